This is an optimization exercise on Yosys and OpenROAD, whose aim is small area, not a production implementation. At most, simulation tests tie the RTL to the original design; equivalence was not proved. The runs stand in the order in which they began. Some may have run side by side, so a run need not build on the results above it, and the first need not be the original design. Some runs may be left out. An edit can pass the tests and still lose a function that they never use. For runs 4, 5, 18 and 19, only the layout was checked, not whether the RTL still works. The clock port is modelled as an ideal driver; clocking choices that lean on that would not hold on a real chip. Power figures rest on the tool's default switching activity, not on a simulated workload.

==> flow/config.mk <==
export PLATFORM = sky130hd
export DESIGN_NAME = prize_field
export DESIGN_NICKNAME = prize_field
export VERILOG_FILES = /design/flow/design.v
export SDC_FILE = /design/flow/constraint.sdc
export NUM_CORES = 4
export LEC_CHECK = 0
export CAP_MARGIN = 20
export CORE_MARGIN = 2
export CORE_UTILIZATION = 40
export SLEW_MARGIN = 20
==> flow/constraint.sdc <==
create_clock -name core_clock -period 5.0 [get_ports {clk}]
set_input_delay 1.0000 -clock core_clock [delete_from_list [all_inputs] [get_ports {clk}]]
set_output_delay 1.0000 -clock core_clock [all_outputs]
set_load 0.01 [all_outputs]
==> flow/design.v <==
`timescale 1ns/1ps
package prize_pkg;
	localparam int GRID_COLS = 10;
	localparam int GRID_ROWS = 7;
	function automatic logic [1:0] level_map(input int layer, input int lvl,
			input int row, input int col);
		logic [1:0] k;
		k = 2'd0;
		if (layer == 0 && lvl == 0) begin
			if (row == 1 && (col == 1 || col == 2 || col == 3)) k = 2'd1;
			if (row == 2 && col == 7) k = 2'd2;
			if (row == 4 && (col == 0 || col == 9)) k = 2'd1;
			if (row == 4 && col == 5) k = 2'd2;
			if (row == 6 && (col == 2 || col == 3)) k = 2'd1;
		end else if (layer == 0 && lvl == 1) begin
			if (row == 0 && col == 9) k = 2'd2;
			if (row == 1) k = 2'd1;
			if (row == 3 && (col == 4 || col == 5)) k = 2'd1;
			if (row == 5 && col == 0) k = 2'd2;
			if (row == 5 && col == 8) k = 2'd1;
		end else if (layer == 1 && lvl == 0) begin
			if (row == 3 && col == 2) k = 2'd1;
			if (row == 4 && col == 5) k = 2'd1;
		end else if (layer == 1 && lvl == 1) begin
			if (row == 2 && col == 6) k = 2'd1;
		end
		level_map = k;
	endfunction
endpackage
`timescale 1ns/1ps
`timescale 1ns/1ps
`timescale 1ns/1ps
`timescale 1ns/1ps
module prize_field (
	input  logic        clk,
	input  logic        resetN,
	input  logic [10:0] pixel_x,
	input  logic [10:0] pixel_y,
	input  logic [10:0] player_x,
	input  logic [10:0] player_y,
	input  logic        prize_hit,
	input  logic        block_hit,
	input  logic [3:0]  hit_edge,
	input  logic        level,
	input  logic        next_level,
	input  logic        player_alive,
	input  logic [9:0]  random_bits,
	output logic        draw,
	output logic [2:0]  prize_kind,
	output logic [10:0] tile_left,
	output logic [10:0] tile_top,
	output logic [1:0]  color_variant
);
	localparam int ROWS = prize_pkg::GRID_ROWS;
	localparam int COLS = prize_pkg::GRID_COLS;
	logic [3:0] qc;
	logic [2:0] qr;
	logic       q_on;
	logic       rl;
	logic       lv;
	logic       take;
	logic       bump;
	assign qc   = player_x[9:6];
	assign qr   = player_y[8:6];
	assign q_on = !player_x[10] && (qc < 4'(COLS)) && (player_y[10:9] == 2'b00) && (qr < 3'(ROWS));
	assign rl   = !resetN || next_level || !player_alive;
	assign lv   = resetN && level;
	assign take = prize_hit && q_on;
	assign bump = block_hit && (hit_edge == 4'b0100) && !prize_hit && q_on;
	logic [ROWS*COLS-1:0] t_coin;
	logic [ROWS*COLS-1:0] t_gem;
	for (genvar r = 0; r < ROWS; r++) begin : g_row
		for (genvar c = 0; c < COLS; c++) begin : g_col
			localparam logic [1:0] K00 = prize_pkg::level_map(0, 0, r, c);
			localparam logic [1:0] K01 = prize_pkg::level_map(0, 1, r, c);
			localparam logic [1:0] K10 = prize_pkg::level_map(1, 0, r, c);
			localparam logic [1:0] K11 = prize_pkg::level_map(1, 1, r, c);
			localparam logic [1:0] KIND0 = K00 | K01;
			logic here;
			logic l1;
			assign here = (qr == 3'(r)) && (qc == 4'(c));
			always_ff @(posedge clk) begin
				if (rl) begin
					l1 <= lv ? K11[0] : K10[0];
				end else if (bump && here) begin
					l1 <= 1'b1;
				end
			end
			if (KIND0 != 2'd0) begin : g_l0
				logic p0;
				always_ff @(posedge clk) begin
					if (rl) begin
						p0 <= lv ? (K01 != 2'd0) : (K00 != 2'd0);
					end else if (take && here) begin
						p0 <= 1'b0;
					end
				end
				if (KIND0 == 2'd2) begin : g_gem
					assign t_gem[r*COLS+c]  = p0;
					assign t_coin[r*COLS+c] = l1 && !p0;
				end else begin : g_coin
					assign t_gem[r*COLS+c]  = 1'b0;
					assign t_coin[r*COLS+c] = l1 || p0;
				end
			end else begin : g_no_l0
				assign t_gem[r*COLS+c]  = 1'b0;
				assign t_coin[r*COLS+c] = l1;
			end
		end
	end
	logic [3:0] pc;
	logic [2:0] pr;
	logic       p_on;
	logic       a_gem_d;
	logic       a_coin_d;
	logic       a_none;
	assign pc   = pixel_x[9:6];
	assign pr   = pixel_y[8:6];
	assign p_on = !pixel_x[10] && (pc < 4'(COLS)) && (pixel_y[10:9] == 2'b00) && (pr < 3'(ROWS));
	always_comb begin
		a_gem_d  = 1'b0;
		a_coin_d = 1'b0;
		for (int r = 0; r < ROWS; r++) begin
			for (int c = 0; c < COLS; c++) begin
				if (pr == 3'(r) && pc == 4'(c)) begin
					a_gem_d  = t_gem[r*COLS+c];
					a_coin_d = t_coin[r*COLS+c];
				end
			end
		end
	end
	assign a_none = !(p_on && (a_gem_d || a_coin_d));
	logic [3:0] a_col, b_col, c_col;
	logic [2:0] a_row, b_row, c_row;
	logic       a_gem, b_gem, c_gem;
	logic [1:0] c_cv;
	always_ff @(posedge clk) begin
		a_col <= {pc[3] | a_none, pc[2], pc[1] | a_none, pc[0]};
		a_row <= pr;
		a_gem <= p_on && a_gem_d;
		b_col <= a_col;
		b_row <= a_row;
		b_gem <= a_gem;
		c_col <= b_col;
		c_row <= b_row;
		c_gem <= b_gem;
		c_cv  <= {random_bits[b_row], b_col[3] ? random_bits[{3'b100, b_col[0]}] : random_bits[b_col[2:0]]};
	end
	assign draw          = !(c_col[3] && (c_col[2] || c_col[1]));
	assign prize_kind    = {1'b0, c_gem, draw && !c_gem};
	assign tile_left     = {1'b0, c_col, 6'd0};
	assign tile_top      = {2'b00, c_row, 6'd0};
	assign color_variant = c_cv;
endmodule
==> flow/run.sh <==
#!/bin/bash
# synth_recipe.tcl (not shown) runs the flow's synth.tcl, then flattens the netlist and writes it again
# the make line also repeats each setting of config.mk as NAME=value (left out here)
make -C /OpenROAD-flow-scripts/flow DESIGN_CONFIG=/design/flow/config.mk WORK_HOME=/design/flow/orfs CLKGATE_MAP_FILE= SYNTH_SCRIPT=/design/flow/synth_recipe.tcl finish
==> flow_metrics.env, run 1 <==
export IMPL_status="timing/DRC/antenna clean"
export IMPL_cts_sinks=117
export IMPL_dr_pass1_iters=5
export IMPL_power_share_sequential_pct=41.5
export IMPL_layout_min_cycle_time_ns=3.538
export IMPL_worst_pin_slew_ns=0.9458
export IMPL_power_leakage_nw=2.275
export IMPL_crit_start="pixel_x[8]"
export IMPL_layout_drive_gt1_share_pct=9.050
export IMPL_drt_total_wl_um=16280
export IMPL_finalHoldViolCount=0
export IMPL_setup_violations=0
export IMPL_power_density_mw_per_mm2=370.8
export IMPL_required_ns=5.36
export IMPL_die_w_um=119.5
export IMPL_clk_path_buf_depth=2
export IMPL_chipHeight_um=119.5
export IMPL_crit_fanout=23
export IMPL_nNetsFinal=715
export IMPL_internal_power_mw=1.864
export IMPL_max_freq_mhz=282.6
export IMPL_yosysWarnings=1
export IMPL_core_area_mm2=0.01314
export IMPL_clk_pin_slew_ns=0.05
export IMPL_ctsResizeCount=0
export IMPL_routabilityCongestion=0.9380
export IMPL_rows=42
export IMPL_avgSynthCellArea_um2=8.689
export IMPL_grt_usage_pct=23.77
export IMPL_area_growth_pct=21.58
export IMPL_maxCapViolCount=0
export IMPL_switchingPower_uw=540.9
export IMPL_antennaDiodeCount=0
export IMPL_peakVddDrop_mv=0.1951
export IMPL_cts_tree="done"
export IMPL_dpl_worst_slack_ns=1.018
export IMPL_regArea_mm2=0.002552
export IMPL_antenna_found_initial=0
export IMPL_finalWorstSetupSlack_ns=1.462
export IMPL_arrival_ns=3.90
export IMPL_drcViolationCount=0
export IMPL_yosys_area_top_type="dfxtp_1"
export IMPL_first_global_vias=4586
export IMPL_drt_iter0_drc=399
export IMPL_hold_buffers=0
export IMPL_cts_root_buffer="clkbuf_16"
export IMPL_grt_pass1_wl_um=25610
export IMPL_synth_ff_latch_count=117
export IMPL_synth_edff_count=21
export IMPL_path_class="input pin to register"
export IMPL_clockPowerShare_pct=50.6
export IMPL_num_vias=4747
export IMPL_netlist_area_mm2=0.005335
export IMPL_cp_end_kind="register"
export IMPL_skew_ns=0.005285
export IMPL_synthFlopType="dfxtp_1"
export IMPL_synthTopCellsByArea="dfxtp_1 36%, edfxtp_1 12%, a21oi_1 8.1%, nor2_1 6.6%, nand2_1 3.0%"
export IMPL_r2r_start="g_row[1].g_col[0].l1$_SDFFE_PP0P_"
export IMPL_synth_top_area_share_pct=36.02
export IMPL_htreeDepth=4
export IMPL_die_area_mm2=0.01428
export IMPL_postCtsSetupBuffers=0
export IMPL_holdCritPathClass="register to register"
export IMPL_critPathCapture="a_col[3]$_DFF_P_"
export IMPL_ys_seq_area_share_pct=47.84
export IMPL_min_delay_start="a_col[2]$_DFF_P_"
export IMPL_n_fill_cell=1272
export IMPL_post_synth_num_cell_types=68
export IMPL_start_util_pct=40.61
export IMPL_r2r_end="a_col[3]$_DFF_P_"
export IMPL_clock_latency_ns=0.42
export IMPL_post_dp_hpwl_um=11480
export IMPL_synthArstFlopShare_pct=0
export IMPL_slew_headroom_pct=36.75
export IMPL_vias_per_cell=5.658
export IMPL_synth_cells=614
export IMPL_r2r_setup_slack_ns=3.00
export IMPL_ff2ff_path_depth=8
export IMPL_switching_share_pct=22.49
export IMPL_fin_crit_sh_pct=70.77
export IMPL_io_pins=93
export IMPL_overflow=0
export IMPL_start_kind="input pin"
export IMPL_power_share_combinational_pct=7.9
export IMPL_grt_max_degree=71
export IMPL_wl_per_cell_um=19.40
export IMPL_rsz0062_at_grt="no"
export IMPL_io_buffers=52
export IMPL_timing_setup_tns_ns=0
export IMPL_ant_nets=0
export IMPL_slew_viol_final=0
export IMPL_multi_input_area_mm2=0.002450
export IMPL_numCtsBuffers=17
==> Yosys cell counts (all sizes together) (3+ instances only) <==
| cell | instances |
|---|---|
| nand2 | 43 |
| nor2 | 94 |
| buf | 33 |
| nor3b | 6 |
| nand3 | 14 |
| nand3b | 3 |
| a21o | 4 |
| o2111ai | 3 |
| a21oi | 86 |
| and2 | 8 |
| dfxtp | 96 |
| edfxtp | 21 |
| nor4 | 5 |
| nor2b | 17 |
| nand2b | 4 |
| or3 | 3 |
| nor4b | 3 |
| mux4 | 5 |
| o221ai | 5 |
| and3 | 3 |
| o21ai | 36 |
| o32ai | 4 |
| clkbuf | 30 |
| and3b | 5 |
| nand4 | 3 |
| nor3 | 16 |
| a31oi | 6 |
| inv | 14 |
| or2 | 3 |
| mux2i | 6 |
==> stage by stage <==
stage / util [%] / area, µm² / hold slack, ns / power (mW) / instances
finish: 49.37 / 6486 / 0.3234 / 2.405 / 839
CTS: 49.37 / 6486 / 0.3241 / 2.416 / 839
floorplan: - / 5391 / 0.3096 / 1.131 / 629
global route: 49.37 / 6486 / 0.3239 / 2.487 / 839
detailed placement: 44.82 / 5888 / 0.3136 / 1.204 / 807
global placement: 44.82 / 5888 / 0.3106 / 1.203 / 807
==> sequential cells by signal, summed over array words and instances, names as in the netlist <==
register             cells
b_gem                    1
a_col                    4
c_row                    3
g_row.g_col.l1          70
a_gem                    1
b_col                    4
a_row                    3
b_row                    3
c_col                    4
c_cv                     2
g_row.g_col.g_l0.p0     21
c_gem                    1
==> per-layer routing <==
layer | track usage [%] | part of all wire (%) | vias up | wire length (µm)
met2 | 38.50 | 48 | 204 | 7745
met1 | 30.50 | 43 | 2299 | 7002
met4 | 9.779 | 2.5 | 0 | 403
li1 | - | - | 2216 | -
met3 | 5.703 | 6.9 | 28 | 1126
met5 | 0 | 0 | - | 0
==> area by class of cell <==
type	count	area share [%]
Clock inverter	8	1.466
Timing Repair Buffer	65	9.452
Tap cell	176	3.395
Clock buffer	24	7.755
Multi-Input combinational cell	435	37.77
Sequential cell	117	39.35
Inverter	14	0.8102
==> power groups by stage <==
stage / registers (mW) / logic (mW) / clock network, mW
3_5_place_dp: 1.02 / 0.187 / 0
6_report: 0.998 / 0.190 / 1.22
2_1_floorplan: 1.01 / 0.116 / 0
4_1_cts: 0.997 / 0.188 / 1.23
5_1_grt: 0.999 / 0.204 / 1.28
3_3_place_gp: 1.02 / 0.187 / 0
==> how the worst min path moves through the flow <==
| stage | endpoint | slack, ns | depth (start not counted) |
|---|---|---|---|
| global placement | b_row[2]$_DFF_P_ | 0.31 | 0 |
| detailed placement | c_gem$_DFF_P_ | 0.31 | 0 |
| CTS | c_gem$_DFF_P_ | 0.32 | 0 |
| floorplan | b_col[0]$_DFF_P_ | 0.31 | 0 |
| finish | b_col[2]$_DFF_P_ | 0.32 | 0 |
| global route | c_gem$_DFF_P_ | 0.32 | 0 |
==> cell families after synthesis <==
group,after synthesis,share of synthesized area [%]
flip-flops,117,47.84
AO/OA/AOI/OAI,166,18.48
multiplexers,12,3.448
other,1,0.07029
buffers and inverters,77,7.294
AND/OR/NAND/NOR,241,22.87
==> placed cells by master, fill, tap and decap left out, types with 4 or more instances in the layout <==
cell type | netlist | final
a21o_1 | 4 | 4
a21oi_1 | 86 | 86
a31oi_1 | 6 | 6
and2_1 | 7 | 7
and3b_1 | 5 | 5
buf_4 | 18 | 13
clkbuf_16 | 0 | 18
clkdlybuf4s50_1 | 0 | 51
clkinv_2 | 0 | 4
conb_1 | 1 | 16
dfxtp_1 | 96 | 96
edfxtp_1 | 21 | 21
inv_1 | 14 | 14
mux2i_1 | 6 | 6
mux4_2 | 5 | 5
nand2_1 | 43 | 43
nand2b_1 | 4 | 4
nand3_1 | 14 | 14
nor2_1 | 94 | 94
nor2b_1 | 17 | 17
nor3_1 | 16 | 16
nor3b_1 | 6 | 6
nor4_1 | 4 | 4
o21ai_0 | 30 | 30
o21ai_1 | 6 | 6
o221ai_1 | 5 | 5
==> critical path: stages <==
cell and delay (ns):
clkdlybuf4s50_1 0.90, buf_4 0.39, or4_4 0.54, o32ai_2 0.30, o21ai_1 0.11, nand2_1 0.10
o221ai_1 0.14, a221oi_2 0.23, o21ai_1 0.11, nand2_1 0.07
==> inputs of run 2 (changes only) <==
==> flow/flow/run.sh (new file) <==
#!/bin/bash
# Standard layout, with smaller port buffers and a clock tree of small
# buffers without dummy loads. Each make step's full log stays under
# orfs/logs/; the make output as a whole goes to make.log here.
set -euo pipefail
export BUFFER_PORTS_ARGS="-buffer_cell sky130_fd_sc_hd__buf_1"
export CTS_ARGS="-sink_clustering_enable -repair_clock_nets -dont_use_dummy_load -buf_list {sky130_fd_sc_hd__clkbuf_2 sky130_fd_sc_hd__clkbuf_4 sky130_fd_sc_hd__clkbuf_8}"
bash standard.sh > make.log 2>&1
==> flow/standard.sh (new file) <==
#!/bin/bash
# synth_recipe.tcl (not shown) runs the flow's synth.tcl, then flattens the netlist and writes it again
# the make line also repeats each setting of config.mk as NAME=value (left out here)
make -C /OpenROAD-flow-scripts/flow DESIGN_CONFIG=/design/flow/config.mk WORK_HOME=/design/flow/orfs CLKGATE_MAP_FILE= SYNTH_SCRIPT=/design/flow/synth_recipe.tcl "${@:-finish}"
--- a/flow/config.mk
+++ b/flow/config.mk
@@ -5,6 +5,7 @@
 export SDC_FILE = /design/flow/constraint.sdc
 export NUM_CORES = 4
 export LEC_CHECK = 0
+export ABC_AREA = 1
 export CAP_MARGIN = 20
 export CORE_MARGIN = 2
 export CORE_UTILIZATION = 40
removed: flow/run.sh
==> run 2 against run 1 <==
  * Still clean
  * Non-clock buffer count grew 23
  * Combinational power shrank 23%
  * Core utilization shrank 2.3 points
  * Via count grew 2.4%
  * Die area shrank 2.2%
  * Clock power shrank about 50%
==> flow_metrics.env, run 2 <==
export IMPL_clk_pin_slew_ns=0.06
export IMPL_antenna_found_initial=0
export IMPL_worst_pin_slew_ns=1.071
export IMPL_vias_per_cell=5.356
export IMPL_post_synth_top_count_cell="nor2_1"
export IMPL_power_leakage_nw=2.117
export IMPL_ant_nets=0
export IMPL_postCtsSetupBuffers=0
export IMPL_skew_ns=0.01580
export IMPL_start_util_pct=41.14
export IMPL_area_growth_pct=14.45
export IMPL_layout_drive_gt1_share_pct=10.33
export IMPL_synthFlopType="dfxtp_1"
export IMPL_crit_top_cell="nand4_1"
export IMPL_synthArstFlopShare_pct=0
export IMPL_setup_violations=0
export IMPL_finalHoldViolCount=0
export IMPL_core_area_mm2=0.01267
export IMPL_start_kind="input pin"
export IMPL_synth_ff_latch_count=117
export IMPL_synth_edff_count=21
export IMPL_yosysWarnings=1
export IMPL_yosys_area_top_type="dfxtp_1"
export IMPL_largest_register_ffs=70
export IMPL_power_density_mw_per_mm2=294.6
export IMPL_cp_slowest_cell="buf_1"
export IMPL_clk_path_buf_depth=2
export IMPL_synthAdderAreaFrac_pct=0
export IMPL_rows=41
export IMPL_post_dp_hpwl_um=10370
export IMPL_holdCritPathClass="register to register"
export IMPL_overflow=0
export IMPL_path_class="input pin to register"
export IMPL_ys_seq_area_share_pct=48.97
export IMPL_num_vias=4863
export IMPL_ys_top_cells_by_count="105 x nor2_1, 96 x dfxtp_1, 93 x inv_1"
export IMPL_max_stage_delay_ns=0.19
export IMPL_avgSynthCellArea_um2=7.910
export IMPL_slew_viol_final=0
export IMPL_maxCapViolCount=0
export IMPL_synth_top_area_share_pct=36.87
export IMPL_antennaDiodeCount=0
export IMPL_peakVddDrop_mv=0.1557
export IMPL_drt_total_wl_um=14900
export IMPL_nNetsFinal=803
export IMPL_cts_tree="done"
export IMPL_timing_setup_tns_ns=0
export IMPL_cp_num_buf_inv=4
export IMPL_die_w_um=118.2
export IMPL_synth_xor_area_share_pct=0
export IMPL_max_freq_mhz=223.2
export IMPL_grt_usage_pct=21.83
export IMPL_crit_fanout=5
export IMPL_top_regs="g_row.g_col.l1: 70 flops, g_row.g_col.g_l0.p0: 21 flops"
export IMPL_placed_cells=891
export IMPL_post_synth_num_cell_types=32
export IMPL_status="timing/DRC/antenna clean"
export IMPL_instances_no_fill=908
export IMPL_layout_commonest_cell="nor2_1"
export IMPL_die_area_mm2=0.01396
export IMPL_first_global_vias=4639
export IMPL_drcViolationCount=0
export IMPL_rsz0062_at_grt="no"
export IMPL_routabilityCongestion=0.8826
export IMPL_synth_mux_area_share_pct=0.1920
export IMPL_cp_end_kind="register"
export IMPL_synthTopCellsByArea="dfxtp_1 37%, edfxtp_1 12%, nor2_1 7.6%, inv_1 6.7%, a31oi_1 6.6%"
export IMPL_drt_iter0_drc=386
export IMPL_required_ns=5.38
export IMPL_cts_sinks=117
export IMPL_final_cell_mix="104 x nor2_1, 96 x dfxtp_1, 92 x inv_1"
export IMPL_layout_min_cycle_time_ns=4.481
export IMPL_clock_latency_ns=0.44
export IMPL_htreeDepth=4
export IMPL_wl_per_cell_um=16.40
export IMPL_slew_headroom_pct=28.33
export IMPL_synth_compound_area_share_pct=16.42
export IMPL_io_buffers=52
export IMPL_cts_root_buffer="clkbuf_8"
export IMPL_regMostFlops="g_row.g_col.l1"
export IMPL_netlist_area_mm2=0.005212
export IMPL_synth_comb_area_leader="simple AND/OR/NAND/NOR gates"
export IMPL_numCtsBuffers=17
export IMPL_grt_pass1_wl_um=23470
export IMPL_yosys_area_share_simple_pct=22.83
export IMPL_critPathTopFamily="simple AND/OR/NAND/NOR gates"
export IMPL_io_pins=93
export IMPL_arrival_ns=4.87
export IMPL_chipHeight_um=118.2
export IMPL_dr_pass1_iters=5
export IMPL_synth_cells=659
export IMPL_grt_max_degree=69
export IMPL_fin_crit_sh_pct=89.61
-- run 2: cell count changes in the layout (fill, tap and decap cells not counted), sizes merged, moves of 16 or more --
cell / previous run / this run
buf: 14 / 87
o21ai: 36 / 13
a21oi: 86 / 24
inv: 15 / 97
clkdlybuf4s50: 51 / 0
a31oi: 6 / 55
o31ai: 1 / 22
nor2b: 17 / 0
nor2: 94 / 110
nand3: 14 / 55
-- run 2: repair_timing --
item,4_1_cts,5_1_grt
hold buffers,0,0
endpoints found under the setup margin,0,2
resized for setup,0,3
-- run 2: path summary, 6_finish.rpt --
check,startpoint,endpoint,slack (ns),cells past startpoint
max reg2reg,g_row[0].g_col[2].l1$_SDFFE_PP0P_,a_col[3]$_DFF_P_,1.26,39
max,pixel_y[6],a_col[3]$_DFF_P_,0.52,41
min reg2reg,a_row[2]$_DFF_P_,b_row[2]$_DFF_P_,0.32,0
min,a_row[2]$_DFF_P_,b_row[2]$_DFF_P_,0.32,0
-- run 2: kinds of logic after synthesis --
kind of cell | after synthesis
flops | 117
simple gates | 265
other cells | 1
compound gates | 134
buf+inv | 141
mux | 1
-- run 2: cell type report --
type | instances | area [µm²]
fillers | 1287 | 6705
flip-flops and latches | 117 | 2552
multi-input cells | 416 | 2132
repair buffers | 88 | 464.2
inverters | 98 | 367.9
clock buffers | 17 | 234.0
well taps | 172 | 215.2
-- run 2: report_power, final --
| part | internal [mW] | total, mW | switching [mW] |
|---|---|---|---|
| registers | 0.986 | 0.998 | 0.0111 |
| logic | 0.0427 | 0.147 | 0.104 |
| clock network | 0.297 | 0.613 | 0.316 |
| total | 1.33 | 1.76 | 0.431 |
-- run 2: routing by layer --
layer	vias to the layer above	routed length, µm	global-route usage (%)
li1	2363	-	-
met1	2238	6424	28.33
met2	233	6604	34.36
met3	29	1398	4.778
met4	0	467	10.69
met5	-	0	0
-- run 2: through the flow --
step / util [%] / hold slack (ns) / area, µm² / power (mW) / setup WS (ns)
after floorplan: - / 0.3096 / 5269 / 1.104 / 1.160
after global placement: 45.15 / 0.3105 / 5720 / 1.158 / 0.1664
after detailed placement: 45.19 / 0.3121 / 5725 / 1.162 / 0.04662
after CTS: 47.03 / 0.3163 / 5959 / 1.770 / 0.4980
after global routing: 47.08 / 0.3257 / 5966 / 1.826 / 0.001732
final: 47.08 / 0.3163 / 5966 / 1.757 / 0.5193
-- run 2: worst register-to-register path: cells and delay by family (launching register included) --
kind	cells	cell delay, ns
buffers and inverters	1	0.07
flip-flops	1	0.29
AND/OR/NAND/NOR	37	3.27
AO/OA/AOI/OAI	1	0.08
==> inputs of run 3 (changes only) <==
==> flow/run.sh (new file) <==
#!/bin/bash
# synth_recipe.tcl (not shown) runs the flow's synth.tcl, then flattens the netlist and writes it again
# the make line also repeats each setting of config.mk as NAME=value (left out here)
make -C /OpenROAD-flow-scripts/flow DESIGN_CONFIG=/design/flow/config.mk WORK_HOME=/design/flow/orfs CLKGATE_MAP_FILE= SYNTH_SCRIPT=/design/flow/synth_recipe.tcl finish
--- a/flow/config.mk
+++ b/flow/config.mk
@@ -9,4 +9,5 @@
 export CAP_MARGIN = 20
 export CORE_MARGIN = 2
 export CORE_UTILIZATION = 40
+export CTS_BUF_LIST = sky130_fd_sc_hd__clkbuf_2 sky130_fd_sc_hd__clkbuf_4
 export SLEW_MARGIN = 20
removed: flow/flow/run.sh
removed: flow/standard.sh
==> run 3 against run 2 <==
  * Flip-flop and latch count unchanged
  * Register-to-register slack worse by 0.13 ns
  * Sequential share of layout area down 3.6 points
  * Routed wire length up 2.2%
  * Critical path depth up 1
  * Core utilization grew 4.4 points
  * Non-clock buffer count grew 22
  * Count of clock-buffer cells in the layout increased by 6
  * Cell area is 9.3% higher
  * Hold slack improved by 0.015 ns
  * Critical path type unchanged
==> flow_metrics.env, run 3 <==
export IMPL_status="timing/DRC/antenna clean"
export IMPL_r2r_setup_slack_ns=1.13
export IMPL_peakVddDrop_mv=0.1033
export IMPL_clk_pin_slew_ns=0.08
export IMPL_dr_pass1_iters=5
export IMPL_placed_cells=913
export IMPL_layout_commonest_cell="nor2_1"
export IMPL_synthFlopType="dfxtp_1"
export IMPL_io_pins=93
export IMPL_post_synth_num_cell_types=32
export IMPL_crit_top_cell="nand4_1"
export IMPL_synth_ff_latch_count=117
export IMPL_grt_max_degree=68
export IMPL_chipHeight_um=118.2
export IMPL_ctsResizeCount=0
export IMPL_power_density_mw_per_mm2=280.7
export IMPL_worst_pin_slew_ns=1.039
export IMPL_yosysWarnings=1
export IMPL_largest_register_ffs=70
export IMPL_antennaDiodeCount=0
export IMPL_skew_ns=0.01982
export IMPL_start_util_pct=41.14
export IMPL_rows=41
export IMPL_maxCapViolCount=0
export IMPL_required_ns=5.47
export IMPL_finalWorstSetupSlack_ns=0.5770
export IMPL_cts_tree="done"
export IMPL_htreeDepth=4
export IMPL_dpl_worst_slack_ns=-0.1766
export IMPL_io_buffers=52
export IMPL_synthArstFlopShare_pct=0
export IMPL_clock_latency_ns=0.53
export IMPL_instances_no_fill=944
export IMPL_post_synth_top_count_cell="nor2_1"
export IMPL_netlist_area_mm2=0.005212
export IMPL_routabilityCongestion=0.9080
export IMPL_arrival_ns=4.89
export IMPL_antenna_found_initial=0
export IMPL_drt_total_wl_um=15220
export IMPL_num_vias=5059
export IMPL_area_growth_pct=25.11
export IMPL_ant_nets=0
export IMPL_holdCritPathClass="register to register"
export IMPL_ys_seq_area_share_pct=48.97
export IMPL_synth_top_area_share_pct=36.87
export IMPL_crit_fanout=4
export IMPL_power_leakage_nw=2.443
export IMPL_nNetsFinal=825
export IMPL_drcViolationCount=0
export IMPL_cts_sinks=117
export IMPL_whs_ns=0.3316
export IMPL_drt_iter0_drc=454
export IMPL_timing_setup_tns_ns=0
export IMPL_first_global_vias=4680
export IMPL_wl_per_cell_um=16.13
export IMPL_setup_violations=0
export IMPL_cp_slowest_cell="dlymetal6s2s_1"
export IMPL_rsz0062_at_grt="no"
export IMPL_die_area_mm2=0.01396
export IMPL_yosys_area_top_type="dfxtp_1"
export IMPL_finalHoldViolCount=0
export IMPL_synthTopCellsByArea="dfxtp_1 37%, edfxtp_1 12%, nor2_1 7.6%, inv_1 6.7%, a31oi_1 6.6%"
export IMPL_numCtsBuffers=17
export IMPL_slew_viol_final=0
export IMPL_layout_min_cycle_time_ns=4.423
export IMPL_synth_edff_count=21
export IMPL_post_dp_hpwl_um=10790
export IMPL_top_regs="g_row.g_col.l1: 70 flops, g_row.g_col.g_l0.p0: 21 flops"
export IMPL_max_stage_delay_ns=0.22
export IMPL_layout_drive_gt1_share_pct=14.77
export IMPL_die_w_um=118.2
export IMPL_ys_top_cells_by_count="105 x nor2_1, 96 x dfxtp_1, 93 x inv_1"
export IMPL_grt_usage_pct=22.58
export IMPL_regMostFlops="g_row.g_col.l1"
export IMPL_postCtsSetupBuffers=0
export IMPL_cp_end_kind="register"
export IMPL_final_cell_mix="102 x nor2_1, 96 x dfxtp_1, 87 x inv_1"
export IMPL_slew_headroom_pct=30.50
export IMPL_fin_crit_sh_pct=88.46
export IMPL_max_freq_mhz=226.1
export IMPL_hold_buffers=0
export IMPL_start_kind="input pin"
export IMPL_overflow=0
export IMPL_core_area_mm2=0.01267
export IMPL_vias_per_cell=5.359
export IMPL_synth_cells=659
export IMPL_path_class="input pin to register"
export IMPL_cts_root_buffer="clkbuf_4"
export IMPL_clk_path_buf_depth=2
export IMPL_grt_pass1_wl_um=24330
export IMPL_avgSynthCellArea_um2=7.910
[run 3: power by group]
part | switching (mW) | internal (mW)
sequential | 0.0117 | 0.985
combinational | 0.107 | 0.0767
clock | 0.332 | 0.319
[run 3: critical path, delay by kind of cell]
family        cells  cell delay (ns)
simple gates     39             3.49
buf+inv           3             0.40
[run 3: logic make-up after synthesis]
logic type | synth area share, %
simple gates | 22.83
flops | 48.97
mux | 0.1920
compound gates | 16.42
buf+inv | 11.52
other cells | 0.07194
[run 3: area by class of cell]
cell class              instances  area (µm²)
fillers                      1237        6150
flip-flops and latches        117        2552
multi-input cells             416        2155
repair buffers                110       973.4
inverters                      98       369.1
well taps                     172       215.2
clock buffers                  23       172.7
clock inverters                 8       83.83
[run 3: metal layers]
metal  part of all wire [%]  track usage, %
met5                      0               0
met4                    2.9           10.17
met3                    9.2           6.129
met2                     46           35.55
met1                     42           28.92
[run 3: per-stage QoR]
| stage | power [mW] | util, % | instance area [µm²] |
|---|---|---|---|
| after CTS | 1.837 | 51.06 | 6470 |
| after global placement | 1.193 | 49.04 | 6213 |
| final | 1.831 | 51.47 | 6521 |
| after detailed placement | 1.197 | 49.04 | 6213 |
| after floorplan | 1.104 | - | 5269 |
| after global routing | 1.920 | 51.47 | 6521 |
[run 3: worst paths after layout]
path	start	end	depth (start not counted)
setup / recovery	pixel_x[9]	a_col[1]$_DFF_P_	42
hold / removal	a_col[3]$_DFF_P_	b_col[3]$_DFF_P_	0
setup reg to reg	g_row[0].g_col[0].l1$_SDFFE_PP0P_	a_col[1]$_DFF_P_	39
hold reg to reg	a_col[3]$_DFF_P_	b_col[3]$_DFF_P_	0
==> inputs of run 4 (changes only) <==
--- a/flow/design.v
+++ b/flow/design.v
@@ -53,20 +53,20 @@
 );
 	localparam int ROWS = prize_pkg::GRID_ROWS;
 	localparam int COLS = prize_pkg::GRID_COLS;
-	logic [3:0] qc;
-	logic [2:0] qr;
-	logic       q_on;
-	logic       rl;
-	logic       lv;
-	logic       take;
-	logic       bump;
-	assign qc   = player_x[9:6];
-	assign qr   = player_y[8:6];
-	assign q_on = !player_x[10] && (qc < 4'(COLS)) && (player_y[10:9] == 2'b00) && (qr < 3'(ROWS));
-	assign rl   = !resetN || next_level || !player_alive;
-	assign lv   = resetN && level;
-	assign take = prize_hit && q_on;
-	assign bump = block_hit && (hit_edge == 4'b0100) && !prize_hit && q_on;
+	logic [ROWS-1:0] q_row;
+	logic [COLS-1:0] q_col;
+	logic            rl;
+	logic            lv;
+	logic [ROWS-1:0] take_row;
+	logic [ROWS-1:0] bump_row;
+	always_comb begin
+		for (int r = 0; r < ROWS; r++) q_row[r] = (player_y[10:6] == 5'(r));
+		for (int c = 0; c < COLS; c++) q_col[c] = (player_x[10:6] == 5'(c));
+	end
+	assign rl = !resetN || next_level || !player_alive;
+	assign lv = resetN && level;
+	assign take_row = {ROWS{prize_hit && !rl}} & q_row;
+	assign bump_row = {ROWS{block_hit && (hit_edge == 4'b0100) && !prize_hit && !rl}} & q_row;
 	logic [ROWS*COLS-1:0] t_coin;
 	logic [ROWS*COLS-1:0] t_gem;
 	for (genvar r = 0; r < ROWS; r++) begin : g_row
@@ -76,24 +76,14 @@
 			localparam logic [1:0] K10 = prize_pkg::level_map(1, 0, r, c);
 			localparam logic [1:0] K11 = prize_pkg::level_map(1, 1, r, c);
 			localparam logic [1:0] KIND0 = K00 | K01;
-			logic here;
 			logic l1;
-			assign here = (qr == 3'(r)) && (qc == 4'(c));
 			always_ff @(posedge clk) begin
-				if (rl) begin
-					l1 <= lv ? K11[0] : K10[0];
-				end else if (bump && here) begin
-					l1 <= 1'b1;
-				end
+				l1 <= (rl ? (lv ? K11[0] : K10[0]) : l1) | (bump_row[r] && q_col[c]);
 			end
 			if (KIND0 != 2'd0) begin : g_l0
 				logic p0;
 				always_ff @(posedge clk) begin
-					if (rl) begin
-						p0 <= lv ? (K01 != 2'd0) : (K00 != 2'd0);
-					end else if (take && here) begin
-						p0 <= 1'b0;
-					end
+					p0 <= rl ? (lv ? (K01 != 2'd0) : (K00 != 2'd0)) : (p0 && !(take_row[r] && q_col[c]));
 				end
 				if (KIND0 == 2'd2) begin : g_gem
 					assign t_gem[r*COLS+c]  = p0;
@@ -111,6 +101,8 @@
 	logic [3:0] pc;
 	logic [2:0] pr;
 	logic       p_on;
+	logic [ROWS-1:0] rc_coin;
+	logic [ROWS-1:0] rc_gem;
 	logic       a_gem_d;
 	logic       a_coin_d;
 	logic       a_none;
@@ -118,16 +110,12 @@
 	assign pr   = pixel_y[8:6];
 	assign p_on = !pixel_x[10] && (pc < 4'(COLS)) && (pixel_y[10:9] == 2'b00) && (pr < 3'(ROWS));
 	always_comb begin
-		a_gem_d  = 1'b0;
-		a_coin_d = 1'b0;
 		for (int r = 0; r < ROWS; r++) begin
-			for (int c = 0; c < COLS; c++) begin
-				if (pr == 3'(r) && pc == 4'(c)) begin
-					a_gem_d  = t_gem[r*COLS+c];
-					a_coin_d = t_coin[r*COLS+c];
-				end
-			end
+			rc_coin[r] = t_coin[r*COLS + int'(pc)];
+			rc_gem[r]  = t_gem[r*COLS + int'(pc)];
 		end
+		a_coin_d = rc_coin[pr];
+		a_gem_d  = rc_gem[pr];
 	end
 	assign a_none = !(p_on && (a_gem_d || a_coin_d));
 	logic [3:0] a_col, b_col, c_col;
==> flow/flow/run.sh (new file) <==
#!/bin/bash
# Standard layout, with smaller port buffers and a clock tree of small
# buffers without dummy loads. Each make step's full log stays under
# orfs/logs/; the make output as a whole goes to make.log here.
set -euo pipefail
export BUFFER_PORTS_ARGS="-buffer_cell sky130_fd_sc_hd__buf_1"
export CTS_ARGS="-sink_clustering_enable -repair_clock_nets -dont_use_dummy_load -buf_list {sky130_fd_sc_hd__clkbuf_2 sky130_fd_sc_hd__clkbuf_4}"
bash standard.sh > make.log 2>&1
==> flow/standard.sh (new file) <==
#!/bin/bash
# synth_recipe.tcl (not shown) runs the flow's synth.tcl, then flattens the netlist and writes it again
# the make line also repeats each setting of config.mk as NAME=value (left out here)
make -C /OpenROAD-flow-scripts/flow DESIGN_CONFIG=/design/flow/config.mk WORK_HOME=/design/flow/orfs CLKGATE_MAP_FILE= SYNTH_SCRIPT=/design/flow/synth_recipe.tcl "${@:-finish}"
==> flow/config.mk (replaced) <==
export PLATFORM = sky130hd
export DESIGN_NAME = prize_field
export DESIGN_NICKNAME = prize_field
export VERILOG_FILES = /design/flow/design.v
export SDC_FILE = /design/flow/constraint.sdc
export NUM_CORES = 4
export LEC_CHECK = 0
export CAP_MARGIN = 20
export CORE_MARGIN = 2
export CORE_UTILIZATION = 40
export GPL_TIMING_DRIVEN = 0
export SLEW_MARGIN = 20
removed: flow/run.sh
==> run 4 against run 3 <==
  * Synthesized cell count decreased by 17%
  * Synthesized area decreased by 4.3%
  * Routed wire length decreased by 7.7%
  * Hold slack got worse by 0.0034 ns
  * Sequential power decreased by 2.9%
  * Clock skew increased by 0.0025 ns
  * Fmax increased by 79%
  * Worst setup slack improved by 2.0 ns
  * Core utilization decreased by 5.5 points
  * Largest power group unchanged
==> flow_metrics.env, run 4 <==
export IMPL_first_global_vias=4037
export IMPL_start_util_pct=41.19
export IMPL_overflow=0
export IMPL_clk_path_buf_depth=2
export IMPL_htreeDepth=4
export IMPL_drt_iter0_drc=326
export IMPL_peakVddDrop_mv=0.1565
export IMPL_rows=40
export IMPL_start_kind="input pin"
export IMPL_chipHeight_um=115.7
export IMPL_io_pins=93
export IMPL_die_w_um=115.7
export IMPL_cp_num_buf_inv=3
export IMPL_numCtsBuffers=17
export IMPL_n_fill_cell=1232
export IMPL_wl_per_cell_um=17.62
export IMPL_synthTopCellsByArea="dfxtp_1 47%, o21ai_0 8.4%, nand2_1 7.9%, mux4_2 5.0%, buf_4 2.9%"
export IMPL_fin_crit_sh_pct=49.32
export IMPL_cts_sinks=117
export IMPL_nNetsFinal=695
export IMPL_power_leakage_nw=2.047
export IMPL_synth_top_area_share_pct=46.95
export IMPL_skew_ns=0.02230
export IMPL_postCtsSetupBuffers=0
export IMPL_synthFlopType="dfxtp_1"
export IMPL_ys_seq_area_share_pct=46.95
export IMPL_post_synth_num_cell_types=56
export IMPL_setup_violations=0
export IMPL_path_class="input pin to register"
export IMPL_layout_commonest_cell="dfxtp_1"
export IMPL_cts_tree="done"
export IMPL_routabilityCongestion=0.9595
export IMPL_fin_util_pct=46.01
export IMPL_drt_total_wl_um=14050
export IMPL_placed_cells=779
export IMPL_top_regs="g_row.g_col.l1: 70 flops, g_row.g_col.g_l0.p0: 21 flops"
export IMPL_post_dp_hpwl_um=10310
export IMPL_slew_headroom_pct=54.36
export IMPL_largest_register_ffs=70
export IMPL_vias_per_cell=5.460
export IMPL_core_area_mm2=0.01211
export IMPL_netlist_area_mm2=0.004989
export IMPL_slew_viol_final=0
export IMPL_status="timing/DRC/antenna clean"
export IMPL_cp_slowest_cell="mux4_2"
export IMPL_finalHoldViolCount=0
export IMPL_ant_nets=0
export IMPL_ys_top_cells_by_count="117 x dfxtp_1, 105 x nand2_1, 84 x o21ai_0"
export IMPL_max_freq_mhz=405.5
export IMPL_final_cell_mix="117 x dfxtp_1, 105 x nand2_1, 84 x o21ai_0"
export IMPL_die_area_mm2=0.01338
export IMPL_yosysWarnings=1
export IMPL_multi_input_area_mm2=0.002384
export IMPL_ff2ff_path_depth=6
export IMPL_crit_fanout=10
export IMPL_regArea_mm2=0.002342
export IMPL_grt_max_degree=17
export IMPL_layout_drive_gt1_share_pct=10.35
export IMPL_layout_min_cycle_time_ns=2.466
export IMPL_grt_pass1_wl_um=21650
export IMPL_holdPathStages=0
export IMPL_yosys_area_top_type="dfxtp_1"
export IMPL_avgSynthCellArea_um2=9.137
export IMPL_instances_no_fill=797
export IMPL_crit_cells=8
export IMPL_path_cells="buf_1 -> buf_6 -> buf_12 -> mux4_2 -> o31ai_1 -> o211ai_1 -> o32ai_1 -> o21ai_1"
export IMPL_max_stage_delay_ns=0.55
export IMPL_critPathTopFamily="compound AO/OA/AOI/OAI gates"
export IMPL_cp_end_kind="register"
export IMPL_post_synth_top_count_cell="dfxtp_1"
export IMPL_drcViolationCount=0
export IMPL_antenna_found_initial=1
export IMPL_synthArstFlopShare_pct=0
export IMPL_timing_setup_tns_ns=0
export IMPL_grt_usage_pct=22.12
export IMPL_clock_latency_ns=0.51
export IMPL_ctsResizeCount=0
export IMPL_holdCritPathClass="register to register"
export IMPL_synth_ff_latch_count=117
export IMPL_clk_pin_slew_ns=0.09
export IMPL_worst_pin_slew_ns=0.6846
export IMPL_power_density_mw_per_mm2=280.0
export IMPL_io_buffers=50
export IMPL_arrival_ns=2.86
export IMPL_regMostFlops="g_row.g_col.l1"
export IMPL_area_growth_pct=11.71
export IMPL_rsz0062_at_grt="no"
export IMPL_synth_cells=546
export IMPL_required_ns=5.40
export IMPL_synth_edff_count=0
export IMPL_num_vias=4352
export IMPL_hold_buffers=0
export IMPL_dr_pass1_iters=5
export IMPL_maxCapViolCount=0
export IMPL_cts_root_buffer="clkbuf_4"
## run 4: cell count changes after synthesis, sizes merged, moves of 43 or more
cell and change:
inv -88, nand2 +53, o21ai +73, nand3 -43
a31oi -52, nor2 -83
## run 4: kinds of logic (layout without fill, tap and decap cells)
| group | Yosys count | count (layout) | synth area share, % |
|---|---|---|---|
| muxes | 31 | 31 | 10.66 |
| AOI/OAI and AO/OA | 142 | 142 | 17.38 |
| buffers and inverters | 54 | 121 | 6.396 |
| DFF | 117 | 117 | 46.95 |
| and+or+nand+nor | 201 | 201 | 18.54 |
| other | 1 | 17 | 0.07517 |
## run 4: area by class of cell
type | instances | share of cell area, %
well taps | 168 | 3.772
repair buffers | 50 | 3.368
diodes | 1 | 0.04490
flip-flops and latches | 117 | 42.03
plain buffers | 45 | 5.119
multi-input cells | 390 | 42.77
clock buffers | 17 | 2.290
inverters | 9 | 0.6062
## run 4: through the flow
step | setup slack, ns | area (µm²) | total power, mW | hold WS, ns
2_1_floorplan | 2.558 | 5045 | 1.089 | 0.3096
3_3_place_gp | 2.040 | 5443 | 1.145 | 0.3112
3_5_place_dp | 2.035 | 5443 | 1.147 | 0.3135
4_1_cts | 2.570 | 5570 | 1.573 | 0.3276
5_1_grt | 2.393 | 5573 | 1.636 | 0.3384
6_report | 2.534 | 5573 | 1.561 | 0.3282
## run 4: worst register-to-register path: cells and delay by family, from the launching register on
kind	cells	cell delay, ns
flops	1	0.33
mux	1	0.51
compound gates	5	0.86
## run 4: routing by layer
metal  global-route usage [%]  wire length (µm)  vias up
met3                    5.492              1085       25
met1                    29.26              6277     2042
met2                    34.15              6315      197
met4                    10.40               369        0
li1                         -                 -     2088
met5                        0                 0        -
## run 4: final timing paths
path,slack [ns],startpoint,endpoint
worst min-delay path,0.33,a_col[2]$_DFF_P_,b_col[2]$_DFF_P_
worst max-delay path,2.53,pixel_x[6],a_col[3]$_DFF_P_
worst min register to register,0.33,a_col[2]$_DFF_P_,b_col[2]$_DFF_P_
worst max register to register,3.23,g_row[6].g_col[5].l1$_DFF_P_,a_col[3]$_DFF_P_
## run 4: where the power goes
part | switching [mW] | internal [mW]
clock network | 0.279 | 0.155
registers | 0.0143 | 0.953
logic | 0.0952 | 0.0649
==> inputs of run 5 (changes only) <==
==> flow/flow/run.sh (replaced) <==
#!/bin/bash
# Standard layout, with smaller port buffers and a clock tree of small
# buffers without dummy loads. Each make step's full log stays under
# orfs/logs/; the make output as a whole goes to make.log here.
set -euo pipefail
export BUFFER_PORTS_ARGS="-buffer_cell sky130_fd_sc_hd__buf_1"
export CTS_ARGS="-sink_clustering_enable -repair_clock_nets -dont_use_dummy_load -sink_clustering_size 30 -sink_clustering_max_diameter 100 -buf_list {sky130_fd_sc_hd__clkbuf_4} -root_buf sky130_fd_sc_hd__clkbuf_4"
bash standard.sh > make.log 2>&1
==> run 5 against run 4 <==
  * Largest power group unchanged
  * Critical path depth stayed put
  * Synthesized area stayed put
  * Routed wire length stayed put
  * Combinational power hardly changed
  * Clock skew stayed put
  * Fmax stayed put
  * Synthesized cell count stayed put
  * Final cell count stayed put
  * Register-to-register slack hardly changed
  * Critical path type unchanged
  * Sequential power hardly changed
==> flow_metrics.env, run 5 <==
export IMPL_synthArstFlopShare_pct=0
export IMPL_synthTopCellsByArea="dfxtp_1 47%, o21ai_0 8.4%, nand2_1 7.9%, mux4_2 5.0%, buf_4 2.9%"
export IMPL_synthFlopType="dfxtp_1"
export IMPL_power_density_mw_per_mm2=280.0
export IMPL_cts_root_buffer="clkbuf_4"
export IMPL_timing_setup_tns_ns=0
export IMPL_hold_path_endpoint="b_col[2]$_DFF_P_"
export IMPL_core_area_mm2=0.01211
export IMPL_clk_path_buf_depth=2
export IMPL_drt_total_wl_um=14050
export IMPL_numCtsBuffers=17
export IMPL_layout_min_cycle_time_ns=2.466
export IMPL_setup_violations=0
export IMPL_maxCapViolCount=0
export IMPL_drcViolationCount=0
export IMPL_post_synth_top_count_cell="dfxtp_1"
export IMPL_rsz0062_at_grt="no"
export IMPL_hold_buffers=0
export IMPL_num_vias=4352
export IMPL_post_dp_hpwl_um=10310
export IMPL_postCtsSetupBuffers=0
export IMPL_overflow=0
export IMPL_r2r_start="g_row[6].g_col[5].l1$_DFF_P_"
export IMPL_layout_drive_gt1_share_pct=10.35
export IMPL_multi_input_area_mm2=0.002384
export IMPL_met3WireLength_um=1085
export IMPL_max_stage_delay_ns=0.55
export IMPL_die_area_mm2=0.01338
export IMPL_io_pins=93
export IMPL_nNetsFinal=695
export IMPL_area_growth_pct=11.71
export IMPL_holdCritPathClass="register to register"
export IMPL_met2RoutedLength_um=6315
export IMPL_chipHeight_um=115.7
export IMPL_start_util_pct=41.19
export IMPL_cp_end_kind="register"
export IMPL_crit_fanout=10
export IMPL_netlist_area_mm2=0.004989
export IMPL_grt_pass1_wl_um=21650
export IMPL_largest_register_ffs=70
export IMPL_layout_commonest_cell="dfxtp_1"
export IMPL_ctsResizeCount=0
export IMPL_wl_per_cell_um=17.62
export IMPL_power_leakage_nw=2.047
export IMPL_internal_power_mw=1.172
export IMPL_avgSynthCellArea_um2=9.137
export IMPL_clock_latency_ns=0.51
export IMPL_fin_crit_sh_pct=49.32
export IMPL_routed_top_layer="met4"
export IMPL_holdPathStages=0
export IMPL_synth_edff_count=0
export IMPL_ff2ff_path_depth=6
export IMPL_rows=40
export IMPL_antenna_found_initial=1
export IMPL_status="timing/DRC/antenna clean"
export IMPL_first_global_vias=4037
export IMPL_required_ns=5.40
export IMPL_critPathTopFamily="compound AO/OA/AOI/OAI gates"
export IMPL_finalHoldViolCount=0
export IMPL_synth_top_area_share_pct=46.95
export IMPL_r2r_setup_slack_ns=3.23
export IMPL_switching_share_pct=24.88
export IMPL_top_regs="g_row.g_col.l1: 70 flops, g_row.g_col.g_l0.p0: 21 flops"
export IMPL_ant_nets=0
export IMPL_worst_pin_slew_ns=0.6846
export IMPL_synth_cells=546
export IMPL_grt_max_degree=17
export IMPL_die_w_um=115.7
export IMPL_power_share_combinational_pct=10.3
export IMPL_placed_area_mm2=0.005443
export IMPL_peakVddDrop_mv=0.1565
export IMPL_dr_pass1_iters=5
export IMPL_vias_per_cell=5.460
export IMPL_clockPowerShare_pct=27.8
export IMPL_skew_ns=0.02230
export IMPL_r2r_end="a_col[3]$_DFF_P_"
export IMPL_finalInstanceArea_mm2=0.005573
export IMPL_start_kind="input pin"
export IMPL_wl_met1_um=6277
export IMPL_drt_iter0_drc=326
export IMPL_synth_ff_latch_count=117
export IMPL_cp_slowest_cell="mux4_2"
export IMPL_clk_pin_slew_ns=0.09
export IMPL_htreeDepth=4
export IMPL_regMostFlops="g_row.g_col.l1"
export IMPL_regArea_mm2=0.002342
export IMPL_yosys_area_top_type="dfxtp_1"
export IMPL_io_buffers=50
export IMPL_cp_num_buf_inv=3
export IMPL_path_cells="buf_1 -> buf_6 -> buf_12 -> mux4_2 -> o31ai_1 -> o211ai_1 -> o32ai_1 -> o21ai_1"
export IMPL_crit_cells=8
export IMPL_fin_util_pct=46.01
export IMPL_slew_headroom_pct=54.36
export IMPL_arrival_ns=2.86
export IMPL_yosysWarnings=1
export IMPL_grt_usage_pct=22.12
export IMPL_slew_viol_final=0
export IMPL_max_freq_mhz=405.5
export IMPL_switchingPower_uw=388.2
export IMPL_cts_sinks=117
export IMPL_min_delay_start="a_col[2]$_DFF_P_"
export IMPL_post_synth_num_cell_types=56
export IMPL_power_share_sequential_pct=62.0
export IMPL_n_fill_cell=1232
export IMPL_cts_tree="done"
export IMPL_ys_top_cells_by_count="117 x dfxtp_1, 105 x nand2_1, 84 x o21ai_0"
export IMPL_final_cell_mix="117 x dfxtp_1, 105 x nand2_1, 84 x o21ai_0"
export IMPL_routabilityCongestion=0.9595
export IMPL_p_total_mw=1.561
export IMPL_path_class="input pin to register"
export IMPL_ys_seq_area_share_pct=46.95
[run 5: cell counts after synthesis]
No cell type changed its count.
[run 5: power groups by stage]
stage | Clock, mW | Sequential (mW) | Combinational (mW)
6_report | 0.433 | 0.967 | 0.160
5_1_grt | 0.491 | 0.970 | 0.175
4_1_cts | 0.448 | 0.967 | 0.159
3_5_place_dp | 0 | 0.989 | 0.158
3_3_place_gp | 0 | 0.988 | 0.156
2_1_floorplan | 0 | 0.985 | 0.104
[run 5: worst max path at each step]
stage / end / slack [ns] / start
6_report: a_col[3]$_DFF_P_ / 2.53 / pixel_x[6]
5_1_grt: a_col[3]$_DFF_P_ / 2.39 / pixel_x[7]
3_3_place_gp: a_col[1]$_DFF_P_ / 2.04 / pixel_x[6]
3_5_place_dp: a_col[3]$_DFF_P_ / 2.04 / pixel_x[6]
4_1_cts: prize_kind[0] / 2.57 / c_col[1]$_DFF_P_
2_1_floorplan: a_col[1]$_DFF_P_ / 2.56 / pixel_x[7]
[run 5: routing by layer]
layer	GRT usage, %	vias to the layer above
met3	5.492	25
li1	-	2088
met4	10.40	0
met1	29.26	2042
met5	0	-
met2	34.15	197
[run 5: per-stage QoR]
stage / instances / setup WS [ns] / hold slack [ns]
2_1_floorplan: 561 / 2.558 / 0.3096
3_3_place_gp: 779 / 2.040 / 0.3112
3_5_place_dp: 779 / 2.035 / 0.3135
4_1_cts: 796 / 2.570 / 0.3276
5_1_grt: 797 / 2.393 / 0.3384
6_report: 797 / 2.534 / 0.3282
[run 5: layout make-up]
cell class                 count  area share (%)
tap                          168           3.772
buffer                        45           5.119
multi-input combinational    390           42.77
inverter                       9          0.6062
sequential                   117           42.03
clock buffer                  17           2.290
antenna                        1         0.04490
timing repair buffer          50           3.368
[run 5: cell families (layout without fill, tap and decap cells)]
| group | count (synthesis) | in the layout | synth area share [%] |
|---|---|---|---|
| buffers and inverters | 54 | 121 | 6.396 |
| other | 1 | 17 | 0.07517 |
| AOI/OAI and AO/OA | 142 | 142 | 17.38 |
| muxes | 31 | 31 | 10.66 |
| and+or+nand+nor | 201 | 201 | 18.54 |
| DFF | 117 | 117 | 46.95 |
==> inputs of run 6 (changes only) <==
--- a/flow/design.v
+++ b/flow/design.v
@@ -28,8 +28,47 @@
 	endfunction
 endpackage
 `timescale 1ns/1ps
+module grid_addresser (
+	input  logic [4:0] cx,
+	input  logic [4:0] cy,
+	output logic [9:0] col,
+	output logic [6:0] row
+);
+	always_comb begin
+		for (int c = 0; c < 10; c++) col[c] = (cx == 5'(c));
+		for (int r = 0; r < 7; r++) row[r] = (cy == 5'(r));
+	end
+endmodule
 `timescale 1ns/1ps
+module prize_layer (
+	input  logic q,
+	input  logic nrl,
+	input  logic row,
+	input  logic col,
+	input  logic ld,
+	output logic d
+);
+	assign d = (q && nrl) || (row && col) || ld;
+endmodule
+module prize_bit (
+	input  logic q,
+	input  logic nrl,
+	input  logic row,
+	input  logic col,
+	output logic d
+);
+	assign d = (q && nrl) || (row && col);
+endmodule
 `timescale 1ns/1ps
+module prize_mixer #(
+	parameter int N = 10
+) (
+	input  logic [N-1:0] v,
+	input  logic [N-1:0] sel,
+	output logic         y
+);
+	assign y = |(v & sel);
+endmodule
 `timescale 1ns/1ps
 module prize_field (
 	input  logic        clk,
@@ -53,21 +92,29 @@
 );
 	localparam int ROWS = prize_pkg::GRID_ROWS;
 	localparam int COLS = prize_pkg::GRID_COLS;
+	logic rl;
+	logic nrl;
+	logic ld0;
+	logic ld1;
+	assign rl  = !resetN || next_level || !player_alive;
+	assign nrl = !rl;
+	assign ld0 = rl && !(resetN && level);
+	assign ld1 = rl && resetN && level;
+	logic [COLS-1:0] q_col;
 	logic [ROWS-1:0] q_row;
-	logic [COLS-1:0] q_col;
-	logic            rl;
-	logic            lv;
 	logic [ROWS-1:0] take_row;
 	logic [ROWS-1:0] bump_row;
-	always_comb begin
-		for (int r = 0; r < ROWS; r++) q_row[r] = (player_y[10:6] == 5'(r));
-		for (int c = 0; c < COLS; c++) q_col[c] = (player_x[10:6] == 5'(c));
-	end
-	assign rl = !resetN || next_level || !player_alive;
-	assign lv = resetN && level;
-	assign take_row = {ROWS{prize_hit && !rl}} & q_row;
-	assign bump_row = {ROWS{block_hit && (hit_edge == 4'b0100) && !prize_hit && !rl}} & q_row;
-	logic [ROWS*COLS-1:0] t_coin;
+	grid_addresser player_addr (
+		.cx  (player_x[10:6]),
+		.cy  (player_y[10:6]),
+		.col (q_col),
+		.row (q_row)
+	);
+	assign take_row = {ROWS{prize_hit && nrl}} & q_row;
+	assign bump_row = {ROWS{block_hit && (hit_edge == 4'b0100) && !prize_hit && nrl}} & q_row;
+	logic [ROWS*COLS-1:0] l1;
+	logic [ROWS*COLS-1:0] l1_d;
+	logic [ROWS*COLS-1:0] t_any;
 	logic [ROWS*COLS-1:0] t_gem;
 	for (genvar r = 0; r < ROWS; r++) begin : g_row
 		for (genvar c = 0; c < COLS; c++) begin : g_col
@@ -76,56 +123,64 @@
 			localparam logic [1:0] K10 = prize_pkg::level_map(1, 0, r, c);
 			localparam logic [1:0] K11 = prize_pkg::level_map(1, 1, r, c);
 			localparam logic [1:0] KIND0 = K00 | K01;
-			logic l1;
-			always_ff @(posedge clk) begin
-				l1 <= (rl ? (lv ? K11[0] : K10[0]) : l1) | (bump_row[r] && q_col[c]);
+			localparam int I = r * COLS + c;
+			if (K10 != 2'd0) begin : g_l1_ld0
+				prize_layer u_l1 (.q(l1[I]), .nrl(nrl), .row(bump_row[r]), .col(q_col[c]), .ld(ld0), .d(l1_d[I]));
+			end else if (K11 != 2'd0) begin : g_l1_ld1
+				prize_layer u_l1 (.q(l1[I]), .nrl(nrl), .row(bump_row[r]), .col(q_col[c]), .ld(ld1), .d(l1_d[I]));
+			end else begin : g_l1
+				prize_bit u_l1 (.q(l1[I]), .nrl(nrl), .row(bump_row[r]), .col(q_col[c]), .d(l1_d[I]));
 			end
 			if (KIND0 != 2'd0) begin : g_l0
-				logic p0;
-				always_ff @(posedge clk) begin
-					p0 <= rl ? (lv ? (K01 != 2'd0) : (K00 != 2'd0)) : (p0 && !(take_row[r] && q_col[c]));
+				logic e0;
+				logic e0_d;
+				if (K00 == 2'd0) begin : g_ld0
+					prize_layer u_e0 (.q(e0), .nrl(nrl), .row(take_row[r]), .col(q_col[c]), .ld(ld0), .d(e0_d));
+				end else if (K01 == 2'd0) begin : g_ld1
+					prize_layer u_e0 (.q(e0), .nrl(nrl), .row(take_row[r]), .col(q_col[c]), .ld(ld1), .d(e0_d));
+				end else begin : g_both
+					prize_bit u_e0 (.q(e0), .nrl(nrl), .row(take_row[r]), .col(q_col[c]), .d(e0_d));
 				end
-				if (KIND0 == 2'd2) begin : g_gem
-					assign t_gem[r*COLS+c]  = p0;
-					assign t_coin[r*COLS+c] = l1 && !p0;
-				end else begin : g_coin
-					assign t_gem[r*COLS+c]  = 1'b0;
-					assign t_coin[r*COLS+c] = l1 || p0;
-				end
+				always_ff @(posedge clk) e0 <= e0_d;
+				assign t_any[I] = l1[I] || !e0;
+				assign t_gem[I] = (KIND0 == 2'd2) && !e0;
 			end else begin : g_no_l0
-				assign t_gem[r*COLS+c]  = 1'b0;
-				assign t_coin[r*COLS+c] = l1;
+				assign t_any[I] = l1[I];
+				assign t_gem[I] = 1'b0;
 			end
 		end
 	end
+	always_ff @(posedge clk) l1 <= l1_d;
+	logic [COLS-1:0] p_col;
+	logic [ROWS-1:0] p_row;
+	logic [ROWS-1:0] row_any;
+	logic [ROWS-1:0] row_gem;
+	logic            a_any;
+	logic            a_gem_d;
+	grid_addresser pixel_addr (
+		.cx  (pixel_x[10:6]),
+		.cy  (pixel_y[10:6]),
+		.col (p_col),
+		.row (p_row)
+	);
+	for (genvar r = 0; r < ROWS; r++) begin : g_lookup
+		prize_mixer #(.N(COLS)) u_any (.v(t_any[r*COLS +: COLS]), .sel(p_col), .y(row_any[r]));
+		assign row_gem[r] = |(t_gem[r*COLS +: COLS] & p_col);
+	end
+	prize_mixer #(.N(ROWS)) u_any_r (.v(row_any), .sel(p_row), .y(a_any));
+	assign a_gem_d = |(row_gem & p_row);
 	logic [3:0] pc;
 	logic [2:0] pr;
-	logic       p_on;
-	logic [ROWS-1:0] rc_coin;
-	logic [ROWS-1:0] rc_gem;
-	logic       a_gem_d;
-	logic       a_coin_d;
-	logic       a_none;
-	assign pc   = pixel_x[9:6];
-	assign pr   = pixel_y[8:6];
-	assign p_on = !pixel_x[10] && (pc < 4'(COLS)) && (pixel_y[10:9] == 2'b00) && (pr < 3'(ROWS));
-	always_comb begin
-		for (int r = 0; r < ROWS; r++) begin
-			rc_coin[r] = t_coin[r*COLS + int'(pc)];
-			rc_gem[r]  = t_gem[r*COLS + int'(pc)];
-		end
-		a_coin_d = rc_coin[pr];
-		a_gem_d  = rc_gem[pr];
-	end
-	assign a_none = !(p_on && (a_gem_d || a_coin_d));
 	logic [3:0] a_col, b_col, c_col;
 	logic [2:0] a_row, b_row, c_row;
 	logic       a_gem, b_gem, c_gem;
 	logic [1:0] c_cv;
+	assign pc = pixel_x[9:6];
+	assign pr = pixel_y[8:6];
 	always_ff @(posedge clk) begin
-		a_col <= {pc[3] | a_none, pc[2], pc[1] | a_none, pc[0]};
+		a_col <= {pc[3] | !a_any, pc[2], pc[1] | !a_any, pc[0]};
 		a_row <= pr;
-		a_gem <= p_on && a_gem_d;
+		a_gem <= a_gem_d;
 		b_col <= a_col;
 		b_row <= a_row;
 		b_gem <= a_gem;
==> flow/flow/run.sh (replaced) <==
#!/bin/bash
# The standard layout (standard.sh), with three changes:
#  - synthesis maps the logic with an area-oriented ABC script (synth.tcl,
#    area.abc); flip-flops are mapped as in the standard synthesis;
#  - port buffers are buf_1;
#  - the clock tree uses small clock buffers and no dummy loads.
# Each make step's full log stays under orfs/logs/; the make output as a
# whole goes to make.log here.
set -euo pipefail
here=$(pwd)
export AREA_ABC_SCRIPT=$here/flow/area.abc
export BUFFER_PORTS_ARGS="-buffer_cell sky130_fd_sc_hd__buf_1"
export CTS_ARGS="-sink_clustering_enable -repair_clock_nets -dont_use_dummy_load -buf_list {sky130_fd_sc_hd__clkbuf_2 sky130_fd_sc_hd__clkbuf_4}"
bash standard.sh SYNTH_SCRIPT=$here/flow/synth.tcl finish > make.log 2>&1
==> flow/flow/area.abc (new file) <==
strash
dc2
&get -n
&dch -f
&nf -a -R 1000
&put
==> flow/flow/synth.tcl (new file) <==
# synth_recipe.tcl (the standard synthesis) with one change: ABC maps the
# logic for area with an area-recovering script, and only with the
# smallest drive strength of each cell (placement and timing repair
# resize where needed). Flip-flops are mapped before ABC runs, as before.
proc synth {args} { yosys synth -nofsm -noshare {*}$args }
proc abc {args} {
  set out {}
  set skip 0
  foreach a $args {
    if {$skip} { set skip 0; continue }
    if {$a eq "-script"} {
      set skip 1
      continue
    }
    lappend out $a
  }
  foreach p {_2 _3 _4 _6 _8 _12 _16} { lappend out -dont_use "*$p" }
  yosys abc -script $::env(AREA_ABC_SCRIPT) {*}$out
}
source $::env(SCRIPTS_DIR)/synth.tcl
# left out here: clear keep_hierarchy, flatten, clean up, hide names made inside functions, write 1_2_yosys.v
==> run 6 against run 5 <==
  * Synthesized area is 11% lower
  * Routed wire length is 14% lower
  * Hold slack hardly changed
  * Worst setup slack worse by 0.69 ns
  * Core utilization is 1.0 points higher
  * Global-route usage is 1.1 points lower
  * Clock skew is 0.0090 ns higher
  * Largest power group unchanged
==> flow_metrics.env, run 6 <==
export IMPL_holdCritPathClass="register to register"
export IMPL_crit_top_cell="nand4_1"
export IMPL_hold_path_endpoint="b_row[0]$_DFF_P_"
export IMPL_routabilityCongestion=0.7775
export IMPL_netlist_area_mm2=0.004438
export IMPL_area_growth_pct=14.83
export IMPL_synth_ff_latch_count=117
export IMPL_avgSynthCellArea_um2=9.094
export IMPL_wl_met1_um=5559
export IMPL_layout_commonest_cell="dfxtp_1"
export IMPL_ys_seq_area_share_pct=52.78
export IMPL_slew_viol_final=0
export IMPL_r2r_start="g_row[5].g_col[0].g_l0.e0$_DFF_P_"
export IMPL_top_regs="l1: 70 flops, g_row.g_col.g_l0.e0: 21 flops"
export IMPL_yosysWarnings=2
export IMPL_critPathTopFamily="simple AND/OR/NAND/NOR gates"
export IMPL_num_vias=3977
export IMPL_die_w_um=109.3
export IMPL_r2r_end="a_col[1]$_DFF_P_"
export IMPL_first_global_vias=3519
export IMPL_dr_pass1_iters=5
export IMPL_synth_top_area_share_pct=52.78
export IMPL_arrival_ns=3.55
export IMPL_clock_latency_ns=0.50
export IMPL_met2RoutedLength_um=5298
export IMPL_min_delay_start="a_row[0]$_DFF_P_"
export IMPL_timing_setup_tns_ns=0
export IMPL_placed_area_mm2=0.004959
export IMPL_ff2ff_path_depth=8
export IMPL_maxCapViolCount=0
export IMPL_cp_num_buf_inv=1
export IMPL_cp_slowest_cell="nor3_1"
export IMPL_hold_buffers=0
export IMPL_met3WireLength_um=934
export IMPL_r2r_setup_slack_ns=3.20
export IMPL_rsz0062_at_grt="no"
export IMPL_status="timing/DRC/antenna clean"
export IMPL_max_stage_delay_ns=0.90
export IMPL_drcViolationCount=0
export IMPL_finalHoldViolCount=0
export IMPL_rows=38
export IMPL_antenna_found_initial=0
export IMPL_numCtsBuffers=17
export IMPL_io_pins=93
export IMPL_start_util_pct=40.94
export IMPL_synthTopCellsByArea="dfxtp_1 53%, o21ai_0 11%, nand2_1 7.4%, buf_4 2.9%, nand2b_1 2.8%"
export IMPL_synthArstFlopShare_pct=0
export IMPL_nNetsFinal=643
export IMPL_antennaDiodeCount=0
export IMPL_dpl_worst_slack_ns=1.271
export IMPL_io_buffers=52
export IMPL_clk_pin_slew_ns=0.09
export IMPL_power_density_mw_per_mm2=297.8
export IMPL_grt_pass1_wl_um=18580
export IMPL_grt_usage_pct=21.00
export IMPL_regMostFlops="l1"
export IMPL_synth_edff_count=0
export IMPL_finalWorstSetupSlack_ns=1.840
export IMPL_setup_violations=0
export IMPL_ant_nets=0
export IMPL_largest_register_ffs=70
export IMPL_layout_drive_gt1_share_pct=7.639
export IMPL_routed_top_layer="met4"
export IMPL_fin_util_pct=47.01
export IMPL_core_area_mm2=0.01084
export IMPL_drt_total_wl_um=12030
export IMPL_cts_root_buffer="clkbuf_4"
export IMPL_overflow=0
export IMPL_max_freq_mhz=316.4
export IMPL_p_total_mw=1.518
export IMPL_path_cells="buf_1 -> or3b_1 -> nor3_1 -> o21ai_0 -> nand4_1 -> a21oi_1 -> nand4_1 -> a31oi_1 -> nand3_1 -> nand2b_1"
export IMPL_post_dp_hpwl_um=8290
export IMPL_htreeDepth=4
export IMPL_required_ns=5.39
export IMPL_post_synth_top_count_cell="dfxtp_1"
export IMPL_layout_min_cycle_time_ns=3.160
export IMPL_n_fill_cell=1110
export IMPL_fin_crit_sh_pct=63.21
export IMPL_cp_end_kind="register"
export IMPL_final_cell_mix="117 x dfxtp_1, 96 x o21ai_0, 87 x nand2_1"
export IMPL_grt_max_degree=36
export IMPL_cts_tree="done"
export IMPL_crit_fanout=7
export IMPL_postCtsSetupBuffers=0
export IMPL_finalInstanceArea_mm2=0.005096
export IMPL_path_class="input pin to register"
export IMPL_vias_per_cell=5.554
export IMPL_synthFlopType="dfxtp_1"
export IMPL_skew_ns=0.03130
export IMPL_slew_headroom_pct=21.35
export IMPL_yosys_area_top_type="dfxtp_1"
export IMPL_holdPathStages=0
export IMPL_die_area_mm2=0.01195
export IMPL_ctsResizeCount=0
export IMPL_worst_pin_slew_ns=1.171
export IMPL_drt_iter0_drc=366
export IMPL_post_synth_num_cell_types=36
export IMPL_synth_cells=488
export IMPL_cts_sinks=117
export IMPL_start_kind="input pin"
export IMPL_clk_path_buf_depth=2
export IMPL_chipHeight_um=109.3
export IMPL_wl_per_cell_um=16.80
export IMPL_power_leakage_nw=1.781
export IMPL_ys_top_cells_by_count="117 x dfxtp_1, 96 x o21ai_0, 87 x nand2_1"
export IMPL_peakVddDrop_mv=0.1260
## run 6: changes by cell type in the layout (fill, tap and decap cells not counted), moves of 12 or more
cell,before,now
a222oi_1,0,12
clkbuf_1,17,0
o21ai_0,84,96
o211ai_1,14,0
nand2_1,105,87
nor2_1,27,14
clkinv_1,0,13
## run 6: worst register-to-register path: stages, from the launching register on
cell      delay [ns]
dfxtp_1         0.41
nand2b_1        0.07
a222oi_1        0.29
nand3_1         0.13
a221oi_1        0.29
nor2_1          0.07
a311oi_1        0.22
nand3_1         0.16
nand2b_1        0.11
## run 6: per-layer routing
| layer | global-route usage (%) | up-vias |
|---|---|---|
| li1 | - | 1919 |
| met1 | 28.52 | 1855 |
| met2 | 33.07 | 181 |
| met3 | 4.031 | 22 |
| met4 | 8.047 | 0 |
| met5 | 0 | - |
## run 6: per-stage QoR
stage	instances	hold slack [ns]
after global placement	695	0.3105
after floorplan	503	0.3096
after CTS	715	0.3295
after detailed placement	698	0.3121
after global routing	716	0.3389
final	716	0.3281
## run 6: worst max-delay path by stage
| stage | slack [ns] | end | start | depth (start not counted) |
|---|---|---|---|---|
| final | 1.84 | a_col[1]$_DFF_P_ | pixel_x[7] | 10 |
| after global routing | 1.78 | a_col[1]$_DFF_P_ | pixel_x[7] | 10 |
| after CTS | 1.88 | a_col[1]$_DFF_P_ | pixel_x[7] | 10 |
| after detailed placement | 1.27 | a_col[1]$_DFF_P_ | pixel_x[7] | 10 |
| after global placement | -0.60 | g_row[1].g_col[7].g_l0.e0$_DFF_P_ | resetN | 5 |
| after floorplan | 1.06 | g_row[0].g_col[9].g_l0.e0$_DFF_P_ | player_alive | 4 |
## run 6: layout make-up
type	instances	area, µm²	share of cell area (%)
inverter	13	48.80	0.9575
timing repair buffer	56	267.8	5.254
multi-input combinational	356	2007	39.38
sequential	117	2342	45.96
tap	140	175.2	3.437
clock buffer	17	127.6	2.504
buffer	17	127.6	2.504
## run 6: cells by family (layout without fill, tap and decap cells)
group	Yosys count	after routing	share of synthesized area [%]
AOI/OAI and AO/OA	151	151	20.64
buffers and inverters	30	103	3.975
DFF	117	117	52.78
muxes	4	4	1.635
other	1	16	0.08450
and+or+nand+nor	185	185	20.89
## run 6: where the power goes
group          internal [mW]  switching (mW)
combinational         0.0464          0.0688
clock                  0.155           0.281
sequential             0.953          0.0136
total                   1.15           0.363
==> inputs of run 7 (changes only) <==
--- a/flow/flow/run.sh
+++ b/flow/flow/run.sh
@@ -11,4 +11,4 @@
 export AREA_ABC_SCRIPT=$here/flow/area.abc
 export BUFFER_PORTS_ARGS="-buffer_cell sky130_fd_sc_hd__buf_1"
 export CTS_ARGS="-sink_clustering_enable -repair_clock_nets -dont_use_dummy_load -buf_list {sky130_fd_sc_hd__clkbuf_2 sky130_fd_sc_hd__clkbuf_4}"
-bash standard.sh SYNTH_SCRIPT=$here/flow/synth.tcl finish > make.log 2>&1
+bash standard.sh SYNTH_SCRIPT=$here/flow/synth.tcl SKIP_REPAIR_TIE_FANOUT=1 finish > make.log 2>&1
--- a/flow/config.mk
+++ b/flow/config.mk
@@ -7,6 +7,6 @@
 export LEC_CHECK = 0
 export CAP_MARGIN = 20
 export CORE_MARGIN = 2
-export CORE_UTILIZATION = 40
+export CORE_UTILIZATION = 55
 export GPL_TIMING_DRIVEN = 0
 export SLEW_MARGIN = 20
==> run 7 against run 6 <==
  * Routed wire length fell by 3.2%
  * First-iteration DRC count fell by 24%
  * Total power fell by 0.45%
  * Cell area fell by 1.9%
  * Clock power fell by 2%
  * Largest power group unchanged
  * Worst setup slack improved by 0.18 ns
==> flow_metrics.env, run 7 <==
export IMPL_synth_top_area_share_pct=52.78
export IMPL_ys_top_cells_by_count="117 x dfxtp_1, 96 x o21ai_0, 87 x nand2_1"
export IMPL_clk_path_buf_depth=2
export IMPL_rsz0062_at_grt="no"
export IMPL_ant_nets=0
export IMPL_first_global_vias=3577
export IMPL_maxCapViolCount=0
export IMPL_power_density_mw_per_mm2=302.3
export IMPL_start_kind="input pin"
export IMPL_synth_mux_area_share_pct=1.635
export IMPL_ys_seq_area_share_pct=52.78
export IMPL_clk_pin_slew_ns=0.08
export IMPL_grt_pass1_wl_um=18230
export IMPL_rows=32
export IMPL_cts_tree="done"
export IMPL_worst_pin_slew_ns=1.168
export IMPL_wl_per_cell_um=17.55
export IMPL_overflow=0
export IMPL_holdCritPathClass="register to register"
export IMPL_slew_headroom_pct=21.52
export IMPL_power_leakage_nw=1.733
export IMPL_synthFlopType="dfxtp_1"
export IMPL_status="timing/DRC/antenna clean"
export IMPL_yosys_area_share_simple_pct=20.89
export IMPL_fin_crit_sh_pct=59.59
export IMPL_arrival_ns=3.35
export IMPL_slew_viol_final=0
export IMPL_layout_commonest_cell="dfxtp_1"
export IMPL_synth_xor_area_share_pct=0
export IMPL_post_dp_hpwl_um=8030
export IMPL_hold_buffers=0
export IMPL_start_util_pct=57.14
export IMPL_area_growth_pct=12.60
export IMPL_fin_util_pct=64.34
export IMPL_synthTopCellsByArea="dfxtp_1 53%, o21ai_0 11%, nand2_1 7.4%, buf_4 2.9%, nand2b_1 2.8%"
export IMPL_antenna_found_initial=1
export IMPL_required_ns=5.37
export IMPL_top_regs="l1: 70 flops, g_row.g_col.g_l0.e0: 21 flops"
export IMPL_cts_root_buffer="clkbuf_4"
export IMPL_path_cells="buf_1 -> nand3b_1 -> nor3_1 -> o21ai_0 -> and3_1 -> nand4_1 -> and4b_1 -> a31oi_1 -> nand3_1 -> nand2b_1"
export IMPL_cts_sinks=117
export IMPL_synth_cells=488
export IMPL_skew_ns=0.02671
export IMPL_finalHoldViolCount=0
export IMPL_postCtsSetupBuffers=0
export IMPL_drt_iter0_drc=279
export IMPL_finalInstanceArea_mm2=0.004997
export IMPL_setup_violations=0
export IMPL_grt_usage_pct=27.77
export IMPL_max_stage_delay_ns=0.91
export IMPL_max_freq_mhz=335.6
export IMPL_die_w_um=93.83
export IMPL_numCtsBuffers=17
export IMPL_synth_comb_area_leader="simple AND/OR/NAND/NOR gates"
export IMPL_peakVddDrop_mv=0.2056
export IMPL_die_area_mm2=0.008804
export IMPL_synthAdderAreaFrac_pct=0
export IMPL_crit_fanout=7
export IMPL_ctsResizeCount=0
export IMPL_drcViolationCount=0
export IMPL_io_pins=93
export IMPL_cp_end_kind="register"
export IMPL_synth_edff_count=0
export IMPL_yosys_area_top_type="dfxtp_1"
export IMPL_final_cell_mix="117 x dfxtp_1, 96 x o21ai_0, 87 x nand2_1"
export IMPL_cp_slowest_cell="nor3_1"
export IMPL_layout_min_cycle_time_ns=2.980
export IMPL_io_buffers=52
export IMPL_synth_compound_area_share_pct=20.64
export IMPL_htreeDepth=4
export IMPL_netlist_area_mm2=0.004438
export IMPL_grt_max_degree=39
export IMPL_avgSynthCellArea_um2=9.094
export IMPL_nNetsFinal=628
export IMPL_num_vias=3974
export IMPL_synth_ff_latch_count=117
export IMPL_n_fill_cell=710
export IMPL_post_synth_top_count_cell="dfxtp_1"
export IMPL_post_synth_num_cell_types=36
export IMPL_placed_area_mm2=0.004862
export IMPL_regMostFlops="l1"
export IMPL_layout_drive_gt1_share_pct=7.843
export IMPL_vias_per_cell=5.985
export IMPL_synthArstFlopShare_pct=0
export IMPL_routabilityCongestion=0.7950
export IMPL_path_class="input pin to register"
export IMPL_drt_total_wl_um=11650
export IMPL_chipHeight_um=93.83
export IMPL_largest_register_ffs=70
export IMPL_yosysWarnings=2
export IMPL_instances_no_fill=664
export IMPL_placed_cells=646
export IMPL_dr_pass1_iters=6
export IMPL_core_area_mm2=0.007767
export IMPL_clock_latency_ns=0.50
[run 7: cell type report]
type                            count  area (µm²)  share of cell area, %
Antenna cell                        1       2.502                0.05008
Tap cell                          102       127.6                  2.554
Buffer                             17       127.6                  2.554
Sequential cell                   117        2342                  46.87
Timing Repair Buffer               56       270.3                  5.408
Inverter                           13       48.80                 0.9765
Multi-Input combinational cell    341        1951                  39.03
Clock buffer                       17       127.6                  2.554
[run 7: per-stage QoR]
step / setup TNS (ns) / worst slack [ns] / power [mW] / hold WS [ns]
after CTS: 0 / 1.902 / 1.519 / 0.3324
after detailed placement: 0 / 1.387 / 1.101 / 0.3121
after floorplan: 0 / 1.064 / 1.050 / 0.3096
after global routing: 0 / 1.947 / 1.572 / 0.3300
after global placement: -11.22 / -0.5600 / 1.092 / 0.3099
final: 0 / 2.020 / 1.511 / 0.3259
[run 7: metal layers]
layer | track usage (%) | vias up | routed length (µm)
met2 | 43.69 | 192 | 5288
met5 | 0 | - | 0
met4 | 12.20 | 0 | 309
met3 | 6.982 | 23 | 962
li1 | - | 1918 | -
met1 | 36.18 | 1841 | 5089
[run 7: final timing paths]
check	slack (ns)	start	endpoint	cells after the start
max reg2reg	3.22	l1[58]$_DFF_P_	a_col[1]$_DFF_P_	8
min reg2reg	0.33	a_gem$_DFF_P_	b_gem$_DFF_P_	0
max	2.02	pixel_x[7]	a_col[1]$_DFF_P_	10
min	0.33	a_gem$_DFF_P_	b_gem$_DFF_P_	0
[run 7: worst max-delay path, delay by kind of cell]
kind	cells	cell delay (ns)
simple gates	7	1.86
compound gates	2	0.27
buf+inv	1	0.23
[run 7: where the power goes]
group,internal (mW),switching (mW),leakage (nW)
registers,0.953,0.0137,0.956
clock network,0.155,0.274,0.0782
logic,0.0465,0.0687,0.699
total,1.15,0.356,1.73
[run 7: cell families (layout without fill, tap and decap cells)]
kind of cell / Yosys count / in the layout
flops: 117 / 117
simple gates: 185 / 185
buf+inv: 30 / 103
compound gates: 151 / 151
mux: 4 / 4
other cells: 1 / 2
==> inputs of run 8 (changes only) <==
--- a/flow/flow/run.sh
+++ b/flow/flow/run.sh
@@ -8,6 +8,7 @@
 # whole goes to make.log here.
 set -euo pipefail
 here=$(pwd)
+export SYNTH_INSBUF=0
 export AREA_ABC_SCRIPT=$here/flow/area.abc
 export BUFFER_PORTS_ARGS="-buffer_cell sky130_fd_sc_hd__buf_1"
 export CTS_ARGS="-sink_clustering_enable -repair_clock_nets -dont_use_dummy_load -buf_list {sky130_fd_sc_hd__clkbuf_2 sky130_fd_sc_hd__clkbuf_4}"
==> run 8 against run 7 <==
  * Cell area is 3.1% lower
  * Total power fell by 0.73%
  * Combinational power shrank 9.6%
  * Highest routed layer unchanged
  * Clock power is essentially flat
  * Still clean
==> flow_metrics.env, run 8 <==
export IMPL_status="timing/DRC/antenna clean"
export IMPL_yosys_area_top_type="dfxtp_1"
export IMPL_top_regs="l1: 70 flops, g_row.g_col.g_l0.e0: 21 flops"
export IMPL_dr_pass1_iters=6
export IMPL_synth_cells=471
export IMPL_synthTopCellsByArea="dfxtp_1 54%, o21ai_0 11%, nand2_1 7.6%, nand2b_1 2.9%, a222oi_1 2.8%"
export IMPL_rsz0062_at_grt="no"
export IMPL_largest_register_ffs=70
export IMPL_slew_viol_final=0
export IMPL_synth_edff_count=0
export IMPL_path_cells="buf_1 -> or3b_1 -> nor3_1 -> o21ai_0 -> nand4_1 -> and4b_1 -> a31oi_1 -> nand3_1 -> nand2b_1"
export IMPL_fin_crit_sh_pct=61.30
export IMPL_synth_ff_latch_count=117
export IMPL_finalWorstSetupSlack_ns=1.935
export IMPL_routabilityCongestion=0.7983
export IMPL_post_synth_num_cell_types=35
export IMPL_cts_root_buffer="clkbuf_4"
export IMPL_drt_iter0_drc=352
export IMPL_path_class="input pin to register"
export IMPL_cts_sinks=117
export IMPL_ctsResizeCount=0
export IMPL_skew_ns=0.02223
export IMPL_hold_buffers=0
export IMPL_clk_pin_slew_ns=0.10
export IMPL_vias_per_cell=5.952
export IMPL_cp_slowest_cell="nor3_1"
export IMPL_critPathTopFamily="simple AND/OR/NAND/NOR gates"
export IMPL_cp_num_buf_inv=1
export IMPL_ys_top_cells_by_count="117 x dfxtp_1, 96 x o21ai_0, 87 x nand2_1"
export IMPL_placed_cells=627
export IMPL_post_dp_hpwl_um=7907
export IMPL_htreeDepth=4
export IMPL_grt_pass1_wl_um=18130
export IMPL_clock_latency_ns=0.50
export IMPL_io_buffers=52
export IMPL_chipHeight_um=92.53
export IMPL_rows=32
export IMPL_worst_pin_slew_ns=1.133
export IMPL_synthFlopType="dfxtp_1"
export IMPL_antennaDiodeCount=0
export IMPL_required_ns=5.39
export IMPL_power_share_combinational_pct=6.9
export IMPL_wl_per_cell_um=18.02
export IMPL_maxCapViolCount=0
export IMPL_first_global_vias=3476
export IMPL_ys_seq_area_share_pct=54.34
export IMPL_avgSynthCellArea_um2=9.152
export IMPL_drcViolationCount=0
export IMPL_arrival_ns=3.46
export IMPL_drt_total_wl_um=11610
export IMPL_post_synth_top_count_cell="dfxtp_1"
export IMPL_ant_nets=0
export IMPL_power_density_mw_per_mm2=309.6
export IMPL_die_area_mm2=0.008561
export IMPL_layout_min_cycle_time_ns=3.065
export IMPL_start_util_pct=56.36
export IMPL_start_kind="input pin"
export IMPL_regMostFlops="l1"
export IMPL_io_pins=93
export IMPL_num_vias=3833
export IMPL_layout_drive_gt1_share_pct=4.797
export IMPL_nNetsFinal=609
export IMPL_overflow=0
export IMPL_switching_share_pct=23.65
export IMPL_synthArstFlopShare_pct=0
export IMPL_layout_commonest_cell="dfxtp_1"
export IMPL_slew_headroom_pct=23.88
export IMPL_power_leakage_nw=1.628
export IMPL_final_cell_mix="117 x dfxtp_1, 96 x o21ai_0, 87 x nand2_1"
export IMPL_switchingPower_uw=354.6
export IMPL_grt_max_degree=38
export IMPL_numCtsBuffers=17
export IMPL_synth_top_area_share_pct=54.34
export IMPL_postCtsSetupBuffers=0
export IMPL_netlist_area_mm2=0.004310
export IMPL_cts_tree="done"
export IMPL_crit_fanout=7
export IMPL_area_growth_pct=12.39
export IMPL_dpl_worst_slack_ns=1.349
export IMPL_peakVddDrop_mv=0.2036
export IMPL_grt_usage_pct=28.37
export IMPL_finalHoldViolCount=0
export IMPL_power_share_sequential_pct=64.4
export IMPL_clk_path_buf_depth=2
export IMPL_max_stage_delay_ns=0.87
export IMPL_clockPowerShare_pct=28.7
export IMPL_setup_violations=0
export IMPL_antenna_found_initial=0
export IMPL_instances_no_fill=644
export IMPL_core_area_mm2=0.007647
export IMPL_max_freq_mhz=326.3
export IMPL_yosysWarnings=2
export IMPL_internal_power_mw=1.145
export IMPL_cp_end_kind="register"
export IMPL_holdCritPathClass="register to register"
export IMPL_die_w_um=92.53
==> run 8: cell count changes after synthesis, sizes merged <==
cell and delta:
buf -17
==> run 8: kinds of logic (layout without fill, tap and decap cells) <==
logic type	after synthesis	in the layout	synth area share (%)
AOI/OAI and AO/OA	151	151	21.25
buffers and inverters	13	84	1.132
DFF	117	117	54.34
muxes	4	4	1.684
other	1	1	0.08700
and+or+nand+nor	185	185	21.51
==> run 8: power by group through the flow <==
stage / Combinational [mW] / Sequential (mW) / Clock [mW]
after global routing: 0.115 / 0.969 / 0.482
final: 0.104 / 0.966 / 0.430
after floorplan: 0.0552 / 0.985 / 0
after detailed placement: 0.102 / 0.987 / 0
after CTS: 0.103 / 0.965 / 0.438
after global placement: 0.0956 / 0.986 / 0
==> run 8: area by class of cell <==
type | count | area [µm²]
Tap cell | 102 | 127.6
Multi-Input combinational cell | 341 | 1956
Sequential cell | 117 | 2342
Timing Repair Buffer | 54 | 242.7
Inverter | 13 | 48.80
Clock buffer | 17 | 127.6
Fill cell | 679 | 2803
==> run 8: metal layers <==
metal  track usage, %  routed length, µm
met5                0                  0
met4            8.458                139
met3            7.893                772
met2            44.16               5392
met1            38.61               5304
==> run 8: path summary, 6_finish.rpt <==
path | from | end | slack (ns) | cells after the start
min | a_gem$_DFF_P_ | b_gem$_DFF_P_ | 0.31 | 0
max reg2reg | l1[58]$_DFF_P_ | a_col[1]$_DFF_P_ | 3.16 | 8
max | pixel_x[7] | a_col[1]$_DFF_P_ | 1.94 | 9
min reg2reg | a_gem$_DFF_P_ | b_gem$_DFF_P_ | 0.31 | 0
==> run 8: metrics by stage <==
stage | cell area [µm²] | setup TNS (ns) | hold slack [ns] | power (mW) | util, %
finish | 4845 | 0 | 0.3055 | 1.500 | 63.35
global route | 4845 | 0 | 0.3151 | 1.566 | 63.35
CTS | 4840 | 0 | 0.3064 | 1.506 | 63.29
detailed placement | 4712 | 0 | 0.3121 | 1.090 | 61.62
global placement | 4636 | -12.79 | 0.3101 | 1.082 | 60.62
floorplan | 4313 | 0 | 0.3096 | 1.041 | -
==> inputs of run 9 (changes only) <==
--- a/flow/config.mk
+++ b/flow/config.mk
@@ -5,8 +5,8 @@
 export SDC_FILE = /design/flow/constraint.sdc
 export NUM_CORES = 4
 export LEC_CHECK = 0
-export CAP_MARGIN = 20
+export CAP_MARGIN = 0
 export CORE_MARGIN = 2
 export CORE_UTILIZATION = 55
 export GPL_TIMING_DRIVEN = 0
-export SLEW_MARGIN = 20
+export SLEW_MARGIN = 0
==> run 9 against run 8 <==
  * Non-clock buffer count is 1 higher
  * Global-route usage grew 0.074 points
  * Routed wire length about the same
  * Critical path type unchanged
  * Critical endpoint unchanged
  * Largest cell class unchanged
  * Highest routed layer unchanged
==> flow_metrics.env, run 9 <==
export IMPL_status="timing/DRC/antenna clean"
export IMPL_ys_seq_area_share_pct=54.34
export IMPL_chipHeight_um=92.53
export IMPL_nNetsFinal=610
export IMPL_start_kind="input pin"
export IMPL_io_pins=93
export IMPL_grt_max_degree=38
export IMPL_drt_total_wl_um=11610
export IMPL_required_ns=5.40
export IMPL_top_regs="l1: 70 flops, g_row.g_col.g_l0.e0: 21 flops"
export IMPL_p_total_mw=1.502
export IMPL_cts_sinks=117
export IMPL_slew_headroom_pct=7.227
export IMPL_dr_pass1_iters=6
export IMPL_setup_violations=0
export IMPL_post_synth_top_count_cell="dfxtp_1"
export IMPL_first_global_vias=3542
export IMPL_wl_per_cell_um=18.00
export IMPL_rsz0062_at_grt="no"
export IMPL_synthArstFlopShare_pct=0
export IMPL_finalInstanceArea_mm2=0.004823
export IMPL_finalHoldViolCount=0
export IMPL_drcViolationCount=0
export IMPL_power_leakage_nw=1.626
export IMPL_netlist_area_mm2=0.004310
export IMPL_worst_pin_slew_ns=1.381
export IMPL_rows=32
export IMPL_post_synth_num_cell_types=35
export IMPL_synth_cells=471
export IMPL_antenna_found_initial=0
export IMPL_layout_commonest_cell="dfxtp_1"
export IMPL_ant_nets=0
export IMPL_num_vias=3855
export IMPL_cts_tree="done"
export IMPL_switching_share_pct=23.73
export IMPL_drt_iter0_drc=270
export IMPL_regMostFlops="l1"
export IMPL_cts_root_buffer="clkbuf_4"
export IMPL_synthTopCellsByArea="dfxtp_1 54%, o21ai_0 11%, nand2_1 7.6%, nand2b_1 2.9%, a222oi_1 2.8%"
export IMPL_arrival_ns=3.66
export IMPL_final_cell_mix="117 x dfxtp_1, 96 x o21ai_0, 87 x nand2_1"
export IMPL_power_share_sequential_pct=64.3
export IMPL_avgSynthCellArea_um2=9.152
export IMPL_yosysWarnings=2
export IMPL_routabilityCongestion=0.7983
export IMPL_htreeDepth=4
export IMPL_synthFlopType="dfxtp_1"
export IMPL_die_w_um=92.53
export IMPL_io_buffers=52
export IMPL_crit_fanout=7
export IMPL_synth_top_area_share_pct=54.34
export IMPL_layout_drive_gt1_share_pct=3.867
export IMPL_start_util_pct=56.36
export IMPL_path_class="input pin to register"
export IMPL_placed_area_mm2=0.004688
export IMPL_max_freq_mhz=306.8
export IMPL_maxCapViolCount=0
export IMPL_clk_path_buf_depth=2
export IMPL_area_growth_pct=11.90
export IMPL_clockPowerShare_pct=28.8
export IMPL_die_area_mm2=0.008561
export IMPL_power_density_mw_per_mm2=311.3
export IMPL_core_area_mm2=0.007647
export IMPL_hold_buffers=0
export IMPL_internal_power_mw=1.145
export IMPL_power_share_combinational_pct=6.9
export IMPL_clk_pin_slew_ns=0.09
export IMPL_largest_register_ffs=70
export IMPL_ctsResizeCount=0
export IMPL_antennaDiodeCount=0
export IMPL_overflow=0
export IMPL_post_dp_hpwl_um=7921
export IMPL_grt_pass1_wl_um=18290
export IMPL_numCtsBuffers=17
export IMPL_ys_top_cells_by_count="117 x dfxtp_1, 96 x o21ai_0, 87 x nand2_1"
export IMPL_slew_viol_final=0
export IMPL_grt_usage_pct=28.45
export IMPL_fin_crit_sh_pct=65.18
export IMPL_holdCritPathClass="register to register"
export IMPL_skew_ns=0.02565
export IMPL_vias_per_cell=5.977
export IMPL_clock_latency_ns=0.50
export IMPL_synth_ff_latch_count=117
export IMPL_layout_min_cycle_time_ns=3.259
export IMPL_yosys_area_top_type="dfxtp_1"
export IMPL_switchingPower_uw=356.4
export IMPL_postCtsSetupBuffers=0
export IMPL_cp_end_kind="register"
export IMPL_peakVddDrop_mv=0.1689
export IMPL_synth_edff_count=0
[run 9: cell type report]
type	instances	area [µm²]
inverters	13	48.80
repair buffers	55	250.2
multi-input cells	341	1927
well taps	102	127.6
flip-flops and latches	117	2342
clock buffers	17	127.6
fillers	684	2824
[run 9: critical path, stage by stage]
cell and delay, ns:
buf_1 0.20, or3b_1 0.39, nor3_1 0.94, a222oi_1 0.28
and3_1 0.25, nand4_1 0.13, and4b_1 0.21, a31oi_1 0.05
nand3_1 0.15, nand2b_1 0.06
[run 9: power by group through the flow]
stage	Sequential, mW	Combinational, mW	Clock (mW)
final	0.966	0.103	0.433
after detailed placement	0.987	0.101	0
after global placement	0.986	0.0956	0
after global routing	0.968	0.114	0.481
after CTS	0.966	0.102	0.440
after floorplan	0.985	0.0552	0
[run 9: final timing paths]
kind | cells after the start | startpoint | slack [ns] | end
worst max-delay path | 10 | pixel_x[6] | 1.74 | a_col[1]$_DFF_P_
worst max register to register | 8 | l1[58]$_DFF_P_ | 3.24 | a_col[1]$_DFF_P_
worst min register to register | 0 | a_row[1]$_DFF_P_ | 0.33 | b_row[1]$_DFF_P_
worst min-delay path | 0 | a_row[1]$_DFF_P_ | 0.33 | b_row[1]$_DFF_P_
[run 9: per-stage QoR]
step	util (%)	std cells	setup WS, ns	hold WS [ns]	setup TNS [ns]
CTS	62.97	644	1.731	0.3278	0
finish	63.07	645	1.741	0.3271	0
detailed placement	61.31	627	1.193	0.3121	0
global placement	60.62	625	-0.5554	0.3101	-12.79
floorplan	-	471	1.064	0.3096	0
global route	63.07	645	1.603	0.3349	0
[run 9: metal layers]
| layer | up-vias | part of all wire, % | GRT usage, % |
|---|---|---|---|
| met1 | 1782 | 45 | 38.16 |
| met3 | 26 | 7.4 | 7.974 |
| met4 | 0 | 2.1 | 9.826 |
| li1 | 1878 | - | - |
| met5 | - | 0 | 0 |
| met2 | 169 | 45 | 44.22 |
[run 9: cells by family (layout without fill, tap and decap cells)]
logic type,after synthesis,in the layout,share of synthesized area (%)
AOI/OAI and AO/OA,151,151,21.25
buffers and inverters,13,85,1.132
DFF,117,117,54.34
muxes,4,4,1.684
other,1,1,0.08700
and+or+nand+nor,185,185,21.51
==> inputs of run 10 (changes only) <==
--- a/flow/flow/run.sh
+++ b/flow/flow/run.sh
@@ -9,6 +9,8 @@
 set -euo pipefail
 here=$(pwd)
 export SYNTH_INSBUF=0
+# Keep timing repair from picking very large cells.
+export DONT_USE_CELLS="sky130_fd_sc_hd__buf_12 sky130_fd_sc_hd__buf_16 sky130_fd_sc_hd__buf_6 sky130_fd_sc_hd__buf_8 sky130_fd_sc_hd__bufbuf_16 sky130_fd_sc_hd__bufbuf_8 sky130_fd_sc_hd__bufinv_16 sky130_fd_sc_hd__bufinv_8 sky130_fd_sc_hd__clkbuf_16 sky130_fd_sc_hd__clkbuf_8 sky130_fd_sc_hd__clkinv_16 sky130_fd_sc_hd__clkinv_8 sky130_fd_sc_hd__ebufn_8 sky130_fd_sc_hd__einvn_8 sky130_fd_sc_hd__einvp_8 sky130_fd_sc_hd__inv_12 sky130_fd_sc_hd__inv_16 sky130_fd_sc_hd__inv_6 sky130_fd_sc_hd__inv_8 sky130_fd_sc_hd__mux2_8 sky130_fd_sc_hd__nand2_8 sky130_fd_sc_hd__nor2_8 "
 export AREA_ABC_SCRIPT=$here/flow/area.abc
 export BUFFER_PORTS_ARGS="-buffer_cell sky130_fd_sc_hd__buf_1"
 export CTS_ARGS="-sink_clustering_enable -repair_clock_nets -dont_use_dummy_load -buf_list {sky130_fd_sc_hd__clkbuf_2 sky130_fd_sc_hd__clkbuf_4}"
==> run 10 against run 9 <==
  * Still clean
  * Worst setup slack unchanged
  * Clock power about the same
  * Combinational power about the same
  * Count of clock-buffer cells in the layout unchanged
  * Via count unchanged
  * Clock skew unchanged
  * Cell area unchanged
  * Core utilization unchanged
  * Die area unchanged
  * Largest power group unchanged
==> flow_metrics.env, run 10 <==
export IMPL_status="timing/DRC/antenna clean"
export IMPL_synthArstFlopShare_pct=0
export IMPL_synthTopCellsByArea="dfxtp_1 54%, o21ai_0 11%, nand2_1 7.6%, nand2b_1 2.9%, a222oi_1 2.8%"
export IMPL_cts_sinks=117
export IMPL_largest_register_ffs=70
export IMPL_timing_setup_tns_ns=0
export IMPL_path_class="input pin to register"
export IMPL_placed_cells=627
export IMPL_drcViolationCount=0
export IMPL_layout_commonest_cell="dfxtp_1"
export IMPL_power_share_sequential_pct=64.3
export IMPL_regArea_mm2=0.002342
export IMPL_synthFlopType="dfxtp_1"
export IMPL_skew_ns=0.02565
export IMPL_max_freq_mhz=306.8
export IMPL_antenna_found_initial=0
export IMPL_placed_area_mm2=0.004688
export IMPL_power_leakage_nw=1.626
export IMPL_fin_crit_sh_pct=65.18
export IMPL_yosys_area_top_type="dfxtp_1"
export IMPL_cts_root_buffer="clkbuf_4"
export IMPL_required_ns=5.40
export IMPL_post_dp_hpwl_um=7921
export IMPL_numCtsBuffers=17
export IMPL_crit_fanout=7
export IMPL_synth_cells=471
export IMPL_antennaDiodeCount=0
export IMPL_power_share_combinational_pct=6.9
export IMPL_grt_pass1_wl_um=18290
export IMPL_num_vias=3855
export IMPL_p_total_mw=1.502
export IMPL_cp_end_kind="register"
export IMPL_dr_pass1_iters=6
export IMPL_ff2ff_path_depth=8
export IMPL_ys_seq_area_share_pct=54.34
export IMPL_clk_path_buf_depth=2
export IMPL_top_regs="l1: 70 flops, g_row.g_col.g_l0.e0: 21 flops"
export IMPL_core_area_mm2=0.007647
export IMPL_clock_latency_ns=0.50
export IMPL_io_pins=93
export IMPL_layout_min_cycle_time_ns=3.259
export IMPL_netlist_area_mm2=0.004310
export IMPL_instances_no_fill=645
export IMPL_holdPathStages=0
export IMPL_arrival_ns=3.66
export IMPL_start_kind="input pin"
export IMPL_rsz0062_at_grt="no"
export IMPL_wl_per_cell_um=18.00
export IMPL_routabilityCongestion=0.7983
export IMPL_drt_iter0_drc=270
export IMPL_post_synth_num_cell_types=35
export IMPL_maxCapViolCount=0
export IMPL_n_fill_cell=684
export IMPL_vias_per_cell=5.977
export IMPL_die_area_mm2=0.008561
export IMPL_clockPowerShare_pct=28.8
export IMPL_ant_nets=0
export IMPL_internal_power_mw=1.145
export IMPL_rows=32
export IMPL_switchingPower_uw=356.4
export IMPL_post_synth_top_count_cell="dfxtp_1"
export IMPL_multi_input_area_mm2=0.001927
export IMPL_synth_edff_count=0
export IMPL_synth_top_area_share_pct=54.34
export IMPL_grt_usage_pct=28.45
export IMPL_power_density_mw_per_mm2=311.3
export IMPL_die_w_um=92.53
export IMPL_finalInstanceArea_mm2=0.004823
export IMPL_slew_viol_final=0
export IMPL_setup_violations=0
export IMPL_drt_total_wl_um=11610
export IMPL_first_global_vias=3542
export IMPL_layout_drive_gt1_share_pct=3.867
export IMPL_grt_max_degree=38
export IMPL_htreeDepth=4
export IMPL_chipHeight_um=92.53
export IMPL_postCtsSetupBuffers=0
export IMPL_final_cell_mix="117 x dfxtp_1, 96 x o21ai_0, 87 x nand2_1"
export IMPL_nNetsFinal=610
export IMPL_ys_top_cells_by_count="117 x dfxtp_1, 96 x o21ai_0, 87 x nand2_1"
export IMPL_regMostFlops="l1"
export IMPL_avgSynthCellArea_um2=9.152
export IMPL_synth_ff_latch_count=117
export IMPL_clk_pin_slew_ns=0.09
export IMPL_io_buffers=52
export IMPL_start_util_pct=56.36
export IMPL_worst_pin_slew_ns=1.381
export IMPL_ctsResizeCount=0
export IMPL_switching_share_pct=23.73
export IMPL_peakVddDrop_mv=0.1689
export IMPL_area_growth_pct=11.90
export IMPL_overflow=0
export IMPL_finalHoldViolCount=0
export IMPL_slew_headroom_pct=7.227
export IMPL_cts_tree="done"
export IMPL_hold_buffers=0
export IMPL_yosysWarnings=2
export IMPL_holdCritPathClass="register to register"
[run 10: metrics by stage]
stage	worst slack, ns	util, %	hold slack, ns
6_report	1.741	63.07	0.3271
5_1_grt	1.603	63.07	0.3349
4_1_cts	1.731	62.97	0.3278
3_5_place_dp	1.193	61.31	0.3121
3_3_place_gp	-0.5554	60.62	0.3101
2_1_floorplan	1.064	-	0.3096
[run 10: cell families (layout without fill, tap and decap cells)]
group / count (synthesis) / after routing / share of synthesized area (%)
AOI/OAI and AO/OA: 151 / 151 / 21.25
buffers and inverters: 13 / 85 / 1.132
DFF: 117 / 117 / 54.34
and+or+nand+nor: 185 / 185 / 21.51
muxes: 4 / 4 / 1.684
other: 1 / 1 / 0.08700
[run 10: final timing paths]
| kind | slack, ns | start | to |
|---|---|---|---|
| max | 1.74 | pixel_x[6] | a_col[1]$_DFF_P_ |
| max reg2reg | 3.24 | l1[58]$_DFF_P_ | a_col[1]$_DFF_P_ |
| min reg2reg | 0.33 | a_row[1]$_DFF_P_ | b_row[1]$_DFF_P_ |
| min | 0.33 | a_row[1]$_DFF_P_ | b_row[1]$_DFF_P_ |
[run 10: metal layers]
metal	vias to the layer above	GRT usage, %	part of all wire (%)
li1	1878	-	-
met1	1782	38.16	45
met2	169	44.22	45
met3	26	7.974	7.4
met4	0	9.826	2.1
met5	-	0	0
[run 10: power by group through the flow]
stage	Combinational, mW	Clock (mW)	Sequential [mW]
2_1_floorplan	0.0552	0	0.985
3_3_place_gp	0.0956	0	0.986
3_5_place_dp	0.101	0	0.987
4_1_cts	0.102	0.440	0.966
5_1_grt	0.114	0.481	0.968
6_report	0.103	0.433	0.966
[run 10: final cells by class]
| cell class | count | area share, % |
|---|---|---|
| clock buffer | 17 | 2.646 |
| inverter | 13 | 1.012 |
| multi-input combinational | 341 | 39.95 |
| sequential | 117 | 48.56 |
| tap | 102 | 2.646 |
| timing repair buffer | 55 | 5.188 |
[run 10: worst max-delay path: stages]
cell and delay (ns):
buf_1 0.20, or3b_1 0.39, nor3_1 0.94, a222oi_1 0.28, and3_1 0.25, nand4_1 0.13
and4b_1 0.21, a31oi_1 0.05, nand3_1 0.15, nand2b_1 0.06
==> inputs of run 11 (changes only) <==
==> flow/flow/run.sh (replaced) <==
#!/bin/bash
# The standard layout (standard.sh), with three changes:
#  - synthesis maps the logic with an area-oriented ABC script (synth.tcl,
#    area.abc); flip-flops are mapped as in the standard synthesis;
#  - port buffers are buf_1;
#  - the clock tree uses small clock buffers and no dummy loads.
# Each make step's full log stays under orfs/logs/; the make output as a
# whole goes to make.log here.
set -euo pipefail
here=$(pwd)
export SYNTH_INSBUF=0
# Keep timing repair from picking very large cells.
export DONT_USE_CELLS="sky130_fd_sc_hd__buf_12 sky130_fd_sc_hd__buf_16 sky130_fd_sc_hd__buf_6 sky130_fd_sc_hd__buf_8 sky130_fd_sc_hd__bufbuf_16 sky130_fd_sc_hd__bufbuf_8 sky130_fd_sc_hd__bufinv_16 sky130_fd_sc_hd__bufinv_8 sky130_fd_sc_hd__clkbuf_16 sky130_fd_sc_hd__clkbuf_8 sky130_fd_sc_hd__clkinv_16 sky130_fd_sc_hd__clkinv_8 sky130_fd_sc_hd__ebufn_8 sky130_fd_sc_hd__einvn_8 sky130_fd_sc_hd__einvp_8 sky130_fd_sc_hd__inv_12 sky130_fd_sc_hd__inv_16 sky130_fd_sc_hd__inv_6 sky130_fd_sc_hd__inv_8 sky130_fd_sc_hd__mux2_8 sky130_fd_sc_hd__nand2_8 sky130_fd_sc_hd__nor2_8  sky130_fd_sc_hd__a2111o_4 sky130_fd_sc_hd__a2111oi_4 sky130_fd_sc_hd__a211o_4 sky130_fd_sc_hd__a211oi_4 sky130_fd_sc_hd__a21bo_4 sky130_fd_sc_hd__a21boi_4 sky130_fd_sc_hd__a21o_4 sky130_fd_sc_hd__a21oi_4 sky130_fd_sc_hd__a221o_4 sky130_fd_sc_hd__a221oi_4 sky130_fd_sc_hd__a22o_4 sky130_fd_sc_hd__a22oi_4 sky130_fd_sc_hd__a2bb2o_4 sky130_fd_sc_hd__a2bb2oi_4 sky130_fd_sc_hd__a311o_4 sky130_fd_sc_hd__a311oi_4 sky130_fd_sc_hd__a31o_4 sky130_fd_sc_hd__a31oi_4 sky130_fd_sc_hd__a32o_4 sky130_fd_sc_hd__a32oi_4 sky130_fd_sc_hd__a41o_4 sky130_fd_sc_hd__a41oi_4 sky130_fd_sc_hd__and2_4 sky130_fd_sc_hd__and2b_4 sky130_fd_sc_hd__and3_4 sky130_fd_sc_hd__and3b_4 sky130_fd_sc_hd__and4_4 sky130_fd_sc_hd__and4b_4 sky130_fd_sc_hd__and4bb_4 sky130_fd_sc_hd__clkinv_4 sky130_fd_sc_hd__clkinvlp_4 sky130_fd_sc_hd__dfrtp_4 sky130_fd_sc_hd__dfstp_4 sky130_fd_sc_hd__dfxtp_4 sky130_fd_sc_hd__dlclkp_4 sky130_fd_sc_hd__dlrtn_4 sky130_fd_sc_hd__dlrtp_4 sky130_fd_sc_hd__dlxtn_4 sky130_fd_sc_hd__ebufn_4 sky130_fd_sc_hd__einvn_4 sky130_fd_sc_hd__einvp_4 sky130_fd_sc_hd__fa_4 sky130_fd_sc_hd__ha_4 sky130_fd_sc_hd__inv_4 sky130_fd_sc_hd__maj3_4 sky130_fd_sc_hd__mux2_4 sky130_fd_sc_hd__mux2i_4 sky130_fd_sc_hd__mux4_4 sky130_fd_sc_hd__nand2_4 sky130_fd_sc_hd__nand2b_4 sky130_fd_sc_hd__nand3_4 sky130_fd_sc_hd__nand3b_4 sky130_fd_sc_hd__nand4_4 sky130_fd_sc_hd__nand4b_4 sky130_fd_sc_hd__nand4bb_4 sky130_fd_sc_hd__nor2_4 sky130_fd_sc_hd__nor2b_4 sky130_fd_sc_hd__nor3_4 sky130_fd_sc_hd__nor3b_4 sky130_fd_sc_hd__nor4_4 sky130_fd_sc_hd__nor4b_4 sky130_fd_sc_hd__nor4bb_4 sky130_fd_sc_hd__o2111a_4 sky130_fd_sc_hd__o2111ai_4 sky130_fd_sc_hd__o211a_4 sky130_fd_sc_hd__o211ai_4 sky130_fd_sc_hd__o21a_4 sky130_fd_sc_hd__o21ai_4 sky130_fd_sc_hd__o21ba_4 sky130_fd_sc_hd__o21bai_4 sky130_fd_sc_hd__o221a_4 sky130_fd_sc_hd__o221ai_4 sky130_fd_sc_hd__o22a_4 sky130_fd_sc_hd__o22ai_4 sky130_fd_sc_hd__o2bb2a_4 sky130_fd_sc_hd__o2bb2ai_4 sky130_fd_sc_hd__o311a_4 sky130_fd_sc_hd__o311ai_4 sky130_fd_sc_hd__o31a_4 sky130_fd_sc_hd__o31ai_4 sky130_fd_sc_hd__o32a_4 sky130_fd_sc_hd__o32ai_4 sky130_fd_sc_hd__o41a_4 sky130_fd_sc_hd__o41ai_4 sky130_fd_sc_hd__or2_4 sky130_fd_sc_hd__or2b_4 sky130_fd_sc_hd__or3_4 sky130_fd_sc_hd__or3b_4 sky130_fd_sc_hd__or4_4 sky130_fd_sc_hd__or4b_4 sky130_fd_sc_hd__or4bb_4 sky130_fd_sc_hd__sdfrtp_4 sky130_fd_sc_hd__sdfstp_4 sky130_fd_sc_hd__sdfxtp_4 sky130_fd_sc_hd__sdlclkp_4 sky130_fd_sc_hd__sedfxtp_4 sky130_fd_sc_hd__xnor2_4 sky130_fd_sc_hd__xnor3_4 sky130_fd_sc_hd__xor2_4 sky130_fd_sc_hd__xor3_4 "
export AREA_ABC_SCRIPT=$here/flow/area.abc
export BUFFER_PORTS_ARGS="-buffer_cell sky130_fd_sc_hd__buf_1"
export CTS_ARGS="-sink_clustering_enable -repair_clock_nets -dont_use_dummy_load -buf_list {sky130_fd_sc_hd__clkbuf_2 sky130_fd_sc_hd__clkbuf_4}"
bash standard.sh SYNTH_SCRIPT=$here/flow/synth.tcl SKIP_REPAIR_TIE_FANOUT=1 finish > make.log 2>&1
==> run 11 against run 10 <==
  * Still clean on timing, DRC and antenna
  * Register-to-register slack is essentially flat
  * Clock skew is the same
  * Synthesized cell count unchanged
  * Non-clock buffer count did not move
  * Count of clock-buffer cells in the layout is the same
  * Critical path depth stayed put
  * Die area unchanged
  * Critical path type unchanged
  * Critical endpoint unchanged
  * Largest cell class unchanged
  * Highest routed layer unchanged
==> flow_metrics.env, run 11 <==
export IMPL_status="timing/DRC/antenna clean"
export IMPL_numCtsBuffers=17
export IMPL_met3_usage_pct=7.974
export IMPL_slew_headroom_pct=7.227
export IMPL_setup_violations=0
export IMPL_synthTopCellsByArea="dfxtp_1 54%, o21ai_0 11%, nand2_1 7.6%, nand2b_1 2.9%, a222oi_1 2.8%"
export IMPL_finalWorstSetupSlack_ns=1.741
export IMPL_netlist_area_mm2=0.004310
export IMPL_ys_seq_area_share_pct=54.34
export IMPL_rsz0062_at_grt="no"
export IMPL_internal_power_mw=1.145
export IMPL_overflow=0
export IMPL_use_met1_pct=38.16
export IMPL_p_total_mw=1.502
export IMPL_whs_ns=0.3271
export IMPL_cts_tree="done"
export IMPL_die_w_um=92.53
export IMPL_largest_register_ffs=70
export IMPL_switching_share_pct=23.73
export IMPL_start_kind="input pin"
export IMPL_top_regs="l1: 70 flops, g_row.g_col.g_l0.e0: 21 flops"
export IMPL_nNetsFinal=610
export IMPL_clockPowerShare_pct=28.8
export IMPL_power_share_combinational_pct=6.9
export IMPL_layout_commonest_cell="dfxtp_1"
export IMPL_vias_per_cell=5.977
export IMPL_gr_usage_met2_pct=44.22
export IMPL_timing_setup_tns_ns=0
export IMPL_cts_root_buffer="clkbuf_4"
export IMPL_synthFlopType="dfxtp_1"
export IMPL_chipHeight_um=92.53
export IMPL_regMostFlops="l1"
export IMPL_dr_pass1_iters=6
export IMPL_drt_iter0_drc=270
export IMPL_hold_buffers=0
export IMPL_ctsResizeCount=0
export IMPL_grt_busiest_layer="met2"
export IMPL_arrival_ns=3.66
export IMPL_path_class="input pin to register"
export IMPL_n_fill_cell=684
export IMPL_switchingPower_uw=356.4
export IMPL_peakVddDrop_mv=0.1689
export IMPL_fin_crit_sh_pct=65.18
export IMPL_power_density_mw_per_mm2=311.3
export IMPL_antenna_found_initial=0
export IMPL_cp_end_kind="register"
export IMPL_slew_viol_final=0
export IMPL_first_global_vias=3542
export IMPL_start_util_pct=56.36
export IMPL_finalHoldViolCount=0
export IMPL_clk_pin_slew_ns=0.09
export IMPL_skew_ns=0.02565
export IMPL_holdCritPathClass="register to register"
export IMPL_io_buffers=52
export IMPL_synthArstFlopShare_pct=0
export IMPL_post_dp_hpwl_um=7921
export IMPL_final_cell_mix="117 x dfxtp_1, 96 x o21ai_0, 87 x nand2_1"
export IMPL_post_synth_top_count_cell="dfxtp_1"
export IMPL_power_share_sequential_pct=64.3
export IMPL_grt_max_degree=38
export IMPL_crit_fanout=7
export IMPL_yosysWarnings=2
export IMPL_max_freq_mhz=306.8
export IMPL_antennaDiodeCount=0
export IMPL_ant_nets=0
export IMPL_required_ns=5.40
export IMPL_dpl_worst_slack_ns=1.193
export IMPL_cts_sinks=117
export IMPL_clk_path_buf_depth=2
export IMPL_synth_top_area_share_pct=54.34
export IMPL_drcViolationCount=0
export IMPL_worst_pin_slew_ns=1.381
export IMPL_layout_drive_gt1_share_pct=3.867
export IMPL_htreeDepth=4
export IMPL_avgSynthCellArea_um2=9.152
export IMPL_post_synth_num_cell_types=35
export IMPL_yosys_area_top_type="dfxtp_1"
export IMPL_layout_min_cycle_time_ns=3.259
export IMPL_io_pins=93
export IMPL_synth_edff_count=0
export IMPL_maxCapViolCount=0
export IMPL_num_vias=3855
export IMPL_postCtsSetupBuffers=0
export IMPL_clock_latency_ns=0.50
export IMPL_core_area_mm2=0.007647
export IMPL_fin_util_pct=63.07
export IMPL_power_leakage_nw=1.626
export IMPL_die_area_mm2=0.008561
export IMPL_area_growth_pct=11.90
export IMPL_ys_top_cells_by_count="117 x dfxtp_1, 96 x o21ai_0, 87 x nand2_1"
export IMPL_rows=32
export IMPL_grt_usage_pct=28.45
export IMPL_synth_ff_latch_count=117
export IMPL_drt_total_wl_um=11610
export IMPL_grt_pass1_wl_um=18290
export IMPL_routabilityCongestion=0.7983
export IMPL_wl_per_cell_um=18.00
export IMPL_synth_cells=471
run 11: cell counts in the layout (fill, tap and decap cells not counted):
Identical to the previous run, type by type.
run 11: per-stage QoR:
step                      cells  area [µm²]
final                       645        4823
after global routing        645        4823
after CTS                   644        4816
after detailed placement    627        4688
after global placement      625        4636
after floorplan             471        4313
run 11: layout make-up:
| cell class | count | area, µm² | share of cell area [%] |
|---|---|---|---|
| sequential | 117 | 2342 | 48.56 |
| multi-input combinational | 341 | 1927 | 39.95 |
| timing repair buffer | 55 | 250.2 | 5.188 |
| clock buffer | 17 | 127.6 | 2.646 |
| tap | 102 | 127.6 | 2.646 |
| inverter | 13 | 48.80 | 1.012 |
run 11: metal layers:
layer	share of wire (%)	vias up
li1	-	1878
met1	45	1782
met2	45	169
met3	7.4	26
met4	2.1	0
met5	0	-
run 11: worst max-delay path: stages:
cell and delay, ns:
buf_1 0.20, or3b_1 0.39, nor3_1 0.94, a222oi_1 0.28, and3_1 0.25, nand4_1 0.13, and4b_1 0.21, a31oi_1 0.05
nand3_1 0.15, nand2b_1 0.06
run 11: cell families (layout without fill, tap and decap cells):
family | count (synthesis) | in the layout | synth area share (%)
muxes | 4 | 4 | 1.684
DFF | 117 | 117 | 54.34
and+or+nand+nor | 185 | 185 | 21.51
AOI/OAI and AO/OA | 151 | 151 | 21.25
buffers and inverters | 13 | 85 | 1.132
other | 1 | 1 | 0.08700
run 11: final timing paths:
kind               startpoint                to  slack (ns)  cells past startpoint
min          a_row[1]$_DFF_P_  b_row[1]$_DFF_P_        0.33                      0
min reg2reg  a_row[1]$_DFF_P_  b_row[1]$_DFF_P_        0.33                      0
max reg2reg    l1[58]$_DFF_P_  a_col[1]$_DFF_P_        3.24                      8
max                pixel_x[6]  a_col[1]$_DFF_P_        1.74                     10
run 11: power groups by stage:
stage                     clock network [mW]  registers, mW  logic (mW)
final                                  0.433          0.966       0.103
after global routing                   0.481          0.968       0.114
after CTS                              0.440          0.966       0.102
after detailed placement                   0          0.987       0.101
after global placement                     0          0.986      0.0956
after floorplan                            0          0.985      0.0552
==> inputs of run 12 (changes only) <==
==> flow/flow/run.sh (replaced) <==
#!/bin/bash
# The standard layout (standard.sh), with three changes:
#  - synthesis maps the logic with an area-oriented ABC script (synth.tcl,
#    area.abc); flip-flops are mapped as in the standard synthesis;
#  - port buffers are buf_1;
#  - the clock tree uses small clock buffers and no dummy loads.
# Each make step's full log stays under orfs/logs/; the make output as a
# whole goes to make.log here.
set -euo pipefail
here=$(pwd)
# The platform's don't-use cells, and very large cells that timing repair
# would otherwise pick for the one high-fanout net (given on the make command
# line, since ORFS re-runs make for each step without the environment's
# additions to this list).
dont_use="sky130_fd_sc_hd__probe_p_8 sky130_fd_sc_hd__probec_p_8 sky130_fd_sc_hd__lpflow_bleeder_1 sky130_fd_sc_hd__lpflow_clkbufkapwr_1 sky130_fd_sc_hd__lpflow_clkbufkapwr_16 sky130_fd_sc_hd__lpflow_clkbufkapwr_2 sky130_fd_sc_hd__lpflow_clkbufkapwr_4 sky130_fd_sc_hd__lpflow_clkbufkapwr_8 sky130_fd_sc_hd__lpflow_clkinvkapwr_1 sky130_fd_sc_hd__lpflow_clkinvkapwr_16 sky130_fd_sc_hd__lpflow_clkinvkapwr_2 sky130_fd_sc_hd__lpflow_clkinvkapwr_4 sky130_fd_sc_hd__lpflow_clkinvkapwr_8 sky130_fd_sc_hd__lpflow_decapkapwr_12 sky130_fd_sc_hd__lpflow_decapkapwr_3 sky130_fd_sc_hd__lpflow_decapkapwr_4 sky130_fd_sc_hd__lpflow_decapkapwr_6 sky130_fd_sc_hd__lpflow_decapkapwr_8 sky130_fd_sc_hd__lpflow_inputiso0n_1 sky130_fd_sc_hd__lpflow_inputiso0p_1 sky130_fd_sc_hd__lpflow_inputiso1n_1 sky130_fd_sc_hd__lpflow_inputiso1p_1 sky130_fd_sc_hd__lpflow_inputisolatch_1 sky130_fd_sc_hd__lpflow_isobufsrc_1 sky130_fd_sc_hd__lpflow_isobufsrc_16 sky130_fd_sc_hd__lpflow_isobufsrc_2 sky130_fd_sc_hd__lpflow_isobufsrc_4 sky130_fd_sc_hd__lpflow_isobufsrc_8 sky130_fd_sc_hd__lpflow_isobufsrckapwr_16 sky130_fd_sc_hd__lpflow_lsbuf_lh_hl_isowell_tap_1 sky130_fd_sc_hd__lpflow_lsbuf_lh_hl_isowell_tap_2 sky130_fd_sc_hd__lpflow_lsbuf_lh_hl_isowell_tap_4 sky130_fd_sc_hd__lpflow_lsbuf_lh_isowell_4 sky130_fd_sc_hd__lpflow_lsbuf_lh_isowell_tap_1 sky130_fd_sc_hd__lpflow_lsbuf_lh_isowell_tap_2 sky130_fd_sc_hd__lpflow_lsbuf_lh_isowell_tap_4 sky130_fd_sc_hd__buf_12 sky130_fd_sc_hd__buf_16 sky130_fd_sc_hd__buf_6 sky130_fd_sc_hd__buf_8 sky130_fd_sc_hd__bufbuf_16 sky130_fd_sc_hd__bufbuf_8 sky130_fd_sc_hd__bufinv_16 sky130_fd_sc_hd__bufinv_8 sky130_fd_sc_hd__clkbuf_16 sky130_fd_sc_hd__clkbuf_8 sky130_fd_sc_hd__clkinv_16 sky130_fd_sc_hd__clkinv_8 sky130_fd_sc_hd__ebufn_8 sky130_fd_sc_hd__einvn_8 sky130_fd_sc_hd__einvp_8 sky130_fd_sc_hd__inv_12 sky130_fd_sc_hd__inv_16 sky130_fd_sc_hd__inv_6 sky130_fd_sc_hd__inv_8 sky130_fd_sc_hd__mux2_8 sky130_fd_sc_hd__nand2_8 sky130_fd_sc_hd__nor2_8  sky130_fd_sc_hd__a2111o_4 sky130_fd_sc_hd__a2111oi_4 sky130_fd_sc_hd__a211o_4 sky130_fd_sc_hd__a211oi_4 sky130_fd_sc_hd__a21bo_4 sky130_fd_sc_hd__a21boi_4 sky130_fd_sc_hd__a21o_4 sky130_fd_sc_hd__a21oi_4 sky130_fd_sc_hd__a221o_4 sky130_fd_sc_hd__a221oi_4 sky130_fd_sc_hd__a22o_4 sky130_fd_sc_hd__a22oi_4 sky130_fd_sc_hd__a2bb2o_4 sky130_fd_sc_hd__a2bb2oi_4 sky130_fd_sc_hd__a311o_4 sky130_fd_sc_hd__a311oi_4 sky130_fd_sc_hd__a31o_4 sky130_fd_sc_hd__a31oi_4 sky130_fd_sc_hd__a32o_4 sky130_fd_sc_hd__a32oi_4 sky130_fd_sc_hd__a41o_4 sky130_fd_sc_hd__a41oi_4 sky130_fd_sc_hd__and2_4 sky130_fd_sc_hd__and2b_4 sky130_fd_sc_hd__and3_4 sky130_fd_sc_hd__and3b_4 sky130_fd_sc_hd__and4_4 sky130_fd_sc_hd__and4b_4 sky130_fd_sc_hd__and4bb_4 sky130_fd_sc_hd__clkinv_4 sky130_fd_sc_hd__clkinvlp_4 sky130_fd_sc_hd__dfrtp_4 sky130_fd_sc_hd__dfstp_4 sky130_fd_sc_hd__dfxtp_4 sky130_fd_sc_hd__dlclkp_4 sky130_fd_sc_hd__dlrtn_4 sky130_fd_sc_hd__dlrtp_4 sky130_fd_sc_hd__dlxtn_4 sky130_fd_sc_hd__ebufn_4 sky130_fd_sc_hd__einvn_4 sky130_fd_sc_hd__einvp_4 sky130_fd_sc_hd__fa_4 sky130_fd_sc_hd__ha_4 sky130_fd_sc_hd__inv_4 sky130_fd_sc_hd__maj3_4 sky130_fd_sc_hd__mux2_4 sky130_fd_sc_hd__mux2i_4 sky130_fd_sc_hd__mux4_4 sky130_fd_sc_hd__nand2_4 sky130_fd_sc_hd__nand2b_4 sky130_fd_sc_hd__nand3_4 sky130_fd_sc_hd__nand3b_4 sky130_fd_sc_hd__nand4_4 sky130_fd_sc_hd__nand4b_4 sky130_fd_sc_hd__nand4bb_4 sky130_fd_sc_hd__nor2_4 sky130_fd_sc_hd__nor2b_4 sky130_fd_sc_hd__nor3_4 sky130_fd_sc_hd__nor3b_4 sky130_fd_sc_hd__nor4_4 sky130_fd_sc_hd__nor4b_4 sky130_fd_sc_hd__nor4bb_4 sky130_fd_sc_hd__o2111a_4 sky130_fd_sc_hd__o2111ai_4 sky130_fd_sc_hd__o211a_4 sky130_fd_sc_hd__o211ai_4 sky130_fd_sc_hd__o21a_4 sky130_fd_sc_hd__o21ai_4 sky130_fd_sc_hd__o21ba_4 sky130_fd_sc_hd__o21bai_4 sky130_fd_sc_hd__o221a_4 sky130_fd_sc_hd__o221ai_4 sky130_fd_sc_hd__o22a_4 sky130_fd_sc_hd__o22ai_4 sky130_fd_sc_hd__o2bb2a_4 sky130_fd_sc_hd__o2bb2ai_4 sky130_fd_sc_hd__o311a_4 sky130_fd_sc_hd__o311ai_4 sky130_fd_sc_hd__o31a_4 sky130_fd_sc_hd__o31ai_4 sky130_fd_sc_hd__o32a_4 sky130_fd_sc_hd__o32ai_4 sky130_fd_sc_hd__o41a_4 sky130_fd_sc_hd__o41ai_4 sky130_fd_sc_hd__or2_4 sky130_fd_sc_hd__or2b_4 sky130_fd_sc_hd__or3_4 sky130_fd_sc_hd__or3b_4 sky130_fd_sc_hd__or4_4 sky130_fd_sc_hd__or4b_4 sky130_fd_sc_hd__or4bb_4 sky130_fd_sc_hd__sdfrtp_4 sky130_fd_sc_hd__sdfstp_4 sky130_fd_sc_hd__sdfxtp_4 sky130_fd_sc_hd__sdlclkp_4 sky130_fd_sc_hd__sedfxtp_4 sky130_fd_sc_hd__xnor2_4 sky130_fd_sc_hd__xnor3_4 sky130_fd_sc_hd__xor2_4 sky130_fd_sc_hd__xor3_4"
export SYNTH_INSBUF=0
export AREA_ABC_SCRIPT=$here/flow/area.abc
export BUFFER_PORTS_ARGS="-buffer_cell sky130_fd_sc_hd__buf_1"
export CTS_ARGS="-sink_clustering_enable -repair_clock_nets -dont_use_dummy_load -buf_list {sky130_fd_sc_hd__clkbuf_2 sky130_fd_sc_hd__clkbuf_4}"
bash standard.sh SYNTH_SCRIPT=$here/flow/synth.tcl SKIP_REPAIR_TIE_FANOUT=1 DONT_USE_CELLS="$dont_use" finish > make.log 2>&1
==> run 12 against run 11 <==
  * Still clean
  * Clock skew fell by 0.0051 ns
  * Routed wire length decreased by 0.23%
  * Core utilization down 0.33 points
  * Cell area fell by 0.52%
  * Worst setup slack worse by 0.034 ns
  * Total power is 0.28% lower
  * Largest cell class unchanged
  * Highest routed layer unchanged
==> flow_metrics.env, run 12 <==
export IMPL_status="timing/DRC/antenna clean"
export IMPL_start_util_pct=56.36
export IMPL_synth_edff_count=0
export IMPL_yosysWarnings=2
export IMPL_switchingPower_uw=353.4
export IMPL_io_pins=93
export IMPL_drt_total_wl_um=11580
export IMPL_maxCapViolCount=0
export IMPL_power_density_mw_per_mm2=312.0
export IMPL_max_freq_mhz=303.7
export IMPL_cp_slowest_cell="nor3_1"
export IMPL_arrival_ns=3.68
export IMPL_r2r_setup_slack_ns=3.24
export IMPL_cts_root_buffer="clkbuf_4"
export IMPL_ys_seq_area_share_pct=54.34
export IMPL_synth_cells=471
export IMPL_routed_top_layer="met4"
export IMPL_finalInstanceArea_mm2=0.004798
export IMPL_synth_top_area_share_pct=54.34
export IMPL_instances_no_fill=647
export IMPL_top_regs="l1: 70 flops, g_row.g_col.g_l0.e0: 21 flops"
export IMPL_required_ns=5.39
export IMPL_vias_per_cell=5.947
export IMPL_post_synth_num_cell_types=35
export IMPL_start_kind="input pin"
export IMPL_finalHoldViolCount=0
export IMPL_final_cell_mix="117 x dfxtp_1, 96 x o21ai_0, 87 x nand2_1"
export IMPL_switching_share_pct=23.60
export IMPL_chipHeight_um=92.53
export IMPL_worst_pin_slew_ns=1.384
export IMPL_power_leakage_nw=1.626
export IMPL_wl_met1_um=5153
export IMPL_slew_viol_final=0
export IMPL_whs_ns=0.3195
export IMPL_post_dp_hpwl_um=8063
export IMPL_layout_drive_gt1_share_pct=4.220
export IMPL_drt_iter0_drc=442
export IMPL_cp_end_kind="register"
export IMPL_holdCritPathClass="register to register"
export IMPL_synth_ff_latch_count=117
export IMPL_synthTopCellsByArea="dfxtp_1 54%, o21ai_0 11%, nand2_1 7.6%, nand2b_1 2.9%, a222oi_1 2.8%"
export IMPL_clockPowerShare_pct=28.8
export IMPL_die_area_mm2=0.008561
export IMPL_core_area_mm2=0.007647
export IMPL_drcViolationCount=0
export IMPL_ys_top_cells_by_count="117 x dfxtp_1, 96 x o21ai_0, 87 x nand2_1"
export IMPL_fin_util_pct=62.75
export IMPL_regMostFlops="l1"
export IMPL_grt_max_degree=27
export IMPL_placed_area_mm2=0.004666
export IMPL_clk_pin_slew_ns=0.09
export IMPL_rsz0062_at_grt="no"
export IMPL_met3WireLength_um=1000
export IMPL_overflow=0
export IMPL_power_share_sequential_pct=64.5
export IMPL_synthArstFlopShare_pct=0
export IMPL_layout_commonest_cell="dfxtp_1"
export IMPL_ctsResizeCount=0
export IMPL_avgSynthCellArea_um2=9.152
export IMPL_power_share_combinational_pct=6.7
export IMPL_post_synth_top_count_cell="dfxtp_1"
export IMPL_netlist_area_mm2=0.004310
export IMPL_peakVddDrop_mv=0.1550
export IMPL_antennaDiodeCount=0
export IMPL_path_cells="buf_1 -> or3b_1 -> nor3_1 -> a222oi_1 -> and3_1 -> nand4_1 -> and4b_1 -> a31oi_1 -> nand3_1 -> nand2b_1"
export IMPL_path_class="input pin to register"
export IMPL_ant_nets=0
export IMPL_antenna_found_initial=0
export IMPL_layout_min_cycle_time_ns=3.293
export IMPL_cts_tree="done"
export IMPL_synthFlopType="dfxtp_1"
export IMPL_first_global_vias=3505
export IMPL_grt_usage_pct=28.72
export IMPL_grt_pass1_wl_um=18460
export IMPL_hold_buffers=0
export IMPL_wl_per_cell_um=17.90
export IMPL_routabilityCongestion=0.7983
export IMPL_skew_ns=0.02053
export IMPL_cts_sinks=117
export IMPL_nNetsFinal=612
export IMPL_fin_crit_sh_pct=65.86
export IMPL_dr_pass1_iters=5
export IMPL_clock_latency_ns=0.48
export IMPL_n_fill_cell=703
export IMPL_numCtsBuffers=17
export IMPL_num_vias=3848
export IMPL_met2RoutedLength_um=5283
export IMPL_slew_headroom_pct=7.720
export IMPL_io_buffers=52
export IMPL_htreeDepth=4
export IMPL_setup_violations=0
export IMPL_placed_cells=629
export IMPL_area_growth_pct=11.32
export IMPL_largest_register_ffs=70
export IMPL_yosys_area_top_type="dfxtp_1"
export IMPL_internal_power_mw=1.144
export IMPL_max_stage_delay_ns=0.96
export IMPL_rows=32
export IMPL_postCtsSetupBuffers=0
export IMPL_clk_path_buf_depth=2
export IMPL_crit_fanout=7
export IMPL_die_w_um=92.53
==> run 12: cell counts after synthesis <==
No cell type changed its count.
==> run 12: worst max-delay path, delay by kind of cell <==
| kind | cells | cell delay (ns) |
|---|---|---|
| buffers and inverters | 1 | 0.19 |
| and+or+nand+nor | 7 | 2.15 |
| AOI/OAI and AO/OA | 2 | 0.33 |
==> run 12: logic make-up after synthesis <==
kind of cell	share of synthesized area, %
other	0.08700
AO/OA/AOI/OAI	21.25
buffers and inverters	1.132
AND/OR/NAND/NOR	21.51
flip-flops	54.34
multiplexers	1.684
==> run 12: area by class of cell <==
class / count / area, µm² / share of cell area [%]
clock buffer: 17 / 127.6 / 2.660
tap: 102 / 127.6 / 2.660
inverter: 13 / 48.80 / 1.017
timing repair buffer: 57 / 230.2 / 4.798
sequential: 117 / 2342 / 48.81
multi-input combinational: 341 / 1922 / 40.05
==> run 12: path summary, 6_finish.rpt <==
kind	from	to	depth (start not counted)
setup reg to reg	l1[58]$_DFF_P_	a_col[1]$_DFF_P_	8
hold reg to reg	a_row[0]$_DFF_P_	b_row[0]$_DFF_P_	0
setup / recovery	pixel_x[6]	a_col[1]$_DFF_P_	10
hold / removal	a_row[0]$_DFF_P_	b_row[0]$_DFF_P_	0
==> run 12: power groups by stage <==
| stage | Clock [mW] | Combinational (mW) | Sequential [mW] |
|---|---|---|---|
| 2_1_floorplan | 0 | 0.0552 | 0.985 |
| 3_3_place_gp | 0 | 0.0956 | 0.986 |
| 3_5_place_dp | 0 | 0.0990 | 0.988 |
| 4_1_cts | 0.443 | 0.0994 | 0.966 |
| 5_1_grt | 0.490 | 0.112 | 0.969 |
| 6_report | 0.431 | 0.101 | 0.966 |
==> run 12: routing by layer <==
layer,up-vias,GRT usage [%]
met5,-,0
met4,0,9.826
met3,18,7.974
met2,189,43.61
met1,1764,39.50
li1,1877,-
==> run 12: stage by stage <==
step                      total power, mW  setup TNS (ns)  setup WS, ns
after global routing                1.570               0         1.639
final                               1.497               0         1.707
after floorplan                     1.041               0         1.064
after global placement              1.082          -12.79       -0.5554
after CTS                           1.508               0         1.750
after detailed placement            1.087               0         1.200
==> inputs of run 13 (changes only) <==
==> flow/flow/run.sh (replaced) <==
#!/bin/bash
# The standard layout (standard.sh), with three changes:
#  - synthesis maps the logic with an area-oriented ABC script (synth.tcl,
#    area.abc); flip-flops are mapped as in the standard synthesis;
#  - port buffers are buf_1;
#  - the clock tree uses small clock buffers and no dummy loads.
# Each make step's full log stays under orfs/logs/; the make output as a
# whole goes to make.log here.
set -euo pipefail
here=$(pwd)
# The platform's don't-use cells, and very large cells that timing repair
# would otherwise pick for the one high-fanout net (given on the make command
# line, since ORFS re-runs make for each step without the environment's
# additions to this list).
dont_use="sky130_fd_sc_hd__probe_p_8 sky130_fd_sc_hd__probec_p_8 sky130_fd_sc_hd__lpflow_bleeder_1 sky130_fd_sc_hd__lpflow_clkbufkapwr_1 sky130_fd_sc_hd__lpflow_clkbufkapwr_16 sky130_fd_sc_hd__lpflow_clkbufkapwr_2 sky130_fd_sc_hd__lpflow_clkbufkapwr_4 sky130_fd_sc_hd__lpflow_clkbufkapwr_8 sky130_fd_sc_hd__lpflow_clkinvkapwr_1 sky130_fd_sc_hd__lpflow_clkinvkapwr_16 sky130_fd_sc_hd__lpflow_clkinvkapwr_2 sky130_fd_sc_hd__lpflow_clkinvkapwr_4 sky130_fd_sc_hd__lpflow_clkinvkapwr_8 sky130_fd_sc_hd__lpflow_decapkapwr_12 sky130_fd_sc_hd__lpflow_decapkapwr_3 sky130_fd_sc_hd__lpflow_decapkapwr_4 sky130_fd_sc_hd__lpflow_decapkapwr_6 sky130_fd_sc_hd__lpflow_decapkapwr_8 sky130_fd_sc_hd__lpflow_inputiso0n_1 sky130_fd_sc_hd__lpflow_inputiso0p_1 sky130_fd_sc_hd__lpflow_inputiso1n_1 sky130_fd_sc_hd__lpflow_inputiso1p_1 sky130_fd_sc_hd__lpflow_inputisolatch_1 sky130_fd_sc_hd__lpflow_isobufsrc_1 sky130_fd_sc_hd__lpflow_isobufsrc_16 sky130_fd_sc_hd__lpflow_isobufsrc_2 sky130_fd_sc_hd__lpflow_isobufsrc_4 sky130_fd_sc_hd__lpflow_isobufsrc_8 sky130_fd_sc_hd__lpflow_isobufsrckapwr_16 sky130_fd_sc_hd__lpflow_lsbuf_lh_hl_isowell_tap_1 sky130_fd_sc_hd__lpflow_lsbuf_lh_hl_isowell_tap_2 sky130_fd_sc_hd__lpflow_lsbuf_lh_hl_isowell_tap_4 sky130_fd_sc_hd__lpflow_lsbuf_lh_isowell_4 sky130_fd_sc_hd__lpflow_lsbuf_lh_isowell_tap_1 sky130_fd_sc_hd__lpflow_lsbuf_lh_isowell_tap_2 sky130_fd_sc_hd__lpflow_lsbuf_lh_isowell_tap_4 sky130_fd_sc_hd__buf_12 sky130_fd_sc_hd__buf_16 sky130_fd_sc_hd__buf_6 sky130_fd_sc_hd__buf_8 sky130_fd_sc_hd__bufbuf_16 sky130_fd_sc_hd__bufbuf_8 sky130_fd_sc_hd__bufinv_16 sky130_fd_sc_hd__bufinv_8 sky130_fd_sc_hd__clkbuf_16 sky130_fd_sc_hd__clkbuf_8 sky130_fd_sc_hd__clkinv_16 sky130_fd_sc_hd__clkinv_8 sky130_fd_sc_hd__ebufn_8 sky130_fd_sc_hd__einvn_8 sky130_fd_sc_hd__einvp_8 sky130_fd_sc_hd__inv_12 sky130_fd_sc_hd__inv_16 sky130_fd_sc_hd__inv_6 sky130_fd_sc_hd__inv_8 sky130_fd_sc_hd__mux2_8 sky130_fd_sc_hd__nand2_8 sky130_fd_sc_hd__nor2_8"
export SYNTH_INSBUF=0
export AREA_ABC_SCRIPT=$here/flow/area.abc
export BUFFER_PORTS_ARGS="-buffer_cell sky130_fd_sc_hd__buf_1"
export CTS_ARGS="-sink_clustering_enable -repair_clock_nets -dont_use_dummy_load -buf_list {sky130_fd_sc_hd__clkbuf_2 sky130_fd_sc_hd__clkbuf_4}"
bash standard.sh SYNTH_SCRIPT=$here/flow/synth.tcl SKIP_REPAIR_TIE_FANOUT=1 DONT_USE_CELLS="$dont_use" finish > make.log 2>&1
==> run 13 against run 12 <==
  * Synthesized area stayed put
  * Clock power hardly changed
  * Largest cell class unchanged
  * Critical path type unchanged
  * Non-clock buffer count is 3 lower
  * Cell area is 0.13% lower
==> flow_metrics.env, run 13 <==
export IMPL_min_delay_start="a_col[2]$_DFF_P_"
export IMPL_holdCritPathClass="register to register"
export IMPL_status="timing/DRC/antenna clean"
export IMPL_cp_slowest_cell="nor3_1"
export IMPL_die_w_um=92.53
export IMPL_synthFlopType="dfxtp_1"
export IMPL_ant_nets=0
export IMPL_first_global_vias=3467
export IMPL_synth_xor_area_share_pct=0
export IMPL_core_area_mm2=0.007647
export IMPL_whs_ns=0.3143
export IMPL_wl_per_cell_um=17.95
export IMPL_p_total_mw=1.499
export IMPL_synth_cells=471
export IMPL_clock_latency_ns=0.49
export IMPL_hold_buffers=0
export IMPL_synthTopCellsByArea="dfxtp_1 54%, o21ai_0 11%, nand2_1 7.6%, nand2b_1 2.9%, a222oi_1 2.8%"
export IMPL_regMostFlops="l1"
export IMPL_routabilityCongestion=0.7983
export IMPL_start_kind="input pin"
export IMPL_grt_usage_pct=28.11
export IMPL_yosysWarnings=2
export IMPL_synth_mux_area_share_pct=1.684
export IMPL_placed_area_mm2=0.004656
export IMPL_start_util_pct=56.36
export IMPL_overflow=0
export IMPL_n_fill_cell=721
export IMPL_max_stage_delay_ns=0.96
export IMPL_netlist_area_mm2=0.004310
export IMPL_drcViolationCount=0
export IMPL_drt_total_wl_um=11560
export IMPL_cts_tree="done"
export IMPL_multi_input_area_mm2=0.001936
export IMPL_path_cells="buf_1 -> or3b_1 -> nor3_1 -> a222oi_1 -> and3_1 -> nand4_1 -> and4b_1 -> a31oi_1 -> nand3_1 -> nand2b_1"
export IMPL_cp_end_kind="register"
export IMPL_largest_register_ffs=70
export IMPL_arrival_ns=3.69
export IMPL_maxCapViolCount=0
export IMPL_peakVddDrop_mv=0.2001
export IMPL_post_synth_num_cell_types=35
export IMPL_ys_top_cells_by_count="117 x dfxtp_1, 96 x o21ai_0, 87 x nand2_1"
export IMPL_ys_seq_area_share_pct=54.34
export IMPL_synth_ff_latch_count=117
export IMPL_layout_min_cycle_time_ns=3.298
export IMPL_postCtsSetupBuffers=0
export IMPL_yosys_area_share_simple_pct=21.51
export IMPL_top_regs="l1: 70 flops, g_row.g_col.g_l0.e0: 21 flops"
export IMPL_yosys_area_top_type="dfxtp_1"
export IMPL_hold_path_endpoint="b_col[2]$_DFF_P_"
export IMPL_r2r_start="l1[58]$_DFF_P_"
export IMPL_antenna_found_initial=0
export IMPL_worst_pin_slew_ns=1.386
export IMPL_clk_pin_slew_ns=0.08
export IMPL_instances_no_fill=644
export IMPL_drt_iter0_drc=363
export IMPL_dpl_worst_slack_ns=1.166
export IMPL_vias_per_cell=5.967
export IMPL_grt_pass1_wl_um=18030
export IMPL_io_buffers=52
export IMPL_numCtsBuffers=17
export IMPL_synthArstFlopShare_pct=0
export IMPL_htreeDepth=4
export IMPL_dr_pass1_iters=6
export IMPL_fin_crit_sh_pct=65.95
export IMPL_clk_path_buf_depth=2
export IMPL_cts_root_buffer="clkbuf_4"
export IMPL_final_cell_mix="117 x dfxtp_1, 96 x o21ai_0, 87 x nand2_1"
export IMPL_rows=32
export IMPL_nNetsFinal=609
export IMPL_power_density_mw_per_mm2=312.9
export IMPL_required_ns=5.39
export IMPL_finalInstanceArea_mm2=0.004792
export IMPL_skew_ns=0.02261
export IMPL_synth_comb_area_leader="simple AND/OR/NAND/NOR gates"
export IMPL_timing_setup_tns_ns=0
export IMPL_die_area_mm2=0.008561
export IMPL_layout_drive_gt1_share_pct=4.059
export IMPL_finalHoldViolCount=0
export IMPL_synth_edff_count=0
export IMPL_chipHeight_um=92.53
export IMPL_max_freq_mhz=303.3
export IMPL_synth_compound_area_share_pct=21.25
export IMPL_placed_cells=627
export IMPL_area_growth_pct=11.18
export IMPL_post_synth_top_count_cell="dfxtp_1"
export IMPL_io_pins=93
export IMPL_ctsResizeCount=0
export IMPL_slew_headroom_pct=6.866
export IMPL_layout_commonest_cell="dfxtp_1"
export IMPL_num_vias=3843
export IMPL_holdPathStages=0
export IMPL_synthAdderAreaFrac_pct=0
export IMPL_path_class="input pin to register"
export IMPL_setup_violations=0
export IMPL_r2r_setup_slack_ns=3.24
export IMPL_grt_max_degree=38
export IMPL_fin_util_pct=62.66
export IMPL_r2r_end="a_col[1]$_DFF_P_"
export IMPL_power_leakage_nw=1.613
export IMPL_antennaDiodeCount=0
export IMPL_ff2ff_path_depth=8
export IMPL_cts_sinks=117
export IMPL_finalWorstSetupSlack_ns=1.702
export IMPL_synth_top_area_share_pct=54.34
export IMPL_regArea_mm2=0.002342
export IMPL_post_dp_hpwl_um=7919
export IMPL_avgSynthCellArea_um2=9.152
export IMPL_slew_viol_final=0
export IMPL_crit_fanout=7
export IMPL_rsz0062_at_grt="no"
-- run 13: metal layers --
| layer | up-vias | global-route usage [%] | part of all wire, % |
|---|---|---|---|
| li1 | 1868 | - | - |
| met1 | 1794 | 38.23 | 45 |
| met2 | 161 | 44.16 | 46 |
| met3 | 20 | 7.404 | 8.0 |
| met4 | 0 | 8.209 | 1.5 |
| met5 | - | 0 | 0 |
-- run 13: layout make-up --
class	instances	share of cell area, %
flip-flops and latches	117	48.88
multi-input cells	341	40.39
repair buffers	54	4.386
clock buffers	17	2.663
well taps	102	2.663
inverters	13	1.018
-- run 13: kinds of logic (layout without fill, tap and decap cells) --
group           Yosys count  count (layout)
compound gates          151             151
buf+inv                  13              84
flops                   117             117
mux                       4               4
other cells               1               1
simple gates            185             185
-- run 13: worst max-delay path, delay by kind of cell --
| family | cells | cell delay (ns) |
|---|---|---|
| buffers and inverters | 1 | 0.20 |
| AND/OR/NAND/NOR | 7 | 2.14 |
| AO/OA/AOI/OAI | 2 | 0.33 |
-- run 13: power by group --
part | switching (mW) | internal (mW) | total, mW
clock | 0.278 | 0.155 | 0.433
combinational | 0.0657 | 0.0349 | 0.101
sequential | 0.0127 | 0.953 | 0.966
total | 0.356 | 1.14 | 1.50
-- run 13: how the worst max path moves through the flow --
stage | cells past startpoint | endpoint | startpoint
after floorplan | 4 | g_row[0].g_col[9].g_l0.e0$_DFF_P_ | player_alive
after global placement | 5 | g_row[3].g_col[4].g_l0.e0$_DFF_P_ | resetN
after detailed placement | 10 | a_col[1]$_DFF_P_ | pixel_x[6]
after CTS | 10 | a_col[1]$_DFF_P_ | pixel_x[6]
after global routing | 10 | a_col[1]$_DFF_P_ | pixel_x[6]
final | 10 | a_col[1]$_DFF_P_ | pixel_x[6]
==> inputs of run 14 (changes only) <==
==> flow/design.v (replaced) <==
`timescale 1ns/1ps
package prize_pkg;
	localparam int GRID_COLS = 10;
	localparam int GRID_ROWS = 7;
	function automatic logic [1:0] level_map(input int layer, input int lvl,
			input int row, input int col);
		logic [1:0] k;
		k = 2'd0;
		if (layer == 0 && lvl == 0) begin
			if (row == 1 && (col == 1 || col == 2 || col == 3)) k = 2'd1;
			if (row == 2 && col == 7) k = 2'd2;
			if (row == 4 && (col == 0 || col == 9)) k = 2'd1;
			if (row == 4 && col == 5) k = 2'd2;
			if (row == 6 && (col == 2 || col == 3)) k = 2'd1;
		end else if (layer == 0 && lvl == 1) begin
			if (row == 0 && col == 9) k = 2'd2;
			if (row == 1) k = 2'd1;
			if (row == 3 && (col == 4 || col == 5)) k = 2'd1;
			if (row == 5 && col == 0) k = 2'd2;
			if (row == 5 && col == 8) k = 2'd1;
		end else if (layer == 1 && lvl == 0) begin
			if (row == 3 && col == 2) k = 2'd1;
			if (row == 4 && col == 5) k = 2'd1;
		end else if (layer == 1 && lvl == 1) begin
			if (row == 2 && col == 6) k = 2'd1;
		end
		level_map = k;
	endfunction
endpackage
`timescale 1ns/1ps
`timescale 1ns/1ps
`timescale 1ns/1ps
`timescale 1ns/1ps
module prize_field (
	input  logic        clk,
	input  logic        resetN,
	input  logic [10:0] pixel_x,
	input  logic [10:0] pixel_y,
	input  logic [10:0] player_x,
	input  logic [10:0] player_y,
	input  logic        prize_hit,
	input  logic        block_hit,
	input  logic [3:0]  hit_edge,
	input  logic        level,
	input  logic        next_level,
	input  logic        player_alive,
	input  logic [9:0]  random_bits,
	output logic        draw,
	output logic [2:0]  prize_kind,
	output logic [10:0] tile_left,
	output logic [10:0] tile_top,
	output logic [1:0]  color_variant
);
	logic rl, nrl, lv, ld0, ld1;
	assign rl  = !resetN || next_level || !player_alive;
	assign nrl = !rl;
	assign lv  = resetN && level;
	assign ld0 = rl && !lv;
	assign ld1 = rl && lv;
	logic lvq;
	always_ff @(posedge clk) lvq <= rl ? lv : lvq;
	logic [9:0] q_col;
	logic [6:0] q_row;
	logic [6:0] take_row;
	logic [6:0] bump_row;
	always_comb begin
		for (int c = 0; c < 10; c++) q_col[c] = (player_x[10:6] == 5'(c));
		for (int r = 0; r < 7; r++) q_row[r] = (player_y[10:6] == 5'(r));
	end
	assign take_row = {7{prize_hit && nrl}} & q_row;
	assign bump_row = {7{block_hit && (hit_edge == 4'b0100) && !prize_hit && nrl}} & q_row;
	logic take0_row2;
	assign take0_row2 = take_row[2] && !lvq;
	logic take0_row4;
	assign take0_row4 = take_row[4] && !lvq;
	logic take1_row1;
	assign take1_row1 = take_row[1] && lvq;
	logic l1_0_0;
	always_ff @(posedge clk) l1_0_0 <= (l1_0_0 && nrl) || (bump_row[0] && q_col[0]);
	logic l1_0_1;
	always_ff @(posedge clk) l1_0_1 <= (l1_0_1 && nrl) || (bump_row[0] && q_col[1]);
	logic l1_0_2;
	always_ff @(posedge clk) l1_0_2 <= (l1_0_2 && nrl) || (bump_row[0] && q_col[2]);
	logic l1_0_3;
	always_ff @(posedge clk) l1_0_3 <= (l1_0_3 && nrl) || (bump_row[0] && q_col[3]);
	logic l1_0_4;
	always_ff @(posedge clk) l1_0_4 <= (l1_0_4 && nrl) || (bump_row[0] && q_col[4]);
	logic l1_0_5;
	always_ff @(posedge clk) l1_0_5 <= (l1_0_5 && nrl) || (bump_row[0] && q_col[5]);
	logic l1_0_6;
	always_ff @(posedge clk) l1_0_6 <= (l1_0_6 && nrl) || (bump_row[0] && q_col[6]);
	logic l1_0_7;
	always_ff @(posedge clk) l1_0_7 <= (l1_0_7 && nrl) || (bump_row[0] && q_col[7]);
	logic l1_0_8;
	always_ff @(posedge clk) l1_0_8 <= (l1_0_8 && nrl) || (bump_row[0] && q_col[8]);
	logic l1_0_9;
	always_ff @(posedge clk) l1_0_9 <= (l1_0_9 && nrl) || (bump_row[0] && q_col[9]);
	logic e0_0_9;
	always_ff @(posedge clk) e0_0_9 <= (e0_0_9 && nrl) || (take_row[0] && q_col[9]) || ld0;
	logic l1_1_0;
	always_ff @(posedge clk) l1_1_0 <= (l1_1_0 && nrl) || (bump_row[1] && q_col[0]);
	logic l1_1_1;
	always_ff @(posedge clk) l1_1_1 <= (l1_1_1 && nrl) || (bump_row[1] && q_col[1]);
	logic e0_1_1;
	always_ff @(posedge clk) e0_1_1 <= (e0_1_1 && nrl) || (take_row[1] && q_col[1]);
	logic l1_1_2;
	always_ff @(posedge clk) l1_1_2 <= (l1_1_2 && nrl) || (bump_row[1] && q_col[2]);
	logic e0_1_2;
	always_ff @(posedge clk) e0_1_2 <= (e0_1_2 && nrl) || (take_row[1] && q_col[2]);
	logic l1_1_3;
	always_ff @(posedge clk) l1_1_3 <= (l1_1_3 && nrl) || (bump_row[1] && q_col[3]);
	logic e0_1_3;
	always_ff @(posedge clk) e0_1_3 <= (e0_1_3 && nrl) || (take_row[1] && q_col[3]);
	logic l1_1_4;
	always_ff @(posedge clk) l1_1_4 <= (l1_1_4 && nrl) || (bump_row[1] && q_col[4]);
	logic e0_1_4;
	always_ff @(posedge clk) e0_1_4 <= (e0_1_4 && nrl) || (take_row[1] && q_col[4]) || ld0;
	logic l1_1_5;
	always_ff @(posedge clk) l1_1_5 <= (l1_1_5 && nrl) || (bump_row[1] && q_col[5]);
	logic l1_1_6;
	always_ff @(posedge clk) l1_1_6 <= (l1_1_6 && nrl) || (bump_row[1] && q_col[6]);
	logic e0_1_6;
	always_ff @(posedge clk) e0_1_6 <= (e0_1_6 && nrl) || (take_row[1] && q_col[6]) || ld0;
	logic l1_1_7;
	always_ff @(posedge clk) l1_1_7 <= (l1_1_7 && nrl) || (bump_row[1] && q_col[7]);
	logic l1_1_8;
	always_ff @(posedge clk) l1_1_8 <= (l1_1_8 && nrl) || (bump_row[1] && q_col[8]);
	logic e0_1_8;
	always_ff @(posedge clk) e0_1_8 <= (e0_1_8 && nrl) || (take_row[1] && q_col[8]) || ld0;
	logic l1_1_9;
	always_ff @(posedge clk) l1_1_9 <= (l1_1_9 && nrl) || (bump_row[1] && q_col[9]);
	logic l1_2_0;
	always_ff @(posedge clk) l1_2_0 <= (l1_2_0 && nrl) || (bump_row[2] && q_col[0]);
	logic l1_2_1;
	always_ff @(posedge clk) l1_2_1 <= (l1_2_1 && nrl) || (bump_row[2] && q_col[1]);
	logic l1_2_2;
	always_ff @(posedge clk) l1_2_2 <= (l1_2_2 && nrl) || (bump_row[2] && q_col[2]);
	logic l1_2_3;
	always_ff @(posedge clk) l1_2_3 <= (l1_2_3 && nrl) || (bump_row[2] && q_col[3]);
	logic l1_2_4;
	always_ff @(posedge clk) l1_2_4 <= (l1_2_4 && nrl) || (bump_row[2] && q_col[4]);
	logic l1_2_5;
	always_ff @(posedge clk) l1_2_5 <= (l1_2_5 && nrl) || (bump_row[2] && q_col[5]);
	logic l1_2_6;
	always_ff @(posedge clk) l1_2_6 <= (l1_2_6 && nrl) || (bump_row[2] && q_col[6]) || ld1;
	logic l1_2_7;
	always_ff @(posedge clk) l1_2_7 <= (l1_2_7 && nrl) || (bump_row[2] && q_col[7]);
	logic e0_2_7;
	always_ff @(posedge clk) e0_2_7 <= (e0_2_7 && nrl) || (q_col[7] && (take0_row2 || take1_row1));
	logic l1_2_8;
	always_ff @(posedge clk) l1_2_8 <= (l1_2_8 && nrl) || (bump_row[2] && q_col[8]);
	logic l1_2_9;
	always_ff @(posedge clk) l1_2_9 <= (l1_2_9 && nrl) || (bump_row[2] && q_col[9]);
	logic l1_3_0;
	always_ff @(posedge clk) l1_3_0 <= (l1_3_0 && nrl) || (bump_row[3] && q_col[0]);
	logic l1_3_1;
	always_ff @(posedge clk) l1_3_1 <= (l1_3_1 && nrl) || (bump_row[3] && q_col[1]);
	logic l1_3_2;
	always_ff @(posedge clk) l1_3_2 <= (l1_3_2 && nrl) || (bump_row[3] && q_col[2]) || ld0;
	logic l1_3_3;
	always_ff @(posedge clk) l1_3_3 <= (l1_3_3 && nrl) || (bump_row[3] && q_col[3]);
	logic l1_3_4;
	always_ff @(posedge clk) l1_3_4 <= (l1_3_4 && nrl) || (bump_row[3] && q_col[4]);
	logic e0_3_4;
	always_ff @(posedge clk) e0_3_4 <= (e0_3_4 && nrl) || (take_row[3] && q_col[4]) || ld0;
	logic l1_3_5;
	always_ff @(posedge clk) l1_3_5 <= (l1_3_5 && nrl) || (bump_row[3] && q_col[5]);
	logic e0_3_5;
	always_ff @(posedge clk) e0_3_5 <= (e0_3_5 && nrl) || (take_row[3] && q_col[5]) || ld0;
	logic l1_3_6;
	always_ff @(posedge clk) l1_3_6 <= (l1_3_6 && nrl) || (bump_row[3] && q_col[6]);
	logic l1_3_7;
	always_ff @(posedge clk) l1_3_7 <= (l1_3_7 && nrl) || (bump_row[3] && q_col[7]);
	logic l1_3_8;
	always_ff @(posedge clk) l1_3_8 <= (l1_3_8 && nrl) || (bump_row[3] && q_col[8]);
	logic l1_3_9;
	always_ff @(posedge clk) l1_3_9 <= (l1_3_9 && nrl) || (bump_row[3] && q_col[9]);
	logic l1_4_0;
	always_ff @(posedge clk) l1_4_0 <= (l1_4_0 && nrl) || (bump_row[4] && q_col[0]);
	logic e0_4_0;
	always_ff @(posedge clk) e0_4_0 <= (e0_4_0 && nrl) || (q_col[0] && (take0_row4 || take1_row1));
	logic l1_4_1;
	always_ff @(posedge clk) l1_4_1 <= (l1_4_1 && nrl) || (bump_row[4] && q_col[1]);
	logic l1_4_2;
	always_ff @(posedge clk) l1_4_2 <= (l1_4_2 && nrl) || (bump_row[4] && q_col[2]);
	logic l1_4_3;
	always_ff @(posedge clk) l1_4_3 <= (l1_4_3 && nrl) || (bump_row[4] && q_col[3]);
	logic l1_4_4;
	always_ff @(posedge clk) l1_4_4 <= (l1_4_4 && nrl) || (bump_row[4] && q_col[4]);
	logic l1_4_5;
	always_ff @(posedge clk) l1_4_5 <= (l1_4_5 && nrl) || (bump_row[4] && q_col[5]) || ld0;
	logic e0_4_5;
	always_ff @(posedge clk) e0_4_5 <= (e0_4_5 && nrl) || (q_col[5] && (take0_row4 || take1_row1));
	logic l1_4_6;
	always_ff @(posedge clk) l1_4_6 <= (l1_4_6 && nrl) || (bump_row[4] && q_col[6]);
	logic l1_4_7;
	always_ff @(posedge clk) l1_4_7 <= (l1_4_7 && nrl) || (bump_row[4] && q_col[7]);
	logic l1_4_8;
	always_ff @(posedge clk) l1_4_8 <= (l1_4_8 && nrl) || (bump_row[4] && q_col[8]);
	logic l1_4_9;
	always_ff @(posedge clk) l1_4_9 <= (l1_4_9 && nrl) || (bump_row[4] && q_col[9]);
	logic e0_4_9;
	always_ff @(posedge clk) e0_4_9 <= (e0_4_9 && nrl) || (q_col[9] && (take0_row4 || take1_row1));
	logic l1_5_0;
	always_ff @(posedge clk) l1_5_0 <= (l1_5_0 && nrl) || (bump_row[5] && q_col[0]);
	logic e0_5_0;
	always_ff @(posedge clk) e0_5_0 <= (e0_5_0 && nrl) || (take_row[5] && q_col[0]) || ld0;
	logic l1_5_1;
	always_ff @(posedge clk) l1_5_1 <= (l1_5_1 && nrl) || (bump_row[5] && q_col[1]);
	logic l1_5_2;
	always_ff @(posedge clk) l1_5_2 <= (l1_5_2 && nrl) || (bump_row[5] && q_col[2]);
	logic l1_5_3;
	always_ff @(posedge clk) l1_5_3 <= (l1_5_3 && nrl) || (bump_row[5] && q_col[3]);
	logic l1_5_4;
	always_ff @(posedge clk) l1_5_4 <= (l1_5_4 && nrl) || (bump_row[5] && q_col[4]);
	logic l1_5_5;
	always_ff @(posedge clk) l1_5_5 <= (l1_5_5 && nrl) || (bump_row[5] && q_col[5]);
	logic l1_5_6;
	always_ff @(posedge clk) l1_5_6 <= (l1_5_6 && nrl) || (bump_row[5] && q_col[6]);
	logic l1_5_7;
	always_ff @(posedge clk) l1_5_7 <= (l1_5_7 && nrl) || (bump_row[5] && q_col[7]);
	logic l1_5_8;
	always_ff @(posedge clk) l1_5_8 <= (l1_5_8 && nrl) || (bump_row[5] && q_col[8]);
	logic e0_5_8;
	always_ff @(posedge clk) e0_5_8 <= (e0_5_8 && nrl) || (take_row[5] && q_col[8]) || ld0;
	logic l1_5_9;
	always_ff @(posedge clk) l1_5_9 <= (l1_5_9 && nrl) || (bump_row[5] && q_col[9]);
	logic l1_6_0;
	always_ff @(posedge clk) l1_6_0 <= (l1_6_0 && nrl) || (bump_row[6] && q_col[0]);
	logic l1_6_1;
	always_ff @(posedge clk) l1_6_1 <= (l1_6_1 && nrl) || (bump_row[6] && q_col[1]);
	logic l1_6_2;
	always_ff @(posedge clk) l1_6_2 <= (l1_6_2 && nrl) || (bump_row[6] && q_col[2]);
	logic e0_6_2;
	always_ff @(posedge clk) e0_6_2 <= (e0_6_2 && nrl) || (take_row[6] && q_col[2]) || ld1;
	logic l1_6_3;
	always_ff @(posedge clk) l1_6_3 <= (l1_6_3 && nrl) || (bump_row[6] && q_col[3]);
	logic e0_6_3;
	always_ff @(posedge clk) e0_6_3 <= (e0_6_3 && nrl) || (take_row[6] && q_col[3]) || ld1;
	logic l1_6_4;
	always_ff @(posedge clk) l1_6_4 <= (l1_6_4 && nrl) || (bump_row[6] && q_col[4]);
	logic l1_6_5;
	always_ff @(posedge clk) l1_6_5 <= (l1_6_5 && nrl) || (bump_row[6] && q_col[5]);
	logic l1_6_6;
	always_ff @(posedge clk) l1_6_6 <= (l1_6_6 && nrl) || (bump_row[6] && q_col[6]);
	logic l1_6_7;
	always_ff @(posedge clk) l1_6_7 <= (l1_6_7 && nrl) || (bump_row[6] && q_col[7]);
	logic l1_6_8;
	always_ff @(posedge clk) l1_6_8 <= (l1_6_8 && nrl) || (bump_row[6] && q_col[8]);
	logic l1_6_9;
	always_ff @(posedge clk) l1_6_9 <= (l1_6_9 && nrl) || (bump_row[6] && q_col[9]);
	logic [69:0] t_any;
	assign t_any[0] = l1_0_0;
	assign t_any[1] = l1_0_1;
	assign t_any[2] = l1_0_2;
	assign t_any[3] = l1_0_3;
	assign t_any[4] = l1_0_4;
	assign t_any[5] = l1_0_5;
	assign t_any[6] = l1_0_6;
	assign t_any[7] = l1_0_7;
	assign t_any[8] = l1_0_8;
	assign t_any[9] = l1_0_9 || !e0_0_9;
	assign t_any[10] = l1_1_0 || (!e0_4_0 && lvq);
	assign t_any[11] = l1_1_1 || !e0_1_1;
	assign t_any[12] = l1_1_2 || !e0_1_2;
	assign t_any[13] = l1_1_3 || !e0_1_3;
	assign t_any[14] = l1_1_4 || !e0_1_4;
	assign t_any[15] = l1_1_5 || (!e0_4_5 && lvq);
	assign t_any[16] = l1_1_6 || !e0_1_6;
	assign t_any[17] = l1_1_7 || (!e0_2_7 && lvq);
	assign t_any[18] = l1_1_8 || !e0_1_8;
	assign t_any[19] = l1_1_9 || (!e0_4_9 && lvq);
	assign t_any[20] = l1_2_0;
	assign t_any[21] = l1_2_1;
	assign t_any[22] = l1_2_2;
	assign t_any[23] = l1_2_3;
	assign t_any[24] = l1_2_4;
	assign t_any[25] = l1_2_5;
	assign t_any[26] = l1_2_6;
	assign t_any[27] = l1_2_7 || (!e0_2_7 && !lvq);
	assign t_any[28] = l1_2_8;
	assign t_any[29] = l1_2_9;
	assign t_any[30] = l1_3_0;
	assign t_any[31] = l1_3_1;
	assign t_any[32] = l1_3_2;
	assign t_any[33] = l1_3_3;
	assign t_any[34] = l1_3_4 || !e0_3_4;
	assign t_any[35] = l1_3_5 || !e0_3_5;
	assign t_any[36] = l1_3_6;
	assign t_any[37] = l1_3_7;
	assign t_any[38] = l1_3_8;
	assign t_any[39] = l1_3_9;
	assign t_any[40] = l1_4_0 || (!e0_4_0 && !lvq);
	assign t_any[41] = l1_4_1;
	assign t_any[42] = l1_4_2;
	assign t_any[43] = l1_4_3;
	assign t_any[44] = l1_4_4;
	assign t_any[45] = l1_4_5 || (!e0_4_5 && !lvq);
	assign t_any[46] = l1_4_6;
	assign t_any[47] = l1_4_7;
	assign t_any[48] = l1_4_8;
	assign t_any[49] = l1_4_9 || (!e0_4_9 && !lvq);
	assign t_any[50] = l1_5_0 || !e0_5_0;
	assign t_any[51] = l1_5_1;
	assign t_any[52] = l1_5_2;
	assign t_any[53] = l1_5_3;
	assign t_any[54] = l1_5_4;
	assign t_any[55] = l1_5_5;
	assign t_any[56] = l1_5_6;
	assign t_any[57] = l1_5_7;
	assign t_any[58] = l1_5_8 || !e0_5_8;
	assign t_any[59] = l1_5_9;
	assign t_any[60] = l1_6_0;
	assign t_any[61] = l1_6_1;
	assign t_any[62] = l1_6_2 || !e0_6_2;
	assign t_any[63] = l1_6_3 || !e0_6_3;
	assign t_any[64] = l1_6_4;
	assign t_any[65] = l1_6_5;
	assign t_any[66] = l1_6_6;
	assign t_any[67] = l1_6_7;
	assign t_any[68] = l1_6_8;
	assign t_any[69] = l1_6_9;
	logic [9:0] p_col;
	logic [6:0] p_row;
	logic [6:0] row_any;
	logic       a_any;
	logic       a_gem_d;
	always_comb begin
		for (int c = 0; c < 10; c++) p_col[c] = (pixel_x[10:6] == 5'(c));
		for (int r = 0; r < 7; r++) p_row[r] = (pixel_y[10:6] == 5'(r));
		for (int r = 0; r < 7; r++) row_any[r] = |(t_any[r*10 +: 10] & p_col);
	end
	assign a_any = |(row_any & p_row);
	assign a_gem_d = (p_row[0] && p_col[9] && !e0_0_9) || (p_row[2] && p_col[7] && (!e0_2_7 && !lvq)) || (p_row[4] && p_col[5] && (!e0_4_5 && !lvq)) || (p_row[5] && p_col[0] && !e0_5_0);
	logic [3:0] pc;
	logic [2:0] pr;
	logic [3:0] a_col, b_col, c_col;
	logic [2:0] a_row, b_row, c_row;
	logic       a_gem, b_gem, c_gem;
	logic [1:0] c_cv;
	assign pc = pixel_x[9:6];
	assign pr = pixel_y[8:6];
	always_ff @(posedge clk) begin
		a_col <= {pc[3] | !a_any, pc[2], pc[1] | !a_any, pc[0]};
		a_row <= pr;
		a_gem <= a_gem_d;
		b_col <= a_col;
		b_row <= a_row;
		b_gem <= a_gem;
		c_col <= b_col;
		c_row <= b_row;
		c_gem <= b_gem;
		c_cv  <= {random_bits[b_row], b_col[3] ? random_bits[{3'b100, b_col[0]}] : random_bits[b_col[2:0]]};
	end
	assign draw          = !(c_col[3] && (c_col[2] || c_col[1]));
	assign prize_kind    = {1'b0, c_gem, draw && !c_gem};
	assign tile_left     = {1'b0, c_col, 6'd0};
	assign tile_top      = {2'b00, c_row, 6'd0};
	assign color_variant = c_cv;
endmodule
==> run 14 against run 13 <==
  * Sequential power fell by 2.9%
  * Routed wire length decreased by 2.6%
  * Largest power group unchanged
  * Synthesized area fell by 3.1%
==> flow_metrics.env, run 14 <==
export IMPL_chipHeight_um=91.16
export IMPL_cts_tree="done"
export IMPL_power_share_sequential_pct=64.2
export IMPL_grt_usage_pct=28.84
export IMPL_worst_pin_slew_ns=1.249
export IMPL_ff2ff_path_depth=9
export IMPL_holdPathStages=0
export IMPL_rows=31
export IMPL_setup_violations=0
export IMPL_vias_per_cell=5.828
export IMPL_min_delay_start="a_row[2]$_DFF_P_"
export IMPL_ys_seq_area_share_pct=54.87
export IMPL_clock_latency_ns=0.50
export IMPL_synth_ff_latch_count=114
export IMPL_path_class="input pin to register"
export IMPL_dr_pass1_iters=6
export IMPL_power_density_mw_per_mm2=314.5
export IMPL_layout_min_cycle_time_ns=3.519
export IMPL_ant_nets=0
export IMPL_finalWorstSetupSlack_ns=1.481
export IMPL_yosysWarnings=1
export IMPL_nNetsFinal=613
export IMPL_synthFlopType="dfxtp_1"
export IMPL_antenna_found_initial=0
export IMPL_clockPowerShare_pct=29.3
export IMPL_area_growth_pct=11.23
export IMPL_grt_pass1_wl_um=18050
export IMPL_internal_power_mw=1.114
export IMPL_post_synth_top_count_cell="dfxtp_1"
export IMPL_power_leakage_nw=1.577
export IMPL_postCtsSetupBuffers=0
export IMPL_synth_edff_count=1
export IMPL_post_dp_hpwl_um=7787
export IMPL_clk_pin_slew_ns=0.08
export IMPL_crit_fanout=27
export IMPL_max_freq_mhz=284.2
export IMPL_required_ns=5.39
export IMPL_cts_root_buffer="clkbuf_4"
export IMPL_hold_path_endpoint="b_row[2]$_DFF_P_"
export IMPL_holdCritPathClass="register to register"
export IMPL_yosys_area_top_type="dfxtp_1"
export IMPL_synth_cells=475
export IMPL_drcViolationCount=0
export IMPL_num_vias=3759
export IMPL_numCtsBuffers=17
export IMPL_slew_headroom_pct=16.09
export IMPL_io_buffers=52
export IMPL_netlist_area_mm2=0.004178
export IMPL_finalHoldViolCount=0
export IMPL_die_area_mm2=0.008309
export IMPL_antennaDiodeCount=0
export IMPL_cp_end_kind="register"
export IMPL_htreeDepth=4
export IMPL_avgSynthCellArea_um2=8.795
export IMPL_placed_area_mm2=0.004519
export IMPL_start_kind="input pin"
export IMPL_switching_share_pct=23.78
export IMPL_top_regs="a_col: 4 flops, b_col: 4 flops, c_col: 4 flops"
export IMPL_wl_per_cell_um=17.45
export IMPL_io_pins=93
export IMPL_arrival_ns=3.90
export IMPL_synthArstFlopShare_pct=0
export IMPL_skew_ns=0.03373
export IMPL_fin_crit_sh_pct=70.38
export IMPL_die_w_um=91.16
export IMPL_drt_iter0_drc=341
export IMPL_synth_top_area_share_pct=54.15
export IMPL_maxCapViolCount=0
export IMPL_slew_viol_final=0
export IMPL_ctsResizeCount=0
export IMPL_drt_total_wl_um=11260
export IMPL_cts_sinks=114
export IMPL_start_util_pct=57.29
export IMPL_power_share_combinational_pct=6.5
export IMPL_layout_drive_gt1_share_pct=3.663
export IMPL_grt_max_degree=43
export IMPL_post_synth_num_cell_types=34
export IMPL_peakVddDrop_mv=0.1851
export IMPL_r2r_setup_slack_ns=2.58
export IMPL_layout_commonest_cell="dfxtp_1"
export IMPL_overflow=0
export IMPL_switchingPower_uw=347.5
export IMPL_dpl_worst_slack_ns=0.9741
export IMPL_r2r_end="a_col[3]$_DFF_P_"
export IMPL_ys_top_cells_by_count="113 x dfxtp_1, 101 x o21ai_0, 99 x nand2_1"
export IMPL_synthTopCellsByArea="dfxtp_1 54%, o21ai_0 12%, nand2_1 8.9%, a222oi_1 2.2%, nor2_1 2.1%"
export IMPL_r2r_start="lvq$_DFFE_PP_"
export IMPL_rsz0062_at_grt="no"
export IMPL_status="timing/DRC/antenna clean"
export IMPL_finalInstanceArea_mm2=0.004647
export IMPL_core_area_mm2=0.007292
export IMPL_final_cell_mix="113 x dfxtp_1, 101 x o21ai_0, 99 x nand2_1"
export IMPL_first_global_vias=3405
export IMPL_routabilityCongestion=0.9273
export IMPL_clk_path_buf_depth=2
export IMPL_hold_buffers=0
-- run 14: changes by cell type after synthesis, moves of 3 or more --
cell	previous run	this run
o21ai_0	96	101
o22ai_1	2	6
a222oi_1	12	9
and3_1	6	0
nand3_1	5	14
nor2b_1	7	10
nor2_1	15	23
dfxtp_1	117	113
a22oi_1	6	3
nand2_1	87	99
a221o_1	11	0
nand2b_1	20	12
-- run 14: worst max-delay path, stage by stage --
cell and delay [ns]:
buf_1 0.08, nand2_1 0.08, nor2_4 0.41, buf_4 0.38, clkinv_1 0.28, nor4_1 0.88, nand2_1 0.48, o21ai_0 0.29
-- run 14: power by group through the flow --
stage               registers [mW]  logic [mW]  clock network (mW)
floorplan                    0.958      0.0526                   0
global placement             0.959      0.0913                   0
detailed placement           0.959      0.0945                   0
CTS                          0.938      0.0947               0.435
global route                 0.940       0.107               0.478
finish                       0.938      0.0957               0.428
-- run 14: layout make-up --
class,instances,area (µm²)
fillers,711,2645
multi-input cells,348,1844
inverters,13,48.80
repair buffers,54,210.2
well taps,99,123.9
clock buffers,17,127.6
flip-flops and latches,114,2292
-- run 14: worst max-delay path by stage --
stage                             from             end  slack (ns)  cells after the start
final                           resetN  l1_0_9$_DFF_P_        1.48                      8
after global routing            resetN  l1_0_1$_DFF_P_        1.15                      8
after CTS                       resetN  l1_0_9$_DFF_P_        1.48                      8
after detailed placement        resetN  l1_0_1$_DFF_P_        0.97                      8
after global placement          resetN  l1_2_4$_DFF_P_       -1.46                      7
after floorplan           player_alive  l1_0_0$_DFF_P_        0.38                      6
-- run 14: logic make-up (layout without fill, tap and decap cells) --
group                  count (synthesis)  after routing  share of synthesized area [%]
buffers and inverters                 13             84                          1.168
flip-flops                           114            114                          54.87
AND/OR/NAND/NOR                      189            189                          20.54
other                                  1              1                        0.08976
AO/OA/AOI/OAI                        153            153                          20.96
multiplexers                           5              5                          2.366
-- run 14: routing by layer --
metal | share of wire, % | wire length, µm | vias to the layer above | GRT usage, %
li1 | - | - | 1839 | -
met5 | 0 | 0 | - | 0
met4 | 1.7 | 194 | 0 | 8.081
met2 | 47 | 5261 | 165 | 45.68
met1 | 44 | 4911 | 1740 | 38.41
met3 | 7.9 | 888 | 15 | 8.714
-- run 14: stage by stage --
| stage | cells | hold WS, ns | total power, mW | setup TNS, ns | util, % |
|---|---|---|---|---|---|
| floorplan | 475 | 0.3096 | 1.011 | 0 | - |
| global placement | 626 | 0.3101 | 1.050 | -101.53 | 61.70 |
| detailed placement | 628 | 0.3121 | 1.053 | 0 | 61.98 |
| CTS | 645 | 0.3269 | 1.468 | 0 | 63.73 |
| global route | 645 | 0.3332 | 1.525 | 0 | 63.73 |
| finish | 645 | 0.3246 | 1.461 | 0 | 63.73 |
==> inputs of run 15 (changes only) <==
--- a/flow/config.mk
+++ b/flow/config.mk
@@ -7,6 +7,6 @@
 export LEC_CHECK = 0
 export CAP_MARGIN = 0
 export CORE_MARGIN = 2
-export CORE_UTILIZATION = 55
+export CORE_UTILIZATION = 65
 export GPL_TIMING_DRIVEN = 0
 export SLEW_MARGIN = 0
==> run 15 against run 14 <==
  * Register-to-register slack lost 0.07 ns
  * Combinational power hardly changed
  * Still clean on timing, DRC and antenna
  * First-iteration DRC count grew 18%
  * Routed wire length fell by 2.1%
  * Sequential power is essentially flat
  * Largest cell class unchanged
==> flow_metrics.env, run 15 <==
export IMPL_path_cells="buf_1 -> nand2_1 -> nor2_4 -> clkinv_1 -> nor4_1 -> nand2_1 -> o21ai_0"
export IMPL_cts_sinks=114
export IMPL_power_share_sequential_pct=63.9
export IMPL_antenna_found_initial=0
export IMPL_overflow=0
export IMPL_synth_top_area_share_pct=54.15
export IMPL_yosys_area_top_type="dfxtp_1"
export IMPL_internal_power_mw=1.114
export IMPL_ant_nets=0
export IMPL_final_cell_mix="113 x dfxtp_1, 101 x o21ai_0, 99 x nand2_1"
export IMPL_holdCritPathClass="register to register"
export IMPL_cp_slowest_cell="nor4_1"
export IMPL_regArea_mm2=0.002292
export IMPL_cp_num_buf_inv=2
export IMPL_path_class="input pin to register"
export IMPL_placed_cells=605
export IMPL_io_buffers=52
export IMPL_synth_comb_area_leader="compound AO/OA/AOI/OAI gates"
export IMPL_layout_commonest_cell="dfxtp_1"
export IMPL_routabilityCongestion=0.9294
export IMPL_yosysWarnings=1
export IMPL_layout_min_cycle_time_ns=3.627
export IMPL_grt_max_degree=50
export IMPL_cp_end_kind="register"
export IMPL_synthFlopType="dfxtp_1"
export IMPL_synth_ff_latch_count=114
export IMPL_placed_area_mm2=0.004484
export IMPL_top_regs="a_col: 4 flops, b_col: 4 flops, c_col: 4 flops"
export IMPL_cts_tree="done"
export IMPL_die_area_mm2=0.007085
export IMPL_synth_cells=475
export IMPL_core_area_mm2=0.006277
export IMPL_grt_pass1_wl_um=17210
export IMPL_synthAdderAreaFrac_pct=0
export IMPL_htreeDepth=4
export IMPL_power_leakage_nw=1.576
export IMPL_hold_buffers=0
export IMPL_wl_per_cell_um=17.69
export IMPL_slew_headroom_pct=17.69
export IMPL_nNetsFinal=613
export IMPL_holdPathStages=0
export IMPL_power_share_combinational_pct=6.5
export IMPL_netlist_area_mm2=0.004178
export IMPL_switching_share_pct=24.18
export IMPL_clock_latency_ns=0.51
export IMPL_crit_fanout=43
export IMPL_drcViolationCount=0
export IMPL_finalInstanceArea_mm2=0.004617
export IMPL_layout_drive_gt1_share_pct=3.663
export IMPL_antennaDiodeCount=0
export IMPL_start_kind="input pin"
export IMPL_arrival_ns=4.02
export IMPL_required_ns=5.39
export IMPL_num_vias=3854
export IMPL_post_synth_top_count_cell="dfxtp_1"
export IMPL_vias_per_cell=6.186
export IMPL_instances_no_fill=623
export IMPL_crit_cells=7
export IMPL_finalHoldViolCount=0
export IMPL_clk_pin_slew_ns=0.08
export IMPL_switchingPower_uw=355.2
export IMPL_postCtsSetupBuffers=0
export IMPL_status="timing/DRC/antenna clean"
export IMPL_synthTopCellsByArea="dfxtp_1 54%, o21ai_0 12%, nand2_1 8.9%, a222oi_1 2.2%, nor2_1 2.1%"
export IMPL_dr_pass1_iters=9
export IMPL_avgSynthCellArea_um2=8.795
export IMPL_fin_crit_sh_pct=72.54
export IMPL_io_pins=93
export IMPL_multi_input_area_mm2=0.001844
export IMPL_cts_root_buffer="clkbuf_4"
export IMPL_rsz0062_at_grt="no"
export IMPL_synth_mux_area_share_pct=2.366
export IMPL_chipHeight_um=84.17
export IMPL_maxCapViolCount=0
export IMPL_ff2ff_path_depth=9
export IMPL_slew_viol_final=0
export IMPL_numCtsBuffers=17
export IMPL_first_global_vias=3407
export IMPL_ys_top_cells_by_count="113 x dfxtp_1, 101 x o21ai_0, 99 x nand2_1"
export IMPL_drt_iter0_drc=404
export IMPL_post_dp_hpwl_um=7661
export IMPL_area_growth_pct=10.51
export IMPL_post_synth_num_cell_types=34
export IMPL_peakVddDrop_mv=0.3005
export IMPL_ctsResizeCount=0
export IMPL_crit_top_cell="nand2_1"
export IMPL_skew_ns=0.02728
export IMPL_critPathTopFamily="simple AND/OR/NAND/NOR gates"
export IMPL_grt_usage_pct=32.15
export IMPL_die_w_um=84.17
export IMPL_worst_pin_slew_ns=1.225
export IMPL_synthArstFlopShare_pct=0
export IMPL_ys_seq_area_share_pct=54.87
export IMPL_synth_xor_area_share_pct=0
export IMPL_yosys_area_share_simple_pct=20.55
export IMPL_power_density_mw_per_mm2=318.1
export IMPL_synth_compound_area_share_pct=20.96
export IMPL_synth_edff_count=1
export IMPL_drt_total_wl_um=11020
export IMPL_clk_path_buf_depth=2
export IMPL_max_freq_mhz=275.7
export IMPL_max_stage_delay_ns=0.94
export IMPL_clockPowerShare_pct=29.6
export IMPL_start_util_pct=66.55
export IMPL_n_fill_cell=505
export IMPL_rows=29
export IMPL_setup_violations=0
run 15: worst paths after layout:
| path | from | endpoint | slack, ns |
|---|---|---|---|
| min reg2reg | a_col[0]$_DFF_P_ | b_col[0]$_DFF_P_ | 0.33 |
| max | resetN | l1_2_9$_DFF_P_ | 1.37 |
| max reg2reg | lvq$_DFFE_PP_ | a_col[3]$_DFF_P_ | 2.51 |
| min | a_col[0]$_DFF_P_ | b_col[0]$_DFF_P_ | 0.33 |
run 15: power groups by stage:
stage | registers [mW] | clock network (mW) | logic [mW]
after floorplan | 0.958 | 0 | 0.0526
after global placement | 0.958 | 0 | 0.0893
after detailed placement | 0.960 | 0 | 0.0932
after CTS | 0.938 | 0.433 | 0.0936
after global routing | 0.940 | 0.469 | 0.104
final | 0.939 | 0.435 | 0.0956
run 15: logic make-up after synthesis:
logic type / Yosys count
other cells: 1
flops: 114
simple gates: 189
mux: 5
buf+inv: 13
compound gates: 153
run 15: area by class of cell:
| class | instances | share of cell area [%] |
|---|---|---|
| multi-input combinational | 348 | 39.95 |
| inverter | 13 | 1.057 |
| tap | 77 | 2.087 |
| clock buffer | 17 | 2.764 |
| timing repair buffer | 54 | 4.499 |
| sequential | 114 | 49.65 |
run 15: metal layers:
metal  track usage [%]  vias to the layer above  part of all wire [%]
met3             7.670                       33                   9.8
li1                  -                     1847                     -
met2             50.07                      203                    46
met1             43.44                     1771                    42
met5                 0                        -                     0
met4             13.20                        0                   2.8
run 15: per-stage QoR:
step	hold WS (ns)	total power, mW	util (%)	TNS (ns)	setup WS [ns]
2_1_floorplan	0.3096	1.011	-	0	0.3838
3_3_place_gp	0.3097	1.048	71.24	-85.00	-1.241
3_5_place_dp	0.3121	1.053	71.44	0	0.9470
4_1_cts	0.3292	1.465	73.47	0	1.447
5_1_grt	0.3336	1.514	73.55	0	1.149
6_report	0.3260	1.469	73.55	0	1.373
==> inputs of run 16 (changes only) <==
--- a/flow/design.v
+++ b/flow/design.v
@@ -249,88 +249,161 @@
 	always_ff @(posedge clk) l1_6_8 <= (l1_6_8 && nrl) || (bump_row[6] && q_col[8]);
 	logic l1_6_9;
 	always_ff @(posedge clk) l1_6_9 <= (l1_6_9 && nrl) || (bump_row[6] && q_col[9]);
-	logic [69:0] t_any;
-	assign t_any[0] = l1_0_0;
-	assign t_any[1] = l1_0_1;
-	assign t_any[2] = l1_0_2;
-	assign t_any[3] = l1_0_3;
-	assign t_any[4] = l1_0_4;
-	assign t_any[5] = l1_0_5;
-	assign t_any[6] = l1_0_6;
-	assign t_any[7] = l1_0_7;
-	assign t_any[8] = l1_0_8;
-	assign t_any[9] = l1_0_9 || !e0_0_9;
-	assign t_any[10] = l1_1_0 || (!e0_4_0 && lvq);
-	assign t_any[11] = l1_1_1 || !e0_1_1;
-	assign t_any[12] = l1_1_2 || !e0_1_2;
-	assign t_any[13] = l1_1_3 || !e0_1_3;
-	assign t_any[14] = l1_1_4 || !e0_1_4;
-	assign t_any[15] = l1_1_5 || (!e0_4_5 && lvq);
-	assign t_any[16] = l1_1_6 || !e0_1_6;
-	assign t_any[17] = l1_1_7 || (!e0_2_7 && lvq);
-	assign t_any[18] = l1_1_8 || !e0_1_8;
-	assign t_any[19] = l1_1_9 || (!e0_4_9 && lvq);
-	assign t_any[20] = l1_2_0;
-	assign t_any[21] = l1_2_1;
-	assign t_any[22] = l1_2_2;
-	assign t_any[23] = l1_2_3;
-	assign t_any[24] = l1_2_4;
-	assign t_any[25] = l1_2_5;
-	assign t_any[26] = l1_2_6;
-	assign t_any[27] = l1_2_7 || (!e0_2_7 && !lvq);
-	assign t_any[28] = l1_2_8;
-	assign t_any[29] = l1_2_9;
-	assign t_any[30] = l1_3_0;
-	assign t_any[31] = l1_3_1;
-	assign t_any[32] = l1_3_2;
-	assign t_any[33] = l1_3_3;
-	assign t_any[34] = l1_3_4 || !e0_3_4;
-	assign t_any[35] = l1_3_5 || !e0_3_5;
-	assign t_any[36] = l1_3_6;
-	assign t_any[37] = l1_3_7;
-	assign t_any[38] = l1_3_8;
-	assign t_any[39] = l1_3_9;
-	assign t_any[40] = l1_4_0 || (!e0_4_0 && !lvq);
-	assign t_any[41] = l1_4_1;
-	assign t_any[42] = l1_4_2;
-	assign t_any[43] = l1_4_3;
-	assign t_any[44] = l1_4_4;
-	assign t_any[45] = l1_4_5 || (!e0_4_5 && !lvq);
-	assign t_any[46] = l1_4_6;
-	assign t_any[47] = l1_4_7;
-	assign t_any[48] = l1_4_8;
-	assign t_any[49] = l1_4_9 || (!e0_4_9 && !lvq);
-	assign t_any[50] = l1_5_0 || !e0_5_0;
-	assign t_any[51] = l1_5_1;
-	assign t_any[52] = l1_5_2;
-	assign t_any[53] = l1_5_3;
-	assign t_any[54] = l1_5_4;
-	assign t_any[55] = l1_5_5;
-	assign t_any[56] = l1_5_6;
-	assign t_any[57] = l1_5_7;
-	assign t_any[58] = l1_5_8 || !e0_5_8;
-	assign t_any[59] = l1_5_9;
-	assign t_any[60] = l1_6_0;
-	assign t_any[61] = l1_6_1;
-	assign t_any[62] = l1_6_2 || !e0_6_2;
-	assign t_any[63] = l1_6_3 || !e0_6_3;
-	assign t_any[64] = l1_6_4;
-	assign t_any[65] = l1_6_5;
-	assign t_any[66] = l1_6_6;
-	assign t_any[67] = l1_6_7;
-	assign t_any[68] = l1_6_8;
-	assign t_any[69] = l1_6_9;
+	logic [69:0] t_l1;
+	logic [69:0] t_l0;
+	assign t_l1[0] = l1_0_0;
+	assign t_l0[0] = 1'b0;
+	assign t_l1[1] = l1_0_1;
+	assign t_l0[1] = 1'b0;
+	assign t_l1[2] = l1_0_2;
+	assign t_l0[2] = 1'b0;
+	assign t_l1[3] = l1_0_3;
+	assign t_l0[3] = 1'b0;
+	assign t_l1[4] = l1_0_4;
+	assign t_l0[4] = 1'b0;
+	assign t_l1[5] = l1_0_5;
+	assign t_l0[5] = 1'b0;
+	assign t_l1[6] = l1_0_6;
+	assign t_l0[6] = 1'b0;
+	assign t_l1[7] = l1_0_7;
+	assign t_l0[7] = 1'b0;
+	assign t_l1[8] = l1_0_8;
+	assign t_l0[8] = 1'b0;
+	assign t_l1[9] = l1_0_9;
+	assign t_l0[9] = !e0_0_9;
+	assign t_l1[10] = l1_1_0;
+	assign t_l0[10] = (!e0_4_0 && lvq);
+	assign t_l1[11] = l1_1_1;
+	assign t_l0[11] = !e0_1_1;
+	assign t_l1[12] = l1_1_2;
+	assign t_l0[12] = !e0_1_2;
+	assign t_l1[13] = l1_1_3;
+	assign t_l0[13] = !e0_1_3;
+	assign t_l1[14] = l1_1_4;
+	assign t_l0[14] = !e0_1_4;
+	assign t_l1[15] = l1_1_5;
+	assign t_l0[15] = (!e0_4_5 && lvq);
+	assign t_l1[16] = l1_1_6;
+	assign t_l0[16] = !e0_1_6;
+	assign t_l1[17] = l1_1_7;
+	assign t_l0[17] = (!e0_2_7 && lvq);
+	assign t_l1[18] = l1_1_8;
+	assign t_l0[18] = !e0_1_8;
+	assign t_l1[19] = l1_1_9;
+	assign t_l0[19] = (!e0_4_9 && lvq);
+	assign t_l1[20] = l1_2_0;
+	assign t_l0[20] = 1'b0;
+	assign t_l1[21] = l1_2_1;
+	assign t_l0[21] = 1'b0;
+	assign t_l1[22] = l1_2_2;
+	assign t_l0[22] = 1'b0;
+	assign t_l1[23] = l1_2_3;
+	assign t_l0[23] = 1'b0;
+	assign t_l1[24] = l1_2_4;
+	assign t_l0[24] = 1'b0;
+	assign t_l1[25] = l1_2_5;
+	assign t_l0[25] = 1'b0;
+	assign t_l1[26] = l1_2_6;
+	assign t_l0[26] = 1'b0;
+	assign t_l1[27] = l1_2_7;
+	assign t_l0[27] = (!e0_2_7 && !lvq);
+	assign t_l1[28] = l1_2_8;
+	assign t_l0[28] = 1'b0;
+	assign t_l1[29] = l1_2_9;
+	assign t_l0[29] = 1'b0;
+	assign t_l1[30] = l1_3_0;
+	assign t_l0[30] = 1'b0;
+	assign t_l1[31] = l1_3_1;
+	assign t_l0[31] = 1'b0;
+	assign t_l1[32] = l1_3_2;
+	assign t_l0[32] = 1'b0;
+	assign t_l1[33] = l1_3_3;
+	assign t_l0[33] = 1'b0;
+	assign t_l1[34] = l1_3_4;
+	assign t_l0[34] = !e0_3_4;
+	assign t_l1[35] = l1_3_5;
+	assign t_l0[35] = !e0_3_5;
+	assign t_l1[36] = l1_3_6;
+	assign t_l0[36] = 1'b0;
+	assign t_l1[37] = l1_3_7;
+	assign t_l0[37] = 1'b0;
+	assign t_l1[38] = l1_3_8;
+	assign t_l0[38] = 1'b0;
+	assign t_l1[39] = l1_3_9;
+	assign t_l0[39] = 1'b0;
+	assign t_l1[40] = l1_4_0;
+	assign t_l0[40] = (!e0_4_0 && !lvq);
+	assign t_l1[41] = l1_4_1;
+	assign t_l0[41] = 1'b0;
+	assign t_l1[42] = l1_4_2;
+	assign t_l0[42] = 1'b0;
+	assign t_l1[43] = l1_4_3;
+	assign t_l0[43] = 1'b0;
+	assign t_l1[44] = l1_4_4;
+	assign t_l0[44] = 1'b0;
+	assign t_l1[45] = l1_4_5;
+	assign t_l0[45] = (!e0_4_5 && !lvq);
+	assign t_l1[46] = l1_4_6;
+	assign t_l0[46] = 1'b0;
+	assign t_l1[47] = l1_4_7;
+	assign t_l0[47] = 1'b0;
+	assign t_l1[48] = l1_4_8;
+	assign t_l0[48] = 1'b0;
+	assign t_l1[49] = l1_4_9;
+	assign t_l0[49] = (!e0_4_9 && !lvq);
+	assign t_l1[50] = l1_5_0;
+	assign t_l0[50] = !e0_5_0;
+	assign t_l1[51] = l1_5_1;
+	assign t_l0[51] = 1'b0;
+	assign t_l1[52] = l1_5_2;
+	assign t_l0[52] = 1'b0;
+	assign t_l1[53] = l1_5_3;
+	assign t_l0[53] = 1'b0;
+	assign t_l1[54] = l1_5_4;
+	assign t_l0[54] = 1'b0;
+	assign t_l1[55] = l1_5_5;
+	assign t_l0[55] = 1'b0;
+	assign t_l1[56] = l1_5_6;
+	assign t_l0[56] = 1'b0;
+	assign t_l1[57] = l1_5_7;
+	assign t_l0[57] = 1'b0;
+	assign t_l1[58] = l1_5_8;
+	assign t_l0[58] = !e0_5_8;
+	assign t_l1[59] = l1_5_9;
+	assign t_l0[59] = 1'b0;
+	assign t_l1[60] = l1_6_0;
+	assign t_l0[60] = 1'b0;
+	assign t_l1[61] = l1_6_1;
+	assign t_l0[61] = 1'b0;
+	assign t_l1[62] = l1_6_2;
+	assign t_l0[62] = !e0_6_2;
+	assign t_l1[63] = l1_6_3;
+	assign t_l0[63] = !e0_6_3;
+	assign t_l1[64] = l1_6_4;
+	assign t_l0[64] = 1'b0;
+	assign t_l1[65] = l1_6_5;
+	assign t_l0[65] = 1'b0;
+	assign t_l1[66] = l1_6_6;
+	assign t_l0[66] = 1'b0;
+	assign t_l1[67] = l1_6_7;
+	assign t_l0[67] = 1'b0;
+	assign t_l1[68] = l1_6_8;
+	assign t_l0[68] = 1'b0;
+	assign t_l1[69] = l1_6_9;
+	assign t_l0[69] = 1'b0;
 	logic [9:0] p_col;
 	logic [6:0] p_row;
-	logic [6:0] row_any;
+	logic [6:0] row_l1;
+	logic [6:0] row_l0;
 	logic       a_any;
 	logic       a_gem_d;
 	always_comb begin
 		for (int c = 0; c < 10; c++) p_col[c] = (pixel_x[10:6] == 5'(c));
 		for (int r = 0; r < 7; r++) p_row[r] = (pixel_y[10:6] == 5'(r));
-		for (int r = 0; r < 7; r++) row_any[r] = |(t_any[r*10 +: 10] & p_col);
+		for (int r = 0; r < 7; r++) row_l1[r] = |(t_l1[r*10 +: 10] & p_col);
+		for (int r = 0; r < 7; r++) row_l0[r] = |(t_l0[r*10 +: 10] & p_col);
 	end
-	assign a_any = |(row_any & p_row);
+	assign a_any = |(row_l1 & p_row) || |(row_l0 & p_row);
 	assign a_gem_d = (p_row[0] && p_col[9] && !e0_0_9) || (p_row[2] && p_col[7] && (!e0_2_7 && !lvq)) || (p_row[4] && p_col[5] && (!e0_4_5 && !lvq)) || (p_row[5] && p_col[0] && !e0_5_0);
 	logic [3:0] pc;
 	logic [2:0] pr;
--- a/flow/config.mk
+++ b/flow/config.mk
@@ -7,6 +7,6 @@
 export LEC_CHECK = 0
 export CAP_MARGIN = 0
 export CORE_MARGIN = 2
-export CORE_UTILIZATION = 65
+export CORE_UTILIZATION = 55
 export GPL_TIMING_DRIVEN = 0
 export SLEW_MARGIN = 0
==> run 16 against run 15 <==
  * Still clean
  * Non-clock buffer count stayed put
  * Clock power is 3% lower
  * Die area is 17% higher
  * Sequential share of layout area is 0.28 points lower
  * Highest routed layer unchanged
==> flow_metrics.env, run 16 <==
export IMPL_status="timing/DRC/antenna clean"
export IMPL_io_pins=93
export IMPL_io_buffers=52
export IMPL_top_regs="a_col: 4 flops, b_col: 4 flops, c_col: 4 flops"
export IMPL_hold_buffers=0
export IMPL_netlist_area_mm2=0.004164
export IMPL_cts_root_buffer="clkbuf_4"
export IMPL_first_global_vias=3368
export IMPL_drt_total_wl_um=11220
export IMPL_wl_per_cell_um=17.73
export IMPL_max_freq_mhz=299.1
export IMPL_synth_ff_latch_count=114
export IMPL_grt_busiest_layer="met2"
export IMPL_rsz0062_at_grt="no"
export IMPL_nNetsFinal=601
export IMPL_yosysWarnings=1
export IMPL_cts_sinks=114
export IMPL_arrival_ns=3.71
export IMPL_finalWorstSetupSlack_ns=1.657
export IMPL_met3_usage_pct=8.299
export IMPL_finalHoldViolCount=0
export IMPL_slew_headroom_pct=10.57
export IMPL_antenna_found_initial=0
export IMPL_layout_min_cycle_time_ns=3.343
export IMPL_grt_usage_pct=28.27
export IMPL_overflow=0
export IMPL_start_util_pct=57.10
export IMPL_skew_ns=0.02166
export IMPL_crit_fanout=7
export IMPL_r2r_setup_slack_ns=3.03
export IMPL_layout_drive_gt1_share_pct=4.120
export IMPL_dr_pass1_iters=6
export IMPL_synth_cells=463
export IMPL_synthFlopType="dfxtp_1"
export IMPL_clk_path_buf_depth=2
export IMPL_placed_cells=616
export IMPL_post_dp_hpwl_um=7782
export IMPL_area_growth_pct=11.51
export IMPL_holdCritPathClass="register to register"
export IMPL_grt_pass1_wl_um=17770
export IMPL_power_leakage_nw=1.540
export IMPL_worst_pin_slew_ns=1.331
export IMPL_cp_end_kind="register"
export IMPL_postCtsSetupBuffers=0
export IMPL_ant_nets=0
export IMPL_r2r_end="a_col[3]$_DFF_P_"
export IMPL_ys_top_cells_by_count="113 x dfxtp_1, 97 x nand2_1, 94 x o21ai_0"
export IMPL_post_synth_top_count_cell="dfxtp_1"
export IMPL_synth_top_area_share_pct=54.33
export IMPL_maxCapViolCount=0
export IMPL_gr_usage_met2_pct=44.32
export IMPL_ctsResizeCount=0
export IMPL_post_synth_num_cell_types=38
export IMPL_yosys_area_top_type="dfxtp_1"
export IMPL_n_fill_cell=706
export IMPL_holdPathStages=0
export IMPL_fin_crit_sh_pct=66.87
export IMPL_path_class="input pin to register"
export IMPL_use_met1_pct=37.18
export IMPL_grt_max_degree=37
export IMPL_slew_viol_final=0
export IMPL_core_area_mm2=0.007292
export IMPL_setup_violations=0
export IMPL_power_density_mw_per_mm2=312.0
export IMPL_die_area_mm2=0.008283
export IMPL_min_delay_start="a_row[1]$_DFF_P_"
export IMPL_clk_pin_slew_ns=0.10
export IMPL_synthArstFlopShare_pct=0
export IMPL_synth_edff_count=1
export IMPL_drcViolationCount=0
export IMPL_die_w_um=91.01
export IMPL_p_total_mw=1.449
export IMPL_synthTopCellsByArea="dfxtp_1 54%, o21ai_0 11%, nand2_1 8.7%, a222oi_1 3.1%, a21oi_1 2.0%"
export IMPL_hold_path_endpoint="b_row[1]$_DFF_P_"
export IMPL_cts_tree="done"
export IMPL_required_ns=5.37
export IMPL_chipHeight_um=91.01
export IMPL_avgSynthCellArea_um2=8.994
export IMPL_dpl_worst_slack_ns=1.185
export IMPL_start_kind="input pin"
export IMPL_rows=31
export IMPL_vias_per_cell=5.893
export IMPL_final_cell_mix="113 x dfxtp_1, 97 x nand2_1, 94 x o21ai_0"
export IMPL_peakVddDrop_mv=0.1912
export IMPL_r2r_start="e0_6_3$_DFF_P_"
export IMPL_instances_no_fill=633
export IMPL_antennaDiodeCount=0
export IMPL_num_vias=3730
export IMPL_ff2ff_path_depth=10
export IMPL_layout_commonest_cell="dfxtp_1"
export IMPL_clock_latency_ns=0.47
export IMPL_ys_seq_area_share_pct=55.05
export IMPL_numCtsBuffers=17
export IMPL_drt_iter0_drc=309
export IMPL_routabilityCongestion=0.8185
export IMPL_htreeDepth=4
==> run 16: kinds of logic after synthesis <==
family / synth area share [%]
DFF: 55.05
other: 0.09006
muxes: 2.374
and+or+nand+nor: 19.74
buffers and inverters: 0.9916
AOI/OAI and AO/OA: 21.75
==> run 16: worst max path at each step <==
stage / from / slack [ns] / cells past startpoint / endpoint
after floorplan: player_alive / 0.41 / 6 / l1_0_0$_DFF_P_
after global placement: resetN / -1.34 / 7 / l1_4_0$_DFF_P_
after detailed placement: pixel_x[8] / 1.19 / 9 / a_col[3]$_DFF_P_
after CTS: pixel_x[8] / 1.71 / 9 / a_col[3]$_DFF_P_
after global routing: resetN / 1.42 / 7 / l1_5_5$_DFF_P_
final: pixel_x[8] / 1.66 / 9 / a_col[3]$_DFF_P_
==> run 16: final cells by class <==
type / count / area (µm²) / share of cell area [%]
flip-flops and latches: 114 / 2292 / 49.37
repair buffers: 54 / 210.2 / 4.527
clock buffers: 17 / 127.6 / 2.749
inverters: 11 / 41.29 / 0.8892
well taps: 99 / 123.9 / 2.668
multi-input cells: 338 / 1848 / 39.80
==> run 16: power by group <==
part	internal, mW	total [mW]	switching (mW)
Combinational	0.0296	0.0915	0.0619
Sequential	0.926	0.936	0.00974
Clock	0.155	0.421	0.266
Total	1.11	1.45	0.337
==> run 16: routing by layer <==
layer	up-vias	part of all wire, %	wire (µm)
li1	1826	-	-
met1	1729	43	4845
met2	155	46	5192
met3	20	8.1	909
met4	0	2.5	275
met5	-	0	0
==> run 16: per-stage QoR <==
| step | utilization, % | setup TNS, ns | hold slack (ns) | area [µm²] |
|---|---|---|---|---|
| 6_report | 63.68 | 0 | 0.3131 | 4643 |
| 5_1_grt | 63.68 | 0 | 0.3080 | 4643 |
| 4_1_cts | 63.68 | 0 | 0.3172 | 4643 |
| 3_5_place_dp | 61.93 | 0 | 0.3121 | 4516 |
| 3_3_place_gp | 61.51 | -91.42 | 0.3100 | 4486 |
| 2_1_floorplan | - | 0 | 0.3096 | 4167 |
==> run 16: critical path, cell delays in order <==
cell and delay, ns:
buf_1 0.11, or3_1 0.47, nor3_1 1.04, a221oi_1 0.25, and4_1 0.25, a311oi_1 0.27, o21ai_0 0.12, nand4_1 0.13
nand2b_1 0.07
==> inputs of run 17 (changes only) <==
--- a/flow/config.mk
+++ b/flow/config.mk
@@ -5,8 +5,8 @@
 export SDC_FILE = /design/flow/constraint.sdc
 export NUM_CORES = 4
 export LEC_CHECK = 0
-export CAP_MARGIN = 0
+export CAP_MARGIN = 10
 export CORE_MARGIN = 2
 export CORE_UTILIZATION = 55
 export GPL_TIMING_DRIVEN = 0
-export SLEW_MARGIN = 0
+export SLEW_MARGIN = 10
==> run 17 against run 16 <==
  * Fmax rose by 4.3%
  * Count of clock-buffer cells in the layout did not move
  * Clock power barely moved
  * Critical path type unchanged
  * Critical endpoint is now l1_0_5$_DFF_P_
  * Largest power group unchanged
==> flow_metrics.env, run 17 <==
export IMPL_path_class="input pin to register"
export IMPL_arrival_ns=3.59
export IMPL_rsz0062_at_grt="no"
export IMPL_area_growth_pct=11.63
export IMPL_cts_tree="done"
export IMPL_antennaDiodeCount=0
export IMPL_drt_iter0_drc=295
export IMPL_start_util_pct=57.10
export IMPL_min_delay_start="a_row[1]$_DFF_P_"
export IMPL_wl_per_cell_um=17.74
export IMPL_required_ns=5.39
export IMPL_grt_usage_pct=28.27
export IMPL_worst_pin_slew_ns=0.9736
export IMPL_synth_cells=463
export IMPL_holdCritPathClass="register to register"
export IMPL_start_kind="input pin"
export IMPL_dr_pass1_iters=5
export IMPL_p_total_mw=1.448
export IMPL_io_pins=93
export IMPL_first_global_vias=3368
export IMPL_postCtsSetupBuffers=0
export IMPL_max_freq_mhz=312.1
export IMPL_grt_max_degree=37
export IMPL_clk_path_buf_depth=2
export IMPL_fin_crit_sh_pct=64.09
export IMPL_post_synth_num_cell_types=38
export IMPL_r2r_start="e0_6_3$_DFF_P_"
export IMPL_ff2ff_path_depth=10
export IMPL_drt_total_wl_um=11230
export IMPL_maxCapViolCount=0
export IMPL_post_dp_hpwl_um=7782
export IMPL_finalHoldViolCount=0
export IMPL_avgSynthCellArea_um2=8.994
export IMPL_layout_min_cycle_time_ns=3.204
export IMPL_yosysWarnings=1
export IMPL_placed_area_mm2=0.004516
export IMPL_yosys_area_top_type="dfxtp_1"
export IMPL_overflow=0
export IMPL_num_vias=3732
export IMPL_routabilityCongestion=0.8185
export IMPL_synth_edff_count=1
export IMPL_vias_per_cell=5.896
export IMPL_synth_ff_latch_count=114
export IMPL_layout_commonest_cell="dfxtp_1"
export IMPL_slew_viol_final=0
export IMPL_htreeDepth=4
export IMPL_core_area_mm2=0.007292
export IMPL_synthTopCellsByArea="dfxtp_1 54%, o21ai_0 11%, nand2_1 8.7%, a222oi_1 3.1%, a21oi_1 2.0%"
export IMPL_numCtsBuffers=17
export IMPL_holdPathStages=0
export IMPL_hold_buffers=0
export IMPL_r2r_end="a_col[3]$_DFF_P_"
export IMPL_post_synth_top_count_cell="dfxtp_1"
export IMPL_rows=31
export IMPL_cts_sinks=114
export IMPL_power_leakage_nw=1.541
export IMPL_antenna_found_initial=0
export IMPL_peakVddDrop_mv=0.1919
export IMPL_die_area_mm2=0.008283
export IMPL_slew_headroom_pct=34.49
export IMPL_layout_drive_gt1_share_pct=4.307
export IMPL_top_regs="a_col: 4 flops, b_col: 4 flops, c_col: 4 flops"
export IMPL_crit_fanout=25
export IMPL_drcViolationCount=0
export IMPL_cts_root_buffer="clkbuf_4"
export IMPL_placed_cells=616
export IMPL_ys_top_cells_by_count="113 x dfxtp_1, 97 x nand2_1, 94 x o21ai_0"
export IMPL_setup_violations=0
export IMPL_instances_no_fill=633
export IMPL_ys_seq_area_share_pct=55.05
export IMPL_io_buffers=52
export IMPL_clk_pin_slew_ns=0.10
export IMPL_power_density_mw_per_mm2=311.4
export IMPL_ant_nets=0
export IMPL_finalInstanceArea_mm2=0.004648
export IMPL_final_cell_mix="113 x dfxtp_1, 97 x nand2_1, 94 x o21ai_0"
export IMPL_synth_top_area_share_pct=54.33
export IMPL_grt_pass1_wl_um=17770
export IMPL_nNetsFinal=601
export IMPL_cp_end_kind="register"
export IMPL_hold_path_endpoint="b_row[1]$_DFF_P_"
export IMPL_netlist_area_mm2=0.004164
export IMPL_r2r_setup_slack_ns=3.06
export IMPL_status="timing/DRC/antenna clean"
export IMPL_clock_latency_ns=0.47
export IMPL_synthFlopType="dfxtp_1"
export IMPL_synthArstFlopShare_pct=0
export IMPL_skew_ns=0.02249
export IMPL_die_w_um=91.01
export IMPL_ctsResizeCount=0
export IMPL_chipHeight_um=91.01
-- run 17: cell counts after synthesis --
No cell type changed its count.
-- run 17: cell families after synthesis --
family | after synthesis | share of synthesized area, %
mux | 5 | 2.374
other cells | 1 | 0.09006
compound gates | 152 | 21.75
simple gates | 180 | 19.74
flops | 114 | 55.05
buf+inv | 11 | 0.9916
-- run 17: where the power goes --
| part | switching (mW) | total [mW] | internal, mW |
|---|---|---|---|
| combinational | 0.0621 | 0.0917 | 0.0296 |
| clock | 0.264 | 0.420 | 0.155 |
| sequential | 0.00970 | 0.936 | 0.926 |
-- run 17: worst max path at each step --
stage / startpoint / end / slack, ns / cells after the start
2_1_floorplan: player_alive / l1_0_0$_DFF_P_ / 0.41 / 6
3_3_place_gp: resetN / l1_4_0$_DFF_P_ / -1.34 / 7
3_5_place_dp: pixel_x[8] / a_col[3]$_DFF_P_ / 1.19 / 9
4_1_cts: pixel_x[8] / a_col[3]$_DFF_P_ / 1.71 / 9
5_1_grt: resetN / l1_5_5$_DFF_P_ / 1.42 / 7
6_report: resetN / l1_0_5$_DFF_P_ / 1.80 / 7
-- run 17: final cells by class --
class | count | area (µm²)
fillers | 706 | 2644
flip-flops and latches | 114 | 2292
multi-input cells | 338 | 1853
repair buffers | 54 | 210.2
clock buffers | 17 | 127.6
well taps | 99 | 123.9
inverters | 11 | 41.29
-- run 17: through the flow --
| step | util [%] | setup slack, ns | hold WS [ns] | TNS (ns) |
|---|---|---|---|---|
| 2_1_floorplan | - | 0.4116 | 0.3096 | 0 |
| 3_3_place_gp | 61.51 | -1.335 | 0.3100 | -91.42 |
| 3_5_place_dp | 61.93 | 1.185 | 0.3121 | 0 |
| 4_1_cts | 63.68 | 1.705 | 0.3172 | 0 |
| 5_1_grt | 63.74 | 1.419 | 0.3080 | 0 |
| 6_report | 63.74 | 1.796 | 0.3119 | 0 |
-- run 17: critical path, stage by stage --
cell and delay, ns:
buf_1 0.09, nand2_1 0.09, nor2_4 0.43, clkinv_1 0.33, nor4_1 0.90, nand2_1 0.45
o21ai_0 0.29
-- run 17: routing by layer --
metal	share of wire, %	GRT usage, %	routed length (µm)	vias to the layer above
met5	0	0	0	-
met4	2.8	10.35	318	0
met3	8.0	8.299	893	28
met2	46	44.32	5144	157
met1	43	37.18	4870	1717
li1	-	-	-	1830
==> inputs of run 18 (changes only) <==
--- a/flow/design.v
+++ b/flow/design.v
@@ -61,14 +61,16 @@
 	always_ff @(posedge clk) lvq <= rl ? lv : lvq;
 	logic [9:0] q_col;
 	logic [6:0] q_row;
+	logic       q_hi;
 	logic [6:0] take_row;
 	logic [6:0] bump_row;
 	always_comb begin
-		for (int c = 0; c < 10; c++) q_col[c] = (player_x[10:6] == 5'(c));
-		for (int r = 0; r < 7; r++) q_row[r] = (player_y[10:6] == 5'(r));
+		for (int c = 0; c < 10; c++) q_col[c] = (player_x[9:6] == 4'(c));
+		for (int r = 0; r < 7; r++) q_row[r] = (player_y[8:6] == 3'(r));
 	end
-	assign take_row = {7{prize_hit && nrl}} & q_row;
-	assign bump_row = {7{block_hit && (hit_edge == 4'b0100) && !prize_hit && nrl}} & q_row;
+	assign q_hi = !player_x[10] && (player_y[10:9] == 2'b00);
+	assign take_row = {7{prize_hit && nrl && q_hi}} & q_row;
+	assign bump_row = {7{block_hit && (hit_edge == 4'b0100) && !prize_hit && nrl && q_hi}} & q_row;
 	logic take0_row2;
 	assign take0_row2 = take_row[2] && !lvq;
 	logic take0_row4;
@@ -393,18 +395,19 @@
 	assign t_l0[69] = 1'b0;
 	logic [9:0] p_col;
 	logic [6:0] p_row;
-	logic [6:0] row_l1;
-	logic [6:0] row_l0;
+	logic [7:0] row_any;
 	logic       a_any;
 	logic       a_gem_d;
+	logic       p_hi;
+	assign p_hi = !pixel_x[10] && (pixel_y[10:9] == 2'b00);
 	always_comb begin
-		for (int c = 0; c < 10; c++) p_col[c] = (pixel_x[10:6] == 5'(c));
-		for (int r = 0; r < 7; r++) p_row[r] = (pixel_y[10:6] == 5'(r));
-		for (int r = 0; r < 7; r++) row_l1[r] = |(t_l1[r*10 +: 10] & p_col);
-		for (int r = 0; r < 7; r++) row_l0[r] = |(t_l0[r*10 +: 10] & p_col);
+		for (int c = 0; c < 10; c++) p_col[c] = (pixel_x[9:6] == 4'(c));
+		for (int r = 0; r < 7; r++) p_row[r] = (pixel_y[8:6] == 3'(r));
+		for (int r = 0; r < 7; r++) row_any[r] = |(t_l1[r*10 +: 10] & p_col) || |(t_l0[r*10 +: 10] & p_col);
+		row_any[7] = 1'b0;
 	end
-	assign a_any = |(row_l1 & p_row) || |(row_l0 & p_row);
-	assign a_gem_d = (p_row[0] && p_col[9] && !e0_0_9) || (p_row[2] && p_col[7] && (!e0_2_7 && !lvq)) || (p_row[4] && p_col[5] && (!e0_4_5 && !lvq)) || (p_row[5] && p_col[0] && !e0_5_0);
+	assign a_any = p_hi && row_any[pixel_y[8:6]];
+	assign a_gem_d = p_hi && ((p_row[0] && p_col[9] && !e0_0_9) || (p_row[2] && p_col[7] && (!e0_2_7 && !lvq)) || (p_row[4] && p_col[5] && (!e0_4_5 && !lvq)) || (p_row[5] && p_col[0] && !e0_5_0));
 	logic [3:0] pc;
 	logic [2:0] pr;
 	logic [3:0] a_col, b_col, c_col;
==> run 18 against run 17 <==
  * Critical path type unchanged
  * Flip-flop and latch count unchanged
  * Largest cell class unchanged
  * Clock skew fell by 0.0032 ns
  * Combinational power up 21%
  * Largest power group unchanged
  * Highest routed layer unchanged
  * Count of clock-buffer cells in the layout unchanged
  * Final cell count down 12%
  * Die area fell by 0.71%
  * Core utilization increased by 0.82 points
  * Sequential share of layout area shrank 0.37 points
  * Clock power rose by 2%
  * Total power rose by 2.2%
  * First-iteration DRC count decreased by 1.7%
==> flow_metrics.env, run 18 <==
export IMPL_clock_latency_ns=0.49
export IMPL_instances_no_fill=555
export IMPL_grt_usage_pct=28.99
export IMPL_vias_per_cell=6.384
export IMPL_clk_path_buf_depth=2
export IMPL_synth_cells=379
export IMPL_slew_viol_final=0
export IMPL_ctsResizeCount=0
export IMPL_top_regs="a_col: 4 flops, b_col: 4 flops, c_col: 4 flops"
export IMPL_die_w_um=90.69
export IMPL_power_density_mw_per_mm2=315.8
export IMPL_synthTopCellsByArea="dfxtp_1 55%, a22o_1 15%, a221o_1 2.9%, o21ai_0 2.7%, nor2_1 2.4%"
export IMPL_synthArstFlopShare_pct=0
export IMPL_fin_crit_sh_pct=71.81
export IMPL_cp_slowest_cell="nor2_1"
export IMPL_power_share_combinational_pct=7.5
export IMPL_core_area_mm2=0.007253
export IMPL_cts_root_buffer="clkbuf_4"
export IMPL_drt_total_wl_um=11410
export IMPL_wl_per_cell_um=20.55
export IMPL_ant_nets=0
export IMPL_overflow=0
export IMPL_grt_busiest_layer="met2"
export IMPL_ys_top_cells_by_count="113 x dfxtp_1, 72 x a22o_1, 26 x nor2_1"
export IMPL_hold_buffers=0
export IMPL_max_freq_mhz=278.5
export IMPL_io_buffers=52
export IMPL_max_stage_delay_ns=0.50
export IMPL_holdCritPathClass="register to register"
export IMPL_dr_pass1_iters=6
export IMPL_num_vias=3543
export IMPL_rows=31
export IMPL_placed_area_mm2=0.004556
export IMPL_layout_commonest_cell="dfxtp_1"
export IMPL_rsz0062_at_grt="no"
export IMPL_netlist_area_mm2=0.004133
export IMPL_dpl_worst_slack_ns=0.9521
export IMPL_p_total_mw=1.479
export IMPL_finalInstanceArea_mm2=0.004683
export IMPL_yosysWarnings=1
export IMPL_routabilityCongestion=0.8425
export IMPL_antennaDiodeCount=0
export IMPL_setup_violations=0
export IMPL_drcViolationCount=0
export IMPL_power_share_sequential_pct=63.4
export IMPL_area_growth_pct=13.32
export IMPL_synth_ff_latch_count=114
export IMPL_clockPowerShare_pct=29.1
export IMPL_ys_seq_area_share_pct=55.46
export IMPL_first_global_vias=3394
export IMPL_post_synth_num_cell_types=34
export IMPL_multi_input_area_mm2=0.001863
export IMPL_antenna_found_initial=0
export IMPL_switchingPower_uw=359.9
export IMPL_drt_iter0_drc=290
export IMPL_synth_top_area_share_pct=54.74
export IMPL_required_ns=5.42
export IMPL_synthFlopType="dfxtp_1"
export IMPL_post_synth_top_count_cell="dfxtp_1"
export IMPL_cts_sinks=114
export IMPL_post_dp_hpwl_um=7817
export IMPL_layout_min_cycle_time_ns=3.590
export IMPL_power_leakage_nw=1.680
export IMPL_status="timing/DRC/antenna clean"
export IMPL_htreeDepth=4
export IMPL_skew_ns=0.01927
export IMPL_die_area_mm2=0.008224
export IMPL_start_kind="input pin"
export IMPL_path_class="input pin to register"
export IMPL_whs_ns=0.3186
export IMPL_maxCapViolCount=0
export IMPL_cts_tree="done"
export IMPL_slew_headroom_pct=14.70
export IMPL_numCtsBuffers=17
export IMPL_chipHeight_um=90.69
export IMPL_path_cells="buf_1 -> nand2_1 -> nor2_4 -> buf_4 -> clkinv_1 -> nor4_1 -> nand2_1 -> nor2_1 -> nor2b_1 -> nor2_1 -> a22o_1"
export IMPL_finalWorstSetupSlack_ns=1.410
export IMPL_postCtsSetupBuffers=0
export IMPL_nNetsFinal=523
export IMPL_yosys_area_top_type="dfxtp_1"
export IMPL_avgSynthCellArea_um2=10.90
export IMPL_use_met1_pct=37.98
export IMPL_start_util_pct=56.98
export IMPL_switching_share_pct=24.33
export IMPL_peakVddDrop_mv=0.2080
export IMPL_cp_end_kind="register"
export IMPL_placed_cells=538
export IMPL_worst_pin_slew_ns=1.270
export IMPL_layout_drive_gt1_share_pct=7.675
export IMPL_crit_fanout=33
export IMPL_gr_usage_met2_pct=46.70
export IMPL_io_pins=93
export IMPL_n_fill_cell=631
export IMPL_internal_power_mw=1.119
export IMPL_regArea_mm2=0.002292
export IMPL_grt_max_degree=35
export IMPL_grt_pass1_wl_um=18060
export IMPL_arrival_ns=4.01
export IMPL_clk_pin_slew_ns=0.09
export IMPL_final_cell_mix="113 x dfxtp_1, 72 x a22o_1, 52 x buf_1"
export IMPL_met3_usage_pct=6.177
export IMPL_finalHoldViolCount=0
export IMPL_synth_edff_count=1
## run 18: metrics by stage
stage	util (%)	setup TNS (ns)
6_report	64.57	0
5_1_grt	64.57	0
4_1_cts	64.57	0
3_5_place_dp	62.81	0
3_3_place_gp	61.48	-6.858
2_1_floorplan	-	0
## run 18: cells by family (layout without fill, tap and decap cells)
kind of cell / count (synthesis) / after routing / share of synthesized area [%]
multiplexers: 6 / 6 / 2.634
other: 1 / 1 / 0.09074
buffers and inverters: 9 / 86 / 0.8174
AO/OA/AOI/OAI: 141 / 141 / 27.67
flip-flops: 114 / 114 / 55.46
AND/OR/NAND/NOR: 108 / 108 / 13.32
## run 18: final timing paths
| path | slack (ns) | start | to | cells past startpoint |
|---|---|---|---|---|
| max | 1.41 | resetN | e0_4_9$_DFF_P_ | 11 |
| min | 0.32 | a_gem$_DFF_P_ | b_gem$_DFF_P_ | 0 |
| max reg2reg | 2.84 | lvq$_DFFE_PP_ | a_col[3]$_DFF_P_ | 9 |
| min reg2reg | 0.32 | a_gem$_DFF_P_ | b_gem$_DFF_P_ | 0 |
## run 18: final cells by class
class / count / area share, %
timing repair buffer: 60 / 5.183
sequential: 114 / 48.94
tap: 99 / 2.645
clock buffer: 17 / 2.725
multi-input combinational: 256 / 39.78
inverter: 9 / 0.7213
## run 18: worst max-delay path: cells and delay by family
kind / cells / cell delay [ns]
and+or+nand+nor: 7 / 2.09
buffers and inverters: 3 / 0.74
AOI/OAI and AO/OA: 1 / 0.17
## run 18: power by group through the flow
stage / combinational, mW / sequential, mW / clock [mW]
2_1_floorplan: 0.0580 / 0.958 / 0
3_3_place_gp: 0.103 / 0.958 / 0
3_5_place_dp: 0.110 / 0.959 / 0
4_1_cts: 0.110 / 0.938 / 0.440
5_1_grt: 0.121 / 0.941 / 0.479
6_report: 0.111 / 0.938 / 0.430
## run 18: metal layers
layer,wire length [µm],up-vias
met4,194,0
met1,5149,1735
met2,5399,125
met3,662,18
li1,-,1665
met5,0,-
==> inputs of run 19 (changes only) <==
--- a/flow/config.mk
+++ b/flow/config.mk
@@ -5,8 +5,8 @@
 export SDC_FILE = /design/flow/constraint.sdc
 export NUM_CORES = 4
 export LEC_CHECK = 0
-export CAP_MARGIN = 10
+export CAP_MARGIN = 0
 export CORE_MARGIN = 2
 export CORE_UTILIZATION = 55
 export GPL_TIMING_DRIVEN = 0
-export SLEW_MARGIN = 10
+export SLEW_MARGIN = 0
==> run 19 against run 18 <==
  * Still clean
  * Total power increased by 0.22%
  * Register-to-register slack improved by 0.06 ns
  * Largest cell class unchanged
  * Flip-flop and latch count is the same
  * Highest routed layer unchanged
  * Critical endpoint unchanged
  * Sequential share of layout area increased by 0.18 points
==> flow_metrics.env, run 19 <==
export IMPL_hold_buffers=0
export IMPL_post_dp_hpwl_um=7744
export IMPL_layout_commonest_cell="dfxtp_1"
export IMPL_io_pins=93
export IMPL_cts_tree="done"
export IMPL_netlist_area_mm2=0.004133
export IMPL_required_ns=5.43
export IMPL_ff2ff_path_depth=9
export IMPL_r2r_start="lvq$_DFFE_PP_"
export IMPL_synthTopCellsByArea="dfxtp_1 55%, a22o_1 15%, a221o_1 2.9%, o21ai_0 2.7%, nor2_1 2.4%"
export IMPL_clk_path_buf_depth=2
export IMPL_grt_busiest_layer="met2"
export IMPL_dr_pass1_iters=5
export IMPL_power_share_sequential_pct=63.3
export IMPL_cp_end_kind="register"
export IMPL_max_freq_mhz=277.2
export IMPL_die_w_um=90.69
export IMPL_setup_violations=0
export IMPL_nNetsFinal=522
export IMPL_cts_root_buffer="clkbuf_4"
export IMPL_slew_viol_final=0
export IMPL_synth_cells=379
export IMPL_die_area_mm2=0.008224
export IMPL_clock_latency_ns=0.51
export IMPL_synth_edff_count=1
export IMPL_ant_nets=0
export IMPL_rows=31
export IMPL_clockPowerShare_pct=29.3
export IMPL_avgSynthCellArea_um2=10.90
export IMPL_first_global_vias=3411
export IMPL_cts_sinks=114
export IMPL_power_density_mw_per_mm2=317.7
export IMPL_fin_crit_sh_pct=72.15
export IMPL_placed_cells=536
export IMPL_path_class="input pin to register"
export IMPL_finalHoldViolCount=0
export IMPL_num_vias=3579
export IMPL_r2r_setup_slack_ns=2.90
export IMPL_postCtsSetupBuffers=0
export IMPL_switchingPower_uw=363.9
export IMPL_power_share_combinational_pct=7.4
export IMPL_holdPathStages=0
export IMPL_met3_usage_pct=7.095
export IMPL_ys_top_cells_by_count="113 x dfxtp_1, 72 x a22o_1, 26 x nor2_1"
export IMPL_yosysWarnings=1
export IMPL_clk_pin_slew_ns=0.09
export IMPL_overflow=0
export IMPL_drt_iter0_drc=365
export IMPL_antenna_found_initial=0
export IMPL_hold_path_endpoint="b_row[2]$_DFF_P_"
export IMPL_top_regs="a_col: 4 flops, b_col: 4 flops, c_col: 4 flops"
export IMPL_synthFlopType="dfxtp_1"
export IMPL_wl_per_cell_um=20.74
export IMPL_synthArstFlopShare_pct=0
export IMPL_crit_fanout=33
export IMPL_start_kind="input pin"
export IMPL_final_cell_mix="113 x dfxtp_1, 72 x a22o_1, 52 x buf_1"
export IMPL_drt_total_wl_um=11490
export IMPL_holdCritPathClass="register to register"
export IMPL_slew_headroom_pct=9.111
export IMPL_vias_per_cell=6.460
export IMPL_post_synth_top_count_cell="dfxtp_1"
export IMPL_core_area_mm2=0.007253
export IMPL_status="timing/DRC/antenna clean"
export IMPL_numCtsBuffers=17
export IMPL_r2r_end="a_col[3]$_DFF_P_"
export IMPL_rsz0062_at_grt="no"
export IMPL_internal_power_mw=1.118
export IMPL_synth_top_area_share_pct=54.74
export IMPL_peakVddDrop_mv=0.2717
export IMPL_gr_usage_met2_pct=45.77
export IMPL_grt_max_degree=35
export IMPL_chipHeight_um=90.69
export IMPL_min_delay_start="a_row[2]$_DFF_P_"
export IMPL_p_total_mw=1.482
export IMPL_area_growth_pct=12.90
export IMPL_ys_seq_area_share_pct=55.46
export IMPL_io_buffers=52
export IMPL_yosys_area_top_type="dfxtp_1"
export IMPL_grt_pass1_wl_um=18290
export IMPL_arrival_ns=4.04
export IMPL_routabilityCongestion=0.8425
export IMPL_antennaDiodeCount=0
export IMPL_grt_usage_pct=29.37
export IMPL_post_synth_num_cell_types=34
export IMPL_use_met1_pct=38.64
export IMPL_worst_pin_slew_ns=1.353
export IMPL_crit_start="resetN"
export IMPL_fin_util_pct=64.33
export IMPL_layout_drive_gt1_share_pct=7.033
export IMPL_instances_no_fill=554
export IMPL_maxCapViolCount=0
export IMPL_layout_min_cycle_time_ns=3.607
export IMPL_power_leakage_nw=1.672
export IMPL_htreeDepth=4
export IMPL_timing_setup_tns_ns=0
export IMPL_skew_ns=0.01525
export IMPL_switching_share_pct=24.55
export IMPL_drcViolationCount=0
export IMPL_ctsResizeCount=0
export IMPL_start_util_pct=56.98
export IMPL_synth_ff_latch_count=114
-- run 19: cell counts after synthesis --
Identical to the previous run, type by type.
-- run 19: area by class of cell --
cell class                      count  area, µm²
Inverter                            9      33.78
Timing Repair Buffer               59      235.2
Multi-Input combinational cell    256       1853
Clock buffer                       17      127.6
Tap cell                           99      123.9
Fill cell                         631       2587
Sequential cell                   114       2292
-- run 19: cell families after synthesis --
kind of cell / Yosys count / share of synthesized area [%]
buffers and inverters: 9 / 0.8174
other: 1 / 0.09074
multiplexers: 6 / 2.634
AO/OA/AOI/OAI: 141 / 27.67
AND/OR/NAND/NOR: 108 / 13.32
flip-flops: 114 / 55.46
-- run 19: through the flow --
step           cell area [µm²]  hold WS [ns]  worst slack, ns
5_1_grt                   4666        0.3180            1.064
2_1_floorplan             4140        0.3096           0.7646
3_5_place_dp              4533        0.3121           0.9486
3_3_place_gp              4459        0.3110          -0.7050
6_report                  4666        0.3119            1.393
4_1_cts                   4661        0.3135            1.477
-- run 19: worst max path at each step --
stage               cells after the start               end  slack, ns
global placement                        8    l1_2_6$_DFF_P_      -0.71
finish                                 11    e0_4_9$_DFF_P_       1.39
CTS                                    11  a_col[3]$_DFF_P_       1.48
global route                           11    e0_4_9$_DFF_P_       1.06
detailed placement                     11  a_col[3]$_DFF_P_       0.95
floorplan                               7    l1_2_6$_DFF_P_       0.76
-- run 19: power by group through the flow --
stage	Combinational [mW]	Clock, mW	Sequential, mW
after floorplan	0.0580	0	0.958
after global placement	0.103	0	0.958
after detailed placement	0.109	0	0.959
after CTS	0.109	0.442	0.938
after global routing	0.121	0.483	0.941
final	0.110	0.434	0.938
-- run 19: worst max-delay path, stage by stage --
cell and delay [ns]:
buf_1 0.08, nand2_1 0.08, nor2_4 0.40, buf_4 0.43, clkinv_1 0.24, nor4_1 0.49
nand2_1 0.31, nor2_1 0.47, nor2b_1 0.11, nor2_1 0.23, a22o_1 0.17
-- run 19: layer usage --
layer	part of all wire [%]	up-vias
met2	46	178
met1	43	1704
li1	-	1662
met3	8.5	35
met5	0	-
met4	3.1	0
==> inputs of run 20 (changes only) <==
--- a/flow/design.v
+++ b/flow/design.v
@@ -75,6 +75,8 @@
 	assign take0_row2 = take_row[2] && !lvq;
 	logic take0_row4;
 	assign take0_row4 = take_row[4] && !lvq;
+	logic take0_row6;
+	assign take0_row6 = take_row[6] && !lvq;
 	logic take1_row1;
 	assign take1_row1 = take_row[1] && lvq;
 	logic l1_0_0;
@@ -115,14 +117,10 @@
 	always_ff @(posedge clk) e0_1_3 <= (e0_1_3 && nrl) || (take_row[1] && q_col[3]);
 	logic l1_1_4;
 	always_ff @(posedge clk) l1_1_4 <= (l1_1_4 && nrl) || (bump_row[1] && q_col[4]);
-	logic e0_1_4;
-	always_ff @(posedge clk) e0_1_4 <= (e0_1_4 && nrl) || (take_row[1] && q_col[4]) || ld0;
 	logic l1_1_5;
 	always_ff @(posedge clk) l1_1_5 <= (l1_1_5 && nrl) || (bump_row[1] && q_col[5]);
 	logic l1_1_6;
 	always_ff @(posedge clk) l1_1_6 <= (l1_1_6 && nrl) || (bump_row[1] && q_col[6]);
-	logic e0_1_6;
-	always_ff @(posedge clk) e0_1_6 <= (e0_1_6 && nrl) || (take_row[1] && q_col[6]) || ld0;
 	logic l1_1_7;
 	always_ff @(posedge clk) l1_1_7 <= (l1_1_7 && nrl) || (bump_row[1] && q_col[7]);
 	logic l1_1_8;
@@ -234,11 +232,11 @@
 	logic l1_6_2;
 	always_ff @(posedge clk) l1_6_2 <= (l1_6_2 && nrl) || (bump_row[6] && q_col[2]);
 	logic e0_6_2;
-	always_ff @(posedge clk) e0_6_2 <= (e0_6_2 && nrl) || (take_row[6] && q_col[2]) || ld1;
+	always_ff @(posedge clk) e0_6_2 <= (e0_6_2 && nrl) || (take0_row6 && q_col[2]) || (take1_row1 && q_col[4]);
 	logic l1_6_3;
 	always_ff @(posedge clk) l1_6_3 <= (l1_6_3 && nrl) || (bump_row[6] && q_col[3]);
 	logic e0_6_3;
-	always_ff @(posedge clk) e0_6_3 <= (e0_6_3 && nrl) || (take_row[6] && q_col[3]) || ld1;
+	always_ff @(posedge clk) e0_6_3 <= (e0_6_3 && nrl) || (take0_row6 && q_col[3]) || (take1_row1 && q_col[6]);
 	logic l1_6_4;
 	always_ff @(posedge clk) l1_6_4 <= (l1_6_4 && nrl) || (bump_row[6] && q_col[4]);
 	logic l1_6_5;
@@ -282,11 +280,11 @@
 	assign t_l1[13] = l1_1_3;
 	assign t_l0[13] = !e0_1_3;
 	assign t_l1[14] = l1_1_4;
-	assign t_l0[14] = !e0_1_4;
+	assign t_l0[14] = (!e0_6_2 && lvq);
 	assign t_l1[15] = l1_1_5;
 	assign t_l0[15] = (!e0_4_5 && lvq);
 	assign t_l1[16] = l1_1_6;
-	assign t_l0[16] = !e0_1_6;
+	assign t_l0[16] = (!e0_6_3 && lvq);
 	assign t_l1[17] = l1_1_7;
 	assign t_l0[17] = (!e0_2_7 && lvq);
 	assign t_l1[18] = l1_1_8;
@@ -378,9 +376,9 @@
 	assign t_l1[61] = l1_6_1;
 	assign t_l0[61] = 1'b0;
 	assign t_l1[62] = l1_6_2;
-	assign t_l0[62] = !e0_6_2;
+	assign t_l0[62] = (!e0_6_2 && !lvq);
 	assign t_l1[63] = l1_6_3;
-	assign t_l0[63] = !e0_6_3;
+	assign t_l0[63] = (!e0_6_3 && !lvq);
 	assign t_l1[64] = l1_6_4;
 	assign t_l0[64] = 1'b0;
 	assign t_l1[65] = l1_6_5;
--- a/flow/flow/run.sh
+++ b/flow/flow/run.sh
@@ -16,5 +16,5 @@
 export SYNTH_INSBUF=0
 export AREA_ABC_SCRIPT=$here/flow/area.abc
 export BUFFER_PORTS_ARGS="-buffer_cell sky130_fd_sc_hd__buf_1"
-export CTS_ARGS="-sink_clustering_enable -repair_clock_nets -dont_use_dummy_load -buf_list {sky130_fd_sc_hd__clkbuf_2 sky130_fd_sc_hd__clkbuf_4}"
+export CTS_ARGS="-sink_clustering_enable -repair_clock_nets -dont_use_dummy_load -buf_list {sky130_fd_sc_hd__clkbuf_8}"
 bash standard.sh SYNTH_SCRIPT=$here/flow/synth.tcl SKIP_REPAIR_TIE_FANOUT=1 DONT_USE_CELLS="$dont_use" finish > make.log 2>&1
==> run 20 against run 19 <==
  * The layout now fails its checks (max-capacitance violations, max-slew violations)
  * Core utilization shrank 0.47 points
  * Highest routed layer unchanged
  * Fmax shrank 6.9%
  * Combinational power is essentially flat
  * Final cell count shrank 1.6%
  * Via count grew 0.31%
  * Largest power group unchanged
  * Synthesized cell count grew 0.53%
  * Die area shrank 0.62%
  * Routed wire length grew 2.2%
==> flow_metrics.env, run 20 <==
export IMPL_antenna_found_initial=0
export IMPL_die_area_mm2=0.008173
export IMPL_cts_root_buffer="clkbuf_8"
export IMPL_clk_path_buf_depth=2
export IMPL_power_leakage_nw=1.616
export IMPL_use_met1_pct=37.82
export IMPL_numCtsBuffers=9
export IMPL_met3_usage_pct=5.760
export IMPL_io_buffers=52
export IMPL_start_util_pct=56.62
export IMPL_status="finished with violations"
export IMPL_chipHeight_um=90.41
export IMPL_post_dp_hpwl_um=7911
export IMPL_gr_usage_met2_pct=49.44
export IMPL_layout_min_cycle_time_ns=3.873
export IMPL_skew_ns=0.02642
export IMPL_start_kind="input pin"
export IMPL_fin_util_pct=63.86
export IMPL_antennaDiodeCount=0
export IMPL_cp_slowest_cell="nor3_1"
export IMPL_n_fill_cell=627
export IMPL_slew_viol_final=8
export IMPL_r2r_setup_slack_ns=2.93
export IMPL_overflow=0
export IMPL_dr_pass1_iters=5
export IMPL_crit_top_cell="nor3_1"
export IMPL_drt_iter0_drc=389
export IMPL_synthTopCellsByArea="dfxtp_1 54%, a22o_1 16%, o21ai_0 2.2%, nor2_1 2.1%, nor3_1 2.1%"
export IMPL_r2r_end="a_col[1]$_DFF_P_"
export IMPL_slew_headroom_pct=-1.348
export IMPL_crit_start="pixel_x[9]"
export IMPL_layout_drive_gt1_share_pct=5.157
export IMPL_synth_edff_count=1
export IMPL_fin_crit_sh_pct=77.45
export IMPL_core_area_mm2=0.007253
export IMPL_first_global_vias=3511
export IMPL_routabilityCongestion=0.8864
export IMPL_io_pins=93
export IMPL_cts_tree="done"
export IMPL_post_synth_num_cell_types=37
export IMPL_num_vias=3590
export IMPL_worst_pin_slew_ns=1.509
export IMPL_synthFlopType="dfxtp_1"
export IMPL_peakVddDrop_mv=0.1881
export IMPL_htreeDepth=3
export IMPL_ctsResizeCount=0
export IMPL_placed_area_mm2=0.004508
export IMPL_grt_usage_pct=29.86
export IMPL_ys_seq_area_share_pct=54.84
export IMPL_synth_cells=381
export IMPL_maxCapViolCount=1
export IMPL_drt_total_wl_um=11740
export IMPL_grt_max_degree=45
export IMPL_holdPathStages=0
export IMPL_netlist_area_mm2=0.004106
export IMPL_crit_fanout=9
export IMPL_hold_buffers=0
export IMPL_vias_per_cell=6.587
export IMPL_cts_sinks=112
export IMPL_finalHoldViolCount=0
export IMPL_cp_num_buf_inv=2
export IMPL_clock_latency_ns=0.37
export IMPL_max_freq_mhz=258.2
export IMPL_postCtsSetupBuffers=0
export IMPL_rows=31
export IMPL_hold_path_endpoint="b_col[1]$_DFF_P_"
export IMPL_synth_ff_latch_count=112
export IMPL_required_ns=5.25
export IMPL_power_density_mw_per_mm2=312.9
export IMPL_clk_pin_slew_ns=0.09
export IMPL_top_regs="a_col: 4 flops, b_col: 4 flops, c_col: 4 flops"
export IMPL_failed_checks="max-capacitance violations, max-slew violations"
export IMPL_critPathTopFamily="simple AND/OR/NAND/NOR gates"
export IMPL_grt_pass1_wl_um=18560
export IMPL_cp_end_kind="register"
export IMPL_synth_top_area_share_pct=54.11
export IMPL_final_cell_mix="111 x dfxtp_1, 73 x a22o_1, 52 x buf_1"
export IMPL_layout_commonest_cell="dfxtp_1"
export IMPL_r2r_start="lvq$_DFFE_PP_"
export IMPL_grt_busiest_layer="met2"
export IMPL_setup_violations=0
export IMPL_ant_nets=0
export IMPL_die_w_um=90.41
export IMPL_area_growth_pct=12.80
export IMPL_yosys_area_top_type="dfxtp_1"
export IMPL_avgSynthCellArea_um2=10.78
export IMPL_synthArstFlopShare_pct=0
export IMPL_yosysWarnings=1
export IMPL_holdCritPathClass="register to register"
export IMPL_finalInstanceArea_mm2=0.004632
export IMPL_nNetsFinal=513
export IMPL_path_cells="buf_1 -> nand2b_1 -> nor3_1 -> clkinv_1 -> o22ai_1 -> a221oi_1 -> nand4_1 -> nor3_1 -> a31oi_1 -> a21oi_1 -> or3_1"
export IMPL_ys_top_cells_by_count="111 x dfxtp_1, 73 x a22o_1, 23 x nor2_1"
export IMPL_drcViolationCount=0
export IMPL_min_delay_start="a_col[1]$_DFF_P_"
export IMPL_post_synth_top_count_cell="dfxtp_1"
export IMPL_path_class="input pin to register"
export IMPL_timing_setup_tns_ns=0
export IMPL_rsz0062_at_grt="no"
export IMPL_arrival_ns=4.12
export IMPL_wl_per_cell_um=21.55
export IMPL_ff2ff_path_depth=5
export IMPL_max_stage_delay_ns=1.06
## run 20: cell types whose count changed after synthesis, moves of 4 or more
cell      delta
nand2b_1     -4
o31ai_1      +4
o22ai_1      +4
a221oi_1     +7
a221o_1      -6
or3_1        +4
a222oi_1     -4
a21oi_1      +6
o21ai_0      -4
## run 20: area by class of cell
type,instances,area (µm²),area share [%]
Multi-Input combinational cell,260,1878,40.55
Tap cell,99,123.9,2.674
Sequential cell,112,2252,48.62
Inverter,9,33.78,0.7293
Clock buffer,9,123.9,2.674
Timing Repair Buffer,56,220.2,4.754
## run 20: per-stage QoR
stage	cells	worst slack [ns]	total power, mW	hold WS (ns)
6_report	545	1.127	1.449	0.3216
5_1_grt	545	1.001	1.501	0.3115
4_1_cts	545	1.249	1.454	0.3144
3_5_place_dp	536	0.8745	1.045	0.3121
3_3_place_gp	532	-1.162	1.040	0.3101
2_1_floorplan	381	0.4828	0.9929	0.3096
## run 20: layer usage
layer	wire [µm]	part of all wire, %	vias to the layer above
li1	-	-	1642
met1	4768	41	1719
met2	5457	46	202
met3	1188	10	27
met4	330	2.8	0
met5	0	0	-
## run 20: cell families (layout without fill, tap and decap cells)
group / count (synthesis) / count (layout) / synth area share (%)
AOI/OAI and AO/OA: 148 / 148 / 28.46
buffers and inverters: 9 / 74 / 0.8226
DFF: 112 / 112 / 54.84
muxes: 5 / 5 / 2.407
other: 1 / 1 / 0.09132
and+or+nand+nor: 106 / 106 / 13.38
## run 20: how the worst max path moves through the flow
stage / cells after the start / end
2_1_floorplan: 5 / l1_2_0$_DFF_P_
3_3_place_gp: 6 / l1_2_1$_DFF_P_
3_5_place_dp: 11 / a_col[1]$_DFF_P_
4_1_cts: 11 / a_col[1]$_DFF_P_
5_1_grt: 11 / a_col[1]$_DFF_P_
6_report: 11 / a_col[1]$_DFF_P_
## run 20: report_power, final
group          internal [mW]  switching [mW]  leakage, nW
clock                  0.162           0.261       0.0647
combinational         0.0336          0.0743        0.636
sequential             0.909         0.00923        0.915
total                   1.11           0.344         1.62
==> inputs of run 21 (changes only) <==
--- a/flow/config.mk
+++ b/flow/config.mk
@@ -5,8 +5,8 @@
 export SDC_FILE = /design/flow/constraint.sdc
 export NUM_CORES = 4
 export LEC_CHECK = 0
-export CAP_MARGIN = 0
+export CAP_MARGIN = 10
 export CORE_MARGIN = 2
 export CORE_UTILIZATION = 55
 export GPL_TIMING_DRIVEN = 0
-export SLEW_MARGIN = 0
+export SLEW_MARGIN = 10
==> run 21 against run 20 <==
  * Via count up 2.5%
  * Clock skew down 0.0092 ns
  * Die area unchanged
  * The run now finishes clean
  * Core utilization up 0.59 points
  * Count of clock-buffer cells in the layout unchanged
  * Routed wire length up 3.4%
  * Global-route usage up 0.23 points
  * Clock power about the same
  * Cell area up 0.92%
  * Total power up 0.31%
  * Combinational power about the same
==> flow_metrics.env, run 21 <==
export IMPL_cp_end_kind="register"
export IMPL_synth_cells=381
export IMPL_cts_sinks=112
export IMPL_chipHeight_um=90.41
export IMPL_post_synth_top_count_cell="dfxtp_1"
export IMPL_wl_per_cell_um=22.12
export IMPL_clk_pin_slew_ns=0.10
export IMPL_synth_mux_area_share_pct=2.407
export IMPL_drt_total_wl_um=12140
export IMPL_maxCapViolCount=0
export IMPL_grt_max_degree=38
export IMPL_die_area_mm2=0.008173
export IMPL_dr_pass1_iters=6
export IMPL_path_class="input pin to register"
export IMPL_antennaDiodeCount=0
export IMPL_num_vias=3679
export IMPL_hold_buffers=0
export IMPL_yosys_area_top_type="dfxtp_1"
export IMPL_crit_top_cell="o21ai_0"
export IMPL_top_regs="a_col: 4 flops, b_col: 4 flops, c_col: 4 flops"
export IMPL_synth_compound_area_share_pct=28.46
export IMPL_yosys_area_share_simple_pct=13.38
export IMPL_synth_edff_count=1
export IMPL_rows=31
export IMPL_cts_root_buffer="clkbuf_8"
export IMPL_max_stage_delay_ns=0.71
export IMPL_avgSynthCellArea_um2=10.78
export IMPL_fin_crit_sh_pct=69.88
export IMPL_antenna_found_initial=0
export IMPL_skew_ns=0.01720
export IMPL_yosysWarnings=1
export IMPL_r2r_end="a_col[1]$_DFF_P_"
export IMPL_finalHoldViolCount=0
export IMPL_post_synth_num_cell_types=37
export IMPL_min_delay_start="a_row[1]$_DFF_P_"
export IMPL_netlist_area_mm2=0.004106
export IMPL_crit_fanout=9
export IMPL_status="timing/DRC/antenna clean"
export IMPL_ant_nets=0
export IMPL_slew_viol_final=0
export IMPL_ys_seq_area_share_pct=54.84
export IMPL_layout_commonest_cell="dfxtp_1"
export IMPL_numCtsBuffers=9
export IMPL_whs_ns=0.3137
export IMPL_overflow=0
export IMPL_grt_usage_pct=30.09
export IMPL_slew_headroom_pct=9.291
export IMPL_clock_latency_ns=0.37
export IMPL_rsz0062_at_grt="no"
export IMPL_cp_slowest_cell="nor3_2"
export IMPL_r2r_setup_slack_ns=2.94
export IMPL_htreeDepth=3
export IMPL_layout_drive_gt1_share_pct=6.889
export IMPL_drcViolationCount=0
export IMPL_power_density_mw_per_mm2=311.0
export IMPL_die_w_um=90.41
export IMPL_holdPathStages=0
export IMPL_vias_per_cell=6.701
export IMPL_synth_ff_latch_count=112
export IMPL_setup_violations=0
export IMPL_peakVddDrop_mv=0.2043
export IMPL_synthAdderAreaFrac_pct=0
export IMPL_worst_pin_slew_ns=1.350
export IMPL_synth_comb_area_leader="compound AO/OA/AOI/OAI gates"
export IMPL_nNetsFinal=517
export IMPL_routabilityCongestion=0.8864
export IMPL_layout_min_cycle_time_ns=3.494
export IMPL_path_cells="buf_1 -> nand2b_1 -> nor3_2 -> o21ai_0 -> nand4_1 -> a221oi_1 -> and3_1 -> o21ai_0 -> a21oi_1 -> or3_1"
export IMPL_n_fill_cell=625
export IMPL_synthTopCellsByArea="dfxtp_1 54%, a22o_1 16%, o21ai_0 2.2%, nor2_1 2.1%, nor3_1 2.1%"
export IMPL_required_ns=5.25
export IMPL_arrival_ns=3.74
export IMPL_final_cell_mix="111 x dfxtp_1, 73 x a22o_1, 52 x buf_1"
export IMPL_placed_cells=540
export IMPL_crit_start="pixel_x[8]"
export IMPL_grt_pass1_wl_um=18760
export IMPL_postCtsSetupBuffers=0
export IMPL_max_freq_mhz=286.2
export IMPL_synthFlopType="dfxtp_1"
export IMPL_first_global_vias=3570
export IMPL_cts_tree="done"
export IMPL_ctsResizeCount=0
export IMPL_clk_path_buf_depth=2
export IMPL_r2r_start="lvq$_DFFE_PP_"
export IMPL_instances_no_fill=549
export IMPL_drt_iter0_drc=313
export IMPL_ff2ff_path_depth=5
export IMPL_synth_top_area_share_pct=54.11
export IMPL_power_leakage_nw=1.642
export IMPL_io_pins=93
export IMPL_post_dp_hpwl_um=8175
export IMPL_io_buffers=52
export IMPL_area_growth_pct=13.83
export IMPL_hold_path_endpoint="b_row[1]$_DFF_P_"
export IMPL_holdCritPathClass="register to register"
export IMPL_synth_xor_area_share_pct=0
export IMPL_core_area_mm2=0.007253
export IMPL_synthArstFlopShare_pct=0
export IMPL_start_util_pct=56.62
export IMPL_start_kind="input pin"
export IMPL_ys_top_cells_by_count="111 x dfxtp_1, 73 x a22o_1, 23 x nor2_1"
-- run 21: cell counts after synthesis --
Identical to the previous run, type by type.
-- run 21: power by group --
group / total (mW) / switching, mW / internal [mW] / leakage (nW)
sequential: 0.918 / 0.00958 / 0.909 / 0.915
combinational: 0.111 / 0.0763 / 0.0345 / 0.663
clock: 0.425 / 0.262 / 0.162 / 0.0647
total: 1.45 / 0.348 / 1.11 / 1.64
-- run 21: how the worst max path moves through the flow --
stage,to,slack [ns],depth (start not counted)
after floorplan,l1_2_0$_DFF_P_,0.48,5
after global placement,l1_2_1$_DFF_P_,-1.16,6
after detailed placement,a_col[3]$_DFF_P_,0.84,11
after CTS,a_col[1]$_DFF_P_,1.21,11
after global routing,a_col[1]$_DFF_P_,1.40,10
final,a_col[1]$_DFF_P_,1.51,10
-- run 21: logic make-up after synthesis --
logic type / count (synthesis)
multiplexers: 5
flip-flops: 112
AND/OR/NAND/NOR: 106
buffers and inverters: 9
other: 1
AO/OA/AOI/OAI: 148
-- run 21: cell type report --
| cell class | count | area (µm²) | share of cell area, % |
|---|---|---|---|
| Multi-Input combinational cell | 260 | 1898 | 40.60 |
| Sequential cell | 112 | 2252 | 48.18 |
| Timing Repair Buffer | 60 | 242.7 | 5.193 |
| Tap cell | 99 | 123.9 | 2.650 |
| Inverter | 9 | 33.78 | 0.7227 |
| Clock buffer | 9 | 123.9 | 2.650 |
-- run 21: critical path: cells and delay by family --
| family | cells | cell delay, ns |
|---|---|---|
| and+or+nand+nor | 5 | 1.74 |
| buffers and inverters | 1 | 0.31 |
| AOI/OAI and AO/OA | 4 | 0.68 |
-- run 21: metrics by stage --
step,util (%),TNS (ns),power [mW],setup WS (ns),cell area [µm²]
4_1_cts,64.38,0,1.457,1.207,4669
5_1_grt,64.45,0,1.508,1.398,4674
3_5_place_dp,62.67,0,1.047,0.8380,4546
2_1_floorplan,-,0,0.9929,0.4828,4109
3_3_place_gp,61.05,-48.12,1.040,-1.162,4428
6_report,64.45,0,1.454,1.506,4674
-- run 21: per-layer routing --
layer	track usage (%)	part of all wire (%)	routed length (µm)	vias up
met1	36.66	40	4843	1746
met4	13.97	4.1	496	0
met3	7.763	9.0	1098	50
met5	0	0	0	-
met2	50.00	47	5704	231
li1	-	-	-	1652
==> inputs of run 22 (changes only) <==
--- a/flow/flow/run.sh
+++ b/flow/flow/run.sh
@@ -3,7 +3,8 @@
 #  - synthesis maps the logic with an area-oriented ABC script (synth.tcl,
 #    area.abc); flip-flops are mapped as in the standard synthesis;
 #  - port buffers are buf_1;
-#  - the clock tree uses small clock buffers and no dummy loads.
+#  - the clock tree uses small clock buffers and no dummy loads, and
+#    clock buffers with too slow an output edge are upsized (cts_fix.tcl).
 # Each make step's full log stays under orfs/logs/; the make output as a
 # whole goes to make.log here.
 set -euo pipefail
@@ -16,5 +17,7 @@
 export SYNTH_INSBUF=0
 export AREA_ABC_SCRIPT=$here/flow/area.abc
 export BUFFER_PORTS_ARGS="-buffer_cell sky130_fd_sc_hd__buf_1"
-export CTS_ARGS="-sink_clustering_enable -repair_clock_nets -dont_use_dummy_load -buf_list {sky130_fd_sc_hd__clkbuf_8}"
+export CTS_ARGS="-sink_clustering_enable -repair_clock_nets -dont_use_dummy_load -buf_list {sky130_fd_sc_hd__clkbuf_4}"
+# Clock buffers that leave too slow a clock edge are then upsized.
+export POST_CTS_TCL=$here/flow/cts_fix.tcl
 bash standard.sh SYNTH_SCRIPT=$here/flow/synth.tcl SKIP_REPAIR_TIE_FANOUT=1 DONT_USE_CELLS="$dont_use" finish > make.log 2>&1
==> flow/flow/cts_fix.tcl (new file) <==
proc cts_fix_slews {target} {
  set sizes {sky130_fd_sc_hd__clkbuf_1 sky130_fd_sc_hd__clkbuf_2 sky130_fd_sc_hd__clkbuf_4 sky130_fd_sc_hd__clkbuf_8 sky130_fd_sc_hd__clkbuf_16}
  set block [ord::get_db_block]
  for {set pass 0} {$pass < 3} {incr pass} {
    estimate_parasitics -placement
    set changed 0
    foreach inst [$block getInsts] {
      set m [[$inst getMaster] getName]
      set i [lsearch -exact $sizes $m]
      if {$i < 0 || $i == [llength $sizes] - 1} { continue }
      set out [$inst findITerm X]
      set net [$out getNet]
      if {$net eq "NULL" || [$net getSigType] ne "CLOCK"} { continue }
      set s [get_property [get_pins [$inst getName]/X] slew_max]
      if {$s > $target} {
        set new [lindex $sizes [expr {$i + 1}]]
        puts "cts_fix: [$inst getName] $m -> $new (slew [format %.3f $s] ns)"
        replace_cell [get_cells [$inst getName]] $new
        incr changed
      }
    }
    if {$changed == 0} { break }
  }
  detailed_placement
  estimate_parasitics -placement
}
cts_fix_slews 0.110
==> run 22 against run 21 <==
  * Synthesized area unchanged
  * Non-clock buffer count did not move
  * Total power is 0.46% higher
  * Largest cell class unchanged
==> flow_metrics.env, run 22 <==
export IMPL_status="timing/DRC/antenna clean"
export IMPL_power_share_combinational_pct=7.6
export IMPL_nNetsFinal=517
export IMPL_timing_setup_tns_ns=0
export IMPL_avgSynthCellArea_um2=10.78
export IMPL_fin_util_pct=64.52
export IMPL_cts_sinks=112
export IMPL_dpl_worst_slack_ns=0.8380
export IMPL_power_density_mw_per_mm2=312.1
export IMPL_post_dp_hpwl_um=8175
export IMPL_drt_total_wl_um=11980
export IMPL_synth_top_area_share_pct=54.11
export IMPL_synthTopCellsByArea="dfxtp_1 54%, a22o_1 16%, o21ai_0 2.2%, nor2_1 2.1%, nor3_1 2.1%"
export IMPL_setup_violations=0
export IMPL_finalInstanceArea_mm2=0.004679
export IMPL_cp_num_buf_inv=1
export IMPL_ys_seq_area_share_pct=54.84
export IMPL_yosysWarnings=1
export IMPL_critPathTopFamily="simple AND/OR/NAND/NOR gates"
export IMPL_path_cells="buf_1 -> nand2b_1 -> nor3_2 -> a22o_1 -> a221oi_1 -> o21ai_0 -> a221oi_1 -> a31o_1 -> a21oi_1 -> o21ai_0 -> or3_1"
export IMPL_internal_power_mw=1.116
export IMPL_grt_usage_pct=30.16
export IMPL_drt_iter0_drc=314
export IMPL_die_w_um=90.41
export IMPL_path_class="input pin to register"
export IMPL_synth_xor_area_share_pct=0
export IMPL_rsz0062_at_grt="no"
export IMPL_synth_comb_area_leader="compound AO/OA/AOI/OAI gates"
export IMPL_overflow=0
export IMPL_power_leakage_nw=1.645
export IMPL_crit_fanout=9
export IMPL_cp_end_kind="register"
export IMPL_antennaDiodeCount=0
export IMPL_io_pins=93
export IMPL_layout_min_cycle_time_ns=3.528
export IMPL_synth_ff_latch_count=112
export IMPL_placed_cells=540
export IMPL_peakVddDrop_mv=0.2238
export IMPL_wl_per_cell_um=21.83
export IMPL_rows=31
export IMPL_ant_nets=0
export IMPL_slew_headroom_pct=10.46
export IMPL_n_fill_cell=624
export IMPL_synthFlopType="dfxtp_1"
export IMPL_maxCapViolCount=0
export IMPL_netlist_area_mm2=0.004106
export IMPL_synth_compound_area_share_pct=28.46
export IMPL_yosys_area_top_type="dfxtp_1"
export IMPL_layout_commonest_cell="dfxtp_1"
export IMPL_finalWorstSetupSlack_ns=1.472
export IMPL_yosys_area_share_simple_pct=13.38
export IMPL_start_util_pct=56.62
export IMPL_slew_viol_final=0
export IMPL_clockPowerShare_pct=29.6
export IMPL_fin_crit_sh_pct=70.56
export IMPL_chipHeight_um=90.41
export IMPL_switchingPower_uw=344.5
export IMPL_io_buffers=52
export IMPL_max_stage_delay_ns=0.71
export IMPL_final_cell_mix="111 x dfxtp_1, 73 x a22o_1, 52 x buf_1"
export IMPL_max_freq_mhz=283.4
export IMPL_antenna_found_initial=0
export IMPL_post_synth_num_cell_types=37
export IMPL_grt_pass1_wl_um=18730
export IMPL_placed_area_mm2=0.004546
export IMPL_required_ns=5.21
export IMPL_layout_drive_gt1_share_pct=6.889
export IMPL_synthArstFlopShare_pct=0
export IMPL_synth_cells=381
export IMPL_drcViolationCount=0
export IMPL_die_area_mm2=0.008173
export IMPL_vias_per_cell=6.638
export IMPL_synth_mux_area_share_pct=2.407
export IMPL_worst_pin_slew_ns=1.333
export IMPL_clock_latency_ns=0.34
export IMPL_holdCritPathClass="register to register"
export IMPL_area_growth_pct=13.95
export IMPL_routabilityCongestion=0.8864
export IMPL_switching_share_pct=23.59
export IMPL_ys_top_cells_by_count="111 x dfxtp_1, 73 x a22o_1, 23 x nor2_1"
export IMPL_power_share_sequential_pct=62.9
export IMPL_synth_edff_count=1
export IMPL_clk_pin_slew_ns=0.10
export IMPL_instances_no_fill=549
export IMPL_core_area_mm2=0.007253
export IMPL_arrival_ns=3.73
export IMPL_start_kind="input pin"
export IMPL_skew_ns=0.02520
export IMPL_num_vias=3644
export IMPL_finalHoldViolCount=0
export IMPL_synthAdderAreaFrac_pct=0
export IMPL_grt_max_degree=38
export IMPL_dr_pass1_iters=5
export IMPL_cp_slowest_cell="nor3_2"
export IMPL_first_global_vias=3559
export IMPL_cts_tree="done"
export IMPL_top_regs="a_col: 4 flops, b_col: 4 flops, c_col: 4 flops"
export IMPL_post_synth_top_count_cell="dfxtp_1"
run 22: cell counts after synthesis:
No cell type changed its count.
run 22: layout make-up:
type	instances	area, µm²	share of cell area [%]
timing repair buffer	60	242.7	5.187
inverter	9	33.78	0.7219
multi-input combinational	260	1898	40.56
sequential	112	2252	48.13
tap	99	123.9	2.647
clock buffer	9	128.9	2.754
run 22: final timing paths:
| kind | startpoint | endpoint | slack [ns] | cells after the start |
|---|---|---|---|---|
| max reg2reg | lvq$_DFFE_PP_ | a_col[1]$_DFF_P_ | 2.98 | 5 |
| min | a_row[1]$_DFF_P_ | b_row[1]$_DFF_P_ | 0.31 | 0 |
| min reg2reg | a_row[1]$_DFF_P_ | b_row[1]$_DFF_P_ | 0.31 | 0 |
| max | pixel_x[8] | a_col[1]$_DFF_P_ | 1.47 | 11 |
run 22: cells by family (layout without fill, tap and decap cells):
group / after synthesis / count (layout)
buf+inv: 9 / 78
simple gates: 106 / 106
other cells: 1 / 1
flops: 112 / 112
compound gates: 148 / 148
mux: 5 / 5
run 22: stage by stage:
stage	hold WS [ns]	power (mW)
after floorplan	0.3096	0.9929
after global placement	0.3101	1.040
final	0.3129	1.460
after detailed placement	0.3121	1.047
after global routing	0.3226	1.517
run 22: power groups by stage:
stage          clock network [mW]  logic, mW  registers (mW)
2_1_floorplan                   0     0.0544           0.938
3_3_place_gp                    0      0.101           0.939
3_5_place_dp                    0      0.108           0.939
5_1_grt                     0.477      0.119           0.920
6_report                    0.432      0.110           0.918
run 22: metal layers:
| metal | share of wire, % | vias to the layer above | GRT usage [%] |
|---|---|---|---|
| met3 | 8.8 | 38 | 8.765 |
| met1 | 40 | 1749 | 35.86 |
| met4 | 3.7 | 0 | 16.15 |
| met2 | 47 | 201 | 49.37 |
| li1 | - | 1656 | - |
| met5 | 0 | - | 0 |
==> inputs of run 23 (changes only) <==
--- a/flow/flow/run.sh
+++ b/flow/flow/run.sh
@@ -3,8 +3,7 @@
 #  - synthesis maps the logic with an area-oriented ABC script (synth.tcl,
 #    area.abc); flip-flops are mapped as in the standard synthesis;
 #  - port buffers are buf_1;
-#  - the clock tree uses small clock buffers and no dummy loads, and
-#    clock buffers with too slow an output edge are upsized (cts_fix.tcl).
+#  - the clock tree uses small clock buffers and no dummy loads.
 # Each make step's full log stays under orfs/logs/; the make output as a
 # whole goes to make.log here.
 set -euo pipefail
@@ -17,7 +16,5 @@
 export SYNTH_INSBUF=0
 export AREA_ABC_SCRIPT=$here/flow/area.abc
 export BUFFER_PORTS_ARGS="-buffer_cell sky130_fd_sc_hd__buf_1"
-export CTS_ARGS="-sink_clustering_enable -repair_clock_nets -dont_use_dummy_load -buf_list {sky130_fd_sc_hd__clkbuf_4}"
-# Clock buffers that leave too slow a clock edge are then upsized.
-export POST_CTS_TCL=$here/flow/cts_fix.tcl
+export CTS_ARGS="-sink_clustering_enable -repair_clock_nets -dont_use_dummy_load -buf_list {sky130_fd_sc_hd__clkbuf_8}"
 bash standard.sh SYNTH_SCRIPT=$here/flow/synth.tcl SKIP_REPAIR_TIE_FANOUT=1 DONT_USE_CELLS="$dont_use" finish > make.log 2>&1
--- a/flow/config.mk
+++ b/flow/config.mk
@@ -9,4 +9,5 @@
 export CORE_MARGIN = 2
 export CORE_UTILIZATION = 55
 export GPL_TIMING_DRIVEN = 0
+export PLACE_DENSITY = 0.9
 export SLEW_MARGIN = 10
removed: flow/flow/cts_fix.tcl
==> run 23 against run 22 <==
  * Still clean
  * Synthesized area did not move
  * Clock power fell by 2%
  * Largest power group unchanged
  * Worst setup slack got worse by 0.15 ns
==> flow_metrics.env, run 23 <==
export IMPL_status="timing/DRC/antenna clean"
export IMPL_die_area_mm2=0.008173
export IMPL_layout_drive_gt1_share_pct=5.817
export IMPL_path_class="input pin to register"
export IMPL_finalWorstSetupSlack_ns=1.322
export IMPL_layout_commonest_cell="dfxtp_1"
export IMPL_ant_nets=0
export IMPL_grt_usage_pct=27.79
export IMPL_synth_cells=381
export IMPL_hold_buffers=0
export IMPL_post_synth_top_count_cell="dfxtp_1"
export IMPL_numCtsBuffers=9
export IMPL_power_density_mw_per_mm2=312.3
export IMPL_synthFlopType="dfxtp_1"
export IMPL_antenna_found_initial=0
export IMPL_synth_top_area_share_pct=54.11
export IMPL_slew_viol_final=0
export IMPL_final_cell_mix="111 x dfxtp_1, 73 x a22o_1, 52 x buf_1"
export IMPL_rsz0062_at_grt="no"
export IMPL_arrival_ns=3.94
export IMPL_first_global_vias=3429
export IMPL_path_cells="buf_1 -> nand2b_1 -> nor3_1 -> a221oi_1 -> o21ai_0 -> a221oi_1 -> a31o_1 -> a21oi_1 -> o21ai_0 -> or3_1"
export IMPL_yosys_area_top_type="dfxtp_1"
export IMPL_start_kind="input pin"
export IMPL_cp_end_kind="register"
export IMPL_placed_cells=536
export IMPL_postCtsSetupBuffers=0
export IMPL_clockPowerShare_pct=29.3
export IMPL_grt_pass1_wl_um=17720
export IMPL_synth_edff_count=1
export IMPL_skew_ns=0.01983
export IMPL_cts_sinks=112
export IMPL_power_share_sequential_pct=63.3
export IMPL_cts_tree="done"
export IMPL_clk_path_buf_depth=2
export IMPL_post_dp_hpwl_um=7475
export IMPL_io_pins=93
export IMPL_core_area_mm2=0.007253
export IMPL_finalHoldViolCount=0
export IMPL_ys_top_cells_by_count="111 x dfxtp_1, 73 x a22o_1, 23 x nor2_1"
export IMPL_internal_power_mw=1.105
export IMPL_drt_total_wl_um=11320
export IMPL_wl_per_cell_um=20.73
export IMPL_overflow=0
export IMPL_holdCritPathClass="register to register"
export IMPL_num_vias=3728
export IMPL_multi_input_area_mm2=0.001888
export IMPL_vias_per_cell=6.828
export IMPL_start_util_pct=56.62
export IMPL_cp_slowest_cell="nor3_1"
export IMPL_antennaDiodeCount=0
export IMPL_die_w_um=90.41
export IMPL_fin_crit_sh_pct=73.55
export IMPL_clk_pin_slew_ns=0.10
export IMPL_maxCapViolCount=0
export IMPL_area_growth_pct=13.10
export IMPL_switchingPower_uw=345.5
export IMPL_cp_num_buf_inv=1
export IMPL_cts_root_buffer="clkbuf_8"
export IMPL_peakVddDrop_mv=0.2312
export IMPL_max_freq_mhz=271.9
export IMPL_required_ns=5.27
export IMPL_power_share_combinational_pct=7.4
export IMPL_post_synth_num_cell_types=37
export IMPL_routabilityCongestion=1.012
export IMPL_drcViolationCount=0
export IMPL_max_stage_delay_ns=1.01
export IMPL_dr_pass1_iters=7
export IMPL_slew_headroom_pct=11.10
export IMPL_synthArstFlopShare_pct=0
export IMPL_power_leakage_nw=1.623
export IMPL_ctsResizeCount=0
export IMPL_yosysWarnings=1
export IMPL_dpl_worst_slack_ns=0.9652
export IMPL_drt_iter0_drc=550
export IMPL_rows=31
export IMPL_grt_max_degree=44
export IMPL_ys_seq_area_share_pct=54.84
export IMPL_synth_ff_latch_count=112
export IMPL_switching_share_pct=23.82
export IMPL_synthTopCellsByArea="dfxtp_1 54%, a22o_1 16%, o21ai_0 2.2%, nor2_1 2.1%, nor3_1 2.1%"
export IMPL_layout_min_cycle_time_ns=3.678
export IMPL_top_regs="a_col: 4 flops, b_col: 4 flops, c_col: 4 flops"
export IMPL_setup_violations=0
export IMPL_worst_pin_slew_ns=1.323
export IMPL_clock_latency_ns=0.37
export IMPL_htreeDepth=3
export IMPL_nNetsFinal=514
export IMPL_io_buffers=52
export IMPL_crit_fanout=7
export IMPL_n_fill_cell=592
export IMPL_instances_no_fill=546
export IMPL_critPathTopFamily="simple AND/OR/NAND/NOR gates"
export IMPL_regArea_mm2=0.002252
export IMPL_chipHeight_um=90.41
export IMPL_netlist_area_mm2=0.004106
export IMPL_avgSynthCellArea_um2=10.78
## run 23: cell count changes in the layout (fill, tap and decap cells not counted), sizes merged
cell	delta
buf	-4
clkbuf	+1
## run 23: final timing paths
kind	from	to	slack [ns]	cells after the start
setup / recovery	pixel_x[6]	a_col[1]$_DFF_P_	1.32	10
hold / removal	a_col[2]$_DFF_P_	b_col[2]$_DFF_P_	0.32	0
setup reg to reg	lvq$_DFFE_PP_	a_col[1]$_DFF_P_	2.99	5
hold reg to reg	a_col[2]$_DFF_P_	b_col[2]$_DFF_P_	0.32	0
## run 23: cell type report
cell class | count | area share (%)
multi-input cells | 260 | 40.65
well taps | 99 | 2.667
repair buffers | 57 | 4.795
inverters | 9 | 0.7274
clock buffers | 9 | 2.667
flip-flops and latches | 112 | 48.49
## run 23: through the flow
step	hold WS (ns)	setup TNS, ns	power (mW)	util (%)	area [µm²]
finish	0.3206	0	1.451	64.03	4644
global route	0.3259	0	1.497	64.03	4644
CTS	0.3186	0	1.446	63.76	4624
detailed placement	0.3136	0	1.042	62.05	4501
global placement	0.3099	-37.57	1.034	61.05	4428
floorplan	0.3096	0	0.9929	-	4109
## run 23: cell families after synthesis
family,Yosys count,share of synthesized area (%)
AO/OA/AOI/OAI,148,28.46
flip-flops,112,54.84
buffers and inverters,9,0.8226
AND/OR/NAND/NOR,106,13.38
multiplexers,5,2.407
other,1,0.09132
## run 23: per-layer routing
layer  global-route usage, %  part of all wire [%]  wire (µm)  vias to the layer above
li1                        -                     -          -                     1644
met1                   35.93                    40       4489                     1757
met2                   43.11                    45       5111                      288
met3                   8.514                    12       1343                       39
met4                   12.18                   3.3        375                        0
met5                       0                     0          0                        -
## run 23: power groups by stage
stage	Combinational, mW	Clock (mW)	Sequential (mW)
final	0.108	0.424	0.918
after global routing	0.115	0.462	0.920
after CTS	0.103	0.424	0.918
after detailed placement	0.103	0	0.939
after global placement	0.0959	0	0.938
after floorplan	0.0544	0	0.938
==> inputs of run 24 (changes only) <==
--- a/flow/config.mk
+++ b/flow/config.mk
@@ -9,5 +9,5 @@
 export CORE_MARGIN = 2
 export CORE_UTILIZATION = 55
 export GPL_TIMING_DRIVEN = 0
-export PLACE_DENSITY = 0.9
+export PLACE_DENSITY = 0.75
 export SLEW_MARGIN = 10
==> run 24 against run 23 <==
  * Routed wire length down 2.0%
  * Synthesized area unchanged
  * Clock power about the same
  * Highest routed layer unchanged
  * Non-clock buffer count increased by 4
  * Largest power group unchanged
  * Worst setup slack got worse by 0.017 ns
==> flow_metrics.env, run 24 <==
export IMPL_setup_violations=0
export IMPL_slew_viol_final=0
export IMPL_clk_pin_slew_ns=0.10
export IMPL_switching_share_pct=23.53
export IMPL_final_cell_mix="111 x dfxtp_1, 73 x a22o_1, 52 x buf_1"
export IMPL_start_kind="input pin"
export IMPL_clk_path_buf_depth=2
export IMPL_synthArstFlopShare_pct=0
export IMPL_p_total_mw=1.446
export IMPL_numCtsBuffers=9
export IMPL_synth_mux_area_share_pct=2.407
export IMPL_num_vias=3579
export IMPL_top_regs="a_col: 4 flops, b_col: 4 flops, c_col: 4 flops"
export IMPL_io_pins=93
export IMPL_io_buffers=52
export IMPL_grt_pass1_wl_um=17520
export IMPL_htreeDepth=3
export IMPL_layout_drive_gt1_share_pct=6.430
export IMPL_synthTopCellsByArea="dfxtp_1 54%, a22o_1 16%, o21ai_0 2.2%, nor2_1 2.1%, nor3_1 2.1%"
export IMPL_synth_edff_count=1
export IMPL_post_dp_hpwl_um=7584
export IMPL_required_ns=5.24
export IMPL_arrival_ns=3.94
export IMPL_ys_seq_area_share_pct=54.84
export IMPL_max_freq_mhz=270.7
export IMPL_routabilityCongestion=0.9424
export IMPL_overflow=0
export IMPL_area_growth_pct=13.59
export IMPL_synth_comb_area_leader="compound AO/OA/AOI/OAI gates"
export IMPL_peakVddDrop_mv=0.1897
export IMPL_ant_nets=0
export IMPL_r2r_end="a_col[3]$_DFF_P_"
export IMPL_netlist_area_mm2=0.004106
export IMPL_finalHoldViolCount=0
export IMPL_switchingPower_uw=340.2
export IMPL_crit_start="pixel_x[9]"
export IMPL_yosys_area_top_type="dfxtp_1"
export IMPL_cts_tree="done"
export IMPL_power_density_mw_per_mm2=310.0
export IMPL_first_global_vias=3363
export IMPL_clockPowerShare_pct=29.1
export IMPL_layout_commonest_cell="dfxtp_1"
export IMPL_yosys_area_share_simple_pct=13.38
export IMPL_ys_top_cells_by_count="111 x dfxtp_1, 73 x a22o_1, 23 x nor2_1"
export IMPL_crit_top_cell="o21ai_0"
export IMPL_postCtsSetupBuffers=0
export IMPL_grt_usage_pct=27.52
export IMPL_synth_compound_area_share_pct=28.46
export IMPL_chipHeight_um=90.41
export IMPL_avgSynthCellArea_um2=10.78
export IMPL_grt_max_degree=39
export IMPL_cts_root_buffer="clkbuf_8"
export IMPL_synthAdderAreaFrac_pct=0
export IMPL_cp_slowest_cell="nor3_1"
export IMPL_multi_input_area_mm2=0.001883
export IMPL_ctsResizeCount=0
export IMPL_clock_latency_ns=0.37
export IMPL_vias_per_cell=6.507
export IMPL_synth_xor_area_share_pct=0
export IMPL_r2r_start="lvq$_DFFE_PP_"
export IMPL_drt_total_wl_um=11090
export IMPL_layout_min_cycle_time_ns=3.695
export IMPL_fin_crit_sh_pct=73.90
export IMPL_synth_top_area_share_pct=54.11
export IMPL_drcViolationCount=0
export IMPL_maxCapViolCount=0
export IMPL_power_share_combinational_pct=7.4
export IMPL_yosysWarnings=1
export IMPL_regArea_mm2=0.002252
export IMPL_antennaDiodeCount=0
export IMPL_cts_sinks=112
export IMPL_post_synth_num_cell_types=37
export IMPL_cp_end_kind="register"
export IMPL_holdCritPathClass="register to register"
export IMPL_antenna_found_initial=0
export IMPL_slew_headroom_pct=10.41
export IMPL_core_area_mm2=0.007253
export IMPL_synth_cells=381
export IMPL_fin_util_pct=64.31
export IMPL_n_fill_cell=631
export IMPL_post_synth_top_count_cell="dfxtp_1"
export IMPL_nNetsFinal=518
export IMPL_hold_buffers=0
export IMPL_start_util_pct=56.62
export IMPL_rows=31
export IMPL_power_share_sequential_pct=63.5
export IMPL_critPathCapture="a_col[3]$_DFF_P_"
export IMPL_die_w_um=90.41
export IMPL_path_cells="buf_1 -> nand2b_1 -> nor3_1 -> clkinv_1 -> o21ai_0 -> a221oi_1 -> nand4_1 -> o22ai_1 -> a21oi_1 -> o21ai_0 -> or3_1"
export IMPL_synthFlopType="dfxtp_1"
export IMPL_wl_per_cell_um=20.16
export IMPL_skew_ns=0.02422
export IMPL_status="timing/DRC/antenna clean"
export IMPL_r2r_setup_slack_ns=3.04
export IMPL_synth_ff_latch_count=112
export IMPL_internal_power_mw=1.106
export IMPL_power_leakage_nw=1.644
export IMPL_path_class="input pin to register"
export IMPL_die_area_mm2=0.008173
export IMPL_rsz0062_at_grt="no"
export IMPL_drt_iter0_drc=263
export IMPL_worst_pin_slew_ns=1.334
export IMPL_ff2ff_path_depth=5
export IMPL_max_stage_delay_ns=0.98
export IMPL_dr_pass1_iters=5
export IMPL_crit_fanout=9
## run 24: changes by cell type in the layout (fill, tap and decap cells not counted)
| cell | previous run | this run |
|---|---|---|
| clkbuf_2 | 1 | 0 |
| buf_4 | 1 | 3 |
| nor3_1 | 10 | 11 |
| nor3_2 | 7 | 6 |
| buf_2 | 3 | 6 |
## run 24: metrics by stage
step	TNS [ns]	hold WS (ns)	cell area, µm²	worst slack [ns]	cells
5_1_grt	0	0.3100	4664	1.164	550
4_1_cts	0	0.3132	4654	1.413	550
3_3_place_gp	-43.77	0.3102	4428	-1.220	532
6_report	0	0.3118	4664	1.305	550
2_1_floorplan	0	0.3096	4109	0.4828	381
3_5_place_dp	0	0.3128	4531	1.040	541
## run 24: worst min-delay path by stage
stage                           startpoint                to  cells after the start
after floorplan           a_col[0]$_DFF_P_  b_col[0]$_DFF_P_                      0
after global placement    a_row[0]$_DFF_P_  b_row[0]$_DFF_P_                      0
after detailed placement  a_col[3]$_DFF_P_  b_col[3]$_DFF_P_                      0
after CTS                 a_col[2]$_DFF_P_  b_col[2]$_DFF_P_                      0
after global routing      a_col[2]$_DFF_P_  b_col[2]$_DFF_P_                      0
final                     a_col[2]$_DFF_P_  b_col[2]$_DFF_P_                      0
## run 24: logic make-up (layout without fill, tap and decap cells)
kind of cell	after synthesis	in the layout
buffers and inverters	9	79
flip-flops	112	112
multiplexers	5	5
other	1	1
AND/OR/NAND/NOR	106	106
AO/OA/AOI/OAI	148	148
## run 24: per-layer routing
metal | track usage, % | up-vias | wire [µm]
li1 | - | 1655 | -
met1 | 35.88 | 1691 | 4646
met2 | 42.98 | 200 | 4946
met3 | 7.679 | 33 | 1123
met4 | 11.92 | 0 | 371
met5 | 0 | - | 0
## run 24: area by class of cell
type / instances / share of cell area, %
clock buffer: 9 / 2.656
inverter: 9 / 0.7242
multi-input combinational: 260 / 40.37
sequential: 112 / 48.28
tap: 99 / 2.656
timing repair buffer: 61 / 5.311
## run 24: power by group through the flow
stage	sequential [mW]	combinational, mW	clock, mW
floorplan	0.938	0.0544	0
global placement	0.938	0.0974	0
detailed placement	0.939	0.104	0
CTS	0.918	0.104	0.425
global route	0.920	0.116	0.461
finish	0.918	0.107	0.421
## run 24: worst max-delay path, delay by kind of cell
family                 cells  cell delay (ns)
buffers and inverters      2             0.55
AOI/OAI and AO/OA          5             0.66
and+or+nand+nor            4             1.72
==> inputs of run 25 (changes only) <==
==> flow/flow/run.sh (replaced) <==
#!/bin/bash
# The standard layout (standard.sh), with three changes:
#  - synthesis maps the logic with an area-oriented ABC script (synth.tcl,
#    area.abc); flip-flops are mapped as in the standard synthesis;
#  - port buffers are buf_1;
#  - the clock tree uses small clock buffers and no dummy loads.
# Each make step's full log stays under orfs/logs/; the make output as a
# whole goes to make.log here.
set -euo pipefail
here=$(pwd)
# The platform's don't-use cells, and very large cells that timing repair
# would otherwise pick for the one high-fanout net (given on the make command
# line, since ORFS re-runs make for each step without the environment's
# additions to this list).
dont_use="sky130_fd_sc_hd__probe_p_8 sky130_fd_sc_hd__probec_p_8 sky130_fd_sc_hd__lpflow_bleeder_1 sky130_fd_sc_hd__lpflow_clkbufkapwr_1 sky130_fd_sc_hd__lpflow_clkbufkapwr_16 sky130_fd_sc_hd__lpflow_clkbufkapwr_2 sky130_fd_sc_hd__lpflow_clkbufkapwr_4 sky130_fd_sc_hd__lpflow_clkbufkapwr_8 sky130_fd_sc_hd__lpflow_clkinvkapwr_1 sky130_fd_sc_hd__lpflow_clkinvkapwr_16 sky130_fd_sc_hd__lpflow_clkinvkapwr_2 sky130_fd_sc_hd__lpflow_clkinvkapwr_4 sky130_fd_sc_hd__lpflow_clkinvkapwr_8 sky130_fd_sc_hd__lpflow_decapkapwr_12 sky130_fd_sc_hd__lpflow_decapkapwr_3 sky130_fd_sc_hd__lpflow_decapkapwr_4 sky130_fd_sc_hd__lpflow_decapkapwr_6 sky130_fd_sc_hd__lpflow_decapkapwr_8 sky130_fd_sc_hd__lpflow_inputiso0n_1 sky130_fd_sc_hd__lpflow_inputiso0p_1 sky130_fd_sc_hd__lpflow_inputiso1n_1 sky130_fd_sc_hd__lpflow_inputiso1p_1 sky130_fd_sc_hd__lpflow_inputisolatch_1 sky130_fd_sc_hd__lpflow_isobufsrc_1 sky130_fd_sc_hd__lpflow_isobufsrc_16 sky130_fd_sc_hd__lpflow_isobufsrc_2 sky130_fd_sc_hd__lpflow_isobufsrc_4 sky130_fd_sc_hd__lpflow_isobufsrc_8 sky130_fd_sc_hd__lpflow_isobufsrckapwr_16 sky130_fd_sc_hd__lpflow_lsbuf_lh_hl_isowell_tap_1 sky130_fd_sc_hd__lpflow_lsbuf_lh_hl_isowell_tap_2 sky130_fd_sc_hd__lpflow_lsbuf_lh_hl_isowell_tap_4 sky130_fd_sc_hd__lpflow_lsbuf_lh_isowell_4 sky130_fd_sc_hd__lpflow_lsbuf_lh_isowell_tap_1 sky130_fd_sc_hd__lpflow_lsbuf_lh_isowell_tap_2 sky130_fd_sc_hd__lpflow_lsbuf_lh_isowell_tap_4 sky130_fd_sc_hd__buf_12 sky130_fd_sc_hd__buf_16 sky130_fd_sc_hd__buf_6 sky130_fd_sc_hd__buf_8 sky130_fd_sc_hd__bufbuf_16 sky130_fd_sc_hd__bufbuf_8 sky130_fd_sc_hd__bufinv_16 sky130_fd_sc_hd__bufinv_8 sky130_fd_sc_hd__clkbuf_16 sky130_fd_sc_hd__clkbuf_8 sky130_fd_sc_hd__clkinv_16 sky130_fd_sc_hd__clkinv_8 sky130_fd_sc_hd__ebufn_8 sky130_fd_sc_hd__einvn_8 sky130_fd_sc_hd__einvp_8 sky130_fd_sc_hd__inv_12 sky130_fd_sc_hd__inv_16 sky130_fd_sc_hd__inv_6 sky130_fd_sc_hd__inv_8 sky130_fd_sc_hd__mux2_8 sky130_fd_sc_hd__nand2_8 sky130_fd_sc_hd__nor2_8 sky130_fd_sc_hd__a22o_1 sky130_fd_sc_hd__a22o_2 sky130_fd_sc_hd__a22o_4"
export SYNTH_INSBUF=0
export AREA_ABC_SCRIPT=$here/flow/area.abc
export BUFFER_PORTS_ARGS="-buffer_cell sky130_fd_sc_hd__buf_1"
export CTS_ARGS="-sink_clustering_enable -repair_clock_nets -dont_use_dummy_load -buf_list {sky130_fd_sc_hd__clkbuf_8}"
bash standard.sh SYNTH_SCRIPT=$here/flow/synth.tcl SKIP_REPAIR_TIE_FANOUT=1 DONT_USE_CELLS="$dont_use" finish > make.log 2>&1
--- a/flow/config.mk
+++ b/flow/config.mk
@@ -9,5 +9,4 @@
 export CORE_MARGIN = 2
 export CORE_UTILIZATION = 55
 export GPL_TIMING_DRIVEN = 0
-export PLACE_DENSITY = 0.75
 export SLEW_MARGIN = 10
==> run 25 against run 24 <==
  * Synthesized cell count increased by 20%
  * Cell area is 1.7% lower
  * Highest routed layer unchanged
  * Die area shrank 0.41%
  * Still clean
  * Worst setup slack worse by 0.29 ns
  * Flip-flop and latch count stayed put
  * Hold slack improved by 0.0079 ns
  * Register-to-register slack is essentially flat
  * Sequential power hardly changed
  * Sequential share of layout area rose by 0.83 points
  * Final cell count grew 13%
==> flow_metrics.env, run 25 <==
export IMPL_status="timing/DRC/antenna clean"
export IMPL_peakVddDrop_mv=0.1416
export IMPL_area_growth_pct=12.15
export IMPL_use_met1_pct=39.78
export IMPL_core_area_mm2=0.007214
export IMPL_clk_pin_slew_ns=0.10
export IMPL_yosysWarnings=1
export IMPL_ys_top_cells_by_count="111 x dfxtp_1, 95 x o21ai_0, 94 x nand2_1"
export IMPL_required_ns=5.26
export IMPL_start_util_pct=56.68
export IMPL_num_vias=3723
export IMPL_yosys_area_share_simple_pct=19.00
export IMPL_netlist_area_mm2=0.004089
export IMPL_start_kind="input pin"
export IMPL_clk_path_buf_depth=2
export IMPL_ys_seq_area_share_pct=55.08
export IMPL_grt_busiest_layer="met2"
export IMPL_layout_min_cycle_time_ns=3.989
export IMPL_rsz0062_at_grt="no"
export IMPL_grt_usage_pct=28.91
export IMPL_timing_setup_tns_ns=0
export IMPL_drcViolationCount=0
export IMPL_slew_headroom_pct=13.63
export IMPL_layout_drive_gt1_share_pct=3.435
export IMPL_max_freq_mhz=250.7
export IMPL_post_synth_num_cell_types=37
export IMPL_synth_cells=459
export IMPL_hold_buffers=0
export IMPL_antennaDiodeCount=0
export IMPL_met3_usage_pct=3.940
export IMPL_avgSynthCellArea_um2=8.908
export IMPL_overflow=0
export IMPL_final_cell_mix="111 x dfxtp_1, 95 x o21ai_0, 94 x nand2_1"
export IMPL_fin_crit_sh_pct=79.77
export IMPL_n_fill_cell=674
export IMPL_power_density_mw_per_mm2=315.8
export IMPL_routabilityCongestion=0.8651
export IMPL_arrival_ns=4.25
export IMPL_nNetsFinal=591
export IMPL_crit_start="resetN"
export IMPL_synthAdderAreaFrac_pct=0
export IMPL_wl_per_cell_um=18.21
export IMPL_cts_sinks=112
export IMPL_io_pins=93
export IMPL_grt_max_degree=35
export IMPL_synthFlopType="dfxtp_1"
export IMPL_ff2ff_path_depth=8
export IMPL_synth_edff_count=1
export IMPL_finalHoldViolCount=0
export IMPL_drt_total_wl_um=11350
export IMPL_synthTopCellsByArea="dfxtp_1 54%, o21ai_0 12%, nand2_1 8.6%, a22oi_1 3.1%, a21oi_1 2.2%"
export IMPL_first_global_vias=3423
export IMPL_cts_tree="done"
export IMPL_chipHeight_um=90.22
export IMPL_cp_end_kind="register"
export IMPL_cts_root_buffer="clkbuf_8"
export IMPL_synth_mux_area_share_pct=2.417
export IMPL_holdCritPathClass="register to register"
export IMPL_grt_pass1_wl_um=18140
export IMPL_drt_iter0_drc=324
export IMPL_power_leakage_nw=1.503
export IMPL_slew_viol_final=0
export IMPL_htreeDepth=3
export IMPL_vias_per_cell=5.976
export IMPL_gr_usage_met2_pct=46.62
export IMPL_r2r_start="lvq$_DFFE_PP_"
export IMPL_maxCapViolCount=0
export IMPL_postCtsSetupBuffers=0
export IMPL_worst_pin_slew_ns=1.286
export IMPL_setup_violations=0
export IMPL_io_buffers=52
export IMPL_die_area_mm2=0.008140
export IMPL_layout_commonest_cell="dfxtp_1"
export IMPL_synth_ff_latch_count=112
export IMPL_post_synth_top_count_cell="dfxtp_1"
export IMPL_synth_top_area_share_pct=54.35
export IMPL_post_dp_hpwl_um=7768
export IMPL_critPathCapture="l1_6_0$_DFF_P_"
export IMPL_crit_fanout=15
export IMPL_top_regs="a_col: 4 flops, b_col: 4 flops, c_col: 4 flops"
export IMPL_numCtsBuffers=9
export IMPL_synth_xor_area_share_pct=0
export IMPL_ctsResizeCount=0
export IMPL_skew_ns=0.02595
export IMPL_path_class="input pin to register"
export IMPL_dr_pass1_iters=5
export IMPL_antenna_found_initial=0
export IMPL_die_w_um=90.22
export IMPL_yosys_area_top_type="dfxtp_1"
export IMPL_rows=31
export IMPL_r2r_setup_slack_ns=3.03
export IMPL_synth_comb_area_leader="compound AO/OA/AOI/OAI gates"
export IMPL_synthArstFlopShare_pct=0
export IMPL_p_total_mw=1.448
export IMPL_ant_nets=0
export IMPL_clock_latency_ns=0.37
export IMPL_synth_compound_area_share_pct=22.12
export IMPL_r2r_end="a_col[3]$_DFF_P_"
[run 25: changes by cell type after synthesis, moves of 4 or more]
cell	delta
o21ai_0	+77
nand2b_1	-5
a22oi_1	+6
nand2_1	+75
nand3_1	+4
nor3_1	-7
a221o_1	-6
a22o_1	-73
clkinv_1	+5
a221oi_1	-6
a21oi_1	+8
[run 25: cell type report]
cell class	instances	area [µm²]	share of cell area [%]
repair buffers	56	220.2	4.802
inverters	14	52.55	1.146
multi-input cells	333	1813	39.54
well taps	99	123.9	2.701
clock buffers	9	123.9	2.701
flip-flops and latches	112	2252	49.11
[run 25: how the worst min path moves through the flow]
stage / startpoint / cells after the start / to / slack (ns)
after floorplan: a_col[0]$_DFF_P_ / 0 / b_col[0]$_DFF_P_ / 0.31
after global placement: a_gem$_DFF_P_ / 0 / b_gem$_DFF_P_ / 0.31
after detailed placement: b_gem$_DFF_P_ / 0 / c_gem$_DFF_P_ / 0.31
after CTS: a_row[1]$_DFF_P_ / 0 / b_row[1]$_DFF_P_ / 0.32
after global routing: a_row[1]$_DFF_P_ / 0 / b_row[1]$_DFF_P_ / 0.33
final: a_row[1]$_DFF_P_ / 0 / b_row[1]$_DFF_P_ / 0.32
[run 25: cell families (layout without fill, tap and decap cells)]
group | after synthesis | in the layout
other cells | 1 | 1
buf+inv | 14 | 79
flops | 112 | 112
compound gates | 156 | 156
mux | 5 | 5
simple gates | 171 | 171
[run 25: report_power, final]
group | total, mW | internal (mW) | switching (mW)
combinational | 0.104 | 0.0323 | 0.0714
sequential | 0.918 | 0.909 | 0.00855
clock | 0.427 | 0.163 | 0.264
total | 1.45 | 1.10 | 0.344
[run 25: routing by layer]
layer	vias up	wire [µm]
met5	-	0
met4	0	260
met3	24	751
met2	161	5423
met1	1740	4911
li1	1798	-
[run 25: critical path, stage by stage]
cell      delay [ns]
buf_1           0.08
nand2_1         0.08
nor2_4          0.29
clkinv_1        0.38
nor4_1          0.50
nor4b_1         0.96
nand4b_1        0.62
o21ai_0         0.33
[run 25: stage by stage]
step / setup slack [ns] / utilization (%) / cells / hold slack [ns] / instance area, µm²
floorplan: 0.05873 / - / 459 / 0.3096 / 4091
global placement: -2.047 / 61.13 / 610 / 0.3106 / 4410
detailed placement: 0.6691 / 61.71 / 614 / 0.3121 / 4452
CTS: 1.086 / 63.42 / 623 / 0.3195 / 4576
global route: 0.6772 / 63.56 / 623 / 0.3255 / 4586
finish: 1.011 / 63.56 / 623 / 0.3197 / 4586
==> inputs of run 26 (changes only) <==
--- a/flow/flow/run.sh
+++ b/flow/flow/run.sh
@@ -3,7 +3,8 @@
 #  - synthesis maps the logic with an area-oriented ABC script (synth.tcl,
 #    area.abc); flip-flops are mapped as in the standard synthesis;
 #  - port buffers are buf_1;
-#  - the clock tree uses small clock buffers and no dummy loads.
+#  - the clock tree uses small clock buffers and no dummy loads, and
+#    clock buffers with too slow an output edge are upsized (cts_fix.tcl).
 # Each make step's full log stays under orfs/logs/; the make output as a
 # whole goes to make.log here.
 set -euo pipefail
@@ -16,5 +17,7 @@
 export SYNTH_INSBUF=0
 export AREA_ABC_SCRIPT=$here/flow/area.abc
 export BUFFER_PORTS_ARGS="-buffer_cell sky130_fd_sc_hd__buf_1"
-export CTS_ARGS="-sink_clustering_enable -repair_clock_nets -dont_use_dummy_load -buf_list {sky130_fd_sc_hd__clkbuf_8}"
+export CTS_ARGS="-sink_clustering_enable -repair_clock_nets -dont_use_dummy_load -buf_list {sky130_fd_sc_hd__clkbuf_4}"
+# Clock buffers that leave too slow a clock edge are then upsized.
+export POST_CTS_TCL=$here/flow/cts_fix.tcl
 bash standard.sh SYNTH_SCRIPT=$here/flow/synth.tcl SKIP_REPAIR_TIE_FANOUT=1 DONT_USE_CELLS="$dont_use" finish > make.log 2>&1
==> flow/flow/cts_fix.tcl (new file) <==
proc cts_fix_slews {target} {
  set sizes {sky130_fd_sc_hd__clkbuf_1 sky130_fd_sc_hd__clkbuf_2 sky130_fd_sc_hd__clkbuf_4 sky130_fd_sc_hd__clkbuf_8 sky130_fd_sc_hd__clkbuf_16}
  set block [ord::get_db_block]
  for {set pass 0} {$pass < 3} {incr pass} {
    estimate_parasitics -placement
    set changed 0
    foreach inst [$block getInsts] {
      set m [[$inst getMaster] getName]
      set i [lsearch -exact $sizes $m]
      if {$i < 0 || $i == [llength $sizes] - 1} { continue }
      set out [$inst findITerm X]
      set net [$out getNet]
      if {$net eq "NULL" || [$net getSigType] ne "CLOCK"} { continue }
      set s [get_property [get_pins [$inst getName]/X] slew_max]
      if {$s > $target} {
        set new [lindex $sizes [expr {$i + 1}]]
        puts "cts_fix: [$inst getName] $m -> $new (slew [format %.3f $s] ns)"
        replace_cell [get_cells [$inst getName]] $new
        incr changed
      }
    }
    if {$changed == 0} { break }
  }
  detailed_placement
  estimate_parasitics -placement
}
cts_fix_slews 0.110
==> run 26 against run 25 <==
  * Largest power group unchanged
  * Still clean
  * Combinational power hardly changed
  * Largest cell class unchanged
  * Flip-flop and latch count stayed put
  * Highest routed layer unchanged
  * Total power is 2.2% higher
==> flow_metrics.env, run 26 <==
export IMPL_status="timing/DRC/antenna clean"
export IMPL_grt_max_degree=35
export IMPL_overflow=0
export IMPL_io_pins=93
export IMPL_dr_pass1_iters=5
export IMPL_yosys_area_top_type="dfxtp_1"
export IMPL_die_w_um=90.22
export IMPL_worst_pin_slew_ns=1.318
export IMPL_dpl_worst_slack_ns=0.6691
export IMPL_finalInstanceArea_mm2=0.004602
export IMPL_layout_drive_gt1_share_pct=3.435
export IMPL_power_density_mw_per_mm2=321.4
export IMPL_placed_area_mm2=0.004452
export IMPL_setup_violations=0
export IMPL_post_synth_top_count_cell="dfxtp_1"
export IMPL_slew_viol_final=0
export IMPL_num_vias=3720
export IMPL_path_class="input pin to register"
export IMPL_ys_top_cells_by_count="111 x dfxtp_1, 95 x o21ai_0, 94 x nand2_1"
export IMPL_synthArstFlopShare_pct=0
export IMPL_synth_edff_count=1
export IMPL_holdCritPathClass="register to register"
export IMPL_start_kind="input pin"
export IMPL_layout_min_cycle_time_ns=4.060
export IMPL_peakVddDrop_mv=0.1636
export IMPL_synth_cells=459
export IMPL_cts_sinks=112
export IMPL_chipHeight_um=90.22
export IMPL_synth_compound_area_share_pct=22.12
export IMPL_finalWorstSetupSlack_ns=0.9396
export IMPL_cp_slowest_cell="nor4b_1"
export IMPL_layout_commonest_cell="dfxtp_1"
export IMPL_ys_seq_area_share_pct=55.08
export IMPL_critPathTopFamily="simple AND/OR/NAND/NOR gates"
export IMPL_synth_xor_area_share_pct=0
export IMPL_required_ns=5.24
export IMPL_cp_end_kind="register"
export IMPL_start_util_pct=56.68
export IMPL_n_fill_cell=675
export IMPL_yosysWarnings=1
export IMPL_fin_crit_sh_pct=81.21
export IMPL_antennaDiodeCount=0
export IMPL_nNetsFinal=591
export IMPL_synthFlopType="dfxtp_1"
export IMPL_post_dp_hpwl_um=7768
export IMPL_avgSynthCellArea_um2=8.908
export IMPL_wl_per_cell_um=18.28
export IMPL_drt_iter0_drc=277
export IMPL_vias_per_cell=5.971
export IMPL_synthTopCellsByArea="dfxtp_1 54%, o21ai_0 12%, nand2_1 8.6%, a22oi_1 3.1%, a21oi_1 2.2%"
export IMPL_maxCapViolCount=0
export IMPL_drt_total_wl_um=11390
export IMPL_first_global_vias=3422
export IMPL_core_area_mm2=0.007214
export IMPL_synth_mux_area_share_pct=2.417
export IMPL_grt_pass1_wl_um=18090
export IMPL_skew_ns=0.03129
export IMPL_final_cell_mix="111 x dfxtp_1, 95 x o21ai_0, 94 x nand2_1"
export IMPL_area_growth_pct=12.55
export IMPL_netlist_area_mm2=0.004089
export IMPL_die_area_mm2=0.008140
export IMPL_cp_num_buf_inv=2
export IMPL_routabilityCongestion=0.8651
export IMPL_grt_usage_pct=28.95
export IMPL_antenna_found_initial=0
export IMPL_max_freq_mhz=246.3
export IMPL_cts_tree="done"
export IMPL_arrival_ns=4.30
export IMPL_crit_fanout=15
export IMPL_top_regs="a_col: 4 flops, b_col: 4 flops, c_col: 4 flops"
export IMPL_rows=31
export IMPL_whs_ns=0.3210
export IMPL_post_synth_num_cell_types=37
export IMPL_drcViolationCount=0
export IMPL_max_stage_delay_ns=0.97
export IMPL_yosys_area_share_simple_pct=19.00
export IMPL_rsz0062_at_grt="no"
export IMPL_clk_pin_slew_ns=0.10
export IMPL_fin_util_pct=63.79
export IMPL_path_cells="buf_1 -> nand2_1 -> nor2_4 -> clkinv_1 -> nor4_1 -> nor4b_1 -> nand4b_1 -> o21ai_0"
export IMPL_io_buffers=52
export IMPL_finalHoldViolCount=0
export IMPL_slew_headroom_pct=11.46
export IMPL_p_total_mw=1.479
export IMPL_synth_comb_area_leader="compound AO/OA/AOI/OAI gates"
export IMPL_power_leakage_nw=1.510
export IMPL_synth_top_area_share_pct=54.35
export IMPL_clock_latency_ns=0.34
export IMPL_synthAdderAreaFrac_pct=0
export IMPL_synth_ff_latch_count=112
export IMPL_ant_nets=0
==> run 26: cell counts after synthesis <==
Identical to the previous run, type by type.
==> run 26: layout make-up <==
class / count / area (µm²) / area share (%)
sequential: 112 / 2252 / 48.94
multi-input combinational: 333 / 1813 / 39.40
timing repair buffer: 56 / 220.2 / 4.785
clock buffer: 9 / 140.1 / 3.045
tap: 99 / 123.9 / 2.692
inverter: 14 / 52.55 / 1.142
==> run 26: per-layer routing <==
metal,GRT usage (%),share of wire [%],up-vias
li1,-,-,1802
met1,39.46,43,1735
met2,46.68,47,158
met3,4.359,7.1,25
met4,11.15,2.8,0
met5,0,0,-
==> run 26: power by group <==
part           leakage, nW  switching [mW]  internal [mW]  total, mW
registers            0.915         0.00858          0.909      0.917
clock network       0.0724           0.268          0.190      0.458
logic                0.523          0.0718         0.0323      0.104
total                 1.51           0.348           1.13       1.48
==> run 26: cells by family after synthesis <==
group / after synthesis
simple gates: 171
compound gates: 156
flops: 112
buf+inv: 14
mux: 5
other cells: 1
==> run 26: worst paths after layout <==
| check | startpoint | to | slack (ns) | cells past startpoint |
|---|---|---|---|---|
| max | resetN | l1_6_7$_DFF_P_ | 0.94 | 8 |
| min | a_row[1]$_DFF_P_ | b_row[1]$_DFF_P_ | 0.32 | 0 |
| max reg2reg | lvq$_DFFE_PP_ | a_col[3]$_DFF_P_ | 3.06 | 8 |
| min reg2reg | a_row[1]$_DFF_P_ | b_row[1]$_DFF_P_ | 0.32 | 0 |
==> run 26: through the flow <==
stage | instances | setup TNS [ns]
finish | 623 | 0
global route | 623 | 0
detailed placement | 614 | 0
global placement | 610 | -146.10
floorplan | 459 | 0
==> run 26: worst reg2reg max path, stage by stage (launching register included) <==
cell	delay [ns]
edfxtp_1	0.50
clkinv_1	0.19
nor2_1	0.12
o21ai_0	0.11
nand3_1	0.14
nor3_1	0.06
a21oi_1	0.23
a21oi_1	0.12
or3_1	0.36
==> inputs of run 27 (changes only) <==
==> flow/flow/run.sh (replaced) <==
#!/bin/bash
# The standard layout (standard.sh), with three changes:
#  - synthesis maps the logic with an area-oriented ABC script (synth.tcl,
#    area.abc); flip-flops are mapped as in the standard synthesis;
#  - port buffers are buf_1;
#  - the clock tree uses small clock buffers and no dummy loads.
# Each make step's full log stays under orfs/logs/; the make output as a
# whole goes to make.log here.
set -euo pipefail
here=$(pwd)
# The platform's don't-use cells, and very large cells that timing repair
# would otherwise pick for the one high-fanout net (given on the make command
# line, since ORFS re-runs make for each step without the environment's
# additions to this list).
dont_use="sky130_fd_sc_hd__probe_p_8 sky130_fd_sc_hd__probec_p_8 sky130_fd_sc_hd__lpflow_bleeder_1 sky130_fd_sc_hd__lpflow_clkbufkapwr_1 sky130_fd_sc_hd__lpflow_clkbufkapwr_16 sky130_fd_sc_hd__lpflow_clkbufkapwr_2 sky130_fd_sc_hd__lpflow_clkbufkapwr_4 sky130_fd_sc_hd__lpflow_clkbufkapwr_8 sky130_fd_sc_hd__lpflow_clkinvkapwr_1 sky130_fd_sc_hd__lpflow_clkinvkapwr_16 sky130_fd_sc_hd__lpflow_clkinvkapwr_2 sky130_fd_sc_hd__lpflow_clkinvkapwr_4 sky130_fd_sc_hd__lpflow_clkinvkapwr_8 sky130_fd_sc_hd__lpflow_decapkapwr_12 sky130_fd_sc_hd__lpflow_decapkapwr_3 sky130_fd_sc_hd__lpflow_decapkapwr_4 sky130_fd_sc_hd__lpflow_decapkapwr_6 sky130_fd_sc_hd__lpflow_decapkapwr_8 sky130_fd_sc_hd__lpflow_inputiso0n_1 sky130_fd_sc_hd__lpflow_inputiso0p_1 sky130_fd_sc_hd__lpflow_inputiso1n_1 sky130_fd_sc_hd__lpflow_inputiso1p_1 sky130_fd_sc_hd__lpflow_inputisolatch_1 sky130_fd_sc_hd__lpflow_isobufsrc_1 sky130_fd_sc_hd__lpflow_isobufsrc_16 sky130_fd_sc_hd__lpflow_isobufsrc_2 sky130_fd_sc_hd__lpflow_isobufsrc_4 sky130_fd_sc_hd__lpflow_isobufsrc_8 sky130_fd_sc_hd__lpflow_isobufsrckapwr_16 sky130_fd_sc_hd__lpflow_lsbuf_lh_hl_isowell_tap_1 sky130_fd_sc_hd__lpflow_lsbuf_lh_hl_isowell_tap_2 sky130_fd_sc_hd__lpflow_lsbuf_lh_hl_isowell_tap_4 sky130_fd_sc_hd__lpflow_lsbuf_lh_isowell_4 sky130_fd_sc_hd__lpflow_lsbuf_lh_isowell_tap_1 sky130_fd_sc_hd__lpflow_lsbuf_lh_isowell_tap_2 sky130_fd_sc_hd__lpflow_lsbuf_lh_isowell_tap_4 sky130_fd_sc_hd__buf_12 sky130_fd_sc_hd__buf_16 sky130_fd_sc_hd__buf_6 sky130_fd_sc_hd__buf_8 sky130_fd_sc_hd__bufbuf_16 sky130_fd_sc_hd__bufbuf_8 sky130_fd_sc_hd__bufinv_16 sky130_fd_sc_hd__bufinv_8 sky130_fd_sc_hd__clkbuf_16 sky130_fd_sc_hd__clkbuf_8 sky130_fd_sc_hd__clkinv_16 sky130_fd_sc_hd__clkinv_8 sky130_fd_sc_hd__ebufn_8 sky130_fd_sc_hd__einvn_8 sky130_fd_sc_hd__einvp_8 sky130_fd_sc_hd__inv_12 sky130_fd_sc_hd__inv_16 sky130_fd_sc_hd__inv_6 sky130_fd_sc_hd__inv_8 sky130_fd_sc_hd__mux2_8 sky130_fd_sc_hd__nand2_8 sky130_fd_sc_hd__nor2_8 sky130_fd_sc_hd__a22o_1 sky130_fd_sc_hd__a22o_2 sky130_fd_sc_hd__a22o_4 sky130_fd_sc_hd__o21ai_0 sky130_fd_sc_hd__a21boi_0 sky130_fd_sc_hd__and2_0 sky130_fd_sc_hd__o311ai_0 sky130_fd_sc_hd__or2_0"
export SYNTH_INSBUF=0
export AREA_ABC_SCRIPT=$here/flow/area.abc
export BUFFER_PORTS_ARGS="-buffer_cell sky130_fd_sc_hd__buf_1"
export CTS_ARGS="-sink_clustering_enable -repair_clock_nets -dont_use_dummy_load -buf_list {sky130_fd_sc_hd__clkbuf_8}"
bash standard.sh SYNTH_SCRIPT=$here/flow/synth.tcl SKIP_REPAIR_TIE_FANOUT=1 DONT_USE_CELLS="$dont_use" finish > make.log 2>&1
removed: flow/flow/cts_fix.tcl
==> run 27 against run 26 <==
  * Synthesized area unchanged
  * Total power decreased by 2.0%
  * Register-to-register slack improved by 0.12 ns
  * Clock skew decreased by 0.0090 ns
  * First-iteration DRC count increased by 33%
  * Critical path depth unchanged
  * Critical endpoint is now l1_6_3$_DFF_P_
  * Largest cell class unchanged
==> flow_metrics.env, run 27 <==
export IMPL_num_vias=3758
export IMPL_cts_root_buffer="clkbuf_8"
export IMPL_status="timing/DRC/antenna clean"
export IMPL_layout_drive_gt1_share_pct=3.824
export IMPL_hold_buffers=0
export IMPL_yosys_area_top_type="dfxtp_1"
export IMPL_final_cell_mix="111 x dfxtp_1, 95 x o21ai_1, 94 x nand2_1"
export IMPL_r2r_start="lvq$_DFFE_PP_"
export IMPL_synthTopCellsByArea="dfxtp_1 54%, o21ai_1 12%, nand2_1 8.6%, a22oi_1 3.1%, a21oi_1 2.2%"
export IMPL_die_area_mm2=0.008140
export IMPL_grt_pass1_wl_um=17830
export IMPL_post_synth_num_cell_types=37
export IMPL_core_area_mm2=0.007214
export IMPL_worst_pin_slew_ns=0.9321
export IMPL_holdPathStages=0
export IMPL_synthArstFlopShare_pct=0
export IMPL_holdCritPathClass="register to register"
export IMPL_yosysWarnings=1
export IMPL_finalHoldViolCount=0
export IMPL_fin_crit_sh_pct=76.71
export IMPL_required_ns=5.27
export IMPL_crit_fanout=22
export IMPL_n_fill_cell=679
export IMPL_hold_path_endpoint="b_row[2]$_DFF_P_"
export IMPL_nNetsFinal=590
export IMPL_synthFlopType="dfxtp_1"
export IMPL_area_growth_pct=12.42
export IMPL_top_regs="a_col: 4 flops, b_col: 4 flops, c_col: 4 flops"
export IMPL_rsz0062_at_grt="no"
export IMPL_first_global_vias=3363
export IMPL_numCtsBuffers=9
export IMPL_placed_cells=613
export IMPL_synth_cells=459
export IMPL_clock_latency_ns=0.38
export IMPL_wl_per_cell_um=18.22
export IMPL_htreeDepth=3
export IMPL_die_w_um=90.22
export IMPL_clk_path_buf_depth=2
export IMPL_synth_edff_count=1
export IMPL_drcViolationCount=0
export IMPL_cts_tree="done"
export IMPL_start_util_pct=56.68
export IMPL_avgSynthCellArea_um2=8.908
export IMPL_cp_end_kind="register"
export IMPL_power_leakage_nw=1.463
export IMPL_maxCapViolCount=0
export IMPL_ys_top_cells_by_count="111 x dfxtp_1, 95 x o21ai_1, 94 x nand2_1"
export IMPL_drt_iter0_drc=368
export IMPL_skew_ns=0.02234
export IMPL_antennaDiodeCount=0
export IMPL_rows=31
export IMPL_drt_total_wl_um=11340
export IMPL_cts_sinks=112
export IMPL_r2r_setup_slack_ns=3.18
export IMPL_grt_max_degree=34
export IMPL_ys_seq_area_share_pct=55.08
export IMPL_post_synth_top_count_cell="dfxtp_1"
export IMPL_synth_ff_latch_count=112
export IMPL_ctsResizeCount=0
export IMPL_power_density_mw_per_mm2=315.3
export IMPL_layout_min_cycle_time_ns=3.836
export IMPL_slew_viol_final=0
export IMPL_synth_top_area_share_pct=54.35
export IMPL_max_freq_mhz=260.7
export IMPL_postCtsSetupBuffers=0
export IMPL_instances_no_fill=622
export IMPL_routabilityCongestion=0.8872
export IMPL_setup_violations=0
export IMPL_overflow=0
export IMPL_slew_headroom_pct=37.52
export IMPL_r2r_end="a_col[1]$_DFF_P_"
export IMPL_ff2ff_path_depth=8
export IMPL_fin_util_pct=63.72
export IMPL_peakVddDrop_mv=0.1865
export IMPL_ant_nets=0
export IMPL_io_buffers=52
export IMPL_io_pins=93
export IMPL_clk_pin_slew_ns=0.09
export IMPL_chipHeight_um=90.22
export IMPL_post_dp_hpwl_um=7715
export IMPL_arrival_ns=4.11
export IMPL_dr_pass1_iters=5
export IMPL_grt_usage_pct=28.54
export IMPL_vias_per_cell=6.042
export IMPL_min_delay_start="a_row[2]$_DFF_P_"
export IMPL_antenna_found_initial=0
export IMPL_start_kind="input pin"
export IMPL_layout_commonest_cell="dfxtp_1"
export IMPL_netlist_area_mm2=0.004089
export IMPL_path_class="input pin to register"
run 27: changes by cell type after synthesis:
cell / delta
o21ai_1: +95
and2_0: -1
and2_1: +1
o21ai_0: -95
run 27: power by group:
group | internal [mW] | switching (mW)
registers | 0.909 | 0.00886
logic | 0.0330 | 0.0746
clock network | 0.162 | 0.262
total | 1.10 | 0.345
run 27: layout make-up:
cell class | count | area (µm²) | area share (%)
clock buffer | 9 | 123.9 | 2.695
inverter | 14 | 52.55 | 1.143
sequential | 112 | 2252 | 48.99
tap | 99 | 123.9 | 2.695
timing repair buffer | 55 | 215.2 | 4.682
multi-input combinational | 333 | 1829 | 39.79
run 27: logic make-up (layout without fill, tap and decap cells):
family	Yosys count	after routing	share of synthesized area [%]
and+or+nand+nor	171	171	19.00
AOI/OAI and AO/OA	156	156	22.12
DFF	112	112	55.08
buffers and inverters	14	78	1.285
muxes	5	5	2.418
other	1	1	0.09171
run 27: critical path, cell delays in order:
cell	delay, ns
buf_1	0.08
nand2_1	0.08
nor2_4	0.41
clkinv_1	0.44
nor4_1	0.53
nor4b_2	0.66
nand4b_1	0.59
o21ai_1	0.32
run 27: how the worst max path moves through the flow:
stage	slack, ns	endpoint	from	cells after the start
floorplan	0.77	l1_6_0$_DFF_P_	player_alive	7
global placement	-0.78	l1_6_8$_DFF_P_	resetN	8
detailed placement	0.41	l1_6_8$_DFF_P_	resetN	8
CTS	0.79	l1_6_3$_DFF_P_	resetN	8
global route	0.88	l1_6_9$_DFF_P_	resetN	8
finish	1.16	l1_6_3$_DFF_P_	resetN	8
run 27: metal layers:
metal | wire length, µm | GRT usage, %
met1 | 5078 | 39.97
met2 | 5032 | 44.80
met3 | 1010 | 5.700
met4 | 214 | 8.846
met5 | 0 | 0
run 27: through the flow:
step | hold WS (ns) | cell area (µm²) | setup slack (ns) | setup TNS [ns] | power [mW]
2_1_floorplan | 0.3096 | 4096 | 0.7725 | 0 | 0.9938
4_1_cts | 0.3196 | 4581 | 0.7931 | 0 | 1.456
3_5_place_dp | 0.3121 | 4457 | 0.4107 | 0 | 1.043
5_1_grt | 0.3286 | 4597 | 0.8806 | 0 | 1.503
3_3_place_gp | 0.3098 | 4415 | -0.7753 | -46.49 | 1.038
6_report | 0.3212 | 4597 | 1.164 | 0 | 1.449
==> inputs of run 28 (changes only) <==
==> flow/flow/run.sh (replaced) <==
#!/bin/bash
# The standard layout (standard.sh), with three changes:
#  - synthesis maps the logic with an area-oriented ABC script (synth.tcl,
#    area.abc); flip-flops are mapped as in the standard synthesis;
#  - port buffers are buf_1;
#  - the clock tree uses small clock buffers and no dummy loads.
# Each make step's full log stays under orfs/logs/; the make output as a
# whole goes to make.log here.
set -euo pipefail
here=$(pwd)
# The platform's don't-use cells, and very large cells that timing repair
# would otherwise pick for the one high-fanout net (given on the make command
# line, since ORFS re-runs make for each step without the environment's
# additions to this list).
dont_use="sky130_fd_sc_hd__probe_p_8 sky130_fd_sc_hd__probec_p_8 sky130_fd_sc_hd__lpflow_bleeder_1 sky130_fd_sc_hd__lpflow_clkbufkapwr_1 sky130_fd_sc_hd__lpflow_clkbufkapwr_16 sky130_fd_sc_hd__lpflow_clkbufkapwr_2 sky130_fd_sc_hd__lpflow_clkbufkapwr_4 sky130_fd_sc_hd__lpflow_clkbufkapwr_8 sky130_fd_sc_hd__lpflow_clkinvkapwr_1 sky130_fd_sc_hd__lpflow_clkinvkapwr_16 sky130_fd_sc_hd__lpflow_clkinvkapwr_2 sky130_fd_sc_hd__lpflow_clkinvkapwr_4 sky130_fd_sc_hd__lpflow_clkinvkapwr_8 sky130_fd_sc_hd__lpflow_decapkapwr_12 sky130_fd_sc_hd__lpflow_decapkapwr_3 sky130_fd_sc_hd__lpflow_decapkapwr_4 sky130_fd_sc_hd__lpflow_decapkapwr_6 sky130_fd_sc_hd__lpflow_decapkapwr_8 sky130_fd_sc_hd__lpflow_inputiso0n_1 sky130_fd_sc_hd__lpflow_inputiso0p_1 sky130_fd_sc_hd__lpflow_inputiso1n_1 sky130_fd_sc_hd__lpflow_inputiso1p_1 sky130_fd_sc_hd__lpflow_inputisolatch_1 sky130_fd_sc_hd__lpflow_isobufsrc_1 sky130_fd_sc_hd__lpflow_isobufsrc_16 sky130_fd_sc_hd__lpflow_isobufsrc_2 sky130_fd_sc_hd__lpflow_isobufsrc_4 sky130_fd_sc_hd__lpflow_isobufsrc_8 sky130_fd_sc_hd__lpflow_isobufsrckapwr_16 sky130_fd_sc_hd__lpflow_lsbuf_lh_hl_isowell_tap_1 sky130_fd_sc_hd__lpflow_lsbuf_lh_hl_isowell_tap_2 sky130_fd_sc_hd__lpflow_lsbuf_lh_hl_isowell_tap_4 sky130_fd_sc_hd__lpflow_lsbuf_lh_isowell_4 sky130_fd_sc_hd__lpflow_lsbuf_lh_isowell_tap_1 sky130_fd_sc_hd__lpflow_lsbuf_lh_isowell_tap_2 sky130_fd_sc_hd__lpflow_lsbuf_lh_isowell_tap_4 sky130_fd_sc_hd__buf_12 sky130_fd_sc_hd__buf_16 sky130_fd_sc_hd__buf_6 sky130_fd_sc_hd__buf_8 sky130_fd_sc_hd__bufbuf_16 sky130_fd_sc_hd__bufbuf_8 sky130_fd_sc_hd__bufinv_16 sky130_fd_sc_hd__bufinv_8 sky130_fd_sc_hd__clkbuf_16 sky130_fd_sc_hd__clkbuf_8 sky130_fd_sc_hd__clkinv_16 sky130_fd_sc_hd__clkinv_8 sky130_fd_sc_hd__ebufn_8 sky130_fd_sc_hd__einvn_8 sky130_fd_sc_hd__einvp_8 sky130_fd_sc_hd__inv_12 sky130_fd_sc_hd__inv_16 sky130_fd_sc_hd__inv_6 sky130_fd_sc_hd__inv_8 sky130_fd_sc_hd__mux2_8 sky130_fd_sc_hd__nand2_8 sky130_fd_sc_hd__nor2_8 sky130_fd_sc_hd__a22o_1 sky130_fd_sc_hd__a22o_2 sky130_fd_sc_hd__a22o_4 sky130_fd_sc_hd__nor3_1 sky130_fd_sc_hd__nor3_2 sky130_fd_sc_hd__nor3_4 sky130_fd_sc_hd__nor4_1 sky130_fd_sc_hd__nor4_2 sky130_fd_sc_hd__nor4_4"
export SYNTH_INSBUF=0
export AREA_ABC_SCRIPT=$here/flow/area.abc
export BUFFER_PORTS_ARGS="-buffer_cell sky130_fd_sc_hd__buf_1"
export CTS_ARGS="-sink_clustering_enable -repair_clock_nets -dont_use_dummy_load -buf_list {sky130_fd_sc_hd__clkbuf_8}"
bash standard.sh SYNTH_SCRIPT=$here/flow/synth.tcl SKIP_REPAIR_TIE_FANOUT=1 DONT_USE_CELLS="$dont_use" finish > make.log 2>&1
==> run 28 against run 27 <==
  * Clock power about the same
  * Critical path type unchanged
  * Highest routed layer unchanged
  * Combinational power down 5%
  * First-iteration DRC count down 2.7%
  * Flip-flop and latch count unchanged
  * Sequential share of layout area up 0.19 points
  * Cell area down 0.38%
  * Synthesized cell count down 0.22%
  * Critical path depth unchanged
  * Count of clock-buffer cells in the layout unchanged
==> flow_metrics.env, run 28 <==
export IMPL_overflow=0
export IMPL_synth_ff_latch_count=112
export IMPL_synthTopCellsByArea="dfxtp_1 54%, o21ai_0 11%, nand2_1 9.1%, a22oi_1 2.4%, a21oi_1 2.1%"
export IMPL_path_class="input pin to register"
export IMPL_skew_ns=0.02057
export IMPL_clk_path_buf_depth=2
export IMPL_top_regs="a_col: 4 flops, b_col: 4 flops, c_col: 4 flops"
export IMPL_rows=31
export IMPL_finalInstanceArea_mm2=0.004579
export IMPL_nNetsFinal=588
export IMPL_slew_headroom_pct=29.36
export IMPL_ys_top_cells_by_count="111 x dfxtp_1, 100 x nand2_1, 93 x o21ai_0"
export IMPL_finalHoldViolCount=0
export IMPL_fin_crit_sh_pct=74.56
export IMPL_maxCapViolCount=0
export IMPL_htreeDepth=3
export IMPL_status="timing/DRC/antenna clean"
export IMPL_grt_pass1_wl_um=17840
export IMPL_ctsResizeCount=0
export IMPL_crit_start="resetN"
export IMPL_area_growth_pct=11.59
export IMPL_wl_per_cell_um=18.42
export IMPL_power_density_mw_per_mm2=315.3
export IMPL_synthFlopType="dfxtp_1"
export IMPL_r2r_start="lvq$_DFFE_PP_"
export IMPL_grt_usage_pct=28.63
export IMPL_setup_violations=0
export IMPL_cp_end_kind="register"
export IMPL_die_w_um=90.38
export IMPL_post_synth_top_count_cell="dfxtp_1"
export IMPL_layout_drive_gt1_share_pct=2.687
export IMPL_numCtsBuffers=9
export IMPL_required_ns=5.27
export IMPL_clock_latency_ns=0.36
export IMPL_cts_tree="done"
export IMPL_drt_iter0_drc=358
export IMPL_holdCritPathClass="register to register"
export IMPL_finalWorstSetupSlack_ns=1.272
export IMPL_crit_top_cell="nor4b_1"
export IMPL_slew_viol_final=0
export IMPL_worst_pin_slew_ns=1.045
export IMPL_dpl_worst_slack_ns=0.7447
export IMPL_first_global_vias=3362
export IMPL_ys_seq_area_share_pct=54.88
export IMPL_yosys_area_top_type="dfxtp_1"
export IMPL_max_stage_delay_ns=0.90
export IMPL_io_buffers=52
export IMPL_final_cell_mix="111 x dfxtp_1, 100 x nand2_1, 93 x o21ai_0"
export IMPL_postCtsSetupBuffers=0
export IMPL_yosysWarnings=1
export IMPL_synth_top_area_share_pct=54.15
export IMPL_drcViolationCount=0
export IMPL_max_freq_mhz=268.2
export IMPL_antennaDiodeCount=0
export IMPL_post_synth_num_cell_types=39
export IMPL_drt_total_wl_um=11420
export IMPL_crit_fanout=40
export IMPL_ant_nets=0
export IMPL_rsz0062_at_grt="no"
export IMPL_synth_cells=458
export IMPL_synthArstFlopShare_pct=0
export IMPL_vias_per_cell=5.977
export IMPL_start_kind="input pin"
export IMPL_core_area_mm2=0.007253
export IMPL_grt_max_degree=41
export IMPL_critPathTopFamily="simple AND/OR/NAND/NOR gates"
export IMPL_power_leakage_nw=1.497
export IMPL_layout_commonest_cell="dfxtp_1"
export IMPL_post_dp_hpwl_um=7879
export IMPL_clk_pin_slew_ns=0.09
export IMPL_peakVddDrop_mv=0.1301
export IMPL_avgSynthCellArea_um2=8.961
export IMPL_p_total_mw=1.444
export IMPL_cts_sinks=112
export IMPL_synth_edff_count=1
export IMPL_cts_root_buffer="clkbuf_8"
export IMPL_layout_min_cycle_time_ns=3.728
export IMPL_num_vias=3706
export IMPL_placed_cells=611
export IMPL_n_fill_cell=695
export IMPL_timing_setup_tns_ns=0
export IMPL_hold_buffers=0
export IMPL_dr_pass1_iters=6
export IMPL_antenna_found_initial=0
export IMPL_arrival_ns=4.00
export IMPL_path_cells="buf_1 -> nand2_1 -> nor2_4 -> buf_4 -> nor4b_1 -> nor4b_1 -> nand4b_1 -> o21ai_0"
export IMPL_chipHeight_um=90.38
export IMPL_instances_no_fill=620
export IMPL_netlist_area_mm2=0.004104
export IMPL_routabilityCongestion=0.8608
export IMPL_min_delay_start="a_gem$_DFF_P_"
export IMPL_start_util_pct=56.58
export IMPL_die_area_mm2=0.008169
export IMPL_placed_area_mm2=0.004451
export IMPL_io_pins=93
export IMPL_cp_slowest_cell="nor4b_1"
export IMPL_cp_num_buf_inv=2
[run 28: worst register-to-register path, cell delays in order (launching register included)]
cell and delay [ns]:
edfxtp_1 0.52, clkinv_1 0.13, nand2_1 0.09, nand3_1 0.10, a221oi_1 0.05, and3_1 0.24
o21ai_0 0.17, o221ai_1 0.16, a211oi_1 0.36, nand2b_1 0.10
[run 28: cell type report]
type	instances	area (µm²)	share of cell area, %
Clock buffer	9	123.9	2.705
Inverter	11	41.29	0.9016
Timing Repair Buffer	54	210.2	4.590
Sequential cell	112	2252	49.18
Multi-Input combinational cell	335	1828	39.92
Tap cell	99	123.9	2.705
[run 28: power breakdown]
part	internal, mW	switching (mW)	total [mW]
Combinational	0.0325	0.0705	0.103
Sequential	0.909	0.00903	0.918
Clock	0.163	0.260	0.423
[run 28: stage by stage]
stage          utilization (%)  hold slack, ns
2_1_floorplan                -          0.3096
3_3_place_gp             61.01          0.3113
3_5_place_dp             61.36          0.3121
4_1_cts                  63.07          0.3116
5_1_grt                  63.14          0.3117
6_report                 63.14          0.3184
[run 28: path summary, 6_finish.rpt]
check	endpoint	slack (ns)	cells past startpoint
max	l1_6_6$_DFF_P_	1.27	8
min	b_gem$_DFF_P_	0.32	0
max reg2reg	a_col[3]$_DFF_P_	2.99	9
min reg2reg	b_gem$_DFF_P_	0.32	0
[run 28: logic make-up after synthesis]
group	synth area share, %
simple gates	19.85
compound gates	21.77
flops	54.88
buf+inv	1.006
mux	2.409
other cells	0.09138
[run 28: layer usage]
metal / share of wire, % / routed length [µm] / track usage [%]
met4: 1.4 / 165 / 9.615
met3: 8.4 / 964 / 6.427
met2: 48 / 5437 / 47.56
met1: 42 / 4851 / 37.09
met5: 0 / 0 / 0
==> inputs of run 29 (changes only) <==
--- a/flow/design.v
+++ b/flow/design.v
@@ -404,7 +404,7 @@
 		for (int r = 0; r < 7; r++) row_any[r] = |(t_l1[r*10 +: 10] & p_col) || |(t_l0[r*10 +: 10] & p_col);
 		row_any[7] = 1'b0;
 	end
-	assign a_any = p_hi && row_any[pixel_y[8:6]];
+	assign a_any = p_hi && |(row_any[6:0] & p_row);
 	assign a_gem_d = p_hi && ((p_row[0] && p_col[9] && !e0_0_9) || (p_row[2] && p_col[7] && (!e0_2_7 && !lvq)) || (p_row[4] && p_col[5] && (!e0_4_5 && !lvq)) || (p_row[5] && p_col[0] && !e0_5_0));
 	logic [3:0] pc;
 	logic [2:0] pr;
@@ -424,7 +424,8 @@
 		c_col <= b_col;
 		c_row <= b_row;
 		c_gem <= b_gem;
-		c_cv  <= {random_bits[b_row], b_col[3] ? random_bits[{3'b100, b_col[0]}] : random_bits[b_col[2:0]]};
+		c_cv  <= {(b_row[2] && b_row[1]) ? random_bits[6] : random_bits[b_row],
+			b_col[3] ? random_bits[{3'b100, b_col[0]}] : random_bits[b_col[2:0]]};
 	end
 	assign draw          = !(c_col[3] && (c_col[2] || c_col[1]));
 	assign prize_kind    = {1'b0, c_gem, draw && !c_gem};
==> flow/flow/run.sh: back to that of run 25 <==
==> run 29 against run 28 <==
  * Core utilization up 0.079 points
  * Critical endpoint is now l1_6_7$_DFF_P_
  * Count of clock-buffer cells in the layout unchanged
  * First-iteration DRC count up 4.2%
  * Routed wire length down 3.5%
  * Flip-flop and latch count unchanged
  * Cell area down 0.41%
  * Clock skew up 0.0075 ns
==> flow_metrics.env, run 29 <==
export IMPL_instances_no_fill=607
export IMPL_antenna_found_initial=0
export IMPL_final_cell_mix="111 x dfxtp_1, 91 x nand2_1, 84 x o21ai_0"
export IMPL_io_buffers=52
export IMPL_fin_crit_sh_pct=81.19
export IMPL_first_global_vias=3218
export IMPL_antennaDiodeCount=0
export IMPL_finalHoldViolCount=0
export IMPL_die_area_mm2=0.008105
export IMPL_holdCritPathClass="register to register"
export IMPL_arrival_ns=4.35
export IMPL_ys_seq_area_share_pct=55.33
export IMPL_vias_per_cell=5.949
export IMPL_skew_ns=0.02811
export IMPL_yosys_area_top_type="dfxtp_1"
export IMPL_cts_root_buffer="clkbuf_8"
export IMPL_whs_ns=0.3104
export IMPL_clk_path_buf_depth=2
export IMPL_hold_buffers=0
export IMPL_worst_pin_slew_ns=1.322
export IMPL_layout_drive_gt1_share_pct=3.346
export IMPL_num_vias=3611
export IMPL_peakVddDrop_mv=0.1745
export IMPL_path_class="input pin to register"
export IMPL_p_total_mw=1.433
export IMPL_synth_edff_count=1
export IMPL_power_density_mw_per_mm2=314.3
export IMPL_ant_nets=0
export IMPL_postCtsSetupBuffers=0
export IMPL_grt_pass1_wl_um=17500
export IMPL_timing_setup_tns_ns=0
export IMPL_htreeDepth=3
export IMPL_drt_total_wl_um=11020
export IMPL_start_kind="input pin"
export IMPL_crit_fanout=40
export IMPL_synth_top_area_share_pct=54.60
export IMPL_rsz0062_at_grt="no"
export IMPL_r2r_setup_slack_ns=2.88
export IMPL_die_w_um=90.03
export IMPL_drt_iter0_drc=373
export IMPL_overflow=0
export IMPL_layout_min_cycle_time_ns=4.060
export IMPL_placed_cells=598
export IMPL_core_area_mm2=0.007214
export IMPL_status="timing/DRC/antenna clean"
export IMPL_area_growth_pct=12.05
export IMPL_slew_viol_final=0
export IMPL_clock_latency_ns=0.37
export IMPL_post_synth_top_count_cell="dfxtp_1"
export IMPL_setup_violations=0
export IMPL_synth_ff_latch_count=112
export IMPL_rows=31
export IMPL_synthFlopType="dfxtp_1"
export IMPL_synthTopCellsByArea="dfxtp_1 55%, o21ai_0 10%, nand2_1 8.4%, a222oi_1 3.7%, mux4_1 1.9%"
export IMPL_power_leakage_nw=1.491
export IMPL_layout_commonest_cell="dfxtp_1"
export IMPL_chipHeight_um=90.03
export IMPL_synthArstFlopShare_pct=0
export IMPL_drcViolationCount=0
export IMPL_grt_usage_pct=27.74
export IMPL_grt_max_degree=44
export IMPL_netlist_area_mm2=0.004070
export IMPL_cts_sinks=112
export IMPL_yosysWarnings=1
export IMPL_maxCapViolCount=0
export IMPL_synth_cells=445
export IMPL_ctsResizeCount=0
export IMPL_dr_pass1_iters=6
export IMPL_numCtsBuffers=9
export IMPL_required_ns=5.29
export IMPL_wl_per_cell_um=18.15
export IMPL_slew_headroom_pct=11.18
export IMPL_fin_util_pct=63.22
export IMPL_cts_tree="done"
export IMPL_post_synth_num_cell_types=36
export IMPL_nNetsFinal=575
export IMPL_io_pins=93
export IMPL_routabilityCongestion=0.8077
export IMPL_post_dp_hpwl_um=7496
export IMPL_avgSynthCellArea_um2=9.146
export IMPL_max_freq_mhz=246.3
export IMPL_start_util_pct=56.42
export IMPL_clk_pin_slew_ns=0.10
export IMPL_cp_end_kind="register"
export IMPL_ys_top_cells_by_count="111 x dfxtp_1, 91 x nand2_1, 84 x o21ai_0"
export IMPL_top_regs="a_col: 4 flops, b_col: 4 flops, c_col: 4 flops"
-- run 29: path summary, 6_finish.rpt --
check	startpoint	endpoint	cells past startpoint
min	a_col[3]$_DFF_P_	b_col[3]$_DFF_P_	0
max	resetN	l1_6_7$_DFF_P_	8
min reg2reg	a_col[3]$_DFF_P_	b_col[3]$_DFF_P_	0
max reg2reg	lvq$_DFFE_PP_	a_col[3]$_DFF_P_	7
-- run 29: worst max-delay path, cell delays in order --
cell and delay (ns):
buf_1 0.08, nand2_1 0.08, nor2_4 0.67, clkinv_1 0.52, nor4_1 0.53, nor4b_2 0.67
nand4b_1 0.49, o21ai_0 0.29
-- run 29: routing by layer --
layer  vias up  GRT usage [%]  wire, µm
li1       1764              -         -
met1      1675          39.11      4923
met2       160          44.17      5072
met3        12          5.029       917
met4         0          7.436       104
met5         -              0         0
-- run 29: cell type report --
cell class,instances,area (µm²)
Fill cell,670,2654
Sequential cell,112,2252
Multi-Input combinational cell,321,1808
Timing Repair Buffer,54,207.7
Clock buffer,9,123.9
Tap cell,99,123.9
Inverter,12,45.04
-- run 29: cells by family (layout without fill, tap and decap cells) --
group | Yosys count | after routing | synth area share (%)
AO/OA/AOI/OAI | 141 | 141 | 21.21
AND/OR/NAND/NOR | 173 | 173 | 19.55
multiplexers | 6 | 6 | 2.705
flip-flops | 112 | 112 | 55.33
buffers and inverters | 12 | 75 | 1.107
other | 1 | 1 | 0.09213
-- run 29: stage by stage --
step / area [µm²] / setup slack [ns]
after global placement: 4392 / -2.004
after CTS: 4549 / 0.4755
final: 4561 / 0.9404
after detailed placement: 4425 / 0.08478
after floorplan: 4073 / 0.07851
after global routing: 4561 / 0.4391
-- run 29: power breakdown --
group	switching, mW	internal, mW	leakage (nW)	total, mW
clock	0.256	0.162	0.0647	0.418
sequential	0.00936	0.908	0.915	0.917
combinational	0.0682	0.0294	0.512	0.0975
total	0.333	1.10	1.49	1.43
==> inputs of run 30 (changes only) <==
==> flow/flow/run.sh: back to that of run 28 <==
==> run 30 against run 29 <==
  * Critical path type unchanged
  * Worst setup slack improved by 0.46 ns
  * Critical path depth did not move
  * Global-route usage fell by 0.57 points
  * Cell area fell by 0.11%
  * First-iteration DRC count fell by 20%
  * Count of clock-buffer cells in the layout did not move
  * Synthesized area barely moved
==> flow_metrics.env, run 30 <==
export IMPL_layout_min_cycle_time_ns=3.603
export IMPL_clk_path_buf_depth=2
export IMPL_wl_per_cell_um=17.84
export IMPL_ys_seq_area_share_pct=55.28
export IMPL_cts_tree="done"
export IMPL_netlist_area_mm2=0.004074
export IMPL_setup_violations=0
export IMPL_overflow=0
export IMPL_die_w_um=90.07
export IMPL_rsz0062_at_grt="no"
export IMPL_min_delay_start="a_row[2]$_DFF_P_"
export IMPL_maxCapViolCount=0
export IMPL_path_cells="buf_1 -> nand2_1 -> nor2_4 -> buf_4 -> nor4b_1 -> nor4b_2 -> nand4b_1 -> o21ai_0"
export IMPL_io_buffers=52
export IMPL_holdCritPathClass="register to register"
export IMPL_max_freq_mhz=277.6
export IMPL_drcViolationCount=0
export IMPL_postCtsSetupBuffers=0
export IMPL_start_util_pct=56.47
export IMPL_slew_headroom_pct=37.15
export IMPL_cp_slowest_cell="nor4b_2"
export IMPL_yosysWarnings=1
export IMPL_fin_util_pct=63.15
export IMPL_cts_root_buffer="clkbuf_8"
export IMPL_final_cell_mix="111 x dfxtp_1, 96 x nand2_1, 85 x o21ai_0"
export IMPL_clk_pin_slew_ns=0.10
export IMPL_first_global_vias=3217
export IMPL_nNetsFinal=574
export IMPL_top_regs="a_col: 4 flops, b_col: 4 flops, c_col: 4 flops"
export IMPL_multi_input_area_mm2=0.001792
export IMPL_io_pins=93
export IMPL_peakVddDrop_mv=0.1808
export IMPL_vias_per_cell=5.919
export IMPL_core_area_mm2=0.007214
export IMPL_required_ns=5.27
export IMPL_ant_nets=0
export IMPL_layout_commonest_cell="dfxtp_1"
export IMPL_skew_ns=0.01972
export IMPL_cp_num_buf_inv=2
export IMPL_drt_total_wl_um=10810
export IMPL_numCtsBuffers=9
export IMPL_cp_end_kind="register"
export IMPL_critPathTopFamily="simple AND/OR/NAND/NOR gates"
export IMPL_r2r_setup_slack_ns=2.87
export IMPL_htreeDepth=3
export IMPL_chipHeight_um=90.07
export IMPL_power_leakage_nw=1.515
export IMPL_synth_top_area_share_pct=54.55
export IMPL_synth_cells=443
export IMPL_max_stage_delay_ns=0.65
export IMPL_die_area_mm2=0.008112
export IMPL_crit_start="resetN"
export IMPL_avgSynthCellArea_um2=9.196
export IMPL_synthTopCellsByArea="dfxtp_1 55%, o21ai_0 10%, nand2_1 8.8%, a222oi_1 3.9%, mux4_1 1.9%"
export IMPL_worst_pin_slew_ns=0.9393
export IMPL_slew_viol_final=0
export IMPL_fin_crit_sh_pct=72.05
export IMPL_antennaDiodeCount=0
export IMPL_n_fill_cell=677
export IMPL_grt_max_degree=36
export IMPL_dr_pass1_iters=5
export IMPL_status="timing/DRC/antenna clean"
export IMPL_area_growth_pct=11.82
export IMPL_finalHoldViolCount=0
export IMPL_drt_iter0_drc=298
export IMPL_post_synth_top_count_cell="dfxtp_1"
export IMPL_synthArstFlopShare_pct=0
export IMPL_hold_buffers=0
export IMPL_ys_top_cells_by_count="111 x dfxtp_1, 96 x nand2_1, 85 x o21ai_0"
export IMPL_ctsResizeCount=0
export IMPL_start_kind="input pin"
export IMPL_cts_sinks=112
export IMPL_antenna_found_initial=0
export IMPL_synth_ff_latch_count=112
export IMPL_grt_usage_pct=27.17
export IMPL_post_synth_num_cell_types=38
export IMPL_r2r_start="lvq$_DFFE_PP_"
export IMPL_crit_fanout=35
export IMPL_yosys_area_top_type="dfxtp_1"
export IMPL_arrival_ns=3.88
export IMPL_timing_setup_tns_ns=0
export IMPL_num_vias=3587
export IMPL_routabilityCongestion=0.8237
export IMPL_path_class="input pin to register"
export IMPL_synth_edff_count=1
export IMPL_regArea_mm2=0.002252
export IMPL_power_density_mw_per_mm2=315.0
export IMPL_grt_pass1_wl_um=17240
export IMPL_synthFlopType="dfxtp_1"
export IMPL_rows=31
export IMPL_post_dp_hpwl_um=7466
export IMPL_clock_latency_ns=0.37
export IMPL_layout_drive_gt1_share_pct=2.959
run 30: cell types whose count changed after synthesis, moves of 3 or more:
cell	delta
nor4_1	-8
a21oi_1	-3
or4_1	+3
nand2_1	+5
nor3_1	-10
run 30: per-stage QoR:
| step | power (mW) | setup WS [ns] | instances | cell area [µm²] | hold WS (ns) |
|---|---|---|---|---|---|
| detailed placement | 1.030 | 0.4754 | 596 | 4420 | 0.3128 |
| floorplan | 0.9861 | 0.7198 | 443 | 4076 | 0.3096 |
| finish | 1.435 | 1.397 | 606 | 4556 | 0.3293 |
| global route | 1.483 | 0.9909 | 606 | 4556 | 0.3385 |
| global placement | 1.027 | -0.8115 | 594 | 4395 | 0.3113 |
| CTS | 1.442 | 0.8754 | 605 | 4544 | 0.3309 |
run 30: worst register-to-register path, cell delays in order (launching register included):
cell and delay, ns:
edfxtp_1 0.46, clkinv_1 0.14, and3_1 0.20, a221oi_1 0.31
nand3_1 0.13, a221o_1 0.30, a211oi_1 0.27, a31oi_1 0.16
nand2b_1 0.09
run 30: report_power, final:
group	internal, mW	switching (mW)	total [mW]
clock network	0.163	0.262	0.424
logic	0.0300	0.0647	0.0947
registers	0.908	0.00829	0.916
run 30: cell type report:
| type | instances | share of cell area, % |
|---|---|---|
| well taps | 99 | 2.719 |
| multi-input cells | 318 | 39.33 |
| clock buffers | 9 | 2.719 |
| inverters | 13 | 1.071 |
| repair buffers | 55 | 4.724 |
| flip-flops and latches | 112 | 49.44 |
run 30: kinds of logic after synthesis:
logic type             after synthesis  synth area share (%)
other                                1               0.09205
flip-flops                         112                 55.28
AO/OA/AOI/OAI                      140                 20.95
buffers and inverters               13                 1.198
multiplexers                         6                 2.703
AND/OR/NAND/NOR                    171                 19.78
run 30: final timing paths:
path	endpoint	cells past startpoint
max	l1_6_8$_DFF_P_	8
min	b_row[2]$_DFF_P_	0
max reg2reg	a_col[1]$_DFF_P_	8
min reg2reg	b_row[2]$_DFF_P_	0
run 30: layer usage:
metal | vias to the layer above | share of wire (%) | global-route usage (%)
met3 | 15 | 7.2 | 5.197
met5 | - | 0 | 0
met2 | 145 | 46 | 43.92
li1 | 1749 | - | -
met4 | 0 | 1.4 | 6.282
met1 | 1678 | 46 | 38.04
==> inputs of run 31 (changes only) <==
==> flow/flow/run.sh (replaced) <==
#!/bin/bash
# The standard layout (standard.sh), with these changes:
#  - synthesis maps the logic with an area-oriented ABC script (synth.tcl,
#    area.abc); flip-flops are mapped as in the standard synthesis;
#  - buffers that synthesis would put on outputs are left out
#    (SYNTH_INSBUF=0), and the one tie cell drives every constant output;
#  - port buffers are buf_1;
#  - the clock tree uses clkbuf_8 and no dummy loads.
# Each make step's full log stays under orfs/logs/; the make output as a
# whole goes to make.log here.
set -euo pipefail
here=$(pwd)
# The platform's don't-use cells; very large cells that timing repair
# would otherwise pick for the one high-fanout net; and a22o, nor3 and nor4,
# so that the map's decoders come out as NAND-style gates, which need less
# upsizing in the layout. Given on the make command line, since ORFS re-runs
# make for each step without the environment's additions to this list.
dont_use="sky130_fd_sc_hd__probe_p_8 sky130_fd_sc_hd__probec_p_8 sky130_fd_sc_hd__lpflow_bleeder_1 sky130_fd_sc_hd__lpflow_clkbufkapwr_1 sky130_fd_sc_hd__lpflow_clkbufkapwr_16 sky130_fd_sc_hd__lpflow_clkbufkapwr_2 sky130_fd_sc_hd__lpflow_clkbufkapwr_4 sky130_fd_sc_hd__lpflow_clkbufkapwr_8 sky130_fd_sc_hd__lpflow_clkinvkapwr_1 sky130_fd_sc_hd__lpflow_clkinvkapwr_16 sky130_fd_sc_hd__lpflow_clkinvkapwr_2 sky130_fd_sc_hd__lpflow_clkinvkapwr_4 sky130_fd_sc_hd__lpflow_clkinvkapwr_8 sky130_fd_sc_hd__lpflow_decapkapwr_12 sky130_fd_sc_hd__lpflow_decapkapwr_3 sky130_fd_sc_hd__lpflow_decapkapwr_4 sky130_fd_sc_hd__lpflow_decapkapwr_6 sky130_fd_sc_hd__lpflow_decapkapwr_8 sky130_fd_sc_hd__lpflow_inputiso0n_1 sky130_fd_sc_hd__lpflow_inputiso0p_1 sky130_fd_sc_hd__lpflow_inputiso1n_1 sky130_fd_sc_hd__lpflow_inputiso1p_1 sky130_fd_sc_hd__lpflow_inputisolatch_1 sky130_fd_sc_hd__lpflow_isobufsrc_1 sky130_fd_sc_hd__lpflow_isobufsrc_16 sky130_fd_sc_hd__lpflow_isobufsrc_2 sky130_fd_sc_hd__lpflow_isobufsrc_4 sky130_fd_sc_hd__lpflow_isobufsrc_8 sky130_fd_sc_hd__lpflow_isobufsrckapwr_16 sky130_fd_sc_hd__lpflow_lsbuf_lh_hl_isowell_tap_1 sky130_fd_sc_hd__lpflow_lsbuf_lh_hl_isowell_tap_2 sky130_fd_sc_hd__lpflow_lsbuf_lh_hl_isowell_tap_4 sky130_fd_sc_hd__lpflow_lsbuf_lh_isowell_4 sky130_fd_sc_hd__lpflow_lsbuf_lh_isowell_tap_1 sky130_fd_sc_hd__lpflow_lsbuf_lh_isowell_tap_2 sky130_fd_sc_hd__lpflow_lsbuf_lh_isowell_tap_4 sky130_fd_sc_hd__buf_12 sky130_fd_sc_hd__buf_16 sky130_fd_sc_hd__buf_6 sky130_fd_sc_hd__buf_8 sky130_fd_sc_hd__bufbuf_16 sky130_fd_sc_hd__bufbuf_8 sky130_fd_sc_hd__bufinv_16 sky130_fd_sc_hd__bufinv_8 sky130_fd_sc_hd__clkbuf_16 sky130_fd_sc_hd__clkbuf_8 sky130_fd_sc_hd__clkinv_16 sky130_fd_sc_hd__clkinv_8 sky130_fd_sc_hd__ebufn_8 sky130_fd_sc_hd__einvn_8 sky130_fd_sc_hd__einvp_8 sky130_fd_sc_hd__inv_12 sky130_fd_sc_hd__inv_16 sky130_fd_sc_hd__inv_6 sky130_fd_sc_hd__inv_8 sky130_fd_sc_hd__mux2_8 sky130_fd_sc_hd__nand2_8 sky130_fd_sc_hd__nor2_8 sky130_fd_sc_hd__a22o_1 sky130_fd_sc_hd__a22o_2 sky130_fd_sc_hd__a22o_4 sky130_fd_sc_hd__nor3_1 sky130_fd_sc_hd__nor3_2 sky130_fd_sc_hd__nor3_4 sky130_fd_sc_hd__nor4_1 sky130_fd_sc_hd__nor4_2 sky130_fd_sc_hd__nor4_4"
export SYNTH_INSBUF=0
export AREA_ABC_SCRIPT=$here/flow/area.abc
export BUFFER_PORTS_ARGS="-buffer_cell sky130_fd_sc_hd__buf_1"
export CTS_ARGS="-sink_clustering_enable -repair_clock_nets -dont_use_dummy_load -buf_list {sky130_fd_sc_hd__clkbuf_8}"
bash standard.sh SYNTH_SCRIPT=$here/flow/synth.tcl SKIP_REPAIR_TIE_FANOUT=1 DONT_USE_CELLS="$dont_use" finish > make.log 2>&1
==> run 31 against run 30 <==
  * Largest power group unchanged
  * Via count unchanged
  * Critical path depth unchanged
  * Routed wire length unchanged
  * Fmax unchanged
  * Largest cell class unchanged
==> flow_metrics.env, run 31 <==
export IMPL_top_regs="a_col: 4 flops, b_col: 4 flops, c_col: 4 flops"
export IMPL_numCtsBuffers=9
export IMPL_synth_ff_latch_count=112
export IMPL_nNetsFinal=574
export IMPL_slew_viol_final=0
export IMPL_overflow=0
export IMPL_post_dp_hpwl_um=7466
export IMPL_netlist_area_mm2=0.004074
export IMPL_clk_pin_slew_ns=0.10
export IMPL_yosys_area_share_simple_pct=19.78
export IMPL_maxCapViolCount=0
export IMPL_internal_power_mw=1.100
export IMPL_cp_num_buf_inv=2
export IMPL_synthArstFlopShare_pct=0
export IMPL_fin_util_pct=63.15
export IMPL_antennaDiodeCount=0
export IMPL_hold_buffers=0
export IMPL_whs_ns=0.3293
export IMPL_ant_nets=0
export IMPL_crit_start="resetN"
export IMPL_critPathCapture="l1_6_8$_DFF_P_"
export IMPL_skew_ns=0.01972
export IMPL_cts_sinks=112
export IMPL_chipHeight_um=90.07
export IMPL_clk_path_buf_depth=2
export IMPL_max_stage_delay_ns=0.65
export IMPL_arrival_ns=3.88
export IMPL_crit_fanout=35
export IMPL_avgSynthCellArea_um2=9.196
export IMPL_cts_root_buffer="clkbuf_8"
export IMPL_io_buffers=52
export IMPL_crit_cells=8
export IMPL_synth_compound_area_share_pct=20.95
export IMPL_holdCritPathClass="register to register"
export IMPL_switchingPower_uw=334.6
export IMPL_cp_slowest_cell="nor4b_2"
export IMPL_setup_violations=0
export IMPL_path_cells="buf_1 -> nand2_1 -> nor2_4 -> buf_4 -> nor4b_1 -> nor4b_2 -> nand4b_1 -> o21ai_0"
export IMPL_synthAdderAreaFrac_pct=0
export IMPL_power_share_sequential_pct=63.8
export IMPL_yosysWarnings=1
export IMPL_synth_comb_area_leader="compound AO/OA/AOI/OAI gates"
export IMPL_power_density_mw_per_mm2=315.0
export IMPL_ys_seq_area_share_pct=55.28
export IMPL_routabilityCongestion=0.8237
export IMPL_grt_usage_pct=27.17
export IMPL_ys_top_cells_by_count="111 x dfxtp_1, 96 x nand2_1, 85 x o21ai_0"
export IMPL_grt_pass1_wl_um=17240
export IMPL_ff2ff_path_depth=8
export IMPL_layout_commonest_cell="dfxtp_1"
export IMPL_vias_per_cell=5.919
export IMPL_core_area_mm2=0.007214
export IMPL_die_w_um=90.07
export IMPL_synth_mux_area_share_pct=2.703
export IMPL_r2r_end="a_col[1]$_DFF_P_"
export IMPL_peakVddDrop_mv=0.1808
export IMPL_post_synth_num_cell_types=38
export IMPL_r2r_start="lvq$_DFFE_PP_"
export IMPL_path_class="input pin to register"
export IMPL_yosys_area_top_type="dfxtp_1"
export IMPL_required_ns=5.27
export IMPL_power_leakage_nw=1.515
export IMPL_slew_headroom_pct=37.15
export IMPL_dr_pass1_iters=5
export IMPL_status="timing/DRC/antenna clean"
export IMPL_final_cell_mix="111 x dfxtp_1, 96 x nand2_1, 85 x o21ai_0"
export IMPL_rows=31
export IMPL_synthFlopType="dfxtp_1"
export IMPL_rsz0062_at_grt="no"
export IMPL_r2r_setup_slack_ns=2.87
export IMPL_cp_end_kind="register"
export IMPL_drt_iter0_drc=298
export IMPL_synth_edff_count=1
export IMPL_critPathTopFamily="simple AND/OR/NAND/NOR gates"
export IMPL_drt_total_wl_um=10810
export IMPL_layout_drive_gt1_share_pct=2.959
export IMPL_num_vias=3587
export IMPL_finalHoldViolCount=0
export IMPL_start_kind="input pin"
export IMPL_antenna_found_initial=0
export IMPL_clockPowerShare_pct=29.6
export IMPL_post_synth_top_count_cell="dfxtp_1"
export IMPL_area_growth_pct=11.82
export IMPL_synth_top_area_share_pct=54.55
export IMPL_cts_tree="done"
export IMPL_grt_max_degree=36
export IMPL_synth_xor_area_share_pct=0
export IMPL_layout_min_cycle_time_ns=3.603
export IMPL_first_global_vias=3217
export IMPL_wl_per_cell_um=17.84
export IMPL_fin_crit_sh_pct=72.05
export IMPL_power_share_combinational_pct=6.6
export IMPL_drcViolationCount=0
export IMPL_htreeDepth=3
export IMPL_worst_pin_slew_ns=0.9393
export IMPL_postCtsSetupBuffers=0
export IMPL_die_area_mm2=0.008112
export IMPL_start_util_pct=56.47
export IMPL_switching_share_pct=23.32
export IMPL_synth_cells=443
export IMPL_io_pins=93
export IMPL_max_freq_mhz=277.6
export IMPL_clock_latency_ns=0.37
export IMPL_synthTopCellsByArea="dfxtp_1 55%, o21ai_0 10%, nand2_1 8.8%, a222oi_1 3.9%, mux4_1 1.9%"
export IMPL_ctsResizeCount=0
[run 31: cell counts after synthesis]
No cell type changed its count.
[run 31: area by class of cell]
type	instances	area (µm²)
fillers	677	2659
flip-flops and latches	112	2252
multi-input cells	318	1792
clock buffers	9	123.9
repair buffers	55	215.2
well taps	99	123.9
inverters	13	48.80
[run 31: cells by family (layout without fill, tap and decap cells)]
logic type,Yosys count,after routing
mux,6,6
simple gates,171,171
other cells,1,1
compound gates,140,140
buf+inv,13,77
flops,112,112
[run 31: how the worst min path moves through the flow]
stage	start	endpoint	slack, ns	cells after the start
after floorplan	a_col[0]$_DFF_P_	b_col[0]$_DFF_P_	0.31	0
after global placement	a_row[1]$_DFF_P_	b_row[1]$_DFF_P_	0.31	0
after detailed placement	b_gem$_DFF_P_	c_gem$_DFF_P_	0.31	0
after CTS	a_gem$_DFF_P_	b_gem$_DFF_P_	0.33	0
after global routing	a_col[0]$_DFF_P_	b_col[0]$_DFF_P_	0.34	0
final	a_row[2]$_DFF_P_	b_row[2]$_DFF_P_	0.33	0
[run 31: stage by stage]
stage	std cells	area, µm²	setup slack (ns)	setup TNS [ns]	power [mW]
2_1_floorplan	443	4076	0.7198	0	0.9861
3_3_place_gp	594	4395	-0.8115	-44.81	1.027
3_5_place_dp	596	4420	0.4754	0	1.030
4_1_cts	605	4544	0.8754	0	1.442
5_1_grt	606	4556	0.9909	0	1.483
6_report	606	4556	1.397	0	1.435
[run 31: power by group through the flow]
stage | Clock, mW | Combinational [mW] | Sequential [mW]
floorplan | 0 | 0.0493 | 0.937
global placement | 0 | 0.0902 | 0.937
detailed placement | 0 | 0.0930 | 0.937
CTS | 0.432 | 0.0933 | 0.916
global route | 0.462 | 0.103 | 0.918
finish | 0.424 | 0.0947 | 0.916
[run 31: metal layers]
layer  vias up  GRT usage, %  wire length, µm
met1      1678         38.04             4922
met3        15         5.197              781
met4         0         6.282              149
li1       1749             -                -
met2       145         43.92             4961
met5         -             0                0
==> inputs of run 32 (changes only) <==
--- a/flow/config.mk
+++ b/flow/config.mk
@@ -7,6 +7,6 @@
 export LEC_CHECK = 0
 export CAP_MARGIN = 10
 export CORE_MARGIN = 2
-export CORE_UTILIZATION = 55
+export CORE_UTILIZATION = 45
 export GPL_TIMING_DRIVEN = 0
 export SLEW_MARGIN = 10
==> run 32 against run 31 <==
  * Combinational power rose by 1%
  * Largest power group unchanged
  * Clock skew up 0.014 ns
  * Via count increased by 1.1%
  * Register-to-register slack improved by 0.20 ns
  * Highest routed layer unchanged
  * Sequential share of layout area down 0.12 points
  * Worst setup slack improved by 0.23 ns
==> flow_metrics.env, run 32 <==
export IMPL_status="timing/DRC/antenna clean"
export IMPL_core_area_mm2=0.008763
export IMPL_postCtsSetupBuffers=0
export IMPL_grt_max_degree=30
export IMPL_synthTopCellsByArea="dfxtp_1 55%, o21ai_0 10%, nand2_1 8.8%, a222oi_1 3.9%, mux4_1 1.9%"
export IMPL_internal_power_mw=1.101
export IMPL_ys_top_cells_by_count="111 x dfxtp_1, 96 x nand2_1, 85 x o21ai_0"
export IMPL_avgSynthCellArea_um2=9.196
export IMPL_power_leakage_nw=1.512
export IMPL_rsz0062_at_grt="no"
export IMPL_clockPowerShare_pct=30.1
export IMPL_die_w_um=99.15
export IMPL_power_share_sequential_pct=63.3
export IMPL_io_buffers=52
export IMPL_crit_fanout=8
export IMPL_synth_cells=443
export IMPL_synth_ff_latch_count=112
export IMPL_numCtsBuffers=9
export IMPL_ys_seq_area_share_pct=55.28
export IMPL_htreeDepth=3
export IMPL_n_fill_cell=855
export IMPL_fin_util_pct=52.11
export IMPL_cp_end_kind="register"
export IMPL_ant_nets=0
export IMPL_slew_headroom_pct=32.35
export IMPL_antennaDiodeCount=0
export IMPL_cts_sinks=112
export IMPL_min_delay_start="a_gem$_DFF_P_"
export IMPL_drt_iter0_drc=275
export IMPL_hold_path_endpoint="b_gem$_DFF_P_"
export IMPL_cts_tree="done"
export IMPL_ff2ff_path_depth=8
export IMPL_nNetsFinal=573
export IMPL_r2r_setup_slack_ns=3.07
export IMPL_dr_pass1_iters=5
export IMPL_synthFlopType="dfxtp_1"
export IMPL_io_pins=93
export IMPL_first_global_vias=3325
export IMPL_netlist_area_mm2=0.004074
export IMPL_placed_area_mm2=0.004437
export IMPL_post_synth_top_count_cell="dfxtp_1"
export IMPL_switchingPower_uw=346.9
export IMPL_power_share_combinational_pct=6.6
export IMPL_holdPathStages=0
export IMPL_antenna_found_initial=0
export IMPL_path_class="input pin to register"
export IMPL_ctsResizeCount=0
export IMPL_layout_drive_gt1_share_pct=2.964
export IMPL_final_cell_mix="111 x dfxtp_1, 96 x nand2_1, 85 x o21ai_0"
export IMPL_path_cells="buf_1 -> or2_0 -> nor2_1 -> a222oi_1 -> nand4_1 -> a221oi_1 -> or4_1 -> o311ai_0 -> a211oi_1 -> a31oi_1 -> nand2b_1"
export IMPL_top_regs="a_col: 4 flops, b_col: 4 flops, c_col: 4 flops"
export IMPL_grt_usage_pct=23.47
export IMPL_arrival_ns=3.63
export IMPL_layout_min_cycle_time_ns=3.370
export IMPL_required_ns=5.26
export IMPL_switching_share_pct=23.97
export IMPL_holdCritPathClass="register to register"
export IMPL_die_area_mm2=0.009830
export IMPL_rows=34
export IMPL_clk_pin_slew_ns=0.11
export IMPL_cp_slowest_cell="nor2_1"
export IMPL_drt_total_wl_um=11250
export IMPL_setup_violations=0
export IMPL_post_dp_hpwl_um=7662
export IMPL_area_growth_pct=12.10
export IMPL_p_total_mw=1.448
export IMPL_synthArstFlopShare_pct=0
export IMPL_skew_ns=0.03370
export IMPL_clk_path_buf_depth=2
export IMPL_layout_commonest_cell="dfxtp_1"
export IMPL_grt_pass1_wl_um=17680
export IMPL_post_synth_num_cell_types=38
export IMPL_cts_root_buffer="clkbuf_8"
export IMPL_met3_usage_pct=3.162
export IMPL_finalHoldViolCount=0
export IMPL_routabilityCongestion=0.8541
export IMPL_hold_buffers=0
export IMPL_worst_pin_slew_ns=1.011
export IMPL_slew_viol_final=0
export IMPL_r2r_end="a_col[1]$_DFF_P_"
export IMPL_use_met1_pct=33.45
export IMPL_timing_setup_tns_ns=0
export IMPL_synth_top_area_share_pct=54.55
export IMPL_vias_per_cell=5.909
export IMPL_whs_ns=0.3315
export IMPL_fin_crit_sh_pct=67.40
export IMPL_peakVddDrop_mv=0.1310
export IMPL_yosysWarnings=1
export IMPL_chipHeight_um=99.15
export IMPL_start_kind="input pin"
export IMPL_r2r_start="lvq$_DFFE_PP_"
export IMPL_synth_edff_count=1
export IMPL_max_stage_delay_ns=0.70
export IMPL_clock_latency_ns=0.38
export IMPL_drcViolationCount=0
export IMPL_power_density_mw_per_mm2=317.0
export IMPL_num_vias=3628
export IMPL_start_util_pct=46.49
export IMPL_yosys_area_top_type="dfxtp_1"
export IMPL_max_freq_mhz=296.7
export IMPL_wl_per_cell_um=18.33
export IMPL_finalInstanceArea_mm2=0.004567
export IMPL_maxCapViolCount=0
export IMPL_grt_busiest_layer="met2"
export IMPL_overflow=0
export IMPL_gr_usage_met2_pct=36.49
-- run 32: cell counts after synthesis --
Identical to the previous run, type by type.
-- run 32: area by class of cell --
class | instances | area (µm²) | area share, %
Clock buffer | 9 | 123.9 | 2.712
Inverter | 13 | 48.80 | 1.068
Sequential cell | 112 | 2252 | 49.32
Multi-Input combinational cell | 318 | 1797 | 39.34
Timing Repair Buffer | 54 | 210.2 | 4.603
Tap cell | 108 | 135.1 | 2.959
-- run 32: logic make-up after synthesis --
| family | after synthesis | synth area share (%) |
|---|---|---|
| AOI/OAI and AO/OA | 140 | 20.95 |
| buffers and inverters | 13 | 1.198 |
| DFF | 112 | 55.28 |
| muxes | 6 | 2.703 |
| other | 1 | 0.09205 |
| and+or+nand+nor | 171 | 19.78 |
-- run 32: stage by stage --
stage,setup WS (ns),cells
final,1.630,614
after global placement,-0.8987,603
after CTS,1.223,614
after global routing,1.310,614
after detailed placement,0.8402,605
after floorplan,0.7198,443
-- run 32: worst max-delay path: cells and delay by family --
kind | cells | cell delay [ns]
AOI/OAI and AO/OA | 5 | 0.79
buffers and inverters | 1 | 0.14
and+or+nand+nor | 5 | 1.70
-- run 32: how the worst max path moves through the flow --
stage                 startpoint                to  slack [ns]  depth (start not counted)
global placement          resetN    l1_6_8$_DFF_P_       -0.90                          7
global route              resetN    l1_6_2$_DFF_P_        1.31                          7
floorplan           player_alive    l1_6_0$_DFF_P_        0.72                          6
finish                pixel_x[8]  a_col[1]$_DFF_P_        1.63                         11
detailed placement        resetN    l1_6_9$_DFF_P_        0.84                          7
CTS                       resetN    l1_6_9$_DFF_P_        1.22                          7
-- run 32: per-layer routing --
metal / wire length [µm] / part of all wire, %
met1: 5234 / 47
met2: 5097 / 45
met3: 695 / 6.2
met4: 227 / 2.0
met5: 0 / 0
-- run 32: power by group through the flow --
| stage | Combinational [mW] | Clock [mW] | Sequential [mW] |
|---|---|---|---|
| 2_1_floorplan | 0.0493 | 0 | 0.937 |
| 3_3_place_gp | 0.0912 | 0 | 0.937 |
| 3_5_place_dp | 0.0949 | 0 | 0.938 |
| 4_1_cts | 0.0950 | 0.437 | 0.917 |
| 5_1_grt | 0.107 | 0.471 | 0.919 |
| 6_report | 0.0959 | 0.435 | 0.917 |
==> inputs of run 33 (changes only) <==
--- a/flow/config.mk
+++ b/flow/config.mk
@@ -7,6 +7,6 @@
 export LEC_CHECK = 0
 export CAP_MARGIN = 10
 export CORE_MARGIN = 2
-export CORE_UTILIZATION = 45
+export CORE_UTILIZATION = 65
 export GPL_TIMING_DRIVEN = 0
 export SLEW_MARGIN = 10
==> run 33 against run 32 <==
  * Still clean
  * Synthesized area is the same
  * Routed wire length shrank 3.4%
  * Worst setup slack lost 0.32 ns
  * First-iteration DRC count grew 100%
  * Non-clock buffer count is the same
  * Via count grew 4.1%
  * Core utilization grew 23 points
  * Clock power shrank 4.6%
==> flow_metrics.env, run 33 <==
export IMPL_ctsResizeCount=0
export IMPL_htreeDepth=3
export IMPL_io_buffers=52
export IMPL_yosys_area_top_type="dfxtp_1"
export IMPL_layout_drive_gt1_share_pct=2.767
export IMPL_max_freq_mhz=270.7
export IMPL_path_class="input pin to register"
export IMPL_status="timing/DRC/antenna clean"
export IMPL_post_synth_num_cell_types=38
export IMPL_required_ns=5.23
export IMPL_synthAdderAreaFrac_pct=0
export IMPL_r2r_start="lvq$_DFFE_PP_"
export IMPL_die_w_um=83.17
export IMPL_power_density_mw_per_mm2=315.8
export IMPL_synthTopCellsByArea="dfxtp_1 55%, o21ai_0 10%, nand2_1 8.8%, a222oi_1 3.9%, mux4_1 1.9%"
export IMPL_grt_max_degree=38
export IMPL_start_util_pct=68.00
export IMPL_post_synth_top_count_cell="dfxtp_1"
export IMPL_dr_pass1_iters=9
export IMPL_finalInstanceArea_mm2=0.004521
export IMPL_antennaDiodeCount=0
export IMPL_rows=28
export IMPL_r2r_end="a_col[1]$_DFF_P_"
export IMPL_synth_compound_area_share_pct=20.95
export IMPL_maxCapViolCount=0
export IMPL_final_cell_mix="111 x dfxtp_1, 96 x nand2_1, 85 x o21ai_0"
export IMPL_cts_sinks=112
export IMPL_top_regs="a_col: 4 flops, b_col: 4 flops, c_col: 4 flops"
export IMPL_gr_usage_met2_pct=53.15
export IMPL_drcViolationCount=0
export IMPL_nNetsFinal=573
export IMPL_synth_xor_area_share_pct=0
export IMPL_grt_busiest_layer="met2"
export IMPL_r2r_setup_slack_ns=2.93
export IMPL_cts_root_buffer="clkbuf_8"
export IMPL_synthFlopType="dfxtp_1"
export IMPL_power_leakage_nw=1.511
export IMPL_arrival_ns=3.93
export IMPL_clk_pin_slew_ns=0.08
export IMPL_io_pins=93
export IMPL_synth_top_area_share_pct=54.55
export IMPL_grt_usage_pct=31.82
export IMPL_synth_cells=443
export IMPL_overflow=0
export IMPL_slew_headroom_pct=16.54
export IMPL_use_met1_pct=40.31
export IMPL_post_dp_hpwl_um=7420
export IMPL_met3_usage_pct=7.952
export IMPL_clk_path_buf_depth=2
export IMPL_slew_viol_final=0
export IMPL_die_area_mm2=0.006916
export IMPL_drt_total_wl_um=10870
export IMPL_placed_area_mm2=0.004390
export IMPL_synth_edff_count=1
export IMPL_synthArstFlopShare_pct=0
export IMPL_finalHoldViolCount=0
export IMPL_ys_top_cells_by_count="111 x dfxtp_1, 96 x nand2_1, 85 x o21ai_0"
export IMPL_regArea_mm2=0.002252
export IMPL_start_kind="input pin"
export IMPL_postCtsSetupBuffers=0
export IMPL_critPathCapture="a_col[1]$_DFF_P_"
export IMPL_first_global_vias=3345
export IMPL_rsz0062_at_grt="no"
export IMPL_multi_input_area_mm2=0.001792
export IMPL_drt_iter0_drc=549
export IMPL_crit_fanout=7
export IMPL_crit_start="pixel_x[7]"
export IMPL_ys_seq_area_share_pct=55.28
export IMPL_n_fill_cell=463
export IMPL_setup_violations=0
export IMPL_netlist_area_mm2=0.004074
export IMPL_ant_nets=0
export IMPL_synth_comb_area_leader="compound AO/OA/AOI/OAI gates"
export IMPL_timing_setup_tns_ns=0
export IMPL_core_area_mm2=0.005991
export IMPL_vias_per_cell=6.503
export IMPL_hold_buffers=0
export IMPL_fin_crit_sh_pct=73.87
export IMPL_antenna_found_initial=0
export IMPL_wl_per_cell_um=18.70
export IMPL_clock_latency_ns=0.36
export IMPL_worst_pin_slew_ns=1.249
export IMPL_grt_pass1_wl_um=17080
export IMPL_chipHeight_um=83.17
export IMPL_synth_mux_area_share_pct=2.703
export IMPL_holdCritPathClass="register to register"
export IMPL_yosys_area_share_simple_pct=19.78
export IMPL_layout_commonest_cell="dfxtp_1"
export IMPL_peakVddDrop_mv=0.2571
export IMPL_avgSynthCellArea_um2=9.196
export IMPL_num_vias=3778
export IMPL_cp_end_kind="register"
export IMPL_numCtsBuffers=9
export IMPL_layout_min_cycle_time_ns=3.694
export IMPL_routabilityCongestion=0.8718
export IMPL_cts_tree="done"
export IMPL_synth_ff_latch_count=112
export IMPL_skew_ns=0.01867
export IMPL_ff2ff_path_depth=8
export IMPL_yosysWarnings=1
export IMPL_area_growth_pct=10.96
[run 33: cell count changes in the layout (fill, tap and decap cells not counted)]
cell	previous run	this run
nor3b_2	2	1
nor3b_1	4	5
[run 33: area by class of cell]
class | instances | share of cell area (%)
inverter | 13 | 1.079
clock buffer | 9 | 2.740
tap | 75 | 2.076
timing repair buffer | 54 | 4.650
multi-input combinational | 318 | 39.63
sequential | 112 | 49.82
[run 33: logic make-up (layout without fill, tap and decap cells)]
family          Yosys count  after routing
simple gates            171            171
compound gates          140            140
flops                   112            112
buf+inv                  13             76
mux                       6              6
other cells               1              1
[run 33: power breakdown]
part	total, mW	leakage (nW)	internal [mW]	switching [mW]
Combinational	0.0955	0.531	0.0299	0.0656
Clock	0.415	0.0647	0.162	0.253
Sequential	0.917	0.915	0.908	0.00936
[run 33: worst min-delay path by stage]
stage / to / start / depth (start not counted) / slack, ns
5_1_grt: b_col[1]$_DFF_P_ / a_col[1]$_DFF_P_ / 0 / 0.32
3_3_place_gp: b_col[3]$_DFF_P_ / a_col[3]$_DFF_P_ / 0 / 0.31
6_report: b_col[1]$_DFF_P_ / a_col[1]$_DFF_P_ / 0 / 0.32
4_1_cts: b_col[1]$_DFF_P_ / a_col[1]$_DFF_P_ / 0 / 0.32
2_1_floorplan: b_col[0]$_DFF_P_ / a_col[0]$_DFF_P_ / 0 / 0.31
3_5_place_dp: b_col[1]$_DFF_P_ / a_col[1]$_DFF_P_ / 0 / 0.31
[run 33: per-layer routing]
layer	wire, µm	vias to the layer above
li1	-	1740
met1	4224	1764
met2	5233	254
met3	1178	20
met4	229	0
met5	0	-
[run 33: metrics by stage]
| stage | power [mW] | setup slack, ns | hold slack (ns) | std cells | utilization, % |
|---|---|---|---|---|---|
| final | 1.428 | 1.306 | 0.3187 | 581 | 75.46 |
| after CTS | 1.428 | 1.352 | 0.3184 | 581 | 75.36 |
| after global placement | 1.025 | -0.6520 | 0.3100 | 570 | 72.87 |
| after floorplan | 0.9861 | 0.7198 | 0.3096 | 443 | - |
| after detailed placement | 1.031 | 1.003 | 0.3143 | 572 | 73.29 |
| after global routing | 1.477 | 1.120 | 0.3192 | 581 | 75.46 |
[run 33: worst max-delay path, cell delays in order]
cell      delay (ns)
buf_1           0.12
or2_0           0.29
nor3b_1         1.03
a222oi_1        0.22
nand4_1         0.17
a221oi_1        0.07
or4_1           0.45
o311ai_0        0.12
a211oi_1        0.11
a31oi_1         0.26
nand2b_1        0.08
==> inputs of run 34 (changes only) <==
==> flow/design.v (replaced) <==
`timescale 1ns/1ps
package prize_pkg;
	localparam int GRID_COLS = 10;
	localparam int GRID_ROWS = 7;
	function automatic logic [1:0] level_map(input int layer, input int lvl,
			input int row, input int col);
		logic [1:0] k;
		k = 2'd0;
		if (layer == 0 && lvl == 0) begin
			if (row == 1 && (col == 1 || col == 2 || col == 3)) k = 2'd1;
			if (row == 2 && col == 7) k = 2'd2;
			if (row == 4 && (col == 0 || col == 9)) k = 2'd1;
			if (row == 4 && col == 5) k = 2'd2;
			if (row == 6 && (col == 2 || col == 3)) k = 2'd1;
		end else if (layer == 0 && lvl == 1) begin
			if (row == 0 && col == 9) k = 2'd2;
			if (row == 1) k = 2'd1;
			if (row == 3 && (col == 4 || col == 5)) k = 2'd1;
			if (row == 5 && col == 0) k = 2'd2;
			if (row == 5 && col == 8) k = 2'd1;
		end else if (layer == 1 && lvl == 0) begin
			if (row == 3 && col == 2) k = 2'd1;
			if (row == 4 && col == 5) k = 2'd1;
		end else if (layer == 1 && lvl == 1) begin
			if (row == 2 && col == 6) k = 2'd1;
		end
		level_map = k;
	endfunction
endpackage
`timescale 1ns/1ps
`timescale 1ns/1ps
`timescale 1ns/1ps
`timescale 1ns/1ps
module prize_field (
	input  logic        clk,
	input  logic        resetN,
	input  logic [10:0] pixel_x,
	input  logic [10:0] pixel_y,
	input  logic [10:0] player_x,
	input  logic [10:0] player_y,
	input  logic        prize_hit,
	input  logic        block_hit,
	input  logic [3:0]  hit_edge,
	input  logic        level,
	input  logic        next_level,
	input  logic        player_alive,
	input  logic [9:0]  random_bits,
	output logic        draw,
	output logic [2:0]  prize_kind,
	output logic [10:0] tile_left,
	output logic [10:0] tile_top,
	output logic [1:0]  color_variant
);
	logic rl, nrl, lv, ld0, ld1;
	assign rl  = next_level || !player_alive;
	assign nrl = !rl;
	assign lv  = level;
	assign ld0 = rl && !lv;
	assign ld1 = rl && lv;
	logic lvq;
	always_ff @(posedge clk or negedge resetN)
		if (!resetN) lvq <= 1'b0;
		else lvq <= rl ? lv : lvq;
	logic [9:0] q_col;
	logic [6:0] q_row;
	logic       q_hi;
	logic [6:0] take_row;
	logic [6:0] bump_row;
	always_comb begin
		for (int c = 0; c < 10; c++) q_col[c] = (player_x[9:6] == 4'(c));
		for (int r = 0; r < 7; r++) q_row[r] = (player_y[8:6] == 3'(r));
	end
	assign q_hi = !player_x[10] && (player_y[10:9] == 2'b00);
	assign take_row = {7{prize_hit && nrl && q_hi}} & q_row;
	assign bump_row = {7{block_hit && (hit_edge == 4'b0100) && !prize_hit && nrl && q_hi}} & q_row;
	logic take0_row2;
	assign take0_row2 = take_row[2] && !lvq;
	logic take0_row4;
	assign take0_row4 = take_row[4] && !lvq;
	logic take0_row6;
	assign take0_row6 = take_row[6] && !lvq;
	logic take1_row1;
	assign take1_row1 = take_row[1] && lvq;
	logic l1_0_0;
	always_ff @(posedge clk or negedge resetN)
		if (!resetN) l1_0_0 <= 1'b0;
		else l1_0_0 <= (l1_0_0 && nrl) || (bump_row[0] && q_col[0]);
	logic l1_0_1;
	always_ff @(posedge clk or negedge resetN)
		if (!resetN) l1_0_1 <= 1'b0;
		else l1_0_1 <= (l1_0_1 && nrl) || (bump_row[0] && q_col[1]);
	logic l1_0_2;
	always_ff @(posedge clk or negedge resetN)
		if (!resetN) l1_0_2 <= 1'b0;
		else l1_0_2 <= (l1_0_2 && nrl) || (bump_row[0] && q_col[2]);
	logic l1_0_3;
	always_ff @(posedge clk or negedge resetN)
		if (!resetN) l1_0_3 <= 1'b0;
		else l1_0_3 <= (l1_0_3 && nrl) || (bump_row[0] && q_col[3]);
	logic l1_0_4;
	always_ff @(posedge clk or negedge resetN)
		if (!resetN) l1_0_4 <= 1'b0;
		else l1_0_4 <= (l1_0_4 && nrl) || (bump_row[0] && q_col[4]);
	logic l1_0_5;
	always_ff @(posedge clk or negedge resetN)
		if (!resetN) l1_0_5 <= 1'b0;
		else l1_0_5 <= (l1_0_5 && nrl) || (bump_row[0] && q_col[5]);
	logic l1_0_6;
	always_ff @(posedge clk or negedge resetN)
		if (!resetN) l1_0_6 <= 1'b0;
		else l1_0_6 <= (l1_0_6 && nrl) || (bump_row[0] && q_col[6]);
	logic l1_0_7;
	always_ff @(posedge clk or negedge resetN)
		if (!resetN) l1_0_7 <= 1'b0;
		else l1_0_7 <= (l1_0_7 && nrl) || (bump_row[0] && q_col[7]);
	logic l1_0_8;
	always_ff @(posedge clk or negedge resetN)
		if (!resetN) l1_0_8 <= 1'b0;
		else l1_0_8 <= (l1_0_8 && nrl) || (bump_row[0] && q_col[8]);
	logic l1_0_9;
	always_ff @(posedge clk or negedge resetN)
		if (!resetN) l1_0_9 <= 1'b0;
		else l1_0_9 <= (l1_0_9 && nrl) || (bump_row[0] && q_col[9]);
	logic e0_0_9;
	always_ff @(posedge clk or negedge resetN)
		if (!resetN) e0_0_9 <= 1'b1;
		else e0_0_9 <= (e0_0_9 && nrl) || (take_row[0] && q_col[9]) || ld0;
	logic l1_1_0;
	always_ff @(posedge clk or negedge resetN)
		if (!resetN) l1_1_0 <= 1'b0;
		else l1_1_0 <= (l1_1_0 && nrl) || (bump_row[1] && q_col[0]);
	logic l1_1_1;
	always_ff @(posedge clk or negedge resetN)
		if (!resetN) l1_1_1 <= 1'b0;
		else l1_1_1 <= (l1_1_1 && nrl) || (bump_row[1] && q_col[1]);
	logic e0_1_1;
	always_ff @(posedge clk or negedge resetN)
		if (!resetN) e0_1_1 <= 1'b0;
		else e0_1_1 <= (e0_1_1 && nrl) || (take_row[1] && q_col[1]);
	logic l1_1_2;
	always_ff @(posedge clk or negedge resetN)
		if (!resetN) l1_1_2 <= 1'b0;
		else l1_1_2 <= (l1_1_2 && nrl) || (bump_row[1] && q_col[2]);
	logic e0_1_2;
	always_ff @(posedge clk or negedge resetN)
		if (!resetN) e0_1_2 <= 1'b0;
		else e0_1_2 <= (e0_1_2 && nrl) || (take_row[1] && q_col[2]);
	logic l1_1_3;
	always_ff @(posedge clk or negedge resetN)
		if (!resetN) l1_1_3 <= 1'b0;
		else l1_1_3 <= (l1_1_3 && nrl) || (bump_row[1] && q_col[3]);
	logic e0_1_3;
	always_ff @(posedge clk or negedge resetN)
		if (!resetN) e0_1_3 <= 1'b0;
		else e0_1_3 <= (e0_1_3 && nrl) || (take_row[1] && q_col[3]);
	logic l1_1_4;
	always_ff @(posedge clk or negedge resetN)
		if (!resetN) l1_1_4 <= 1'b0;
		else l1_1_4 <= (l1_1_4 && nrl) || (bump_row[1] && q_col[4]);
	logic l1_1_5;
	always_ff @(posedge clk or negedge resetN)
		if (!resetN) l1_1_5 <= 1'b0;
		else l1_1_5 <= (l1_1_5 && nrl) || (bump_row[1] && q_col[5]);
	logic l1_1_6;
	always_ff @(posedge clk or negedge resetN)
		if (!resetN) l1_1_6 <= 1'b0;
		else l1_1_6 <= (l1_1_6 && nrl) || (bump_row[1] && q_col[6]);
	logic l1_1_7;
	always_ff @(posedge clk or negedge resetN)
		if (!resetN) l1_1_7 <= 1'b0;
		else l1_1_7 <= (l1_1_7 && nrl) || (bump_row[1] && q_col[7]);
	logic l1_1_8;
	always_ff @(posedge clk or negedge resetN)
		if (!resetN) l1_1_8 <= 1'b0;
		else l1_1_8 <= (l1_1_8 && nrl) || (bump_row[1] && q_col[8]);
	logic e0_1_8;
	always_ff @(posedge clk or negedge resetN)
		if (!resetN) e0_1_8 <= 1'b1;
		else e0_1_8 <= (e0_1_8 && nrl) || (take_row[1] && q_col[8]) || ld0;
	logic l1_1_9;
	always_ff @(posedge clk or negedge resetN)
		if (!resetN) l1_1_9 <= 1'b0;
		else l1_1_9 <= (l1_1_9 && nrl) || (bump_row[1] && q_col[9]);
	logic l1_2_0;
	always_ff @(posedge clk or negedge resetN)
		if (!resetN) l1_2_0 <= 1'b0;
		else l1_2_0 <= (l1_2_0 && nrl) || (bump_row[2] && q_col[0]);
	logic l1_2_1;
	always_ff @(posedge clk or negedge resetN)
		if (!resetN) l1_2_1 <= 1'b0;
		else l1_2_1 <= (l1_2_1 && nrl) || (bump_row[2] && q_col[1]);
	logic l1_2_2;
	always_ff @(posedge clk or negedge resetN)
		if (!resetN) l1_2_2 <= 1'b0;
		else l1_2_2 <= (l1_2_2 && nrl) || (bump_row[2] && q_col[2]);
	logic l1_2_3;
	always_ff @(posedge clk or negedge resetN)
		if (!resetN) l1_2_3 <= 1'b0;
		else l1_2_3 <= (l1_2_3 && nrl) || (bump_row[2] && q_col[3]);
	logic l1_2_4;
	always_ff @(posedge clk or negedge resetN)
		if (!resetN) l1_2_4 <= 1'b0;
		else l1_2_4 <= (l1_2_4 && nrl) || (bump_row[2] && q_col[4]);
	logic l1_2_5;
	always_ff @(posedge clk or negedge resetN)
		if (!resetN) l1_2_5 <= 1'b0;
		else l1_2_5 <= (l1_2_5 && nrl) || (bump_row[2] && q_col[5]);
	logic l1_2_6;
	always_ff @(posedge clk or negedge resetN)
		if (!resetN) l1_2_6 <= 1'b0;
		else l1_2_6 <= (l1_2_6 && nrl) || (bump_row[2] && q_col[6]) || ld1;
	logic l1_2_7;
	always_ff @(posedge clk or negedge resetN)
		if (!resetN) l1_2_7 <= 1'b0;
		else l1_2_7 <= (l1_2_7 && nrl) || (bump_row[2] && q_col[7]);
	logic e0_2_7;
	always_ff @(posedge clk or negedge resetN)
		if (!resetN) e0_2_7 <= 1'b0;
		else e0_2_7 <= (e0_2_7 && nrl) || (q_col[7] && (take0_row2 || take1_row1));
	logic l1_2_8;
	always_ff @(posedge clk or negedge resetN)
		if (!resetN) l1_2_8 <= 1'b0;
		else l1_2_8 <= (l1_2_8 && nrl) || (bump_row[2] && q_col[8]);
	logic l1_2_9;
	always_ff @(posedge clk or negedge resetN)
		if (!resetN) l1_2_9 <= 1'b0;
		else l1_2_9 <= (l1_2_9 && nrl) || (bump_row[2] && q_col[9]);
	logic l1_3_0;
	always_ff @(posedge clk or negedge resetN)
		if (!resetN) l1_3_0 <= 1'b0;
		else l1_3_0 <= (l1_3_0 && nrl) || (bump_row[3] && q_col[0]);
	logic l1_3_1;
	always_ff @(posedge clk or negedge resetN)
		if (!resetN) l1_3_1 <= 1'b0;
		else l1_3_1 <= (l1_3_1 && nrl) || (bump_row[3] && q_col[1]);
	logic l1_3_2;
	always_ff @(posedge clk or negedge resetN)
		if (!resetN) l1_3_2 <= 1'b1;
		else l1_3_2 <= (l1_3_2 && nrl) || (bump_row[3] && q_col[2]) || ld0;
	logic l1_3_3;
	always_ff @(posedge clk or negedge resetN)
		if (!resetN) l1_3_3 <= 1'b0;
		else l1_3_3 <= (l1_3_3 && nrl) || (bump_row[3] && q_col[3]);
	logic l1_3_4;
	always_ff @(posedge clk or negedge resetN)
		if (!resetN) l1_3_4 <= 1'b0;
		else l1_3_4 <= (l1_3_4 && nrl) || (bump_row[3] && q_col[4]);
	logic e0_3_4;
	always_ff @(posedge clk or negedge resetN)
		if (!resetN) e0_3_4 <= 1'b1;
		else e0_3_4 <= (e0_3_4 && nrl) || (take_row[3] && q_col[4]) || ld0;
	logic l1_3_5;
	always_ff @(posedge clk or negedge resetN)
		if (!resetN) l1_3_5 <= 1'b0;
		else l1_3_5 <= (l1_3_5 && nrl) || (bump_row[3] && q_col[5]);
	logic e0_3_5;
	always_ff @(posedge clk or negedge resetN)
		if (!resetN) e0_3_5 <= 1'b1;
		else e0_3_5 <= (e0_3_5 && nrl) || (take_row[3] && q_col[5]) || ld0;
	logic l1_3_6;
	always_ff @(posedge clk or negedge resetN)
		if (!resetN) l1_3_6 <= 1'b0;
		else l1_3_6 <= (l1_3_6 && nrl) || (bump_row[3] && q_col[6]);
	logic l1_3_7;
	always_ff @(posedge clk or negedge resetN)
		if (!resetN) l1_3_7 <= 1'b0;
		else l1_3_7 <= (l1_3_7 && nrl) || (bump_row[3] && q_col[7]);
	logic l1_3_8;
	always_ff @(posedge clk or negedge resetN)
		if (!resetN) l1_3_8 <= 1'b0;
		else l1_3_8 <= (l1_3_8 && nrl) || (bump_row[3] && q_col[8]);
	logic l1_3_9;
	always_ff @(posedge clk or negedge resetN)
		if (!resetN) l1_3_9 <= 1'b0;
		else l1_3_9 <= (l1_3_9 && nrl) || (bump_row[3] && q_col[9]);
	logic l1_4_0;
	always_ff @(posedge clk or negedge resetN)
		if (!resetN) l1_4_0 <= 1'b0;
		else l1_4_0 <= (l1_4_0 && nrl) || (bump_row[4] && q_col[0]);
	logic e0_4_0;
	always_ff @(posedge clk or negedge resetN)
		if (!resetN) e0_4_0 <= 1'b0;
		else e0_4_0 <= (e0_4_0 && nrl) || (q_col[0] && (take0_row4 || take1_row1));
	logic l1_4_1;
	always_ff @(posedge clk or negedge resetN)
		if (!resetN) l1_4_1 <= 1'b0;
		else l1_4_1 <= (l1_4_1 && nrl) || (bump_row[4] && q_col[1]);
	logic l1_4_2;
	always_ff @(posedge clk or negedge resetN)
		if (!resetN) l1_4_2 <= 1'b0;
		else l1_4_2 <= (l1_4_2 && nrl) || (bump_row[4] && q_col[2]);
	logic l1_4_3;
	always_ff @(posedge clk or negedge resetN)
		if (!resetN) l1_4_3 <= 1'b0;
		else l1_4_3 <= (l1_4_3 && nrl) || (bump_row[4] && q_col[3]);
	logic l1_4_4;
	always_ff @(posedge clk or negedge resetN)
		if (!resetN) l1_4_4 <= 1'b0;
		else l1_4_4 <= (l1_4_4 && nrl) || (bump_row[4] && q_col[4]);
	logic l1_4_5;
	always_ff @(posedge clk or negedge resetN)
		if (!resetN) l1_4_5 <= 1'b1;
		else l1_4_5 <= (l1_4_5 && nrl) || (bump_row[4] && q_col[5]) || ld0;
	logic e0_4_5;
	always_ff @(posedge clk or negedge resetN)
		if (!resetN) e0_4_5 <= 1'b0;
		else e0_4_5 <= (e0_4_5 && nrl) || (q_col[5] && (take0_row4 || take1_row1));
	logic l1_4_6;
	always_ff @(posedge clk or negedge resetN)
		if (!resetN) l1_4_6 <= 1'b0;
		else l1_4_6 <= (l1_4_6 && nrl) || (bump_row[4] && q_col[6]);
	logic l1_4_7;
	always_ff @(posedge clk or negedge resetN)
		if (!resetN) l1_4_7 <= 1'b0;
		else l1_4_7 <= (l1_4_7 && nrl) || (bump_row[4] && q_col[7]);
	logic l1_4_8;
	always_ff @(posedge clk or negedge resetN)
		if (!resetN) l1_4_8 <= 1'b0;
		else l1_4_8 <= (l1_4_8 && nrl) || (bump_row[4] && q_col[8]);
	logic l1_4_9;
	always_ff @(posedge clk or negedge resetN)
		if (!resetN) l1_4_9 <= 1'b0;
		else l1_4_9 <= (l1_4_9 && nrl) || (bump_row[4] && q_col[9]);
	logic e0_4_9;
	always_ff @(posedge clk or negedge resetN)
		if (!resetN) e0_4_9 <= 1'b0;
		else e0_4_9 <= (e0_4_9 && nrl) || (q_col[9] && (take0_row4 || take1_row1));
	logic l1_5_0;
	always_ff @(posedge clk or negedge resetN)
		if (!resetN) l1_5_0 <= 1'b0;
		else l1_5_0 <= (l1_5_0 && nrl) || (bump_row[5] && q_col[0]);
	logic e0_5_0;
	always_ff @(posedge clk or negedge resetN)
		if (!resetN) e0_5_0 <= 1'b1;
		else e0_5_0 <= (e0_5_0 && nrl) || (take_row[5] && q_col[0]) || ld0;
	logic l1_5_1;
	always_ff @(posedge clk or negedge resetN)
		if (!resetN) l1_5_1 <= 1'b0;
		else l1_5_1 <= (l1_5_1 && nrl) || (bump_row[5] && q_col[1]);
	logic l1_5_2;
	always_ff @(posedge clk or negedge resetN)
		if (!resetN) l1_5_2 <= 1'b0;
		else l1_5_2 <= (l1_5_2 && nrl) || (bump_row[5] && q_col[2]);
	logic l1_5_3;
	always_ff @(posedge clk or negedge resetN)
		if (!resetN) l1_5_3 <= 1'b0;
		else l1_5_3 <= (l1_5_3 && nrl) || (bump_row[5] && q_col[3]);
	logic l1_5_4;
	always_ff @(posedge clk or negedge resetN)
		if (!resetN) l1_5_4 <= 1'b0;
		else l1_5_4 <= (l1_5_4 && nrl) || (bump_row[5] && q_col[4]);
	logic l1_5_5;
	always_ff @(posedge clk or negedge resetN)
		if (!resetN) l1_5_5 <= 1'b0;
		else l1_5_5 <= (l1_5_5 && nrl) || (bump_row[5] && q_col[5]);
	logic l1_5_6;
	always_ff @(posedge clk or negedge resetN)
		if (!resetN) l1_5_6 <= 1'b0;
		else l1_5_6 <= (l1_5_6 && nrl) || (bump_row[5] && q_col[6]);
	logic l1_5_7;
	always_ff @(posedge clk or negedge resetN)
		if (!resetN) l1_5_7 <= 1'b0;
		else l1_5_7 <= (l1_5_7 && nrl) || (bump_row[5] && q_col[7]);
	logic l1_5_8;
	always_ff @(posedge clk or negedge resetN)
		if (!resetN) l1_5_8 <= 1'b0;
		else l1_5_8 <= (l1_5_8 && nrl) || (bump_row[5] && q_col[8]);
	logic e0_5_8;
	always_ff @(posedge clk or negedge resetN)
		if (!resetN) e0_5_8 <= 1'b1;
		else e0_5_8 <= (e0_5_8 && nrl) || (take_row[5] && q_col[8]) || ld0;
	logic l1_5_9;
	always_ff @(posedge clk or negedge resetN)
		if (!resetN) l1_5_9 <= 1'b0;
		else l1_5_9 <= (l1_5_9 && nrl) || (bump_row[5] && q_col[9]);
	logic l1_6_0;
	always_ff @(posedge clk or negedge resetN)
		if (!resetN) l1_6_0 <= 1'b0;
		else l1_6_0 <= (l1_6_0 && nrl) || (bump_row[6] && q_col[0]);
	logic l1_6_1;
	always_ff @(posedge clk or negedge resetN)
		if (!resetN) l1_6_1 <= 1'b0;
		else l1_6_1 <= (l1_6_1 && nrl) || (bump_row[6] && q_col[1]);
	logic l1_6_2;
	always_ff @(posedge clk or negedge resetN)
		if (!resetN) l1_6_2 <= 1'b0;
		else l1_6_2 <= (l1_6_2 && nrl) || (bump_row[6] && q_col[2]);
	logic e0_6_2;
	always_ff @(posedge clk or negedge resetN)
		if (!resetN) e0_6_2 <= 1'b0;
		else e0_6_2 <= (e0_6_2 && nrl) || (take0_row6 && q_col[2]) || (take1_row1 && q_col[4]);
	logic l1_6_3;
	always_ff @(posedge clk or negedge resetN)
		if (!resetN) l1_6_3 <= 1'b0;
		else l1_6_3 <= (l1_6_3 && nrl) || (bump_row[6] && q_col[3]);
	logic e0_6_3;
	always_ff @(posedge clk or negedge resetN)
		if (!resetN) e0_6_3 <= 1'b0;
		else e0_6_3 <= (e0_6_3 && nrl) || (take0_row6 && q_col[3]) || (take1_row1 && q_col[6]);
	logic l1_6_4;
	always_ff @(posedge clk or negedge resetN)
		if (!resetN) l1_6_4 <= 1'b0;
		else l1_6_4 <= (l1_6_4 && nrl) || (bump_row[6] && q_col[4]);
	logic l1_6_5;
	always_ff @(posedge clk or negedge resetN)
		if (!resetN) l1_6_5 <= 1'b0;
		else l1_6_5 <= (l1_6_5 && nrl) || (bump_row[6] && q_col[5]);
	logic l1_6_6;
	always_ff @(posedge clk or negedge resetN)
		if (!resetN) l1_6_6 <= 1'b0;
		else l1_6_6 <= (l1_6_6 && nrl) || (bump_row[6] && q_col[6]);
	logic l1_6_7;
	always_ff @(posedge clk or negedge resetN)
		if (!resetN) l1_6_7 <= 1'b0;
		else l1_6_7 <= (l1_6_7 && nrl) || (bump_row[6] && q_col[7]);
	logic l1_6_8;
	always_ff @(posedge clk or negedge resetN)
		if (!resetN) l1_6_8 <= 1'b0;
		else l1_6_8 <= (l1_6_8 && nrl) || (bump_row[6] && q_col[8]);
	logic l1_6_9;
	always_ff @(posedge clk or negedge resetN)
		if (!resetN) l1_6_9 <= 1'b0;
		else l1_6_9 <= (l1_6_9 && nrl) || (bump_row[6] && q_col[9]);
	logic [69:0] t_l1;
	logic [69:0] t_l0;
	assign t_l1[0] = l1_0_0;
	assign t_l0[0] = 1'b0;
	assign t_l1[1] = l1_0_1;
	assign t_l0[1] = 1'b0;
	assign t_l1[2] = l1_0_2;
	assign t_l0[2] = 1'b0;
	assign t_l1[3] = l1_0_3;
	assign t_l0[3] = 1'b0;
	assign t_l1[4] = l1_0_4;
	assign t_l0[4] = 1'b0;
	assign t_l1[5] = l1_0_5;
	assign t_l0[5] = 1'b0;
	assign t_l1[6] = l1_0_6;
	assign t_l0[6] = 1'b0;
	assign t_l1[7] = l1_0_7;
	assign t_l0[7] = 1'b0;
	assign t_l1[8] = l1_0_8;
	assign t_l0[8] = 1'b0;
	assign t_l1[9] = l1_0_9;
	assign t_l0[9] = !e0_0_9;
	assign t_l1[10] = l1_1_0;
	assign t_l0[10] = (!e0_4_0 && lvq);
	assign t_l1[11] = l1_1_1;
	assign t_l0[11] = !e0_1_1;
	assign t_l1[12] = l1_1_2;
	assign t_l0[12] = !e0_1_2;
	assign t_l1[13] = l1_1_3;
	assign t_l0[13] = !e0_1_3;
	assign t_l1[14] = l1_1_4;
	assign t_l0[14] = (!e0_6_2 && lvq);
	assign t_l1[15] = l1_1_5;
	assign t_l0[15] = (!e0_4_5 && lvq);
	assign t_l1[16] = l1_1_6;
	assign t_l0[16] = (!e0_6_3 && lvq);
	assign t_l1[17] = l1_1_7;
	assign t_l0[17] = (!e0_2_7 && lvq);
	assign t_l1[18] = l1_1_8;
	assign t_l0[18] = !e0_1_8;
	assign t_l1[19] = l1_1_9;
	assign t_l0[19] = (!e0_4_9 && lvq);
	assign t_l1[20] = l1_2_0;
	assign t_l0[20] = 1'b0;
	assign t_l1[21] = l1_2_1;
	assign t_l0[21] = 1'b0;
	assign t_l1[22] = l1_2_2;
	assign t_l0[22] = 1'b0;
	assign t_l1[23] = l1_2_3;
	assign t_l0[23] = 1'b0;
	assign t_l1[24] = l1_2_4;
	assign t_l0[24] = 1'b0;
	assign t_l1[25] = l1_2_5;
	assign t_l0[25] = 1'b0;
	assign t_l1[26] = l1_2_6;
	assign t_l0[26] = 1'b0;
	assign t_l1[27] = l1_2_7;
	assign t_l0[27] = (!e0_2_7 && !lvq);
	assign t_l1[28] = l1_2_8;
	assign t_l0[28] = 1'b0;
	assign t_l1[29] = l1_2_9;
	assign t_l0[29] = 1'b0;
	assign t_l1[30] = l1_3_0;
	assign t_l0[30] = 1'b0;
	assign t_l1[31] = l1_3_1;
	assign t_l0[31] = 1'b0;
	assign t_l1[32] = l1_3_2;
	assign t_l0[32] = 1'b0;
	assign t_l1[33] = l1_3_3;
	assign t_l0[33] = 1'b0;
	assign t_l1[34] = l1_3_4;
	assign t_l0[34] = !e0_3_4;
	assign t_l1[35] = l1_3_5;
	assign t_l0[35] = !e0_3_5;
	assign t_l1[36] = l1_3_6;
	assign t_l0[36] = 1'b0;
	assign t_l1[37] = l1_3_7;
	assign t_l0[37] = 1'b0;
	assign t_l1[38] = l1_3_8;
	assign t_l0[38] = 1'b0;
	assign t_l1[39] = l1_3_9;
	assign t_l0[39] = 1'b0;
	assign t_l1[40] = l1_4_0;
	assign t_l0[40] = (!e0_4_0 && !lvq);
	assign t_l1[41] = l1_4_1;
	assign t_l0[41] = 1'b0;
	assign t_l1[42] = l1_4_2;
	assign t_l0[42] = 1'b0;
	assign t_l1[43] = l1_4_3;
	assign t_l0[43] = 1'b0;
	assign t_l1[44] = l1_4_4;
	assign t_l0[44] = 1'b0;
	assign t_l1[45] = l1_4_5;
	assign t_l0[45] = (!e0_4_5 && !lvq);
	assign t_l1[46] = l1_4_6;
	assign t_l0[46] = 1'b0;
	assign t_l1[47] = l1_4_7;
	assign t_l0[47] = 1'b0;
	assign t_l1[48] = l1_4_8;
	assign t_l0[48] = 1'b0;
	assign t_l1[49] = l1_4_9;
	assign t_l0[49] = (!e0_4_9 && !lvq);
	assign t_l1[50] = l1_5_0;
	assign t_l0[50] = !e0_5_0;
	assign t_l1[51] = l1_5_1;
	assign t_l0[51] = 1'b0;
	assign t_l1[52] = l1_5_2;
	assign t_l0[52] = 1'b0;
	assign t_l1[53] = l1_5_3;
	assign t_l0[53] = 1'b0;
	assign t_l1[54] = l1_5_4;
	assign t_l0[54] = 1'b0;
	assign t_l1[55] = l1_5_5;
	assign t_l0[55] = 1'b0;
	assign t_l1[56] = l1_5_6;
	assign t_l0[56] = 1'b0;
	assign t_l1[57] = l1_5_7;
	assign t_l0[57] = 1'b0;
	assign t_l1[58] = l1_5_8;
	assign t_l0[58] = !e0_5_8;
	assign t_l1[59] = l1_5_9;
	assign t_l0[59] = 1'b0;
	assign t_l1[60] = l1_6_0;
	assign t_l0[60] = 1'b0;
	assign t_l1[61] = l1_6_1;
	assign t_l0[61] = 1'b0;
	assign t_l1[62] = l1_6_2;
	assign t_l0[62] = (!e0_6_2 && !lvq);
	assign t_l1[63] = l1_6_3;
	assign t_l0[63] = (!e0_6_3 && !lvq);
	assign t_l1[64] = l1_6_4;
	assign t_l0[64] = 1'b0;
	assign t_l1[65] = l1_6_5;
	assign t_l0[65] = 1'b0;
	assign t_l1[66] = l1_6_6;
	assign t_l0[66] = 1'b0;
	assign t_l1[67] = l1_6_7;
	assign t_l0[67] = 1'b0;
	assign t_l1[68] = l1_6_8;
	assign t_l0[68] = 1'b0;
	assign t_l1[69] = l1_6_9;
	assign t_l0[69] = 1'b0;
	logic [9:0] p_col;
	logic [6:0] p_row;
	logic [7:0] row_any;
	logic       a_any;
	logic       a_gem_d;
	logic       p_hi;
	assign p_hi = !pixel_x[10] && (pixel_y[10:9] == 2'b00);
	always_comb begin
		for (int c = 0; c < 10; c++) p_col[c] = (pixel_x[9:6] == 4'(c));
		for (int r = 0; r < 7; r++) p_row[r] = (pixel_y[8:6] == 3'(r));
		for (int r = 0; r < 7; r++) row_any[r] = |(t_l1[r*10 +: 10] & p_col) || |(t_l0[r*10 +: 10] & p_col);
		row_any[7] = 1'b0;
	end
	assign a_any = p_hi && |(row_any[6:0] & p_row);
	assign a_gem_d = p_hi && ((p_row[0] && p_col[9] && !e0_0_9) || (p_row[2] && p_col[7] && (!e0_2_7 && !lvq)) || (p_row[4] && p_col[5] && (!e0_4_5 && !lvq)) || (p_row[5] && p_col[0] && !e0_5_0));
	logic [3:0] pc;
	logic [2:0] pr;
	logic [3:0] a_col, b_col, c_col;
	logic [2:0] a_row, b_row, c_row;
	logic       a_gem, b_gem, c_gem;
	logic [1:0] c_cv;
	assign pc = pixel_x[9:6];
	assign pr = pixel_y[8:6];
	always_ff @(posedge clk) begin
		a_col <= {pc[3] | !a_any, pc[2], pc[1] | !a_any, pc[0]};
		a_row <= pr;
		a_gem <= a_gem_d;
		b_col <= a_col;
		b_row <= a_row;
		b_gem <= a_gem;
		c_col <= b_col;
		c_row <= b_row;
		c_gem <= b_gem;
		c_cv  <= {(b_row[2] && b_row[1]) ? random_bits[6] : random_bits[b_row],
			b_col[3] ? random_bits[{3'b100, b_col[0]}] : random_bits[b_col[2:0]]};
	end
	assign draw          = !(c_col[3] && (c_col[2] || c_col[1]));
	assign prize_kind    = {1'b0, c_gem, draw && !c_gem};
	assign tile_left     = {1'b0, c_col, 6'd0};
	assign tile_top      = {2'b00, c_row, 6'd0};
	assign color_variant = c_cv;
endmodule
--- a/flow/config.mk
+++ b/flow/config.mk
@@ -7,6 +7,6 @@
 export LEC_CHECK = 0
 export CAP_MARGIN = 10
 export CORE_MARGIN = 2
-export CORE_UTILIZATION = 65
+export CORE_UTILIZATION = 55
 export GPL_TIMING_DRIVEN = 0
 export SLEW_MARGIN = 10
==> run 34 against run 33 <==
  * First-iteration DRC count down 36%
  * Combinational power up about 20%
  * Die area up 29%
  * Critical path depth down 1
  * Critical endpoint is now a_col[3]$_DFF_P_
  * Global-route usage down 3.5 points
  * Largest cell class unchanged
  * Sequential power up 1%
  * Core utilization down 14 points
  * Clock power up 3%
  * Clock skew up 0.0034 ns
  * Cell area up 11%
  * Register-to-register slack worse by 0.12 ns
  * Non-clock buffer count up 2
==> flow_metrics.env, run 34 <==
export IMPL_ctsResizeCount=0
export IMPL_synthArstFlopShare_pct=76.79
export IMPL_rows=33
export IMPL_overflow=0
export IMPL_crit_start="pixel_x[8]"
export IMPL_layout_commonest_cell="nand2_1"
export IMPL_layout_drive_gt1_share_pct=4.902
export IMPL_num_vias=3762
export IMPL_holdCritPathClass="register to register"
export IMPL_drcViolationCount=0
export IMPL_power_leakage_nw=1.976
export IMPL_slew_headroom_pct=33.34
export IMPL_clockPowerShare_pct=29.0
export IMPL_final_cell_mix="95 x nand2_1, 86 x o21ai_0, 78 x dfrtp_1"
export IMPL_finalWorstSetupSlack_ns=1.809
export IMPL_yosys_area_top_type="dfrtp_1"
export IMPL_rsz0062_at_grt="no"
export IMPL_skew_ns=0.02212
export IMPL_core_area_mm2=0.008093
export IMPL_htreeDepth=3
export IMPL_arrival_ns=3.43
export IMPL_synthFlopType="dfrtp_1"
export IMPL_cts_tree="done"
export IMPL_setup_violations=0
export IMPL_antenna_found_initial=0
export IMPL_first_global_vias=3436
export IMPL_chipHeight_um=94.51
export IMPL_power_share_sequential_pct=63.2
export IMPL_placed_cells=606
export IMPL_avgSynthCellArea_um2=10.12
export IMPL_die_w_um=94.51
export IMPL_synth_ff_latch_count=112
export IMPL_hold_buffers=0
export IMPL_ys_seq_area_share_pct=59.54
export IMPL_ys_top_cells_by_count="95 x nand2_1, 86 x o21ai_0, 78 x dfrtp_1"
export IMPL_r2r_end="a_col[3]$_DFF_P_"
export IMPL_synthTopCellsByArea="dfrtp_1 43%, dfxtp_1 12%, o21ai_0 9.6%, nand2_1 7.9%, dfstp_2 4.7%"
export IMPL_area_growth_pct=11.08
export IMPL_power_share_combinational_pct=7.8
export IMPL_instances_no_fill=615
export IMPL_grt_max_degree=38
export IMPL_layout_min_cycle_time_ns=3.191
export IMPL_fin_crit_sh_pct=63.81
export IMPL_max_freq_mhz=313.4
export IMPL_post_synth_num_cell_types=36
export IMPL_io_pins=93
export IMPL_peakVddDrop_mv=0.1528
export IMPL_die_area_mm2=0.008932
export IMPL_antennaDiodeCount=0
export IMPL_ant_nets=0
export IMPL_io_buffers=52
export IMPL_r2r_start="lvq$_DFFE_PN0N_"
export IMPL_postCtsSetupBuffers=0
export IMPL_wl_per_cell_um=19.61
export IMPL_switchingPower_uw=355.4
export IMPL_power_density_mw_per_mm2=294.1
export IMPL_synth_cells=445
export IMPL_cp_end_kind="register"
export IMPL_vias_per_cell=6.117
export IMPL_grt_usage_pct=28.28
export IMPL_grt_pass1_wl_um=18730
export IMPL_min_delay_start="a_col[3]$_DFF_P_"
export IMPL_internal_power_mw=1.116
export IMPL_numCtsBuffers=9
export IMPL_ff2ff_path_depth=9
export IMPL_hold_path_endpoint="b_col[3]$_DFF_P_"
export IMPL_cts_root_buffer="clkbuf_8"
export IMPL_drt_iter0_drc=351
export IMPL_switching_share_pct=24.14
export IMPL_post_dp_hpwl_um=8259
export IMPL_worst_pin_slew_ns=0.9962
export IMPL_synth_top_area_share_pct=43.32
export IMPL_holdPathStages=0
export IMPL_routabilityCongestion=0.8979
export IMPL_dpl_worst_slack_ns=1.455
export IMPL_post_synth_top_count_cell="nand2_1"
export IMPL_nNetsFinal=577
export IMPL_netlist_area_mm2=0.004506
export IMPL_maxCapViolCount=0
export IMPL_cts_sinks=112
export IMPL_synth_edff_count=0
export IMPL_n_fill_cell=720
export IMPL_finalHoldViolCount=0
export IMPL_path_class="input pin to register"
export IMPL_top_regs="a_col: 4 flops, b_col: 4 flops, c_col: 4 flops"
export IMPL_required_ns=5.24
export IMPL_dr_pass1_iters=5
export IMPL_yosysWarnings=1
export IMPL_crit_fanout=8
export IMPL_clk_path_buf_depth=2
export IMPL_start_util_pct=55.67
export IMPL_r2r_setup_slack_ns=2.81
export IMPL_start_kind="input pin"
export IMPL_drt_total_wl_um=12060
export IMPL_slew_viol_final=0
export IMPL_clk_pin_slew_ns=0.09
export IMPL_status="timing/DRC/antenna clean"
export IMPL_clock_latency_ns=0.37
run 34: worst max path at each step:
| stage | to | slack, ns | depth (start not counted) |
|---|---|---|---|
| floorplan | e0_0_9$_DFF_PN1_ | 0.32 | 4 |
| finish | a_col[3]$_DFF_P_ | 1.81 | 10 |
| detailed placement | a_col[3]$_DFF_P_ | 1.46 | 11 |
| CTS | a_col[3]$_DFF_P_ | 1.82 | 11 |
| global route | a_col[3]$_DFF_P_ | 1.65 | 11 |
| global placement | e0_0_9$_DFF_PN1_ | -1.91 | 5 |
run 34: cell type report:
cell class | count | area (µm²) | area share, %
Inverter | 11 | 41.29 | 0.8250
Tap cell | 105 | 131.4 | 2.625
Multi-Input combinational cell | 322 | 1799 | 35.95
Timing Repair Buffer | 56 | 226.5 | 4.525
Sequential cell | 112 | 2683 | 53.60
Clock buffer | 9 | 123.9 | 2.475
run 34: through the flow:
stage / hold slack, ns / instance area, µm² / power, mW / TNS [ns] / util, %
2_1_floorplan: 0.3096 / 4506 / 1.001 / 0 / -
3_3_place_gp: 0.3106 / 4832 / 1.056 / -85.33 / 59.71
3_5_place_dp: 0.3143 / 4881 / 1.063 / 0 / 60.31
4_1_cts: 0.3139 / 5005 / 1.481 / 0 / 61.84
5_1_grt: 0.3229 / 5005 / 1.529 / 0 / 61.84
6_report: 0.3123 / 5005 / 1.472 / 0 / 61.84
run 34: layer usage:
| layer | share of wire, % | vias up | GRT usage [%] | wire length, µm |
|---|---|---|---|---|
| li1 | - | 1751 | - | - |
| met1 | 43 | 1854 | 40.14 | 5235 |
| met2 | 48 | 146 | 45.71 | 5798 |
| met3 | 7.1 | 11 | 5.507 | 860 |
| met4 | 1.4 | 0 | 5.918 | 167 |
| met5 | 0 | - | 0 | 0 |
run 34: cells by family after synthesis:
| logic type | share of synthesized area [%] |
|---|---|
| simple gates | 17.63 |
| compound gates | 19.38 |
| flops | 59.54 |
| buf+inv | 0.9164 |
| mux | 2.444 |
| other cells | 0.08323 |
run 34: worst max-delay path, stage by stage:
cell and delay [ns]:
buf_1 0.13, or2_0 0.30, nor2_1 0.74, a22oi_1 0.25, o2111a_1 0.30, a21oi_1 0.18
a221o_1 0.13, a31oi_1 0.04, a31oi_1 0.28, nand2b_1 0.08
run 34: power by group through the flow:
stage	clock network, mW	registers [mW]	logic (mW)
after detailed placement	0	0.948	0.115
final	0.427	0.930	0.115
after CTS	0.436	0.930	0.115
after floorplan	0	0.948	0.0530
after global routing	0.470	0.932	0.127
after global placement	0	0.947	0.109
==> inputs of run 35 (changes only) <==
==> flow/design.v (replaced) <==
`timescale 1ns/1ps
package prize_pkg;
	localparam int GRID_COLS = 10;
	localparam int GRID_ROWS = 7;
	function automatic logic [1:0] level_map(input int layer, input int lvl,
			input int row, input int col);
		logic [1:0] k;
		k = 2'd0;
		if (layer == 0 && lvl == 0) begin
			if (row == 1 && (col == 1 || col == 2 || col == 3)) k = 2'd1;
			if (row == 2 && col == 7) k = 2'd2;
			if (row == 4 && (col == 0 || col == 9)) k = 2'd1;
			if (row == 4 && col == 5) k = 2'd2;
			if (row == 6 && (col == 2 || col == 3)) k = 2'd1;
		end else if (layer == 0 && lvl == 1) begin
			if (row == 0 && col == 9) k = 2'd2;
			if (row == 1) k = 2'd1;
			if (row == 3 && (col == 4 || col == 5)) k = 2'd1;
			if (row == 5 && col == 0) k = 2'd2;
			if (row == 5 && col == 8) k = 2'd1;
		end else if (layer == 1 && lvl == 0) begin
			if (row == 3 && col == 2) k = 2'd1;
			if (row == 4 && col == 5) k = 2'd1;
		end else if (layer == 1 && lvl == 1) begin
			if (row == 2 && col == 6) k = 2'd1;
		end
		level_map = k;
	endfunction
endpackage
`timescale 1ns/1ps
`timescale 1ns/1ps
`timescale 1ns/1ps
`timescale 1ns/1ps
module prize_field (
	input  logic        clk,
	input  logic        resetN,
	input  logic [10:0] pixel_x,
	input  logic [10:0] pixel_y,
	input  logic [10:0] player_x,
	input  logic [10:0] player_y,
	input  logic        prize_hit,
	input  logic        block_hit,
	input  logic [3:0]  hit_edge,
	input  logic        level,
	input  logic        next_level,
	input  logic        player_alive,
	input  logic [9:0]  random_bits,
	output logic        draw,
	output logic [2:0]  prize_kind,
	output logic [10:0] tile_left,
	output logic [10:0] tile_top,
	output logic [1:0]  color_variant
);
	logic rl, nrl, lv, ld0, ld1;
	assign rl  = !resetN || next_level || !player_alive;
	assign nrl = !rl;
	assign lv  = resetN && level;
	assign ld0 = rl && !lv;
	assign ld1 = rl && lv;
	logic lvq;
	always_ff @(posedge clk) lvq <= rl ? lv : lvq;
	logic [9:0] q_col;
	logic [6:0] q_row;
	logic       q_hi;
	logic [6:0] take_row;
	logic [6:0] bump_row;
	always_comb begin
		for (int c = 0; c < 10; c++) q_col[c] = (player_x[9:6] == 4'(c));
		for (int r = 0; r < 7; r++) q_row[r] = (player_y[8:6] == 3'(r));
	end
	assign q_hi = !player_x[10] && (player_y[10:9] == 2'b00);
	assign take_row = {7{prize_hit && nrl && q_hi}} & q_row;
	assign bump_row = {7{block_hit && (hit_edge == 4'b0100) && !prize_hit && nrl && q_hi}} & q_row;
	logic takp0_row2;
	assign takp0_row2 = take_row[2] && !lvq;
	logic takp0_row4;
	assign takp0_row4 = take_row[4] && !lvq;
	logic takp0_row6;
	assign takp0_row6 = take_row[6] && !lvq;
	logic take1_row1;
	assign take1_row1 = take_row[1] && lvq;
	logic l1_0_0;
	always_ff @(posedge clk) l1_0_0 <= (l1_0_0 && nrl) || (bump_row[0] && q_col[0]);
	logic l1_0_1;
	always_ff @(posedge clk) l1_0_1 <= (l1_0_1 && nrl) || (bump_row[0] && q_col[1]);
	logic l1_0_2;
	always_ff @(posedge clk) l1_0_2 <= (l1_0_2 && nrl) || (bump_row[0] && q_col[2]);
	logic l1_0_3;
	always_ff @(posedge clk) l1_0_3 <= (l1_0_3 && nrl) || (bump_row[0] && q_col[3]);
	logic l1_0_4;
	always_ff @(posedge clk) l1_0_4 <= (l1_0_4 && nrl) || (bump_row[0] && q_col[4]);
	logic l1_0_5;
	always_ff @(posedge clk) l1_0_5 <= (l1_0_5 && nrl) || (bump_row[0] && q_col[5]);
	logic l1_0_6;
	always_ff @(posedge clk) l1_0_6 <= (l1_0_6 && nrl) || (bump_row[0] && q_col[6]);
	logic l1_0_7;
	always_ff @(posedge clk) l1_0_7 <= (l1_0_7 && nrl) || (bump_row[0] && q_col[7]);
	logic l1_0_8;
	always_ff @(posedge clk) l1_0_8 <= (l1_0_8 && nrl) || (bump_row[0] && q_col[8]);
	logic l1_0_9;
	always_ff @(posedge clk) l1_0_9 <= (l1_0_9 && nrl) || (bump_row[0] && q_col[9]);
	logic p0_0_9;
	always_ff @(posedge clk) p0_0_9 <= !((!p0_0_9 && nrl) || (take_row[0] && q_col[9]) || ld0);
	logic l1_1_0;
	always_ff @(posedge clk) l1_1_0 <= (l1_1_0 && nrl) || (bump_row[1] && q_col[0]);
	logic l1_1_1;
	always_ff @(posedge clk) l1_1_1 <= (l1_1_1 && nrl) || (bump_row[1] && q_col[1]);
	logic p0_1_1;
	always_ff @(posedge clk) p0_1_1 <= !((!p0_1_1 && nrl) || (take_row[1] && q_col[1]));
	logic l1_1_2;
	always_ff @(posedge clk) l1_1_2 <= (l1_1_2 && nrl) || (bump_row[1] && q_col[2]);
	logic p0_1_2;
	always_ff @(posedge clk) p0_1_2 <= !((!p0_1_2 && nrl) || (take_row[1] && q_col[2]));
	logic l1_1_3;
	always_ff @(posedge clk) l1_1_3 <= (l1_1_3 && nrl) || (bump_row[1] && q_col[3]);
	logic p0_1_3;
	always_ff @(posedge clk) p0_1_3 <= !((!p0_1_3 && nrl) || (take_row[1] && q_col[3]));
	logic l1_1_4;
	always_ff @(posedge clk) l1_1_4 <= (l1_1_4 && nrl) || (bump_row[1] && q_col[4]);
	logic l1_1_5;
	always_ff @(posedge clk) l1_1_5 <= (l1_1_5 && nrl) || (bump_row[1] && q_col[5]);
	logic l1_1_6;
	always_ff @(posedge clk) l1_1_6 <= (l1_1_6 && nrl) || (bump_row[1] && q_col[6]);
	logic l1_1_7;
	always_ff @(posedge clk) l1_1_7 <= (l1_1_7 && nrl) || (bump_row[1] && q_col[7]);
	logic l1_1_8;
	always_ff @(posedge clk) l1_1_8 <= (l1_1_8 && nrl) || (bump_row[1] && q_col[8]);
	logic p0_1_8;
	always_ff @(posedge clk) p0_1_8 <= !((!p0_1_8 && nrl) || (take_row[1] && q_col[8]) || ld0);
	logic l1_1_9;
	always_ff @(posedge clk) l1_1_9 <= (l1_1_9 && nrl) || (bump_row[1] && q_col[9]);
	logic l1_2_0;
	always_ff @(posedge clk) l1_2_0 <= (l1_2_0 && nrl) || (bump_row[2] && q_col[0]);
	logic l1_2_1;
	always_ff @(posedge clk) l1_2_1 <= (l1_2_1 && nrl) || (bump_row[2] && q_col[1]);
	logic l1_2_2;
	always_ff @(posedge clk) l1_2_2 <= (l1_2_2 && nrl) || (bump_row[2] && q_col[2]);
	logic l1_2_3;
	always_ff @(posedge clk) l1_2_3 <= (l1_2_3 && nrl) || (bump_row[2] && q_col[3]);
	logic l1_2_4;
	always_ff @(posedge clk) l1_2_4 <= (l1_2_4 && nrl) || (bump_row[2] && q_col[4]);
	logic l1_2_5;
	always_ff @(posedge clk) l1_2_5 <= (l1_2_5 && nrl) || (bump_row[2] && q_col[5]);
	logic l1_2_6;
	always_ff @(posedge clk) l1_2_6 <= (l1_2_6 && nrl) || (bump_row[2] && q_col[6]) || ld1;
	logic l1_2_7;
	always_ff @(posedge clk) l1_2_7 <= (l1_2_7 && nrl) || (bump_row[2] && q_col[7]);
	logic p0_2_7;
	always_ff @(posedge clk) p0_2_7 <= !((!p0_2_7 && nrl) || (q_col[7] && (takp0_row2 || take1_row1)));
	logic l1_2_8;
	always_ff @(posedge clk) l1_2_8 <= (l1_2_8 && nrl) || (bump_row[2] && q_col[8]);
	logic l1_2_9;
	always_ff @(posedge clk) l1_2_9 <= (l1_2_9 && nrl) || (bump_row[2] && q_col[9]);
	logic l1_3_0;
	always_ff @(posedge clk) l1_3_0 <= (l1_3_0 && nrl) || (bump_row[3] && q_col[0]);
	logic l1_3_1;
	always_ff @(posedge clk) l1_3_1 <= (l1_3_1 && nrl) || (bump_row[3] && q_col[1]);
	logic l1_3_2;
	always_ff @(posedge clk) l1_3_2 <= (l1_3_2 && nrl) || (bump_row[3] && q_col[2]) || ld0;
	logic l1_3_3;
	always_ff @(posedge clk) l1_3_3 <= (l1_3_3 && nrl) || (bump_row[3] && q_col[3]);
	logic l1_3_4;
	always_ff @(posedge clk) l1_3_4 <= (l1_3_4 && nrl) || (bump_row[3] && q_col[4]);
	logic p0_3_4;
	always_ff @(posedge clk) p0_3_4 <= !((!p0_3_4 && nrl) || (take_row[3] && q_col[4]) || ld0);
	logic l1_3_5;
	always_ff @(posedge clk) l1_3_5 <= (l1_3_5 && nrl) || (bump_row[3] && q_col[5]);
	logic p0_3_5;
	always_ff @(posedge clk) p0_3_5 <= !((!p0_3_5 && nrl) || (take_row[3] && q_col[5]) || ld0);
	logic l1_3_6;
	always_ff @(posedge clk) l1_3_6 <= (l1_3_6 && nrl) || (bump_row[3] && q_col[6]);
	logic l1_3_7;
	always_ff @(posedge clk) l1_3_7 <= (l1_3_7 && nrl) || (bump_row[3] && q_col[7]);
	logic l1_3_8;
	always_ff @(posedge clk) l1_3_8 <= (l1_3_8 && nrl) || (bump_row[3] && q_col[8]);
	logic l1_3_9;
	always_ff @(posedge clk) l1_3_9 <= (l1_3_9 && nrl) || (bump_row[3] && q_col[9]);
	logic l1_4_0;
	always_ff @(posedge clk) l1_4_0 <= (l1_4_0 && nrl) || (bump_row[4] && q_col[0]);
	logic p0_4_0;
	always_ff @(posedge clk) p0_4_0 <= !((!p0_4_0 && nrl) || (q_col[0] && (takp0_row4 || take1_row1)));
	logic l1_4_1;
	always_ff @(posedge clk) l1_4_1 <= (l1_4_1 && nrl) || (bump_row[4] && q_col[1]);
	logic l1_4_2;
	always_ff @(posedge clk) l1_4_2 <= (l1_4_2 && nrl) || (bump_row[4] && q_col[2]);
	logic l1_4_3;
	always_ff @(posedge clk) l1_4_3 <= (l1_4_3 && nrl) || (bump_row[4] && q_col[3]);
	logic l1_4_4;
	always_ff @(posedge clk) l1_4_4 <= (l1_4_4 && nrl) || (bump_row[4] && q_col[4]);
	logic l1_4_5;
	always_ff @(posedge clk) l1_4_5 <= (l1_4_5 && nrl) || (bump_row[4] && q_col[5]) || ld0;
	logic p0_4_5;
	always_ff @(posedge clk) p0_4_5 <= !((!p0_4_5 && nrl) || (q_col[5] && (takp0_row4 || take1_row1)));
	logic l1_4_6;
	always_ff @(posedge clk) l1_4_6 <= (l1_4_6 && nrl) || (bump_row[4] && q_col[6]);
	logic l1_4_7;
	always_ff @(posedge clk) l1_4_7 <= (l1_4_7 && nrl) || (bump_row[4] && q_col[7]);
	logic l1_4_8;
	always_ff @(posedge clk) l1_4_8 <= (l1_4_8 && nrl) || (bump_row[4] && q_col[8]);
	logic l1_4_9;
	always_ff @(posedge clk) l1_4_9 <= (l1_4_9 && nrl) || (bump_row[4] && q_col[9]);
	logic p0_4_9;
	always_ff @(posedge clk) p0_4_9 <= !((!p0_4_9 && nrl) || (q_col[9] && (takp0_row4 || take1_row1)));
	logic l1_5_0;
	always_ff @(posedge clk) l1_5_0 <= (l1_5_0 && nrl) || (bump_row[5] && q_col[0]);
	logic p0_5_0;
	always_ff @(posedge clk) p0_5_0 <= !((!p0_5_0 && nrl) || (take_row[5] && q_col[0]) || ld0);
	logic l1_5_1;
	always_ff @(posedge clk) l1_5_1 <= (l1_5_1 && nrl) || (bump_row[5] && q_col[1]);
	logic l1_5_2;
	always_ff @(posedge clk) l1_5_2 <= (l1_5_2 && nrl) || (bump_row[5] && q_col[2]);
	logic l1_5_3;
	always_ff @(posedge clk) l1_5_3 <= (l1_5_3 && nrl) || (bump_row[5] && q_col[3]);
	logic l1_5_4;
	always_ff @(posedge clk) l1_5_4 <= (l1_5_4 && nrl) || (bump_row[5] && q_col[4]);
	logic l1_5_5;
	always_ff @(posedge clk) l1_5_5 <= (l1_5_5 && nrl) || (bump_row[5] && q_col[5]);
	logic l1_5_6;
	always_ff @(posedge clk) l1_5_6 <= (l1_5_6 && nrl) || (bump_row[5] && q_col[6]);
	logic l1_5_7;
	always_ff @(posedge clk) l1_5_7 <= (l1_5_7 && nrl) || (bump_row[5] && q_col[7]);
	logic l1_5_8;
	always_ff @(posedge clk) l1_5_8 <= (l1_5_8 && nrl) || (bump_row[5] && q_col[8]);
	logic p0_5_8;
	always_ff @(posedge clk) p0_5_8 <= !((!p0_5_8 && nrl) || (take_row[5] && q_col[8]) || ld0);
	logic l1_5_9;
	always_ff @(posedge clk) l1_5_9 <= (l1_5_9 && nrl) || (bump_row[5] && q_col[9]);
	logic l1_6_0;
	always_ff @(posedge clk) l1_6_0 <= (l1_6_0 && nrl) || (bump_row[6] && q_col[0]);
	logic l1_6_1;
	always_ff @(posedge clk) l1_6_1 <= (l1_6_1 && nrl) || (bump_row[6] && q_col[1]);
	logic l1_6_2;
	always_ff @(posedge clk) l1_6_2 <= (l1_6_2 && nrl) || (bump_row[6] && q_col[2]);
	logic p0_6_2;
	always_ff @(posedge clk) p0_6_2 <= !((!p0_6_2 && nrl) || (takp0_row6 && q_col[2]) || (take1_row1 && q_col[4]));
	logic l1_6_3;
	always_ff @(posedge clk) l1_6_3 <= (l1_6_3 && nrl) || (bump_row[6] && q_col[3]);
	logic p0_6_3;
	always_ff @(posedge clk) p0_6_3 <= !((!p0_6_3 && nrl) || (takp0_row6 && q_col[3]) || (take1_row1 && q_col[6]));
	logic l1_6_4;
	always_ff @(posedge clk) l1_6_4 <= (l1_6_4 && nrl) || (bump_row[6] && q_col[4]);
	logic l1_6_5;
	always_ff @(posedge clk) l1_6_5 <= (l1_6_5 && nrl) || (bump_row[6] && q_col[5]);
	logic l1_6_6;
	always_ff @(posedge clk) l1_6_6 <= (l1_6_6 && nrl) || (bump_row[6] && q_col[6]);
	logic l1_6_7;
	always_ff @(posedge clk) l1_6_7 <= (l1_6_7 && nrl) || (bump_row[6] && q_col[7]);
	logic l1_6_8;
	always_ff @(posedge clk) l1_6_8 <= (l1_6_8 && nrl) || (bump_row[6] && q_col[8]);
	logic l1_6_9;
	always_ff @(posedge clk) l1_6_9 <= (l1_6_9 && nrl) || (bump_row[6] && q_col[9]);
	logic [69:0] t_l1;
	logic [69:0] t_l0;
	assign t_l1[0] = l1_0_0;
	assign t_l0[0] = 1'b0;
	assign t_l1[1] = l1_0_1;
	assign t_l0[1] = 1'b0;
	assign t_l1[2] = l1_0_2;
	assign t_l0[2] = 1'b0;
	assign t_l1[3] = l1_0_3;
	assign t_l0[3] = 1'b0;
	assign t_l1[4] = l1_0_4;
	assign t_l0[4] = 1'b0;
	assign t_l1[5] = l1_0_5;
	assign t_l0[5] = 1'b0;
	assign t_l1[6] = l1_0_6;
	assign t_l0[6] = 1'b0;
	assign t_l1[7] = l1_0_7;
	assign t_l0[7] = 1'b0;
	assign t_l1[8] = l1_0_8;
	assign t_l0[8] = 1'b0;
	assign t_l1[9] = l1_0_9;
	assign t_l0[9] = p0_0_9;
	assign t_l1[10] = l1_1_0;
	assign t_l0[10] = (p0_4_0 && lvq);
	assign t_l1[11] = l1_1_1;
	assign t_l0[11] = p0_1_1;
	assign t_l1[12] = l1_1_2;
	assign t_l0[12] = p0_1_2;
	assign t_l1[13] = l1_1_3;
	assign t_l0[13] = p0_1_3;
	assign t_l1[14] = l1_1_4;
	assign t_l0[14] = (p0_6_2 && lvq);
	assign t_l1[15] = l1_1_5;
	assign t_l0[15] = (p0_4_5 && lvq);
	assign t_l1[16] = l1_1_6;
	assign t_l0[16] = (p0_6_3 && lvq);
	assign t_l1[17] = l1_1_7;
	assign t_l0[17] = (p0_2_7 && lvq);
	assign t_l1[18] = l1_1_8;
	assign t_l0[18] = p0_1_8;
	assign t_l1[19] = l1_1_9;
	assign t_l0[19] = (p0_4_9 && lvq);
	assign t_l1[20] = l1_2_0;
	assign t_l0[20] = 1'b0;
	assign t_l1[21] = l1_2_1;
	assign t_l0[21] = 1'b0;
	assign t_l1[22] = l1_2_2;
	assign t_l0[22] = 1'b0;
	assign t_l1[23] = l1_2_3;
	assign t_l0[23] = 1'b0;
	assign t_l1[24] = l1_2_4;
	assign t_l0[24] = 1'b0;
	assign t_l1[25] = l1_2_5;
	assign t_l0[25] = 1'b0;
	assign t_l1[26] = l1_2_6;
	assign t_l0[26] = 1'b0;
	assign t_l1[27] = l1_2_7;
	assign t_l0[27] = (p0_2_7 && !lvq);
	assign t_l1[28] = l1_2_8;
	assign t_l0[28] = 1'b0;
	assign t_l1[29] = l1_2_9;
	assign t_l0[29] = 1'b0;
	assign t_l1[30] = l1_3_0;
	assign t_l0[30] = 1'b0;
	assign t_l1[31] = l1_3_1;
	assign t_l0[31] = 1'b0;
	assign t_l1[32] = l1_3_2;
	assign t_l0[32] = 1'b0;
	assign t_l1[33] = l1_3_3;
	assign t_l0[33] = 1'b0;
	assign t_l1[34] = l1_3_4;
	assign t_l0[34] = p0_3_4;
	assign t_l1[35] = l1_3_5;
	assign t_l0[35] = p0_3_5;
	assign t_l1[36] = l1_3_6;
	assign t_l0[36] = 1'b0;
	assign t_l1[37] = l1_3_7;
	assign t_l0[37] = 1'b0;
	assign t_l1[38] = l1_3_8;
	assign t_l0[38] = 1'b0;
	assign t_l1[39] = l1_3_9;
	assign t_l0[39] = 1'b0;
	assign t_l1[40] = l1_4_0;
	assign t_l0[40] = (p0_4_0 && !lvq);
	assign t_l1[41] = l1_4_1;
	assign t_l0[41] = 1'b0;
	assign t_l1[42] = l1_4_2;
	assign t_l0[42] = 1'b0;
	assign t_l1[43] = l1_4_3;
	assign t_l0[43] = 1'b0;
	assign t_l1[44] = l1_4_4;
	assign t_l0[44] = 1'b0;
	assign t_l1[45] = l1_4_5;
	assign t_l0[45] = (p0_4_5 && !lvq);
	assign t_l1[46] = l1_4_6;
	assign t_l0[46] = 1'b0;
	assign t_l1[47] = l1_4_7;
	assign t_l0[47] = 1'b0;
	assign t_l1[48] = l1_4_8;
	assign t_l0[48] = 1'b0;
	assign t_l1[49] = l1_4_9;
	assign t_l0[49] = (p0_4_9 && !lvq);
	assign t_l1[50] = l1_5_0;
	assign t_l0[50] = p0_5_0;
	assign t_l1[51] = l1_5_1;
	assign t_l0[51] = 1'b0;
	assign t_l1[52] = l1_5_2;
	assign t_l0[52] = 1'b0;
	assign t_l1[53] = l1_5_3;
	assign t_l0[53] = 1'b0;
	assign t_l1[54] = l1_5_4;
	assign t_l0[54] = 1'b0;
	assign t_l1[55] = l1_5_5;
	assign t_l0[55] = 1'b0;
	assign t_l1[56] = l1_5_6;
	assign t_l0[56] = 1'b0;
	assign t_l1[57] = l1_5_7;
	assign t_l0[57] = 1'b0;
	assign t_l1[58] = l1_5_8;
	assign t_l0[58] = p0_5_8;
	assign t_l1[59] = l1_5_9;
	assign t_l0[59] = 1'b0;
	assign t_l1[60] = l1_6_0;
	assign t_l0[60] = 1'b0;
	assign t_l1[61] = l1_6_1;
	assign t_l0[61] = 1'b0;
	assign t_l1[62] = l1_6_2;
	assign t_l0[62] = (p0_6_2 && !lvq);
	assign t_l1[63] = l1_6_3;
	assign t_l0[63] = (p0_6_3 && !lvq);
	assign t_l1[64] = l1_6_4;
	assign t_l0[64] = 1'b0;
	assign t_l1[65] = l1_6_5;
	assign t_l0[65] = 1'b0;
	assign t_l1[66] = l1_6_6;
	assign t_l0[66] = 1'b0;
	assign t_l1[67] = l1_6_7;
	assign t_l0[67] = 1'b0;
	assign t_l1[68] = l1_6_8;
	assign t_l0[68] = 1'b0;
	assign t_l1[69] = l1_6_9;
	assign t_l0[69] = 1'b0;
	logic [9:0] p_col;
	logic [6:0] p_row;
	logic [7:0] row_any;
	logic       a_any;
	logic       a_gem_d;
	logic       p_hi;
	assign p_hi = !pixel_x[10] && (pixel_y[10:9] == 2'b00);
	always_comb begin
		for (int c = 0; c < 10; c++) p_col[c] = (pixel_x[9:6] == 4'(c));
		for (int r = 0; r < 7; r++) p_row[r] = (pixel_y[8:6] == 3'(r));
		for (int r = 0; r < 7; r++) row_any[r] = |(t_l1[r*10 +: 10] & p_col) || |(t_l0[r*10 +: 10] & p_col);
		row_any[7] = 1'b0;
	end
	assign a_any = p_hi && |(row_any[6:0] & p_row);
	assign a_gem_d = p_hi && ((p_row[0] && p_col[9] && p0_0_9) || (p_row[2] && p_col[7] && (p0_2_7 && !lvq)) || (p_row[4] && p_col[5] && (p0_4_5 && !lvq)) || (p_row[5] && p_col[0] && p0_5_0));
	logic [3:0] pc;
	logic [2:0] pr;
	logic [3:0] a_col, b_col, c_col;
	logic [2:0] a_row, b_row, c_row;
	logic       a_gem, b_gem, c_gem;
	logic [1:0] c_cv;
	assign pc = pixel_x[9:6];
	assign pr = pixel_y[8:6];
	always_ff @(posedge clk) begin
		a_col <= {pc[3] | !a_any, pc[2], pc[1] | !a_any, pc[0]};
		a_row <= pr;
		a_gem <= a_gem_d;
		b_col <= a_col;
		b_row <= a_row;
		b_gem <= a_gem;
		c_col <= b_col;
		c_row <= b_row;
		c_gem <= b_gem;
		c_cv  <= {(b_row[2] && b_row[1]) ? random_bits[6] : random_bits[b_row],
			b_col[3] ? random_bits[{3'b100, b_col[0]}] : random_bits[b_col[2:0]]};
	end
	assign draw          = !(c_col[3] && (c_col[2] || c_col[1]));
	assign prize_kind    = {1'b0, c_gem, draw && !c_gem};
	assign tile_left     = {1'b0, c_col, 6'd0};
	assign tile_top      = {2'b00, c_row, 6'd0};
	assign color_variant = c_cv;
endmodule
==> run 35 against run 34 <==
  * Routed wire length is 12% lower
  * Count of clock-buffer cells in the layout unchanged
  * First-iteration DRC count decreased by 19%
  * Sequential share of layout area is 3.7 points lower
  * Combinational power decreased by about 20%
  * Largest cell class unchanged
==> flow_metrics.env, run 35 <==
export IMPL_status="timing/DRC/antenna clean"
export IMPL_dr_pass1_iters=8
export IMPL_max_freq_mhz=243.8
export IMPL_num_vias=3580
export IMPL_drt_total_wl_um=10620
export IMPL_arrival_ns=4.38
export IMPL_maxCapViolCount=0
export IMPL_io_pins=93
export IMPL_layout_drive_gt1_share_pct=2.621
export IMPL_avgSynthCellArea_um2=9.315
export IMPL_post_dp_hpwl_um=7252
export IMPL_wl_per_cell_um=17.84
export IMPL_drcViolationCount=0
export IMPL_placed_area_mm2=0.004382
export IMPL_peakVddDrop_mv=0.1681
export IMPL_postCtsSetupBuffers=0
export IMPL_cts_root_buffer="clkbuf_8"
export IMPL_rows=31
export IMPL_first_global_vias=3268
export IMPL_yosys_area_top_type="dfxtp_1"
export IMPL_routabilityCongestion=0.8709
export IMPL_ant_nets=0
export IMPL_synthTopCellsByArea="dfxtp_1 55%, o21ai_0 10%, nand2_1 9.1%, a222oi_1 4.2%, nor2_1 2.6%"
export IMPL_die_w_um=89.74
export IMPL_power_density_mw_per_mm2=317.4
export IMPL_synthFlopType="dfxtp_1"
export IMPL_grt_usage_pct=27.16
export IMPL_switchingPower_uw=332.4
export IMPL_chipHeight_um=89.74
export IMPL_start_util_pct=56.34
export IMPL_ctsResizeCount=0
export IMPL_synth_ff_latch_count=112
export IMPL_cp_end_kind="register"
export IMPL_power_share_sequential_pct=64.0
export IMPL_crit_fanout=41
export IMPL_top_regs="a_col: 4 flops, b_col: 4 flops, c_col: 4 flops"
export IMPL_cts_tree="done"
export IMPL_power_leakage_nw=1.487
export IMPL_synth_mux_area_share_pct=2.724
export IMPL_fin_util_pct=62.88
export IMPL_vias_per_cell=6.017
export IMPL_synth_top_area_share_pct=54.97
export IMPL_p_total_mw=1.432
export IMPL_n_fill_cell=630
export IMPL_start_kind="input pin"
export IMPL_ys_seq_area_share_pct=55.71
export IMPL_finalInstanceArea_mm2=0.004512
export IMPL_clock_latency_ns=0.36
export IMPL_nNetsFinal=563
export IMPL_worst_pin_slew_ns=1.330
export IMPL_htreeDepth=3
export IMPL_yosys_area_share_simple_pct=19.37
export IMPL_internal_power_mw=1.100
export IMPL_drt_iter0_drc=284
export IMPL_overflow=0
export IMPL_clk_pin_slew_ns=0.10
export IMPL_die_area_mm2=0.008052
export IMPL_clockPowerShare_pct=29.5
export IMPL_ys_top_cells_by_count="111 x dfxtp_1, 98 x nand2_1, 82 x o21ai_0"
export IMPL_path_class="input pin to register"
export IMPL_post_synth_top_count_cell="dfxtp_1"
export IMPL_area_growth_pct=11.61
export IMPL_grt_pass1_wl_um=17110
export IMPL_required_ns=5.28
export IMPL_synth_comb_area_leader="compound AO/OA/AOI/OAI gates"
export IMPL_synthAdderAreaFrac_pct=0
export IMPL_synth_edff_count=1
export IMPL_finalHoldViolCount=0
export IMPL_skew_ns=0.01728
export IMPL_cts_sinks=112
export IMPL_synth_compound_area_share_pct=21.91
export IMPL_clk_path_buf_depth=2
export IMPL_slew_headroom_pct=11.12
export IMPL_switching_share_pct=23.21
export IMPL_timing_setup_tns_ns=0
export IMPL_synth_xor_area_share_pct=0
export IMPL_synth_cells=434
export IMPL_final_cell_mix="111 x dfxtp_1, 98 x nand2_1, 82 x o21ai_0"
export IMPL_yosysWarnings=1
export IMPL_rsz0062_at_grt="no"
export IMPL_holdCritPathClass="register to register"
export IMPL_hold_buffers=0
export IMPL_core_area_mm2=0.007176
export IMPL_fin_crit_sh_pct=82.03
export IMPL_multi_input_area_mm2=0.001802
export IMPL_post_synth_num_cell_types=40
export IMPL_antennaDiodeCount=0
export IMPL_synthArstFlopShare_pct=0
export IMPL_layout_min_cycle_time_ns=4.101
export IMPL_setup_violations=0
export IMPL_slew_viol_final=0
export IMPL_antenna_found_initial=0
export IMPL_power_share_combinational_pct=6.5
export IMPL_regArea_mm2=0.002252
export IMPL_grt_max_degree=42
export IMPL_netlist_area_mm2=0.004043
export IMPL_io_buffers=52
export IMPL_numCtsBuffers=9
export IMPL_layout_commonest_cell="dfxtp_1"
run 35: through the flow:
step | hold WS (ns) | instances | setup WS, ns
after floorplan | 0.3096 | 434 | 0.7219
after global placement | 0.3099 | 585 | -0.7744
after CTS | 0.3191 | 595 | 0.4959
final | 0.3225 | 595 | 0.8987
after detailed placement | 0.3143 | 586 | 0.07908
after global routing | 0.3194 | 595 | 0.4699
run 35: final cells by class:
class | count | area share, %
flip-flops and latches | 112 | 49.92
multi-input cells | 320 | 39.93
repair buffers | 53 | 4.493
clock buffers | 9 | 2.745
well taps | 99 | 2.745
inverters | 2 | 0.1664
run 35: path summary, 6_finish.rpt:
| check | slack (ns) | to | cells past startpoint | startpoint |
|---|---|---|---|---|
| setup / recovery | 0.90 | l1_6_0$_DFF_P_ | 8 | resetN |
| setup reg to reg | 3.02 | a_col[1]$_DFF_P_ | 9 | lvq$_DFFE_PP_ |
| hold reg to reg | 0.32 | b_col[1]$_DFF_P_ | 0 | a_col[1]$_DFF_P_ |
| hold / removal | 0.32 | b_col[1]$_DFF_P_ | 0 | a_col[1]$_DFF_P_ |
run 35: metal layers:
layer	track usage (%)	routed length, µm	vias up	part of all wire [%]
li1	-	-	1734	-
met1	38.33	4926	1700	46
met2	41.67	4686	129	44
met3	6.790	770	17	7.3
met4	7.949	233	0	2.2
met5	0	0	-	0
run 35: power groups by stage:
stage	clock network, mW	registers [mW]	logic, mW
3_3_place_gp	0	0.937	0.0893
6_report	0.423	0.917	0.0925
4_1_cts	0.426	0.917	0.0914
3_5_place_dp	0	0.938	0.0911
2_1_floorplan	0	0.937	0.0489
5_1_grt	0.462	0.919	0.101
run 35: cell families (layout without fill, tap and decap cells):
kind of cell / after synthesis / after routing
muxes: 6 / 6
DFF: 112 / 112
and+or+nand+nor: 174 / 174
AOI/OAI and AO/OA: 139 / 139
buffers and inverters: 2 / 64
other: 1 / 1
run 35: critical path: stages:
cell,delay [ns]
buf_1,0.08
nand2_1,0.08
nor2_4,0.54
buf_4,0.49
nor4b_1,0.69
nor4b_2,0.65
nand4b_1,0.51
o21ai_0,0.33
==> inputs of run 36 (changes only) <==
==> flow/design.v (replaced) <==
`timescale 1ns/1ps
package prize_pkg;
	localparam int GRID_COLS = 10;
	localparam int GRID_ROWS = 7;
	function automatic logic [1:0] level_map(input int layer, input int lvl,
			input int row, input int col);
		logic [1:0] k;
		k = 2'd0;
		if (layer == 0 && lvl == 0) begin
			if (row == 1 && (col == 1 || col == 2 || col == 3)) k = 2'd1;
			if (row == 2 && col == 7) k = 2'd2;
			if (row == 4 && (col == 0 || col == 9)) k = 2'd1;
			if (row == 4 && col == 5) k = 2'd2;
			if (row == 6 && (col == 2 || col == 3)) k = 2'd1;
		end else if (layer == 0 && lvl == 1) begin
			if (row == 0 && col == 9) k = 2'd2;
			if (row == 1) k = 2'd1;
			if (row == 3 && (col == 4 || col == 5)) k = 2'd1;
			if (row == 5 && col == 0) k = 2'd2;
			if (row == 5 && col == 8) k = 2'd1;
		end else if (layer == 1 && lvl == 0) begin
			if (row == 3 && col == 2) k = 2'd1;
			if (row == 4 && col == 5) k = 2'd1;
		end else if (layer == 1 && lvl == 1) begin
			if (row == 2 && col == 6) k = 2'd1;
		end
		level_map = k;
	endfunction
endpackage
`timescale 1ns/1ps
`timescale 1ns/1ps
`timescale 1ns/1ps
`timescale 1ns/1ps
module prize_field (
	input  logic        clk,
	input  logic        resetN,
	input  logic [10:0] pixel_x,
	input  logic [10:0] pixel_y,
	input  logic [10:0] player_x,
	input  logic [10:0] player_y,
	input  logic        prize_hit,
	input  logic        block_hit,
	input  logic [3:0]  hit_edge,
	input  logic        level,
	input  logic        next_level,
	input  logic        player_alive,
	input  logic [9:0]  random_bits,
	output logic        draw,
	output logic [2:0]  prize_kind,
	output logic [10:0] tile_left,
	output logic [10:0] tile_top,
	output logic [1:0]  color_variant
);
	logic rl, nrl, lv, ld0, ld1;
	assign rl  = next_level || !player_alive;
	assign nrl = !rl;
	assign lv  = level;
	assign ld0 = rl && !lv;
	assign ld1 = rl && lv;
	logic lvq;
	always_ff @(posedge clk or negedge resetN)
		if (!resetN) lvq <= 1'b0;
		else lvq <= rl ? lv : lvq;
	logic [9:0] q_col;
	logic [6:0] q_row;
	logic       q_hi;
	logic [6:0] take_row;
	logic [6:0] bump_row;
	always_comb begin
		for (int c = 0; c < 10; c++) q_col[c] = (player_x[9:6] == 4'(c));
		for (int r = 0; r < 7; r++) q_row[r] = (player_y[8:6] == 3'(r));
	end
	assign q_hi = !player_x[10] && (player_y[10:9] == 2'b00);
	assign take_row = {7{prize_hit && nrl && q_hi}} & q_row;
	assign bump_row = {7{block_hit && (hit_edge == 4'b0100) && !prize_hit && nrl && q_hi}} & q_row;
	logic take0_row2;
	assign take0_row2 = take_row[2] && !lvq;
	logic take0_row4;
	assign take0_row4 = take_row[4] && !lvq;
	logic take0_row6;
	assign take0_row6 = take_row[6] && !lvq;
	logic take1_row1;
	assign take1_row1 = take_row[1] && lvq;
	logic l1_0_0;
	always_ff @(posedge clk or negedge resetN)
		if (!resetN) l1_0_0 <= 1'b0;
		else l1_0_0 <= (l1_0_0 && nrl) || (bump_row[0] && q_col[0]);
	logic l1_0_1;
	always_ff @(posedge clk or negedge resetN)
		if (!resetN) l1_0_1 <= 1'b0;
		else l1_0_1 <= (l1_0_1 && nrl) || (bump_row[0] && q_col[1]);
	logic l1_0_2;
	always_ff @(posedge clk or negedge resetN)
		if (!resetN) l1_0_2 <= 1'b0;
		else l1_0_2 <= (l1_0_2 && nrl) || (bump_row[0] && q_col[2]);
	logic l1_0_3;
	always_ff @(posedge clk or negedge resetN)
		if (!resetN) l1_0_3 <= 1'b0;
		else l1_0_3 <= (l1_0_3 && nrl) || (bump_row[0] && q_col[3]);
	logic l1_0_4;
	always_ff @(posedge clk or negedge resetN)
		if (!resetN) l1_0_4 <= 1'b0;
		else l1_0_4 <= (l1_0_4 && nrl) || (bump_row[0] && q_col[4]);
	logic l1_0_5;
	always_ff @(posedge clk or negedge resetN)
		if (!resetN) l1_0_5 <= 1'b0;
		else l1_0_5 <= (l1_0_5 && nrl) || (bump_row[0] && q_col[5]);
	logic l1_0_6;
	always_ff @(posedge clk or negedge resetN)
		if (!resetN) l1_0_6 <= 1'b0;
		else l1_0_6 <= (l1_0_6 && nrl) || (bump_row[0] && q_col[6]);
	logic l1_0_7;
	always_ff @(posedge clk or negedge resetN)
		if (!resetN) l1_0_7 <= 1'b0;
		else l1_0_7 <= (l1_0_7 && nrl) || (bump_row[0] && q_col[7]);
	logic l1_0_8;
	always_ff @(posedge clk or negedge resetN)
		if (!resetN) l1_0_8 <= 1'b0;
		else l1_0_8 <= (l1_0_8 && nrl) || (bump_row[0] && q_col[8]);
	logic l1_0_9;
	always_ff @(posedge clk or negedge resetN)
		if (!resetN) l1_0_9 <= 1'b0;
		else l1_0_9 <= (l1_0_9 && nrl) || (bump_row[0] && q_col[9]);
	logic p0_0_9;
	always_ff @(posedge clk or negedge resetN)
		if (!resetN) p0_0_9 <= 1'b0;
		else p0_0_9 <= !((!p0_0_9 && nrl) || (take_row[0] && q_col[9]) || ld0);
	logic l1_1_0;
	always_ff @(posedge clk or negedge resetN)
		if (!resetN) l1_1_0 <= 1'b0;
		else l1_1_0 <= (l1_1_0 && nrl) || (bump_row[1] && q_col[0]);
	logic l1_1_1;
	always_ff @(posedge clk or negedge resetN)
		if (!resetN) l1_1_1 <= 1'b0;
		else l1_1_1 <= (l1_1_1 && nrl) || (bump_row[1] && q_col[1]);
	logic p0_1_1;
	always_ff @(posedge clk or negedge resetN)
		if (!resetN) p0_1_1 <= 1'b1;
		else p0_1_1 <= !((!p0_1_1 && nrl) || (take_row[1] && q_col[1]));
	logic l1_1_2;
	always_ff @(posedge clk or negedge resetN)
		if (!resetN) l1_1_2 <= 1'b0;
		else l1_1_2 <= (l1_1_2 && nrl) || (bump_row[1] && q_col[2]);
	logic p0_1_2;
	always_ff @(posedge clk or negedge resetN)
		if (!resetN) p0_1_2 <= 1'b1;
		else p0_1_2 <= !((!p0_1_2 && nrl) || (take_row[1] && q_col[2]));
	logic l1_1_3;
	always_ff @(posedge clk or negedge resetN)
		if (!resetN) l1_1_3 <= 1'b0;
		else l1_1_3 <= (l1_1_3 && nrl) || (bump_row[1] && q_col[3]);
	logic p0_1_3;
	always_ff @(posedge clk or negedge resetN)
		if (!resetN) p0_1_3 <= 1'b1;
		else p0_1_3 <= !((!p0_1_3 && nrl) || (take_row[1] && q_col[3]));
	logic l1_1_4;
	always_ff @(posedge clk or negedge resetN)
		if (!resetN) l1_1_4 <= 1'b0;
		else l1_1_4 <= (l1_1_4 && nrl) || (bump_row[1] && q_col[4]);
	logic l1_1_5;
	always_ff @(posedge clk or negedge resetN)
		if (!resetN) l1_1_5 <= 1'b0;
		else l1_1_5 <= (l1_1_5 && nrl) || (bump_row[1] && q_col[5]);
	logic l1_1_6;
	always_ff @(posedge clk or negedge resetN)
		if (!resetN) l1_1_6 <= 1'b0;
		else l1_1_6 <= (l1_1_6 && nrl) || (bump_row[1] && q_col[6]);
	logic l1_1_7;
	always_ff @(posedge clk or negedge resetN)
		if (!resetN) l1_1_7 <= 1'b0;
		else l1_1_7 <= (l1_1_7 && nrl) || (bump_row[1] && q_col[7]);
	logic l1_1_8;
	always_ff @(posedge clk or negedge resetN)
		if (!resetN) l1_1_8 <= 1'b0;
		else l1_1_8 <= (l1_1_8 && nrl) || (bump_row[1] && q_col[8]);
	logic p0_1_8;
	always_ff @(posedge clk or negedge resetN)
		if (!resetN) p0_1_8 <= 1'b0;
		else p0_1_8 <= !((!p0_1_8 && nrl) || (take_row[1] && q_col[8]) || ld0);
	logic l1_1_9;
	always_ff @(posedge clk or negedge resetN)
		if (!resetN) l1_1_9 <= 1'b0;
		else l1_1_9 <= (l1_1_9 && nrl) || (bump_row[1] && q_col[9]);
	logic l1_2_0;
	always_ff @(posedge clk or negedge resetN)
		if (!resetN) l1_2_0 <= 1'b0;
		else l1_2_0 <= (l1_2_0 && nrl) || (bump_row[2] && q_col[0]);
	logic l1_2_1;
	always_ff @(posedge clk or negedge resetN)
		if (!resetN) l1_2_1 <= 1'b0;
		else l1_2_1 <= (l1_2_1 && nrl) || (bump_row[2] && q_col[1]);
	logic l1_2_2;
	always_ff @(posedge clk or negedge resetN)
		if (!resetN) l1_2_2 <= 1'b0;
		else l1_2_2 <= (l1_2_2 && nrl) || (bump_row[2] && q_col[2]);
	logic l1_2_3;
	always_ff @(posedge clk or negedge resetN)
		if (!resetN) l1_2_3 <= 1'b0;
		else l1_2_3 <= (l1_2_3 && nrl) || (bump_row[2] && q_col[3]);
	logic l1_2_4;
	always_ff @(posedge clk or negedge resetN)
		if (!resetN) l1_2_4 <= 1'b0;
		else l1_2_4 <= (l1_2_4 && nrl) || (bump_row[2] && q_col[4]);
	logic l1_2_5;
	always_ff @(posedge clk or negedge resetN)
		if (!resetN) l1_2_5 <= 1'b0;
		else l1_2_5 <= (l1_2_5 && nrl) || (bump_row[2] && q_col[5]);
	logic l1_2_6;
	always_ff @(posedge clk or negedge resetN)
		if (!resetN) l1_2_6 <= 1'b0;
		else l1_2_6 <= (l1_2_6 && nrl) || (bump_row[2] && q_col[6]) || ld1;
	logic l1_2_7;
	always_ff @(posedge clk or negedge resetN)
		if (!resetN) l1_2_7 <= 1'b0;
		else l1_2_7 <= (l1_2_7 && nrl) || (bump_row[2] && q_col[7]);
	logic p0_2_7;
	always_ff @(posedge clk or negedge resetN)
		if (!resetN) p0_2_7 <= 1'b1;
		else p0_2_7 <= !((!p0_2_7 && nrl) || (q_col[7] && (take0_row2 || take1_row1)));
	logic l1_2_8;
	always_ff @(posedge clk or negedge resetN)
		if (!resetN) l1_2_8 <= 1'b0;
		else l1_2_8 <= (l1_2_8 && nrl) || (bump_row[2] && q_col[8]);
	logic l1_2_9;
	always_ff @(posedge clk or negedge resetN)
		if (!resetN) l1_2_9 <= 1'b0;
		else l1_2_9 <= (l1_2_9 && nrl) || (bump_row[2] && q_col[9]);
	logic l1_3_0;
	always_ff @(posedge clk or negedge resetN)
		if (!resetN) l1_3_0 <= 1'b0;
		else l1_3_0 <= (l1_3_0 && nrl) || (bump_row[3] && q_col[0]);
	logic l1_3_1;
	always_ff @(posedge clk or negedge resetN)
		if (!resetN) l1_3_1 <= 1'b0;
		else l1_3_1 <= (l1_3_1 && nrl) || (bump_row[3] && q_col[1]);
	logic l1_3_2;
	always_ff @(posedge clk or negedge resetN)
		if (!resetN) l1_3_2 <= 1'b1;
		else l1_3_2 <= (l1_3_2 && nrl) || (bump_row[3] && q_col[2]) || ld0;
	logic l1_3_3;
	always_ff @(posedge clk or negedge resetN)
		if (!resetN) l1_3_3 <= 1'b0;
		else l1_3_3 <= (l1_3_3 && nrl) || (bump_row[3] && q_col[3]);
	logic l1_3_4;
	always_ff @(posedge clk or negedge resetN)
		if (!resetN) l1_3_4 <= 1'b0;
		else l1_3_4 <= (l1_3_4 && nrl) || (bump_row[3] && q_col[4]);
	logic p0_3_4;
	always_ff @(posedge clk or negedge resetN)
		if (!resetN) p0_3_4 <= 1'b0;
		else p0_3_4 <= !((!p0_3_4 && nrl) || (take_row[3] && q_col[4]) || ld0);
	logic l1_3_5;
	always_ff @(posedge clk or negedge resetN)
		if (!resetN) l1_3_5 <= 1'b0;
		else l1_3_5 <= (l1_3_5 && nrl) || (bump_row[3] && q_col[5]);
	logic p0_3_5;
	always_ff @(posedge clk or negedge resetN)
		if (!resetN) p0_3_5 <= 1'b0;
		else p0_3_5 <= !((!p0_3_5 && nrl) || (take_row[3] && q_col[5]) || ld0);
	logic l1_3_6;
	always_ff @(posedge clk or negedge resetN)
		if (!resetN) l1_3_6 <= 1'b0;
		else l1_3_6 <= (l1_3_6 && nrl) || (bump_row[3] && q_col[6]);
	logic l1_3_7;
	always_ff @(posedge clk or negedge resetN)
		if (!resetN) l1_3_7 <= 1'b0;
		else l1_3_7 <= (l1_3_7 && nrl) || (bump_row[3] && q_col[7]);
	logic l1_3_8;
	always_ff @(posedge clk or negedge resetN)
		if (!resetN) l1_3_8 <= 1'b0;
		else l1_3_8 <= (l1_3_8 && nrl) || (bump_row[3] && q_col[8]);
	logic l1_3_9;
	always_ff @(posedge clk or negedge resetN)
		if (!resetN) l1_3_9 <= 1'b0;
		else l1_3_9 <= (l1_3_9 && nrl) || (bump_row[3] && q_col[9]);
	logic l1_4_0;
	always_ff @(posedge clk or negedge resetN)
		if (!resetN) l1_4_0 <= 1'b0;
		else l1_4_0 <= (l1_4_0 && nrl) || (bump_row[4] && q_col[0]);
	logic p0_4_0;
	always_ff @(posedge clk or negedge resetN)
		if (!resetN) p0_4_0 <= 1'b1;
		else p0_4_0 <= !((!p0_4_0 && nrl) || (q_col[0] && (take0_row4 || take1_row1)));
	logic l1_4_1;
	always_ff @(posedge clk or negedge resetN)
		if (!resetN) l1_4_1 <= 1'b0;
		else l1_4_1 <= (l1_4_1 && nrl) || (bump_row[4] && q_col[1]);
	logic l1_4_2;
	always_ff @(posedge clk or negedge resetN)
		if (!resetN) l1_4_2 <= 1'b0;
		else l1_4_2 <= (l1_4_2 && nrl) || (bump_row[4] && q_col[2]);
	logic l1_4_3;
	always_ff @(posedge clk or negedge resetN)
		if (!resetN) l1_4_3 <= 1'b0;
		else l1_4_3 <= (l1_4_3 && nrl) || (bump_row[4] && q_col[3]);
	logic l1_4_4;
	always_ff @(posedge clk or negedge resetN)
		if (!resetN) l1_4_4 <= 1'b0;
		else l1_4_4 <= (l1_4_4 && nrl) || (bump_row[4] && q_col[4]);
	logic l1_4_5;
	always_ff @(posedge clk or negedge resetN)
		if (!resetN) l1_4_5 <= 1'b1;
		else l1_4_5 <= (l1_4_5 && nrl) || (bump_row[4] && q_col[5]) || ld0;
	logic p0_4_5;
	always_ff @(posedge clk or negedge resetN)
		if (!resetN) p0_4_5 <= 1'b1;
		else p0_4_5 <= !((!p0_4_5 && nrl) || (q_col[5] && (take0_row4 || take1_row1)));
	logic l1_4_6;
	always_ff @(posedge clk or negedge resetN)
		if (!resetN) l1_4_6 <= 1'b0;
		else l1_4_6 <= (l1_4_6 && nrl) || (bump_row[4] && q_col[6]);
	logic l1_4_7;
	always_ff @(posedge clk or negedge resetN)
		if (!resetN) l1_4_7 <= 1'b0;
		else l1_4_7 <= (l1_4_7 && nrl) || (bump_row[4] && q_col[7]);
	logic l1_4_8;
	always_ff @(posedge clk or negedge resetN)
		if (!resetN) l1_4_8 <= 1'b0;
		else l1_4_8 <= (l1_4_8 && nrl) || (bump_row[4] && q_col[8]);
	logic l1_4_9;
	always_ff @(posedge clk or negedge resetN)
		if (!resetN) l1_4_9 <= 1'b0;
		else l1_4_9 <= (l1_4_9 && nrl) || (bump_row[4] && q_col[9]);
	logic p0_4_9;
	always_ff @(posedge clk or negedge resetN)
		if (!resetN) p0_4_9 <= 1'b1;
		else p0_4_9 <= !((!p0_4_9 && nrl) || (q_col[9] && (take0_row4 || take1_row1)));
	logic l1_5_0;
	always_ff @(posedge clk or negedge resetN)
		if (!resetN) l1_5_0 <= 1'b0;
		else l1_5_0 <= (l1_5_0 && nrl) || (bump_row[5] && q_col[0]);
	logic p0_5_0;
	always_ff @(posedge clk or negedge resetN)
		if (!resetN) p0_5_0 <= 1'b0;
		else p0_5_0 <= !((!p0_5_0 && nrl) || (take_row[5] && q_col[0]) || ld0);
	logic l1_5_1;
	always_ff @(posedge clk or negedge resetN)
		if (!resetN) l1_5_1 <= 1'b0;
		else l1_5_1 <= (l1_5_1 && nrl) || (bump_row[5] && q_col[1]);
	logic l1_5_2;
	always_ff @(posedge clk or negedge resetN)
		if (!resetN) l1_5_2 <= 1'b0;
		else l1_5_2 <= (l1_5_2 && nrl) || (bump_row[5] && q_col[2]);
	logic l1_5_3;
	always_ff @(posedge clk or negedge resetN)
		if (!resetN) l1_5_3 <= 1'b0;
		else l1_5_3 <= (l1_5_3 && nrl) || (bump_row[5] && q_col[3]);
	logic l1_5_4;
	always_ff @(posedge clk or negedge resetN)
		if (!resetN) l1_5_4 <= 1'b0;
		else l1_5_4 <= (l1_5_4 && nrl) || (bump_row[5] && q_col[4]);
	logic l1_5_5;
	always_ff @(posedge clk or negedge resetN)
		if (!resetN) l1_5_5 <= 1'b0;
		else l1_5_5 <= (l1_5_5 && nrl) || (bump_row[5] && q_col[5]);
	logic l1_5_6;
	always_ff @(posedge clk or negedge resetN)
		if (!resetN) l1_5_6 <= 1'b0;
		else l1_5_6 <= (l1_5_6 && nrl) || (bump_row[5] && q_col[6]);
	logic l1_5_7;
	always_ff @(posedge clk or negedge resetN)
		if (!resetN) l1_5_7 <= 1'b0;
		else l1_5_7 <= (l1_5_7 && nrl) || (bump_row[5] && q_col[7]);
	logic l1_5_8;
	always_ff @(posedge clk or negedge resetN)
		if (!resetN) l1_5_8 <= 1'b0;
		else l1_5_8 <= (l1_5_8 && nrl) || (bump_row[5] && q_col[8]);
	logic p0_5_8;
	always_ff @(posedge clk or negedge resetN)
		if (!resetN) p0_5_8 <= 1'b0;
		else p0_5_8 <= !((!p0_5_8 && nrl) || (take_row[5] && q_col[8]) || ld0);
	logic l1_5_9;
	always_ff @(posedge clk or negedge resetN)
		if (!resetN) l1_5_9 <= 1'b0;
		else l1_5_9 <= (l1_5_9 && nrl) || (bump_row[5] && q_col[9]);
	logic l1_6_0;
	always_ff @(posedge clk or negedge resetN)
		if (!resetN) l1_6_0 <= 1'b0;
		else l1_6_0 <= (l1_6_0 && nrl) || (bump_row[6] && q_col[0]);
	logic l1_6_1;
	always_ff @(posedge clk or negedge resetN)
		if (!resetN) l1_6_1 <= 1'b0;
		else l1_6_1 <= (l1_6_1 && nrl) || (bump_row[6] && q_col[1]);
	logic l1_6_2;
	always_ff @(posedge clk or negedge resetN)
		if (!resetN) l1_6_2 <= 1'b0;
		else l1_6_2 <= (l1_6_2 && nrl) || (bump_row[6] && q_col[2]);
	logic p0_6_2;
	always_ff @(posedge clk or negedge resetN)
		if (!resetN) p0_6_2 <= 1'b1;
		else p0_6_2 <= !((!p0_6_2 && nrl) || (take0_row6 && q_col[2]) || (take1_row1 && q_col[4]));
	logic l1_6_3;
	always_ff @(posedge clk or negedge resetN)
		if (!resetN) l1_6_3 <= 1'b0;
		else l1_6_3 <= (l1_6_3 && nrl) || (bump_row[6] && q_col[3]);
	logic p0_6_3;
	always_ff @(posedge clk or negedge resetN)
		if (!resetN) p0_6_3 <= 1'b1;
		else p0_6_3 <= !((!p0_6_3 && nrl) || (take0_row6 && q_col[3]) || (take1_row1 && q_col[6]));
	logic l1_6_4;
	always_ff @(posedge clk or negedge resetN)
		if (!resetN) l1_6_4 <= 1'b0;
		else l1_6_4 <= (l1_6_4 && nrl) || (bump_row[6] && q_col[4]);
	logic l1_6_5;
	always_ff @(posedge clk or negedge resetN)
		if (!resetN) l1_6_5 <= 1'b0;
		else l1_6_5 <= (l1_6_5 && nrl) || (bump_row[6] && q_col[5]);
	logic l1_6_6;
	always_ff @(posedge clk or negedge resetN)
		if (!resetN) l1_6_6 <= 1'b0;
		else l1_6_6 <= (l1_6_6 && nrl) || (bump_row[6] && q_col[6]);
	logic l1_6_7;
	always_ff @(posedge clk or negedge resetN)
		if (!resetN) l1_6_7 <= 1'b0;
		else l1_6_7 <= (l1_6_7 && nrl) || (bump_row[6] && q_col[7]);
	logic l1_6_8;
	always_ff @(posedge clk or negedge resetN)
		if (!resetN) l1_6_8 <= 1'b0;
		else l1_6_8 <= (l1_6_8 && nrl) || (bump_row[6] && q_col[8]);
	logic l1_6_9;
	always_ff @(posedge clk or negedge resetN)
		if (!resetN) l1_6_9 <= 1'b0;
		else l1_6_9 <= (l1_6_9 && nrl) || (bump_row[6] && q_col[9]);
	logic [69:0] t_l1;
	logic [69:0] t_l0;
	assign t_l1[0] = l1_0_0;
	assign t_l0[0] = 1'b0;
	assign t_l1[1] = l1_0_1;
	assign t_l0[1] = 1'b0;
	assign t_l1[2] = l1_0_2;
	assign t_l0[2] = 1'b0;
	assign t_l1[3] = l1_0_3;
	assign t_l0[3] = 1'b0;
	assign t_l1[4] = l1_0_4;
	assign t_l0[4] = 1'b0;
	assign t_l1[5] = l1_0_5;
	assign t_l0[5] = 1'b0;
	assign t_l1[6] = l1_0_6;
	assign t_l0[6] = 1'b0;
	assign t_l1[7] = l1_0_7;
	assign t_l0[7] = 1'b0;
	assign t_l1[8] = l1_0_8;
	assign t_l0[8] = 1'b0;
	assign t_l1[9] = l1_0_9;
	assign t_l0[9] = p0_0_9;
	assign t_l1[10] = l1_1_0;
	assign t_l0[10] = (p0_4_0 && lvq);
	assign t_l1[11] = l1_1_1;
	assign t_l0[11] = p0_1_1;
	assign t_l1[12] = l1_1_2;
	assign t_l0[12] = p0_1_2;
	assign t_l1[13] = l1_1_3;
	assign t_l0[13] = p0_1_3;
	assign t_l1[14] = l1_1_4;
	assign t_l0[14] = (p0_6_2 && lvq);
	assign t_l1[15] = l1_1_5;
	assign t_l0[15] = (p0_4_5 && lvq);
	assign t_l1[16] = l1_1_6;
	assign t_l0[16] = (p0_6_3 && lvq);
	assign t_l1[17] = l1_1_7;
	assign t_l0[17] = (p0_2_7 && lvq);
	assign t_l1[18] = l1_1_8;
	assign t_l0[18] = p0_1_8;
	assign t_l1[19] = l1_1_9;
	assign t_l0[19] = (p0_4_9 && lvq);
	assign t_l1[20] = l1_2_0;
	assign t_l0[20] = 1'b0;
	assign t_l1[21] = l1_2_1;
	assign t_l0[21] = 1'b0;
	assign t_l1[22] = l1_2_2;
	assign t_l0[22] = 1'b0;
	assign t_l1[23] = l1_2_3;
	assign t_l0[23] = 1'b0;
	assign t_l1[24] = l1_2_4;
	assign t_l0[24] = 1'b0;
	assign t_l1[25] = l1_2_5;
	assign t_l0[25] = 1'b0;
	assign t_l1[26] = l1_2_6;
	assign t_l0[26] = 1'b0;
	assign t_l1[27] = l1_2_7;
	assign t_l0[27] = (p0_2_7 && !lvq);
	assign t_l1[28] = l1_2_8;
	assign t_l0[28] = 1'b0;
	assign t_l1[29] = l1_2_9;
	assign t_l0[29] = 1'b0;
	assign t_l1[30] = l1_3_0;
	assign t_l0[30] = 1'b0;
	assign t_l1[31] = l1_3_1;
	assign t_l0[31] = 1'b0;
	assign t_l1[32] = l1_3_2;
	assign t_l0[32] = 1'b0;
	assign t_l1[33] = l1_3_3;
	assign t_l0[33] = 1'b0;
	assign t_l1[34] = l1_3_4;
	assign t_l0[34] = p0_3_4;
	assign t_l1[35] = l1_3_5;
	assign t_l0[35] = p0_3_5;
	assign t_l1[36] = l1_3_6;
	assign t_l0[36] = 1'b0;
	assign t_l1[37] = l1_3_7;
	assign t_l0[37] = 1'b0;
	assign t_l1[38] = l1_3_8;
	assign t_l0[38] = 1'b0;
	assign t_l1[39] = l1_3_9;
	assign t_l0[39] = 1'b0;
	assign t_l1[40] = l1_4_0;
	assign t_l0[40] = (p0_4_0 && !lvq);
	assign t_l1[41] = l1_4_1;
	assign t_l0[41] = 1'b0;
	assign t_l1[42] = l1_4_2;
	assign t_l0[42] = 1'b0;
	assign t_l1[43] = l1_4_3;
	assign t_l0[43] = 1'b0;
	assign t_l1[44] = l1_4_4;
	assign t_l0[44] = 1'b0;
	assign t_l1[45] = l1_4_5;
	assign t_l0[45] = (p0_4_5 && !lvq);
	assign t_l1[46] = l1_4_6;
	assign t_l0[46] = 1'b0;
	assign t_l1[47] = l1_4_7;
	assign t_l0[47] = 1'b0;
	assign t_l1[48] = l1_4_8;
	assign t_l0[48] = 1'b0;
	assign t_l1[49] = l1_4_9;
	assign t_l0[49] = (p0_4_9 && !lvq);
	assign t_l1[50] = l1_5_0;
	assign t_l0[50] = p0_5_0;
	assign t_l1[51] = l1_5_1;
	assign t_l0[51] = 1'b0;
	assign t_l1[52] = l1_5_2;
	assign t_l0[52] = 1'b0;
	assign t_l1[53] = l1_5_3;
	assign t_l0[53] = 1'b0;
	assign t_l1[54] = l1_5_4;
	assign t_l0[54] = 1'b0;
	assign t_l1[55] = l1_5_5;
	assign t_l0[55] = 1'b0;
	assign t_l1[56] = l1_5_6;
	assign t_l0[56] = 1'b0;
	assign t_l1[57] = l1_5_7;
	assign t_l0[57] = 1'b0;
	assign t_l1[58] = l1_5_8;
	assign t_l0[58] = p0_5_8;
	assign t_l1[59] = l1_5_9;
	assign t_l0[59] = 1'b0;
	assign t_l1[60] = l1_6_0;
	assign t_l0[60] = 1'b0;
	assign t_l1[61] = l1_6_1;
	assign t_l0[61] = 1'b0;
	assign t_l1[62] = l1_6_2;
	assign t_l0[62] = (p0_6_2 && !lvq);
	assign t_l1[63] = l1_6_3;
	assign t_l0[63] = (p0_6_3 && !lvq);
	assign t_l1[64] = l1_6_4;
	assign t_l0[64] = 1'b0;
	assign t_l1[65] = l1_6_5;
	assign t_l0[65] = 1'b0;
	assign t_l1[66] = l1_6_6;
	assign t_l0[66] = 1'b0;
	assign t_l1[67] = l1_6_7;
	assign t_l0[67] = 1'b0;
	assign t_l1[68] = l1_6_8;
	assign t_l0[68] = 1'b0;
	assign t_l1[69] = l1_6_9;
	assign t_l0[69] = 1'b0;
	logic [9:0] p_col;
	logic [6:0] p_row;
	logic [7:0] row_any;
	logic       a_any;
	logic       a_gem_d;
	logic       p_hi;
	assign p_hi = !pixel_x[10] && (pixel_y[10:9] == 2'b00);
	always_comb begin
		for (int c = 0; c < 10; c++) p_col[c] = (pixel_x[9:6] == 4'(c));
		for (int r = 0; r < 7; r++) p_row[r] = (pixel_y[8:6] == 3'(r));
		for (int r = 0; r < 7; r++) row_any[r] = |(t_l1[r*10 +: 10] & p_col) || |(t_l0[r*10 +: 10] & p_col);
		row_any[7] = 1'b0;
	end
	assign a_any = p_hi && |(row_any[6:0] & p_row);
	assign a_gem_d = p_hi && ((p_row[0] && p_col[9] && p0_0_9) || (p_row[2] && p_col[7] && (p0_2_7 && !lvq)) || (p_row[4] && p_col[5] && (p0_4_5 && !lvq)) || (p_row[5] && p_col[0] && p0_5_0));
	logic [3:0] pc;
	logic [2:0] pr;
	logic [3:0] a_col, b_col, c_col;
	logic [2:0] a_row, b_row, c_row;
	logic       a_gem, b_gem, c_gem;
	logic [1:0] c_cv;
	assign pc = pixel_x[9:6];
	assign pr = pixel_y[8:6];
	always_ff @(posedge clk) begin
		a_col <= {pc[3] | !a_any, pc[2], pc[1] | !a_any, pc[0]};
		a_row <= pr;
		a_gem <= a_gem_d;
		b_col <= a_col;
		b_row <= a_row;
		b_gem <= a_gem;
		c_col <= b_col;
		c_row <= b_row;
		c_gem <= b_gem;
		c_cv  <= {(b_row[2] && b_row[1]) ? random_bits[6] : random_bits[b_row],
			b_col[3] ? random_bits[{3'b100, b_col[0]}] : random_bits[b_col[2:0]]};
	end
	assign draw          = !(c_col[3] && (c_col[2] || c_col[1]));
	assign prize_kind    = {1'b0, c_gem, draw && !c_gem};
	assign tile_left     = {1'b0, c_col, 6'd0};
	assign tile_top      = {2'b00, c_row, 6'd0};
	assign color_variant = c_cv;
endmodule
==> run 36 against run 35 <==
  * Hold slack lost 0.0092 ns
  * Non-clock buffer count grew 2
  * Final cell count grew 2.0%
  * Worst setup slack gained 0.33 ns
  * Synthesized area grew 11%
  * Die area grew 11%
  * Core utilization grew 0.84 points
  * Critical path depth shrank 2
  * Global-route usage grew 1.8 points
  * Total power grew 2.4%
  * Combinational power grew 22%
  * Register-to-register slack lost 0.17 ns
  * Critical path type unchanged
  * Highest routed layer unchanged
==> flow_metrics.env, run 36 <==
export IMPL_start_kind="input pin"
export IMPL_yosysWarnings=1
export IMPL_worst_pin_slew_ns=1.132
export IMPL_finalHoldViolCount=0
export IMPL_slew_headroom_pct=24.37
export IMPL_p_total_mw=1.467
export IMPL_fin_crit_sh_pct=75.52
export IMPL_slew_viol_final=0
export IMPL_avgSynthCellArea_um2=10.19
export IMPL_synth_top_area_share_pct=41.78
export IMPL_wl_per_cell_um=20.08
export IMPL_crit_start="player_alive"
export IMPL_peakVddDrop_mv=0.1522
export IMPL_vias_per_cell=6.208
export IMPL_skew_ns=0.02653
export IMPL_postCtsSetupBuffers=0
export IMPL_netlist_area_mm2=0.004492
export IMPL_numCtsBuffers=9
export IMPL_drcViolationCount=0
export IMPL_dr_pass1_iters=6
export IMPL_rows=32
export IMPL_first_global_vias=3452
export IMPL_routabilityCongestion=0.8231
export IMPL_min_delay_start="a_row[1]$_DFF_P_"
export IMPL_status="timing/DRC/antenna clean"
export IMPL_whs_ns=0.3133
export IMPL_overflow=0
export IMPL_post_synth_top_count_cell="nand2_1"
export IMPL_num_vias=3768
export IMPL_power_density_mw_per_mm2=294.8
export IMPL_rsz0062_at_grt="no"
export IMPL_post_synth_num_cell_types=39
export IMPL_power_leakage_nw=1.982
export IMPL_drt_total_wl_um=12190
export IMPL_drt_iter0_drc=286
export IMPL_cts_sinks=112
export IMPL_io_pins=93
export IMPL_cp_end_kind="register"
export IMPL_clock_latency_ns=0.37
export IMPL_top_regs="a_col: 4 flops, b_col: 4 flops, c_col: 4 flops"
export IMPL_maxCapViolCount=0
export IMPL_antenna_found_initial=0
export IMPL_ys_seq_area_share_pct=59.81
export IMPL_clk_path_buf_depth=2
export IMPL_hold_buffers=0
export IMPL_synthTopCellsByArea="dfrtp_1 42%, dfxtp_1 12%, o21ai_0 9.0%, nand2_1 8.9%, dfstp_2 6.4%"
export IMPL_chipHeight_um=94.37
export IMPL_start_util_pct=57.53
export IMPL_layout_drive_gt1_share_pct=5.149
export IMPL_die_w_um=94.37
export IMPL_synth_edff_count=0
export IMPL_cts_tree="done"
export IMPL_layout_min_cycle_time_ns=3.776
export IMPL_layout_commonest_cell="nand2_1"
export IMPL_die_area_mm2=0.008906
export IMPL_antennaDiodeCount=0
export IMPL_synthFlopType="dfrtp_1"
export IMPL_r2r_start="l1_3_5$_DFF_PN0_"
export IMPL_grt_max_degree=38
export IMPL_post_dp_hpwl_um=8232
export IMPL_max_freq_mhz=264.8
export IMPL_grt_usage_pct=28.92
export IMPL_dpl_worst_slack_ns=0.9013
export IMPL_required_ns=5.27
export IMPL_crit_fanout=37
export IMPL_ys_top_cells_by_count="106 x nand2_1, 81 x o21ai_0, 75 x dfrtp_1"
export IMPL_arrival_ns=4.04
export IMPL_htreeDepth=3
export IMPL_core_area_mm2=0.007807
export IMPL_area_growth_pct=10.75
export IMPL_yosys_area_top_type="dfrtp_1"
export IMPL_synthArstFlopShare_pct=76.79
export IMPL_path_class="input pin to register"
export IMPL_setup_violations=0
export IMPL_io_buffers=52
export IMPL_cts_root_buffer="clkbuf_8"
export IMPL_nNetsFinal=572
export IMPL_final_cell_mix="106 x nand2_1, 81 x o21ai_0, 75 x dfrtp_1"
export IMPL_timing_setup_tns_ns=0
export IMPL_ctsResizeCount=0
export IMPL_synth_cells=441
export IMPL_finalWorstSetupSlack_ns=1.224
export IMPL_synth_ff_latch_count=112
export IMPL_grt_pass1_wl_um=18980
export IMPL_clk_pin_slew_ns=0.08
export IMPL_ant_nets=0
export IMPL_holdCritPathClass="register to register"
==> run 36: worst paths after layout <==
path,endpoint,depth (start not counted),slack (ns)
worst min register to register,b_row[1]$_DFF_P_,0,0.31
min in group asynchronous,l1_5_9$_DFF_PN0_,1,0.54
worst max-delay path,l1_4_6$_DFF_PN0_,6,1.22
worst max register to register,a_col[3]$_DFF_P_,7,2.85
worst min-delay path,b_row[1]$_DFF_P_,0,0.31
max in group asynchronous,p0_4_0$_DFF_PN1_,3,3.12
==> run 36: stage by stage <==
stage	util, %	instance area, µm²	std cells
3_3_place_gp	61.67	4815	595
3_5_place_dp	62.13	4851	598
2_1_floorplan	-	4492	441
4_1_cts	63.72	4975	607
5_1_grt	63.72	4975	607
6_report	63.72	4975	607
==> run 36: kinds of logic (layout without fill, tap and decap cells) <==
family,after synthesis,in the layout,synth area share (%)
mux,6,6,2.451
simple gates,183,183,18.11
compound gates,138,138,19.47
flops,112,112,59.81
buf+inv,1,65,0.08349
other cells,1,1,0.08349
==> run 36: final cells by class <==
class	count	area, µm²
Clock buffer	9	123.9
Fill cell	696	2833
Inverter	1	3.754
Multi-Input combinational cell	328	1814
Sequential cell	112	2686
Tap cell	102	127.6
Timing Repair Buffer	55	219.0
==> run 36: routing by layer <==
layer  wire length [µm]  GRT usage (%)
met2               5736          45.18
met3                873          6.864
met4                313          9.662
met5                  0              0
met1               5266          40.16
==> run 36: critical path, stage by stage <==
cell,delay [ns]
buf_1,0.09
nor2b_4,0.68
buf_4,0.48
nor4b_1,0.94
nand3_1,0.54
o21ai_0,0.30
==> run 36: power by group <==
part / switching (mW) / internal, mW
logic: 0.0806 / 0.0320
clock network: 0.263 / 0.162
registers: 0.00959 / 0.919

-- re-timing with driven ports --
Ports are ideal in the flow. The routed layouts listed here were re-timed in OpenROAD. Step 1 (the two cells are an assumption about what drives the block):
set clk [get_ports {clk}]
set_driving_cell -lib_cell sky130_fd_sc_hd__clkbuf_16 $clk
set_driving_cell -lib_cell sky130_fd_sc_hd__buf_2 [delete_from_list [all_inputs] $clk]
Step 2 adds t to the input delays and takes it off the output delays; t is the mean of the earliest and latest rising clock arrival at the registers after step 1. Input paths then give back, and output paths get back, about the clock's delay inside the block. Three values: ideal, step 1, step 2; two values: the first two.
| run | t (ns) | setup WS [ns] | worst setup path after step 2 | worst slew at a driven data input, ns | cell pins on the clock port's net |
|---|---|---|---|---|---|
| run 1 | 0.454 | 1.462 / 1.467 / 1.013 | input to register | 0.04 | 1 |
| run 2 | 0.467 | 0.519 / 0.518 / 0.051 | input to register | 0.04 | 1 |
| run 3 | 0.557 | 0.577 / 0.576 / 0.018 | input to register | 0.04 | 1 |
| run 4 | 0.532 | 2.534 / 2.540 / 2.008 | input to register | 0.04 | 1 |
| run 5 | 0.532 | 2.534 / 2.540 / 2.008 | input to register | 0.04 | 1 |
| run 6 | 0.520 | 1.840 / 1.836 / 1.316 | input to register | 0.04 | 1 |
| run 7 | 0.516 | 2.020 / 2.019 / 1.503 | input to register | 0.04 | 1 |
| run 8 | 0.518 | 1.935 / 1.926 / 1.408 | input to register | 0.04 | 1 |
| run 9 | 0.524 | 1.741 / 1.738 / 1.214 | input to register | 0.04 | 1 |
| run 10 | 0.524 | 1.741 / 1.738 / 1.214 | input to register | 0.04 | 1 |
| run 11 | 0.524 | 1.741 / 1.738 / 1.214 | input to register | 0.04 | 1 |
| run 12 | 0.510 | 1.707 / 1.701 / 1.191 | input to register | 0.04 | 1 |
| run 13 | 0.514 | 1.702 / 1.700 / 1.187 | input to register | 0.04 | 1 |
| run 14 | 0.508 | 1.481 / 1.489 / 0.981 | input to register | 0.04 | 1 |
| run 15 | 0.525 | 1.373 / 1.380 / 0.855 | input to register | 0.04 | 1 |
| run 16 | 0.497 | 1.657 / 1.665 / 1.168 | input to register | 0.04 | 1 |
| run 17 | 0.497 | 1.796 / 1.802 / 1.304 | input to register | 0.04 | 1 |
| run 18 | 0.507 | 1.410 / 1.419 / 0.912 | input to register | 0.04 | 1 |
| run 19 | 0.528 | 1.393 / 1.404 / 0.877 | input to register | 0.04 | 1 |
| run 20 | 0.395 | 1.127 / 1.140 / 0.745 | input to register | 0.04 | 1 |
| run 21 | 0.396 | 1.506 / 1.518 / 1.122 | input to register | 0.04 | 1 |
| run 22 | 0.362 | 1.472 / 1.488 / 1.126 | input to register | 0.04 | 1 |
| run 23 | 0.394 | 1.322 / 1.321 / 0.927 | input to register | 0.04 | 1 |
| run 24 | 0.390 | 1.305 / 1.309 / 0.919 | input to register | 0.05 | 1 |
| run 25 | 0.387 | 1.011 / 1.021 / 0.634 | input to register | 0.04 | 1 |
| run 26 | 0.367 | 0.940 / 0.956 / 0.588 | input to register | 0.04 | 1 |
| run 27 | 0.399 | 1.164 / 1.174 / 0.775 | input to register | 0.05 | 1 |
| run 28 | 0.379 | 1.272 / 1.279 / 0.901 | input to register | 0.03 | 1 |
| run 29 | 0.380 | 0.940 / 0.940 / 0.561 | input to register | 0.04 | 1 |
| run 30 | 0.389 | 1.397 / 1.406 / 1.017 | input to register | 0.04 | 1 |
| run 31 | 0.389 | 1.397 / 1.406 / 1.017 | input to register | 0.04 | 1 |
| run 32 | 0.399 | 1.630 / 1.639 / 1.240 | input to register | 0.04 | 1 |
| run 33 | 0.387 | 1.306 / 1.322 / 0.935 | input to register | 0.04 | 1 |
| run 34 | 0.391 | 1.809 / 1.818 / 1.427 | input to register | 0.04 | 1 |
| run 35 | 0.388 | 0.899 / 0.910 / 0.522 | input to register | 0.04 | 1 |
| run 36 | 0.393 | 1.224 / 1.232 / 0.840 | input to register | 0.05 | 1 |
For run 3, which loses most, drivers alone change the setup slack by -0.001 ns; drivers and shift together by -0.559 ns.
